Context: an optimization exercise on an open-source flow, tuned for small area, a short achievable clock period and few clock cycles per item. The choices shown serve that exercise and are no tape-out recipe. RTL that was checked went through simulation tests only; none was proved equivalent to the original. Runs are listed by start time; runs that overlapped did not see each other's results, and the first one shown may already differ from the original design. Not every run is shown, and edits may drop behaviour that the tests do not exercise. The RTL of runs 1 and 3 to 5 was laid out without a check of its function.

**flow/design.v**
```verilog
`default_nettype none
package vedic_pkg;
  localparam int CS_BITS = 500;
  localparam int NROW    = 32;
endpackage
`default_nettype wire
`default_nettype none
module vedic_booth_enc (
  input  logic [63:0] b_i,
  output logic [31:0] one_o,
  output logic [31:0] two_o,
  output logic [31:0] neg_o
);
  logic [65:0] bx;
  assign bx = {1'b0, b_i, 1'b0};
  assign one_o[0] = bx[1] ^ bx[0];
  assign two_o[0] = (bx[2] & ~bx[1] & ~bx[0]) | (~bx[2] & bx[1] & bx[0]);
  assign neg_o[0] = bx[2];
  assign one_o[1] = bx[3] ^ bx[2];
  assign two_o[1] = (bx[4] & ~bx[3] & ~bx[2]) | (~bx[4] & bx[3] & bx[2]);
  assign neg_o[1] = bx[4];
  assign one_o[2] = bx[5] ^ bx[4];
  assign two_o[2] = (bx[6] & ~bx[5] & ~bx[4]) | (~bx[6] & bx[5] & bx[4]);
  assign neg_o[2] = bx[6];
  assign one_o[3] = bx[7] ^ bx[6];
  assign two_o[3] = (bx[8] & ~bx[7] & ~bx[6]) | (~bx[8] & bx[7] & bx[6]);
  assign neg_o[3] = bx[8];
  assign one_o[4] = bx[9] ^ bx[8];
  assign two_o[4] = (bx[10] & ~bx[9] & ~bx[8]) | (~bx[10] & bx[9] & bx[8]);
  assign neg_o[4] = bx[10];
  assign one_o[5] = bx[11] ^ bx[10];
  assign two_o[5] = (bx[12] & ~bx[11] & ~bx[10]) | (~bx[12] & bx[11] & bx[10]);
  assign neg_o[5] = bx[12];
  assign one_o[6] = bx[13] ^ bx[12];
  assign two_o[6] = (bx[14] & ~bx[13] & ~bx[12]) | (~bx[14] & bx[13] & bx[12]);
  assign neg_o[6] = bx[14];
  assign one_o[7] = bx[15] ^ bx[14];
  assign two_o[7] = (bx[16] & ~bx[15] & ~bx[14]) | (~bx[16] & bx[15] & bx[14]);
  assign neg_o[7] = bx[16];
  assign one_o[8] = bx[17] ^ bx[16];
  assign two_o[8] = (bx[18] & ~bx[17] & ~bx[16]) | (~bx[18] & bx[17] & bx[16]);
  assign neg_o[8] = bx[18];
  assign one_o[9] = bx[19] ^ bx[18];
  assign two_o[9] = (bx[20] & ~bx[19] & ~bx[18]) | (~bx[20] & bx[19] & bx[18]);
  assign neg_o[9] = bx[20];
  assign one_o[10] = bx[21] ^ bx[20];
  assign two_o[10] = (bx[22] & ~bx[21] & ~bx[20]) | (~bx[22] & bx[21] & bx[20]);
  assign neg_o[10] = bx[22];
  assign one_o[11] = bx[23] ^ bx[22];
  assign two_o[11] = (bx[24] & ~bx[23] & ~bx[22]) | (~bx[24] & bx[23] & bx[22]);
  assign neg_o[11] = bx[24];
  assign one_o[12] = bx[25] ^ bx[24];
  assign two_o[12] = (bx[26] & ~bx[25] & ~bx[24]) | (~bx[26] & bx[25] & bx[24]);
  assign neg_o[12] = bx[26];
  assign one_o[13] = bx[27] ^ bx[26];
  assign two_o[13] = (bx[28] & ~bx[27] & ~bx[26]) | (~bx[28] & bx[27] & bx[26]);
  assign neg_o[13] = bx[28];
  assign one_o[14] = bx[29] ^ bx[28];
  assign two_o[14] = (bx[30] & ~bx[29] & ~bx[28]) | (~bx[30] & bx[29] & bx[28]);
  assign neg_o[14] = bx[30];
  assign one_o[15] = bx[31] ^ bx[30];
  assign two_o[15] = (bx[32] & ~bx[31] & ~bx[30]) | (~bx[32] & bx[31] & bx[30]);
  assign neg_o[15] = bx[32];
  assign one_o[16] = bx[33] ^ bx[32];
  assign two_o[16] = (bx[34] & ~bx[33] & ~bx[32]) | (~bx[34] & bx[33] & bx[32]);
  assign neg_o[16] = bx[34];
  assign one_o[17] = bx[35] ^ bx[34];
  assign two_o[17] = (bx[36] & ~bx[35] & ~bx[34]) | (~bx[36] & bx[35] & bx[34]);
  assign neg_o[17] = bx[36];
  assign one_o[18] = bx[37] ^ bx[36];
  assign two_o[18] = (bx[38] & ~bx[37] & ~bx[36]) | (~bx[38] & bx[37] & bx[36]);
  assign neg_o[18] = bx[38];
  assign one_o[19] = bx[39] ^ bx[38];
  assign two_o[19] = (bx[40] & ~bx[39] & ~bx[38]) | (~bx[40] & bx[39] & bx[38]);
  assign neg_o[19] = bx[40];
  assign one_o[20] = bx[41] ^ bx[40];
  assign two_o[20] = (bx[42] & ~bx[41] & ~bx[40]) | (~bx[42] & bx[41] & bx[40]);
  assign neg_o[20] = bx[42];
  assign one_o[21] = bx[43] ^ bx[42];
  assign two_o[21] = (bx[44] & ~bx[43] & ~bx[42]) | (~bx[44] & bx[43] & bx[42]);
  assign neg_o[21] = bx[44];
  assign one_o[22] = bx[45] ^ bx[44];
  assign two_o[22] = (bx[46] & ~bx[45] & ~bx[44]) | (~bx[46] & bx[45] & bx[44]);
  assign neg_o[22] = bx[46];
  assign one_o[23] = bx[47] ^ bx[46];
  assign two_o[23] = (bx[48] & ~bx[47] & ~bx[46]) | (~bx[48] & bx[47] & bx[46]);
  assign neg_o[23] = bx[48];
  assign one_o[24] = bx[49] ^ bx[48];
  assign two_o[24] = (bx[50] & ~bx[49] & ~bx[48]) | (~bx[50] & bx[49] & bx[48]);
  assign neg_o[24] = bx[50];
  assign one_o[25] = bx[51] ^ bx[50];
  assign two_o[25] = (bx[52] & ~bx[51] & ~bx[50]) | (~bx[52] & bx[51] & bx[50]);
  assign neg_o[25] = bx[52];
  assign one_o[26] = bx[53] ^ bx[52];
  assign two_o[26] = (bx[54] & ~bx[53] & ~bx[52]) | (~bx[54] & bx[53] & bx[52]);
  assign neg_o[26] = bx[54];
  assign one_o[27] = bx[55] ^ bx[54];
  assign two_o[27] = (bx[56] & ~bx[55] & ~bx[54]) | (~bx[56] & bx[55] & bx[54]);
  assign neg_o[27] = bx[56];
  assign one_o[28] = bx[57] ^ bx[56];
  assign two_o[28] = (bx[58] & ~bx[57] & ~bx[56]) | (~bx[58] & bx[57] & bx[56]);
  assign neg_o[28] = bx[58];
  assign one_o[29] = bx[59] ^ bx[58];
  assign two_o[29] = (bx[60] & ~bx[59] & ~bx[58]) | (~bx[60] & bx[59] & bx[58]);
  assign neg_o[29] = bx[60];
  assign one_o[30] = bx[61] ^ bx[60];
  assign two_o[30] = (bx[62] & ~bx[61] & ~bx[60]) | (~bx[62] & bx[61] & bx[60]);
  assign neg_o[30] = bx[62];
  assign one_o[31] = bx[63] ^ bx[62];
  assign two_o[31] = (bx[64] & ~bx[63] & ~bx[62]) | (~bx[64] & bx[63] & bx[62]);
  assign neg_o[31] = bx[64];
endmodule
module vedic_pp_tree (
  input  logic [63:0] a_i,
  input  logic [31:0] one,
  input  logic [31:0] two,
  input  logic [31:0] neg,
  input  logic          top_i,   
  output logic [499:0] cs_o
);
  logic [65:0] ax;
  assign ax = {1'b0, a_i, 1'b0};
  logic [64:0] pp0;
  logic [64:0] pp1;
  logic [64:0] pp2;
  logic [64:0] pp3;
  logic [64:0] pp4;
  logic [64:0] pp5;
  logic [64:0] pp6;
  logic [64:0] pp7;
  logic [64:0] pp8;
  logic [64:0] pp9;
  logic [64:0] pp10;
  logic [64:0] pp11;
  logic [64:0] pp12;
  logic [64:0] pp13;
  logic [64:0] pp14;
  logic [64:0] pp15;
  logic [64:0] pp16;
  logic [64:0] pp17;
  logic [64:0] pp18;
  logic [64:0] pp19;
  logic [64:0] pp20;
  logic [64:0] pp21;
  logic [64:0] pp22;
  logic [64:0] pp23;
  logic [64:0] pp24;
  logic [64:0] pp25;
  logic [64:0] pp26;
  logic [64:0] pp27;
  logic [64:0] pp28;
  logic [64:0] pp29;
  logic [64:0] pp30;
  logic [64:0] pp31;
  logic [63:0] pl;
  assign pp0 = (({65{one[0]}} & ax[65:1]) | ({65{two[0]}} & ax[64:0])) ^ {65{neg[0]}};
  assign pp1 = (({65{one[1]}} & ax[65:1]) | ({65{two[1]}} & ax[64:0])) ^ {65{neg[1]}};
  assign pp2 = (({65{one[2]}} & ax[65:1]) | ({65{two[2]}} & ax[64:0])) ^ {65{neg[2]}};
  assign pp3 = (({65{one[3]}} & ax[65:1]) | ({65{two[3]}} & ax[64:0])) ^ {65{neg[3]}};
  assign pp4 = (({65{one[4]}} & ax[65:1]) | ({65{two[4]}} & ax[64:0])) ^ {65{neg[4]}};
  assign pp5 = (({65{one[5]}} & ax[65:1]) | ({65{two[5]}} & ax[64:0])) ^ {65{neg[5]}};
  assign pp6 = (({65{one[6]}} & ax[65:1]) | ({65{two[6]}} & ax[64:0])) ^ {65{neg[6]}};
  assign pp7 = (({65{one[7]}} & ax[65:1]) | ({65{two[7]}} & ax[64:0])) ^ {65{neg[7]}};
  assign pp8 = (({65{one[8]}} & ax[65:1]) | ({65{two[8]}} & ax[64:0])) ^ {65{neg[8]}};
  assign pp9 = (({65{one[9]}} & ax[65:1]) | ({65{two[9]}} & ax[64:0])) ^ {65{neg[9]}};
  assign pp10 = (({65{one[10]}} & ax[65:1]) | ({65{two[10]}} & ax[64:0])) ^ {65{neg[10]}};
  assign pp11 = (({65{one[11]}} & ax[65:1]) | ({65{two[11]}} & ax[64:0])) ^ {65{neg[11]}};
  assign pp12 = (({65{one[12]}} & ax[65:1]) | ({65{two[12]}} & ax[64:0])) ^ {65{neg[12]}};
  assign pp13 = (({65{one[13]}} & ax[65:1]) | ({65{two[13]}} & ax[64:0])) ^ {65{neg[13]}};
  assign pp14 = (({65{one[14]}} & ax[65:1]) | ({65{two[14]}} & ax[64:0])) ^ {65{neg[14]}};
  assign pp15 = (({65{one[15]}} & ax[65:1]) | ({65{two[15]}} & ax[64:0])) ^ {65{neg[15]}};
  assign pp16 = (({65{one[16]}} & ax[65:1]) | ({65{two[16]}} & ax[64:0])) ^ {65{neg[16]}};
  assign pp17 = (({65{one[17]}} & ax[65:1]) | ({65{two[17]}} & ax[64:0])) ^ {65{neg[17]}};
  assign pp18 = (({65{one[18]}} & ax[65:1]) | ({65{two[18]}} & ax[64:0])) ^ {65{neg[18]}};
  assign pp19 = (({65{one[19]}} & ax[65:1]) | ({65{two[19]}} & ax[64:0])) ^ {65{neg[19]}};
  assign pp20 = (({65{one[20]}} & ax[65:1]) | ({65{two[20]}} & ax[64:0])) ^ {65{neg[20]}};
  assign pp21 = (({65{one[21]}} & ax[65:1]) | ({65{two[21]}} & ax[64:0])) ^ {65{neg[21]}};
  assign pp22 = (({65{one[22]}} & ax[65:1]) | ({65{two[22]}} & ax[64:0])) ^ {65{neg[22]}};
  assign pp23 = (({65{one[23]}} & ax[65:1]) | ({65{two[23]}} & ax[64:0])) ^ {65{neg[23]}};
  assign pp24 = (({65{one[24]}} & ax[65:1]) | ({65{two[24]}} & ax[64:0])) ^ {65{neg[24]}};
  assign pp25 = (({65{one[25]}} & ax[65:1]) | ({65{two[25]}} & ax[64:0])) ^ {65{neg[25]}};
  assign pp26 = (({65{one[26]}} & ax[65:1]) | ({65{two[26]}} & ax[64:0])) ^ {65{neg[26]}};
  assign pp27 = (({65{one[27]}} & ax[65:1]) | ({65{two[27]}} & ax[64:0])) ^ {65{neg[27]}};
  assign pp28 = (({65{one[28]}} & ax[65:1]) | ({65{two[28]}} & ax[64:0])) ^ {65{neg[28]}};
  assign pp29 = (({65{one[29]}} & ax[65:1]) | ({65{two[29]}} & ax[64:0])) ^ {65{neg[29]}};
  assign pp30 = (({65{one[30]}} & ax[65:1]) | ({65{two[30]}} & ax[64:0])) ^ {65{neg[30]}};
  assign pp31 = (({65{one[31]}} & ax[65:1]) | ({65{two[31]}} & ax[64:0])) ^ {65{neg[31]}};
  assign pl = top_i ? a_i : '0;
  logic xs1, xc2;
  assign {xc2, xs1} = {neg[3]} + {pp0[6]};
  logic xs3, xc4;
  assign {xc4, xs3} = {pp0[7]} + {pp1[5]};
  logic xs5, xc6;
  assign {xc6, xs5} = {neg[4]} + {pp0[8]} + {pp1[6]};
  logic xs7, xc8;
  assign {xc8, xs7} = {pp2[4]} + {pp3[2]};
  logic xs9, xc10;
  assign {xc10, xs9} = {pp0[9]} + {pp1[7]} + {pp2[5]};
  logic xs11, xc12;
  assign {xc12, xs11} = {pp3[3]} + {pp4[1]};
  logic xs13, xc14;
  assign {xc14, xs13} = {neg[5]} + {pp0[10]} + {pp1[8]};
  logic xs15, xc16;
  assign {xc16, xs15} = {pp2[6]} + {pp3[4]} + {pp4[2]};
  logic xs17, xc18;
  assign {xc18, xs17} = {pp5[0]} + {xc12};
  logic xs19, xc20;
  assign {xc20, xs19} = {pp0[11]} + {pp1[9]} + {pp2[7]};
  logic xs21, xc22;
  assign {xc22, xs21} = {pp3[5]} + {pp4[3]} + {pp5[1]};
  logic xs23, xc24;
  assign {xc24, xs23} = {xc14} + {xc16};
  logic xs25, xc26;
  assign {xc26, xs25} = {neg[6]} + {pp0[12]} + {pp1[10]};
  logic xs27, xc28;
  assign {xc28, xs27} = {pp2[8]} + {pp3[6]} + {pp4[4]};
  logic xs29, xc30;
  assign {xc30, xs29} = {pp5[2]} + {pp6[0]} + {xc20};
  logic xs31, xc32;
  assign {xc32, xs31} = {xc22} + {xs25};
  logic xs33, xc34;
  assign {xc34, xs33} = {pp0[13]} + {pp1[11]} + {pp2[9]};
  logic xs35, xc36;
  assign {xc36, xs35} = {pp3[7]} + {pp4[5]} + {pp5[3]};
  logic xs37, xc38;
  assign {xc38, xs37} = {pp6[1]} + {xc26} + {xc28};
  logic xs39, xc40;
  assign {xc40, xs39} = {xs33} + {xs35};
  logic xs41, xc42;
  assign {xc42, xs41} = {neg[7]} + {pp0[14]} + {pp1[12]};
  logic xs43, xc44;
  assign {xc44, xs43} = {pp2[10]} + {pp3[8]} + {pp4[6]};
  logic xs45, xc46;
  assign {xc46, xs45} = {pp5[4]} + {pp6[2]} + {pp7[0]};
  logic xs47, xc48;
  assign {xc48, xs47} = {xc34} + {xc36} + {xs41};
  logic xs49, xc50;
  assign {xc50, xs49} = {xs43} + {xs45};
  logic xs51, xc52;
  assign {xc52, xs51} = {pp0[15]} + {pp1[13]} + {pp2[11]};
  logic xs53, xc54;
  assign {xc54, xs53} = {pp3[9]} + {pp4[7]} + {pp5[5]};
  logic xs55, xc56;
  assign {xc56, xs55} = {pp6[3]} + {pp7[1]} + {xc42};
  logic xs57, xc58;
  assign {xc58, xs57} = {xc44} + {xc46} + {xs51};
  logic xs59, xc60;
  assign {xc60, xs59} = {xs53} + {xc50};
  logic xs61, xc62;
  assign {xc62, xs61} = {neg[8]} + {pp0[16]} + {pp1[14]};
  logic xs63, xc64;
  assign {xc64, xs63} = {pp2[12]} + {pp3[10]} + {pp4[8]};
  logic xs65, xc66;
  assign {xc66, xs65} = {pp5[6]} + {pp6[4]} + {pp7[2]};
  logic xs67, xc68;
  assign {xc68, xs67} = {pp8[0]} + {xc52} + {xc54};
  logic xs69, xc70;
  assign {xc70, xs69} = {xs61} + {xs63} + {xs65};
  logic xs71, xc72;
  assign {xc72, xs71} = {xc56} + {xs67};
  logic xs73, xc74;
  assign {xc74, xs73} = {pp0[17]} + {pp1[15]} + {pp2[13]};
  logic xs75, xc76;
  assign {xc76, xs75} = {pp3[11]} + {pp4[9]} + {pp5[7]};
  logic xs77, xc78;
  assign {xc78, xs77} = {pp6[5]} + {pp7[3]} + {pp8[1]};
  logic xs79, xc80;
  assign {xc80, xs79} = {xc62} + {xc64} + {xc66};
  logic xs81, xc82;
  assign {xc82, xs81} = {xs73} + {xs75} + {xs77};
  logic xs83, xc84;
  assign {xc84, xs83} = {xc68} + {xs79};
  logic xs85, xc86;
  assign {xc86, xs85} = {neg[9]} + {pp0[18]} + {pp1[16]};
  logic xs87, xc88;
  assign {xc88, xs87} = {pp2[14]} + {pp3[12]} + {pp4[10]};
  logic xs89, xc90;
  assign {xc90, xs89} = {pp5[8]} + {pp6[6]} + {pp7[4]};
  logic xs91, xc92;
  assign {xc92, xs91} = {pp8[2]} + {pp9[0]} + {xc74};
  logic xs93, xc94;
  assign {xc94, xs93} = {xc76} + {xc78} + {xs85};
  logic xs95, xc96;
  assign {xc96, xs95} = {xs87} + {xs89} + {xc80};
  logic xs97, xc98;
  assign {xc98, xs97} = {xs91} + {xc82};
  logic xs99, xc100;
  assign {xc100, xs99} = {pp0[19]} + {pp1[17]} + {pp2[15]};
  logic xs101, xc102;
  assign {xc102, xs101} = {pp3[13]} + {pp4[11]} + {pp5[9]};
  logic xs103, xc104;
  assign {xc104, xs103} = {pp6[7]} + {pp7[5]} + {pp8[3]};
  logic xs105, xc106;
  assign {xc106, xs105} = {pp9[1]} + {xc86} + {xc88};
  logic xs107, xc108;
  assign {xc108, xs107} = {xc90} + {xs99} + {xs101};
  logic xs109, xc110;
  assign {xc110, xs109} = {xs103} + {xc92} + {xs105};
  logic xs111, xc112;
  assign {xc112, xs111} = {xc94} + {xs107};
  logic xs113, xc114;
  assign {xc114, xs113} = {neg[10]} + {pp0[20]} + {pp1[18]};
  logic xs115, xc116;
  assign {xc116, xs115} = {pp2[16]} + {pp3[14]} + {pp4[12]};
  logic xs117, xc118;
  assign {xc118, xs117} = {pp5[10]} + {pp6[8]} + {pp7[6]};
  logic xs119, xc120;
  assign {xc120, xs119} = {pp8[4]} + {pp9[2]} + {pp10[0]};
  logic xs121, xc122;
  assign {xc122, xs121} = {xc100} + {xc102} + {xc104};
  logic xs123, xc124;
  assign {xc124, xs123} = {xs113} + {xs115} + {xs117};
  logic xs125, xc126;
  assign {xc126, xs125} = {xs119} + {xc106} + {xs121};
  logic xs127, xc128;
  assign {xc128, xs127} = {xc108} + {xs123};
  logic xs129, xc130;
  assign {xc130, xs129} = {pp0[21]} + {pp1[19]} + {pp2[17]};
  logic xs131, xc132;
  assign {xc132, xs131} = {pp3[15]} + {pp4[13]} + {pp5[11]};
  logic xs133, xc134;
  assign {xc134, xs133} = {pp6[9]} + {pp7[7]} + {pp8[5]};
  logic xs135, xc136;
  assign {xc136, xs135} = {pp9[3]} + {pp10[1]} + {xc114};
  logic xs137, xc138;
  assign {xc138, xs137} = {xc116} + {xc118} + {xc120};
  logic xs139, xc140;
  assign {xc140, xs139} = {xs129} + {xs131} + {xs133};
  logic xs141, xc142;
  assign {xc142, xs141} = {xc122} + {xs135} + {xs137};
  logic xs143, xc144;
  assign {xc144, xs143} = {xc124} + {xs139};
  logic xs145, xc146;
  assign {xc146, xs145} = {neg[11]} + {pp0[22]} + {pp1[20]};
  logic xs147, xc148;
  assign {xc148, xs147} = {pp2[18]} + {pp3[16]} + {pp4[14]};
  logic xs149, xc150;
  assign {xc150, xs149} = {pp5[12]} + {pp6[10]} + {pp7[8]};
  logic xs151, xc152;
  assign {xc152, xs151} = {pp8[6]} + {pp9[4]} + {pp10[2]};
  logic xs153, xc154;
  assign {xc154, xs153} = {pp11[0]} + {xc130} + {xc132};
  logic xs155, xc156;
  assign {xc156, xs155} = {xc134} + {xs145} + {xs147};
  logic xs157, xc158;
  assign {xc158, xs157} = {xs149} + {xs151} + {xc136};
  logic xs159, xc160;
  assign {xc160, xs159} = {xc138} + {xs153} + {xc140};
  logic xs161, xc162;
  assign {xc162, xs161} = {xs155} + {xc144};
  logic xs163, xc164;
  assign {xc164, xs163} = {pp0[23]} + {pp1[21]} + {pp2[19]};
  logic xs165, xc166;
  assign {xc166, xs165} = {pp3[17]} + {pp4[15]} + {pp5[13]};
  logic xs167, xc168;
  assign {xc168, xs167} = {pp6[11]} + {pp7[9]} + {pp8[7]};
  logic xs169, xc170;
  assign {xc170, xs169} = {pp9[5]} + {pp10[3]} + {pp11[1]};
  logic xs171, xc172;
  assign {xc172, xs171} = {xc146} + {xc148} + {xc150};
  logic xs173, xc174;
  assign {xc174, xs173} = {xc152} + {xs163} + {xs165};
  logic xs175, xc176;
  assign {xc176, xs175} = {xs167} + {xs169} + {xc154};
  logic xs177, xc178;
  assign {xc178, xs177} = {xs171} + {xc156} + {xs173};
  logic xs179, xc180;
  assign {xc180, xs179} = {xc158} + {xs175};
  logic xs181, xc182;
  assign {xc182, xs181} = {neg[12]} + {pp0[24]} + {pp1[22]};
  logic xs183, xc184;
  assign {xc184, xs183} = {pp2[20]} + {pp3[18]} + {pp4[16]};
  logic xs185, xc186;
  assign {xc186, xs185} = {pp5[14]} + {pp6[12]} + {pp7[10]};
  logic xs187, xc188;
  assign {xc188, xs187} = {pp8[8]} + {pp9[6]} + {pp10[4]};
  logic xs189, xc190;
  assign {xc190, xs189} = {pp11[2]} + {pp12[0]} + {xc164};
  logic xs191, xc192;
  assign {xc192, xs191} = {xc166} + {xc168} + {xc170};
  logic xs193, xc194;
  assign {xc194, xs193} = {xs181} + {xs183} + {xs185};
  logic xs195, xc196;
  assign {xc196, xs195} = {xs187} + {xc172} + {xs189};
  logic xs197, xc198;
  assign {xc198, xs197} = {xs191} + {xc174} + {xs193};
  logic xs199, xc200;
  assign {xc200, xs199} = {xc176} + {xc178};
  logic xs201, xc202;
  assign {xc202, xs201} = {pp0[25]} + {pp1[23]} + {pp2[21]};
  logic xs203, xc204;
  assign {xc204, xs203} = {pp3[19]} + {pp4[17]} + {pp5[15]};
  logic xs205, xc206;
  assign {xc206, xs205} = {pp6[13]} + {pp7[11]} + {pp8[9]};
  logic xs207, xc208;
  assign {xc208, xs207} = {pp9[7]} + {pp10[5]} + {pp11[3]};
  logic xs209, xc210;
  assign {xc210, xs209} = {pp12[1]} + {xc182} + {xc184};
  logic xs211, xc212;
  assign {xc212, xs211} = {xc186} + {xc188} + {xs201};
  logic xs213, xc214;
  assign {xc214, xs213} = {xs203} + {xs205} + {xs207};
  logic xs215, xc216;
  assign {xc216, xs215} = {xc190} + {xc192} + {xs209};
  logic xs217, xc218;
  assign {xc218, xs217} = {xc194} + {xs211} + {xs213};
  logic xs219, xc220;
  assign {xc220, xs219} = {xc196} + {xc198};
  logic xs221, xc222;
  assign {xc222, xs221} = {neg[13]} + {pp0[26]} + {pp1[24]};
  logic xs223, xc224;
  assign {xc224, xs223} = {pp2[22]} + {pp3[20]} + {pp4[18]};
  logic xs225, xc226;
  assign {xc226, xs225} = {pp5[16]} + {pp6[14]} + {pp7[12]};
  logic xs227, xc228;
  assign {xc228, xs227} = {pp8[10]} + {pp9[8]} + {pp10[6]};
  logic xs229, xc230;
  assign {xc230, xs229} = {pp11[4]} + {pp12[2]} + {pp13[0]};
  logic xs231, xc232;
  assign {xc232, xs231} = {xc202} + {xc204} + {xc206};
  logic xs233, xc234;
  assign {xc234, xs233} = {xc208} + {xs221} + {xs223};
  logic xs235, xc236;
  assign {xc236, xs235} = {xs225} + {xs227} + {xs229};
  logic xs237, xc238;
  assign {xc238, xs237} = {xc210} + {xs231} + {xc212};
  logic xs239, xc240;
  assign {xc240, xs239} = {xc214} + {xs233} + {xs235};
  logic xs241, xc242;
  assign {xc242, xs241} = {xc216} + {xc218};
  logic xs243, xc244;
  assign {xc244, xs243} = {pp0[27]} + {pp1[25]} + {pp2[23]};
  logic xs245, xc246;
  assign {xc246, xs245} = {pp3[21]} + {pp4[19]} + {pp5[17]};
  logic xs247, xc248;
  assign {xc248, xs247} = {pp6[15]} + {pp7[13]} + {pp8[11]};
  logic xs249, xc250;
  assign {xc250, xs249} = {pp9[9]} + {pp10[7]} + {pp11[5]};
  logic xs251, xc252;
  assign {xc252, xs251} = {pp12[3]} + {pp13[1]} + {xc222};
  logic xs253, xc254;
  assign {xc254, xs253} = {xc224} + {xc226} + {xc228};
  logic xs255, xc256;
  assign {xc256, xs255} = {xc230} + {xs243} + {xs245};
  logic xs257, xc258;
  assign {xc258, xs257} = {xs247} + {xs249} + {xc232};
  logic xs259, xc260;
  assign {xc260, xs259} = {xs251} + {xs253} + {xc234};
  logic xs261, xc262;
  assign {xc262, xs261} = {xc236} + {xs255} + {xs257};
  logic xs263, xc264;
  assign {xc264, xs263} = {xc238} + {xc240};
  logic xs265, xc266;
  assign {xc266, xs265} = {neg[14]} + {pp0[28]} + {pp1[26]};
  logic xs267, xc268;
  assign {xc268, xs267} = {pp2[24]} + {pp3[22]} + {pp4[20]};
  logic xs269, xc270;
  assign {xc270, xs269} = {pp5[18]} + {pp6[16]} + {pp7[14]};
  logic xs271, xc272;
  assign {xc272, xs271} = {pp8[12]} + {pp9[10]} + {pp10[8]};
  logic xs273, xc274;
  assign {xc274, xs273} = {pp11[6]} + {pp12[4]} + {pp13[2]};
  logic xs275, xc276;
  assign {xc276, xs275} = {pp14[0]} + {xc244} + {xc246};
  logic xs277, xc278;
  assign {xc278, xs277} = {xc248} + {xc250} + {xs265};
  logic xs279, xc280;
  assign {xc280, xs279} = {xs267} + {xs269} + {xs271};
  logic xs281, xc282;
  assign {xc282, xs281} = {xs273} + {xc252} + {xc254};
  logic xs283, xc284;
  assign {xc284, xs283} = {xs275} + {xc256} + {xs277};
  logic xs285, xc286;
  assign {xc286, xs285} = {xs279} + {xc258} + {xs281};
  logic xs287, xc288;
  assign {xc288, xs287} = {xc260} + {xs283};
  logic xs289, xc290;
  assign {xc290, xs289} = {pp0[29]} + {pp1[27]} + {pp2[25]};
  logic xs291, xc292;
  assign {xc292, xs291} = {pp3[23]} + {pp4[21]} + {pp5[19]};
  logic xs293, xc294;
  assign {xc294, xs293} = {pp6[17]} + {pp7[15]} + {pp8[13]};
  logic xs295, xc296;
  assign {xc296, xs295} = {pp9[11]} + {pp10[9]} + {pp11[7]};
  logic xs297, xc298;
  assign {xc298, xs297} = {pp12[5]} + {pp13[3]} + {pp14[1]};
  logic xs299, xc300;
  assign {xc300, xs299} = {xc266} + {xc268} + {xc270};
  logic xs301, xc302;
  assign {xc302, xs301} = {xc272} + {xc274} + {xs289};
  logic xs303, xc304;
  assign {xc304, xs303} = {xs291} + {xs293} + {xs295};
  logic xs305, xc306;
  assign {xc306, xs305} = {xs297} + {xc276} + {xs299};
  logic xs307, xc308;
  assign {xc308, xs307} = {xc278} + {xc280} + {xs301};
  logic xs309, xc310;
  assign {xc310, xs309} = {xs303} + {xc282} + {xc284};
  logic xs311, xc312;
  assign {xc312, xs311} = {xs305} + {xs307};
  logic xs313, xc314;
  assign {xc314, xs313} = {neg[15]} + {pp0[30]} + {pp1[28]};
  logic xs315, xc316;
  assign {xc316, xs315} = {pp2[26]} + {pp3[24]} + {pp4[22]};
  logic xs317, xc318;
  assign {xc318, xs317} = {pp5[20]} + {pp6[18]} + {pp7[16]};
  logic xs319, xc320;
  assign {xc320, xs319} = {pp8[14]} + {pp9[12]} + {pp10[10]};
  logic xs321, xc322;
  assign {xc322, xs321} = {pp11[8]} + {pp12[6]} + {pp13[4]};
  logic xs323, xc324;
  assign {xc324, xs323} = {pp14[2]} + {pp15[0]} + {xc290};
  logic xs325, xc326;
  assign {xc326, xs325} = {xc292} + {xc294} + {xc296};
  logic xs327, xc328;
  assign {xc328, xs327} = {xc298} + {xs313} + {xs315};
  logic xs329, xc330;
  assign {xc330, xs329} = {xs317} + {xs319} + {xs321};
  logic xs331, xc332;
  assign {xc332, xs331} = {xc300} + {xs323} + {xs325};
  logic xs333, xc334;
  assign {xc334, xs333} = {xc302} + {xc304} + {xs327};
  logic xs335, xc336;
  assign {xc336, xs335} = {xs329} + {xc306} + {xc308};
  logic xs337, xc338;
  assign {xc338, xs337} = {xs331} + {xs333};
  logic xs339, xc340;
  assign {xc340, xs339} = {pp0[31]} + {pp1[29]} + {pp2[27]};
  logic xs341, xc342;
  assign {xc342, xs341} = {pp3[25]} + {pp4[23]} + {pp5[21]};
  logic xs343, xc344;
  assign {xc344, xs343} = {pp6[19]} + {pp7[17]} + {pp8[15]};
  logic xs345, xc346;
  assign {xc346, xs345} = {pp9[13]} + {pp10[11]} + {pp11[9]};
  logic xs347, xc348;
  assign {xc348, xs347} = {pp12[7]} + {pp13[5]} + {pp14[3]};
  logic xs349, xc350;
  assign {xc350, xs349} = {pp15[1]} + {xc314} + {xc316};
  logic xs351, xc352;
  assign {xc352, xs351} = {xc318} + {xc320} + {xc322};
  logic xs353, xc354;
  assign {xc354, xs353} = {xs339} + {xs341} + {xs343};
  logic xs355, xc356;
  assign {xc356, xs355} = {xs345} + {xs347} + {xc324};
  logic xs357, xc358;
  assign {xc358, xs357} = {xc326} + {xs349} + {xs351};
  logic xs359, xc360;
  assign {xc360, xs359} = {xc328} + {xc330} + {xs353};
  logic xs361, xc362;
  assign {xc362, xs361} = {xc332} + {xs355} + {xc334};
  logic xs363, xc364;
  assign {xc364, xs363} = {xs357} + {xs359};
  logic xs365, xc366;
  assign {xc366, xs365} = {neg[16]} + {pp0[32]} + {pp1[30]};
  logic xs367, xc368;
  assign {xc368, xs367} = {pp2[28]} + {pp3[26]} + {pp4[24]};
  logic xs369, xc370;
  assign {xc370, xs369} = {pp5[22]} + {pp6[20]} + {pp7[18]};
  logic xs371, xc372;
  assign {xc372, xs371} = {pp8[16]} + {pp9[14]} + {pp10[12]};
  logic xs373, xc374;
  assign {xc374, xs373} = {pp11[10]} + {pp12[8]} + {pp13[6]};
  logic xs375, xc376;
  assign {xc376, xs375} = {pp14[4]} + {pp15[2]} + {pp16[0]};
  logic xs377, xc378;
  assign {xc378, xs377} = {xc340} + {xc342} + {xc344};
  logic xs379, xc380;
  assign {xc380, xs379} = {xc346} + {xc348} + {xs365};
  logic xs381, xc382;
  assign {xc382, xs381} = {xs367} + {xs369} + {xs371};
  logic xs383, xc384;
  assign {xc384, xs383} = {xs373} + {xs375} + {xc350};
  logic xs385, xc386;
  assign {xc386, xs385} = {xc352} + {xs377} + {xc354};
  logic xs387, xc388;
  assign {xc388, xs387} = {xs379} + {xs381} + {xc356};
  logic xs389, xc390;
  assign {xc390, xs389} = {xc358} + {xs383} + {xc360};
  logic xs391, xc392;
  assign {xc392, xs391} = {xs385} + {xs387};
  logic xs393, xc394;
  assign {xc394, xs393} = {pp0[33]} + {pp1[31]} + {pp2[29]};
  logic xs395, xc396;
  assign {xc396, xs395} = {pp3[27]} + {pp4[25]} + {pp5[23]};
  logic xs397, xc398;
  assign {xc398, xs397} = {pp6[21]} + {pp7[19]} + {pp8[17]};
  logic xs399, xc400;
  assign {xc400, xs399} = {pp9[15]} + {pp10[13]} + {pp11[11]};
  logic xs401, xc402;
  assign {xc402, xs401} = {pp12[9]} + {pp13[7]} + {pp14[5]};
  logic xs403, xc404;
  assign {xc404, xs403} = {pp15[3]} + {pp16[1]} + {xc366};
  logic xs405, xc406;
  assign {xc406, xs405} = {xc368} + {xc370} + {xc372};
  logic xs407, xc408;
  assign {xc408, xs407} = {xc374} + {xc376} + {xs393};
  logic xs409, xc410;
  assign {xc410, xs409} = {xs395} + {xs397} + {xs399};
  logic xs411, xc412;
  assign {xc412, xs411} = {xs401} + {xc378} + {xs403};
  logic xs413, xc414;
  assign {xc414, xs413} = {xs405} + {xc380} + {xc382};
  logic xs415, xc416;
  assign {xc416, xs415} = {xs407} + {xs409} + {xc384};
  logic xs417, xc418;
  assign {xc418, xs417} = {xc386} + {xs411} + {xs413};
  logic xs419, xc420;
  assign {xc420, xs419} = {xc388} + {xs415};
  logic xs421, xc422;
  assign {xc422, xs421} = {neg[17]} + {pp0[34]} + {pp1[32]};
  logic xs423, xc424;
  assign {xc424, xs423} = {pp2[30]} + {pp3[28]} + {pp4[26]};
  logic xs425, xc426;
  assign {xc426, xs425} = {pp5[24]} + {pp6[22]} + {pp7[20]};
  logic xs427, xc428;
  assign {xc428, xs427} = {pp8[18]} + {pp9[16]} + {pp10[14]};
  logic xs429, xc430;
  assign {xc430, xs429} = {pp11[12]} + {pp12[10]} + {pp13[8]};
  logic xs431, xc432;
  assign {xc432, xs431} = {pp14[6]} + {pp15[4]} + {pp16[2]};
  logic xs433, xc434;
  assign {xc434, xs433} = {pp17[0]} + {xc394} + {xc396};
  logic xs435, xc436;
  assign {xc436, xs435} = {xc398} + {xc400} + {xc402};
  logic xs437, xc438;
  assign {xc438, xs437} = {xs421} + {xs423} + {xs425};
  logic xs439, xc440;
  assign {xc440, xs439} = {xs427} + {xs429} + {xs431};
  logic xs441, xc442;
  assign {xc442, xs441} = {xc404} + {xc406} + {xs433};
  logic xs443, xc444;
  assign {xc444, xs443} = {xs435} + {xc408} + {xc410};
  logic xs445, xc446;
  assign {xc446, xs445} = {xs437} + {xs439} + {xc412};
  logic xs447, xc448;
  assign {xc448, xs447} = {xc414} + {xs441} + {xs443};
  logic xs449, xc450;
  assign {xc450, xs449} = {xc416} + {xs445};
  logic xs451, xc452;
  assign {xc452, xs451} = {pp0[35]} + {pp1[33]} + {pp2[31]};
  logic xs453, xc454;
  assign {xc454, xs453} = {pp3[29]} + {pp4[27]} + {pp5[25]};
  logic xs455, xc456;
  assign {xc456, xs455} = {pp6[23]} + {pp7[21]} + {pp8[19]};
  logic xs457, xc458;
  assign {xc458, xs457} = {pp9[17]} + {pp10[15]} + {pp11[13]};
  logic xs459, xc460;
  assign {xc460, xs459} = {pp12[11]} + {pp13[9]} + {pp14[7]};
  logic xs461, xc462;
  assign {xc462, xs461} = {pp15[5]} + {pp16[3]} + {pp17[1]};
  logic xs463, xc464;
  assign {xc464, xs463} = {xc422} + {xc424} + {xc426};
  logic xs465, xc466;
  assign {xc466, xs465} = {xc428} + {xc430} + {xc432};
  logic xs467, xc468;
  assign {xc468, xs467} = {xs451} + {xs453} + {xs455};
  logic xs469, xc470;
  assign {xc470, xs469} = {xs457} + {xs459} + {xs461};
  logic xs471, xc472;
  assign {xc472, xs471} = {xc434} + {xc436} + {xs463};
  logic xs473, xc474;
  assign {xc474, xs473} = {xs465} + {xc438} + {xc440};
  logic xs475, xc476;
  assign {xc476, xs475} = {xs467} + {xs469} + {xc442};
  logic xs477, xc478;
  assign {xc478, xs477} = {xc444} + {xs471} + {xs473};
  logic xs479, xc480;
  assign {xc480, xs479} = {xc446} + {xs475};
  logic xs481, xc482;
  assign {xc482, xs481} = {neg[18]} + {pp0[36]} + {pp1[34]};
  logic xs483, xc484;
  assign {xc484, xs483} = {pp2[32]} + {pp3[30]} + {pp4[28]};
  logic xs485, xc486;
  assign {xc486, xs485} = {pp5[26]} + {pp6[24]} + {pp7[22]};
  logic xs487, xc488;
  assign {xc488, xs487} = {pp8[20]} + {pp9[18]} + {pp10[16]};
  logic xs489, xc490;
  assign {xc490, xs489} = {pp11[14]} + {pp12[12]} + {pp13[10]};
  logic xs491, xc492;
  assign {xc492, xs491} = {pp14[8]} + {pp15[6]} + {pp16[4]};
  logic xs493, xc494;
  assign {xc494, xs493} = {pp17[2]} + {pp18[0]} + {xc452};
  logic xs495, xc496;
  assign {xc496, xs495} = {xc454} + {xc456} + {xc458};
  logic xs497, xc498;
  assign {xc498, xs497} = {xc460} + {xc462} + {xs481};
  logic xs499, xc500;
  assign {xc500, xs499} = {xs483} + {xs485} + {xs487};
  logic xs501, xc502;
  assign {xc502, xs501} = {xs489} + {xs491} + {xc464};
  logic xs503, xc504;
  assign {xc504, xs503} = {xc466} + {xs493} + {xs495};
  logic xs505, xc506;
  assign {xc506, xs505} = {xc468} + {xc470} + {xs497};
  logic xs507, xc508;
  assign {xc508, xs507} = {xs499} + {xc472} + {xs501};
  logic xs509, xc510;
  assign {xc510, xs509} = {xc474} + {xs503} + {xs505};
  logic xs511, xc512;
  assign {xc512, xs511} = {xc476} + {xs507};
  logic xs513, xc514;
  assign {xc514, xs513} = {pp0[37]} + {pp1[35]} + {pp2[33]};
  logic xs515, xc516;
  assign {xc516, xs515} = {pp3[31]} + {pp4[29]} + {pp5[27]};
  logic xs517, xc518;
  assign {xc518, xs517} = {pp6[25]} + {pp7[23]} + {pp8[21]};
  logic xs519, xc520;
  assign {xc520, xs519} = {pp9[19]} + {pp10[17]} + {pp11[15]};
  logic xs521, xc522;
  assign {xc522, xs521} = {pp12[13]} + {pp13[11]} + {pp14[9]};
  logic xs523, xc524;
  assign {xc524, xs523} = {pp15[7]} + {pp16[5]} + {pp17[3]};
  logic xs525, xc526;
  assign {xc526, xs525} = {pp18[1]} + {xc482} + {xc484};
  logic xs527, xc528;
  assign {xc528, xs527} = {xc486} + {xc488} + {xc490};
  logic xs529, xc530;
  assign {xc530, xs529} = {xc492} + {xs513} + {xs515};
  logic xs531, xc532;
  assign {xc532, xs531} = {xs517} + {xs519} + {xs521};
  logic xs533, xc534;
  assign {xc534, xs533} = {xs523} + {xc494} + {xc496};
  logic xs535, xc536;
  assign {xc536, xs535} = {xs525} + {xs527} + {xc498};
  logic xs537, xc538;
  assign {xc538, xs537} = {xc500} + {xs529} + {xs531};
  logic xs539, xc540;
  assign {xc540, xs539} = {xc502} + {xc504} + {xs533};
  logic xs541, xc542;
  assign {xc542, xs541} = {xc506} + {xs535} + {xs537};
  logic xs543, xc544;
  assign {xc544, xs543} = {xc508} + {xs539};
  logic xs545, xc546;
  assign {xc546, xs545} = {neg[19]} + {pp0[38]} + {pp1[36]};
  logic xs547, xc548;
  assign {xc548, xs547} = {pp2[34]} + {pp3[32]} + {pp4[30]};
  logic xs549, xc550;
  assign {xc550, xs549} = {pp5[28]} + {pp6[26]} + {pp7[24]};
  logic xs551, xc552;
  assign {xc552, xs551} = {pp8[22]} + {pp9[20]} + {pp10[18]};
  logic xs553, xc554;
  assign {xc554, xs553} = {pp11[16]} + {pp12[14]} + {pp13[12]};
  logic xs555, xc556;
  assign {xc556, xs555} = {pp14[10]} + {pp15[8]} + {pp16[6]};
  logic xs557, xc558;
  assign {xc558, xs557} = {pp17[4]} + {pp18[2]} + {pp19[0]};
  logic xs559, xc560;
  assign {xc560, xs559} = {xc514} + {xc516} + {xc518};
  logic xs561, xc562;
  assign {xc562, xs561} = {xc520} + {xc522} + {xc524};
  logic xs563, xc564;
  assign {xc564, xs563} = {xs545} + {xs547} + {xs549};
  logic xs565, xc566;
  assign {xc566, xs565} = {xs551} + {xs553} + {xs555};
  logic xs567, xc568;
  assign {xc568, xs567} = {xs557} + {xc526} + {xc528};
  logic xs569, xc570;
  assign {xc570, xs569} = {xs559} + {xs561} + {xc530};
  logic xs571, xc572;
  assign {xc572, xs571} = {xc532} + {xs563} + {xs565};
  logic xs573, xc574;
  assign {xc574, xs573} = {xc534} + {xs567} + {xc536};
  logic xs575, xc576;
  assign {xc576, xs575} = {xc538} + {xs569} + {xs571};
  logic xs577, xc578;
  assign {xc578, xs577} = {xc540} + {xs573};
  logic xs579, xc580;
  assign {xc580, xs579} = {pp0[39]} + {pp1[37]} + {pp2[35]};
  logic xs581, xc582;
  assign {xc582, xs581} = {pp3[33]} + {pp4[31]} + {pp5[29]};
  logic xs583, xc584;
  assign {xc584, xs583} = {pp6[27]} + {pp7[25]} + {pp8[23]};
  logic xs585, xc586;
  assign {xc586, xs585} = {pp9[21]} + {pp10[19]} + {pp11[17]};
  logic xs587, xc588;
  assign {xc588, xs587} = {pp12[15]} + {pp13[13]} + {pp14[11]};
  logic xs589, xc590;
  assign {xc590, xs589} = {pp15[9]} + {pp16[7]} + {pp17[5]};
  logic xs591, xc592;
  assign {xc592, xs591} = {pp18[3]} + {pp19[1]} + {xc546};
  logic xs593, xc594;
  assign {xc594, xs593} = {xc548} + {xc550} + {xc552};
  logic xs595, xc596;
  assign {xc596, xs595} = {xc554} + {xc556} + {xc558};
  logic xs597, xc598;
  assign {xc598, xs597} = {xs579} + {xs581} + {xs583};
  logic xs599, xc600;
  assign {xc600, xs599} = {xs585} + {xs587} + {xs589};
  logic xs601, xc602;
  assign {xc602, xs601} = {xc560} + {xc562} + {xs591};
  logic xs603, xc604;
  assign {xc604, xs603} = {xs593} + {xs595} + {xc564};
  logic xs605, xc606;
  assign {xc606, xs605} = {xc566} + {xs597} + {xs599};
  logic xs607, xc608;
  assign {xc608, xs607} = {xc568} + {xc570} + {xc572};
  logic xs609, xc610;
  assign {xc610, xs609} = {xs601} + {xs603} + {xs605};
  logic xs611, xc612;
  assign {xc612, xs611} = {xc574} + {xc576};
  logic xs613, xc614;
  assign {xc614, xs613} = {neg[20]} + {pp0[40]} + {pp1[38]};
  logic xs615, xc616;
  assign {xc616, xs615} = {pp2[36]} + {pp3[34]} + {pp4[32]};
  logic xs617, xc618;
  assign {xc618, xs617} = {pp5[30]} + {pp6[28]} + {pp7[26]};
  logic xs619, xc620;
  assign {xc620, xs619} = {pp8[24]} + {pp9[22]} + {pp10[20]};
  logic xs621, xc622;
  assign {xc622, xs621} = {pp11[18]} + {pp12[16]} + {pp13[14]};
  logic xs623, xc624;
  assign {xc624, xs623} = {pp14[12]} + {pp15[10]} + {pp16[8]};
  logic xs625, xc626;
  assign {xc626, xs625} = {pp17[6]} + {pp18[4]} + {pp19[2]};
  logic xs627, xc628;
  assign {xc628, xs627} = {pp20[0]} + {xc580} + {xc582};
  logic xs629, xc630;
  assign {xc630, xs629} = {xc584} + {xc586} + {xc588};
  logic xs631, xc632;
  assign {xc632, xs631} = {xc590} + {xs613} + {xs615};
  logic xs633, xc634;
  assign {xc634, xs633} = {xs617} + {xs619} + {xs621};
  logic xs635, xc636;
  assign {xc636, xs635} = {xs623} + {xs625} + {xc592};
  logic xs637, xc638;
  assign {xc638, xs637} = {xc594} + {xc596} + {xs627};
  logic xs639, xc640;
  assign {xc640, xs639} = {xs629} + {xc598} + {xc600};
  logic xs641, xc642;
  assign {xc642, xs641} = {xs631} + {xs633} + {xc602};
  logic xs643, xc644;
  assign {xc644, xs643} = {xs635} + {xc604} + {xc606};
  logic xs645, xc646;
  assign {xc646, xs645} = {xs637} + {xs639} + {xc608};
  logic xs647, xc648;
  assign {xc648, xs647} = {xs641} + {xc610};
  logic xs649, xc650;
  assign {xc650, xs649} = {pp0[41]} + {pp1[39]} + {pp2[37]};
  logic xs651, xc652;
  assign {xc652, xs651} = {pp3[35]} + {pp4[33]} + {pp5[31]};
  logic xs653, xc654;
  assign {xc654, xs653} = {pp6[29]} + {pp7[27]} + {pp8[25]};
  logic xs655, xc656;
  assign {xc656, xs655} = {pp9[23]} + {pp10[21]} + {pp11[19]};
  logic xs657, xc658;
  assign {xc658, xs657} = {pp12[17]} + {pp13[15]} + {pp14[13]};
  logic xs659, xc660;
  assign {xc660, xs659} = {pp15[11]} + {pp16[9]} + {pp17[7]};
  logic xs661, xc662;
  assign {xc662, xs661} = {pp18[5]} + {pp19[3]} + {pp20[1]};
  logic xs663, xc664;
  assign {xc664, xs663} = {xc614} + {xc616} + {xc618};
  logic xs665, xc666;
  assign {xc666, xs665} = {xc620} + {xc622} + {xc624};
  logic xs667, xc668;
  assign {xc668, xs667} = {xc626} + {xs649} + {xs651};
  logic xs669, xc670;
  assign {xc670, xs669} = {xs653} + {xs655} + {xs657};
  logic xs671, xc672;
  assign {xc672, xs671} = {xs659} + {xs661} + {xc628};
  logic xs673, xc674;
  assign {xc674, xs673} = {xc630} + {xs663} + {xs665};
  logic xs675, xc676;
  assign {xc676, xs675} = {xc632} + {xc634} + {xs667};
  logic xs677, xc678;
  assign {xc678, xs677} = {xs669} + {xc636} + {xc638};
  logic xs679, xc680;
  assign {xc680, xs679} = {xs671} + {xc640} + {xs673};
  logic xs681, xc682;
  assign {xc682, xs681} = {xs675} + {xc642} + {xc644};
  logic xs683, xc684;
  assign {xc684, xs683} = {xs677} + {xs679};
  logic xs685, xc686;
  assign {xc686, xs685} = {neg[21]} + {pp0[42]} + {pp1[40]};
  logic xs687, xc688;
  assign {xc688, xs687} = {pp2[38]} + {pp3[36]} + {pp4[34]};
  logic xs689, xc690;
  assign {xc690, xs689} = {pp5[32]} + {pp6[30]} + {pp7[28]};
  logic xs691, xc692;
  assign {xc692, xs691} = {pp8[26]} + {pp9[24]} + {pp10[22]};
  logic xs693, xc694;
  assign {xc694, xs693} = {pp11[20]} + {pp12[18]} + {pp13[16]};
  logic xs695, xc696;
  assign {xc696, xs695} = {pp14[14]} + {pp15[12]} + {pp16[10]};
  logic xs697, xc698;
  assign {xc698, xs697} = {pp17[8]} + {pp18[6]} + {pp19[4]};
  logic xs699, xc700;
  assign {xc700, xs699} = {pp20[2]} + {pp21[0]} + {xc650};
  logic xs701, xc702;
  assign {xc702, xs701} = {xc652} + {xc654} + {xc656};
  logic xs703, xc704;
  assign {xc704, xs703} = {xc658} + {xc660} + {xc662};
  logic xs705, xc706;
  assign {xc706, xs705} = {xs685} + {xs687} + {xs689};
  logic xs707, xc708;
  assign {xc708, xs707} = {xs691} + {xs693} + {xs695};
  logic xs709, xc710;
  assign {xc710, xs709} = {xs697} + {xc664} + {xc666};
  logic xs711, xc712;
  assign {xc712, xs711} = {xs699} + {xs701} + {xs703};
  logic xs713, xc714;
  assign {xc714, xs713} = {xc668} + {xc670} + {xs705};
  logic xs715, xc716;
  assign {xc716, xs715} = {xs707} + {xc672} + {xc674};
  logic xs717, xc718;
  assign {xc718, xs717} = {xs709} + {xc676} + {xs711};
  logic xs719, xc720;
  assign {xc720, xs719} = {xs713} + {xc678} + {xc680};
  logic xs721, xc722;
  assign {xc722, xs721} = {xs715} + {xs717};
  logic xs723, xc724;
  assign {xc724, xs723} = {pp0[43]} + {pp1[41]} + {pp2[39]};
  logic xs725, xc726;
  assign {xc726, xs725} = {pp3[37]} + {pp4[35]} + {pp5[33]};
  logic xs727, xc728;
  assign {xc728, xs727} = {pp6[31]} + {pp7[29]} + {pp8[27]};
  logic xs729, xc730;
  assign {xc730, xs729} = {pp9[25]} + {pp10[23]} + {pp11[21]};
  logic xs731, xc732;
  assign {xc732, xs731} = {pp12[19]} + {pp13[17]} + {pp14[15]};
  logic xs733, xc734;
  assign {xc734, xs733} = {pp15[13]} + {pp16[11]} + {pp17[9]};
  logic xs735, xc736;
  assign {xc736, xs735} = {pp18[7]} + {pp19[5]} + {pp20[3]};
  logic xs737, xc738;
  assign {xc738, xs737} = {pp21[1]} + {xc686} + {xc688};
  logic xs739, xc740;
  assign {xc740, xs739} = {xc690} + {xc692} + {xc694};
  logic xs741, xc742;
  assign {xc742, xs741} = {xc696} + {xc698} + {xs723};
  logic xs743, xc744;
  assign {xc744, xs743} = {xs725} + {xs727} + {xs729};
  logic xs745, xc746;
  assign {xc746, xs745} = {xs731} + {xs733} + {xs735};
  logic xs747, xc748;
  assign {xc748, xs747} = {xc700} + {xc702} + {xc704};
  logic xs749, xc750;
  assign {xc750, xs749} = {xs737} + {xs739} + {xc706};
  logic xs751, xc752;
  assign {xc752, xs751} = {xc708} + {xs741} + {xs743};
  logic xs753, xc754;
  assign {xc754, xs753} = {xs745} + {xc710} + {xc712};
  logic xs755, xc756;
  assign {xc756, xs755} = {xs747} + {xc714} + {xs749};
  logic xs757, xc758;
  assign {xc758, xs757} = {xs751} + {xc716} + {xc718};
  logic xs759, xc760;
  assign {xc760, xs759} = {xs753} + {xs755};
  logic xs761, xc762;
  assign {xc762, xs761} = {neg[22]} + {pp0[44]} + {pp1[42]};
  logic xs763, xc764;
  assign {xc764, xs763} = {pp2[40]} + {pp3[38]} + {pp4[36]};
  logic xs765, xc766;
  assign {xc766, xs765} = {pp5[34]} + {pp6[32]} + {pp7[30]};
  logic xs767, xc768;
  assign {xc768, xs767} = {pp8[28]} + {pp9[26]} + {pp10[24]};
  logic xs769, xc770;
  assign {xc770, xs769} = {pp11[22]} + {pp12[20]} + {pp13[18]};
  logic xs771, xc772;
  assign {xc772, xs771} = {pp14[16]} + {pp15[14]} + {pp16[12]};
  logic xs773, xc774;
  assign {xc774, xs773} = {pp17[10]} + {pp18[8]} + {pp19[6]};
  logic xs775, xc776;
  assign {xc776, xs775} = {pp20[4]} + {pp21[2]} + {pp22[0]};
  logic xs777, xc778;
  assign {xc778, xs777} = {xc724} + {xc726} + {xc728};
  logic xs779, xc780;
  assign {xc780, xs779} = {xc730} + {xc732} + {xc734};
  logic xs781, xc782;
  assign {xc782, xs781} = {xc736} + {xs761} + {xs763};
  logic xs783, xc784;
  assign {xc784, xs783} = {xs765} + {xs767} + {xs769};
  logic xs785, xc786;
  assign {xc786, xs785} = {xs771} + {xs773} + {xs775};
  logic xs787, xc788;
  assign {xc788, xs787} = {xc738} + {xc740} + {xs777};
  logic xs789, xc790;
  assign {xc790, xs789} = {xs779} + {xc742} + {xc744};
  logic xs791, xc792;
  assign {xc792, xs791} = {xc746} + {xs781} + {xs783};
  logic xs793, xc794;
  assign {xc794, xs793} = {xs785} + {xc748} + {xc750};
  logic xs795, xc796;
  assign {xc796, xs795} = {xc752} + {xs787} + {xs789};
  logic xs797, xc798;
  assign {xc798, xs797} = {xs791} + {xc754} + {xc756};
  logic xs799, xc800;
  assign {xc800, xs799} = {xs793} + {xs795};
  logic xs801, xc802;
  assign {xc802, xs801} = {pp0[45]} + {pp1[43]} + {pp2[41]};
  logic xs803, xc804;
  assign {xc804, xs803} = {pp3[39]} + {pp4[37]} + {pp5[35]};
  logic xs805, xc806;
  assign {xc806, xs805} = {pp6[33]} + {pp7[31]} + {pp8[29]};
  logic xs807, xc808;
  assign {xc808, xs807} = {pp9[27]} + {pp10[25]} + {pp11[23]};
  logic xs809, xc810;
  assign {xc810, xs809} = {pp12[21]} + {pp13[19]} + {pp14[17]};
  logic xs811, xc812;
  assign {xc812, xs811} = {pp15[15]} + {pp16[13]} + {pp17[11]};
  logic xs813, xc814;
  assign {xc814, xs813} = {pp18[9]} + {pp19[7]} + {pp20[5]};
  logic xs815, xc816;
  assign {xc816, xs815} = {pp21[3]} + {pp22[1]} + {xc762};
  logic xs817, xc818;
  assign {xc818, xs817} = {xc764} + {xc766} + {xc768};
  logic xs819, xc820;
  assign {xc820, xs819} = {xc770} + {xc772} + {xc774};
  logic xs821, xc822;
  assign {xc822, xs821} = {xc776} + {xs801} + {xs803};
  logic xs823, xc824;
  assign {xc824, xs823} = {xs805} + {xs807} + {xs809};
  logic xs825, xc826;
  assign {xc826, xs825} = {xs811} + {xs813} + {xc778};
  logic xs827, xc828;
  assign {xc828, xs827} = {xc780} + {xs815} + {xs817};
  logic xs829, xc830;
  assign {xc830, xs829} = {xs819} + {xc782} + {xc784};
  logic xs831, xc832;
  assign {xc832, xs831} = {xc786} + {xs821} + {xs823};
  logic xs833, xc834;
  assign {xc834, xs833} = {xc788} + {xs825} + {xc790};
  logic xs835, xc836;
  assign {xc836, xs835} = {xc792} + {xs827} + {xs829};
  logic xs837, xc838;
  assign {xc838, xs837} = {xs831} + {xc794} + {xc796};
  logic xs839, xc840;
  assign {xc840, xs839} = {xs833} + {xs835};
  logic xs841, xc842;
  assign {xc842, xs841} = {neg[23]} + {pp0[46]} + {pp1[44]};
  logic xs843, xc844;
  assign {xc844, xs843} = {pp2[42]} + {pp3[40]} + {pp4[38]};
  logic xs845, xc846;
  assign {xc846, xs845} = {pp5[36]} + {pp6[34]} + {pp7[32]};
  logic xs847, xc848;
  assign {xc848, xs847} = {pp8[30]} + {pp9[28]} + {pp10[26]};
  logic xs849, xc850;
  assign {xc850, xs849} = {pp11[24]} + {pp12[22]} + {pp13[20]};
  logic xs851, xc852;
  assign {xc852, xs851} = {pp14[18]} + {pp15[16]} + {pp16[14]};
  logic xs853, xc854;
  assign {xc854, xs853} = {pp17[12]} + {pp18[10]} + {pp19[8]};
  logic xs855, xc856;
  assign {xc856, xs855} = {pp20[6]} + {pp21[4]} + {pp22[2]};
  logic xs857, xc858;
  assign {xc858, xs857} = {pp23[0]} + {xc802} + {xc804};
  logic xs859, xc860;
  assign {xc860, xs859} = {xc806} + {xc808} + {xc810};
  logic xs861, xc862;
  assign {xc862, xs861} = {xc812} + {xc814} + {xs841};
  logic xs863, xc864;
  assign {xc864, xs863} = {xs843} + {xs845} + {xs847};
  logic xs865, xc866;
  assign {xc866, xs865} = {xs849} + {xs851} + {xs853};
  logic xs867, xc868;
  assign {xc868, xs867} = {xs855} + {xc816} + {xc818};
  logic xs869, xc870;
  assign {xc870, xs869} = {xc820} + {xs857} + {xs859};
  logic xs871, xc872;
  assign {xc872, xs871} = {xc822} + {xc824} + {xs861};
  logic xs873, xc874;
  assign {xc874, xs873} = {xs863} + {xs865} + {xc826};
  logic xs875, xc876;
  assign {xc876, xs875} = {xc828} + {xs867} + {xc830};
  logic xs877, xc878;
  assign {xc878, xs877} = {xc832} + {xs869} + {xs871};
  logic xs879, xc880;
  assign {xc880, xs879} = {xc834} + {xs873} + {xc836};
  logic xs881, xc882;
  assign {xc882, xs881} = {xs875} + {xs877};
  logic xs883, xc884;
  assign {xc884, xs883} = {pp0[47]} + {pp1[45]} + {pp2[43]};
  logic xs885, xc886;
  assign {xc886, xs885} = {pp3[41]} + {pp4[39]} + {pp5[37]};
  logic xs887, xc888;
  assign {xc888, xs887} = {pp6[35]} + {pp7[33]} + {pp8[31]};
  logic xs889, xc890;
  assign {xc890, xs889} = {pp9[29]} + {pp10[27]} + {pp11[25]};
  logic xs891, xc892;
  assign {xc892, xs891} = {pp12[23]} + {pp13[21]} + {pp14[19]};
  logic xs893, xc894;
  assign {xc894, xs893} = {pp15[17]} + {pp16[15]} + {pp17[13]};
  logic xs895, xc896;
  assign {xc896, xs895} = {pp18[11]} + {pp19[9]} + {pp20[7]};
  logic xs897, xc898;
  assign {xc898, xs897} = {pp21[5]} + {pp22[3]} + {pp23[1]};
  logic xs899, xc900;
  assign {xc900, xs899} = {xc842} + {xc844} + {xc846};
  logic xs901, xc902;
  assign {xc902, xs901} = {xc848} + {xc850} + {xc852};
  logic xs903, xc904;
  assign {xc904, xs903} = {xc854} + {xc856} + {xs883};
  logic xs905, xc906;
  assign {xc906, xs905} = {xs885} + {xs887} + {xs889};
  logic xs907, xc908;
  assign {xc908, xs907} = {xs891} + {xs893} + {xs895};
  logic xs909, xc910;
  assign {xc910, xs909} = {xs897} + {xc858} + {xc860};
  logic xs911, xc912;
  assign {xc912, xs911} = {xs899} + {xs901} + {xc862};
  logic xs913, xc914;
  assign {xc914, xs913} = {xc864} + {xc866} + {xs903};
  logic xs915, xc916;
  assign {xc916, xs915} = {xs905} + {xs907} + {xc868};
  logic xs917, xc918;
  assign {xc918, xs917} = {xc870} + {xs909} + {xc872};
  logic xs919, xc920;
  assign {xc920, xs919} = {xs911} + {xs913} + {xc874};
  logic xs921, xc922;
  assign {xc922, xs921} = {xc876} + {xs915} + {xc878};
  logic xs923, xc924;
  assign {xc924, xs923} = {xs917} + {xs919};
  logic xs925, xc926;
  assign {xc926, xs925} = {neg[24]} + {pp0[48]} + {pp1[46]};
  logic xs927, xc928;
  assign {xc928, xs927} = {pp2[44]} + {pp3[42]} + {pp4[40]};
  logic xs929, xc930;
  assign {xc930, xs929} = {pp5[38]} + {pp6[36]} + {pp7[34]};
  logic xs931, xc932;
  assign {xc932, xs931} = {pp8[32]} + {pp9[30]} + {pp10[28]};
  logic xs933, xc934;
  assign {xc934, xs933} = {pp11[26]} + {pp12[24]} + {pp13[22]};
  logic xs935, xc936;
  assign {xc936, xs935} = {pp14[20]} + {pp15[18]} + {pp16[16]};
  logic xs937, xc938;
  assign {xc938, xs937} = {pp17[14]} + {pp18[12]} + {pp19[10]};
  logic xs939, xc940;
  assign {xc940, xs939} = {pp20[8]} + {pp21[6]} + {pp22[4]};
  logic xs941, xc942;
  assign {xc942, xs941} = {pp23[2]} + {pp24[0]} + {xc884};
  logic xs943, xc944;
  assign {xc944, xs943} = {xc886} + {xc888} + {xc890};
  logic xs945, xc946;
  assign {xc946, xs945} = {xc892} + {xc894} + {xc896};
  logic xs947, xc948;
  assign {xc948, xs947} = {xc898} + {xs925} + {xs927};
  logic xs949, xc950;
  assign {xc950, xs949} = {xs929} + {xs931} + {xs933};
  logic xs951, xc952;
  assign {xc952, xs951} = {xs935} + {xs937} + {xs939};
  logic xs953, xc954;
  assign {xc954, xs953} = {xc900} + {xc902} + {xs941};
  logic xs955, xc956;
  assign {xc956, xs955} = {xs943} + {xs945} + {xc904};
  logic xs957, xc958;
  assign {xc958, xs957} = {xc906} + {xc908} + {xs947};
  logic xs959, xc960;
  assign {xc960, xs959} = {xs949} + {xs951} + {xc910};
  logic xs961, xc962;
  assign {xc962, xs961} = {xc912} + {xc914} + {xs953};
  logic xs963, xc964;
  assign {xc964, xs963} = {xs955} + {xs957} + {xc916};
  logic xs965, xc966;
  assign {xc966, xs965} = {xs959} + {xc918} + {xs961};
  logic xs967, xc968;
  assign {xc968, xs967} = {xc920} + {xs963};
  logic xs969, xc970;
  assign {xc970, xs969} = {pp0[49]} + {pp1[47]} + {pp2[45]};
  logic xs971, xc972;
  assign {xc972, xs971} = {pp3[43]} + {pp4[41]} + {pp5[39]};
  logic xs973, xc974;
  assign {xc974, xs973} = {pp6[37]} + {pp7[35]} + {pp8[33]};
  logic xs975, xc976;
  assign {xc976, xs975} = {pp9[31]} + {pp10[29]} + {pp11[27]};
  logic xs977, xc978;
  assign {xc978, xs977} = {pp12[25]} + {pp13[23]} + {pp14[21]};
  logic xs979, xc980;
  assign {xc980, xs979} = {pp15[19]} + {pp16[17]} + {pp17[15]};
  logic xs981, xc982;
  assign {xc982, xs981} = {pp18[13]} + {pp19[11]} + {pp20[9]};
  logic xs983, xc984;
  assign {xc984, xs983} = {pp21[7]} + {pp22[5]} + {pp23[3]};
  logic xs985, xc986;
  assign {xc986, xs985} = {pp24[1]} + {xc926} + {xc928};
  logic xs987, xc988;
  assign {xc988, xs987} = {xc930} + {xc932} + {xc934};
  logic xs989, xc990;
  assign {xc990, xs989} = {xc936} + {xc938} + {xc940};
  logic xs991, xc992;
  assign {xc992, xs991} = {xs969} + {xs971} + {xs973};
  logic xs993, xc994;
  assign {xc994, xs993} = {xs975} + {xs977} + {xs979};
  logic xs995, xc996;
  assign {xc996, xs995} = {xs981} + {xs983} + {xc942};
  logic xs997, xc998;
  assign {xc998, xs997} = {xc944} + {xc946} + {xs985};
  logic xs999, xc1000;
  assign {xc1000, xs999} = {xs987} + {xs989} + {xc948};
  logic xs1001, xc1002;
  assign {xc1002, xs1001} = {xc950} + {xc952} + {xs991};
  logic xs1003, xc1004;
  assign {xc1004, xs1003} = {xs993} + {xc954} + {xs995};
  logic xs1005, xc1006;
  assign {xc1006, xs1005} = {xc956} + {xc958} + {xs997};
  logic xs1007, xc1008;
  assign {xc1008, xs1007} = {xs999} + {xs1001} + {xc960};
  logic xs1009, xc1010;
  assign {xc1010, xs1009} = {xc962} + {xs1003} + {xs1005};
  logic xs1011, xc1012;
  assign {xc1012, xs1011} = {xc964} + {xs1007};
  logic xs1013, xc1014;
  assign {xc1014, xs1013} = {neg[25]} + {pp0[50]} + {pp1[48]};
  logic xs1015, xc1016;
  assign {xc1016, xs1015} = {pp2[46]} + {pp3[44]} + {pp4[42]};
  logic xs1017, xc1018;
  assign {xc1018, xs1017} = {pp5[40]} + {pp6[38]} + {pp7[36]};
  logic xs1019, xc1020;
  assign {xc1020, xs1019} = {pp8[34]} + {pp9[32]} + {pp10[30]};
  logic xs1021, xc1022;
  assign {xc1022, xs1021} = {pp11[28]} + {pp12[26]} + {pp13[24]};
  logic xs1023, xc1024;
  assign {xc1024, xs1023} = {pp14[22]} + {pp15[20]} + {pp16[18]};
  logic xs1025, xc1026;
  assign {xc1026, xs1025} = {pp17[16]} + {pp18[14]} + {pp19[12]};
  logic xs1027, xc1028;
  assign {xc1028, xs1027} = {pp20[10]} + {pp21[8]} + {pp22[6]};
  logic xs1029, xc1030;
  assign {xc1030, xs1029} = {pp23[4]} + {pp24[2]} + {pp25[0]};
  logic xs1031, xc1032;
  assign {xc1032, xs1031} = {xc970} + {xc972} + {xc974};
  logic xs1033, xc1034;
  assign {xc1034, xs1033} = {xc976} + {xc978} + {xc980};
  logic xs1035, xc1036;
  assign {xc1036, xs1035} = {xc982} + {xc984} + {xs1013};
  logic xs1037, xc1038;
  assign {xc1038, xs1037} = {xs1015} + {xs1017} + {xs1019};
  logic xs1039, xc1040;
  assign {xc1040, xs1039} = {xs1021} + {xs1023} + {xs1025};
  logic xs1041, xc1042;
  assign {xc1042, xs1041} = {xs1027} + {xs1029} + {xc986};
  logic xs1043, xc1044;
  assign {xc1044, xs1043} = {xc988} + {xc990} + {xs1031};
  logic xs1045, xc1046;
  assign {xc1046, xs1045} = {xs1033} + {xc992} + {xc994};
  logic xs1047, xc1048;
  assign {xc1048, xs1047} = {xs1035} + {xs1037} + {xs1039};
  logic xs1049, xc1050;
  assign {xc1050, xs1049} = {xc996} + {xc998} + {xs1041};
  logic xs1051, xc1052;
  assign {xc1052, xs1051} = {xc1000} + {xc1002} + {xs1043};
  logic xs1053, xc1054;
  assign {xc1054, xs1053} = {xs1045} + {xs1047} + {xc1004};
  logic xs1055, xc1056;
  assign {xc1056, xs1055} = {xc1006} + {xs1049} + {xs1051};
  logic xs1057, xc1058;
  assign {xc1058, xs1057} = {xc1008} + {xs1053};
  logic xs1059, xc1060;
  assign {xc1060, xs1059} = {pp0[51]} + {pp1[49]} + {pp2[47]};
  logic xs1061, xc1062;
  assign {xc1062, xs1061} = {pp3[45]} + {pp4[43]} + {pp5[41]};
  logic xs1063, xc1064;
  assign {xc1064, xs1063} = {pp6[39]} + {pp7[37]} + {pp8[35]};
  logic xs1065, xc1066;
  assign {xc1066, xs1065} = {pp9[33]} + {pp10[31]} + {pp11[29]};
  logic xs1067, xc1068;
  assign {xc1068, xs1067} = {pp12[27]} + {pp13[25]} + {pp14[23]};
  logic xs1069, xc1070;
  assign {xc1070, xs1069} = {pp15[21]} + {pp16[19]} + {pp17[17]};
  logic xs1071, xc1072;
  assign {xc1072, xs1071} = {pp18[15]} + {pp19[13]} + {pp20[11]};
  logic xs1073, xc1074;
  assign {xc1074, xs1073} = {pp21[9]} + {pp22[7]} + {pp23[5]};
  logic xs1075, xc1076;
  assign {xc1076, xs1075} = {pp24[3]} + {pp25[1]} + {xc1014};
  logic xs1077, xc1078;
  assign {xc1078, xs1077} = {xc1016} + {xc1018} + {xc1020};
  logic xs1079, xc1080;
  assign {xc1080, xs1079} = {xc1022} + {xc1024} + {xc1026};
  logic xs1081, xc1082;
  assign {xc1082, xs1081} = {xc1028} + {xc1030} + {xs1059};
  logic xs1083, xc1084;
  assign {xc1084, xs1083} = {xs1061} + {xs1063} + {xs1065};
  logic xs1085, xc1086;
  assign {xc1086, xs1085} = {xs1067} + {xs1069} + {xs1071};
  logic xs1087, xc1088;
  assign {xc1088, xs1087} = {xs1073} + {xc1032} + {xc1034};
  logic xs1089, xc1090;
  assign {xc1090, xs1089} = {xs1075} + {xs1077} + {xs1079};
  logic xs1091, xc1092;
  assign {xc1092, xs1091} = {xc1036} + {xc1038} + {xc1040};
  logic xs1093, xc1094;
  assign {xc1094, xs1093} = {xs1081} + {xs1083} + {xs1085};
  logic xs1095, xc1096;
  assign {xc1096, xs1095} = {xc1042} + {xc1044} + {xs1087};
  logic xs1097, xc1098;
  assign {xc1098, xs1097} = {xc1046} + {xc1048} + {xs1089};
  logic xs1099, xc1100;
  assign {xc1100, xs1099} = {xs1091} + {xs1093} + {xc1050};
  logic xs1101, xc1102;
  assign {xc1102, xs1101} = {xc1052} + {xs1095} + {xs1097};
  logic xs1103, xc1104;
  assign {xc1104, xs1103} = {xc1054} + {xs1099};
  logic xs1105, xc1106;
  assign {xc1106, xs1105} = {neg[26]} + {pp0[52]} + {pp1[50]};
  logic xs1107, xc1108;
  assign {xc1108, xs1107} = {pp2[48]} + {pp3[46]} + {pp4[44]};
  logic xs1109, xc1110;
  assign {xc1110, xs1109} = {pp5[42]} + {pp6[40]} + {pp7[38]};
  logic xs1111, xc1112;
  assign {xc1112, xs1111} = {pp8[36]} + {pp9[34]} + {pp10[32]};
  logic xs1113, xc1114;
  assign {xc1114, xs1113} = {pp11[30]} + {pp12[28]} + {pp13[26]};
  logic xs1115, xc1116;
  assign {xc1116, xs1115} = {pp14[24]} + {pp15[22]} + {pp16[20]};
  logic xs1117, xc1118;
  assign {xc1118, xs1117} = {pp17[18]} + {pp18[16]} + {pp19[14]};
  logic xs1119, xc1120;
  assign {xc1120, xs1119} = {pp20[12]} + {pp21[10]} + {pp22[8]};
  logic xs1121, xc1122;
  assign {xc1122, xs1121} = {pp23[6]} + {pp24[4]} + {pp25[2]};
  logic xs1123, xc1124;
  assign {xc1124, xs1123} = {pp26[0]} + {xc1060} + {xc1062};
  logic xs1125, xc1126;
  assign {xc1126, xs1125} = {xc1064} + {xc1066} + {xc1068};
  logic xs1127, xc1128;
  assign {xc1128, xs1127} = {xc1070} + {xc1072} + {xc1074};
  logic xs1129, xc1130;
  assign {xc1130, xs1129} = {xs1105} + {xs1107} + {xs1109};
  logic xs1131, xc1132;
  assign {xc1132, xs1131} = {xs1111} + {xs1113} + {xs1115};
  logic xs1133, xc1134;
  assign {xc1134, xs1133} = {xs1117} + {xs1119} + {xs1121};
  logic xs1135, xc1136;
  assign {xc1136, xs1135} = {xc1076} + {xc1078} + {xc1080};
  logic xs1137, xc1138;
  assign {xc1138, xs1137} = {xs1123} + {xs1125} + {xs1127};
  logic xs1139, xc1140;
  assign {xc1140, xs1139} = {xc1082} + {xc1084} + {xc1086};
  logic xs1141, xc1142;
  assign {xc1142, xs1141} = {xs1129} + {xs1131} + {xs1133};
  logic xs1143, xc1144;
  assign {xc1144, xs1143} = {xc1088} + {xc1090} + {xs1135};
  logic xs1145, xc1146;
  assign {xc1146, xs1145} = {xc1092} + {xc1094} + {xs1137};
  logic xs1147, xc1148;
  assign {xc1148, xs1147} = {xs1139} + {xs1141} + {xc1096};
  logic xs1149, xc1150;
  assign {xc1150, xs1149} = {xc1098} + {xs1143} + {xs1145};
  logic xs1151, xc1152;
  assign {xc1152, xs1151} = {xc1100} + {xs1147};
  logic xs1153, xc1154;
  assign {xc1154, xs1153} = {pp0[53]} + {pp1[51]} + {pp2[49]};
  logic xs1155, xc1156;
  assign {xc1156, xs1155} = {pp3[47]} + {pp4[45]} + {pp5[43]};
  logic xs1157, xc1158;
  assign {xc1158, xs1157} = {pp6[41]} + {pp7[39]} + {pp8[37]};
  logic xs1159, xc1160;
  assign {xc1160, xs1159} = {pp9[35]} + {pp10[33]} + {pp11[31]};
  logic xs1161, xc1162;
  assign {xc1162, xs1161} = {pp12[29]} + {pp13[27]} + {pp14[25]};
  logic xs1163, xc1164;
  assign {xc1164, xs1163} = {pp15[23]} + {pp16[21]} + {pp17[19]};
  logic xs1165, xc1166;
  assign {xc1166, xs1165} = {pp18[17]} + {pp19[15]} + {pp20[13]};
  logic xs1167, xc1168;
  assign {xc1168, xs1167} = {pp21[11]} + {pp22[9]} + {pp23[7]};
  logic xs1169, xc1170;
  assign {xc1170, xs1169} = {pp24[5]} + {pp25[3]} + {pp26[1]};
  logic xs1171, xc1172;
  assign {xc1172, xs1171} = {xc1106} + {xc1108} + {xc1110};
  logic xs1173, xc1174;
  assign {xc1174, xs1173} = {xc1112} + {xc1114} + {xc1116};
  logic xs1175, xc1176;
  assign {xc1176, xs1175} = {xc1118} + {xc1120} + {xc1122};
  logic xs1177, xc1178;
  assign {xc1178, xs1177} = {xs1153} + {xs1155} + {xs1157};
  logic xs1179, xc1180;
  assign {xc1180, xs1179} = {xs1159} + {xs1161} + {xs1163};
  logic xs1181, xc1182;
  assign {xc1182, xs1181} = {xs1165} + {xs1167} + {xs1169};
  logic xs1183, xc1184;
  assign {xc1184, xs1183} = {xc1124} + {xc1126} + {xc1128};
  logic xs1185, xc1186;
  assign {xc1186, xs1185} = {xs1171} + {xs1173} + {xs1175};
  logic xs1187, xc1188;
  assign {xc1188, xs1187} = {xc1130} + {xc1132} + {xc1134};
  logic xs1189, xc1190;
  assign {xc1190, xs1189} = {xs1177} + {xs1179} + {xs1181};
  logic xs1191, xc1192;
  assign {xc1192, xs1191} = {xc1136} + {xc1138} + {xs1183};
  logic xs1193, xc1194;
  assign {xc1194, xs1193} = {xc1140} + {xc1142} + {xs1185};
  logic xs1195, xc1196;
  assign {xc1196, xs1195} = {xs1187} + {xs1189} + {xc1144};
  logic xs1197, xc1198;
  assign {xc1198, xs1197} = {xc1146} + {xs1191} + {xs1193};
  logic xs1199, xc1200;
  assign {xc1200, xs1199} = {xc1148} + {xs1195};
  logic xs1201, xc1202;
  assign {xc1202, xs1201} = {neg[27]} + {pp0[54]} + {pp1[52]};
  logic xs1203, xc1204;
  assign {xc1204, xs1203} = {pp2[50]} + {pp3[48]} + {pp4[46]};
  logic xs1205, xc1206;
  assign {xc1206, xs1205} = {pp5[44]} + {pp6[42]} + {pp7[40]};
  logic xs1207, xc1208;
  assign {xc1208, xs1207} = {pp8[38]} + {pp9[36]} + {pp10[34]};
  logic xs1209, xc1210;
  assign {xc1210, xs1209} = {pp11[32]} + {pp12[30]} + {pp13[28]};
  logic xs1211, xc1212;
  assign {xc1212, xs1211} = {pp14[26]} + {pp15[24]} + {pp16[22]};
  logic xs1213, xc1214;
  assign {xc1214, xs1213} = {pp17[20]} + {pp18[18]} + {pp19[16]};
  logic xs1215, xc1216;
  assign {xc1216, xs1215} = {pp20[14]} + {pp21[12]} + {pp22[10]};
  logic xs1217, xc1218;
  assign {xc1218, xs1217} = {pp23[8]} + {pp24[6]} + {pp25[4]};
  logic xs1219, xc1220;
  assign {xc1220, xs1219} = {pp26[2]} + {pp27[0]} + {xc1154};
  logic xs1221, xc1222;
  assign {xc1222, xs1221} = {xc1156} + {xc1158} + {xc1160};
  logic xs1223, xc1224;
  assign {xc1224, xs1223} = {xc1162} + {xc1164} + {xc1166};
  logic xs1225, xc1226;
  assign {xc1226, xs1225} = {xc1168} + {xc1170} + {xs1201};
  logic xs1227, xc1228;
  assign {xc1228, xs1227} = {xs1203} + {xs1205} + {xs1207};
  logic xs1229, xc1230;
  assign {xc1230, xs1229} = {xs1209} + {xs1211} + {xs1213};
  logic xs1231, xc1232;
  assign {xc1232, xs1231} = {xs1215} + {xs1217} + {xc1172};
  logic xs1233, xc1234;
  assign {xc1234, xs1233} = {xc1174} + {xc1176} + {xs1219};
  logic xs1235, xc1236;
  assign {xc1236, xs1235} = {xs1221} + {xs1223} + {xc1178};
  logic xs1237, xc1238;
  assign {xc1238, xs1237} = {xc1180} + {xc1182} + {xs1225};
  logic xs1239, xc1240;
  assign {xc1240, xs1239} = {xs1227} + {xs1229} + {xc1184};
  logic xs1241, xc1242;
  assign {xc1242, xs1241} = {xc1186} + {xs1231} + {xc1188};
  logic xs1243, xc1244;
  assign {xc1244, xs1243} = {xc1190} + {xs1233} + {xs1235};
  logic xs1245, xc1246;
  assign {xc1246, xs1245} = {xs1237} + {xc1192} + {xs1239};
  logic xs1247, xc1248;
  assign {xc1248, xs1247} = {xc1194} + {xs1241} + {xs1243};
  logic xs1249, xc1250;
  assign {xc1250, xs1249} = {xc1196} + {xs1245};
  logic xs1251, xc1252;
  assign {xc1252, xs1251} = {pp0[55]} + {pp1[53]} + {pp2[51]};
  logic xs1253, xc1254;
  assign {xc1254, xs1253} = {pp3[49]} + {pp4[47]} + {pp5[45]};
  logic xs1255, xc1256;
  assign {xc1256, xs1255} = {pp6[43]} + {pp7[41]} + {pp8[39]};
  logic xs1257, xc1258;
  assign {xc1258, xs1257} = {pp9[37]} + {pp10[35]} + {pp11[33]};
  logic xs1259, xc1260;
  assign {xc1260, xs1259} = {pp12[31]} + {pp13[29]} + {pp14[27]};
  logic xs1261, xc1262;
  assign {xc1262, xs1261} = {pp15[25]} + {pp16[23]} + {pp17[21]};
  logic xs1263, xc1264;
  assign {xc1264, xs1263} = {pp18[19]} + {pp19[17]} + {pp20[15]};
  logic xs1265, xc1266;
  assign {xc1266, xs1265} = {pp21[13]} + {pp22[11]} + {pp23[9]};
  logic xs1267, xc1268;
  assign {xc1268, xs1267} = {pp24[7]} + {pp25[5]} + {pp26[3]};
  logic xs1269, xc1270;
  assign {xc1270, xs1269} = {pp27[1]} + {xc1202} + {xc1204};
  logic xs1271, xc1272;
  assign {xc1272, xs1271} = {xc1206} + {xc1208} + {xc1210};
  logic xs1273, xc1274;
  assign {xc1274, xs1273} = {xc1212} + {xc1214} + {xc1216};
  logic xs1275, xc1276;
  assign {xc1276, xs1275} = {xc1218} + {xs1251} + {xs1253};
  logic xs1277, xc1278;
  assign {xc1278, xs1277} = {xs1255} + {xs1257} + {xs1259};
  logic xs1279, xc1280;
  assign {xc1280, xs1279} = {xs1261} + {xs1263} + {xs1265};
  logic xs1281, xc1282;
  assign {xc1282, xs1281} = {xs1267} + {xc1220} + {xc1222};
  logic xs1283, xc1284;
  assign {xc1284, xs1283} = {xc1224} + {xs1269} + {xs1271};
  logic xs1285, xc1286;
  assign {xc1286, xs1285} = {xs1273} + {xc1226} + {xc1228};
  logic xs1287, xc1288;
  assign {xc1288, xs1287} = {xc1230} + {xs1275} + {xs1277};
  logic xs1289, xc1290;
  assign {xc1290, xs1289} = {xs1279} + {xc1232} + {xc1234};
  logic xs1291, xc1292;
  assign {xc1292, xs1291} = {xs1281} + {xc1236} + {xc1238};
  logic xs1293, xc1294;
  assign {xc1294, xs1293} = {xs1283} + {xs1285} + {xs1287};
  logic xs1295, xc1296;
  assign {xc1296, xs1295} = {xc1240} + {xc1242} + {xs1289};
  logic xs1297, xc1298;
  assign {xc1298, xs1297} = {xc1244} + {xs1291} + {xs1293};
  logic xs1299, xc1300;
  assign {xc1300, xs1299} = {xc1246} + {xs1295};
  logic xs1301, xc1302;
  assign {xc1302, xs1301} = {neg[28]} + {pp0[56]} + {pp1[54]};
  logic xs1303, xc1304;
  assign {xc1304, xs1303} = {pp2[52]} + {pp3[50]} + {pp4[48]};
  logic xs1305, xc1306;
  assign {xc1306, xs1305} = {pp5[46]} + {pp6[44]} + {pp7[42]};
  logic xs1307, xc1308;
  assign {xc1308, xs1307} = {pp8[40]} + {pp9[38]} + {pp10[36]};
  logic xs1309, xc1310;
  assign {xc1310, xs1309} = {pp11[34]} + {pp12[32]} + {pp13[30]};
  logic xs1311, xc1312;
  assign {xc1312, xs1311} = {pp14[28]} + {pp15[26]} + {pp16[24]};
  logic xs1313, xc1314;
  assign {xc1314, xs1313} = {pp17[22]} + {pp18[20]} + {pp19[18]};
  logic xs1315, xc1316;
  assign {xc1316, xs1315} = {pp20[16]} + {pp21[14]} + {pp22[12]};
  logic xs1317, xc1318;
  assign {xc1318, xs1317} = {pp23[10]} + {pp24[8]} + {pp25[6]};
  logic xs1319, xc1320;
  assign {xc1320, xs1319} = {pp26[4]} + {pp27[2]} + {pp28[0]};
  logic xs1321, xc1322;
  assign {xc1322, xs1321} = {xc1252} + {xc1254} + {xc1256};
  logic xs1323, xc1324;
  assign {xc1324, xs1323} = {xc1258} + {xc1260} + {xc1262};
  logic xs1325, xc1326;
  assign {xc1326, xs1325} = {xc1264} + {xc1266} + {xc1268};
  logic xs1327, xc1328;
  assign {xc1328, xs1327} = {xs1301} + {xs1303} + {xs1305};
  logic xs1329, xc1330;
  assign {xc1330, xs1329} = {xs1307} + {xs1309} + {xs1311};
  logic xs1331, xc1332;
  assign {xc1332, xs1331} = {xs1313} + {xs1315} + {xs1317};
  logic xs1333, xc1334;
  assign {xc1334, xs1333} = {xs1319} + {xc1270} + {xc1272};
  logic xs1335, xc1336;
  assign {xc1336, xs1335} = {xc1274} + {xs1321} + {xs1323};
  logic xs1337, xc1338;
  assign {xc1338, xs1337} = {xs1325} + {xc1276} + {xc1278};
  logic xs1339, xc1340;
  assign {xc1340, xs1339} = {xc1280} + {xs1327} + {xs1329};
  logic xs1341, xc1342;
  assign {xc1342, xs1341} = {xs1331} + {xc1282} + {xc1284};
  logic xs1343, xc1344;
  assign {xc1344, xs1343} = {xs1333} + {xc1286} + {xc1288};
  logic xs1345, xc1346;
  assign {xc1346, xs1345} = {xs1335} + {xs1337} + {xs1339};
  logic xs1347, xc1348;
  assign {xc1348, xs1347} = {xc1290} + {xc1292} + {xs1341};
  logic xs1349, xc1350;
  assign {xc1350, xs1349} = {xc1294} + {xs1343} + {xs1345};
  logic xs1351, xc1352;
  assign {xc1352, xs1351} = {xc1296} + {xs1347};
  logic xs1353, xc1354;
  assign {xc1354, xs1353} = {pp0[57]} + {pp1[55]} + {pp2[53]};
  logic xs1355, xc1356;
  assign {xc1356, xs1355} = {pp3[51]} + {pp4[49]} + {pp5[47]};
  logic xs1357, xc1358;
  assign {xc1358, xs1357} = {pp6[45]} + {pp7[43]} + {pp8[41]};
  logic xs1359, xc1360;
  assign {xc1360, xs1359} = {pp9[39]} + {pp10[37]} + {pp11[35]};
  logic xs1361, xc1362;
  assign {xc1362, xs1361} = {pp12[33]} + {pp13[31]} + {pp14[29]};
  logic xs1363, xc1364;
  assign {xc1364, xs1363} = {pp15[27]} + {pp16[25]} + {pp17[23]};
  logic xs1365, xc1366;
  assign {xc1366, xs1365} = {pp18[21]} + {pp19[19]} + {pp20[17]};
  logic xs1367, xc1368;
  assign {xc1368, xs1367} = {pp21[15]} + {pp22[13]} + {pp23[11]};
  logic xs1369, xc1370;
  assign {xc1370, xs1369} = {pp24[9]} + {pp25[7]} + {pp26[5]};
  logic xs1371, xc1372;
  assign {xc1372, xs1371} = {pp27[3]} + {pp28[1]} + {xc1302};
  logic xs1373, xc1374;
  assign {xc1374, xs1373} = {xc1304} + {xc1306} + {xc1308};
  logic xs1375, xc1376;
  assign {xc1376, xs1375} = {xc1310} + {xc1312} + {xc1314};
  logic xs1377, xc1378;
  assign {xc1378, xs1377} = {xc1316} + {xc1318} + {xc1320};
  logic xs1379, xc1380;
  assign {xc1380, xs1379} = {xs1353} + {xs1355} + {xs1357};
  logic xs1381, xc1382;
  assign {xc1382, xs1381} = {xs1359} + {xs1361} + {xs1363};
  logic xs1383, xc1384;
  assign {xc1384, xs1383} = {xs1365} + {xs1367} + {xs1369};
  logic xs1385, xc1386;
  assign {xc1386, xs1385} = {xc1322} + {xc1324} + {xc1326};
  logic xs1387, xc1388;
  assign {xc1388, xs1387} = {xs1371} + {xs1373} + {xs1375};
  logic xs1389, xc1390;
  assign {xc1390, xs1389} = {xs1377} + {xc1328} + {xc1330};
  logic xs1391, xc1392;
  assign {xc1392, xs1391} = {xc1332} + {xs1379} + {xs1381};
  logic xs1393, xc1394;
  assign {xc1394, xs1393} = {xs1383} + {xc1334} + {xc1336};
  logic xs1395, xc1396;
  assign {xc1396, xs1395} = {xs1385} + {xc1338} + {xc1340};
  logic xs1397, xc1398;
  assign {xc1398, xs1397} = {xs1387} + {xs1389} + {xs1391};
  logic xs1399, xc1400;
  assign {xc1400, xs1399} = {xc1342} + {xc1344} + {xs1393};
  logic xs1401, xc1402;
  assign {xc1402, xs1401} = {xc1346} + {xs1395} + {xs1397};
  logic xs1403, xc1404;
  assign {xc1404, xs1403} = {xc1348} + {xs1399};
  logic xs1405, xc1406;
  assign {xc1406, xs1405} = {neg[29]} + {pp0[58]} + {pp1[56]};
  logic xs1407, xc1408;
  assign {xc1408, xs1407} = {pp2[54]} + {pp3[52]} + {pp4[50]};
  logic xs1409, xc1410;
  assign {xc1410, xs1409} = {pp5[48]} + {pp6[46]} + {pp7[44]};
  logic xs1411, xc1412;
  assign {xc1412, xs1411} = {pp8[42]} + {pp9[40]} + {pp10[38]};
  logic xs1413, xc1414;
  assign {xc1414, xs1413} = {pp11[36]} + {pp12[34]} + {pp13[32]};
  logic xs1415, xc1416;
  assign {xc1416, xs1415} = {pp14[30]} + {pp15[28]} + {pp16[26]};
  logic xs1417, xc1418;
  assign {xc1418, xs1417} = {pp17[24]} + {pp18[22]} + {pp19[20]};
  logic xs1419, xc1420;
  assign {xc1420, xs1419} = {pp20[18]} + {pp21[16]} + {pp22[14]};
  logic xs1421, xc1422;
  assign {xc1422, xs1421} = {pp23[12]} + {pp24[10]} + {pp25[8]};
  logic xs1423, xc1424;
  assign {xc1424, xs1423} = {pp26[6]} + {pp27[4]} + {pp28[2]};
  logic xs1425, xc1426;
  assign {xc1426, xs1425} = {pp29[0]} + {xc1354} + {xc1356};
  logic xs1427, xc1428;
  assign {xc1428, xs1427} = {xc1358} + {xc1360} + {xc1362};
  logic xs1429, xc1430;
  assign {xc1430, xs1429} = {xc1364} + {xc1366} + {xc1368};
  logic xs1431, xc1432;
  assign {xc1432, xs1431} = {xc1370} + {xs1405} + {xs1407};
  logic xs1433, xc1434;
  assign {xc1434, xs1433} = {xs1409} + {xs1411} + {xs1413};
  logic xs1435, xc1436;
  assign {xc1436, xs1435} = {xs1415} + {xs1417} + {xs1419};
  logic xs1437, xc1438;
  assign {xc1438, xs1437} = {xs1421} + {xs1423} + {xc1372};
  logic xs1439, xc1440;
  assign {xc1440, xs1439} = {xc1374} + {xc1376} + {xc1378};
  logic xs1441, xc1442;
  assign {xc1442, xs1441} = {xs1425} + {xs1427} + {xs1429};
  logic xs1443, xc1444;
  assign {xc1444, xs1443} = {xc1380} + {xc1382} + {xc1384};
  logic xs1445, xc1446;
  assign {xc1446, xs1445} = {xs1431} + {xs1433} + {xs1435};
  logic xs1447, xc1448;
  assign {xc1448, xs1447} = {xc1386} + {xc1388} + {xs1437};
  logic xs1449, xc1450;
  assign {xc1450, xs1449} = {xs1439} + {xc1390} + {xc1392};
  logic xs1451, xc1452;
  assign {xc1452, xs1451} = {xs1441} + {xs1443} + {xs1445};
  logic xs1453, xc1454;
  assign {xc1454, xs1453} = {xc1394} + {xc1396} + {xs1447};
  logic xs1455, xc1456;
  assign {xc1456, xs1455} = {xc1398} + {xs1449} + {xs1451};
  logic xs1457, xc1458;
  assign {xc1458, xs1457} = {xc1400} + {xs1453};
  logic xs1459, xc1460;
  assign {xc1460, xs1459} = {pp0[59]} + {pp1[57]} + {pp2[55]};
  logic xs1461, xc1462;
  assign {xc1462, xs1461} = {pp3[53]} + {pp4[51]} + {pp5[49]};
  logic xs1463, xc1464;
  assign {xc1464, xs1463} = {pp6[47]} + {pp7[45]} + {pp8[43]};
  logic xs1465, xc1466;
  assign {xc1466, xs1465} = {pp9[41]} + {pp10[39]} + {pp11[37]};
  logic xs1467, xc1468;
  assign {xc1468, xs1467} = {pp12[35]} + {pp13[33]} + {pp14[31]};
  logic xs1469, xc1470;
  assign {xc1470, xs1469} = {pp15[29]} + {pp16[27]} + {pp17[25]};
  logic xs1471, xc1472;
  assign {xc1472, xs1471} = {pp18[23]} + {pp19[21]} + {pp20[19]};
  logic xs1473, xc1474;
  assign {xc1474, xs1473} = {pp21[17]} + {pp22[15]} + {pp23[13]};
  logic xs1475, xc1476;
  assign {xc1476, xs1475} = {pp24[11]} + {pp25[9]} + {pp26[7]};
  logic xs1477, xc1478;
  assign {xc1478, xs1477} = {pp27[5]} + {pp28[3]} + {pp29[1]};
  logic xs1479, xc1480;
  assign {xc1480, xs1479} = {xc1406} + {xc1408} + {xc1410};
  logic xs1481, xc1482;
  assign {xc1482, xs1481} = {xc1412} + {xc1414} + {xc1416};
  logic xs1483, xc1484;
  assign {xc1484, xs1483} = {xc1418} + {xc1420} + {xc1422};
  logic xs1485, xc1486;
  assign {xc1486, xs1485} = {xc1424} + {xs1459} + {xs1461};
  logic xs1487, xc1488;
  assign {xc1488, xs1487} = {xs1463} + {xs1465} + {xs1467};
  logic xs1489, xc1490;
  assign {xc1490, xs1489} = {xs1469} + {xs1471} + {xs1473};
  logic xs1491, xc1492;
  assign {xc1492, xs1491} = {xs1475} + {xs1477} + {xc1426};
  logic xs1493, xc1494;
  assign {xc1494, xs1493} = {xc1428} + {xc1430} + {xs1479};
  logic xs1495, xc1496;
  assign {xc1496, xs1495} = {xs1481} + {xs1483} + {xc1432};
  logic xs1497, xc1498;
  assign {xc1498, xs1497} = {xc1434} + {xc1436} + {xs1485};
  logic xs1499, xc1500;
  assign {xc1500, xs1499} = {xs1487} + {xs1489} + {xc1438};
  logic xs1501, xc1502;
  assign {xc1502, xs1501} = {xc1440} + {xc1442} + {xs1491};
  logic xs1503, xc1504;
  assign {xc1504, xs1503} = {xc1444} + {xc1446} + {xs1493};
  logic xs1505, xc1506;
  assign {xc1506, xs1505} = {xs1495} + {xs1497} + {xc1448};
  logic xs1507, xc1508;
  assign {xc1508, xs1507} = {xs1499} + {xc1450} + {xs1501};
  logic xs1509, xc1510;
  assign {xc1510, xs1509} = {xc1452} + {xs1503} + {xc1454};
  logic xs1511, xc1512;
  assign {xc1512, xs1511} = {xs1505} + {xs1507};
  logic xs1513, xc1514;
  assign {xc1514, xs1513} = {neg[30]} + {pp0[60]} + {pp1[58]};
  logic xs1515, xc1516;
  assign {xc1516, xs1515} = {pp2[56]} + {pp3[54]} + {pp4[52]};
  logic xs1517, xc1518;
  assign {xc1518, xs1517} = {pp5[50]} + {pp6[48]} + {pp7[46]};
  logic xs1519, xc1520;
  assign {xc1520, xs1519} = {pp8[44]} + {pp9[42]} + {pp10[40]};
  logic xs1521, xc1522;
  assign {xc1522, xs1521} = {pp11[38]} + {pp12[36]} + {pp13[34]};
  logic xs1523, xc1524;
  assign {xc1524, xs1523} = {pp14[32]} + {pp15[30]} + {pp16[28]};
  logic xs1525, xc1526;
  assign {xc1526, xs1525} = {pp17[26]} + {pp18[24]} + {pp19[22]};
  logic xs1527, xc1528;
  assign {xc1528, xs1527} = {pp20[20]} + {pp21[18]} + {pp22[16]};
  logic xs1529, xc1530;
  assign {xc1530, xs1529} = {pp23[14]} + {pp24[12]} + {pp25[10]};
  logic xs1531, xc1532;
  assign {xc1532, xs1531} = {pp26[8]} + {pp27[6]} + {pp28[4]};
  logic xs1533, xc1534;
  assign {xc1534, xs1533} = {pp29[2]} + {pp30[0]} + {xc1460};
  logic xs1535, xc1536;
  assign {xc1536, xs1535} = {xc1462} + {xc1464} + {xc1466};
  logic xs1537, xc1538;
  assign {xc1538, xs1537} = {xc1468} + {xc1470} + {xc1472};
  logic xs1539, xc1540;
  assign {xc1540, xs1539} = {xc1474} + {xc1476} + {xc1478};
  logic xs1541, xc1542;
  assign {xc1542, xs1541} = {xs1513} + {xs1515} + {xs1517};
  logic xs1543, xc1544;
  assign {xc1544, xs1543} = {xs1519} + {xs1521} + {xs1523};
  logic xs1545, xc1546;
  assign {xc1546, xs1545} = {xs1525} + {xs1527} + {xs1529};
  logic xs1547, xc1548;
  assign {xc1548, xs1547} = {xs1531} + {xc1480} + {xc1482};
  logic xs1549, xc1550;
  assign {xc1550, xs1549} = {xc1484} + {xs1533} + {xs1535};
  logic xs1551, xc1552;
  assign {xc1552, xs1551} = {xs1537} + {xs1539} + {xc1486};
  logic xs1553, xc1554;
  assign {xc1554, xs1553} = {xc1488} + {xc1490} + {xs1541};
  logic xs1555, xc1556;
  assign {xc1556, xs1555} = {xs1543} + {xs1545} + {xc1492};
  logic xs1557, xc1558;
  assign {xc1558, xs1557} = {xc1494} + {xs1547} + {xc1496};
  logic xs1559, xc1560;
  assign {xc1560, xs1559} = {xc1498} + {xs1549} + {xs1551};
  logic xs1561, xc1562;
  assign {xc1562, xs1561} = {xs1553} + {xc1500} + {xc1502};
  logic xs1563, xc1564;
  assign {xc1564, xs1563} = {xs1555} + {xc1504} + {xs1557};
  logic xs1565, xc1566;
  assign {xc1566, xs1565} = {xs1559} + {xc1506} + {xc1508};
  logic xs1567, xc1568;
  assign {xc1568, xs1567} = {xs1561} + {xs1563};
  logic xs1569, xc1570;
  assign {xc1570, xs1569} = {pp0[61]} + {pp1[59]} + {pp2[57]};
  logic xs1571, xc1572;
  assign {xc1572, xs1571} = {pp3[55]} + {pp4[53]} + {pp5[51]};
  logic xs1573, xc1574;
  assign {xc1574, xs1573} = {pp6[49]} + {pp7[47]} + {pp8[45]};
  logic xs1575, xc1576;
  assign {xc1576, xs1575} = {pp9[43]} + {pp10[41]} + {pp11[39]};
  logic xs1577, xc1578;
  assign {xc1578, xs1577} = {pp12[37]} + {pp13[35]} + {pp14[33]};
  logic xs1579, xc1580;
  assign {xc1580, xs1579} = {pp15[31]} + {pp16[29]} + {pp17[27]};
  logic xs1581, xc1582;
  assign {xc1582, xs1581} = {pp18[25]} + {pp19[23]} + {pp20[21]};
  logic xs1583, xc1584;
  assign {xc1584, xs1583} = {pp21[19]} + {pp22[17]} + {pp23[15]};
  logic xs1585, xc1586;
  assign {xc1586, xs1585} = {pp24[13]} + {pp25[11]} + {pp26[9]};
  logic xs1587, xc1588;
  assign {xc1588, xs1587} = {pp27[7]} + {pp28[5]} + {pp29[3]};
  logic xs1589, xc1590;
  assign {xc1590, xs1589} = {pp30[1]} + {xc1514} + {xc1516};
  logic xs1591, xc1592;
  assign {xc1592, xs1591} = {xc1518} + {xc1520} + {xc1522};
  logic xs1593, xc1594;
  assign {xc1594, xs1593} = {xc1524} + {xc1526} + {xc1528};
  logic xs1595, xc1596;
  assign {xc1596, xs1595} = {xc1530} + {xc1532} + {xs1569};
  logic xs1597, xc1598;
  assign {xc1598, xs1597} = {xs1571} + {xs1573} + {xs1575};
  logic xs1599, xc1600;
  assign {xc1600, xs1599} = {xs1577} + {xs1579} + {xs1581};
  logic xs1601, xc1602;
  assign {xc1602, xs1601} = {xs1583} + {xs1585} + {xs1587};
  logic xs1603, xc1604;
  assign {xc1604, xs1603} = {xc1534} + {xc1536} + {xc1538};
  logic xs1605, xc1606;
  assign {xc1606, xs1605} = {xc1540} + {xs1589} + {xs1591};
  logic xs1607, xc1608;
  assign {xc1608, xs1607} = {xs1593} + {xc1542} + {xc1544};
  logic xs1609, xc1610;
  assign {xc1610, xs1609} = {xc1546} + {xs1595} + {xs1597};
  logic xs1611, xc1612;
  assign {xc1612, xs1611} = {xs1599} + {xs1601} + {xc1548};
  logic xs1613, xc1614;
  assign {xc1614, xs1613} = {xc1550} + {xs1603} + {xc1552};
  logic xs1615, xc1616;
  assign {xc1616, xs1615} = {xc1554} + {xs1605} + {xs1607};
  logic xs1617, xc1618;
  assign {xc1618, xs1617} = {xs1609} + {xc1556} + {xc1558};
  logic xs1619, xc1620;
  assign {xc1620, xs1619} = {xs1611} + {xc1560} + {xs1613};
  logic xs1621, xc1622;
  assign {xc1622, xs1621} = {xs1615} + {xc1562} + {xc1564};
  logic xs1623, xc1624;
  assign {xc1624, xs1623} = {xs1617} + {xs1619};
  logic xs1625, xc1626;
  assign {xc1626, xs1625} = {neg[31]} + {pp0[62]} + {pp1[60]};
  logic xs1627, xc1628;
  assign {xc1628, xs1627} = {pp2[58]} + {pp3[56]} + {pp4[54]};
  logic xs1629, xc1630;
  assign {xc1630, xs1629} = {pp5[52]} + {pp6[50]} + {pp7[48]};
  logic xs1631, xc1632;
  assign {xc1632, xs1631} = {pp8[46]} + {pp9[44]} + {pp10[42]};
  logic xs1633, xc1634;
  assign {xc1634, xs1633} = {pp11[40]} + {pp12[38]} + {pp13[36]};
  logic xs1635, xc1636;
  assign {xc1636, xs1635} = {pp14[34]} + {pp15[32]} + {pp16[30]};
  logic xs1637, xc1638;
  assign {xc1638, xs1637} = {pp17[28]} + {pp18[26]} + {pp19[24]};
  logic xs1639, xc1640;
  assign {xc1640, xs1639} = {pp20[22]} + {pp21[20]} + {pp22[18]};
  logic xs1641, xc1642;
  assign {xc1642, xs1641} = {pp23[16]} + {pp24[14]} + {pp25[12]};
  logic xs1643, xc1644;
  assign {xc1644, xs1643} = {pp26[10]} + {pp27[8]} + {pp28[6]};
  logic xs1645, xc1646;
  assign {xc1646, xs1645} = {pp29[4]} + {pp30[2]} + {pp31[0]};
  logic xs1647, xc1648;
  assign {xc1648, xs1647} = {xc1570} + {xc1572} + {xc1574};
  logic xs1649, xc1650;
  assign {xc1650, xs1649} = {xc1576} + {xc1578} + {xc1580};
  logic xs1651, xc1652;
  assign {xc1652, xs1651} = {xc1582} + {xc1584} + {xc1586};
  logic xs1653, xc1654;
  assign {xc1654, xs1653} = {xc1588} + {xs1625} + {xs1627};
  logic xs1655, xc1656;
  assign {xc1656, xs1655} = {xs1629} + {xs1631} + {xs1633};
  logic xs1657, xc1658;
  assign {xc1658, xs1657} = {xs1635} + {xs1637} + {xs1639};
  logic xs1659, xc1660;
  assign {xc1660, xs1659} = {xs1641} + {xs1643} + {xs1645};
  logic xs1661, xc1662;
  assign {xc1662, xs1661} = {xc1590} + {xc1592} + {xc1594};
  logic xs1663, xc1664;
  assign {xc1664, xs1663} = {xs1647} + {xs1649} + {xs1651};
  logic xs1665, xc1666;
  assign {xc1666, xs1665} = {xc1596} + {xc1598} + {xc1600};
  logic xs1667, xc1668;
  assign {xc1668, xs1667} = {xc1602} + {xs1653} + {xs1655};
  logic xs1669, xc1670;
  assign {xc1670, xs1669} = {xs1657} + {xs1659} + {xc1604};
  logic xs1671, xc1672;
  assign {xc1672, xs1671} = {xc1606} + {xs1661} + {xc1608};
  logic xs1673, xc1674;
  assign {xc1674, xs1673} = {xc1610} + {xs1663} + {xs1665};
  logic xs1675, xc1676;
  assign {xc1676, xs1675} = {xs1667} + {xc1612} + {xc1614};
  logic xs1677, xc1678;
  assign {xc1678, xs1677} = {xs1669} + {xc1616} + {xs1671};
  logic xs1679, xc1680;
  assign {xc1680, xs1679} = {xs1673} + {xc1618} + {xc1620};
  logic xs1681, xc1682;
  assign {xc1682, xs1681} = {xs1675} + {xs1677};
  logic xs1683, xc1684;
  assign {xc1684, xs1683} = {pp0[63]} + {pp1[61]} + {pp2[59]};
  logic xs1685, xc1686;
  assign {xc1686, xs1685} = {pp3[57]} + {pp4[55]} + {pp5[53]};
  logic xs1687, xc1688;
  assign {xc1688, xs1687} = {pp6[51]} + {pp7[49]} + {pp8[47]};
  logic xs1689, xc1690;
  assign {xc1690, xs1689} = {pp9[45]} + {pp10[43]} + {pp11[41]};
  logic xs1691, xc1692;
  assign {xc1692, xs1691} = {pp12[39]} + {pp13[37]} + {pp14[35]};
  logic xs1693, xc1694;
  assign {xc1694, xs1693} = {pp15[33]} + {pp16[31]} + {pp17[29]};
  logic xs1695, xc1696;
  assign {xc1696, xs1695} = {pp18[27]} + {pp19[25]} + {pp20[23]};
  logic xs1697, xc1698;
  assign {xc1698, xs1697} = {pp21[21]} + {pp22[19]} + {pp23[17]};
  logic xs1699, xc1700;
  assign {xc1700, xs1699} = {pp24[15]} + {pp25[13]} + {pp26[11]};
  logic xs1701, xc1702;
  assign {xc1702, xs1701} = {pp27[9]} + {pp28[7]} + {pp29[5]};
  logic xs1703, xc1704;
  assign {xc1704, xs1703} = {pp30[3]} + {pp31[1]} + {xc1626};
  logic xs1705, xc1706;
  assign {xc1706, xs1705} = {xc1628} + {xc1630} + {xc1632};
  logic xs1707, xc1708;
  assign {xc1708, xs1707} = {xc1634} + {xc1636} + {xc1638};
  logic xs1709, xc1710;
  assign {xc1710, xs1709} = {xc1640} + {xc1642} + {xc1644};
  logic xs1711, xc1712;
  assign {xc1712, xs1711} = {xc1646} + {xs1683} + {xs1685};
  logic xs1713, xc1714;
  assign {xc1714, xs1713} = {xs1687} + {xs1689} + {xs1691};
  logic xs1715, xc1716;
  assign {xc1716, xs1715} = {xs1693} + {xs1695} + {xs1697};
  logic xs1717, xc1718;
  assign {xc1718, xs1717} = {xs1699} + {xs1701} + {xc1648};
  logic xs1719, xc1720;
  assign {xc1720, xs1719} = {xc1650} + {xc1652} + {xs1703};
  logic xs1721, xc1722;
  assign {xc1722, xs1721} = {xs1705} + {xs1707} + {xs1709};
  logic xs1723, xc1724;
  assign {xc1724, xs1723} = {xc1654} + {xc1656} + {xc1658};
  logic xs1725, xc1726;
  assign {xc1726, xs1725} = {xc1660} + {xs1711} + {xs1713};
  logic xs1727, xc1728;
  assign {xc1728, xs1727} = {xs1715} + {xc1662} + {xc1664};
  logic xs1729, xc1730;
  assign {xc1730, xs1729} = {xs1717} + {xc1666} + {xc1668};
  logic xs1731, xc1732;
  assign {xc1732, xs1731} = {xs1719} + {xs1721} + {xs1723};
  logic xs1733, xc1734;
  assign {xc1734, xs1733} = {xs1725} + {xc1670} + {xc1672};
  logic xs1735, xc1736;
  assign {xc1736, xs1735} = {xs1727} + {xc1674} + {xs1729};
  logic xs1737, xc1738;
  assign {xc1738, xs1737} = {xs1731} + {xc1676} + {xc1678};
  logic xs1739, xc1740;
  assign {xc1740, xs1739} = {xs1733} + {xs1735};
  logic xs1741, xc1742;
  assign {xc1742, xs1741} = {pl[0]} + {pp0[64]} + {pp1[62]};
  logic xs1743, xc1744;
  assign {xc1744, xs1743} = {pp2[60]} + {pp3[58]} + {pp4[56]};
  logic xs1745, xc1746;
  assign {xc1746, xs1745} = {pp5[54]} + {pp6[52]} + {pp7[50]};
  logic xs1747, xc1748;
  assign {xc1748, xs1747} = {pp8[48]} + {pp9[46]} + {pp10[44]};
  logic xs1749, xc1750;
  assign {xc1750, xs1749} = {pp11[42]} + {pp12[40]} + {pp13[38]};
  logic xs1751, xc1752;
  assign {xc1752, xs1751} = {pp14[36]} + {pp15[34]} + {pp16[32]};
  logic xs1753, xc1754;
  assign {xc1754, xs1753} = {pp17[30]} + {pp18[28]} + {pp19[26]};
  logic xs1755, xc1756;
  assign {xc1756, xs1755} = {pp20[24]} + {pp21[22]} + {pp22[20]};
  logic xs1757, xc1758;
  assign {xc1758, xs1757} = {pp23[18]} + {pp24[16]} + {pp25[14]};
  logic xs1759, xc1760;
  assign {xc1760, xs1759} = {pp26[12]} + {pp27[10]} + {pp28[8]};
  logic xs1761, xc1762;
  assign {xc1762, xs1761} = {pp29[6]} + {pp30[4]} + {pp31[2]};
  logic xs1763, xc1764;
  assign {xc1764, xs1763} = {xc1684} + {xc1686} + {xc1688};
  logic xs1765, xc1766;
  assign {xc1766, xs1765} = {xc1690} + {xc1692} + {xc1694};
  logic xs1767, xc1768;
  assign {xc1768, xs1767} = {xc1696} + {xc1698} + {xc1700};
  logic xs1769, xc1770;
  assign {xc1770, xs1769} = {xc1702} + {xs1741} + {xs1743};
  logic xs1771, xc1772;
  assign {xc1772, xs1771} = {xs1745} + {xs1747} + {xs1749};
  logic xs1773, xc1774;
  assign {xc1774, xs1773} = {xs1751} + {xs1753} + {xs1755};
  logic xs1775, xc1776;
  assign {xc1776, xs1775} = {xs1757} + {xs1759} + {xs1761};
  logic xs1777, xc1778;
  assign {xc1778, xs1777} = {xc1704} + {xc1706} + {xc1708};
  logic xs1779, xc1780;
  assign {xc1780, xs1779} = {xc1710} + {xs1763} + {xs1765};
  logic xs1781, xc1782;
  assign {xc1782, xs1781} = {xs1767} + {xc1712} + {xc1714};
  logic xs1783, xc1784;
  assign {xc1784, xs1783} = {xc1716} + {xs1769} + {xs1771};
  logic xs1785, xc1786;
  assign {xc1786, xs1785} = {xs1773} + {xs1775} + {xc1718};
  logic xs1787, xc1788;
  assign {xc1788, xs1787} = {xc1720} + {xc1722} + {xs1777};
  logic xs1789, xc1790;
  assign {xc1790, xs1789} = {xc1724} + {xc1726} + {xs1779};
  logic xs1791, xc1792;
  assign {xc1792, xs1791} = {xs1781} + {xs1783} + {xc1728};
  logic xs1793, xc1794;
  assign {xc1794, xs1793} = {xs1785} + {xc1730} + {xs1787};
  logic xs1795, xc1796;
  assign {xc1796, xs1795} = {xc1732} + {xs1789} + {xc1734};
  logic xs1797, xc1798;
  assign {xc1798, xs1797} = {xs1791} + {xc1736} + {xs1793};
  logic xs1799, xc1800;
  assign {xc1800, xs1799} = {1'b1} + {~neg[0]} + {pl[1]};
  logic xs1801, xc1802;
  assign {xc1802, xs1801} = {pp1[63]} + {pp2[61]} + {pp3[59]};
  logic xs1803, xc1804;
  assign {xc1804, xs1803} = {pp4[57]} + {pp5[55]} + {pp6[53]};
  logic xs1805, xc1806;
  assign {xc1806, xs1805} = {pp7[51]} + {pp8[49]} + {pp9[47]};
  logic xs1807, xc1808;
  assign {xc1808, xs1807} = {pp10[45]} + {pp11[43]} + {pp12[41]};
  logic xs1809, xc1810;
  assign {xc1810, xs1809} = {pp13[39]} + {pp14[37]} + {pp15[35]};
  logic xs1811, xc1812;
  assign {xc1812, xs1811} = {pp16[33]} + {pp17[31]} + {pp18[29]};
  logic xs1813, xc1814;
  assign {xc1814, xs1813} = {pp19[27]} + {pp20[25]} + {pp21[23]};
  logic xs1815, xc1816;
  assign {xc1816, xs1815} = {pp22[21]} + {pp23[19]} + {pp24[17]};
  logic xs1817, xc1818;
  assign {xc1818, xs1817} = {pp25[15]} + {pp26[13]} + {pp27[11]};
  logic xs1819, xc1820;
  assign {xc1820, xs1819} = {pp28[9]} + {pp29[7]} + {pp30[5]};
  logic xs1821, xc1822;
  assign {xc1822, xs1821} = {pp31[3]} + {xs1799} + {xc1742};
  logic xs1823, xc1824;
  assign {xc1824, xs1823} = {xc1744} + {xc1746} + {xc1748};
  logic xs1825, xc1826;
  assign {xc1826, xs1825} = {xc1750} + {xc1752} + {xc1754};
  logic xs1827, xc1828;
  assign {xc1828, xs1827} = {xc1756} + {xc1758} + {xc1760};
  logic xs1829, xc1830;
  assign {xc1830, xs1829} = {xc1762} + {xs1801} + {xs1803};
  logic xs1831, xc1832;
  assign {xc1832, xs1831} = {xs1805} + {xs1807} + {xs1809};
  logic xs1833, xc1834;
  assign {xc1834, xs1833} = {xs1811} + {xs1813} + {xs1815};
  logic xs1835, xc1836;
  assign {xc1836, xs1835} = {xs1817} + {xs1819} + {xc1764};
  logic xs1837, xc1838;
  assign {xc1838, xs1837} = {xc1766} + {xc1768} + {xs1821};
  logic xs1839, xc1840;
  assign {xc1840, xs1839} = {xs1823} + {xs1825} + {xs1827};
  logic xs1841, xc1842;
  assign {xc1842, xs1841} = {xc1770} + {xc1772} + {xc1774};
  logic xs1843, xc1844;
  assign {xc1844, xs1843} = {xc1776} + {xs1829} + {xs1831};
  logic xs1845, xc1846;
  assign {xc1846, xs1845} = {xs1833} + {xc1778} + {xc1780};
  logic xs1847, xc1848;
  assign {xc1848, xs1847} = {xs1835} + {xc1782} + {xc1784};
  logic xs1849, xc1850;
  assign {xc1850, xs1849} = {xs1837} + {xs1839} + {xs1841};
  logic xs1851, xc1852;
  assign {xc1852, xs1851} = {xs1843} + {xc1786} + {xc1788};
  logic xs1853, xc1854;
  assign {xc1854, xs1853} = {xc1790} + {xs1845} + {xs1847};
  logic xs1855, xc1856;
  assign {xc1856, xs1855} = {xs1849} + {xc1792} + {xc1794};
  logic xs1857, xc1858;
  assign {xc1858, xs1857} = {xs1851} + {xs1853};
  logic xs1859, xc1860;
  assign {xc1860, xs1859} = {1'b1} + {pl[2]} + {pp1[64]};
  logic xs1861, xc1862;
  assign {xc1862, xs1861} = {pp2[62]} + {pp3[60]} + {pp4[58]};
  logic xs1863, xc1864;
  assign {xc1864, xs1863} = {pp5[56]} + {pp6[54]} + {pp7[52]};
  logic xs1865, xc1866;
  assign {xc1866, xs1865} = {pp8[50]} + {pp9[48]} + {pp10[46]};
  logic xs1867, xc1868;
  assign {xc1868, xs1867} = {pp11[44]} + {pp12[42]} + {pp13[40]};
  logic xs1869, xc1870;
  assign {xc1870, xs1869} = {pp14[38]} + {pp15[36]} + {pp16[34]};
  logic xs1871, xc1872;
  assign {xc1872, xs1871} = {pp17[32]} + {pp18[30]} + {pp19[28]};
  logic xs1873, xc1874;
  assign {xc1874, xs1873} = {pp20[26]} + {pp21[24]} + {pp22[22]};
  logic xs1875, xc1876;
  assign {xc1876, xs1875} = {pp23[20]} + {pp24[18]} + {pp25[16]};
  logic xs1877, xc1878;
  assign {xc1878, xs1877} = {pp26[14]} + {pp27[12]} + {pp28[10]};
  logic xs1879, xc1880;
  assign {xc1880, xs1879} = {pp29[8]} + {pp30[6]} + {pp31[4]};
  logic xs1881, xc1882;
  assign {xc1882, xs1881} = {xc1800} + {xc1802} + {xc1804};
  logic xs1883, xc1884;
  assign {xc1884, xs1883} = {xc1806} + {xc1808} + {xc1810};
  logic xs1885, xc1886;
  assign {xc1886, xs1885} = {xc1812} + {xc1814} + {xc1816};
  logic xs1887, xc1888;
  assign {xc1888, xs1887} = {xc1818} + {xc1820} + {xs1859};
  logic xs1889, xc1890;
  assign {xc1890, xs1889} = {xs1861} + {xs1863} + {xs1865};
  logic xs1891, xc1892;
  assign {xc1892, xs1891} = {xs1867} + {xs1869} + {xs1871};
  logic xs1893, xc1894;
  assign {xc1894, xs1893} = {xs1873} + {xs1875} + {xs1877};
  logic xs1895, xc1896;
  assign {xc1896, xs1895} = {xs1879} + {xc1822} + {xc1824};
  logic xs1897, xc1898;
  assign {xc1898, xs1897} = {xc1826} + {xc1828} + {xs1881};
  logic xs1899, xc1900;
  assign {xc1900, xs1899} = {xs1883} + {xs1885} + {xc1830};
  logic xs1901, xc1902;
  assign {xc1902, xs1901} = {xc1832} + {xc1834} + {xs1887};
  logic xs1903, xc1904;
  assign {xc1904, xs1903} = {xs1889} + {xs1891} + {xs1893};
  logic xs1905, xc1906;
  assign {xc1906, xs1905} = {xc1836} + {xc1838} + {xc1840};
  logic xs1907, xc1908;
  assign {xc1908, xs1907} = {xs1895} + {xc1842} + {xc1844};
  logic xs1909, xc1910;
  assign {xc1910, xs1909} = {xs1897} + {xs1899} + {xs1901};
  logic xs1911, xc1912;
  assign {xc1912, xs1911} = {xs1903} + {xc1846} + {xc1848};
  logic xs1913, xc1914;
  assign {xc1914, xs1913} = {xs1905} + {xc1850} + {xs1907};
  logic xs1915, xc1916;
  assign {xc1916, xs1915} = {xs1909} + {xc1852} + {xc1854};
  logic xs1917, xc1918;
  assign {xc1918, xs1917} = {xs1911} + {xs1913};
  logic xs1919, xc1920;
  assign {xc1920, xs1919} = {~neg[1]} + {pl[3]} + {pp2[63]};
  logic xs1921, xc1922;
  assign {xc1922, xs1921} = {pp3[61]} + {pp4[59]} + {pp5[57]};
  logic xs1923, xc1924;
  assign {xc1924, xs1923} = {pp6[55]} + {pp7[53]} + {pp8[51]};
  logic xs1925, xc1926;
  assign {xc1926, xs1925} = {pp9[49]} + {pp10[47]} + {pp11[45]};
  logic xs1927, xc1928;
  assign {xc1928, xs1927} = {pp12[43]} + {pp13[41]} + {pp14[39]};
  logic xs1929, xc1930;
  assign {xc1930, xs1929} = {pp15[37]} + {pp16[35]} + {pp17[33]};
  logic xs1931, xc1932;
  assign {xc1932, xs1931} = {pp18[31]} + {pp19[29]} + {pp20[27]};
  logic xs1933, xc1934;
  assign {xc1934, xs1933} = {pp21[25]} + {pp22[23]} + {pp23[21]};
  logic xs1935, xc1936;
  assign {xc1936, xs1935} = {pp24[19]} + {pp25[17]} + {pp26[15]};
  logic xs1937, xc1938;
  assign {xc1938, xs1937} = {pp27[13]} + {pp28[11]} + {pp29[9]};
  logic xs1939, xc1940;
  assign {xc1940, xs1939} = {pp30[7]} + {pp31[5]} + {xc1860};
  logic xs1941, xc1942;
  assign {xc1942, xs1941} = {xc1862} + {xc1864} + {xc1866};
  logic xs1943, xc1944;
  assign {xc1944, xs1943} = {xc1868} + {xc1870} + {xc1872};
  logic xs1945, xc1946;
  assign {xc1946, xs1945} = {xc1874} + {xc1876} + {xc1878};
  logic xs1947, xc1948;
  assign {xc1948, xs1947} = {xc1880} + {xs1919} + {xs1921};
  logic xs1949, xc1950;
  assign {xc1950, xs1949} = {xs1923} + {xs1925} + {xs1927};
  logic xs1951, xc1952;
  assign {xc1952, xs1951} = {xs1929} + {xs1931} + {xs1933};
  logic xs1953, xc1954;
  assign {xc1954, xs1953} = {xs1935} + {xs1937} + {xc1882};
  logic xs1955, xc1956;
  assign {xc1956, xs1955} = {xc1884} + {xc1886} + {xs1939};
  logic xs1957, xc1958;
  assign {xc1958, xs1957} = {xs1941} + {xs1943} + {xs1945};
  logic xs1959, xc1960;
  assign {xc1960, xs1959} = {xc1888} + {xc1890} + {xc1892};
  logic xs1961, xc1962;
  assign {xc1962, xs1961} = {xc1894} + {xs1947} + {xs1949};
  logic xs1963, xc1964;
  assign {xc1964, xs1963} = {xs1951} + {xc1896} + {xc1898};
  logic xs1965, xc1966;
  assign {xc1966, xs1965} = {xs1953} + {xc1900} + {xc1902};
  logic xs1967, xc1968;
  assign {xc1968, xs1967} = {xc1904} + {xs1955} + {xs1957};
  logic xs1969, xc1970;
  assign {xc1970, xs1969} = {xs1959} + {xs1961} + {xc1906};
  logic xs1971, xc1972;
  assign {xc1972, xs1971} = {xc1908} + {xs1963} + {xc1910};
  logic xs1973, xc1974;
  assign {xc1974, xs1973} = {xs1965} + {xs1967} + {xc1912};
  logic xs1975, xc1976;
  assign {xc1976, xs1975} = {xs1969} + {xc1914} + {xs1971};
  logic xs1977, xc1978;
  assign {xc1978, xs1977} = {1'b1} + {pl[4]} + {pp2[64]};
  logic xs1979, xc1980;
  assign {xc1980, xs1979} = {pp3[62]} + {pp4[60]} + {pp5[58]};
  logic xs1981, xc1982;
  assign {xc1982, xs1981} = {pp6[56]} + {pp7[54]} + {pp8[52]};
  logic xs1983, xc1984;
  assign {xc1984, xs1983} = {pp9[50]} + {pp10[48]} + {pp11[46]};
  logic xs1985, xc1986;
  assign {xc1986, xs1985} = {pp12[44]} + {pp13[42]} + {pp14[40]};
  logic xs1987, xc1988;
  assign {xc1988, xs1987} = {pp15[38]} + {pp16[36]} + {pp17[34]};
  logic xs1989, xc1990;
  assign {xc1990, xs1989} = {pp18[32]} + {pp19[30]} + {pp20[28]};
  logic xs1991, xc1992;
  assign {xc1992, xs1991} = {pp21[26]} + {pp22[24]} + {pp23[22]};
  logic xs1993, xc1994;
  assign {xc1994, xs1993} = {pp24[20]} + {pp25[18]} + {pp26[16]};
  logic xs1995, xc1996;
  assign {xc1996, xs1995} = {pp27[14]} + {pp28[12]} + {pp29[10]};
  logic xs1997, xc1998;
  assign {xc1998, xs1997} = {pp30[8]} + {pp31[6]} + {xc1920};
  logic xs1999, xc2000;
  assign {xc2000, xs1999} = {xc1922} + {xc1924} + {xc1926};
  logic xs2001, xc2002;
  assign {xc2002, xs2001} = {xc1928} + {xc1930} + {xc1932};
  logic xs2003, xc2004;
  assign {xc2004, xs2003} = {xc1934} + {xc1936} + {xc1938};
  logic xs2005, xc2006;
  assign {xc2006, xs2005} = {xs1977} + {xs1979} + {xs1981};
  logic xs2007, xc2008;
  assign {xc2008, xs2007} = {xs1983} + {xs1985} + {xs1987};
  logic xs2009, xc2010;
  assign {xc2010, xs2009} = {xs1989} + {xs1991} + {xs1993};
  logic xs2011, xc2012;
  assign {xc2012, xs2011} = {xs1995} + {xc1940} + {xc1942};
  logic xs2013, xc2014;
  assign {xc2014, xs2013} = {xc1944} + {xc1946} + {xs1997};
  logic xs2015, xc2016;
  assign {xc2016, xs2015} = {xs1999} + {xs2001} + {xs2003};
  logic xs2017, xc2018;
  assign {xc2018, xs2017} = {xc1948} + {xc1950} + {xc1952};
  logic xs2019, xc2020;
  assign {xc2020, xs2019} = {xs2005} + {xs2007} + {xs2009};
  logic xs2021, xc2022;
  assign {xc2022, xs2021} = {xc1954} + {xc1956} + {xc1958};
  logic xs2023, xc2024;
  assign {xc2024, xs2023} = {xs2011} + {xc1960} + {xc1962};
  logic xs2025, xc2026;
  assign {xc2026, xs2025} = {xs2013} + {xs2015} + {xs2017};
  logic xs2027, xc2028;
  assign {xc2028, xs2027} = {xs2019} + {xc1964} + {xc1966};
  logic xs2029, xc2030;
  assign {xc2030, xs2029} = {xc1968} + {xs2021} + {xs2023};
  logic xs2031, xc2032;
  assign {xc2032, xs2031} = {xs2025} + {xc1970} + {xc1972};
  logic xs2033, xc2034;
  assign {xc2034, xs2033} = {xs2027} + {xs2029};
  logic xs2035, xc2036;
  assign {xc2036, xs2035} = {~neg[2]} + {pl[5]} + {pp3[63]};
  logic xs2037, xc2038;
  assign {xc2038, xs2037} = {pp4[61]} + {pp5[59]} + {pp6[57]};
  logic xs2039, xc2040;
  assign {xc2040, xs2039} = {pp7[55]} + {pp8[53]} + {pp9[51]};
  logic xs2041, xc2042;
  assign {xc2042, xs2041} = {pp10[49]} + {pp11[47]} + {pp12[45]};
  logic xs2043, xc2044;
  assign {xc2044, xs2043} = {pp13[43]} + {pp14[41]} + {pp15[39]};
  logic xs2045, xc2046;
  assign {xc2046, xs2045} = {pp16[37]} + {pp17[35]} + {pp18[33]};
  logic xs2047, xc2048;
  assign {xc2048, xs2047} = {pp19[31]} + {pp20[29]} + {pp21[27]};
  logic xs2049, xc2050;
  assign {xc2050, xs2049} = {pp22[25]} + {pp23[23]} + {pp24[21]};
  logic xs2051, xc2052;
  assign {xc2052, xs2051} = {pp25[19]} + {pp26[17]} + {pp27[15]};
  logic xs2053, xc2054;
  assign {xc2054, xs2053} = {pp28[13]} + {pp29[11]} + {pp30[9]};
  logic xs2055, xc2056;
  assign {xc2056, xs2055} = {pp31[7]} + {xc1978} + {xc1980};
  logic xs2057, xc2058;
  assign {xc2058, xs2057} = {xc1982} + {xc1984} + {xc1986};
  logic xs2059, xc2060;
  assign {xc2060, xs2059} = {xc1988} + {xc1990} + {xc1992};
  logic xs2061, xc2062;
  assign {xc2062, xs2061} = {xc1994} + {xc1996} + {xs2035};
  logic xs2063, xc2064;
  assign {xc2064, xs2063} = {xs2037} + {xs2039} + {xs2041};
  logic xs2065, xc2066;
  assign {xc2066, xs2065} = {xs2043} + {xs2045} + {xs2047};
  logic xs2067, xc2068;
  assign {xc2068, xs2067} = {xs2049} + {xs2051} + {xs2053};
  logic xs2069, xc2070;
  assign {xc2070, xs2069} = {xc1998} + {xc2000} + {xc2002};
  logic xs2071, xc2072;
  assign {xc2072, xs2071} = {xc2004} + {xs2055} + {xs2057};
  logic xs2073, xc2074;
  assign {xc2074, xs2073} = {xs2059} + {xc2006} + {xc2008};
  logic xs2075, xc2076;
  assign {xc2076, xs2075} = {xc2010} + {xs2061} + {xs2063};
  logic xs2077, xc2078;
  assign {xc2078, xs2077} = {xs2065} + {xs2067} + {xc2012};
  logic xs2079, xc2080;
  assign {xc2080, xs2079} = {xc2014} + {xc2016} + {xs2069};
  logic xs2081, xc2082;
  assign {xc2082, xs2081} = {xc2018} + {xc2020} + {xs2071};
  logic xs2083, xc2084;
  assign {xc2084, xs2083} = {xs2073} + {xs2075} + {xc2022};
  logic xs2085, xc2086;
  assign {xc2086, xs2085} = {xs2077} + {xc2024} + {xs2079};
  logic xs2087, xc2088;
  assign {xc2088, xs2087} = {xc2026} + {xs2081} + {xc2028};
  logic xs2089, xc2090;
  assign {xc2090, xs2089} = {xs2083} + {xc2030} + {xs2085};
  logic xs2091, xc2092;
  assign {xc2092, xs2091} = {1'b1} + {pl[6]} + {pp3[64]};
  logic xs2093, xc2094;
  assign {xc2094, xs2093} = {pp4[62]} + {pp5[60]} + {pp6[58]};
  logic xs2095, xc2096;
  assign {xc2096, xs2095} = {pp7[56]} + {pp8[54]} + {pp9[52]};
  logic xs2097, xc2098;
  assign {xc2098, xs2097} = {pp10[50]} + {pp11[48]} + {pp12[46]};
  logic xs2099, xc2100;
  assign {xc2100, xs2099} = {pp13[44]} + {pp14[42]} + {pp15[40]};
  logic xs2101, xc2102;
  assign {xc2102, xs2101} = {pp16[38]} + {pp17[36]} + {pp18[34]};
  logic xs2103, xc2104;
  assign {xc2104, xs2103} = {pp19[32]} + {pp20[30]} + {pp21[28]};
  logic xs2105, xc2106;
  assign {xc2106, xs2105} = {pp22[26]} + {pp23[24]} + {pp24[22]};
  logic xs2107, xc2108;
  assign {xc2108, xs2107} = {pp25[20]} + {pp26[18]} + {pp27[16]};
  logic xs2109, xc2110;
  assign {xc2110, xs2109} = {pp28[14]} + {pp29[12]} + {pp30[10]};
  logic xs2111, xc2112;
  assign {xc2112, xs2111} = {pp31[8]} + {xc2036} + {xc2038};
  logic xs2113, xc2114;
  assign {xc2114, xs2113} = {xc2040} + {xc2042} + {xc2044};
  logic xs2115, xc2116;
  assign {xc2116, xs2115} = {xc2046} + {xc2048} + {xc2050};
  logic xs2117, xc2118;
  assign {xc2118, xs2117} = {xc2052} + {xc2054} + {xs2091};
  logic xs2119, xc2120;
  assign {xc2120, xs2119} = {xs2093} + {xs2095} + {xs2097};
  logic xs2121, xc2122;
  assign {xc2122, xs2121} = {xs2099} + {xs2101} + {xs2103};
  logic xs2123, xc2124;
  assign {xc2124, xs2123} = {xs2105} + {xs2107} + {xs2109};
  logic xs2125, xc2126;
  assign {xc2126, xs2125} = {xc2056} + {xc2058} + {xc2060};
  logic xs2127, xc2128;
  assign {xc2128, xs2127} = {xs2111} + {xs2113} + {xs2115};
  logic xs2129, xc2130;
  assign {xc2130, xs2129} = {xc2062} + {xc2064} + {xc2066};
  logic xs2131, xc2132;
  assign {xc2132, xs2131} = {xc2068} + {xs2117} + {xs2119};
  logic xs2133, xc2134;
  assign {xc2134, xs2133} = {xs2121} + {xs2123} + {xc2070};
  logic xs2135, xc2136;
  assign {xc2136, xs2135} = {xc2072} + {xs2125} + {xc2074};
  logic xs2137, xc2138;
  assign {xc2138, xs2137} = {xc2076} + {xs2127} + {xs2129};
  logic xs2139, xc2140;
  assign {xc2140, xs2139} = {xs2131} + {xc2078} + {xc2080};
  logic xs2141, xc2142;
  assign {xc2142, xs2141} = {xs2133} + {xc2082} + {xs2135};
  logic xs2143, xc2144;
  assign {xc2144, xs2143} = {xs2137} + {xc2084} + {xc2086};
  logic xs2145, xc2146;
  assign {xc2146, xs2145} = {xs2139} + {xs2141};
  logic xs2147, xc2148;
  assign {xc2148, xs2147} = {~neg[3]} + {pl[7]} + {pp4[63]};
  logic xs2149, xc2150;
  assign {xc2150, xs2149} = {pp5[61]} + {pp6[59]} + {pp7[57]};
  logic xs2151, xc2152;
  assign {xc2152, xs2151} = {pp8[55]} + {pp9[53]} + {pp10[51]};
  logic xs2153, xc2154;
  assign {xc2154, xs2153} = {pp11[49]} + {pp12[47]} + {pp13[45]};
  logic xs2155, xc2156;
  assign {xc2156, xs2155} = {pp14[43]} + {pp15[41]} + {pp16[39]};
  logic xs2157, xc2158;
  assign {xc2158, xs2157} = {pp17[37]} + {pp18[35]} + {pp19[33]};
  logic xs2159, xc2160;
  assign {xc2160, xs2159} = {pp20[31]} + {pp21[29]} + {pp22[27]};
  logic xs2161, xc2162;
  assign {xc2162, xs2161} = {pp23[25]} + {pp24[23]} + {pp25[21]};
  logic xs2163, xc2164;
  assign {xc2164, xs2163} = {pp26[19]} + {pp27[17]} + {pp28[15]};
  logic xs2165, xc2166;
  assign {xc2166, xs2165} = {pp29[13]} + {pp30[11]} + {pp31[9]};
  logic xs2167, xc2168;
  assign {xc2168, xs2167} = {xc2092} + {xc2094} + {xc2096};
  logic xs2169, xc2170;
  assign {xc2170, xs2169} = {xc2098} + {xc2100} + {xc2102};
  logic xs2171, xc2172;
  assign {xc2172, xs2171} = {xc2104} + {xc2106} + {xc2108};
  logic xs2173, xc2174;
  assign {xc2174, xs2173} = {xc2110} + {xs2147} + {xs2149};
  logic xs2175, xc2176;
  assign {xc2176, xs2175} = {xs2151} + {xs2153} + {xs2155};
  logic xs2177, xc2178;
  assign {xc2178, xs2177} = {xs2157} + {xs2159} + {xs2161};
  logic xs2179, xc2180;
  assign {xc2180, xs2179} = {xs2163} + {xs2165} + {xc2112};
  logic xs2181, xc2182;
  assign {xc2182, xs2181} = {xc2114} + {xc2116} + {xs2167};
  logic xs2183, xc2184;
  assign {xc2184, xs2183} = {xs2169} + {xs2171} + {xc2118};
  logic xs2185, xc2186;
  assign {xc2186, xs2185} = {xc2120} + {xc2122} + {xc2124};
  logic xs2187, xc2188;
  assign {xc2188, xs2187} = {xs2173} + {xs2175} + {xs2177};
  logic xs2189, xc2190;
  assign {xc2190, xs2189} = {xc2126} + {xc2128} + {xs2179};
  logic xs2191, xc2192;
  assign {xc2192, xs2191} = {xc2130} + {xc2132} + {xs2181};
  logic xs2193, xc2194;
  assign {xc2194, xs2193} = {xs2183} + {xs2185} + {xs2187};
  logic xs2195, xc2196;
  assign {xc2196, xs2195} = {xc2134} + {xc2136} + {xs2189};
  logic xs2197, xc2198;
  assign {xc2198, xs2197} = {xc2138} + {xs2191} + {xs2193};
  logic xs2199, xc2200;
  assign {xc2200, xs2199} = {xc2140} + {xc2142} + {xs2195};
  logic xs2201, xc2202;
  assign {xc2202, xs2201} = {1'b1} + {pl[8]} + {pp4[64]};
  logic xs2203, xc2204;
  assign {xc2204, xs2203} = {pp5[62]} + {pp6[60]} + {pp7[58]};
  logic xs2205, xc2206;
  assign {xc2206, xs2205} = {pp8[56]} + {pp9[54]} + {pp10[52]};
  logic xs2207, xc2208;
  assign {xc2208, xs2207} = {pp11[50]} + {pp12[48]} + {pp13[46]};
  logic xs2209, xc2210;
  assign {xc2210, xs2209} = {pp14[44]} + {pp15[42]} + {pp16[40]};
  logic xs2211, xc2212;
  assign {xc2212, xs2211} = {pp17[38]} + {pp18[36]} + {pp19[34]};
  logic xs2213, xc2214;
  assign {xc2214, xs2213} = {pp20[32]} + {pp21[30]} + {pp22[28]};
  logic xs2215, xc2216;
  assign {xc2216, xs2215} = {pp23[26]} + {pp24[24]} + {pp25[22]};
  logic xs2217, xc2218;
  assign {xc2218, xs2217} = {pp26[20]} + {pp27[18]} + {pp28[16]};
  logic xs2219, xc2220;
  assign {xc2220, xs2219} = {pp29[14]} + {pp30[12]} + {pp31[10]};
  logic xs2221, xc2222;
  assign {xc2222, xs2221} = {xc2148} + {xc2150} + {xc2152};
  logic xs2223, xc2224;
  assign {xc2224, xs2223} = {xc2154} + {xc2156} + {xc2158};
  logic xs2225, xc2226;
  assign {xc2226, xs2225} = {xc2160} + {xc2162} + {xc2164};
  logic xs2227, xc2228;
  assign {xc2228, xs2227} = {xc2166} + {xs2201} + {xs2203};
  logic xs2229, xc2230;
  assign {xc2230, xs2229} = {xs2205} + {xs2207} + {xs2209};
  logic xs2231, xc2232;
  assign {xc2232, xs2231} = {xs2211} + {xs2213} + {xs2215};
  logic xs2233, xc2234;
  assign {xc2234, xs2233} = {xs2217} + {xs2219} + {xc2168};
  logic xs2235, xc2236;
  assign {xc2236, xs2235} = {xc2170} + {xc2172} + {xs2221};
  logic xs2237, xc2238;
  assign {xc2238, xs2237} = {xs2223} + {xs2225} + {xc2174};
  logic xs2239, xc2240;
  assign {xc2240, xs2239} = {xc2176} + {xc2178} + {xs2227};
  logic xs2241, xc2242;
  assign {xc2242, xs2241} = {xs2229} + {xs2231} + {xc2180};
  logic xs2243, xc2244;
  assign {xc2244, xs2243} = {xc2182} + {xs2233} + {xc2184};
  logic xs2245, xc2246;
  assign {xc2246, xs2245} = {xc2186} + {xc2188} + {xs2235};
  logic xs2247, xc2248;
  assign {xc2248, xs2247} = {xs2237} + {xs2239} + {xc2190};
  logic xs2249, xc2250;
  assign {xc2250, xs2249} = {xs2241} + {xc2192} + {xs2243};
  logic xs2251, xc2252;
  assign {xc2252, xs2251} = {xc2194} + {xs2245} + {xc2196};
  logic xs2253, xc2254;
  assign {xc2254, xs2253} = {xs2247} + {xs2249};
  logic xs2255, xc2256;
  assign {xc2256, xs2255} = {~neg[4]} + {pl[9]} + {pp5[63]};
  logic xs2257, xc2258;
  assign {xc2258, xs2257} = {pp6[61]} + {pp7[59]} + {pp8[57]};
  logic xs2259, xc2260;
  assign {xc2260, xs2259} = {pp9[55]} + {pp10[53]} + {pp11[51]};
  logic xs2261, xc2262;
  assign {xc2262, xs2261} = {pp12[49]} + {pp13[47]} + {pp14[45]};
  logic xs2263, xc2264;
  assign {xc2264, xs2263} = {pp15[43]} + {pp16[41]} + {pp17[39]};
  logic xs2265, xc2266;
  assign {xc2266, xs2265} = {pp18[37]} + {pp19[35]} + {pp20[33]};
  logic xs2267, xc2268;
  assign {xc2268, xs2267} = {pp21[31]} + {pp22[29]} + {pp23[27]};
  logic xs2269, xc2270;
  assign {xc2270, xs2269} = {pp24[25]} + {pp25[23]} + {pp26[21]};
  logic xs2271, xc2272;
  assign {xc2272, xs2271} = {pp27[19]} + {pp28[17]} + {pp29[15]};
  logic xs2273, xc2274;
  assign {xc2274, xs2273} = {pp30[13]} + {pp31[11]} + {xc2202};
  logic xs2275, xc2276;
  assign {xc2276, xs2275} = {xc2204} + {xc2206} + {xc2208};
  logic xs2277, xc2278;
  assign {xc2278, xs2277} = {xc2210} + {xc2212} + {xc2214};
  logic xs2279, xc2280;
  assign {xc2280, xs2279} = {xc2216} + {xc2218} + {xc2220};
  logic xs2281, xc2282;
  assign {xc2282, xs2281} = {xs2255} + {xs2257} + {xs2259};
  logic xs2283, xc2284;
  assign {xc2284, xs2283} = {xs2261} + {xs2263} + {xs2265};
  logic xs2285, xc2286;
  assign {xc2286, xs2285} = {xs2267} + {xs2269} + {xs2271};
  logic xs2287, xc2288;
  assign {xc2288, xs2287} = {xc2222} + {xc2224} + {xc2226};
  logic xs2289, xc2290;
  assign {xc2290, xs2289} = {xs2273} + {xs2275} + {xs2277};
  logic xs2291, xc2292;
  assign {xc2292, xs2291} = {xs2279} + {xc2228} + {xc2230};
  logic xs2293, xc2294;
  assign {xc2294, xs2293} = {xc2232} + {xs2281} + {xs2283};
  logic xs2295, xc2296;
  assign {xc2296, xs2295} = {xs2285} + {xc2234} + {xc2236};
  logic xs2297, xc2298;
  assign {xc2298, xs2297} = {xs2287} + {xc2238} + {xc2240};
  logic xs2299, xc2300;
  assign {xc2300, xs2299} = {xs2289} + {xs2291} + {xs2293};
  logic xs2301, xc2302;
  assign {xc2302, xs2301} = {xc2242} + {xc2244} + {xc2246};
  logic xs2303, xc2304;
  assign {xc2304, xs2303} = {xs2295} + {xs2297} + {xs2299};
  logic xs2305, xc2306;
  assign {xc2306, xs2305} = {xc2248} + {xc2250} + {xs2301};
  logic xs2307, xc2308;
  assign {xc2308, xs2307} = {1'b1} + {pl[10]} + {pp5[64]};
  logic xs2309, xc2310;
  assign {xc2310, xs2309} = {pp6[62]} + {pp7[60]} + {pp8[58]};
  logic xs2311, xc2312;
  assign {xc2312, xs2311} = {pp9[56]} + {pp10[54]} + {pp11[52]};
  logic xs2313, xc2314;
  assign {xc2314, xs2313} = {pp12[50]} + {pp13[48]} + {pp14[46]};
  logic xs2315, xc2316;
  assign {xc2316, xs2315} = {pp15[44]} + {pp16[42]} + {pp17[40]};
  logic xs2317, xc2318;
  assign {xc2318, xs2317} = {pp18[38]} + {pp19[36]} + {pp20[34]};
  logic xs2319, xc2320;
  assign {xc2320, xs2319} = {pp21[32]} + {pp22[30]} + {pp23[28]};
  logic xs2321, xc2322;
  assign {xc2322, xs2321} = {pp24[26]} + {pp25[24]} + {pp26[22]};
  logic xs2323, xc2324;
  assign {xc2324, xs2323} = {pp27[20]} + {pp28[18]} + {pp29[16]};
  logic xs2325, xc2326;
  assign {xc2326, xs2325} = {pp30[14]} + {pp31[12]} + {xc2256};
  logic xs2327, xc2328;
  assign {xc2328, xs2327} = {xc2258} + {xc2260} + {xc2262};
  logic xs2329, xc2330;
  assign {xc2330, xs2329} = {xc2264} + {xc2266} + {xc2268};
  logic xs2331, xc2332;
  assign {xc2332, xs2331} = {xc2270} + {xc2272} + {xs2307};
  logic xs2333, xc2334;
  assign {xc2334, xs2333} = {xs2309} + {xs2311} + {xs2313};
  logic xs2335, xc2336;
  assign {xc2336, xs2335} = {xs2315} + {xs2317} + {xs2319};
  logic xs2337, xc2338;
  assign {xc2338, xs2337} = {xs2321} + {xs2323} + {xc2274};
  logic xs2339, xc2340;
  assign {xc2340, xs2339} = {xc2276} + {xc2278} + {xc2280};
  logic xs2341, xc2342;
  assign {xc2342, xs2341} = {xs2325} + {xs2327} + {xs2329};
  logic xs2343, xc2344;
  assign {xc2344, xs2343} = {xc2282} + {xc2284} + {xc2286};
  logic xs2345, xc2346;
  assign {xc2346, xs2345} = {xs2331} + {xs2333} + {xs2335};
  logic xs2347, xc2348;
  assign {xc2348, xs2347} = {xc2288} + {xc2290} + {xs2337};
  logic xs2349, xc2350;
  assign {xc2350, xs2349} = {xs2339} + {xc2292} + {xc2294};
  logic xs2351, xc2352;
  assign {xc2352, xs2351} = {xs2341} + {xs2343} + {xs2345};
  logic xs2353, xc2354;
  assign {xc2354, xs2353} = {xc2296} + {xc2298} + {xs2347};
  logic xs2355, xc2356;
  assign {xc2356, xs2355} = {xc2300} + {xs2349} + {xs2351};
  logic xs2357, xc2358;
  assign {xc2358, xs2357} = {xc2302} + {xs2353};
  logic xs2359, xc2360;
  assign {xc2360, xs2359} = {~neg[5]} + {pl[11]} + {pp6[63]};
  logic xs2361, xc2362;
  assign {xc2362, xs2361} = {pp7[61]} + {pp8[59]} + {pp9[57]};
  logic xs2363, xc2364;
  assign {xc2364, xs2363} = {pp10[55]} + {pp11[53]} + {pp12[51]};
  logic xs2365, xc2366;
  assign {xc2366, xs2365} = {pp13[49]} + {pp14[47]} + {pp15[45]};
  logic xs2367, xc2368;
  assign {xc2368, xs2367} = {pp16[43]} + {pp17[41]} + {pp18[39]};
  logic xs2369, xc2370;
  assign {xc2370, xs2369} = {pp19[37]} + {pp20[35]} + {pp21[33]};
  logic xs2371, xc2372;
  assign {xc2372, xs2371} = {pp22[31]} + {pp23[29]} + {pp24[27]};
  logic xs2373, xc2374;
  assign {xc2374, xs2373} = {pp25[25]} + {pp26[23]} + {pp27[21]};
  logic xs2375, xc2376;
  assign {xc2376, xs2375} = {pp28[19]} + {pp29[17]} + {pp30[15]};
  logic xs2377, xc2378;
  assign {xc2378, xs2377} = {pp31[13]} + {xc2308} + {xc2310};
  logic xs2379, xc2380;
  assign {xc2380, xs2379} = {xc2312} + {xc2314} + {xc2316};
  logic xs2381, xc2382;
  assign {xc2382, xs2381} = {xc2318} + {xc2320} + {xc2322};
  logic xs2383, xc2384;
  assign {xc2384, xs2383} = {xc2324} + {xs2359} + {xs2361};
  logic xs2385, xc2386;
  assign {xc2386, xs2385} = {xs2363} + {xs2365} + {xs2367};
  logic xs2387, xc2388;
  assign {xc2388, xs2387} = {xs2369} + {xs2371} + {xs2373};
  logic xs2389, xc2390;
  assign {xc2390, xs2389} = {xs2375} + {xc2326} + {xc2328};
  logic xs2391, xc2392;
  assign {xc2392, xs2391} = {xc2330} + {xs2377} + {xs2379};
  logic xs2393, xc2394;
  assign {xc2394, xs2393} = {xs2381} + {xc2332} + {xc2334};
  logic xs2395, xc2396;
  assign {xc2396, xs2395} = {xc2336} + {xs2383} + {xs2385};
  logic xs2397, xc2398;
  assign {xc2398, xs2397} = {xs2387} + {xc2338} + {xc2340};
  logic xs2399, xc2400;
  assign {xc2400, xs2399} = {xc2342} + {xs2389} + {xc2344};
  logic xs2401, xc2402;
  assign {xc2402, xs2401} = {xc2346} + {xs2391} + {xs2393};
  logic xs2403, xc2404;
  assign {xc2404, xs2403} = {xs2395} + {xc2348} + {xs2397};
  logic xs2405, xc2406;
  assign {xc2406, xs2405} = {xc2350} + {xs2399} + {xc2352};
  logic xs2407, xc2408;
  assign {xc2408, xs2407} = {xs2401} + {xc2354} + {xs2403};
  logic xs2409, xc2410;
  assign {xc2410, xs2409} = {1'b1} + {pl[12]} + {pp6[64]};
  logic xs2411, xc2412;
  assign {xc2412, xs2411} = {pp7[62]} + {pp8[60]} + {pp9[58]};
  logic xs2413, xc2414;
  assign {xc2414, xs2413} = {pp10[56]} + {pp11[54]} + {pp12[52]};
  logic xs2415, xc2416;
  assign {xc2416, xs2415} = {pp13[50]} + {pp14[48]} + {pp15[46]};
  logic xs2417, xc2418;
  assign {xc2418, xs2417} = {pp16[44]} + {pp17[42]} + {pp18[40]};
  logic xs2419, xc2420;
  assign {xc2420, xs2419} = {pp19[38]} + {pp20[36]} + {pp21[34]};
  logic xs2421, xc2422;
  assign {xc2422, xs2421} = {pp22[32]} + {pp23[30]} + {pp24[28]};
  logic xs2423, xc2424;
  assign {xc2424, xs2423} = {pp25[26]} + {pp26[24]} + {pp27[22]};
  logic xs2425, xc2426;
  assign {xc2426, xs2425} = {pp28[20]} + {pp29[18]} + {pp30[16]};
  logic xs2427, xc2428;
  assign {xc2428, xs2427} = {pp31[14]} + {xc2360} + {xc2362};
  logic xs2429, xc2430;
  assign {xc2430, xs2429} = {xc2364} + {xc2366} + {xc2368};
  logic xs2431, xc2432;
  assign {xc2432, xs2431} = {xc2370} + {xc2372} + {xc2374};
  logic xs2433, xc2434;
  assign {xc2434, xs2433} = {xc2376} + {xs2409} + {xs2411};
  logic xs2435, xc2436;
  assign {xc2436, xs2435} = {xs2413} + {xs2415} + {xs2417};
  logic xs2437, xc2438;
  assign {xc2438, xs2437} = {xs2419} + {xs2421} + {xs2423};
  logic xs2439, xc2440;
  assign {xc2440, xs2439} = {xs2425} + {xc2378} + {xc2380};
  logic xs2441, xc2442;
  assign {xc2442, xs2441} = {xc2382} + {xs2427} + {xs2429};
  logic xs2443, xc2444;
  assign {xc2444, xs2443} = {xs2431} + {xc2384} + {xc2386};
  logic xs2445, xc2446;
  assign {xc2446, xs2445} = {xc2388} + {xs2433} + {xs2435};
  logic xs2447, xc2448;
  assign {xc2448, xs2447} = {xs2437} + {xc2390} + {xc2392};
  logic xs2449, xc2450;
  assign {xc2450, xs2449} = {xs2439} + {xc2394} + {xc2396};
  logic xs2451, xc2452;
  assign {xc2452, xs2451} = {xs2441} + {xs2443} + {xs2445};
  logic xs2453, xc2454;
  assign {xc2454, xs2453} = {xc2398} + {xc2400} + {xs2447};
  logic xs2455, xc2456;
  assign {xc2456, xs2455} = {xc2402} + {xs2449} + {xs2451};
  logic xs2457, xc2458;
  assign {xc2458, xs2457} = {xc2404} + {xc2406};
  logic xs2459, xc2460;
  assign {xc2460, xs2459} = {~neg[6]} + {pl[13]} + {pp7[63]};
  logic xs2461, xc2462;
  assign {xc2462, xs2461} = {pp8[61]} + {pp9[59]} + {pp10[57]};
  logic xs2463, xc2464;
  assign {xc2464, xs2463} = {pp11[55]} + {pp12[53]} + {pp13[51]};
  logic xs2465, xc2466;
  assign {xc2466, xs2465} = {pp14[49]} + {pp15[47]} + {pp16[45]};
  logic xs2467, xc2468;
  assign {xc2468, xs2467} = {pp17[43]} + {pp18[41]} + {pp19[39]};
  logic xs2469, xc2470;
  assign {xc2470, xs2469} = {pp20[37]} + {pp21[35]} + {pp22[33]};
  logic xs2471, xc2472;
  assign {xc2472, xs2471} = {pp23[31]} + {pp24[29]} + {pp25[27]};
  logic xs2473, xc2474;
  assign {xc2474, xs2473} = {pp26[25]} + {pp27[23]} + {pp28[21]};
  logic xs2475, xc2476;
  assign {xc2476, xs2475} = {pp29[19]} + {pp30[17]} + {pp31[15]};
  logic xs2477, xc2478;
  assign {xc2478, xs2477} = {xc2410} + {xc2412} + {xc2414};
  logic xs2479, xc2480;
  assign {xc2480, xs2479} = {xc2416} + {xc2418} + {xc2420};
  logic xs2481, xc2482;
  assign {xc2482, xs2481} = {xc2422} + {xc2424} + {xc2426};
  logic xs2483, xc2484;
  assign {xc2484, xs2483} = {xs2459} + {xs2461} + {xs2463};
  logic xs2485, xc2486;
  assign {xc2486, xs2485} = {xs2465} + {xs2467} + {xs2469};
  logic xs2487, xc2488;
  assign {xc2488, xs2487} = {xs2471} + {xs2473} + {xs2475};
  logic xs2489, xc2490;
  assign {xc2490, xs2489} = {xc2428} + {xc2430} + {xc2432};
  logic xs2491, xc2492;
  assign {xc2492, xs2491} = {xs2477} + {xs2479} + {xs2481};
  logic xs2493, xc2494;
  assign {xc2494, xs2493} = {xc2434} + {xc2436} + {xc2438};
  logic xs2495, xc2496;
  assign {xc2496, xs2495} = {xs2483} + {xs2485} + {xs2487};
  logic xs2497, xc2498;
  assign {xc2498, xs2497} = {xc2440} + {xc2442} + {xs2489};
  logic xs2499, xc2500;
  assign {xc2500, xs2499} = {xc2444} + {xc2446} + {xs2491};
  logic xs2501, xc2502;
  assign {xc2502, xs2501} = {xs2493} + {xs2495} + {xc2448};
  logic xs2503, xc2504;
  assign {xc2504, xs2503} = {xc2450} + {xs2497} + {xc2452};
  logic xs2505, xc2506;
  assign {xc2506, xs2505} = {xs2499} + {xc2454} + {xs2501};
  logic xs2507, xc2508;
  assign {xc2508, xs2507} = {1'b1} + {pl[14]} + {pp7[64]};
  logic xs2509, xc2510;
  assign {xc2510, xs2509} = {pp8[62]} + {pp9[60]} + {pp10[58]};
  logic xs2511, xc2512;
  assign {xc2512, xs2511} = {pp11[56]} + {pp12[54]} + {pp13[52]};
  logic xs2513, xc2514;
  assign {xc2514, xs2513} = {pp14[50]} + {pp15[48]} + {pp16[46]};
  logic xs2515, xc2516;
  assign {xc2516, xs2515} = {pp17[44]} + {pp18[42]} + {pp19[40]};
  logic xs2517, xc2518;
  assign {xc2518, xs2517} = {pp20[38]} + {pp21[36]} + {pp22[34]};
  logic xs2519, xc2520;
  assign {xc2520, xs2519} = {pp23[32]} + {pp24[30]} + {pp25[28]};
  logic xs2521, xc2522;
  assign {xc2522, xs2521} = {pp26[26]} + {pp27[24]} + {pp28[22]};
  logic xs2523, xc2524;
  assign {xc2524, xs2523} = {pp29[20]} + {pp30[18]} + {pp31[16]};
  logic xs2525, xc2526;
  assign {xc2526, xs2525} = {xc2460} + {xc2462} + {xc2464};
  logic xs2527, xc2528;
  assign {xc2528, xs2527} = {xc2466} + {xc2468} + {xc2470};
  logic xs2529, xc2530;
  assign {xc2530, xs2529} = {xc2472} + {xc2474} + {xc2476};
  logic xs2531, xc2532;
  assign {xc2532, xs2531} = {xs2507} + {xs2509} + {xs2511};
  logic xs2533, xc2534;
  assign {xc2534, xs2533} = {xs2513} + {xs2515} + {xs2517};
  logic xs2535, xc2536;
  assign {xc2536, xs2535} = {xs2519} + {xs2521} + {xs2523};
  logic xs2537, xc2538;
  assign {xc2538, xs2537} = {xc2478} + {xc2480} + {xc2482};
  logic xs2539, xc2540;
  assign {xc2540, xs2539} = {xs2525} + {xs2527} + {xs2529};
  logic xs2541, xc2542;
  assign {xc2542, xs2541} = {xc2484} + {xc2486} + {xc2488};
  logic xs2543, xc2544;
  assign {xc2544, xs2543} = {xs2531} + {xs2533} + {xs2535};
  logic xs2545, xc2546;
  assign {xc2546, xs2545} = {xc2490} + {xc2492} + {xs2537};
  logic xs2547, xc2548;
  assign {xc2548, xs2547} = {xc2494} + {xc2496} + {xs2539};
  logic xs2549, xc2550;
  assign {xc2550, xs2549} = {xs2541} + {xs2543} + {xc2498};
  logic xs2551, xc2552;
  assign {xc2552, xs2551} = {xc2500} + {xs2545} + {xs2547};
  logic xs2553, xc2554;
  assign {xc2554, xs2553} = {xc2502} + {xs2549};
  logic xs2555, xc2556;
  assign {xc2556, xs2555} = {~neg[7]} + {pl[15]} + {pp8[63]};
  logic xs2557, xc2558;
  assign {xc2558, xs2557} = {pp9[61]} + {pp10[59]} + {pp11[57]};
  logic xs2559, xc2560;
  assign {xc2560, xs2559} = {pp12[55]} + {pp13[53]} + {pp14[51]};
  logic xs2561, xc2562;
  assign {xc2562, xs2561} = {pp15[49]} + {pp16[47]} + {pp17[45]};
  logic xs2563, xc2564;
  assign {xc2564, xs2563} = {pp18[43]} + {pp19[41]} + {pp20[39]};
  logic xs2565, xc2566;
  assign {xc2566, xs2565} = {pp21[37]} + {pp22[35]} + {pp23[33]};
  logic xs2567, xc2568;
  assign {xc2568, xs2567} = {pp24[31]} + {pp25[29]} + {pp26[27]};
  logic xs2569, xc2570;
  assign {xc2570, xs2569} = {pp27[25]} + {pp28[23]} + {pp29[21]};
  logic xs2571, xc2572;
  assign {xc2572, xs2571} = {pp30[19]} + {pp31[17]} + {xc2508};
  logic xs2573, xc2574;
  assign {xc2574, xs2573} = {xc2510} + {xc2512} + {xc2514};
  logic xs2575, xc2576;
  assign {xc2576, xs2575} = {xc2516} + {xc2518} + {xc2520};
  logic xs2577, xc2578;
  assign {xc2578, xs2577} = {xc2522} + {xc2524} + {xs2555};
  logic xs2579, xc2580;
  assign {xc2580, xs2579} = {xs2557} + {xs2559} + {xs2561};
  logic xs2581, xc2582;
  assign {xc2582, xs2581} = {xs2563} + {xs2565} + {xs2567};
  logic xs2583, xc2584;
  assign {xc2584, xs2583} = {xs2569} + {xc2526} + {xc2528};
  logic xs2585, xc2586;
  assign {xc2586, xs2585} = {xc2530} + {xs2571} + {xs2573};
  logic xs2587, xc2588;
  assign {xc2588, xs2587} = {xs2575} + {xc2532} + {xc2534};
  logic xs2589, xc2590;
  assign {xc2590, xs2589} = {xc2536} + {xs2577} + {xs2579};
  logic xs2591, xc2592;
  assign {xc2592, xs2591} = {xs2581} + {xc2538} + {xc2540};
  logic xs2593, xc2594;
  assign {xc2594, xs2593} = {xs2583} + {xc2542} + {xc2544};
  logic xs2595, xc2596;
  assign {xc2596, xs2595} = {xs2585} + {xs2587} + {xs2589};
  logic xs2597, xc2598;
  assign {xc2598, xs2597} = {xc2546} + {xc2548} + {xs2591};
  logic xs2599, xc2600;
  assign {xc2600, xs2599} = {xs2593} + {xs2595} + {xc2550};
  logic xs2601, xc2602;
  assign {xc2602, xs2601} = {1'b1} + {pl[16]} + {pp8[64]};
  logic xs2603, xc2604;
  assign {xc2604, xs2603} = {pp9[62]} + {pp10[60]} + {pp11[58]};
  logic xs2605, xc2606;
  assign {xc2606, xs2605} = {pp12[56]} + {pp13[54]} + {pp14[52]};
  logic xs2607, xc2608;
  assign {xc2608, xs2607} = {pp15[50]} + {pp16[48]} + {pp17[46]};
  logic xs2609, xc2610;
  assign {xc2610, xs2609} = {pp18[44]} + {pp19[42]} + {pp20[40]};
  logic xs2611, xc2612;
  assign {xc2612, xs2611} = {pp21[38]} + {pp22[36]} + {pp23[34]};
  logic xs2613, xc2614;
  assign {xc2614, xs2613} = {pp24[32]} + {pp25[30]} + {pp26[28]};
  logic xs2615, xc2616;
  assign {xc2616, xs2615} = {pp27[26]} + {pp28[24]} + {pp29[22]};
  logic xs2617, xc2618;
  assign {xc2618, xs2617} = {pp30[20]} + {pp31[18]} + {xc2556};
  logic xs2619, xc2620;
  assign {xc2620, xs2619} = {xc2558} + {xc2560} + {xc2562};
  logic xs2621, xc2622;
  assign {xc2622, xs2621} = {xc2564} + {xc2566} + {xc2568};
  logic xs2623, xc2624;
  assign {xc2624, xs2623} = {xc2570} + {xs2601} + {xs2603};
  logic xs2625, xc2626;
  assign {xc2626, xs2625} = {xs2605} + {xs2607} + {xs2609};
  logic xs2627, xc2628;
  assign {xc2628, xs2627} = {xs2611} + {xs2613} + {xs2615};
  logic xs2629, xc2630;
  assign {xc2630, xs2629} = {xc2572} + {xc2574} + {xc2576};
  logic xs2631, xc2632;
  assign {xc2632, xs2631} = {xs2617} + {xs2619} + {xs2621};
  logic xs2633, xc2634;
  assign {xc2634, xs2633} = {xc2578} + {xc2580} + {xc2582};
  logic xs2635, xc2636;
  assign {xc2636, xs2635} = {xs2623} + {xs2625} + {xs2627};
  logic xs2637, xc2638;
  assign {xc2638, xs2637} = {xc2584} + {xc2586} + {xs2629};
  logic xs2639, xc2640;
  assign {xc2640, xs2639} = {xc2588} + {xc2590} + {xs2631};
  logic xs2641, xc2642;
  assign {xc2642, xs2641} = {xs2633} + {xs2635} + {xc2592};
  logic xs2643, xc2644;
  assign {xc2644, xs2643} = {xc2594} + {xs2637} + {xc2596};
  logic xs2645, xc2646;
  assign {xc2646, xs2645} = {xs2639} + {xc2598};
  logic xs2647, xc2648;
  assign {xc2648, xs2647} = {~neg[8]} + {pl[17]} + {pp9[63]};
  logic xs2649, xc2650;
  assign {xc2650, xs2649} = {pp10[61]} + {pp11[59]} + {pp12[57]};
  logic xs2651, xc2652;
  assign {xc2652, xs2651} = {pp13[55]} + {pp14[53]} + {pp15[51]};
  logic xs2653, xc2654;
  assign {xc2654, xs2653} = {pp16[49]} + {pp17[47]} + {pp18[45]};
  logic xs2655, xc2656;
  assign {xc2656, xs2655} = {pp19[43]} + {pp20[41]} + {pp21[39]};
  logic xs2657, xc2658;
  assign {xc2658, xs2657} = {pp22[37]} + {pp23[35]} + {pp24[33]};
  logic xs2659, xc2660;
  assign {xc2660, xs2659} = {pp25[31]} + {pp26[29]} + {pp27[27]};
  logic xs2661, xc2662;
  assign {xc2662, xs2661} = {pp28[25]} + {pp29[23]} + {pp30[21]};
  logic xs2663, xc2664;
  assign {xc2664, xs2663} = {pp31[19]} + {xc2602} + {xc2604};
  logic xs2665, xc2666;
  assign {xc2666, xs2665} = {xc2606} + {xc2608} + {xc2610};
  logic xs2667, xc2668;
  assign {xc2668, xs2667} = {xc2612} + {xc2614} + {xc2616};
  logic xs2669, xc2670;
  assign {xc2670, xs2669} = {xs2647} + {xs2649} + {xs2651};
  logic xs2671, xc2672;
  assign {xc2672, xs2671} = {xs2653} + {xs2655} + {xs2657};
  logic xs2673, xc2674;
  assign {xc2674, xs2673} = {xs2659} + {xs2661} + {xc2618};
  logic xs2675, xc2676;
  assign {xc2676, xs2675} = {xc2620} + {xc2622} + {xs2663};
  logic xs2677, xc2678;
  assign {xc2678, xs2677} = {xs2665} + {xs2667} + {xc2624};
  logic xs2679, xc2680;
  assign {xc2680, xs2679} = {xc2626} + {xc2628} + {xs2669};
  logic xs2681, xc2682;
  assign {xc2682, xs2681} = {xs2671} + {xc2630} + {xc2632};
  logic xs2683, xc2684;
  assign {xc2684, xs2683} = {xs2673} + {xc2634} + {xc2636};
  logic xs2685, xc2686;
  assign {xc2686, xs2685} = {xs2675} + {xs2677} + {xs2679};
  logic xs2687, xc2688;
  assign {xc2688, xs2687} = {xc2638} + {xc2640} + {xs2681};
  logic xs2689, xc2690;
  assign {xc2690, xs2689} = {xs2683} + {xs2685} + {xc2642};
  logic xs2691, xc2692;
  assign {xc2692, xs2691} = {1'b1} + {pl[18]} + {pp9[64]};
  logic xs2693, xc2694;
  assign {xc2694, xs2693} = {pp10[62]} + {pp11[60]} + {pp12[58]};
  logic xs2695, xc2696;
  assign {xc2696, xs2695} = {pp13[56]} + {pp14[54]} + {pp15[52]};
  logic xs2697, xc2698;
  assign {xc2698, xs2697} = {pp16[50]} + {pp17[48]} + {pp18[46]};
  logic xs2699, xc2700;
  assign {xc2700, xs2699} = {pp19[44]} + {pp20[42]} + {pp21[40]};
  logic xs2701, xc2702;
  assign {xc2702, xs2701} = {pp22[38]} + {pp23[36]} + {pp24[34]};
  logic xs2703, xc2704;
  assign {xc2704, xs2703} = {pp25[32]} + {pp26[30]} + {pp27[28]};
  logic xs2705, xc2706;
  assign {xc2706, xs2705} = {pp28[26]} + {pp29[24]} + {pp30[22]};
  logic xs2707, xc2708;
  assign {xc2708, xs2707} = {pp31[20]} + {xc2648} + {xc2650};
  logic xs2709, xc2710;
  assign {xc2710, xs2709} = {xc2652} + {xc2654} + {xc2656};
  logic xs2711, xc2712;
  assign {xc2712, xs2711} = {xc2658} + {xc2660} + {xc2662};
  logic xs2713, xc2714;
  assign {xc2714, xs2713} = {xs2691} + {xs2693} + {xs2695};
  logic xs2715, xc2716;
  assign {xc2716, xs2715} = {xs2697} + {xs2699} + {xs2701};
  logic xs2717, xc2718;
  assign {xc2718, xs2717} = {xs2703} + {xs2705} + {xc2664};
  logic xs2719, xc2720;
  assign {xc2720, xs2719} = {xc2666} + {xc2668} + {xs2707};
  logic xs2721, xc2722;
  assign {xc2722, xs2721} = {xs2709} + {xs2711} + {xc2670};
  logic xs2723, xc2724;
  assign {xc2724, xs2723} = {xc2672} + {xs2713} + {xs2715};
  logic xs2725, xc2726;
  assign {xc2726, xs2725} = {xc2674} + {xc2676} + {xs2717};
  logic xs2727, xc2728;
  assign {xc2728, xs2727} = {xc2678} + {xc2680} + {xs2719};
  logic xs2729, xc2730;
  assign {xc2730, xs2729} = {xs2721} + {xs2723} + {xc2682};
  logic xs2731, xc2732;
  assign {xc2732, xs2731} = {xc2684} + {xs2725} + {xc2686};
  logic xs2733, xc2734;
  assign {xc2734, xs2733} = {xs2727} + {xc2688};
  logic xs2735, xc2736;
  assign {xc2736, xs2735} = {~neg[9]} + {pl[19]} + {pp10[63]};
  logic xs2737, xc2738;
  assign {xc2738, xs2737} = {pp11[61]} + {pp12[59]} + {pp13[57]};
  logic xs2739, xc2740;
  assign {xc2740, xs2739} = {pp14[55]} + {pp15[53]} + {pp16[51]};
  logic xs2741, xc2742;
  assign {xc2742, xs2741} = {pp17[49]} + {pp18[47]} + {pp19[45]};
  logic xs2743, xc2744;
  assign {xc2744, xs2743} = {pp20[43]} + {pp21[41]} + {pp22[39]};
  logic xs2745, xc2746;
  assign {xc2746, xs2745} = {pp23[37]} + {pp24[35]} + {pp25[33]};
  logic xs2747, xc2748;
  assign {xc2748, xs2747} = {pp26[31]} + {pp27[29]} + {pp28[27]};
  logic xs2749, xc2750;
  assign {xc2750, xs2749} = {pp29[25]} + {pp30[23]} + {pp31[21]};
  logic xs2751, xc2752;
  assign {xc2752, xs2751} = {xc2692} + {xc2694} + {xc2696};
  logic xs2753, xc2754;
  assign {xc2754, xs2753} = {xc2698} + {xc2700} + {xc2702};
  logic xs2755, xc2756;
  assign {xc2756, xs2755} = {xc2704} + {xc2706} + {xs2735};
  logic xs2757, xc2758;
  assign {xc2758, xs2757} = {xs2737} + {xs2739} + {xs2741};
  logic xs2759, xc2760;
  assign {xc2760, xs2759} = {xs2743} + {xs2745} + {xs2747};
  logic xs2761, xc2762;
  assign {xc2762, xs2761} = {xs2749} + {xc2708} + {xc2710};
  logic xs2763, xc2764;
  assign {xc2764, xs2763} = {xc2712} + {xs2751} + {xs2753};
  logic xs2765, xc2766;
  assign {xc2766, xs2765} = {xc2714} + {xc2716} + {xs2755};
  logic xs2767, xc2768;
  assign {xc2768, xs2767} = {xs2757} + {xs2759} + {xc2718};
  logic xs2769, xc2770;
  assign {xc2770, xs2769} = {xc2720} + {xs2761} + {xc2722};
  logic xs2771, xc2772;
  assign {xc2772, xs2771} = {xc2724} + {xs2763} + {xs2765};
  logic xs2773, xc2774;
  assign {xc2774, xs2773} = {xc2726} + {xs2767} + {xc2728};
  logic xs2775, xc2776;
  assign {xc2776, xs2775} = {xs2769} + {xs2771} + {xc2730};
  logic xs2777, xc2778;
  assign {xc2778, xs2777} = {1'b1} + {pl[20]} + {pp10[64]};
  logic xs2779, xc2780;
  assign {xc2780, xs2779} = {pp11[62]} + {pp12[60]} + {pp13[58]};
  logic xs2781, xc2782;
  assign {xc2782, xs2781} = {pp14[56]} + {pp15[54]} + {pp16[52]};
  logic xs2783, xc2784;
  assign {xc2784, xs2783} = {pp17[50]} + {pp18[48]} + {pp19[46]};
  logic xs2785, xc2786;
  assign {xc2786, xs2785} = {pp20[44]} + {pp21[42]} + {pp22[40]};
  logic xs2787, xc2788;
  assign {xc2788, xs2787} = {pp23[38]} + {pp24[36]} + {pp25[34]};
  logic xs2789, xc2790;
  assign {xc2790, xs2789} = {pp26[32]} + {pp27[30]} + {pp28[28]};
  logic xs2791, xc2792;
  assign {xc2792, xs2791} = {pp29[26]} + {pp30[24]} + {pp31[22]};
  logic xs2793, xc2794;
  assign {xc2794, xs2793} = {xc2736} + {xc2738} + {xc2740};
  logic xs2795, xc2796;
  assign {xc2796, xs2795} = {xc2742} + {xc2744} + {xc2746};
  logic xs2797, xc2798;
  assign {xc2798, xs2797} = {xc2748} + {xc2750} + {xs2777};
  logic xs2799, xc2800;
  assign {xc2800, xs2799} = {xs2779} + {xs2781} + {xs2783};
  logic xs2801, xc2802;
  assign {xc2802, xs2801} = {xs2785} + {xs2787} + {xs2789};
  logic xs2803, xc2804;
  assign {xc2804, xs2803} = {xs2791} + {xc2752} + {xc2754};
  logic xs2805, xc2806;
  assign {xc2806, xs2805} = {xs2793} + {xs2795} + {xc2756};
  logic xs2807, xc2808;
  assign {xc2808, xs2807} = {xc2758} + {xc2760} + {xs2797};
  logic xs2809, xc2810;
  assign {xc2810, xs2809} = {xs2799} + {xs2801} + {xc2762};
  logic xs2811, xc2812;
  assign {xc2812, xs2811} = {xc2764} + {xs2803} + {xc2766};
  logic xs2813, xc2814;
  assign {xc2814, xs2813} = {xs2805} + {xs2807} + {xc2768};
  logic xs2815, xc2816;
  assign {xc2816, xs2815} = {xc2770} + {xs2809} + {xc2772};
  logic xs2817, xc2818;
  assign {xc2818, xs2817} = {xs2811} + {xs2813};
  logic xs2819, xc2820;
  assign {xc2820, xs2819} = {~neg[10]} + {pl[21]} + {pp11[63]};
  logic xs2821, xc2822;
  assign {xc2822, xs2821} = {pp12[61]} + {pp13[59]} + {pp14[57]};
  logic xs2823, xc2824;
  assign {xc2824, xs2823} = {pp15[55]} + {pp16[53]} + {pp17[51]};
  logic xs2825, xc2826;
  assign {xc2826, xs2825} = {pp18[49]} + {pp19[47]} + {pp20[45]};
  logic xs2827, xc2828;
  assign {xc2828, xs2827} = {pp21[43]} + {pp22[41]} + {pp23[39]};
  logic xs2829, xc2830;
  assign {xc2830, xs2829} = {pp24[37]} + {pp25[35]} + {pp26[33]};
  logic xs2831, xc2832;
  assign {xc2832, xs2831} = {pp27[31]} + {pp28[29]} + {pp29[27]};
  logic xs2833, xc2834;
  assign {xc2834, xs2833} = {pp30[25]} + {pp31[23]} + {xc2778};
  logic xs2835, xc2836;
  assign {xc2836, xs2835} = {xc2780} + {xc2782} + {xc2784};
  logic xs2837, xc2838;
  assign {xc2838, xs2837} = {xc2786} + {xc2788} + {xc2790};
  logic xs2839, xc2840;
  assign {xc2840, xs2839} = {xc2792} + {xs2819} + {xs2821};
  logic xs2841, xc2842;
  assign {xc2842, xs2841} = {xs2823} + {xs2825} + {xs2827};
  logic xs2843, xc2844;
  assign {xc2844, xs2843} = {xs2829} + {xs2831} + {xc2794};
  logic xs2845, xc2846;
  assign {xc2846, xs2845} = {xc2796} + {xs2833} + {xs2835};
  logic xs2847, xc2848;
  assign {xc2848, xs2847} = {xs2837} + {xc2798} + {xc2800};
  logic xs2849, xc2850;
  assign {xc2850, xs2849} = {xc2802} + {xs2839} + {xs2841};
  logic xs2851, xc2852;
  assign {xc2852, xs2851} = {xc2804} + {xs2843} + {xc2806};
  logic xs2853, xc2854;
  assign {xc2854, xs2853} = {xc2808} + {xs2845} + {xs2847};
  logic xs2855, xc2856;
  assign {xc2856, xs2855} = {xs2849} + {xc2810} + {xc2812};
  logic xs2857, xc2858;
  assign {xc2858, xs2857} = {xs2851} + {xs2853} + {xc2814};
  logic xs2859, xc2860;
  assign {xc2860, xs2859} = {1'b1} + {pl[22]} + {pp11[64]};
  logic xs2861, xc2862;
  assign {xc2862, xs2861} = {pp12[62]} + {pp13[60]} + {pp14[58]};
  logic xs2863, xc2864;
  assign {xc2864, xs2863} = {pp15[56]} + {pp16[54]} + {pp17[52]};
  logic xs2865, xc2866;
  assign {xc2866, xs2865} = {pp18[50]} + {pp19[48]} + {pp20[46]};
  logic xs2867, xc2868;
  assign {xc2868, xs2867} = {pp21[44]} + {pp22[42]} + {pp23[40]};
  logic xs2869, xc2870;
  assign {xc2870, xs2869} = {pp24[38]} + {pp25[36]} + {pp26[34]};
  logic xs2871, xc2872;
  assign {xc2872, xs2871} = {pp27[32]} + {pp28[30]} + {pp29[28]};
  logic xs2873, xc2874;
  assign {xc2874, xs2873} = {pp30[26]} + {pp31[24]} + {xc2820};
  logic xs2875, xc2876;
  assign {xc2876, xs2875} = {xc2822} + {xc2824} + {xc2826};
  logic xs2877, xc2878;
  assign {xc2878, xs2877} = {xc2828} + {xc2830} + {xc2832};
  logic xs2879, xc2880;
  assign {xc2880, xs2879} = {xs2859} + {xs2861} + {xs2863};
  logic xs2881, xc2882;
  assign {xc2882, xs2881} = {xs2865} + {xs2867} + {xs2869};
  logic xs2883, xc2884;
  assign {xc2884, xs2883} = {xs2871} + {xc2834} + {xc2836};
  logic xs2885, xc2886;
  assign {xc2886, xs2885} = {xc2838} + {xs2873} + {xs2875};
  logic xs2887, xc2888;
  assign {xc2888, xs2887} = {xs2877} + {xc2840} + {xc2842};
  logic xs2889, xc2890;
  assign {xc2890, xs2889} = {xs2879} + {xs2881} + {xc2844};
  logic xs2891, xc2892;
  assign {xc2892, xs2891} = {xc2846} + {xs2883} + {xc2848};
  logic xs2893, xc2894;
  assign {xc2894, xs2893} = {xc2850} + {xs2885} + {xs2887};
  logic xs2895, xc2896;
  assign {xc2896, xs2895} = {xc2852} + {xs2889} + {xc2854};
  logic xs2897, xc2898;
  assign {xc2898, xs2897} = {xs2891} + {xs2893};
  logic xs2899, xc2900;
  assign {xc2900, xs2899} = {~neg[11]} + {pl[23]} + {pp12[63]};
  logic xs2901, xc2902;
  assign {xc2902, xs2901} = {pp13[61]} + {pp14[59]} + {pp15[57]};
  logic xs2903, xc2904;
  assign {xc2904, xs2903} = {pp16[55]} + {pp17[53]} + {pp18[51]};
  logic xs2905, xc2906;
  assign {xc2906, xs2905} = {pp19[49]} + {pp20[47]} + {pp21[45]};
  logic xs2907, xc2908;
  assign {xc2908, xs2907} = {pp22[43]} + {pp23[41]} + {pp24[39]};
  logic xs2909, xc2910;
  assign {xc2910, xs2909} = {pp25[37]} + {pp26[35]} + {pp27[33]};
  logic xs2911, xc2912;
  assign {xc2912, xs2911} = {pp28[31]} + {pp29[29]} + {pp30[27]};
  logic xs2913, xc2914;
  assign {xc2914, xs2913} = {pp31[25]} + {xc2860} + {xc2862};
  logic xs2915, xc2916;
  assign {xc2916, xs2915} = {xc2864} + {xc2866} + {xc2868};
  logic xs2917, xc2918;
  assign {xc2918, xs2917} = {xc2870} + {xc2872} + {xs2899};
  logic xs2919, xc2920;
  assign {xc2920, xs2919} = {xs2901} + {xs2903} + {xs2905};
  logic xs2921, xc2922;
  assign {xc2922, xs2921} = {xs2907} + {xs2909} + {xs2911};
  logic xs2923, xc2924;
  assign {xc2924, xs2923} = {xc2874} + {xc2876} + {xc2878};
  logic xs2925, xc2926;
  assign {xc2926, xs2925} = {xs2913} + {xs2915} + {xc2880};
  logic xs2927, xc2928;
  assign {xc2928, xs2927} = {xc2882} + {xs2917} + {xs2919};
  logic xs2929, xc2930;
  assign {xc2930, xs2929} = {xs2921} + {xc2884} + {xc2886};
  logic xs2931, xc2932;
  assign {xc2932, xs2931} = {xs2923} + {xc2888} + {xs2925};
  logic xs2933, xc2934;
  assign {xc2934, xs2933} = {xs2927} + {xc2890} + {xc2892};
  logic xs2935, xc2936;
  assign {xc2936, xs2935} = {xs2929} + {xc2894} + {xs2931};
  logic xs2937, xc2938;
  assign {xc2938, xs2937} = {1'b1} + {pl[24]} + {pp12[64]};
  logic xs2939, xc2940;
  assign {xc2940, xs2939} = {pp13[62]} + {pp14[60]} + {pp15[58]};
  logic xs2941, xc2942;
  assign {xc2942, xs2941} = {pp16[56]} + {pp17[54]} + {pp18[52]};
  logic xs2943, xc2944;
  assign {xc2944, xs2943} = {pp19[50]} + {pp20[48]} + {pp21[46]};
  logic xs2945, xc2946;
  assign {xc2946, xs2945} = {pp22[44]} + {pp23[42]} + {pp24[40]};
  logic xs2947, xc2948;
  assign {xc2948, xs2947} = {pp25[38]} + {pp26[36]} + {pp27[34]};
  logic xs2949, xc2950;
  assign {xc2950, xs2949} = {pp28[32]} + {pp29[30]} + {pp30[28]};
  logic xs2951, xc2952;
  assign {xc2952, xs2951} = {pp31[26]} + {xc2900} + {xc2902};
  logic xs2953, xc2954;
  assign {xc2954, xs2953} = {xc2904} + {xc2906} + {xc2908};
  logic xs2955, xc2956;
  assign {xc2956, xs2955} = {xc2910} + {xc2912} + {xs2937};
  logic xs2957, xc2958;
  assign {xc2958, xs2957} = {xs2939} + {xs2941} + {xs2943};
  logic xs2959, xc2960;
  assign {xc2960, xs2959} = {xs2945} + {xs2947} + {xs2949};
  logic xs2961, xc2962;
  assign {xc2962, xs2961} = {xc2914} + {xc2916} + {xs2951};
  logic xs2963, xc2964;
  assign {xc2964, xs2963} = {xs2953} + {xc2918} + {xc2920};
  logic xs2965, xc2966;
  assign {xc2966, xs2965} = {xc2922} + {xs2955} + {xs2957};
  logic xs2967, xc2968;
  assign {xc2968, xs2967} = {xs2959} + {xc2924} + {xc2926};
  logic xs2969, xc2970;
  assign {xc2970, xs2969} = {xc2928} + {xs2961} + {xs2963};
  logic xs2971, xc2972;
  assign {xc2972, xs2971} = {xs2965} + {xc2930} + {xc2932};
  logic xs2973, xc2974;
  assign {xc2974, xs2973} = {xs2967} + {xs2969};
  logic xs2975, xc2976;
  assign {xc2976, xs2975} = {~neg[12]} + {pl[25]} + {pp13[63]};
  logic xs2977, xc2978;
  assign {xc2978, xs2977} = {pp14[61]} + {pp15[59]} + {pp16[57]};
  logic xs2979, xc2980;
  assign {xc2980, xs2979} = {pp17[55]} + {pp18[53]} + {pp19[51]};
  logic xs2981, xc2982;
  assign {xc2982, xs2981} = {pp20[49]} + {pp21[47]} + {pp22[45]};
  logic xs2983, xc2984;
  assign {xc2984, xs2983} = {pp23[43]} + {pp24[41]} + {pp25[39]};
  logic xs2985, xc2986;
  assign {xc2986, xs2985} = {pp26[37]} + {pp27[35]} + {pp28[33]};
  logic xs2987, xc2988;
  assign {xc2988, xs2987} = {pp29[31]} + {pp30[29]} + {pp31[27]};
  logic xs2989, xc2990;
  assign {xc2990, xs2989} = {xc2938} + {xc2940} + {xc2942};
  logic xs2991, xc2992;
  assign {xc2992, xs2991} = {xc2944} + {xc2946} + {xc2948};
  logic xs2993, xc2994;
  assign {xc2994, xs2993} = {xc2950} + {xs2975} + {xs2977};
  logic xs2995, xc2996;
  assign {xc2996, xs2995} = {xs2979} + {xs2981} + {xs2983};
  logic xs2997, xc2998;
  assign {xc2998, xs2997} = {xs2985} + {xs2987} + {xc2952};
  logic xs2999, xc3000;
  assign {xc3000, xs2999} = {xc2954} + {xs2989} + {xs2991};
  logic xs3001, xc3002;
  assign {xc3002, xs3001} = {xc2956} + {xc2958} + {xc2960};
  logic xs3003, xc3004;
  assign {xc3004, xs3003} = {xs2993} + {xs2995} + {xc2962};
  logic xs3005, xc3006;
  assign {xc3006, xs3005} = {xs2997} + {xc2964} + {xc2966};
  logic xs3007, xc3008;
  assign {xc3008, xs3007} = {xs2999} + {xs3001} + {xc2968};
  logic xs3009, xc3010;
  assign {xc3010, xs3009} = {xs3003} + {xc2970} + {xs3005};
  logic xs3011, xc3012;
  assign {xc3012, xs3011} = {1'b1} + {pl[26]} + {pp13[64]};
  logic xs3013, xc3014;
  assign {xc3014, xs3013} = {pp14[62]} + {pp15[60]} + {pp16[58]};
  logic xs3015, xc3016;
  assign {xc3016, xs3015} = {pp17[56]} + {pp18[54]} + {pp19[52]};
  logic xs3017, xc3018;
  assign {xc3018, xs3017} = {pp20[50]} + {pp21[48]} + {pp22[46]};
  logic xs3019, xc3020;
  assign {xc3020, xs3019} = {pp23[44]} + {pp24[42]} + {pp25[40]};
  logic xs3021, xc3022;
  assign {xc3022, xs3021} = {pp26[38]} + {pp27[36]} + {pp28[34]};
  logic xs3023, xc3024;
  assign {xc3024, xs3023} = {pp29[32]} + {pp30[30]} + {pp31[28]};
  logic xs3025, xc3026;
  assign {xc3026, xs3025} = {xc2976} + {xc2978} + {xc2980};
  logic xs3027, xc3028;
  assign {xc3028, xs3027} = {xc2982} + {xc2984} + {xc2986};
  logic xs3029, xc3030;
  assign {xc3030, xs3029} = {xc2988} + {xs3011} + {xs3013};
  logic xs3031, xc3032;
  assign {xc3032, xs3031} = {xs3015} + {xs3017} + {xs3019};
  logic xs3033, xc3034;
  assign {xc3034, xs3033} = {xs3021} + {xs3023} + {xc2990};
  logic xs3035, xc3036;
  assign {xc3036, xs3035} = {xc2992} + {xs3025} + {xs3027};
  logic xs3037, xc3038;
  assign {xc3038, xs3037} = {xc2994} + {xc2996} + {xs3029};
  logic xs3039, xc3040;
  assign {xc3040, xs3039} = {xs3031} + {xc2998} + {xc3000};
  logic xs3041, xc3042;
  assign {xc3042, xs3041} = {xs3033} + {xc3002} + {xs3035};
  logic xs3043, xc3044;
  assign {xc3044, xs3043} = {xs3037} + {xc3004} + {xc3006};
  logic xs3045, xc3046;
  assign {xc3046, xs3045} = {xs3039} + {xs3041};
  logic xs3047, xc3048;
  assign {xc3048, xs3047} = {~neg[13]} + {pl[27]} + {pp14[63]};
  logic xs3049, xc3050;
  assign {xc3050, xs3049} = {pp15[61]} + {pp16[59]} + {pp17[57]};
  logic xs3051, xc3052;
  assign {xc3052, xs3051} = {pp18[55]} + {pp19[53]} + {pp20[51]};
  logic xs3053, xc3054;
  assign {xc3054, xs3053} = {pp21[49]} + {pp22[47]} + {pp23[45]};
  logic xs3055, xc3056;
  assign {xc3056, xs3055} = {pp24[43]} + {pp25[41]} + {pp26[39]};
  logic xs3057, xc3058;
  assign {xc3058, xs3057} = {pp27[37]} + {pp28[35]} + {pp29[33]};
  logic xs3059, xc3060;
  assign {xc3060, xs3059} = {pp30[31]} + {pp31[29]} + {xc3012};
  logic xs3061, xc3062;
  assign {xc3062, xs3061} = {xc3014} + {xc3016} + {xc3018};
  logic xs3063, xc3064;
  assign {xc3064, xs3063} = {xc3020} + {xc3022} + {xc3024};
  logic xs3065, xc3066;
  assign {xc3066, xs3065} = {xs3047} + {xs3049} + {xs3051};
  logic xs3067, xc3068;
  assign {xc3068, xs3067} = {xs3053} + {xs3055} + {xs3057};
  logic xs3069, xc3070;
  assign {xc3070, xs3069} = {xc3026} + {xc3028} + {xs3059};
  logic xs3071, xc3072;
  assign {xc3072, xs3071} = {xs3061} + {xs3063} + {xc3030};
  logic xs3073, xc3074;
  assign {xc3074, xs3073} = {xc3032} + {xs3065} + {xs3067};
  logic xs3075, xc3076;
  assign {xc3076, xs3075} = {xc3034} + {xc3036} + {xc3038};
  logic xs3077, xc3078;
  assign {xc3078, xs3077} = {xs3069} + {xs3071} + {xs3073};
  logic xs3079, xc3080;
  assign {xc3080, xs3079} = {xc3040} + {xc3042} + {xs3075};
  logic xs3081, xc3082;
  assign {xc3082, xs3081} = {1'b1} + {pl[28]} + {pp14[64]};
  logic xs3083, xc3084;
  assign {xc3084, xs3083} = {pp15[62]} + {pp16[60]} + {pp17[58]};
  logic xs3085, xc3086;
  assign {xc3086, xs3085} = {pp18[56]} + {pp19[54]} + {pp20[52]};
  logic xs3087, xc3088;
  assign {xc3088, xs3087} = {pp21[50]} + {pp22[48]} + {pp23[46]};
  logic xs3089, xc3090;
  assign {xc3090, xs3089} = {pp24[44]} + {pp25[42]} + {pp26[40]};
  logic xs3091, xc3092;
  assign {xc3092, xs3091} = {pp27[38]} + {pp28[36]} + {pp29[34]};
  logic xs3093, xc3094;
  assign {xc3094, xs3093} = {pp30[32]} + {pp31[30]} + {xc3048};
  logic xs3095, xc3096;
  assign {xc3096, xs3095} = {xc3050} + {xc3052} + {xc3054};
  logic xs3097, xc3098;
  assign {xc3098, xs3097} = {xc3056} + {xc3058} + {xs3081};
  logic xs3099, xc3100;
  assign {xc3100, xs3099} = {xs3083} + {xs3085} + {xs3087};
  logic xs3101, xc3102;
  assign {xc3102, xs3101} = {xs3089} + {xs3091} + {xc3060};
  logic xs3103, xc3104;
  assign {xc3104, xs3103} = {xc3062} + {xc3064} + {xs3093};
  logic xs3105, xc3106;
  assign {xc3106, xs3105} = {xs3095} + {xc3066} + {xc3068};
  logic xs3107, xc3108;
  assign {xc3108, xs3107} = {xs3097} + {xs3099} + {xc3070};
  logic xs3109, xc3110;
  assign {xc3110, xs3109} = {xs3101} + {xc3072} + {xc3074};
  logic xs3111, xc3112;
  assign {xc3112, xs3111} = {xs3103} + {xs3105} + {xc3076};
  logic xs3113, xc3114;
  assign {xc3114, xs3113} = {xs3107} + {xc3078};
  logic xs3115, xc3116;
  assign {xc3116, xs3115} = {~neg[14]} + {pl[29]} + {pp15[63]};
  logic xs3117, xc3118;
  assign {xc3118, xs3117} = {pp16[61]} + {pp17[59]} + {pp18[57]};
  logic xs3119, xc3120;
  assign {xc3120, xs3119} = {pp19[55]} + {pp20[53]} + {pp21[51]};
  logic xs3121, xc3122;
  assign {xc3122, xs3121} = {pp22[49]} + {pp23[47]} + {pp24[45]};
  logic xs3123, xc3124;
  assign {xc3124, xs3123} = {pp25[43]} + {pp26[41]} + {pp27[39]};
  logic xs3125, xc3126;
  assign {xc3126, xs3125} = {pp28[37]} + {pp29[35]} + {pp30[33]};
  logic xs3127, xc3128;
  assign {xc3128, xs3127} = {pp31[31]} + {xc3082} + {xc3084};
  logic xs3129, xc3130;
  assign {xc3130, xs3129} = {xc3086} + {xc3088} + {xc3090};
  logic xs3131, xc3132;
  assign {xc3132, xs3131} = {xc3092} + {xs3115} + {xs3117};
  logic xs3133, xc3134;
  assign {xc3134, xs3133} = {xs3119} + {xs3121} + {xs3123};
  logic xs3135, xc3136;
  assign {xc3136, xs3135} = {xs3125} + {xc3094} + {xc3096};
  logic xs3137, xc3138;
  assign {xc3138, xs3137} = {xs3127} + {xs3129} + {xc3098};
  logic xs3139, xc3140;
  assign {xc3140, xs3139} = {xc3100} + {xs3131} + {xs3133};
  logic xs3141, xc3142;
  assign {xc3142, xs3141} = {xc3102} + {xc3104} + {xs3135};
  logic xs3143, xc3144;
  assign {xc3144, xs3143} = {xc3106} + {xs3137} + {xs3139};
  logic xs3145, xc3146;
  assign {xc3146, xs3145} = {xc3108} + {xc3110} + {xs3141};
  logic xs3147, xc3148;
  assign {xc3148, xs3147} = {1'b1} + {pl[30]} + {pp15[64]};
  logic xs3149, xc3150;
  assign {xc3150, xs3149} = {pp16[62]} + {pp17[60]} + {pp18[58]};
  logic xs3151, xc3152;
  assign {xc3152, xs3151} = {pp19[56]} + {pp20[54]} + {pp21[52]};
  logic xs3153, xc3154;
  assign {xc3154, xs3153} = {pp22[50]} + {pp23[48]} + {pp24[46]};
  logic xs3155, xc3156;
  assign {xc3156, xs3155} = {pp25[44]} + {pp26[42]} + {pp27[40]};
  logic xs3157, xc3158;
  assign {xc3158, xs3157} = {pp28[38]} + {pp29[36]} + {pp30[34]};
  logic xs3159, xc3160;
  assign {xc3160, xs3159} = {pp31[32]} + {xc3116} + {xc3118};
  logic xs3161, xc3162;
  assign {xc3162, xs3161} = {xc3120} + {xc3122} + {xc3124};
  logic xs3163, xc3164;
  assign {xc3164, xs3163} = {xc3126} + {xs3147} + {xs3149};
  logic xs3165, xc3166;
  assign {xc3166, xs3165} = {xs3151} + {xs3153} + {xs3155};
  logic xs3167, xc3168;
  assign {xc3168, xs3167} = {xs3157} + {xc3128} + {xc3130};
  logic xs3169, xc3170;
  assign {xc3170, xs3169} = {xs3159} + {xs3161} + {xc3132};
  logic xs3171, xc3172;
  assign {xc3172, xs3171} = {xc3134} + {xs3163} + {xs3165};
  logic xs3173, xc3174;
  assign {xc3174, xs3173} = {xc3136} + {xs3167} + {xc3138};
  logic xs3175, xc3176;
  assign {xc3176, xs3175} = {xc3140} + {xs3169} + {xs3171};
  logic xs3177, xc3178;
  assign {xc3178, xs3177} = {xc3142} + {xs3173};
  logic xs3179, xc3180;
  assign {xc3180, xs3179} = {~neg[15]} + {pl[31]} + {pp16[63]};
  logic xs3181, xc3182;
  assign {xc3182, xs3181} = {pp17[61]} + {pp18[59]} + {pp19[57]};
  logic xs3183, xc3184;
  assign {xc3184, xs3183} = {pp20[55]} + {pp21[53]} + {pp22[51]};
  logic xs3185, xc3186;
  assign {xc3186, xs3185} = {pp23[49]} + {pp24[47]} + {pp25[45]};
  logic xs3187, xc3188;
  assign {xc3188, xs3187} = {pp26[43]} + {pp27[41]} + {pp28[39]};
  logic xs3189, xc3190;
  assign {xc3190, xs3189} = {pp29[37]} + {pp30[35]} + {pp31[33]};
  logic xs3191, xc3192;
  assign {xc3192, xs3191} = {xc3148} + {xc3150} + {xc3152};
  logic xs3193, xc3194;
  assign {xc3194, xs3193} = {xc3154} + {xc3156} + {xc3158};
  logic xs3195, xc3196;
  assign {xc3196, xs3195} = {xs3179} + {xs3181} + {xs3183};
  logic xs3197, xc3198;
  assign {xc3198, xs3197} = {xs3185} + {xs3187} + {xs3189};
  logic xs3199, xc3200;
  assign {xc3200, xs3199} = {xc3160} + {xc3162} + {xs3191};
  logic xs3201, xc3202;
  assign {xc3202, xs3201} = {xs3193} + {xc3164} + {xc3166};
  logic xs3203, xc3204;
  assign {xc3204, xs3203} = {xs3195} + {xs3197} + {xc3168};
  logic xs3205, xc3206;
  assign {xc3206, xs3205} = {xc3170} + {xc3172} + {xs3199};
  logic xs3207, xc3208;
  assign {xc3208, xs3207} = {xs3201} + {xc3174} + {xs3203};
  logic xs3209, xc3210;
  assign {xc3210, xs3209} = {1'b1} + {pl[32]} + {pp16[64]};
  logic xs3211, xc3212;
  assign {xc3212, xs3211} = {pp17[62]} + {pp18[60]} + {pp19[58]};
  logic xs3213, xc3214;
  assign {xc3214, xs3213} = {pp20[56]} + {pp21[54]} + {pp22[52]};
  logic xs3215, xc3216;
  assign {xc3216, xs3215} = {pp23[50]} + {pp24[48]} + {pp25[46]};
  logic xs3217, xc3218;
  assign {xc3218, xs3217} = {pp26[44]} + {pp27[42]} + {pp28[40]};
  logic xs3219, xc3220;
  assign {xc3220, xs3219} = {pp29[38]} + {pp30[36]} + {pp31[34]};
  logic xs3221, xc3222;
  assign {xc3222, xs3221} = {xc3180} + {xc3182} + {xc3184};
  logic xs3223, xc3224;
  assign {xc3224, xs3223} = {xc3186} + {xc3188} + {xc3190};
  logic xs3225, xc3226;
  assign {xc3226, xs3225} = {xs3209} + {xs3211} + {xs3213};
  logic xs3227, xc3228;
  assign {xc3228, xs3227} = {xs3215} + {xs3217} + {xs3219};
  logic xs3229, xc3230;
  assign {xc3230, xs3229} = {xc3192} + {xc3194} + {xs3221};
  logic xs3231, xc3232;
  assign {xc3232, xs3231} = {xs3223} + {xc3196} + {xc3198};
  logic xs3233, xc3234;
  assign {xc3234, xs3233} = {xs3225} + {xs3227} + {xc3200};
  logic xs3235, xc3236;
  assign {xc3236, xs3235} = {xc3202} + {xs3229} + {xs3231};
  logic xs3237, xc3238;
  assign {xc3238, xs3237} = {xc3204} + {xc3206};
  logic xs3239, xc3240;
  assign {xc3240, xs3239} = {~neg[16]} + {pl[33]} + {pp17[63]};
  logic xs3241, xc3242;
  assign {xc3242, xs3241} = {pp18[61]} + {pp19[59]} + {pp20[57]};
  logic xs3243, xc3244;
  assign {xc3244, xs3243} = {pp21[55]} + {pp22[53]} + {pp23[51]};
  logic xs3245, xc3246;
  assign {xc3246, xs3245} = {pp24[49]} + {pp25[47]} + {pp26[45]};
  logic xs3247, xc3248;
  assign {xc3248, xs3247} = {pp27[43]} + {pp28[41]} + {pp29[39]};
  logic xs3249, xc3250;
  assign {xc3250, xs3249} = {pp30[37]} + {pp31[35]} + {xc3210};
  logic xs3251, xc3252;
  assign {xc3252, xs3251} = {xc3212} + {xc3214} + {xc3216};
  logic xs3253, xc3254;
  assign {xc3254, xs3253} = {xc3218} + {xc3220} + {xs3239};
  logic xs3255, xc3256;
  assign {xc3256, xs3255} = {xs3241} + {xs3243} + {xs3245};
  logic xs3257, xc3258;
  assign {xc3258, xs3257} = {xs3247} + {xc3222} + {xc3224};
  logic xs3259, xc3260;
  assign {xc3260, xs3259} = {xs3249} + {xs3251} + {xc3226};
  logic xs3261, xc3262;
  assign {xc3262, xs3261} = {xc3228} + {xs3253} + {xs3255};
  logic xs3263, xc3264;
  assign {xc3264, xs3263} = {xc3230} + {xs3257} + {xc3232};
  logic xs3265, xc3266;
  assign {xc3266, xs3265} = {xs3259} + {xs3261} + {xc3234};
  logic xs3267, xc3268;
  assign {xc3268, xs3267} = {1'b1} + {pl[34]} + {pp17[64]};
  logic xs3269, xc3270;
  assign {xc3270, xs3269} = {pp18[62]} + {pp19[60]} + {pp20[58]};
  logic xs3271, xc3272;
  assign {xc3272, xs3271} = {pp21[56]} + {pp22[54]} + {pp23[52]};
  logic xs3273, xc3274;
  assign {xc3274, xs3273} = {pp24[50]} + {pp25[48]} + {pp26[46]};
  logic xs3275, xc3276;
  assign {xc3276, xs3275} = {pp27[44]} + {pp28[42]} + {pp29[40]};
  logic xs3277, xc3278;
  assign {xc3278, xs3277} = {pp30[38]} + {pp31[36]} + {xc3240};
  logic xs3279, xc3280;
  assign {xc3280, xs3279} = {xc3242} + {xc3244} + {xc3246};
  logic xs3281, xc3282;
  assign {xc3282, xs3281} = {xc3248} + {xs3267} + {xs3269};
  logic xs3283, xc3284;
  assign {xc3284, xs3283} = {xs3271} + {xs3273} + {xs3275};
  logic xs3285, xc3286;
  assign {xc3286, xs3285} = {xc3250} + {xc3252} + {xs3277};
  logic xs3287, xc3288;
  assign {xc3288, xs3287} = {xs3279} + {xc3254} + {xc3256};
  logic xs3289, xc3290;
  assign {xc3290, xs3289} = {xs3281} + {xs3283} + {xc3258};
  logic xs3291, xc3292;
  assign {xc3292, xs3291} = {xc3260} + {xc3262} + {xs3285};
  logic xs3293, xc3294;
  assign {xc3294, xs3293} = {xs3287} + {xc3264};
  logic xs3295, xc3296;
  assign {xc3296, xs3295} = {~neg[17]} + {pl[35]} + {pp18[63]};
  logic xs3297, xc3298;
  assign {xc3298, xs3297} = {pp19[61]} + {pp20[59]} + {pp21[57]};
  logic xs3299, xc3300;
  assign {xc3300, xs3299} = {pp22[55]} + {pp23[53]} + {pp24[51]};
  logic xs3301, xc3302;
  assign {xc3302, xs3301} = {pp25[49]} + {pp26[47]} + {pp27[45]};
  logic xs3303, xc3304;
  assign {xc3304, xs3303} = {pp28[43]} + {pp29[41]} + {pp30[39]};
  logic xs3305, xc3306;
  assign {xc3306, xs3305} = {pp31[37]} + {xc3268} + {xc3270};
  logic xs3307, xc3308;
  assign {xc3308, xs3307} = {xc3272} + {xc3274} + {xc3276};
  logic xs3309, xc3310;
  assign {xc3310, xs3309} = {xs3295} + {xs3297} + {xs3299};
  logic xs3311, xc3312;
  assign {xc3312, xs3311} = {xs3301} + {xs3303} + {xc3278};
  logic xs3313, xc3314;
  assign {xc3314, xs3313} = {xc3280} + {xs3305} + {xs3307};
  logic xs3315, xc3316;
  assign {xc3316, xs3315} = {xc3282} + {xc3284} + {xs3309};
  logic xs3317, xc3318;
  assign {xc3318, xs3317} = {xc3286} + {xs3311} + {xc3288};
  logic xs3319, xc3320;
  assign {xc3320, xs3319} = {xs3313} + {xs3315} + {xc3290};
  logic xs3321, xc3322;
  assign {xc3322, xs3321} = {1'b1} + {pl[36]} + {pp18[64]};
  logic xs3323, xc3324;
  assign {xc3324, xs3323} = {pp19[62]} + {pp20[60]} + {pp21[58]};
  logic xs3325, xc3326;
  assign {xc3326, xs3325} = {pp22[56]} + {pp23[54]} + {pp24[52]};
  logic xs3327, xc3328;
  assign {xc3328, xs3327} = {pp25[50]} + {pp26[48]} + {pp27[46]};
  logic xs3329, xc3330;
  assign {xc3330, xs3329} = {pp28[44]} + {pp29[42]} + {pp30[40]};
  logic xs3331, xc3332;
  assign {xc3332, xs3331} = {pp31[38]} + {xc3296} + {xc3298};
  logic xs3333, xc3334;
  assign {xc3334, xs3333} = {xc3300} + {xc3302} + {xc3304};
  logic xs3335, xc3336;
  assign {xc3336, xs3335} = {xs3321} + {xs3323} + {xs3325};
  logic xs3337, xc3338;
  assign {xc3338, xs3337} = {xs3327} + {xs3329} + {xc3306};
  logic xs3339, xc3340;
  assign {xc3340, xs3339} = {xc3308} + {xs3331} + {xs3333};
  logic xs3341, xc3342;
  assign {xc3342, xs3341} = {xc3310} + {xs3335} + {xc3312};
  logic xs3343, xc3344;
  assign {xc3344, xs3343} = {xc3314} + {xs3337} + {xc3316};
  logic xs3345, xc3346;
  assign {xc3346, xs3345} = {xs3339} + {xc3318};
  logic xs3347, xc3348;
  assign {xc3348, xs3347} = {~neg[18]} + {pl[37]} + {pp19[63]};
  logic xs3349, xc3350;
  assign {xc3350, xs3349} = {pp20[61]} + {pp21[59]} + {pp22[57]};
  logic xs3351, xc3352;
  assign {xc3352, xs3351} = {pp23[55]} + {pp24[53]} + {pp25[51]};
  logic xs3353, xc3354;
  assign {xc3354, xs3353} = {pp26[49]} + {pp27[47]} + {pp28[45]};
  logic xs3355, xc3356;
  assign {xc3356, xs3355} = {pp29[43]} + {pp30[41]} + {pp31[39]};
  logic xs3357, xc3358;
  assign {xc3358, xs3357} = {xc3322} + {xc3324} + {xc3326};
  logic xs3359, xc3360;
  assign {xc3360, xs3359} = {xc3328} + {xc3330} + {xs3347};
  logic xs3361, xc3362;
  assign {xc3362, xs3361} = {xs3349} + {xs3351} + {xs3353};
  logic xs3363, xc3364;
  assign {xc3364, xs3363} = {xs3355} + {xc3332} + {xc3334};
  logic xs3365, xc3366;
  assign {xc3366, xs3365} = {xs3357} + {xc3336} + {xs3359};
  logic xs3367, xc3368;
  assign {xc3368, xs3367} = {xs3361} + {xc3338} + {xc3340};
  logic xs3369, xc3370;
  assign {xc3370, xs3369} = {xs3363} + {xs3365} + {xc3342};
  logic xs3371, xc3372;
  assign {xc3372, xs3371} = {1'b1} + {pl[38]} + {pp19[64]};
  logic xs3373, xc3374;
  assign {xc3374, xs3373} = {pp20[62]} + {pp21[60]} + {pp22[58]};
  logic xs3375, xc3376;
  assign {xc3376, xs3375} = {pp23[56]} + {pp24[54]} + {pp25[52]};
  logic xs3377, xc3378;
  assign {xc3378, xs3377} = {pp26[50]} + {pp27[48]} + {pp28[46]};
  logic xs3379, xc3380;
  assign {xc3380, xs3379} = {pp29[44]} + {pp30[42]} + {pp31[40]};
  logic xs3381, xc3382;
  assign {xc3382, xs3381} = {xc3348} + {xc3350} + {xc3352};
  logic xs3383, xc3384;
  assign {xc3384, xs3383} = {xc3354} + {xc3356} + {xs3371};
  logic xs3385, xc3386;
  assign {xc3386, xs3385} = {xs3373} + {xs3375} + {xs3377};
  logic xs3387, xc3388;
  assign {xc3388, xs3387} = {xs3379} + {xc3358} + {xs3381};
  logic xs3389, xc3390;
  assign {xc3390, xs3389} = {xc3360} + {xc3362} + {xs3383};
  logic xs3391, xc3392;
  assign {xc3392, xs3391} = {xs3385} + {xc3364} + {xc3366};
  logic xs3393, xc3394;
  assign {xc3394, xs3393} = {xs3387} + {xs3389};
  logic xs3395, xc3396;
  assign {xc3396, xs3395} = {~neg[19]} + {pl[39]} + {pp20[63]};
  logic xs3397, xc3398;
  assign {xc3398, xs3397} = {pp21[61]} + {pp22[59]} + {pp23[57]};
  logic xs3399, xc3400;
  assign {xc3400, xs3399} = {pp24[55]} + {pp25[53]} + {pp26[51]};
  logic xs3401, xc3402;
  assign {xc3402, xs3401} = {pp27[49]} + {pp28[47]} + {pp29[45]};
  logic xs3403, xc3404;
  assign {xc3404, xs3403} = {pp30[43]} + {pp31[41]} + {xc3372};
  logic xs3405, xc3406;
  assign {xc3406, xs3405} = {xc3374} + {xc3376} + {xc3378};
  logic xs3407, xc3408;
  assign {xc3408, xs3407} = {xc3380} + {xs3395} + {xs3397};
  logic xs3409, xc3410;
  assign {xc3410, xs3409} = {xs3399} + {xs3401} + {xc3382};
  logic xs3411, xc3412;
  assign {xc3412, xs3411} = {xs3403} + {xs3405} + {xc3384};
  logic xs3413, xc3414;
  assign {xc3414, xs3413} = {xc3386} + {xs3407} + {xc3388};
  logic xs3415, xc3416;
  assign {xc3416, xs3415} = {xs3409} + {xc3390} + {xs3411};
  logic xs3417, xc3418;
  assign {xc3418, xs3417} = {1'b1} + {pl[40]} + {pp20[64]};
  logic xs3419, xc3420;
  assign {xc3420, xs3419} = {pp21[62]} + {pp22[60]} + {pp23[58]};
  logic xs3421, xc3422;
  assign {xc3422, xs3421} = {pp24[56]} + {pp25[54]} + {pp26[52]};
  logic xs3423, xc3424;
  assign {xc3424, xs3423} = {pp27[50]} + {pp28[48]} + {pp29[46]};
  logic xs3425, xc3426;
  assign {xc3426, xs3425} = {pp30[44]} + {pp31[42]} + {xc3396};
  logic xs3427, xc3428;
  assign {xc3428, xs3427} = {xc3398} + {xc3400} + {xc3402};
  logic xs3429, xc3430;
  assign {xc3430, xs3429} = {xs3417} + {xs3419} + {xs3421};
  logic xs3431, xc3432;
  assign {xc3432, xs3431} = {xs3423} + {xc3404} + {xc3406};
  logic xs3433, xc3434;
  assign {xc3434, xs3433} = {xs3425} + {xs3427} + {xc3408};
  logic xs3435, xc3436;
  assign {xc3436, xs3435} = {xs3429} + {xc3410} + {xs3431};
  logic xs3437, xc3438;
  assign {xc3438, xs3437} = {xc3412} + {xs3433};
  logic xs3439, xc3440;
  assign {xc3440, xs3439} = {~neg[20]} + {pl[41]} + {pp21[63]};
  logic xs3441, xc3442;
  assign {xc3442, xs3441} = {pp22[61]} + {pp23[59]} + {pp24[57]};
  logic xs3443, xc3444;
  assign {xc3444, xs3443} = {pp25[55]} + {pp26[53]} + {pp27[51]};
  logic xs3445, xc3446;
  assign {xc3446, xs3445} = {pp28[49]} + {pp29[47]} + {pp30[45]};
  logic xs3447, xc3448;
  assign {xc3448, xs3447} = {pp31[43]} + {xc3418} + {xc3420};
  logic xs3449, xc3450;
  assign {xc3450, xs3449} = {xc3422} + {xc3424} + {xs3439};
  logic xs3451, xc3452;
  assign {xc3452, xs3451} = {xs3441} + {xs3443} + {xs3445};
  logic xs3453, xc3454;
  assign {xc3454, xs3453} = {xc3426} + {xc3428} + {xs3447};
  logic xs3455, xc3456;
  assign {xc3456, xs3455} = {xc3430} + {xs3449} + {xs3451};
  logic xs3457, xc3458;
  assign {xc3458, xs3457} = {xc3432} + {xc3434} + {xs3453};
  logic xs3459, xc3460;
  assign {xc3460, xs3459} = {1'b1} + {pl[42]} + {pp21[64]};
  logic xs3461, xc3462;
  assign {xc3462, xs3461} = {pp22[62]} + {pp23[60]} + {pp24[58]};
  logic xs3463, xc3464;
  assign {xc3464, xs3463} = {pp25[56]} + {pp26[54]} + {pp27[52]};
  logic xs3465, xc3466;
  assign {xc3466, xs3465} = {pp28[50]} + {pp29[48]} + {pp30[46]};
  logic xs3467, xc3468;
  assign {xc3468, xs3467} = {pp31[44]} + {xc3440} + {xc3442};
  logic xs3469, xc3470;
  assign {xc3470, xs3469} = {xc3444} + {xc3446} + {xs3459};
  logic xs3471, xc3472;
  assign {xc3472, xs3471} = {xs3461} + {xs3463} + {xs3465};
  logic xs3473, xc3474;
  assign {xc3474, xs3473} = {xc3448} + {xs3467} + {xc3450};
  logic xs3475, xc3476;
  assign {xc3476, xs3475} = {xc3452} + {xs3469} + {xs3471};
  logic xs3477, xc3478;
  assign {xc3478, xs3477} = {xc3454} + {xc3456};
  logic xs3479, xc3480;
  assign {xc3480, xs3479} = {~neg[21]} + {pl[43]} + {pp22[63]};
  logic xs3481, xc3482;
  assign {xc3482, xs3481} = {pp23[61]} + {pp24[59]} + {pp25[57]};
  logic xs3483, xc3484;
  assign {xc3484, xs3483} = {pp26[55]} + {pp27[53]} + {pp28[51]};
  logic xs3485, xc3486;
  assign {xc3486, xs3485} = {pp29[49]} + {pp30[47]} + {pp31[45]};
  logic xs3487, xc3488;
  assign {xc3488, xs3487} = {xc3460} + {xc3462} + {xc3464};
  logic xs3489, xc3490;
  assign {xc3490, xs3489} = {xc3466} + {xs3479} + {xs3481};
  logic xs3491, xc3492;
  assign {xc3492, xs3491} = {xs3483} + {xs3485} + {xc3468};
  logic xs3493, xc3494;
  assign {xc3494, xs3493} = {xs3487} + {xc3470} + {xc3472};
  logic xs3495, xc3496;
  assign {xc3496, xs3495} = {xs3489} + {xs3491} + {xc3474};
  logic xs3497, xc3498;
  assign {xc3498, xs3497} = {1'b1} + {pl[44]} + {pp22[64]};
  logic xs3499, xc3500;
  assign {xc3500, xs3499} = {pp23[62]} + {pp24[60]} + {pp25[58]};
  logic xs3501, xc3502;
  assign {xc3502, xs3501} = {pp26[56]} + {pp27[54]} + {pp28[52]};
  logic xs3503, xc3504;
  assign {xc3504, xs3503} = {pp29[50]} + {pp30[48]} + {pp31[46]};
  logic xs3505, xc3506;
  assign {xc3506, xs3505} = {xc3480} + {xc3482} + {xc3484};
  logic xs3507, xc3508;
  assign {xc3508, xs3507} = {xc3486} + {xs3497} + {xs3499};
  logic xs3509, xc3510;
  assign {xc3510, xs3509} = {xs3501} + {xs3503} + {xc3488};
  logic xs3511, xc3512;
  assign {xc3512, xs3511} = {xs3505} + {xc3490} + {xs3507};
  logic xs3513, xc3514;
  assign {xc3514, xs3513} = {xc3492} + {xs3509};
  logic xs3515, xc3516;
  assign {xc3516, xs3515} = {~neg[22]} + {pl[45]} + {pp23[63]};
  logic xs3517, xc3518;
  assign {xc3518, xs3517} = {pp24[61]} + {pp25[59]} + {pp26[57]};
  logic xs3519, xc3520;
  assign {xc3520, xs3519} = {pp27[55]} + {pp28[53]} + {pp29[51]};
  logic xs3521, xc3522;
  assign {xc3522, xs3521} = {pp30[49]} + {pp31[47]} + {xc3498};
  logic xs3523, xc3524;
  assign {xc3524, xs3523} = {xc3500} + {xc3502} + {xc3504};
  logic xs3525, xc3526;
  assign {xc3526, xs3525} = {xs3515} + {xs3517} + {xs3519};
  logic xs3527, xc3528;
  assign {xc3528, xs3527} = {xc3506} + {xs3521} + {xs3523};
  logic xs3529, xc3530;
  assign {xc3530, xs3529} = {xc3508} + {xs3525} + {xc3510};
  logic xs3531, xc3532;
  assign {xc3532, xs3531} = {1'b1} + {pl[46]} + {pp23[64]};
  logic xs3533, xc3534;
  assign {xc3534, xs3533} = {pp24[62]} + {pp25[60]} + {pp26[58]};
  logic xs3535, xc3536;
  assign {xc3536, xs3535} = {pp27[56]} + {pp28[54]} + {pp29[52]};
  logic xs3537, xc3538;
  assign {xc3538, xs3537} = {pp30[50]} + {pp31[48]} + {xc3516};
  logic xs3539, xc3540;
  assign {xc3540, xs3539} = {xc3518} + {xc3520} + {xs3531};
  logic xs3541, xc3542;
  assign {xc3542, xs3541} = {xs3533} + {xs3535} + {xc3522};
  logic xs3543, xc3544;
  assign {xc3544, xs3543} = {xc3524} + {xs3537} + {xc3526};
  logic xs3545, xc3546;
  assign {xc3546, xs3545} = {xs3539} + {xc3528};
  logic xs3547, xc3548;
  assign {xc3548, xs3547} = {~neg[23]} + {pl[47]} + {pp24[63]};
  logic xs3549, xc3550;
  assign {xc3550, xs3549} = {pp25[61]} + {pp26[59]} + {pp27[57]};
  logic xs3551, xc3552;
  assign {xc3552, xs3551} = {pp28[55]} + {pp29[53]} + {pp30[51]};
  logic xs3553, xc3554;
  assign {xc3554, xs3553} = {pp31[49]} + {xc3532} + {xc3534};
  logic xs3555, xc3556;
  assign {xc3556, xs3555} = {xc3536} + {xs3547} + {xs3549};
  logic xs3557, xc3558;
  assign {xc3558, xs3557} = {xs3551} + {xc3538} + {xs3553};
  logic xs3559, xc3560;
  assign {xc3560, xs3559} = {xc3540} + {xs3555} + {xc3542};
  logic xs3561, xc3562;
  assign {xc3562, xs3561} = {1'b1} + {pl[48]} + {pp24[64]};
  logic xs3563, xc3564;
  assign {xc3564, xs3563} = {pp25[62]} + {pp26[60]} + {pp27[58]};
  logic xs3565, xc3566;
  assign {xc3566, xs3565} = {pp28[56]} + {pp29[54]} + {pp30[52]};
  logic xs3567, xc3568;
  assign {xc3568, xs3567} = {pp31[50]} + {xc3548} + {xc3550};
  logic xs3569, xc3570;
  assign {xc3570, xs3569} = {xc3552} + {xs3561} + {xs3563};
  logic xs3571, xc3572;
  assign {xc3572, xs3571} = {xs3565} + {xc3554} + {xs3567};
  logic xs3573, xc3574;
  assign {xc3574, xs3573} = {xc3556} + {xs3569};
  logic xs3575, xc3576;
  assign {xc3576, xs3575} = {~neg[24]} + {pl[49]} + {pp25[63]};
  logic xs3577, xc3578;
  assign {xc3578, xs3577} = {pp26[61]} + {pp27[59]} + {pp28[57]};
  logic xs3579, xc3580;
  assign {xc3580, xs3579} = {pp29[55]} + {pp30[53]} + {pp31[51]};
  logic xs3581, xc3582;
  assign {xc3582, xs3581} = {xc3562} + {xc3564} + {xc3566};
  logic xs3583, xc3584;
  assign {xc3584, xs3583} = {xs3575} + {xs3577} + {xs3579};
  logic xs3585, xc3586;
  assign {xc3586, xs3585} = {xc3568} + {xs3581} + {xc3570};
  logic xs3587, xc3588;
  assign {xc3588, xs3587} = {1'b1} + {pl[50]} + {pp25[64]};
  logic xs3589, xc3590;
  assign {xc3590, xs3589} = {pp26[62]} + {pp27[60]} + {pp28[58]};
  logic xs3591, xc3592;
  assign {xc3592, xs3591} = {pp29[56]} + {pp30[54]} + {pp31[52]};
  logic xs3593, xc3594;
  assign {xc3594, xs3593} = {xc3576} + {xc3578} + {xc3580};
  logic xs3595, xc3596;
  assign {xc3596, xs3595} = {xs3587} + {xs3589} + {xs3591};
  logic xs3597, xc3598;
  assign {xc3598, xs3597} = {xc3582} + {xs3593};
  logic xs3599, xc3600;
  assign {xc3600, xs3599} = {~neg[25]} + {pl[51]} + {pp26[63]};
  logic xs3601, xc3602;
  assign {xc3602, xs3601} = {pp27[61]} + {pp28[59]} + {pp29[57]};
  logic xs3603, xc3604;
  assign {xc3604, xs3603} = {pp30[55]} + {pp31[53]} + {xc3588};
  logic xs3605, xc3606;
  assign {xc3606, xs3605} = {xc3590} + {xc3592} + {xs3599};
  logic xs3607, xc3608;
  assign {xc3608, xs3607} = {xs3601} + {xc3594} + {xs3603};
  logic xs3609, xc3610;
  assign {xc3610, xs3609} = {1'b1} + {pl[52]} + {pp26[64]};
  logic xs3611, xc3612;
  assign {xc3612, xs3611} = {pp27[62]} + {pp28[60]} + {pp29[58]};
  logic xs3613, xc3614;
  assign {xc3614, xs3613} = {pp30[56]} + {pp31[54]} + {xc3600};
  logic xs3615, xc3616;
  assign {xc3616, xs3615} = {xc3602} + {xs3609} + {xs3611};
  logic xs3617, xc3618;
  assign {xc3618, xs3617} = {xc3604} + {xs3613};
  logic xs3619, xc3620;
  assign {xc3620, xs3619} = {~neg[26]} + {pl[53]} + {pp27[63]};
  logic xs3621, xc3622;
  assign {xc3622, xs3621} = {pp28[61]} + {pp29[59]} + {pp30[57]};
  logic xs3623, xc3624;
  assign {xc3624, xs3623} = {pp31[55]} + {xc3610} + {xc3612};
  logic xs3625, xc3626;
  assign {xc3626, xs3625} = {xs3619} + {xs3621} + {xc3614};
  logic xs3627, xc3628;
  assign {xc3628, xs3627} = {1'b1} + {pl[54]} + {pp27[64]};
  logic xs3629, xc3630;
  assign {xc3630, xs3629} = {pp28[62]} + {pp29[60]} + {pp30[58]};
  logic xs3631, xc3632;
  assign {xc3632, xs3631} = {pp31[56]} + {xc3620} + {xc3622};
  logic xs3633, xc3634;
  assign {xc3634, xs3633} = {xs3627} + {xs3629};
  logic xs3635, xc3636;
  assign {xc3636, xs3635} = {~neg[27]} + {pl[55]} + {pp28[63]};
  logic xs3637, xc3638;
  assign {xc3638, xs3637} = {pp29[61]} + {pp30[59]} + {pp31[57]};
  logic xs3639, xc3640;
  assign {xc3640, xs3639} = {xc3628} + {xc3630} + {xs3635};
  logic xs3641, xc3642;
  assign {xc3642, xs3641} = {1'b1} + {pl[56]} + {pp28[64]};
  logic xs3643, xc3644;
  assign {xc3644, xs3643} = {pp29[62]} + {pp30[60]} + {pp31[58]};
  logic xs3645, xc3646;
  assign {xc3646, xs3645} = {xc3636} + {xc3638};
  logic xs3647, xc3648;
  assign {xc3648, xs3647} = {~neg[28]} + {pl[57]} + {pp29[63]};
  logic xs3649, xc3650;
  assign {xc3650, xs3649} = {pp30[61]} + {pp31[59]} + {xc3642};
  logic xs3651, xc3652;
  assign {xc3652, xs3651} = {1'b1} + {pl[58]} + {pp29[64]};
  logic xs3653, xc3654;
  assign {xc3654, xs3653} = {pp30[62]} + {pp31[60]};
  logic xs3655, xc3656;
  assign {xc3656, xs3655} = {~neg[29]} + {pl[59]} + {pp30[63]};
  logic xs3657, xc3658;
  assign {xc3658, xs3657} = {1'b1} + {pl[60]};
  assign cs_o[0] = pp0[0];
  assign cs_o[1] = neg[0];
  assign cs_o[2] = pp0[1];
  assign cs_o[3] = pp0[2];
  assign cs_o[4] = pp1[0];
  assign cs_o[5] = neg[1];
  assign cs_o[6] = pp0[3];
  assign cs_o[7] = pp1[1];
  assign cs_o[8] = pp0[4];
  assign cs_o[9] = pp1[2];
  assign cs_o[10] = pp2[0];
  assign cs_o[11] = neg[2];
  assign cs_o[12] = pp0[5];
  assign cs_o[13] = pp1[3];
  assign cs_o[14] = pp2[1];
  assign cs_o[15] = pp1[4];
  assign cs_o[16] = pp2[2];
  assign cs_o[17] = pp3[0];
  assign cs_o[18] = xs1;
  assign cs_o[19] = pp2[3];
  assign cs_o[20] = pp3[1];
  assign cs_o[21] = xc2;
  assign cs_o[22] = xs3;
  assign cs_o[23] = pp4[0];
  assign cs_o[24] = xc4;
  assign cs_o[25] = xs5;
  assign cs_o[26] = xs7;
  assign cs_o[27] = xc8;
  assign cs_o[28] = xc6;
  assign cs_o[29] = xs9;
  assign cs_o[30] = xs11;
  assign cs_o[31] = xc10;
  assign cs_o[32] = xs13;
  assign cs_o[33] = xs15;
  assign cs_o[34] = xs17;
  assign cs_o[35] = xc18;
  assign cs_o[36] = xs19;
  assign cs_o[37] = xs21;
  assign cs_o[38] = xs23;
  assign cs_o[39] = xs27;
  assign cs_o[40] = xc24;
  assign cs_o[41] = xs29;
  assign cs_o[42] = xs31;
  assign cs_o[43] = xc32;
  assign cs_o[44] = xc30;
  assign cs_o[45] = xs37;
  assign cs_o[46] = xs39;
  assign cs_o[47] = xc40;
  assign cs_o[48] = xc38;
  assign cs_o[49] = xs47;
  assign cs_o[50] = xs49;
  assign cs_o[51] = xs55;
  assign cs_o[52] = xc48;
  assign cs_o[53] = xs57;
  assign cs_o[54] = xs59;
  assign cs_o[55] = xc58;
  assign cs_o[56] = xc60;
  assign cs_o[57] = xs69;
  assign cs_o[58] = xs71;
  assign cs_o[59] = xc70;
  assign cs_o[60] = xs81;
  assign cs_o[61] = xc72;
  assign cs_o[62] = xs83;
  assign cs_o[63] = xs93;
  assign cs_o[64] = xc84;
  assign cs_o[65] = xs95;
  assign cs_o[66] = xs97;
  assign cs_o[67] = xc98;
  assign cs_o[68] = xc96;
  assign cs_o[69] = xs109;
  assign cs_o[70] = xs111;
  assign cs_o[71] = xc112;
  assign cs_o[72] = xc110;
  assign cs_o[73] = xs125;
  assign cs_o[74] = xs127;
  assign cs_o[75] = xc128;
  assign cs_o[76] = xc126;
  assign cs_o[77] = xs141;
  assign cs_o[78] = xs143;
  assign cs_o[79] = xc142;
  assign cs_o[80] = xs157;
  assign cs_o[81] = xs159;
  assign cs_o[82] = xs161;
  assign cs_o[83] = xc160;
  assign cs_o[84] = xc162;
  assign cs_o[85] = xs177;
  assign cs_o[86] = xs179;
  assign cs_o[87] = xs195;
  assign cs_o[88] = xc180;
  assign cs_o[89] = xs197;
  assign cs_o[90] = xs199;
  assign cs_o[91] = xs215;
  assign cs_o[92] = xs217;
  assign cs_o[93] = xc200;
  assign cs_o[94] = xs219;
  assign cs_o[95] = xs237;
  assign cs_o[96] = xs239;
  assign cs_o[97] = xc220;
  assign cs_o[98] = xs241;
  assign cs_o[99] = xs259;
  assign cs_o[100] = xc242;
  assign cs_o[101] = xs261;
  assign cs_o[102] = xs263;
  assign cs_o[103] = xc264;
  assign cs_o[104] = xc262;
  assign cs_o[105] = xs285;
  assign cs_o[106] = xs287;
  assign cs_o[107] = xc286;
  assign cs_o[108] = xc288;
  assign cs_o[109] = xs309;
  assign cs_o[110] = xs311;
  assign cs_o[111] = xc312;
  assign cs_o[112] = xc310;
  assign cs_o[113] = xs335;
  assign cs_o[114] = xs337;
  assign cs_o[115] = xc338;
  assign cs_o[116] = xc336;
  assign cs_o[117] = xs361;
  assign cs_o[118] = xs363;
  assign cs_o[119] = xc364;
  assign cs_o[120] = xc362;
  assign cs_o[121] = xs389;
  assign cs_o[122] = xs391;
  assign cs_o[123] = xc390;
  assign cs_o[124] = xc392;
  assign cs_o[125] = xs417;
  assign cs_o[126] = xs419;
  assign cs_o[127] = xc418;
  assign cs_o[128] = xc420;
  assign cs_o[129] = xs447;
  assign cs_o[130] = xs449;
  assign cs_o[131] = xc448;
  assign cs_o[132] = xs477;
  assign cs_o[133] = xc450;
  assign cs_o[134] = xs479;
  assign cs_o[135] = xc478;
  assign cs_o[136] = xc480;
  assign cs_o[137] = xs509;
  assign cs_o[138] = xs511;
  assign cs_o[139] = xc510;
  assign cs_o[140] = xc512;
  assign cs_o[141] = xs541;
  assign cs_o[142] = xs543;
  assign cs_o[143] = xc542;
  assign cs_o[144] = xc544;
  assign cs_o[145] = xs575;
  assign cs_o[146] = xs577;
  assign cs_o[147] = xs607;
  assign cs_o[148] = xs609;
  assign cs_o[149] = xc578;
  assign cs_o[150] = xs611;
  assign cs_o[151] = xs643;
  assign cs_o[152] = xc612;
  assign cs_o[153] = xs645;
  assign cs_o[154] = xs647;
  assign cs_o[155] = xc648;
  assign cs_o[156] = xc646;
  assign cs_o[157] = xs681;
  assign cs_o[158] = xs683;
  assign cs_o[159] = xc684;
  assign cs_o[160] = xc682;
  assign cs_o[161] = xs719;
  assign cs_o[162] = xs721;
  assign cs_o[163] = xc722;
  assign cs_o[164] = xc720;
  assign cs_o[165] = xs757;
  assign cs_o[166] = xs759;
  assign cs_o[167] = xc760;
  assign cs_o[168] = xc758;
  assign cs_o[169] = xs797;
  assign cs_o[170] = xs799;
  assign cs_o[171] = xc800;
  assign cs_o[172] = xc798;
  assign cs_o[173] = xs837;
  assign cs_o[174] = xs839;
  assign cs_o[175] = xc840;
  assign cs_o[176] = xc838;
  assign cs_o[177] = xs879;
  assign cs_o[178] = xs881;
  assign cs_o[179] = xc880;
  assign cs_o[180] = xc882;
  assign cs_o[181] = xs921;
  assign cs_o[182] = xs923;
  assign cs_o[183] = xc922;
  assign cs_o[184] = xc924;
  assign cs_o[185] = xs965;
  assign cs_o[186] = xs967;
  assign cs_o[187] = xc966;
  assign cs_o[188] = xc968;
  assign cs_o[189] = xs1009;
  assign cs_o[190] = xs1011;
  assign cs_o[191] = xc1010;
  assign cs_o[192] = xc1012;
  assign cs_o[193] = xs1055;
  assign cs_o[194] = xs1057;
  assign cs_o[195] = xc1056;
  assign cs_o[196] = xc1058;
  assign cs_o[197] = xs1101;
  assign cs_o[198] = xs1103;
  assign cs_o[199] = xc1102;
  assign cs_o[200] = xc1104;
  assign cs_o[201] = xs1149;
  assign cs_o[202] = xs1151;
  assign cs_o[203] = xc1150;
  assign cs_o[204] = xc1152;
  assign cs_o[205] = xs1197;
  assign cs_o[206] = xs1199;
  assign cs_o[207] = xc1198;
  assign cs_o[208] = xc1200;
  assign cs_o[209] = xs1247;
  assign cs_o[210] = xs1249;
  assign cs_o[211] = xc1248;
  assign cs_o[212] = xc1250;
  assign cs_o[213] = xs1297;
  assign cs_o[214] = xs1299;
  assign cs_o[215] = xc1298;
  assign cs_o[216] = xc1300;
  assign cs_o[217] = xs1349;
  assign cs_o[218] = xs1351;
  assign cs_o[219] = xc1350;
  assign cs_o[220] = xc1352;
  assign cs_o[221] = xs1401;
  assign cs_o[222] = xs1403;
  assign cs_o[223] = xc1402;
  assign cs_o[224] = xc1404;
  assign cs_o[225] = xs1455;
  assign cs_o[226] = xs1457;
  assign cs_o[227] = xc1456;
  assign cs_o[228] = xc1458;
  assign cs_o[229] = xs1509;
  assign cs_o[230] = xs1511;
  assign cs_o[231] = xc1512;
  assign cs_o[232] = xc1510;
  assign cs_o[233] = xs1565;
  assign cs_o[234] = xs1567;
  assign cs_o[235] = xc1568;
  assign cs_o[236] = xc1566;
  assign cs_o[237] = xs1621;
  assign cs_o[238] = xs1623;
  assign cs_o[239] = xc1624;
  assign cs_o[240] = xc1622;
  assign cs_o[241] = xs1679;
  assign cs_o[242] = xs1681;
  assign cs_o[243] = xc1682;
  assign cs_o[244] = xc1680;
  assign cs_o[245] = xs1737;
  assign cs_o[246] = xs1739;
  assign cs_o[247] = xc1738;
  assign cs_o[248] = xs1795;
  assign cs_o[249] = xc1740;
  assign cs_o[250] = xs1797;
  assign cs_o[251] = xc1796;
  assign cs_o[252] = xc1798;
  assign cs_o[253] = xs1855;
  assign cs_o[254] = xs1857;
  assign cs_o[255] = xc1856;
  assign cs_o[256] = xc1858;
  assign cs_o[257] = xs1915;
  assign cs_o[258] = xs1917;
  assign cs_o[259] = xc1918;
  assign cs_o[260] = xc1916;
  assign cs_o[261] = xs1973;
  assign cs_o[262] = xs1975;
  assign cs_o[263] = xc1974;
  assign cs_o[264] = xc1976;
  assign cs_o[265] = xs2031;
  assign cs_o[266] = xs2033;
  assign cs_o[267] = xc2034;
  assign cs_o[268] = xc2032;
  assign cs_o[269] = xs2087;
  assign cs_o[270] = xs2089;
  assign cs_o[271] = xc2088;
  assign cs_o[272] = xc2090;
  assign cs_o[273] = xs2143;
  assign cs_o[274] = xs2145;
  assign cs_o[275] = xs2197;
  assign cs_o[276] = xc2146;
  assign cs_o[277] = xc2144;
  assign cs_o[278] = xs2199;
  assign cs_o[279] = xc2198;
  assign cs_o[280] = xc2200;
  assign cs_o[281] = xs2251;
  assign cs_o[282] = xs2253;
  assign cs_o[283] = xs2303;
  assign cs_o[284] = xc2254;
  assign cs_o[285] = xc2252;
  assign cs_o[286] = xs2305;
  assign cs_o[287] = xc2304;
  assign cs_o[288] = xs2355;
  assign cs_o[289] = xc2306;
  assign cs_o[290] = xs2357;
  assign cs_o[291] = xc2356;
  assign cs_o[292] = xs2405;
  assign cs_o[293] = xc2358;
  assign cs_o[294] = xs2407;
  assign cs_o[295] = xs2453;
  assign cs_o[296] = xs2455;
  assign cs_o[297] = xc2408;
  assign cs_o[298] = xs2457;
  assign cs_o[299] = xc2456;
  assign cs_o[300] = xs2503;
  assign cs_o[301] = xc2458;
  assign cs_o[302] = xs2505;
  assign cs_o[303] = xc2504;
  assign cs_o[304] = xs2551;
  assign cs_o[305] = xc2506;
  assign cs_o[306] = xs2553;
  assign cs_o[307] = xc2552;
  assign cs_o[308] = xs2597;
  assign cs_o[309] = xc2554;
  assign cs_o[310] = xs2599;
  assign cs_o[311] = xs2641;
  assign cs_o[312] = xs2643;
  assign cs_o[313] = xc2600;
  assign cs_o[314] = xs2645;
  assign cs_o[315] = xc2644;
  assign cs_o[316] = xs2687;
  assign cs_o[317] = xc2646;
  assign cs_o[318] = xs2689;
  assign cs_o[319] = xs2729;
  assign cs_o[320] = xs2731;
  assign cs_o[321] = xc2690;
  assign cs_o[322] = xs2733;
  assign cs_o[323] = xc2732;
  assign cs_o[324] = xs2773;
  assign cs_o[325] = xc2734;
  assign cs_o[326] = xs2775;
  assign cs_o[327] = xc2774;
  assign cs_o[328] = xs2815;
  assign cs_o[329] = xc2776;
  assign cs_o[330] = xs2817;
  assign cs_o[331] = xc2816;
  assign cs_o[332] = xs2855;
  assign cs_o[333] = xc2818;
  assign cs_o[334] = xs2857;
  assign cs_o[335] = xc2856;
  assign cs_o[336] = xs2895;
  assign cs_o[337] = xc2858;
  assign cs_o[338] = xs2897;
  assign cs_o[339] = xc2898;
  assign cs_o[340] = xc2896;
  assign cs_o[341] = xs2933;
  assign cs_o[342] = xs2935;
  assign cs_o[343] = xc2934;
  assign cs_o[344] = xc2936;
  assign cs_o[345] = xs2971;
  assign cs_o[346] = xs2973;
  assign cs_o[347] = xc2974;
  assign cs_o[348] = xc2972;
  assign cs_o[349] = xs3007;
  assign cs_o[350] = xs3009;
  assign cs_o[351] = xc3008;
  assign cs_o[352] = xc3010;
  assign cs_o[353] = xs3043;
  assign cs_o[354] = xs3045;
  assign cs_o[355] = xs3077;
  assign cs_o[356] = xc3046;
  assign cs_o[357] = xc3044;
  assign cs_o[358] = xs3079;
  assign cs_o[359] = xs3109;
  assign cs_o[360] = xc3080;
  assign cs_o[361] = xs3111;
  assign cs_o[362] = xs3113;
  assign cs_o[363] = xs3143;
  assign cs_o[364] = xc3114;
  assign cs_o[365] = xc3112;
  assign cs_o[366] = xs3145;
  assign cs_o[367] = xc3144;
  assign cs_o[368] = xs3175;
  assign cs_o[369] = xc3146;
  assign cs_o[370] = xs3177;
  assign cs_o[371] = xc3176;
  assign cs_o[372] = xs3205;
  assign cs_o[373] = xc3178;
  assign cs_o[374] = xs3207;
  assign cs_o[375] = xs3233;
  assign cs_o[376] = xs3235;
  assign cs_o[377] = xc3208;
  assign cs_o[378] = xs3237;
  assign cs_o[379] = xc3236;
  assign cs_o[380] = xs3263;
  assign cs_o[381] = xc3238;
  assign cs_o[382] = xs3265;
  assign cs_o[383] = xs3289;
  assign cs_o[384] = xs3291;
  assign cs_o[385] = xc3266;
  assign cs_o[386] = xs3293;
  assign cs_o[387] = xc3292;
  assign cs_o[388] = xs3317;
  assign cs_o[389] = xc3294;
  assign cs_o[390] = xs3319;
  assign cs_o[391] = xs3341;
  assign cs_o[392] = xs3343;
  assign cs_o[393] = xc3320;
  assign cs_o[394] = xs3345;
  assign cs_o[395] = xc3344;
  assign cs_o[396] = xs3367;
  assign cs_o[397] = xc3346;
  assign cs_o[398] = xs3369;
  assign cs_o[399] = xc3368;
  assign cs_o[400] = xs3391;
  assign cs_o[401] = xc3370;
  assign cs_o[402] = xs3393;
  assign cs_o[403] = xc3394;
  assign cs_o[404] = xc3392;
  assign cs_o[405] = xs3413;
  assign cs_o[406] = xs3415;
  assign cs_o[407] = xc3414;
  assign cs_o[408] = xs3435;
  assign cs_o[409] = xc3416;
  assign cs_o[410] = xs3437;
  assign cs_o[411] = xs3455;
  assign cs_o[412] = xc3438;
  assign cs_o[413] = xc3436;
  assign cs_o[414] = xs3457;
  assign cs_o[415] = xs3473;
  assign cs_o[416] = xs3475;
  assign cs_o[417] = xc3458;
  assign cs_o[418] = xs3477;
  assign cs_o[419] = xc3476;
  assign cs_o[420] = xs3493;
  assign cs_o[421] = xc3478;
  assign cs_o[422] = xs3495;
  assign cs_o[423] = xc3494;
  assign cs_o[424] = xs3511;
  assign cs_o[425] = xc3496;
  assign cs_o[426] = xs3513;
  assign cs_o[427] = xc3512;
  assign cs_o[428] = xs3527;
  assign cs_o[429] = xc3514;
  assign cs_o[430] = xs3529;
  assign cs_o[431] = xs3541;
  assign cs_o[432] = xs3543;
  assign cs_o[433] = xc3530;
  assign cs_o[434] = xs3545;
  assign cs_o[435] = xc3544;
  assign cs_o[436] = xs3557;
  assign cs_o[437] = xc3546;
  assign cs_o[438] = xs3559;
  assign cs_o[439] = xc3558;
  assign cs_o[440] = xs3571;
  assign cs_o[441] = xc3560;
  assign cs_o[442] = xs3573;
  assign cs_o[443] = xs3583;
  assign cs_o[444] = xc3574;
  assign cs_o[445] = xc3572;
  assign cs_o[446] = xs3585;
  assign cs_o[447] = xc3584;
  assign cs_o[448] = xs3595;
  assign cs_o[449] = xc3586;
  assign cs_o[450] = xs3597;
  assign cs_o[451] = xc3596;
  assign cs_o[452] = xs3605;
  assign cs_o[453] = xc3598;
  assign cs_o[454] = xs3607;
  assign cs_o[455] = xc3606;
  assign cs_o[456] = xs3615;
  assign cs_o[457] = xc3608;
  assign cs_o[458] = xs3617;
  assign cs_o[459] = xs3623;
  assign cs_o[460] = xc3616;
  assign cs_o[461] = xc3618;
  assign cs_o[462] = xs3625;
  assign cs_o[463] = xc3624;
  assign cs_o[464] = xs3631;
  assign cs_o[465] = xc3626;
  assign cs_o[466] = xs3633;
  assign cs_o[467] = xs3637;
  assign cs_o[468] = xc3634;
  assign cs_o[469] = xc3632;
  assign cs_o[470] = xs3639;
  assign cs_o[471] = xs3641;
  assign cs_o[472] = xs3643;
  assign cs_o[473] = xc3640;
  assign cs_o[474] = xs3645;
  assign cs_o[475] = xc3644;
  assign cs_o[476] = xs3647;
  assign cs_o[477] = xc3646;
  assign cs_o[478] = xs3649;
  assign cs_o[479] = xc3648;
  assign cs_o[480] = xs3651;
  assign cs_o[481] = xc3650;
  assign cs_o[482] = xs3653;
  assign cs_o[483] = pp31[61];
  assign cs_o[484] = xc3654;
  assign cs_o[485] = xc3652;
  assign cs_o[486] = xs3655;
  assign cs_o[487] = pp30[64];
  assign cs_o[488] = pp31[62];
  assign cs_o[489] = xc3656;
  assign cs_o[490] = xs3657;
  assign cs_o[491] = ~neg[30];
  assign cs_o[492] = pp31[63];
  assign cs_o[493] = pl[61];
  assign cs_o[494] = xc3658;
  assign cs_o[495] = pp31[64];
  assign cs_o[496] = pl[62];
  assign cs_o[497] = 1'b1;
  assign cs_o[498] = ~neg[31];
  assign cs_o[499] = pl[63];
endmodule
module vedic_sum (
  input  logic [499:0] cs_i,
  output logic [127:0] p_o
);
  logic ys1, yc2;
  assign {yc2, ys1} = {cs_i[3]} + {cs_i[4]};
  logic ys3, yc4;
  assign {yc4, ys3} = {cs_i[6]} + {cs_i[7]};
  logic ys5, yc6;
  assign {yc6, ys5} = {cs_i[8]} + {cs_i[9]} + {cs_i[10]};
  logic ys7, yc8;
  assign {yc8, ys7} = {cs_i[11]} + {yc4};
  logic ys9, yc10;
  assign {yc10, ys9} = {cs_i[12]} + {cs_i[13]} + {cs_i[14]};
  logic ys11, yc12;
  assign {yc12, ys11} = {yc6} + {yc8};
  logic ys13, yc14;
  assign {yc14, ys13} = {cs_i[15]} + {cs_i[16]} + {cs_i[17]};
  logic ys15, yc16;
  assign {yc16, ys15} = {cs_i[18]} + {yc10} + {ys13};
  logic ys17, yc18;
  assign {yc18, ys17} = {cs_i[19]} + {cs_i[20]} + {cs_i[21]};
  logic ys19, yc20;
  assign {yc20, ys19} = {cs_i[22]} + {yc14} + {ys17};
  logic ys21, yc22;
  assign {yc22, ys21} = {cs_i[23]} + {cs_i[24]} + {cs_i[25]};
  logic ys23, yc24;
  assign {yc24, ys23} = {cs_i[26]} + {yc18} + {ys21};
  logic ys25, yc26;
  assign {yc26, ys25} = {cs_i[27]} + {cs_i[28]} + {cs_i[29]};
  logic ys27, yc28;
  assign {yc28, ys27} = {cs_i[30]} + {yc22} + {ys25};
  logic ys29, yc30;
  assign {yc30, ys29} = {cs_i[31]} + {cs_i[32]} + {cs_i[33]};
  logic ys31, yc32;
  assign {yc32, ys31} = {cs_i[34]} + {yc26} + {ys29};
  logic ys33, yc34;
  assign {yc34, ys33} = {cs_i[35]} + {cs_i[36]} + {cs_i[37]};
  logic ys35, yc36;
  assign {yc36, ys35} = {cs_i[38]} + {yc30} + {ys33};
  logic ys37, yc38;
  assign {yc38, ys37} = {cs_i[39]} + {cs_i[40]} + {cs_i[41]};
  logic ys39, yc40;
  assign {yc40, ys39} = {cs_i[42]} + {yc34} + {ys37};
  logic ys41, yc42;
  assign {yc42, ys41} = {cs_i[43]} + {cs_i[44]} + {cs_i[45]};
  logic ys43, yc44;
  assign {yc44, ys43} = {cs_i[46]} + {yc38} + {ys41};
  logic ys45, yc46;
  assign {yc46, ys45} = {cs_i[47]} + {cs_i[48]} + {cs_i[49]};
  logic ys47, yc48;
  assign {yc48, ys47} = {cs_i[50]} + {yc42} + {ys45};
  logic ys49, yc50;
  assign {yc50, ys49} = {cs_i[51]} + {cs_i[52]} + {cs_i[53]};
  logic ys51, yc52;
  assign {yc52, ys51} = {cs_i[54]} + {yc46} + {ys49};
  logic ys53, yc54;
  assign {yc54, ys53} = {cs_i[55]} + {cs_i[56]} + {cs_i[57]};
  logic ys55, yc56;
  assign {yc56, ys55} = {cs_i[58]} + {yc50} + {ys53};
  logic ys57, yc58;
  assign {yc58, ys57} = {cs_i[59]} + {cs_i[60]} + {cs_i[61]};
  logic ys59, yc60;
  assign {yc60, ys59} = {cs_i[62]} + {yc54} + {ys57};
  logic ys61, yc62;
  assign {yc62, ys61} = {cs_i[63]} + {cs_i[64]} + {cs_i[65]};
  logic ys63, yc64;
  assign {yc64, ys63} = {cs_i[66]} + {yc58} + {ys61};
  logic ys65, yc66;
  assign {yc66, ys65} = {cs_i[67]} + {cs_i[68]} + {cs_i[69]};
  logic ys67, yc68;
  assign {yc68, ys67} = {cs_i[70]} + {yc62} + {ys65};
  logic ys69, yc70;
  assign {yc70, ys69} = {cs_i[71]} + {cs_i[72]} + {cs_i[73]};
  logic ys71, yc72;
  assign {yc72, ys71} = {cs_i[74]} + {yc66} + {ys69};
  logic ys73, yc74;
  assign {yc74, ys73} = {cs_i[75]} + {cs_i[76]} + {cs_i[77]};
  logic ys75, yc76;
  assign {yc76, ys75} = {cs_i[78]} + {yc70} + {ys73};
  logic ys77, yc78;
  assign {yc78, ys77} = {cs_i[79]} + {cs_i[80]} + {cs_i[81]};
  logic ys79, yc80;
  assign {yc80, ys79} = {cs_i[82]} + {yc74} + {ys77};
  logic ys81, yc82;
  assign {yc82, ys81} = {cs_i[83]} + {cs_i[84]} + {cs_i[85]};
  logic ys83, yc84;
  assign {yc84, ys83} = {cs_i[86]} + {yc78} + {ys81};
  logic ys85, yc86;
  assign {yc86, ys85} = {cs_i[87]} + {cs_i[88]} + {cs_i[89]};
  logic ys87, yc88;
  assign {yc88, ys87} = {cs_i[90]} + {yc82} + {ys85};
  logic ys89, yc90;
  assign {yc90, ys89} = {cs_i[91]} + {cs_i[92]} + {cs_i[93]};
  logic ys91, yc92;
  assign {yc92, ys91} = {cs_i[94]} + {yc86} + {ys89};
  logic ys93, yc94;
  assign {yc94, ys93} = {cs_i[95]} + {cs_i[96]} + {cs_i[97]};
  logic ys95, yc96;
  assign {yc96, ys95} = {cs_i[98]} + {yc90} + {ys93};
  logic ys97, yc98;
  assign {yc98, ys97} = {cs_i[99]} + {cs_i[100]} + {cs_i[101]};
  logic ys99, yc100;
  assign {yc100, ys99} = {cs_i[102]} + {yc94} + {ys97};
  logic ys101, yc102;
  assign {yc102, ys101} = {cs_i[103]} + {cs_i[104]} + {cs_i[105]};
  logic ys103, yc104;
  assign {yc104, ys103} = {cs_i[106]} + {yc98} + {ys101};
  logic ys105, yc106;
  assign {yc106, ys105} = {cs_i[107]} + {cs_i[108]} + {cs_i[109]};
  logic ys107, yc108;
  assign {yc108, ys107} = {cs_i[110]} + {yc102} + {ys105};
  logic ys109, yc110;
  assign {yc110, ys109} = {cs_i[111]} + {cs_i[112]} + {cs_i[113]};
  logic ys111, yc112;
  assign {yc112, ys111} = {cs_i[114]} + {yc106} + {ys109};
  logic ys113, yc114;
  assign {yc114, ys113} = {cs_i[115]} + {cs_i[116]} + {cs_i[117]};
  logic ys115, yc116;
  assign {yc116, ys115} = {cs_i[118]} + {yc110} + {ys113};
  logic ys117, yc118;
  assign {yc118, ys117} = {cs_i[119]} + {cs_i[120]} + {cs_i[121]};
  logic ys119, yc120;
  assign {yc120, ys119} = {cs_i[122]} + {yc114} + {ys117};
  logic ys121, yc122;
  assign {yc122, ys121} = {cs_i[123]} + {cs_i[124]} + {cs_i[125]};
  logic ys123, yc124;
  assign {yc124, ys123} = {cs_i[126]} + {yc118} + {ys121};
  logic ys125, yc126;
  assign {yc126, ys125} = {cs_i[127]} + {cs_i[128]} + {cs_i[129]};
  logic ys127, yc128;
  assign {yc128, ys127} = {cs_i[130]} + {yc122} + {ys125};
  logic ys129, yc130;
  assign {yc130, ys129} = {cs_i[131]} + {cs_i[132]} + {cs_i[133]};
  logic ys131, yc132;
  assign {yc132, ys131} = {cs_i[134]} + {yc126} + {ys129};
  logic ys133, yc134;
  assign {yc134, ys133} = {cs_i[135]} + {cs_i[136]} + {cs_i[137]};
  logic ys135, yc136;
  assign {yc136, ys135} = {cs_i[138]} + {yc130} + {ys133};
  logic ys137, yc138;
  assign {yc138, ys137} = {cs_i[139]} + {cs_i[140]} + {cs_i[141]};
  logic ys139, yc140;
  assign {yc140, ys139} = {cs_i[142]} + {yc134} + {ys137};
  logic ys141, yc142;
  assign {yc142, ys141} = {cs_i[143]} + {cs_i[144]} + {cs_i[145]};
  logic ys143, yc144;
  assign {yc144, ys143} = {cs_i[146]} + {yc138} + {ys141};
  logic ys145, yc146;
  assign {yc146, ys145} = {cs_i[147]} + {cs_i[148]} + {cs_i[149]};
  logic ys147, yc148;
  assign {yc148, ys147} = {cs_i[150]} + {yc142} + {ys145};
  logic ys149, yc150;
  assign {yc150, ys149} = {cs_i[151]} + {cs_i[152]} + {cs_i[153]};
  logic ys151, yc152;
  assign {yc152, ys151} = {cs_i[154]} + {yc146} + {ys149};
  logic ys153, yc154;
  assign {yc154, ys153} = {cs_i[155]} + {cs_i[156]} + {cs_i[157]};
  logic ys155, yc156;
  assign {yc156, ys155} = {cs_i[158]} + {yc150} + {ys153};
  logic ys157, yc158;
  assign {yc158, ys157} = {cs_i[159]} + {cs_i[160]} + {cs_i[161]};
  logic ys159, yc160;
  assign {yc160, ys159} = {cs_i[162]} + {yc154} + {ys157};
  logic ys161, yc162;
  assign {yc162, ys161} = {cs_i[163]} + {cs_i[164]} + {cs_i[165]};
  logic ys163, yc164;
  assign {yc164, ys163} = {cs_i[166]} + {yc158} + {ys161};
  logic ys165, yc166;
  assign {yc166, ys165} = {cs_i[167]} + {cs_i[168]} + {cs_i[169]};
  logic ys167, yc168;
  assign {yc168, ys167} = {cs_i[170]} + {yc162} + {ys165};
  logic ys169, yc170;
  assign {yc170, ys169} = {cs_i[171]} + {cs_i[172]} + {cs_i[173]};
  logic ys171, yc172;
  assign {yc172, ys171} = {cs_i[174]} + {yc166} + {ys169};
  logic ys173, yc174;
  assign {yc174, ys173} = {cs_i[175]} + {cs_i[176]} + {cs_i[177]};
  logic ys175, yc176;
  assign {yc176, ys175} = {cs_i[178]} + {yc170} + {ys173};
  logic ys177, yc178;
  assign {yc178, ys177} = {cs_i[179]} + {cs_i[180]} + {cs_i[181]};
  logic ys179, yc180;
  assign {yc180, ys179} = {cs_i[182]} + {yc174} + {ys177};
  logic ys181, yc182;
  assign {yc182, ys181} = {cs_i[183]} + {cs_i[184]} + {cs_i[185]};
  logic ys183, yc184;
  assign {yc184, ys183} = {cs_i[186]} + {yc178} + {ys181};
  logic ys185, yc186;
  assign {yc186, ys185} = {cs_i[187]} + {cs_i[188]} + {cs_i[189]};
  logic ys187, yc188;
  assign {yc188, ys187} = {cs_i[190]} + {yc182} + {ys185};
  logic ys189, yc190;
  assign {yc190, ys189} = {cs_i[191]} + {cs_i[192]} + {cs_i[193]};
  logic ys191, yc192;
  assign {yc192, ys191} = {cs_i[194]} + {yc186} + {ys189};
  logic ys193, yc194;
  assign {yc194, ys193} = {cs_i[195]} + {cs_i[196]} + {cs_i[197]};
  logic ys195, yc196;
  assign {yc196, ys195} = {cs_i[198]} + {yc190} + {ys193};
  logic ys197, yc198;
  assign {yc198, ys197} = {cs_i[199]} + {cs_i[200]} + {cs_i[201]};
  logic ys199, yc200;
  assign {yc200, ys199} = {cs_i[202]} + {yc194} + {ys197};
  logic ys201, yc202;
  assign {yc202, ys201} = {cs_i[203]} + {cs_i[204]} + {cs_i[205]};
  logic ys203, yc204;
  assign {yc204, ys203} = {cs_i[206]} + {yc198} + {ys201};
  logic ys205, yc206;
  assign {yc206, ys205} = {cs_i[207]} + {cs_i[208]} + {cs_i[209]};
  logic ys207, yc208;
  assign {yc208, ys207} = {cs_i[210]} + {yc202} + {ys205};
  logic ys209, yc210;
  assign {yc210, ys209} = {cs_i[211]} + {cs_i[212]} + {cs_i[213]};
  logic ys211, yc212;
  assign {yc212, ys211} = {cs_i[214]} + {yc206} + {ys209};
  logic ys213, yc214;
  assign {yc214, ys213} = {cs_i[215]} + {cs_i[216]} + {cs_i[217]};
  logic ys215, yc216;
  assign {yc216, ys215} = {cs_i[218]} + {yc210} + {ys213};
  logic ys217, yc218;
  assign {yc218, ys217} = {cs_i[219]} + {cs_i[220]} + {cs_i[221]};
  logic ys219, yc220;
  assign {yc220, ys219} = {cs_i[222]} + {yc214} + {ys217};
  logic ys221, yc222;
  assign {yc222, ys221} = {cs_i[223]} + {cs_i[224]} + {cs_i[225]};
  logic ys223, yc224;
  assign {yc224, ys223} = {cs_i[226]} + {yc218} + {ys221};
  logic ys225, yc226;
  assign {yc226, ys225} = {cs_i[227]} + {cs_i[228]} + {cs_i[229]};
  logic ys227, yc228;
  assign {yc228, ys227} = {cs_i[230]} + {yc222} + {ys225};
  logic ys229, yc230;
  assign {yc230, ys229} = {cs_i[231]} + {cs_i[232]} + {cs_i[233]};
  logic ys231, yc232;
  assign {yc232, ys231} = {cs_i[234]} + {yc226} + {ys229};
  logic ys233, yc234;
  assign {yc234, ys233} = {cs_i[235]} + {cs_i[236]} + {cs_i[237]};
  logic ys235, yc236;
  assign {yc236, ys235} = {cs_i[238]} + {yc230} + {ys233};
  logic ys237, yc238;
  assign {yc238, ys237} = {cs_i[239]} + {cs_i[240]} + {cs_i[241]};
  logic ys239, yc240;
  assign {yc240, ys239} = {cs_i[242]} + {yc234} + {ys237};
  logic ys241, yc242;
  assign {yc242, ys241} = {cs_i[243]} + {cs_i[244]} + {cs_i[245]};
  logic ys243, yc244;
  assign {yc244, ys243} = {cs_i[246]} + {yc238} + {ys241};
  logic ys245, yc246;
  assign {yc246, ys245} = {cs_i[247]} + {cs_i[248]} + {cs_i[249]};
  logic ys247, yc248;
  assign {yc248, ys247} = {cs_i[250]} + {yc242} + {ys245};
  logic ys249, yc250;
  assign {yc250, ys249} = {cs_i[251]} + {cs_i[252]} + {cs_i[253]};
  logic ys251, yc252;
  assign {yc252, ys251} = {cs_i[254]} + {yc246} + {ys249};
  logic ys253, yc254;
  assign {yc254, ys253} = {cs_i[255]} + {cs_i[256]} + {cs_i[257]};
  logic ys255, yc256;
  assign {yc256, ys255} = {cs_i[258]} + {yc250} + {ys253};
  logic ys257, yc258;
  assign {yc258, ys257} = {cs_i[259]} + {cs_i[260]} + {cs_i[261]};
  logic ys259, yc260;
  assign {yc260, ys259} = {cs_i[262]} + {yc254} + {ys257};
  logic ys261, yc262;
  assign {yc262, ys261} = {cs_i[263]} + {cs_i[264]} + {cs_i[265]};
  logic ys263, yc264;
  assign {yc264, ys263} = {cs_i[266]} + {yc258} + {ys261};
  logic ys265, yc266;
  assign {yc266, ys265} = {cs_i[267]} + {cs_i[268]} + {cs_i[269]};
  logic ys267, yc268;
  assign {yc268, ys267} = {cs_i[270]} + {yc262} + {ys265};
  logic ys269, yc270;
  assign {yc270, ys269} = {cs_i[271]} + {cs_i[272]} + {cs_i[273]};
  logic ys271, yc272;
  assign {yc272, ys271} = {cs_i[274]} + {yc266} + {ys269};
  logic ys273, yc274;
  assign {yc274, ys273} = {cs_i[275]} + {cs_i[276]} + {cs_i[277]};
  logic ys275, yc276;
  assign {yc276, ys275} = {cs_i[278]} + {yc270} + {ys273};
  logic ys277, yc278;
  assign {yc278, ys277} = {cs_i[279]} + {cs_i[280]} + {cs_i[281]};
  logic ys279, yc280;
  assign {yc280, ys279} = {cs_i[282]} + {yc274} + {ys277};
  logic ys281, yc282;
  assign {yc282, ys281} = {cs_i[283]} + {cs_i[284]} + {cs_i[285]};
  logic ys283, yc284;
  assign {yc284, ys283} = {cs_i[286]} + {yc278} + {ys281};
  logic ys285, yc286;
  assign {yc286, ys285} = {cs_i[287]} + {cs_i[288]} + {cs_i[289]};
  logic ys287, yc288;
  assign {yc288, ys287} = {cs_i[290]} + {yc282} + {ys285};
  logic ys289, yc290;
  assign {yc290, ys289} = {cs_i[291]} + {cs_i[292]} + {cs_i[293]};
  logic ys291, yc292;
  assign {yc292, ys291} = {cs_i[294]} + {yc286} + {ys289};
  logic ys293, yc294;
  assign {yc294, ys293} = {cs_i[295]} + {cs_i[296]} + {cs_i[297]};
  logic ys295, yc296;
  assign {yc296, ys295} = {cs_i[298]} + {yc290} + {ys293};
  logic ys297, yc298;
  assign {yc298, ys297} = {cs_i[299]} + {cs_i[300]} + {cs_i[301]};
  logic ys299, yc300;
  assign {yc300, ys299} = {cs_i[302]} + {yc294} + {ys297};
  logic ys301, yc302;
  assign {yc302, ys301} = {cs_i[303]} + {cs_i[304]} + {cs_i[305]};
  logic ys303, yc304;
  assign {yc304, ys303} = {cs_i[306]} + {yc298} + {ys301};
  logic ys305, yc306;
  assign {yc306, ys305} = {cs_i[307]} + {cs_i[308]} + {cs_i[309]};
  logic ys307, yc308;
  assign {yc308, ys307} = {cs_i[310]} + {yc302} + {ys305};
  logic ys309, yc310;
  assign {yc310, ys309} = {cs_i[311]} + {cs_i[312]} + {cs_i[313]};
  logic ys311, yc312;
  assign {yc312, ys311} = {cs_i[314]} + {yc306} + {ys309};
  logic ys313, yc314;
  assign {yc314, ys313} = {cs_i[315]} + {cs_i[316]} + {cs_i[317]};
  logic ys315, yc316;
  assign {yc316, ys315} = {cs_i[318]} + {yc310} + {ys313};
  logic ys317, yc318;
  assign {yc318, ys317} = {cs_i[319]} + {cs_i[320]} + {cs_i[321]};
  logic ys319, yc320;
  assign {yc320, ys319} = {cs_i[322]} + {yc314} + {ys317};
  logic ys321, yc322;
  assign {yc322, ys321} = {cs_i[323]} + {cs_i[324]} + {cs_i[325]};
  logic ys323, yc324;
  assign {yc324, ys323} = {cs_i[326]} + {yc318} + {ys321};
  logic ys325, yc326;
  assign {yc326, ys325} = {cs_i[327]} + {cs_i[328]} + {cs_i[329]};
  logic ys327, yc328;
  assign {yc328, ys327} = {cs_i[330]} + {yc322} + {ys325};
  logic ys329, yc330;
  assign {yc330, ys329} = {cs_i[331]} + {cs_i[332]} + {cs_i[333]};
  logic ys331, yc332;
  assign {yc332, ys331} = {cs_i[334]} + {yc326} + {ys329};
  logic ys333, yc334;
  assign {yc334, ys333} = {cs_i[335]} + {cs_i[336]} + {cs_i[337]};
  logic ys335, yc336;
  assign {yc336, ys335} = {cs_i[338]} + {yc330} + {ys333};
  logic ys337, yc338;
  assign {yc338, ys337} = {cs_i[339]} + {cs_i[340]} + {cs_i[341]};
  logic ys339, yc340;
  assign {yc340, ys339} = {cs_i[342]} + {yc334} + {ys337};
  logic ys341, yc342;
  assign {yc342, ys341} = {cs_i[343]} + {cs_i[344]} + {cs_i[345]};
  logic ys343, yc344;
  assign {yc344, ys343} = {cs_i[346]} + {yc338} + {ys341};
  logic ys345, yc346;
  assign {yc346, ys345} = {cs_i[347]} + {cs_i[348]} + {cs_i[349]};
  logic ys347, yc348;
  assign {yc348, ys347} = {cs_i[350]} + {yc342} + {ys345};
  logic ys349, yc350;
  assign {yc350, ys349} = {cs_i[351]} + {cs_i[352]} + {cs_i[353]};
  logic ys351, yc352;
  assign {yc352, ys351} = {cs_i[354]} + {yc346} + {ys349};
  logic ys353, yc354;
  assign {yc354, ys353} = {cs_i[355]} + {cs_i[356]} + {cs_i[357]};
  logic ys355, yc356;
  assign {yc356, ys355} = {cs_i[358]} + {yc350} + {ys353};
  logic ys357, yc358;
  assign {yc358, ys357} = {cs_i[359]} + {cs_i[360]} + {cs_i[361]};
  logic ys359, yc360;
  assign {yc360, ys359} = {cs_i[362]} + {yc354} + {ys357};
  logic ys361, yc362;
  assign {yc362, ys361} = {cs_i[363]} + {cs_i[364]} + {cs_i[365]};
  logic ys363, yc364;
  assign {yc364, ys363} = {cs_i[366]} + {yc358} + {ys361};
  logic ys365, yc366;
  assign {yc366, ys365} = {cs_i[367]} + {cs_i[368]} + {cs_i[369]};
  logic ys367, yc368;
  assign {yc368, ys367} = {cs_i[370]} + {yc362} + {ys365};
  logic ys369, yc370;
  assign {yc370, ys369} = {cs_i[371]} + {cs_i[372]} + {cs_i[373]};
  logic ys371, yc372;
  assign {yc372, ys371} = {cs_i[374]} + {yc366} + {ys369};
  logic ys373, yc374;
  assign {yc374, ys373} = {cs_i[375]} + {cs_i[376]} + {cs_i[377]};
  logic ys375, yc376;
  assign {yc376, ys375} = {cs_i[378]} + {yc370} + {ys373};
  logic ys377, yc378;
  assign {yc378, ys377} = {cs_i[379]} + {cs_i[380]} + {cs_i[381]};
  logic ys379, yc380;
  assign {yc380, ys379} = {cs_i[382]} + {yc374} + {ys377};
  logic ys381, yc382;
  assign {yc382, ys381} = {cs_i[383]} + {cs_i[384]} + {cs_i[385]};
  logic ys383, yc384;
  assign {yc384, ys383} = {cs_i[386]} + {yc378} + {ys381};
  logic ys385, yc386;
  assign {yc386, ys385} = {cs_i[387]} + {cs_i[388]} + {cs_i[389]};
  logic ys387, yc388;
  assign {yc388, ys387} = {cs_i[390]} + {yc382} + {ys385};
  logic ys389, yc390;
  assign {yc390, ys389} = {cs_i[391]} + {cs_i[392]} + {cs_i[393]};
  logic ys391, yc392;
  assign {yc392, ys391} = {cs_i[394]} + {yc386} + {ys389};
  logic ys393, yc394;
  assign {yc394, ys393} = {cs_i[395]} + {cs_i[396]} + {cs_i[397]};
  logic ys395, yc396;
  assign {yc396, ys395} = {cs_i[398]} + {yc390} + {ys393};
  logic ys397, yc398;
  assign {yc398, ys397} = {cs_i[399]} + {cs_i[400]} + {cs_i[401]};
  logic ys399, yc400;
  assign {yc400, ys399} = {cs_i[402]} + {yc394} + {ys397};
  logic ys401, yc402;
  assign {yc402, ys401} = {cs_i[403]} + {cs_i[404]} + {cs_i[405]};
  logic ys403, yc404;
  assign {yc404, ys403} = {cs_i[406]} + {yc398} + {ys401};
  logic ys405, yc406;
  assign {yc406, ys405} = {cs_i[407]} + {cs_i[408]} + {cs_i[409]};
  logic ys407, yc408;
  assign {yc408, ys407} = {cs_i[410]} + {yc402} + {ys405};
  logic ys409, yc410;
  assign {yc410, ys409} = {cs_i[411]} + {cs_i[412]} + {cs_i[413]};
  logic ys411, yc412;
  assign {yc412, ys411} = {cs_i[414]} + {yc406} + {ys409};
  logic ys413, yc414;
  assign {yc414, ys413} = {cs_i[415]} + {cs_i[416]} + {cs_i[417]};
  logic ys415, yc416;
  assign {yc416, ys415} = {cs_i[418]} + {yc410} + {ys413};
  logic ys417, yc418;
  assign {yc418, ys417} = {cs_i[419]} + {cs_i[420]} + {cs_i[421]};
  logic ys419, yc420;
  assign {yc420, ys419} = {cs_i[422]} + {yc414} + {ys417};
  logic ys421, yc422;
  assign {yc422, ys421} = {cs_i[423]} + {cs_i[424]} + {cs_i[425]};
  logic ys423, yc424;
  assign {yc424, ys423} = {cs_i[426]} + {yc418} + {ys421};
  logic ys425, yc426;
  assign {yc426, ys425} = {cs_i[427]} + {cs_i[428]} + {cs_i[429]};
  logic ys427, yc428;
  assign {yc428, ys427} = {cs_i[430]} + {yc422} + {ys425};
  logic ys429, yc430;
  assign {yc430, ys429} = {cs_i[431]} + {cs_i[432]} + {cs_i[433]};
  logic ys431, yc432;
  assign {yc432, ys431} = {cs_i[434]} + {yc426} + {ys429};
  logic ys433, yc434;
  assign {yc434, ys433} = {cs_i[435]} + {cs_i[436]} + {cs_i[437]};
  logic ys435, yc436;
  assign {yc436, ys435} = {cs_i[438]} + {yc430} + {ys433};
  logic ys437, yc438;
  assign {yc438, ys437} = {cs_i[439]} + {cs_i[440]} + {cs_i[441]};
  logic ys439, yc440;
  assign {yc440, ys439} = {cs_i[442]} + {yc434} + {ys437};
  logic ys441, yc442;
  assign {yc442, ys441} = {cs_i[443]} + {cs_i[444]} + {cs_i[445]};
  logic ys443, yc444;
  assign {yc444, ys443} = {cs_i[446]} + {yc438} + {ys441};
  logic ys445, yc446;
  assign {yc446, ys445} = {cs_i[447]} + {cs_i[448]} + {cs_i[449]};
  logic ys447, yc448;
  assign {yc448, ys447} = {cs_i[450]} + {yc442} + {ys445};
  logic ys449, yc450;
  assign {yc450, ys449} = {cs_i[451]} + {cs_i[452]} + {cs_i[453]};
  logic ys451, yc452;
  assign {yc452, ys451} = {cs_i[454]} + {yc446} + {ys449};
  logic ys453, yc454;
  assign {yc454, ys453} = {cs_i[455]} + {cs_i[456]} + {cs_i[457]};
  logic ys455, yc456;
  assign {yc456, ys455} = {cs_i[458]} + {yc450} + {ys453};
  logic ys457, yc458;
  assign {yc458, ys457} = {cs_i[459]} + {cs_i[460]} + {cs_i[461]};
  logic ys459, yc460;
  assign {yc460, ys459} = {cs_i[462]} + {yc454} + {ys457};
  logic ys461, yc462;
  assign {yc462, ys461} = {cs_i[463]} + {cs_i[464]} + {cs_i[465]};
  logic ys463, yc464;
  assign {yc464, ys463} = {cs_i[466]} + {yc458} + {ys461};
  logic ys465, yc466;
  assign {yc466, ys465} = {cs_i[467]} + {cs_i[468]} + {cs_i[469]};
  logic ys467, yc468;
  assign {yc468, ys467} = {cs_i[470]} + {yc462} + {ys465};
  logic ys469, yc470;
  assign {yc470, ys469} = {cs_i[471]} + {cs_i[472]} + {cs_i[473]};
  logic ys471, yc472;
  assign {yc472, ys471} = {cs_i[474]} + {yc466} + {ys469};
  logic ys473, yc474;
  assign {yc474, ys473} = {cs_i[475]} + {cs_i[476]} + {cs_i[477]};
  logic ys475, yc476;
  assign {yc476, ys475} = {cs_i[478]} + {yc470} + {ys473};
  logic ys477, yc478;
  assign {yc478, ys477} = {cs_i[479]} + {cs_i[480]} + {cs_i[481]};
  logic ys479, yc480;
  assign {yc480, ys479} = {cs_i[482]} + {yc474} + {ys477};
  logic ys481, yc482;
  assign {yc482, ys481} = {cs_i[483]} + {cs_i[484]} + {cs_i[485]};
  logic ys483, yc484;
  assign {yc484, ys483} = {cs_i[486]} + {yc478} + {ys481};
  logic ys485, yc486;
  assign {yc486, ys485} = {cs_i[487]} + {cs_i[488]} + {cs_i[489]};
  logic ys487, yc488;
  assign {yc488, ys487} = {cs_i[490]} + {yc482} + {ys485};
  logic ys489, yc490;
  assign {yc490, ys489} = {cs_i[491]} + {cs_i[492]} + {cs_i[493]};
  logic ys491, yc492;
  assign {yc492, ys491} = {cs_i[494]} + {yc486} + {ys489};
  logic ys493, yc494;
  assign {yc494, ys493} = {cs_i[495]} + {cs_i[496]} + {cs_i[497]};
  logic ys495, yc496;
  assign {yc496, ys495} = {yc490} + {ys493};
  logic ys497, yc498;
  assign {yc498, ys497} = {cs_i[498]} + {cs_i[499]} + {yc494};
  logic [127:0] ra, rb;
  assign ra = {yc496, yc492, yc488, yc484, yc480, yc476, yc472, yc468, yc464, yc460, yc456, yc452, yc448, yc444, yc440, yc436, yc432, yc428, yc424, yc420, yc416, yc412, yc408, yc404, yc400, yc396, yc392, yc388, yc384, yc380, yc376, yc372, yc368, yc364, yc360, yc356, yc352, yc348, yc344, yc340, yc336, yc332, yc328, yc324, yc320, yc316, yc312, yc308, yc304, yc300, yc296, yc292, yc288, yc284, yc280, yc276, yc272, yc268, yc264, yc260, yc256, yc252, yc248, yc244, yc240, yc236, yc232, yc228, yc224, yc220, yc216, yc212, yc208, yc204, yc200, yc196, yc192, yc188, yc184, yc180, yc176, yc172, yc168, yc164, yc160, yc156, yc152, yc148, yc144, yc140, yc136, yc132, yc128, yc124, yc120, yc116, yc112, yc108, yc104, yc100, yc96, yc92, yc88, yc84, yc80, yc76, yc72, yc68, yc64, yc60, yc56, yc52, yc48, yc44, yc40, yc36, yc32, yc28, yc24, yc20, yc16, yc12, ys9, ys5, yc2, cs_i[5], cs_i[2], cs_i[0]};
  assign rb = {ys497, ys495, ys491, ys487, ys483, ys479, ys475, ys471, ys467, ys463, ys459, ys455, ys451, ys447, ys443, ys439, ys435, ys431, ys427, ys423, ys419, ys415, ys411, ys407, ys403, ys399, ys395, ys391, ys387, ys383, ys379, ys375, ys371, ys367, ys363, ys359, ys355, ys351, ys347, ys343, ys339, ys335, ys331, ys327, ys323, ys319, ys315, ys311, ys307, ys303, ys299, ys295, ys291, ys287, ys283, ys279, ys275, ys271, ys267, ys263, ys259, ys255, ys251, ys247, ys243, ys239, ys235, ys231, ys227, ys223, ys219, ys215, ys211, ys207, ys203, ys199, ys195, ys191, ys187, ys183, ys179, ys175, ys171, ys167, ys163, ys159, ys155, ys151, ys147, ys143, ys139, ys135, ys131, ys127, ys123, ys119, ys115, ys111, ys107, ys103, ys99, ys95, ys91, ys87, ys83, ys79, ys75, ys71, ys67, ys63, ys59, ys55, ys51, ys47, ys43, ys39, ys35, ys31, ys27, ys23, ys19, ys15, ys11, ys7, ys3, ys1, 1'b0, cs_i[1]};
  assign p_o = ra + rb;
endmodule
`default_nettype wire
`default_nettype none
module vedic_mult_seq
#(
  parameter int WIDTH = 64,
  parameter int DIGIT = 16
) (
  input  logic               clk,
  input  logic               rst_n,
  input  logic               in_valid_i,
  output logic               in_ready_o,
  input  logic [WIDTH-1:0]   a_i,
  input  logic [WIDTH-1:0]   b_i,
  input  logic               abort_i,
  output logic               busy_o,
  output logic               out_valid_o,
  input  logic               out_ready_i,
  output logic [2*WIDTH-1:0] p_o
);
  localparam int PW = 2 * WIDTH;
  localparam int NC = vedic_pkg::CS_BITS;
  localparam int NR = vedic_pkg::NROW;
  logic adv_q, v0_q, v1_q, pv_q, sv_q;
  logic adv_d, v0_d, v1_d, pv_d, sv_d;
  logic [WIDTH-1:0] a_q;
  logic [NR-1:0]    one_q, two_q, neg_q;
  logic             top_q;
  logic [NC-1:0]    cs_q;
  logic [PW-1:0]    p_q, s_q;
  logic [NC-1:0]    w_cs;
  logic [PW-1:0]    w_prod;
  logic [NR-1:0]    w_one, w_two, w_neg;
  vedic_booth_enc u_enc (
    .b_i   (b_i),
    .one_o (w_one),
    .two_o (w_two),
    .neg_o (w_neg)
  );
  vedic_pp_tree u_tree (
    .a_i  (a_q),
    .one  (one_q),
    .two  (two_q),
    .neg  (neg_q),
    .top_i(top_q),
    .cs_o (w_cs)
  );
  vedic_sum u_sum (
    .cs_i (cs_q),
    .p_o  (w_prod)
  );
  logic w_accept, w_pop, w_push, w_keep_p;
  assign w_accept = in_valid_i & adv_q;
  assign w_pop    = pv_q & out_ready_i;
  assign w_push   = adv_q & v1_q;
  assign w_keep_p = pv_q & ~w_pop;
  always_comb begin
    if (abort_i) begin
      v0_d = w_accept;
      v1_d = 1'b0;
      pv_d = 1'b0;
      sv_d = 1'b0;
    end else begin
      v0_d = adv_q ? in_valid_i : v0_q;
      v1_d = adv_q ? v0_q : v1_q;
      pv_d = w_keep_p | sv_q | w_push;
      sv_d = (w_keep_p & sv_q) | (w_keep_p & w_push) | (sv_q & w_push);
    end
    adv_d = ~(sv_d & v1_d);
  end
  always_ff @(posedge clk or negedge rst_n) begin
    if (!rst_n) begin
      adv_q <= 1'b1;
      v0_q  <= 1'b0;
      v1_q  <= 1'b0;
      pv_q  <= 1'b0;
      sv_q  <= 1'b0;
    end else begin
      adv_q <= adv_d;
      v0_q  <= v0_d;
      v1_q  <= v1_d;
      pv_q  <= pv_d;
      sv_q  <= sv_d;
    end
  end
  always_ff @(posedge clk) begin
    if (adv_q) begin
      a_q  <= a_i;
      one_q <= w_one;
      two_q <= w_two;
      neg_q <= w_neg;
      top_q <= b_i[WIDTH-1];
      cs_q <= w_cs;
    end
    if (!w_keep_p) p_q <= sv_q ? s_q : w_prod;
    if (!(w_keep_p & sv_q)) s_q <= w_prod;
  end
  assign in_ready_o  = adv_q;
  assign busy_o      = v0_q | v1_q | pv_q | sv_q;
  assign out_valid_o = pv_q;
  assign p_o         = p_q;
endmodule
`default_nettype wire
```
**flow/flow/run.sh**
```bash
#!/bin/bash
# The standard layout, with timing repair asked to leave 8 ns of setup slack at
# the 12 ns clock, so that repair_timing works on the real critical paths.
set -euo pipefail
export SETUP_SLACK_MARGIN=8
bash standard.sh > standard_flow.log 2>&1
```
**flow/standard.sh**
```bash
#!/bin/bash
# synth_recipe.tcl (not shown) runs the flow's synth.tcl, then flattens the netlist and writes it again
# the make line also repeats each setting of config.mk as NAME=value (left out here)
make -C /OpenROAD-flow-scripts/flow DESIGN_CONFIG=/design/flow/config.mk WORK_HOME=/design/flow/orfs CLKGATE_MAP_FILE= SYNTH_SCRIPT=/design/flow/synth_recipe.tcl "${@:-finish}"
```
**flow/config.mk**
```make
export PLATFORM = sky130hd
export DESIGN_NAME = vedic_mult_seq
export DESIGN_NICKNAME = vedic_mult_seq
export VERILOG_FILES = /design/flow/design.v
export SDC_FILE = /design/flow/constraint.sdc
export NUM_CORES = 4
export LEC_CHECK = 0
export ABC_AREA = 1
export CAP_MARGIN = 20
export CORE_MARGIN = 2
export CORE_UTILIZATION = 40
export SLEW_MARGIN = 20
```
**flow/constraint.sdc**
```tcl
create_clock -name core_clock -period 12.0 [get_ports {clk}]
set_input_delay 2.4000 -clock core_clock [delete_from_list [all_inputs] [get_ports {clk}]]
set_output_delay 2.4000 -clock core_clock [all_outputs]
set_load 0.01 [all_outputs]
```
==> impl_metrics.json, run 1 <==
{
  "clkSinkCount": 920,
  "syn_area_per_cell_um2": 9.57,
  "synth_nets": 15200,
  "grt_max_degree": 81,
  "synth_top_area_share_pct": 31.7,
  "syn_area_mm2": 0.123,
  "stop_stage": "global routing",
  "die_h_um": 560,
  "io_pins": 264,
  "syn_inst": 12900,
  "synth-seq-cells": 920,
  "routabilityCongestion": 1.06,
  "yosys_warnings": 1,
  "io_buffers": 263,
  "synth.area.top_cells": "fa_1 32%, edfxtp_1 22%, xor2_1 15%",
  "cts_max_level": 3,
  "ys_types": 35,
  "hold_buffers": 0,
  "fp-row-count": 203,
  "synth_largest_area_cell": "fa_1",
  "start_util_pct": 40.3,
  "outcome": "did not finish",
  "cts-root-buf": "clkbuf_16",
  "cts_max_path_buffers": 3,
  "dieWidth_um": 560,
  "yosysSeqAreaShare_pct": 22.4,
  "hpwl_um": 413000,
  "error_line": "[ERROR GRT-0232] Routing congestion too high. Check the congestion heatmap in the GUI.",
  "numCtsBuffers": 114
}
[worst max path at each step]
stage	from	endpoint	slack [ns]	depth (start not counted)
after floorplan	adv_q	in_ready_o	5.23	0
after global placement	neg_q[4]	cs_q[250]	6.11	10
after detailed placement	neg_q[4]	cs_q[250]	6.14	10
after CTS	a_q[55]	cs_q[241]	7.57	12
[kinds of logic after synthesis]
family	after synthesis	share of synthesized area, %
buffers and inverters	2856	8.74
and+or+nand+nor	2626	8.52
adders and majority gates	2203	34.2
xor gates and xnor gates	2144	15.2
AOI/OAI and AO/OA	2121	10.7
DFF	920	22.4
muxes	31	0.283
[cell usage after synthesis]
cell type / number
nor4_1: 16
mux2_2: 31
nand4_1: 3
buf_1: 111
nand2_2: 15
fa_1: 1952
o21ai_0: 11
and3_2: 1
nor2_2: 23
or2_2: 1
o31ai_1: 1
xnor2_1: 1
edfxtp_1: 915
a21oi_1: 87
dfrtp_1: 4
ha_1: 251
clkbuf_1: 861
nor2_1: 342
nand3b_1: 25
nand2_1: 1961
clkinv_1: 2
xor2_2: 5
dfstp_2: 1
inv_1: 1663
nand3_1: 149
nor3_2: 3
inv_2: 162
buf_2: 57
nor3_1: 16
xor2_1: 2138
o21bai_1: 4
o22ai_1: 2016
o21a_1: 2
and2_1: 69
nor2_4: 2
[per-stage QoR]
step	setup slack (ns)	cells	hold WS (ns)	instance area, um^2
after CTS	7.57	17900	0.516	162000
after detailed placement	6.14	16600	0.504	130000
after global placement	6.11	16600	0.499	130000
after floorplan	5.23	12900	0.425	128000
[repair_timing]
item | in CTS
pin swaps | 418
cloned | 362
resized for setup | 2748
setup buffers | 769
endpoints found under the setup margin | 1012
## Run 2: large edit since run 1, in outline
flow/design.v: 4956 -> 6307 lines; modules unchanged: 1
  vedic_pp_tree: edited, 4235 -> 4235 lines, shown in part
  vedic_sum: edited, 507 -> 1856 lines, not shown
  vedic_mult_seq: edited, 99 -> 101 lines
==> module vedic_pp_tree, changes in run 2, first 50 of 1929 lines <==
@@ -145,7 +145,7 @@
   logic xs69, xc70;
   assign {xc70, xs69} = {xs61} + {xs63} + {xs65};
   logic xs71, xc72;
-  assign {xc72, xs71} = {xc56} + {xs67};
+  assign {xc72, xs71} = {xc56} + {xc58};
   logic xs73, xc74;
   assign {xc74, xs73} = {pp0[17]} + {pp1[15]} + {pp2[13]};
   logic xs75, xc76;
@@ -157,7 +157,7 @@
   logic xs81, xc82;
   assign {xc82, xs81} = {xs73} + {xs75} + {xs77};
   logic xs83, xc84;
-  assign {xc84, xs83} = {xc68} + {xs79};
+  assign {xc84, xs83} = {xc68} + {xc70};
   logic xs85, xc86;
   assign {xc86, xs85} = {neg[9]} + {pp0[18]} + {pp1[16]};
   logic xs87, xc88;
@@ -171,7 +171,7 @@
   logic xs95, xc96;
   assign {xc96, xs95} = {xs87} + {xs89} + {xc80};
   logic xs97, xc98;
-  assign {xc98, xs97} = {xs91} + {xc82};
+  assign {xc98, xs97} = {xc82} + {xs91};
   logic xs99, xc100;
   assign {xc100, xs99} = {pp0[19]} + {pp1[17]} + {pp2[15]};
   logic xs101, xc102;
@@ -183,9 +183,9 @@
   logic xs107, xc108;
   assign {xc108, xs107} = {xc90} + {xs99} + {xs101};
   logic xs109, xc110;
-  assign {xc110, xs109} = {xs103} + {xc92} + {xs105};
+  assign {xc110, xs109} = {xs103} + {xc92} + {xc94};
   logic xs111, xc112;
-  assign {xc112, xs111} = {xc94} + {xs107};
+  assign {xc112, xs111} = {xs105} + {xs107};
   logic xs113, xc114;
   assign {xc114, xs113} = {neg[10]} + {pp0[20]} + {pp1[18]};
   logic xs115, xc116;
@@ -199,9 +199,9 @@
   logic xs123, xc124;
   assign {xc124, xs123} = {xs113} + {xs115} + {xs117};
   logic xs125, xc126;
-  assign {xc126, xs125} = {xs119} + {xc106} + {xs121};
+  assign {xc126, xs125} = {xs119} + {xc106} + {xc108};
   logic xs127, xc128;
-  assign {xc128, xs127} = {xc108} + {xs123};
+  assign {xc128, xs127} = {xs121} + {xs123};
   logic xs129, xc130;
   assign {xc130, xs129} = {pp0[21]} + {pp1[19]} + {pp2[17]};
==> module vedic_mult_seq, changes in run 2 <==
@@ -18,7 +18,7 @@
   localparam int PW = 2 * WIDTH;
   localparam int NC = vedic_pkg::CS_BITS;
   localparam int NR = vedic_pkg::NROW;
-  logic adv_q, v0_q, v1_q, pv_q, sv_q;
+  logic adv_q, v0_q, v1_q, pv_q, sv_q, busy_q;
   logic adv_d, v0_d, v1_d, pv_d, sv_d;
   logic [WIDTH-1:0] a_q;
   logic [NR-1:0]    one_q, two_q, neg_q;
@@ -72,12 +72,14 @@
       v1_q  <= 1'b0;
       pv_q  <= 1'b0;
       sv_q  <= 1'b0;
+      busy_q <= 1'b0;
     end else begin
       adv_q <= adv_d;
       v0_q  <= v0_d;
       v1_q  <= v1_d;
       pv_q  <= pv_d;
       sv_q  <= sv_d;
+      busy_q <= v0_d | v1_d | pv_d | sv_d;
     end
   end
   always_ff @(posedge clk) begin
@@ -93,7 +95,7 @@
     if (!(w_keep_p & sv_q)) s_q <= w_prod;
   end
   assign in_ready_o  = adv_q;
-  assign busy_o      = v0_q | v1_q | pv_q | sv_q;
+  assign busy_o      = busy_q;   
   assign out_valid_o = pv_q;
   assign p_o         = p_q;
 endmodule
==> flow/flow/run.sh (replaced) <==
#!/bin/bash
# The standard layout, with timing repair asked to leave 7 ns of setup slack at
# the 12 ns clock, so that repair_timing works on the real critical paths.
set -euo pipefail
export SETUP_SLACK_MARGIN=7
bash standard.sh > standard_flow.log 2>&1
--- a/flow/config.mk
+++ b/flow/config.mk
@@ -8,5 +8,6 @@
 export ABC_AREA = 1
 export CAP_MARGIN = 20
 export CORE_MARGIN = 2
-export CORE_UTILIZATION = 40
+export CORE_UTILIZATION = 35
+export PLACE_DENSITY = 0.45
 export SLEW_MARGIN = 20
==> run 2 against run 1 <==
Effect of this change:
- the run now finishes clean
- area after synthesis shrank 4.7%
- synthesized cell count is 12% lower
==> impl_metrics.json, run 2 <==
{
  "outcome": "finished clean",
  "dieWidth_um": 584,
  "hp-class": "flop to flop",
  "fp-row-count": 212,
  "fp.coreArea_mm2": 0.334,
  "grt_antenna_before_repair": 26,
  "critPathCaptureType": "flop",
  "clkTransAtPathRegs_ns": 0.07,
  "synth_flop_cell": "edfxtp_1",
  "synth-seq-cells": 921,
  "reg.largest.list": "cs_q: 499 flops, p_q: 128 flops, s_q: 128 flops",
  "numCtsBuffers": 121,
  "clkSinkCount": 921,
  "cp_max_fo": 33,
  "multi_input_area_mm2": 0.0817,
  "grt_pass1_wl_um": 800000,
  "cts_max_path_buffers": 4,
  "yosysMostFrequentCell": "xor2_1",
  "syn_area_per_cell_um2": 10.4,
  "synth_enable_flop_cells": 915,
  "drive_gt1_share_pct": 7.56,
  "syn_area_mm2": 0.118,
  "synthTopCellsByCount": "2,107 x xor2_1, 2,016 x o22ai_1, 1,958 x fa_1",
  "crit_top_cell": "fa_1",
  "yosysSeqAreaShare_pct": 23.5,
  "startpoint_type": "flop",
  "synth-async-reset-ratio_pct": 0.651,
  "post-route-drc-count": 0,
  "ys_types": 43,
  "synth_nets": 13700,
  "die-area_mm2": 0.341,
  "regMostFlops": "cs_q",
  "final_nets": 13400,
  "place_inst": 15200,
  "wirelength_um": 584000,
  "avgRoutedWirePerCell_um": 37.5,
  "syn_to_final_growth_pct": 12.7,
  "yosys_warnings": 1,
  "period_minus_slack_ns": 5.06,
  "worstPathRequired_ns": 12.64,
  "start_util_pct": 35.2,
  "synth_largest_area_cell": "fa_1",
  "syn_inst": 11300,
  "routabilityCongestion": 1.01,
  "cts-root-buf": "clkbuf_16",
  "hold_violations": 0,
  "grtUsageTotal_pct": 33.4,
  "io_pins": 264,
  "path_class": "flop to flop",
  "fin_crit_sh_pct": 42.1,
  "worstMarginPinSlew_ns": 1.37,
  "max_freq_mhz": 198,
  "firstDrtPassIters": 11,
  "rrSetupSlack_ns": 6.94,
  "critPathArrivalTime_ns": 5.70,
  "synth_top_area_share_pct": 33.3,
  "drt_iter0_markers": 14600,
  "first_global_vias": 100000,
  "vias": 98500,
  "worstSkewPairLatency_ns": 0.94,
  "fin_cells": 15600,
  "ant_nets": 0,
  "maxSlewViolCount": 0,
  "cts_max_level": 3,
  "crit_chain": "bufinv_8 > buf_6 > o22ai_1 > xor2_1 > fa_1 > fa_1 > fa_1 > inv_1 > fa_1 > fa_1 > fa_1",
  "rsz0062_at_grt": "yes",
  "setup_tns_ns": 0,
  "io_buffers": 263,
  "setup_viol": 0,
  "num-fill-cells": 32100,
  "die_h_um": 584,
  "slew_headroom_pct": 8.26,
  "layout_commonest_cell": "xor2_1",
  "area.sequential_mm2": 0.0276,
  "fin_worst_skew_ns": 0.0952,
  "avgViaCountPerCell": 6.32,
  "grt_max_degree": 75,
  "synth.area.top_cells": "fa_1 33%, edfxtp_1 23%, xor2_1 16%",
  "critPathSlowestCell": "fa_1",
  "slowest_delay_ns": 0.53,
  "final_cell_mix": "2,087 x xor2_1, 2,013 x o22ai_1, 1,953 x fa_1, 1,052 x inv_1, 1,018 x nand2_1",
  "drv_cap": 0,
  "fin_hold_ws_ns": 0.517,
  "overflow": 0,
  "largest_reg_flops": 499,
  "hpwl_um": 377000,
  "cts_tree": "built"
}
run 2: cell types whose count changed after synthesis, sizes merged, moves of 14 or more:
cell    before   now
a21oi       87   128
nand3      149   204
nor2       367   215
xor2      2143  2107
and2        69    88
nor4        16     2
inv       1825  1221
nand3b      25     8
nand2     1976  1031
run 2: what timing repair did:
action,4_1_cts,5_1_grt
endpoints found under the setup margin,430,164
pin swaps,0,3
setup buffers,23,51
cloned,4,14
hold buffers,0,0
resized for setup,488,298
run 2: cell type report:
type,count,share of cell area [%]
diodes,30,0.0566
clock buffers,135,2.34
clock inverters,89,0.671
inverters,1223,4.11
multi-input cells,8134,61.6
flip-flops and latches,921,20.8
well taps,4387,4.14
repair buffers,654,6.23
repair inverters,2,0.0132
run 2: worst paths after layout:
kind	start	endpoint	cells past startpoint
setup / recovery	one_q[25]	cs_q[281]	11
hold / removal	s_q[93]	p_q[93]	2
setup reg to reg	one_q[25]	cs_q[281]	11
hold reg to reg	s_q[93]	p_q[93]	2
max in group asynchronous	rst_n	adv_q	1
min in group asynchronous	rst_n	pv_q	1
run 2: stage by stage:
step,worst slack (ns),area (um^2),util [%]
after detailed placement,6.19,124000,37.2
after CTS,6.97,131000,39.1
after global placement,6.18,124000,37.2
after floorplan,5.23,118000,-
final,6.94,133000,39.7
after global routing,6.97,133000,39.7
run 2: layer usage:
layer	track usage [%]	share of wire, %	up-vias
li1	-	-	37300
met1	40.4	36	49700
met2	48.2	42	8674
met3	13.0	14	2783
met4	23.8	9.3	26
met5	1.64	0.065	-
run 2: worst max-delay path, delay by kind of cell, from the launching register on:
family,cells,cell delay [ns]
adders and majority gates,6,2.87
buffers and inverters,3,0.94
DFF,1,0.40
xor gates and xnor gates,1,0.22
AOI/OAI and AO/OA,1,0.20
run 2: cells by family after synthesis:
kind of cell,share of synthesized area (%)
buffers and inverters,7.30
flip-flops,23.5
AND/OR/NAND/NOR,5.58
multiplexers,0.297
adder cells (fa/ha/maj),36.0
XOR/XNOR,15.7
AO/OA/AOI/OAI,11.6
Testbench counts for the RTL of run 2, summed over its fixed seeds: cycles 1,624, items 1,600.
Power of run 2 is not shown: the default activity estimate is doubtful for this run.
==> run 3: too many edits to list; what changed since run 2 <==
flow/design.v: 6307 -> 6288 lines; modules unchanged: 0
  vedic_booth_enc: edited, 105 -> 138 lines
  vedic_pp_tree: edited, 4235 -> 4175 lines, shown in part
  vedic_sum: edited, 1856 -> 1858 lines, not shown
  vedic_mult_seq: edited, 101 -> 107 lines
  code outside the modules changed too, not shown
==> module vedic_booth_enc as of run 3 <==
module vedic_booth_enc (
  input  logic [63:0] b_i,
  output logic [31:0] one_o,
  output logic [31:0] two_o,
  output logic [31:0] neg_o,
  output logic [31:0] negx_o   
);
  logic [65:0] bx;
  assign bx = {1'b0, b_i, 1'b0};
  assign one_o[0] = bx[1] ^ bx[0];
  assign two_o[0] = (bx[2] & ~bx[1] & ~bx[0]) | (~bx[2] & bx[1] & bx[0]);
  assign neg_o[0] = bx[2];
  assign negx_o[0] = bx[2] ^ one_o[0] ^ two_o[0];
  assign one_o[1] = bx[3] ^ bx[2];
  assign two_o[1] = (bx[4] & ~bx[3] & ~bx[2]) | (~bx[4] & bx[3] & bx[2]);
  assign neg_o[1] = bx[4];
  assign negx_o[1] = bx[4] ^ one_o[1] ^ two_o[1];
  assign one_o[2] = bx[5] ^ bx[4];
  assign two_o[2] = (bx[6] & ~bx[5] & ~bx[4]) | (~bx[6] & bx[5] & bx[4]);
  assign neg_o[2] = bx[6];
  assign negx_o[2] = bx[6] ^ one_o[2] ^ two_o[2];
  assign one_o[3] = bx[7] ^ bx[6];
  assign two_o[3] = (bx[8] & ~bx[7] & ~bx[6]) | (~bx[8] & bx[7] & bx[6]);
  assign neg_o[3] = bx[8];
  assign negx_o[3] = bx[8] ^ one_o[3] ^ two_o[3];
  assign one_o[4] = bx[9] ^ bx[8];
  assign two_o[4] = (bx[10] & ~bx[9] & ~bx[8]) | (~bx[10] & bx[9] & bx[8]);
  assign neg_o[4] = bx[10];
  assign negx_o[4] = bx[10] ^ one_o[4] ^ two_o[4];
  assign one_o[5] = bx[11] ^ bx[10];
  assign two_o[5] = (bx[12] & ~bx[11] & ~bx[10]) | (~bx[12] & bx[11] & bx[10]);
  assign neg_o[5] = bx[12];
  assign negx_o[5] = bx[12] ^ one_o[5] ^ two_o[5];
  assign one_o[6] = bx[13] ^ bx[12];
  assign two_o[6] = (bx[14] & ~bx[13] & ~bx[12]) | (~bx[14] & bx[13] & bx[12]);
  assign neg_o[6] = bx[14];
  assign negx_o[6] = bx[14] ^ one_o[6] ^ two_o[6];
  assign one_o[7] = bx[15] ^ bx[14];
  assign two_o[7] = (bx[16] & ~bx[15] & ~bx[14]) | (~bx[16] & bx[15] & bx[14]);
  assign neg_o[7] = bx[16];
  assign negx_o[7] = bx[16] ^ one_o[7] ^ two_o[7];
  assign one_o[8] = bx[17] ^ bx[16];
  assign two_o[8] = (bx[18] & ~bx[17] & ~bx[16]) | (~bx[18] & bx[17] & bx[16]);
  assign neg_o[8] = bx[18];
  assign negx_o[8] = bx[18] ^ one_o[8] ^ two_o[8];
  assign one_o[9] = bx[19] ^ bx[18];
  assign two_o[9] = (bx[20] & ~bx[19] & ~bx[18]) | (~bx[20] & bx[19] & bx[18]);
  assign neg_o[9] = bx[20];
  assign negx_o[9] = bx[20] ^ one_o[9] ^ two_o[9];
  assign one_o[10] = bx[21] ^ bx[20];
  assign two_o[10] = (bx[22] & ~bx[21] & ~bx[20]) | (~bx[22] & bx[21] & bx[20]);
  assign neg_o[10] = bx[22];
  assign negx_o[10] = bx[22] ^ one_o[10] ^ two_o[10];
  assign one_o[11] = bx[23] ^ bx[22];
  assign two_o[11] = (bx[24] & ~bx[23] & ~bx[22]) | (~bx[24] & bx[23] & bx[22]);
  assign neg_o[11] = bx[24];
  assign negx_o[11] = bx[24] ^ one_o[11] ^ two_o[11];
  assign one_o[12] = bx[25] ^ bx[24];
  assign two_o[12] = (bx[26] & ~bx[25] & ~bx[24]) | (~bx[26] & bx[25] & bx[24]);
  assign neg_o[12] = bx[26];
  assign negx_o[12] = bx[26] ^ one_o[12] ^ two_o[12];
  assign one_o[13] = bx[27] ^ bx[26];
  assign two_o[13] = (bx[28] & ~bx[27] & ~bx[26]) | (~bx[28] & bx[27] & bx[26]);
  assign neg_o[13] = bx[28];
  assign negx_o[13] = bx[28] ^ one_o[13] ^ two_o[13];
  assign one_o[14] = bx[29] ^ bx[28];
  assign two_o[14] = (bx[30] & ~bx[29] & ~bx[28]) | (~bx[30] & bx[29] & bx[28]);
  assign neg_o[14] = bx[30];
  assign negx_o[14] = bx[30] ^ one_o[14] ^ two_o[14];
  assign one_o[15] = bx[31] ^ bx[30];
  assign two_o[15] = (bx[32] & ~bx[31] & ~bx[30]) | (~bx[32] & bx[31] & bx[30]);
  assign neg_o[15] = bx[32];
  assign negx_o[15] = bx[32] ^ one_o[15] ^ two_o[15];
  assign one_o[16] = bx[33] ^ bx[32];
  assign two_o[16] = (bx[34] & ~bx[33] & ~bx[32]) | (~bx[34] & bx[33] & bx[32]);
  assign neg_o[16] = bx[34];
  assign negx_o[16] = bx[34] ^ one_o[16] ^ two_o[16];
  assign one_o[17] = bx[35] ^ bx[34];
  assign two_o[17] = (bx[36] & ~bx[35] & ~bx[34]) | (~bx[36] & bx[35] & bx[34]);
  assign neg_o[17] = bx[36];
  assign negx_o[17] = bx[36] ^ one_o[17] ^ two_o[17];
  assign one_o[18] = bx[37] ^ bx[36];
  assign two_o[18] = (bx[38] & ~bx[37] & ~bx[36]) | (~bx[38] & bx[37] & bx[36]);
  assign neg_o[18] = bx[38];
  assign negx_o[18] = bx[38] ^ one_o[18] ^ two_o[18];
  assign one_o[19] = bx[39] ^ bx[38];
  assign two_o[19] = (bx[40] & ~bx[39] & ~bx[38]) | (~bx[40] & bx[39] & bx[38]);
  assign neg_o[19] = bx[40];
  assign negx_o[19] = bx[40] ^ one_o[19] ^ two_o[19];
  assign one_o[20] = bx[41] ^ bx[40];
  assign two_o[20] = (bx[42] & ~bx[41] & ~bx[40]) | (~bx[42] & bx[41] & bx[40]);
  assign neg_o[20] = bx[42];
  assign negx_o[20] = bx[42] ^ one_o[20] ^ two_o[20];
  assign one_o[21] = bx[43] ^ bx[42];
  assign two_o[21] = (bx[44] & ~bx[43] & ~bx[42]) | (~bx[44] & bx[43] & bx[42]);
  assign neg_o[21] = bx[44];
  assign negx_o[21] = bx[44] ^ one_o[21] ^ two_o[21];
  assign one_o[22] = bx[45] ^ bx[44];
  assign two_o[22] = (bx[46] & ~bx[45] & ~bx[44]) | (~bx[46] & bx[45] & bx[44]);
  assign neg_o[22] = bx[46];
  assign negx_o[22] = bx[46] ^ one_o[22] ^ two_o[22];
  assign one_o[23] = bx[47] ^ bx[46];
  assign two_o[23] = (bx[48] & ~bx[47] & ~bx[46]) | (~bx[48] & bx[47] & bx[46]);
  assign neg_o[23] = bx[48];
  assign negx_o[23] = bx[48] ^ one_o[23] ^ two_o[23];
  assign one_o[24] = bx[49] ^ bx[48];
  assign two_o[24] = (bx[50] & ~bx[49] & ~bx[48]) | (~bx[50] & bx[49] & bx[48]);
  assign neg_o[24] = bx[50];
  assign negx_o[24] = bx[50] ^ one_o[24] ^ two_o[24];
  assign one_o[25] = bx[51] ^ bx[50];
  assign two_o[25] = (bx[52] & ~bx[51] & ~bx[50]) | (~bx[52] & bx[51] & bx[50]);
  assign neg_o[25] = bx[52];
  assign negx_o[25] = bx[52] ^ one_o[25] ^ two_o[25];
  assign one_o[26] = bx[53] ^ bx[52];
  assign two_o[26] = (bx[54] & ~bx[53] & ~bx[52]) | (~bx[54] & bx[53] & bx[52]);
  assign neg_o[26] = bx[54];
  assign negx_o[26] = bx[54] ^ one_o[26] ^ two_o[26];
  assign one_o[27] = bx[55] ^ bx[54];
  assign two_o[27] = (bx[56] & ~bx[55] & ~bx[54]) | (~bx[56] & bx[55] & bx[54]);
  assign neg_o[27] = bx[56];
  assign negx_o[27] = bx[56] ^ one_o[27] ^ two_o[27];
  assign one_o[28] = bx[57] ^ bx[56];
  assign two_o[28] = (bx[58] & ~bx[57] & ~bx[56]) | (~bx[58] & bx[57] & bx[56]);
  assign neg_o[28] = bx[58];
  assign negx_o[28] = bx[58] ^ one_o[28] ^ two_o[28];
  assign one_o[29] = bx[59] ^ bx[58];
  assign two_o[29] = (bx[60] & ~bx[59] & ~bx[58]) | (~bx[60] & bx[59] & bx[58]);
  assign neg_o[29] = bx[60];
  assign negx_o[29] = bx[60] ^ one_o[29] ^ two_o[29];
  assign one_o[30] = bx[61] ^ bx[60];
  assign two_o[30] = (bx[62] & ~bx[61] & ~bx[60]) | (~bx[62] & bx[61] & bx[60]);
  assign neg_o[30] = bx[62];
  assign negx_o[30] = bx[62] ^ one_o[30] ^ two_o[30];
  assign one_o[31] = bx[63] ^ bx[62];
  assign two_o[31] = (bx[64] & ~bx[63] & ~bx[62]) | (~bx[64] & bx[63] & bx[62]);
  assign neg_o[31] = bx[64];
  assign negx_o[31] = bx[64] ^ one_o[31] ^ two_o[31];
endmodule
==> module vedic_pp_tree, changes in run 3, first 47 of 6426 lines <==
@@ -4,7 +4,7 @@
   input  logic [31:0] two,
   input  logic [31:0] neg,
   input  logic          top_i,   
-  output logic [499:0] cs_o
+  output logic [419:0] cs_o
 );
   logic [65:0] ax;
   assign ax = {1'b0, a_i, 1'b0};
@@ -75,4161 +75,4101 @@
   assign pp31 = (({65{one[31]}} & ax[65:1]) | ({65{two[31]}} & ax[64:0])) ^ {65{neg[31]}};
   assign pl = top_i ? a_i : '0;
   logic xs1, xc2;
-  assign {xc2, xs1} = {neg[3]} + {pp0[6]};
+  assign {xc2, xs1} = {neg[1]} + {pp0[2]};
   logic xs3, xc4;
-  assign {xc4, xs3} = {pp0[7]} + {pp1[5]};
+  assign {xc4, xs3} = {pp0[3]} + {pp1[1]};
   logic xs5, xc6;
-  assign {xc6, xs5} = {neg[4]} + {pp0[8]} + {pp1[6]};
+  assign {xc6, xs5} = {neg[2]} + {pp0[4]} + {pp1[2]};
   logic xs7, xc8;
-  assign {xc8, xs7} = {pp2[4]} + {pp3[2]};
+  assign {xc8, xs7} = {pp2[0]} + {xc4};
   logic xs9, xc10;
-  assign {xc10, xs9} = {pp0[9]} + {pp1[7]} + {pp2[5]};
+  assign {xc10, xs9} = {pp0[5]} + {pp1[3]} + {pp2[1]};
   logic xs11, xc12;
-  assign {xc12, xs11} = {pp3[3]} + {pp4[1]};
+  assign {xc12, xs11} = {xc6} + {xc8};
   logic xs13, xc14;
-  assign {xc14, xs13} = {neg[5]} + {pp0[10]} + {pp1[8]};
+  assign {xc14, xs13} = {neg[3]} + {pp0[6]} + {pp1[4]};
   logic xs15, xc16;
-  assign {xc16, xs15} = {pp2[6]} + {pp3[4]} + {pp4[2]};
+  assign {xc16, xs15} = {pp2[2]} + {pp3[0]} + {xc10};
   logic xs17, xc18;
-  assign {xc18, xs17} = {pp5[0]} + {xc12};
+  assign {xc18, xs17} = {xs13} + {xc12};
   logic xs19, xc20;
-  assign {xc20, xs19} = {pp0[11]} + {pp1[9]} + {pp2[7]};
+  assign {xc20, xs19} = {pp0[7]} + {pp1[5]} + {pp2[3]};
   logic xs21, xc22;
-  assign {xc22, xs21} = {pp3[5]} + {pp4[3]} + {pp5[1]};
+  assign {xc22, xs21} = {pp3[1]} + {xc14} + {xs19};
   logic xs23, xc24;
-  assign {xc24, xs23} = {xc14} + {xc16};
==> module vedic_mult_seq as of run 3 <==
module vedic_mult_seq
#(
  parameter int WIDTH = 64,
  parameter int DIGIT = 16
) (
  input  logic               clk,
  input  logic               rst_n,
  input  logic               in_valid_i,
  output logic               in_ready_o,
  input  logic [WIDTH-1:0]   a_i,
  input  logic [WIDTH-1:0]   b_i,
  input  logic               abort_i,
  output logic               busy_o,
  output logic               out_valid_o,
  input  logic               out_ready_i,
  output logic [2*WIDTH-1:0] p_o
);
  localparam int PW = 2 * WIDTH;
  localparam int NC = vedic_pkg::CS_BITS;
  localparam int NR = vedic_pkg::NROW;
  logic adv_q, v0_q, v1_q, e0_q, e1_q, e2_q, busy_q;
  logic adv_d, v0_d, v1_d, e0_d, e1_d, e2_d;
  logic [WIDTH-1:0] a_q;
  logic [NR-1:0]    one_q, two_q, neg_q;
  logic             top_q;
  logic [NC-1:0]    cs_q;
  logic [PW-1:0]    q0_q, q1_q, q2_q;
  logic [NC-1:0]    w_cs;
  logic [PW-1:0]    w_prod;
  logic [NR-1:0]    w_one, w_two, w_neg;
  vedic_booth_enc u_enc (
    .b_i   (b_i),
    .one_o (w_one),
    .two_o (w_two),
    .neg_o (w_neg)
  );
  vedic_pp_tree u_tree (
    .a_i  (a_q),
    .one  (one_q),
    .two  (two_q),
    .neg  (neg_q),
    .top_i(top_q),
    .cs_o (w_cs)
  );
  vedic_sum u_sum (
    .cs_i (cs_q),
    .p_o  (w_prod)
  );
  logic       w_accept, w_pop, w_push;
  logic [1:0] w_cnt;
  assign w_accept = in_valid_i & adv_q;
  assign w_pop    = e0_q & out_ready_i;
  assign w_push   = v1_q;
  always_comb begin
    w_cnt = 2'(e0_q) + 2'(e1_q) + 2'(e2_q) - 2'(w_pop) + 2'(w_push);
    if (abort_i) begin
      v0_d = w_accept;
      v1_d = 1'b0;
      e0_d = 1'b0;
      e1_d = 1'b0;
      e2_d = 1'b0;
    end else begin
      v0_d = adv_q ? in_valid_i : v0_q;
      v1_d = adv_q & v0_q;
      e0_d = (w_cnt != 2'd0);
      e1_d = w_cnt[1];
      e2_d = (w_cnt == 2'd3);
    end
    adv_d = (3'(e0_d) + 3'(e1_d) + 3'(e2_d) + 3'(v1_d) + 3'(v0_d)) <= 3'd3;
  end
  always_ff @(posedge clk or negedge rst_n) begin
    if (!rst_n) begin
      adv_q  <= 1'b1;
      v0_q   <= 1'b0;
      v1_q   <= 1'b0;
      e0_q   <= 1'b0;
      e1_q   <= 1'b0;
      e2_q   <= 1'b0;
      busy_q <= 1'b0;
    end else begin
      adv_q  <= adv_d;
      v0_q   <= v0_d;
      v1_q   <= v1_d;
      e0_q   <= e0_d;
      e1_q   <= e1_d;
      e2_q   <= e2_d;
      busy_q <= v0_d | v1_d | e0_d;
    end
  end
  always_ff @(posedge clk) begin
    if (adv_q) begin
      a_q   <= a_i;
      one_q <= w_one;
      two_q <= w_two;
      neg_q <= w_neg;
      top_q <= b_i[WIDTH-1];
    end
    cs_q <= w_cs;
    if (w_pop | ~e0_q) q0_q <= e1_q ? q1_q : w_prod;
    if (w_pop | ~e1_q) q1_q <= e2_q ? q2_q : w_prod;
    if (w_pop | ~e2_q) q2_q <= w_prod;
  end
  assign in_ready_o  = adv_q;
  assign busy_o      = busy_q;   
  assign out_valid_o = e0_q;
  assign p_o         = q0_q;
endmodule
==> flow/flow/run.sh (replaced) <==
#!/bin/bash
# The standard layout with these changes:
# - synthesis skips the generic ABC pass inside Yosys's synth (SYNTH_ARGS=-noabc), so that the
#   full adders of the multiplier tree are extracted without inverters between them; registers
#   and everything else in the synthesis stay as standard.sh makes them;
# - every port still gets its own buffer, but a plain buf_4 rather than the delay cell that
#   buffer_ports picks by default;
# - timing repair is asked to leave 7.6 ns of setup slack at the 12 ns clock, so that
#   repair_timing works on the real critical paths.
set -euo pipefail
export SYNTH_ARGS=-noabc
export BUFFER_PORTS_ARGS="-buffer_cell sky130_fd_sc_hd__buf_4"
export SETUP_SLACK_MARGIN=7.6
bash standard.sh > standard_flow.log 2>&1
==> run 3 against run 2 <==
Effect of this change:
- synthesized cell count decreased by 1.4%
- hold slack worse by 0.010 ns
- routed wire length up 5.7%
- first-iteration DRC count up 6.2%
- setup slack gained 0.57 ns
- cell area is 0.58% lower
- cell count fell by 1.2%
- critical path depth is 1 lower
- via count rose by 2.7%
- critical endpoint is now cs_q[277]
- largest cell class unchanged
==> impl_metrics.json, run 3 <==
{
  "dieWidth_um": 576,
  "cts_max_level": 4,
  "endpoint": "cs_q[277]",
  "avgRoutedWirePerCell_um": 40.1,
  "startpoint": "neg_q[8]",
  "synth_flop_cell": "edfxtp_1",
  "reg2reg_to": "cs_q[277]",
  "critPathSlowestCell": "fa_1",
  "hold_violations": 0,
  "worstSkewPairLatency_ns": 0.87,
  "post-route-drc-count": 0,
  "drt_iter0_markers": 15500,
  "rrSetupSlack_ns": 7.51,
  "r2r.worst_path.cells": 10,
  "slew_headroom_pct": 14.5,
  "period_minus_slack_ns": 4.49,
  "grtUsageTotal_pct": 34.5,
  "die-area_mm2": 0.331,
  "synth_nets": 13500,
  "start_util_pct": 35.2,
  "syn_to_final_growth_pct": 15.2,
  "hp-class": "flop to flop",
  "routabilityCongestion": 0.974,
  "fin_worst_skew_ns": 0.0449,
  "syn_area_mm2": 0.114,
  "io_buffers": 263,
  "synth_top_area_share_pct": 34.3,
  "startpoint_type": "flop",
  "cp_max_fo": 34,
  "crit_top_cell": "fa_1",
  "first_global_vias": 99900,
  "maxSlewViolCount": 0,
  "path_class": "flop to flop",
  "cts-root-buf": "clkbuf_16",
  "ant_nets": 0,
  "io_pins": 264,
  "firstDrtPassIters": 12,
  "fp.coreArea_mm2": 0.325,
  "grt_pass1_wl_um": 805000,
  "met3_length_um": 94800,
  "syn_area_per_cell_um2": 10.2,
  "largest_reg_flops": 420,
  "grt_max_degree": 129,
  "cts_tree": "built",
  "critPathArrivalTime_ns": 5.23,
  "hpwl_um": 365000,
  "drive_gt1_share_pct": 11.7,
  "synth-seq-cells": 971,
  "layout_commonest_cell": "xor2_1",
  "final_nets": 13300,
  "clkTransAtPathRegs_ns": 0.06,
  "die_h_um": 576,
  "wl_met1_um": 233000,
  "regMostFlops": "cs_q",
  "avgViaCountPerCell": 6.57,
  "slowest_delay_ns": 0.60,
  "drv_cap": 0,
  "synth_enable_flop_cells": 544,
  "ys_types": 45,
  "setup_viol": 0,
  "yosysSeqAreaShare_pct": 21.8,
  "vias": 101000,
  "yosys_warnings": 1,
  "fin_crit_sh_pct": 37.4,
  "numCtsBuffers": 135,
  "synthTopCellsByCount": "2,117 x xor2_1, 2,016 x o22ai_1, 1,959 x fa_1",
  "synth-async-reset-ratio_pct": 0.721,
  "highest_layer": "met5",
  "final_cell_mix": "2,090 x xor2_1, 2,012 x o22ai_1, 1,929 x fa_1, 1,251 x nand2_1, 544 x edfxtp_1",
  "synth.area.top_cells": "fa_1 34%, xor2_1 16%, edfxtp_1 14%",
  "rsz0062_at_grt": "yes",
  "setup_tns_ns": 0,
  "timing.rr.start": "neg_q[8]",
  "met2WireLength_um": 240000,
  "syn_inst": 11200,
  "num-fill-cells": 31200,
  "overflow": 0,
  "wirelength_um": 617000,
  "worstMarginPinSlew_ns": 1.28,
  "fp-row-count": 209,
  "hold_buffers": 0,
  "max_freq_mhz": 223,
  "yosysMostFrequentCell": "xor2_1",
  "cts_max_path_buffers": 4,
  "clkSinkCount": 971,
  "worstPathRequired_ns": 12.74,
  "crit_chain": "buf_12 > buf_16 > inv_1 > xor2_1 > fa_1 > inv_1 > fa_1 > fa_1 > fa_1 > fa_1",
  "critPathCaptureType": "flop",
  "synth_largest_area_cell": "fa_1",
  "outcome": "finished clean",
  "grt_antenna_before_repair": 35
}
[run 3: critical path: cells and delay by family (launching register included)]
family | cells | cell delay [ns]
flip-flops | 1 | 0.38
XOR/XNOR | 1 | 0.24
buffers and inverters | 4 | 1.08
adder cells (fa/ha/maj) | 5 | 2.53
[run 3: kinds of logic (layout without fill, tap and decap cells)]
logic type	count (synthesis)	in the layout	synth area share [%]
mux	31	31	0.305
simple gates	1905	1907	6.84
compound gates	2228	2228	12.0
fa+ha+maj	2228	2228	37.2
xor+xnor	2123	2123	16.3
other cells	0	53	0
flops	971	971	21.8
buf+inv	1680	1523	5.55
[run 3: cell type report]
type | instances | area [um^2] | area share (%)
multi-input cells | 8517 | 84400 | 64.0
flip-flops and latches | 971 | 24900 | 18.9
repair buffers | 669 | 9270 | 7.03
well taps | 4325 | 5410 | 4.10
clock buffers | 186 | 3930 | 2.98
inverters | 605 | 3130 | 2.38
clock inverters | 58 | 621 | 0.471
diodes | 53 | 133 | 0.101
repair inverters | 5 | 43.8 | 0.0332
[run 3: how the worst min path moves through the flow]
| stage | start | endpoint | slack (ns) | depth (start not counted) |
|---|---|---|---|---|
| floorplan | neg_q[0] | cs_q[1] | 0.37 | 0 |
| global route | q2_q[78] | q1_q[78] | 0.53 | 2 |
| global placement | q2_q[56] | q1_q[56] | 0.50 | 2 |
| finish | q2_q[95] | q1_q[95] | 0.51 | 2 |
| CTS | q2_q[95] | q1_q[95] | 0.50 | 2 |
| detailed placement | q2_q[94] | q1_q[94] | 0.50 | 2 |
[run 3: repair_timing]
item	in CTS	in global routing
endpoints found under the setup margin	600	370
gates cloned	19	46
setup buffers	31	59
pin swaps	30	42
gates resized for setup	730	428
[run 3: per-layer routing]
metal | global-route usage [%] | up-vias
met1 | 44.5 | 51300
met2 | 47.7 | 9689
met4 | 18.8 | 36
met5 | 0.531 | -
li1 | - | 37200
met3 | 15.6 | 2920
[run 3: stage by stage]
step                util (%)  instances  instance area (um^2)  setup WS (ns)  hold slack [ns]
floorplan                  -      11200                114000           7.14            0.375
global placement        37.0      14900                120000           6.47            0.495
detailed placement      37.0      14900                120000           6.59            0.502
CTS                     39.5      15200                128000           7.57            0.499
global route            40.6      15300                132000           7.56            0.534
finish                  40.6      15400                132000           7.51            0.507
Power of run 3 is left out: the tool's default activity adds up to more than one toggle a clock period on the data nets, which glitch-free logic cannot reach.
==> run 4: too many edits to list; what changed since run 3 <==
flow/design.v: 6288 -> 7302 lines; modules unchanged: 1
  vedic_pp_tree: edited, 4175 -> 4215 lines
  vedic_sum: edited, 1858 -> 2821 lines, shown in part
  vedic_mult_seq: edited, 107 -> 118 lines
==> module vedic_pp_tree, changes in run 4 <==
@@ -1,13 +1,20 @@
 module vedic_pp_tree (
   input  logic [63:0] a_i,
+  input  logic [63:0] an_i,    
   input  logic [31:0] one,
   input  logic [31:0] two,
+  input  logic [31:0] onen,    
+  input  logic [31:0] twon,    
   input  logic [31:0] neg,
+  input  logic [31:0] negx,    
   input  logic          top_i,   
+  input  logic          topn_i,  
   output logic [419:0] cs_o
 );
   logic [65:0] ax;
   assign ax = {1'b0, a_i, 1'b0};
+  logic [65:0] anx;
+  assign anx = {1'b1, an_i, 1'b1};
   logic [64:0] pp0;
   logic [64:0] pp1;
   logic [64:0] pp2;
@@ -41,39 +48,72 @@
   logic [64:0] pp30;
   logic [64:0] pp31;
   logic [63:0] pl;
-  assign pp0 = (({65{one[0]}} & ax[65:1]) | ({65{two[0]}} & ax[64:0])) ^ {65{neg[0]}};
-  assign pp1 = (({65{one[1]}} & ax[65:1]) | ({65{two[1]}} & ax[64:0])) ^ {65{neg[1]}};
-  assign pp2 = (({65{one[2]}} & ax[65:1]) | ({65{two[2]}} & ax[64:0])) ^ {65{neg[2]}};
-  assign pp3 = (({65{one[3]}} & ax[65:1]) | ({65{two[3]}} & ax[64:0])) ^ {65{neg[3]}};
-  assign pp4 = (({65{one[4]}} & ax[65:1]) | ({65{two[4]}} & ax[64:0])) ^ {65{neg[4]}};
-  assign pp5 = (({65{one[5]}} & ax[65:1]) | ({65{two[5]}} & ax[64:0])) ^ {65{neg[5]}};
-  assign pp6 = (({65{one[6]}} & ax[65:1]) | ({65{two[6]}} & ax[64:0])) ^ {65{neg[6]}};
-  assign pp7 = (({65{one[7]}} & ax[65:1]) | ({65{two[7]}} & ax[64:0])) ^ {65{neg[7]}};
-  assign pp8 = (({65{one[8]}} & ax[65:1]) | ({65{two[8]}} & ax[64:0])) ^ {65{neg[8]}};
-  assign pp9 = (({65{one[9]}} & ax[65:1]) | ({65{two[9]}} & ax[64:0])) ^ {65{neg[9]}};
-  assign pp10 = (({65{one[10]}} & ax[65:1]) | ({65{two[10]}} & ax[64:0])) ^ {65{neg[10]}};
-  assign pp11 = (({65{one[11]}} & ax[65:1]) | ({65{two[11]}} & ax[64:0])) ^ {65{neg[11]}};
-  assign pp12 = (({65{one[12]}} & ax[65:1]) | ({65{two[12]}} & ax[64:0])) ^ {65{neg[12]}};
-  assign pp13 = (({65{one[13]}} & ax[65:1]) | ({65{two[13]}} & ax[64:0])) ^ {65{neg[13]}};
-  assign pp14 = (({65{one[14]}} & ax[65:1]) | ({65{two[14]}} & ax[64:0])) ^ {65{neg[14]}};
-  assign pp15 = (({65{one[15]}} & ax[65:1]) | ({65{two[15]}} & ax[64:0])) ^ {65{neg[15]}};
-  assign pp16 = (({65{one[16]}} & ax[65:1]) | ({65{two[16]}} & ax[64:0])) ^ {65{neg[16]}};
-  assign pp17 = (({65{one[17]}} & ax[65:1]) | ({65{two[17]}} & ax[64:0])) ^ {65{neg[17]}};
-  assign pp18 = (({65{one[18]}} & ax[65:1]) | ({65{two[18]}} & ax[64:0])) ^ {65{neg[18]}};
-  assign pp19 = (({65{one[19]}} & ax[65:1]) | ({65{two[19]}} & ax[64:0])) ^ {65{neg[19]}};
-  assign pp20 = (({65{one[20]}} & ax[65:1]) | ({65{two[20]}} & ax[64:0])) ^ {65{neg[20]}};
-  assign pp21 = (({65{one[21]}} & ax[65:1]) | ({65{two[21]}} & ax[64:0])) ^ {65{neg[21]}};
-  assign pp22 = (({65{one[22]}} & ax[65:1]) | ({65{two[22]}} & ax[64:0])) ^ {65{neg[22]}};
-  assign pp23 = (({65{one[23]}} & ax[65:1]) | ({65{two[23]}} & ax[64:0])) ^ {65{neg[23]}};
-  assign pp24 = (({65{one[24]}} & ax[65:1]) | ({65{two[24]}} & ax[64:0])) ^ {65{neg[24]}};
-  assign pp25 = (({65{one[25]}} & ax[65:1]) | ({65{two[25]}} & ax[64:0])) ^ {65{neg[25]}};
-  assign pp26 = (({65{one[26]}} & ax[65:1]) | ({65{two[26]}} & ax[64:0])) ^ {65{neg[26]}};
-  assign pp27 = (({65{one[27]}} & ax[65:1]) | ({65{two[27]}} & ax[64:0])) ^ {65{neg[27]}};
-  assign pp28 = (({65{one[28]}} & ax[65:1]) | ({65{two[28]}} & ax[64:0])) ^ {65{neg[28]}};
-  assign pp29 = (({65{one[29]}} & ax[65:1]) | ({65{two[29]}} & ax[64:0])) ^ {65{neg[29]}};
-  assign pp30 = (({65{one[30]}} & ax[65:1]) | ({65{two[30]}} & ax[64:0])) ^ {65{neg[30]}};
-  assign pp31 = (({65{one[31]}} & ax[65:1]) | ({65{two[31]}} & ax[64:0])) ^ {65{neg[31]}};
-  assign pl = top_i ? a_i : '0;
+  assign pp0[32:0] = (({33{one[0]}} & ax[33:1]) | ({33{two[0]}} & ax[32:0])) ^ {33{neg[0]}};
+  assign pp0[64:33] = (~({32{onen[0]}} | ax[65:34]) | ~({32{twon[0]}} | ax[64:33])) ^ {32{negx[0]}};
+  assign pp1[32:0] = (({33{one[1]}} & ax[33:1]) | ({33{two[1]}} & ax[32:0])) ^ {33{neg[1]}};
+  assign pp1[64:33] = (~({32{onen[1]}} | ax[65:34]) | ~({32{twon[1]}} | ax[64:33])) ^ {32{negx[1]}};
+  assign pp2[32:0] = (({33{one[2]}} & ax[33:1]) | ({33{two[2]}} & ax[32:0])) ^ {33{neg[2]}};
+  assign pp2[64:33] = (~({32{onen[2]}} | ax[65:34]) | ~({32{twon[2]}} | ax[64:33])) ^ {32{negx[2]}};
+  assign pp3[32:0] = (({33{one[3]}} & ax[33:1]) | ({33{two[3]}} & ax[32:0])) ^ {33{neg[3]}};
+  assign pp3[64:33] = (~({32{onen[3]}} | ax[65:34]) | ~({32{twon[3]}} | ax[64:33])) ^ {32{negx[3]}};
+  assign pp4[32:0] = (({33{one[4]}} & ax[33:1]) | ({33{two[4]}} & ax[32:0])) ^ {33{neg[4]}};
+  assign pp4[64:33] = (~({32{onen[4]}} | ax[65:34]) | ~({32{twon[4]}} | ax[64:33])) ^ {32{negx[4]}};
+  assign pp5[32:0] = (({33{one[5]}} & ax[33:1]) | ({33{two[5]}} & ax[32:0])) ^ {33{neg[5]}};
+  assign pp5[64:33] = (~({32{onen[5]}} | ax[65:34]) | ~({32{twon[5]}} | ax[64:33])) ^ {32{negx[5]}};
+  assign pp6[32:0] = (({33{one[6]}} & ax[33:1]) | ({33{two[6]}} & ax[32:0])) ^ {33{neg[6]}};
+  assign pp6[64:33] = (~({32{onen[6]}} | ax[65:34]) | ~({32{twon[6]}} | ax[64:33])) ^ {32{negx[6]}};
+  assign pp7[32:0] = (({33{one[7]}} & ax[33:1]) | ({33{two[7]}} & ax[32:0])) ^ {33{neg[7]}};
+  assign pp7[64:33] = (~({32{onen[7]}} | ax[65:34]) | ~({32{twon[7]}} | ax[64:33])) ^ {32{negx[7]}};
+  assign pp8[32:0] = (({33{one[8]}} & ax[33:1]) | ({33{two[8]}} & ax[32:0])) ^ {33{neg[8]}};
+  assign pp8[64:33] = (~({32{onen[8]}} | ax[65:34]) | ~({32{twon[8]}} | ax[64:33])) ^ {32{negx[8]}};
+  assign pp9[32:0] = (({33{one[9]}} & ax[33:1]) | ({33{two[9]}} & ax[32:0])) ^ {33{neg[9]}};
+  assign pp9[64:33] = (~({32{onen[9]}} | ax[65:34]) | ~({32{twon[9]}} | ax[64:33])) ^ {32{negx[9]}};
+  assign pp10[32:0] = (({33{one[10]}} & ax[33:1]) | ({33{two[10]}} & ax[32:0])) ^ {33{neg[10]}};
+  assign pp10[64:33] = (~({32{onen[10]}} | ax[65:34]) | ~({32{twon[10]}} | ax[64:33])) ^ {32{negx[10]}};
+  assign pp11[32:0] = (({33{one[11]}} & ax[33:1]) | ({33{two[11]}} & ax[32:0])) ^ {33{neg[11]}};
+  assign pp11[64:33] = (~({32{onen[11]}} | ax[65:34]) | ~({32{twon[11]}} | ax[64:33])) ^ {32{negx[11]}};
+  assign pp12[32:0] = (({33{one[12]}} & ax[33:1]) | ({33{two[12]}} & ax[32:0])) ^ {33{neg[12]}};
+  assign pp12[64:33] = (~({32{onen[12]}} | ax[65:34]) | ~({32{twon[12]}} | ax[64:33])) ^ {32{negx[12]}};
+  assign pp13[32:0] = (({33{one[13]}} & ax[33:1]) | ({33{two[13]}} & ax[32:0])) ^ {33{neg[13]}};
+  assign pp13[64:33] = (~({32{onen[13]}} | ax[65:34]) | ~({32{twon[13]}} | ax[64:33])) ^ {32{negx[13]}};
+  assign pp14[32:0] = (({33{one[14]}} & ax[33:1]) | ({33{two[14]}} & ax[32:0])) ^ {33{neg[14]}};
+  assign pp14[64:33] = (~({32{onen[14]}} | ax[65:34]) | ~({32{twon[14]}} | ax[64:33])) ^ {32{negx[14]}};
+  assign pp15[32:0] = (({33{one[15]}} & ax[33:1]) | ({33{two[15]}} & ax[32:0])) ^ {33{neg[15]}};
+  assign pp15[64:33] = (~({32{onen[15]}} | ax[65:34]) | ~({32{twon[15]}} | ax[64:33])) ^ {32{negx[15]}};
+  assign pp16[32:0] = (({33{one[16]}} & anx[33:1]) | ({33{two[16]}} & anx[32:0])) ^ {33{negx[16]}};
+  assign pp16[64:33] = (~({32{onen[16]}} | anx[65:34]) | ~({32{twon[16]}} | anx[64:33])) ^ {32{neg[16]}};
+  assign pp17[32:0] = (({33{one[17]}} & anx[33:1]) | ({33{two[17]}} & anx[32:0])) ^ {33{negx[17]}};
+  assign pp17[64:33] = (~({32{onen[17]}} | anx[65:34]) | ~({32{twon[17]}} | anx[64:33])) ^ {32{neg[17]}};
+  assign pp18[32:0] = (({33{one[18]}} & anx[33:1]) | ({33{two[18]}} & anx[32:0])) ^ {33{negx[18]}};
+  assign pp18[64:33] = (~({32{onen[18]}} | anx[65:34]) | ~({32{twon[18]}} | anx[64:33])) ^ {32{neg[18]}};
+  assign pp19[32:0] = (({33{one[19]}} & anx[33:1]) | ({33{two[19]}} & anx[32:0])) ^ {33{negx[19]}};
+  assign pp19[64:33] = (~({32{onen[19]}} | anx[65:34]) | ~({32{twon[19]}} | anx[64:33])) ^ {32{neg[19]}};
+  assign pp20[32:0] = (({33{one[20]}} & anx[33:1]) | ({33{two[20]}} & anx[32:0])) ^ {33{negx[20]}};
+  assign pp20[64:33] = (~({32{onen[20]}} | anx[65:34]) | ~({32{twon[20]}} | anx[64:33])) ^ {32{neg[20]}};
+  assign pp21[32:0] = (({33{one[21]}} & anx[33:1]) | ({33{two[21]}} & anx[32:0])) ^ {33{negx[21]}};
+  assign pp21[64:33] = (~({32{onen[21]}} | anx[65:34]) | ~({32{twon[21]}} | anx[64:33])) ^ {32{neg[21]}};
+  assign pp22[32:0] = (({33{one[22]}} & anx[33:1]) | ({33{two[22]}} & anx[32:0])) ^ {33{negx[22]}};
+  assign pp22[64:33] = (~({32{onen[22]}} | anx[65:34]) | ~({32{twon[22]}} | anx[64:33])) ^ {32{neg[22]}};
+  assign pp23[32:0] = (({33{one[23]}} & anx[33:1]) | ({33{two[23]}} & anx[32:0])) ^ {33{negx[23]}};
+  assign pp23[64:33] = (~({32{onen[23]}} | anx[65:34]) | ~({32{twon[23]}} | anx[64:33])) ^ {32{neg[23]}};
+  assign pp24[32:0] = (({33{one[24]}} & anx[33:1]) | ({33{two[24]}} & anx[32:0])) ^ {33{negx[24]}};
+  assign pp24[64:33] = (~({32{onen[24]}} | anx[65:34]) | ~({32{twon[24]}} | anx[64:33])) ^ {32{neg[24]}};
+  assign pp25[32:0] = (({33{one[25]}} & anx[33:1]) | ({33{two[25]}} & anx[32:0])) ^ {33{negx[25]}};
+  assign pp25[64:33] = (~({32{onen[25]}} | anx[65:34]) | ~({32{twon[25]}} | anx[64:33])) ^ {32{neg[25]}};
+  assign pp26[32:0] = (({33{one[26]}} & anx[33:1]) | ({33{two[26]}} & anx[32:0])) ^ {33{negx[26]}};
+  assign pp26[64:33] = (~({32{onen[26]}} | anx[65:34]) | ~({32{twon[26]}} | anx[64:33])) ^ {32{neg[26]}};
+  assign pp27[32:0] = (({33{one[27]}} & anx[33:1]) | ({33{two[27]}} & anx[32:0])) ^ {33{negx[27]}};
+  assign pp27[64:33] = (~({32{onen[27]}} | anx[65:34]) | ~({32{twon[27]}} | anx[64:33])) ^ {32{neg[27]}};
+  assign pp28[32:0] = (({33{one[28]}} & anx[33:1]) | ({33{two[28]}} & anx[32:0])) ^ {33{negx[28]}};
+  assign pp28[64:33] = (~({32{onen[28]}} | anx[65:34]) | ~({32{twon[28]}} | anx[64:33])) ^ {32{neg[28]}};
+  assign pp29[32:0] = (({33{one[29]}} & anx[33:1]) | ({33{two[29]}} & anx[32:0])) ^ {33{negx[29]}};
+  assign pp29[64:33] = (~({32{onen[29]}} | anx[65:34]) | ~({32{twon[29]}} | anx[64:33])) ^ {32{neg[29]}};
+  assign pp30[32:0] = (({33{one[30]}} & anx[33:1]) | ({33{two[30]}} & anx[32:0])) ^ {33{negx[30]}};
+  assign pp30[64:33] = (~({32{onen[30]}} | anx[65:34]) | ~({32{twon[30]}} | anx[64:33])) ^ {32{neg[30]}};
+  assign pp31[32:0] = (({33{one[31]}} & anx[33:1]) | ({33{two[31]}} & anx[32:0])) ^ {33{negx[31]}};
+  assign pp31[64:33] = (~({32{onen[31]}} | anx[65:34]) | ~({32{twon[31]}} | anx[64:33])) ^ {32{neg[31]}};
+  assign pl[31:0] = {32{top_i}} & a_i[31:0];
+  assign pl[63:32] = ~({32{topn_i}} | an_i[63:32]);
   logic xs1, xc2;
   assign {xc2, xs1} = {neg[1]} + {pp0[2]};
   logic xs3, xc4;
==> module vedic_sum, changes in run 4, first 51 of 3209 lines <==
@@ -509,1350 +509,2313 @@
   assign g0 = ra & rb;
   assign p0 = ra ^ rb;
   logic pg1, pp1_;
-  assign pg1 = g0[1] | (p0[1] & g0[0]);
-  assign pp1_ = p0[1] & p0[0];
+  assign pg1 = g0[127] | (p0[127] & g0[126]);
+  assign pp1_ = p0[127] & p0[126];
   logic pg2, pp2_;
-  assign pg2 = g0[3] | (p0[3] & g0[2]);
-  assign pp2_ = p0[3] & p0[2];
+  assign pg2 = g0[126] | (p0[126] & g0[125]);
+  assign pp2_ = p0[126] & p0[125];
   logic pg3, pp3_;
-  assign pg3 = g0[5] | (p0[5] & g0[4]);
-  assign pp3_ = p0[5] & p0[4];
+  assign pg3 = g0[125] | (p0[125] & g0[124]);
+  assign pp3_ = p0[125] & p0[124];
   logic pg4, pp4_;
-  assign pg4 = g0[7] | (p0[7] & g0[6]);
-  assign pp4_ = p0[7] & p0[6];
+  assign pg4 = g0[124] | (p0[124] & g0[123]);
+  assign pp4_ = p0[124] & p0[123];
   logic pg5, pp5_;
-  assign pg5 = g0[9] | (p0[9] & g0[8]);
-  assign pp5_ = p0[9] & p0[8];
+  assign pg5 = g0[123] | (p0[123] & g0[122]);
+  assign pp5_ = p0[123] & p0[122];
   logic pg6, pp6_;
-  assign pg6 = g0[11] | (p0[11] & g0[10]);
-  assign pp6_ = p0[11] & p0[10];
+  assign pg6 = g0[122] | (p0[122] & g0[121]);
+  assign pp6_ = p0[122] & p0[121];
   logic pg7, pp7_;
-  assign pg7 = g0[13] | (p0[13] & g0[12]);
-  assign pp7_ = p0[13] & p0[12];
+  assign pg7 = g0[121] | (p0[121] & g0[120]);
+  assign pp7_ = p0[121] & p0[120];
   logic pg8, pp8_;
-  assign pg8 = g0[15] | (p0[15] & g0[14]);
-  assign pp8_ = p0[15] & p0[14];
+  assign pg8 = g0[120] | (p0[120] & g0[119]);
+  assign pp8_ = p0[120] & p0[119];
   logic pg9, pp9_;
-  assign pg9 = g0[17] | (p0[17] & g0[16]);
-  assign pp9_ = p0[17] & p0[16];
+  assign pg9 = g0[119] | (p0[119] & g0[118]);
+  assign pp9_ = p0[119] & p0[118];
   logic pg10, pp10_;
-  assign pg10 = g0[19] | (p0[19] & g0[18]);
-  assign pp10_ = p0[19] & p0[18];
==> module vedic_mult_seq, changes in run 4 <==
@@ -20,26 +20,32 @@
   localparam int NR = vedic_pkg::NROW;
   logic adv_q, v0_q, v1_q, e0_q, e1_q, e2_q, busy_q;
   logic adv_d, v0_d, v1_d, e0_d, e1_d, e2_d;
-  logic [WIDTH-1:0] a_q;
-  logic [NR-1:0]    one_q, two_q, neg_q;
-  logic             top_q;
+  logic [WIDTH-1:0] a_q, an_q;
+  logic [NR-1:0]    one_q, two_q, onen_q, twon_q, neg_q, negx_q;
+  logic             top_q, topn_q;
   logic [NC-1:0]    cs_q;
   logic [PW-1:0]    q0_q, q1_q, q2_q;
   logic [NC-1:0]    w_cs;
   logic [PW-1:0]    w_prod;
-  logic [NR-1:0]    w_one, w_two, w_neg;
+  logic [NR-1:0]    w_one, w_two, w_neg, w_negx;
   vedic_booth_enc u_enc (
     .b_i   (b_i),
     .one_o (w_one),
     .two_o (w_two),
-    .neg_o (w_neg)
+    .neg_o (w_neg),
+    .negx_o(w_negx)
   );
   vedic_pp_tree u_tree (
-    .a_i  (a_q),
-    .one  (one_q),
-    .two  (two_q),
-    .neg  (neg_q),
-    .top_i(top_q),
+    .a_i   (a_q),
+    .an_i  (an_q),
+    .one   (one_q),
+    .two   (two_q),
+    .onen  (onen_q),
+    .twon  (twon_q),
+    .neg   (neg_q),
+    .negx  (negx_q),
+    .top_i (top_q),
+    .topn_i(topn_q),
     .cs_o (w_cs)
   );
   vedic_sum u_sum (
@@ -89,11 +95,16 @@
   end
   always_ff @(posedge clk) begin
     if (adv_q) begin
-      a_q   <= a_i;
-      one_q <= w_one;
-      two_q <= w_two;
-      neg_q <= w_neg;
-      top_q <= b_i[WIDTH-1];
+      a_q    <= a_i;
+      an_q   <= ~a_i;
+      one_q  <= w_one;
+      two_q  <= w_two;
+      onen_q <= ~w_one;
+      twon_q <= ~w_two;
+      neg_q  <= w_neg;
+      negx_q <= w_negx;
+      top_q  <= b_i[WIDTH-1];
+      topn_q <= ~b_i[WIDTH-1];
     end
     cs_q <= w_cs;
     if (w_pop | ~e0_q) q0_q <= e1_q ? q1_q : w_prod;
--- a/flow/flow/run.sh
+++ b/flow/flow/run.sh
@@ -5,10 +5,10 @@
 #   and everything else in the synthesis stay as standard.sh makes them;
 # - every port still gets its own buffer, but a plain buf_4 rather than the delay cell that
 #   buffer_ports picks by default;
-# - timing repair is asked to leave 7.6 ns of setup slack at the 12 ns clock, so that
+# - timing repair is asked to leave 7.8 ns of setup slack at the 12 ns clock, so that
 #   repair_timing works on the real critical paths.
 set -euo pipefail
 export SYNTH_ARGS=-noabc
 export BUFFER_PORTS_ARGS="-buffer_cell sky130_fd_sc_hd__buf_4"
-export SETUP_SLACK_MARGIN=7.6
+export SETUP_SLACK_MARGIN=7.8
 bash standard.sh > standard_flow.log 2>&1
==> run 4 against run 3 <==
Effect of this change:
- critical path type unchanged
- still clean on timing, DRC and antenna
- critical endpoint is now cs_q[168]
- routed wire length up 7.9%
- sequential share of layout area grew 1.9 points
- core utilization decreased by 1.1 points
- area after synthesis grew 11%
- cell count is 16% higher
==> impl_metrics.json, run 4 <==
{
  "avgViaCountPerCell": 6.06,
  "synth-async-reset-ratio_pct": 0.618,
  "routabilityCongestion": 0.995,
  "synthMuxAreaShare_pct": 0,
  "numCtsBuffers": 154,
  "synth_flop_cell": "edfxtp_1",
  "largest_reg_flops": 420,
  "timing.rr.start": "an_q[0]",
  "wl_met1_um": 256000,
  "die_h_um": 607,
  "grt_max_degree": 78,
  "synthAdderAreaFrac_pct": 33.9,
  "syn_area_per_cell_um2": 9.60,
  "synth_largest_area_cell": "fa_1",
  "hp-class": "flop to flop",
  "firstDrtPassIters": 8,
  "rsz0062_at_grt": "yes",
  "place_inst": 17500,
  "cp_max_fo": 12,
  "fin_worst_skew_ns": 0.0863,
  "final_nets": 15300,
  "grt_antenna_before_repair": 38,
  "yosysMostFrequentCell": "nand2_1",
  "first_global_vias": 111000,
  "synthTopCellsByCount": "2,195 x nand2_1, 2,091 x xor2_1, 2,017 x o22ai_1",
  "post-route-drc-count": 0,
  "synth_xor_area_share_pct": 14.9,
  "hold_violations": 0,
  "setup_viol": 0,
  "cts-root-buf": "clkbuf_16",
  "ant_nets": 0,
  "grt_pass1_wl_um": 910000,
  "min_from": "q2_q[10]",
  "hold_buffers": 0,
  "outcome": "finished clean",
  "path_class": "flop to flop",
  "dpl_worst_slack_ns": 6.65,
  "fin_ws_ns": 7.69,
  "fin_hold_ws_ns": 0.510,
  "synth_nets": 15600,
  "drt_iter0_markers": 14800,
  "clkSinkCount": 1132,
  "final_cell_mix": "2,088 x xor2_1, 2,051 x nand2_1, 2,016 x o22ai_1, 1,928 x fa_1, 1,199 x inv_1",
  "worstMarginPinSlew_ns": 1.11,
  "worstSkewPairLatency_ns": 0.93,
  "cts_max_path_buffers": 4,
  "wirelength_um": 666000,
  "regMostFlops": "cs_q",
  "io_pins": 264,
  "startpoint_type": "flop",
  "cts_max_level": 4,
  "yosysSeqAreaShare_pct": 23.4,
  "synth_compound_area_share_pct": 10.6,
  "highest_layer": "met5",
  "cts_tree": "built",
  "slew_headroom_pct": 25.9,
  "setup_tns_ns": 0,
  "met2WireLength_um": 277000,
  "vias": 108000,
  "critPathArrivalTime_ns": 5.07,
  "synth-seq-cells": 1132,
  "overflow": 0,
  "drive_gt1_share_pct": 12.7,
  "synth.area.top_cells": "fa_1 31%, edfxtp_1 17%, xor2_1 14%",
  "die-area_mm2": 0.368,
  "maxSlewViolCount": 0,
  "drv_cap": 0,
  "synth_enable_flop_cells": 705,
  "hpwl_um": 447000,
  "ys_types": 39,
  "io_buffers": 263,
  "fin_cells": 17900,
  "grtUsageTotal_pct": 35.7,
  "startpoint": "an_q[0]",
  "dieWidth_um": 607,
  "start_util_pct": 35.1,
  "worstPathRequired_ns": 12.77,
  "num-fill-cells": 35600,
  "layout_commonest_cell": "xor2_1",
  "clkTransAtPathRegs_ns": 0.06,
  "max_freq_mhz": 232,
  "fin_crit_sh_pct": 35.9,
  "synth-simple-area-share_pct": 9.79,
  "syn_inst": 13200,
  "critPathCaptureType": "flop",
  "fp.coreArea_mm2": 0.362,
  "synth_comb_area_leader": "adder cells",
  "fp-row-count": 221,
  "yosys_warnings": 1,
  "synth_top_area_share_pct": 31.3,
  "period_minus_slack_ns": 4.31,
  "syn_area_mm2": 0.127,
  "syn_to_final_growth_pct": 12.5,
  "met3_length_um": 82700,
  "avgRoutedWirePerCell_um": 37.3
}
-- run 4: cell types whose count changed after synthesis, sizes merged, moves of 31 or more --
cell	previous run	this run
nand2	1298	2216
inv	605	1362
nor2	213	385
edfxtp	544	705
or2	0	62
a21oi	140	97
nand3	275	237
buf	125	159
mux2	31	0
xnor2	6	37
-- run 4: layout make-up --
type	instances	area [um^2]	area share, %
clock buffers	195	4150	2.90
inverters	1365	5380	3.77
well taps	4794	6000	4.20
repair buffers	661	6220	4.35
flip-flops and latches	1132	29800	20.8
diodes	14	35.0	0.0245
multi-input cells	9615	90500	63.3
clock inverters	79	873	0.611
-- run 4: stage by stage --
stage	area [um^2]	util (%)
3_5_place_dp	133000	36.8
3_3_place_gp	133000	36.8
5_1_grt	143000	39.5
4_1_cts	141000	38.9
6_report	143000	39.5
2_1_floorplan	127000	-
-- run 4: worst max-delay path, cell delays in order, from the launching register on --
cell and delay (ns):
edfxtp_1 0.41, buf_12 0.18, buf_4 0.20, a21oi_4 0.34, xnor2_1 0.15, fa_1 0.51, fa_2 0.69, fa_1 0.51
fa_1 0.62, fa_1 0.49
-- run 4: worst paths after layout --
check	to	slack, ns	depth (start not counted)
max in group asynchronous	adv_q	10.49	1
min in group asynchronous	e0_q	1.31	1
setup reg to reg	cs_q[168]	7.69	9
setup / recovery	cs_q[168]	7.69	9
hold / removal	q1_q[10]	0.51	2
hold reg to reg	q1_q[10]	0.51	2
-- run 4: cells by family after synthesis --
group	after synthesis
buffers and inverters	2482
and+or+nand+nor	3031
DFF	1132
xor gates and xnor gates	2149
AOI/OAI and AO/OA	2180
adders and majority gates	2255
-- run 4: per-layer routing --
layer	global-route usage, %	up-vias
met5	0.0784	-
met4	22.3	34
met3	13.4	2371
met2	51.6	8623
met1	44.8	54700
li1	-	42500
-- run 4: repair_timing --
| action | 4_1_cts | 5_1_grt |
|---|---|---|
| setup buffers | 32 | 43 |
| resized for setup | 516 | 521 |
| pin swaps | 47 | 95 |
| cloned | 0 | 1 |
| endpoints found under the setup margin | 509 | 324 |
| hold endpoints to repair | 0 | 0 |
Power of run 4 is left out for the same reason.
==> run 5: too many edits to list; what changed since run 4 <==
flow/design.v: 7302 -> 6344 lines; modules unchanged: 2
  vedic_sum: edited, 2821 -> 1858 lines, shown in part
  vedic_mult_seq: edited, 118 -> 123 lines
==> module vedic_sum, changes in run 5, first 51 of 3209 lines <==
@@ -509,2313 +509,1350 @@
   assign g0 = ra & rb;
   assign p0 = ra ^ rb;
   logic pg1, pp1_;
-  assign pg1 = g0[127] | (p0[127] & g0[126]);
-  assign pp1_ = p0[127] & p0[126];
+  assign pg1 = g0[1] | (p0[1] & g0[0]);
+  assign pp1_ = p0[1] & p0[0];
   logic pg2, pp2_;
-  assign pg2 = g0[126] | (p0[126] & g0[125]);
-  assign pp2_ = p0[126] & p0[125];
+  assign pg2 = g0[3] | (p0[3] & g0[2]);
+  assign pp2_ = p0[3] & p0[2];
   logic pg3, pp3_;
-  assign pg3 = g0[125] | (p0[125] & g0[124]);
-  assign pp3_ = p0[125] & p0[124];
+  assign pg3 = g0[5] | (p0[5] & g0[4]);
+  assign pp3_ = p0[5] & p0[4];
   logic pg4, pp4_;
-  assign pg4 = g0[124] | (p0[124] & g0[123]);
-  assign pp4_ = p0[124] & p0[123];
+  assign pg4 = g0[7] | (p0[7] & g0[6]);
+  assign pp4_ = p0[7] & p0[6];
   logic pg5, pp5_;
-  assign pg5 = g0[123] | (p0[123] & g0[122]);
-  assign pp5_ = p0[123] & p0[122];
+  assign pg5 = g0[9] | (p0[9] & g0[8]);
+  assign pp5_ = p0[9] & p0[8];
   logic pg6, pp6_;
-  assign pg6 = g0[122] | (p0[122] & g0[121]);
-  assign pp6_ = p0[122] & p0[121];
+  assign pg6 = g0[11] | (p0[11] & g0[10]);
+  assign pp6_ = p0[11] & p0[10];
   logic pg7, pp7_;
-  assign pg7 = g0[121] | (p0[121] & g0[120]);
-  assign pp7_ = p0[121] & p0[120];
+  assign pg7 = g0[13] | (p0[13] & g0[12]);
+  assign pp7_ = p0[13] & p0[12];
   logic pg8, pp8_;
-  assign pg8 = g0[120] | (p0[120] & g0[119]);
-  assign pp8_ = p0[120] & p0[119];
+  assign pg8 = g0[15] | (p0[15] & g0[14]);
+  assign pp8_ = p0[15] & p0[14];
   logic pg9, pp9_;
-  assign pg9 = g0[119] | (p0[119] & g0[118]);
-  assign pp9_ = p0[119] & p0[118];
+  assign pg9 = g0[17] | (p0[17] & g0[16]);
+  assign pp9_ = p0[17] & p0[16];
   logic pg10, pp10_;
-  assign pg10 = g0[118] | (p0[118] & g0[117]);
-  assign pp10_ = p0[118] & p0[117];
==> module vedic_mult_seq, changes in run 5 <==
@@ -19,6 +19,7 @@
   localparam int NC = vedic_pkg::CS_BITS;
   localparam int NR = vedic_pkg::NROW;
   logic adv_q, v0_q, v1_q, e0_q, e1_q, e2_q, busy_q;
+  logic advn_q, e0n_q;
   logic adv_d, v0_d, v1_d, e0_d, e1_d, e2_d;
   logic [WIDTH-1:0] a_q, an_q;
   logic [NR-1:0]    one_q, two_q, onen_q, twon_q, neg_q, negx_q;
@@ -77,6 +78,8 @@
   always_ff @(posedge clk or negedge rst_n) begin
     if (!rst_n) begin
       adv_q  <= 1'b1;
+      advn_q <= 1'b0;
+      e0n_q  <= 1'b1;
       v0_q   <= 1'b0;
       v1_q   <= 1'b0;
       e0_q   <= 1'b0;
@@ -85,6 +88,8 @@
       busy_q <= 1'b0;
     end else begin
       adv_q  <= adv_d;
+      advn_q <= ~adv_d;
+      e0n_q  <= ~e0_d;
       v0_q   <= v0_d;
       v1_q   <= v1_d;
       e0_q   <= e0_d;
@@ -94,7 +99,7 @@
     end
   end
   always_ff @(posedge clk) begin
-    if (adv_q) begin
+    if (!advn_q) begin
       a_q    <= a_i;
       an_q   <= ~a_i;
       one_q  <= w_one;
@@ -107,9 +112,9 @@
       topn_q <= ~b_i[WIDTH-1];
     end
     cs_q <= w_cs;
-    if (w_pop | ~e0_q) q0_q <= e1_q ? q1_q : w_prod;
-    if (w_pop | ~e1_q) q1_q <= e2_q ? q2_q : w_prod;
-    if (w_pop | ~e2_q) q2_q <= w_prod;
+    if (out_ready_i | e0n_q) q0_q <= e1_q ? q1_q : w_prod;
+    if (out_ready_i | ~e1_q) q1_q <= e2_q ? q2_q : w_prod;
+    if (out_ready_i | ~e2_q) q2_q <= w_prod;
   end
   assign in_ready_o  = adv_q;
   assign busy_o      = busy_q;   
--- a/flow/config.mk
+++ b/flow/config.mk
@@ -6,8 +6,8 @@
 export NUM_CORES = 4
 export LEC_CHECK = 0
 export ABC_AREA = 1
-export CAP_MARGIN = 20
+export CAP_MARGIN = 30
 export CORE_MARGIN = 2
 export CORE_UTILIZATION = 35
 export PLACE_DENSITY = 0.45
-export SLEW_MARGIN = 20
+export SLEW_MARGIN = 30
==> run 5 against run 4 <==
Effect of this change:
- still clean on timing, DRC and antenna
- hold slack about the same
- die area is 4.8% lower
- global-route usage down 0.33 points
- cell count down 10%
- count of clock-buffer cells in the layout down 5
- fmax decreased by 1.2%
- critical path type unchanged
==> impl_metrics.json, run 5 <==
{
  "synth-simple-area-share_pct": 6.78,
  "yosysMostFrequentCell": "xor2_1",
  "maxSlewViolCount": 0,
  "firstDrtPassIters": 10,
  "setup_viol": 0,
  "synth_compound_area_share_pct": 11.6,
  "period_minus_slack_ns": 4.36,
  "hp-class": "flop to flop",
  "synth_enable_flop_cells": 705,
  "synth-seq-cells": 1134,
  "critPathArrivalTime_ns": 5.07,
  "numCtsBuffers": 156,
  "syn_area_mm2": 0.121,
  "synth_xor_area_share_pct": 15.4,
  "worstSkewPairLatency_ns": 0.91,
  "cts_tree": "built",
  "layout_commonest_cell": "xor2_1",
  "synth_top_area_share_pct": 32.9,
  "slew_headroom_pct": 21.1,
  "synth_comb_area_leader": "adder cells",
  "synth_nets": 14000,
  "synth_largest_area_cell": "fa_1",
  "ys_types": 47,
  "hpwl_um": 394000,
  "fin_cells": 16000,
  "yosys_warnings": 1,
  "avgRoutedWirePerCell_um": 39.7,
  "routabilityCongestion": 1.01,
  "synth.area.top_cells": "fa_1 33%, edfxtp_1 17%, xor2_1 15%",
  "grtUsageTotal_pct": 35.3,
  "synth-async-reset-ratio_pct": 0.794,
  "clkSinkCount": 1134,
  "vias": 102000,
  "syn_to_final_growth_pct": 13.9,
  "first_global_vias": 104000,
  "clkTransAtPathRegs_ns": 0.06,
  "final_nets": 13700,
  "fp-row-count": 215,
  "max_freq_mhz": 229,
  "place_inst": 15600,
  "dieWidth_um": 592,
  "drt_iter0_markers": 14900,
  "rsz0062_at_grt": "yes",
  "grt_max_degree": 78,
  "fin_crit_sh_pct": 36.3,
  "final_cell_mix": "2,071 x xor2_1, 2,014 x o22ai_1, 1,931 x fa_1, 1,087 x nand2_1, 705 x edfxtp_1",
  "startpoint_type": "flop",
  "synth_flop_cell": "edfxtp_1",
  "io_pins": 264,
  "path_class": "flop to flop",
  "fin_worst_skew_ns": 0.0638,
  "io_buffers": 263,
  "cts_max_path_buffers": 4,
  "drive_gt1_share_pct": 14.2,
  "drv_cap": 0,
  "setup_tns_ns": 0,
  "yosysSeqAreaShare_pct": 24.6,
  "syn_area_per_cell_um2": 10.4,
  "grt_antenna_before_repair": 38,
  "wirelength_um": 637000,
  "cts_max_level": 4,
  "largest_reg_flops": 420,
  "grt_pass1_wl_um": 860000,
  "outcome": "finished clean",
  "num-fill-cells": 32900,
  "worstPathRequired_ns": 12.71,
  "avgViaCountPerCell": 6.39,
  "regMostFlops": "cs_q",
  "critPathCaptureType": "flop",
  "cp_max_fo": 32,
  "start_util_pct": 35.2,
  "post-route-drc-count": 0,
  "synthMuxAreaShare_pct": 0,
  "hold_violations": 0,
  "die-area_mm2": 0.350,
  "ant_nets": 0,
  "overflow": 0,
  "syn_inst": 11600,
  "synthTopCellsByCount": "2,083 x xor2_1, 2,017 x o22ai_1, 1,990 x fa_1",
  "synthAdderAreaFrac_pct": 35.7,
  "cts-root-buf": "clkbuf_16",
  "die_h_um": 592,
  "worstMarginPinSlew_ns": 1.18,
  "hold_buffers": 0,
  "fp.coreArea_mm2": 0.344
}
-- run 5: changes by cell type after synthesis, sizes merged, moves of 7 or more --
cell	delta
nand2	-997
inv	-631
nor2	-163
nand3	+73
a21oi	+56
xor2	-29
nand3b	-24
buf	+16
o21ai	+16
and2	+11
a21boi	+9
a21o	+7
-- run 5: what timing repair did --
| item | 4_1_cts | 5_1_grt |
|---|---|---|
| endpoints found under the setup margin | 455 | 342 |
| setup buffers | 42 | 52 |
| gates resized for setup | 444 | 634 |
| gates cloned | 7 | 12 |
| pin swaps | 23 | 156 |
-- run 5: cells by family (layout without fill, tap and decap cells) --
family / Yosys count / count (layout)
other: 0 / 26
flip-flops: 1134 / 1134
AO/OA/AOI/OAI: 2284 / 2284
buffers and inverters: 1870 / 1704
AND/OR/NAND/NOR: 1938 / 1944
XOR/XNOR: 2125 / 2125
adder cells (fa/ha/maj): 2260 / 2260
-- run 5: layer usage --
metal | vias up | track usage [%] | wire, um
li1 | 38500 | - | -
met1 | 51600 | 44.8 | 240000
met2 | 9547 | 48.2 | 251000
met3 | 2674 | 16.3 | 95900
met4 | 32 | 22.3 | 50400
met5 | - | 0.541 | 360
-- run 5: final timing paths --
path | start | endpoint | slack [ns] | cells after the start
worst min-delay path | q1_q[101] | q0_q[101] | 0.51 | 2
worst max register to register | onen_q[12] | cs_q[242] | 7.64 | 8
max in group asynchronous | rst_n | adv_q | 10.44 | 1
worst min register to register | q1_q[101] | q0_q[101] | 0.51 | 2
worst max-delay path | onen_q[12] | cs_q[242] | 7.64 | 8
min in group asynchronous | rst_n | busy_q | 1.35 | 1
-- run 5: critical path: stages (launching register included) --
cell and delay [ns]:
edfxtp_1 0.37, clkbuf_8 0.27, o22ai_1 0.38, xor2_1 0.22, fa_1 0.47, fa_1 0.69
fa_1 0.52, fa_1 0.55, fa_2 0.51
-- run 5: layout make-up --
| type | count | area (um^2) | area share [%] |
|---|---|---|---|
| clock buffer | 190 | 4130 | 2.99 |
| antenna | 26 | 65.1 | 0.0472 |
| multi-input combinational | 8613 | 86900 | 63.1 |
| tap | 4557 | 5700 | 4.14 |
| sequential | 1134 | 29800 | 21.6 |
| timing repair buffer | 687 | 7220 | 5.24 |
| inverter | 733 | 3030 | 2.20 |
| clock inverter | 94 | 938 | 0.681 |
-- run 5: metrics by stage --
stage               hold WS, ns  setup WS, ns  util (%)  cell area (um^2)
floorplan                 0.375          6.46         -            121000
global placement          0.499          6.77      36.9            127000
detailed placement        0.503          6.77      37.0            127000
CTS                       0.501          7.70      39.1            134000
global route              0.533          7.66      40.1            138000
finish                    0.510          7.64      40.1            138000
Power of run 5 is left out for the same reason.
==> run 6, diff against run 5 <==
--- a/flow/design.v
+++ b/flow/design.v
@@ -145,21 +145,14 @@
 endmodule
 module vedic_pp_tree (
   input  logic [63:0] a_i,
-  input  logic [63:0] an_i,    
   input  logic [31:0] one,
   input  logic [31:0] two,
-  input  logic [31:0] onen,    
-  input  logic [31:0] twon,    
   input  logic [31:0] neg,
-  input  logic [31:0] negx,    
   input  logic          top_i,   
-  input  logic          topn_i,  
   output logic [419:0] cs_o
 );
   logic [65:0] ax;
   assign ax = {1'b0, a_i, 1'b0};
-  logic [65:0] anx;
-  assign anx = {1'b1, an_i, 1'b1};
   logic [64:0] pp0;
   logic [64:0] pp1;
   logic [64:0] pp2;
@@ -193,72 +186,39 @@
   logic [64:0] pp30;
   logic [64:0] pp31;
   logic [63:0] pl;
-  assign pp0[32:0] = (({33{one[0]}} & ax[33:1]) | ({33{two[0]}} & ax[32:0])) ^ {33{neg[0]}};
-  assign pp0[64:33] = (~({32{onen[0]}} | ax[65:34]) | ~({32{twon[0]}} | ax[64:33])) ^ {32{negx[0]}};
-  assign pp1[32:0] = (({33{one[1]}} & ax[33:1]) | ({33{two[1]}} & ax[32:0])) ^ {33{neg[1]}};
-  assign pp1[64:33] = (~({32{onen[1]}} | ax[65:34]) | ~({32{twon[1]}} | ax[64:33])) ^ {32{negx[1]}};
-  assign pp2[32:0] = (({33{one[2]}} & ax[33:1]) | ({33{two[2]}} & ax[32:0])) ^ {33{neg[2]}};
-  assign pp2[64:33] = (~({32{onen[2]}} | ax[65:34]) | ~({32{twon[2]}} | ax[64:33])) ^ {32{negx[2]}};
-  assign pp3[32:0] = (({33{one[3]}} & ax[33:1]) | ({33{two[3]}} & ax[32:0])) ^ {33{neg[3]}};
-  assign pp3[64:33] = (~({32{onen[3]}} | ax[65:34]) | ~({32{twon[3]}} | ax[64:33])) ^ {32{negx[3]}};
-  assign pp4[32:0] = (({33{one[4]}} & ax[33:1]) | ({33{two[4]}} & ax[32:0])) ^ {33{neg[4]}};
-  assign pp4[64:33] = (~({32{onen[4]}} | ax[65:34]) | ~({32{twon[4]}} | ax[64:33])) ^ {32{negx[4]}};
-  assign pp5[32:0] = (({33{one[5]}} & ax[33:1]) | ({33{two[5]}} & ax[32:0])) ^ {33{neg[5]}};
-  assign pp5[64:33] = (~({32{onen[5]}} | ax[65:34]) | ~({32{twon[5]}} | ax[64:33])) ^ {32{negx[5]}};
-  assign pp6[32:0] = (({33{one[6]}} & ax[33:1]) | ({33{two[6]}} & ax[32:0])) ^ {33{neg[6]}};
-  assign pp6[64:33] = (~({32{onen[6]}} | ax[65:34]) | ~({32{twon[6]}} | ax[64:33])) ^ {32{negx[6]}};
-  assign pp7[32:0] = (({33{one[7]}} & ax[33:1]) | ({33{two[7]}} & ax[32:0])) ^ {33{neg[7]}};
-  assign pp7[64:33] = (~({32{onen[7]}} | ax[65:34]) | ~({32{twon[7]}} | ax[64:33])) ^ {32{negx[7]}};
-  assign pp8[32:0] = (({33{one[8]}} & ax[33:1]) | ({33{two[8]}} & ax[32:0])) ^ {33{neg[8]}};
-  assign pp8[64:33] = (~({32{onen[8]}} | ax[65:34]) | ~({32{twon[8]}} | ax[64:33])) ^ {32{negx[8]}};
-  assign pp9[32:0] = (({33{one[9]}} & ax[33:1]) | ({33{two[9]}} & ax[32:0])) ^ {33{neg[9]}};
-  assign pp9[64:33] = (~({32{onen[9]}} | ax[65:34]) | ~({32{twon[9]}} | ax[64:33])) ^ {32{negx[9]}};
-  assign pp10[32:0] = (({33{one[10]}} & ax[33:1]) | ({33{two[10]}} & ax[32:0])) ^ {33{neg[10]}};
-  assign pp10[64:33] = (~({32{onen[10]}} | ax[65:34]) | ~({32{twon[10]}} | ax[64:33])) ^ {32{negx[10]}};
-  assign pp11[32:0] = (({33{one[11]}} & ax[33:1]) | ({33{two[11]}} & ax[32:0])) ^ {33{neg[11]}};
-  assign pp11[64:33] = (~({32{onen[11]}} | ax[65:34]) | ~({32{twon[11]}} | ax[64:33])) ^ {32{negx[11]}};
-  assign pp12[32:0] = (({33{one[12]}} & ax[33:1]) | ({33{two[12]}} & ax[32:0])) ^ {33{neg[12]}};
-  assign pp12[64:33] = (~({32{onen[12]}} | ax[65:34]) | ~({32{twon[12]}} | ax[64:33])) ^ {32{negx[12]}};
-  assign pp13[32:0] = (({33{one[13]}} & ax[33:1]) | ({33{two[13]}} & ax[32:0])) ^ {33{neg[13]}};
-  assign pp13[64:33] = (~({32{onen[13]}} | ax[65:34]) | ~({32{twon[13]}} | ax[64:33])) ^ {32{negx[13]}};
-  assign pp14[32:0] = (({33{one[14]}} & ax[33:1]) | ({33{two[14]}} & ax[32:0])) ^ {33{neg[14]}};
-  assign pp14[64:33] = (~({32{onen[14]}} | ax[65:34]) | ~({32{twon[14]}} | ax[64:33])) ^ {32{negx[14]}};
-  assign pp15[32:0] = (({33{one[15]}} & ax[33:1]) | ({33{two[15]}} & ax[32:0])) ^ {33{neg[15]}};
-  assign pp15[64:33] = (~({32{onen[15]}} | ax[65:34]) | ~({32{twon[15]}} | ax[64:33])) ^ {32{negx[15]}};
-  assign pp16[32:0] = (({33{one[16]}} & anx[33:1]) | ({33{two[16]}} & anx[32:0])) ^ {33{negx[16]}};
-  assign pp16[64:33] = (~({32{onen[16]}} | anx[65:34]) | ~({32{twon[16]}} | anx[64:33])) ^ {32{neg[16]}};
-  assign pp17[32:0] = (({33{one[17]}} & anx[33:1]) | ({33{two[17]}} & anx[32:0])) ^ {33{negx[17]}};
-  assign pp17[64:33] = (~({32{onen[17]}} | anx[65:34]) | ~({32{twon[17]}} | anx[64:33])) ^ {32{neg[17]}};
-  assign pp18[32:0] = (({33{one[18]}} & anx[33:1]) | ({33{two[18]}} & anx[32:0])) ^ {33{negx[18]}};
-  assign pp18[64:33] = (~({32{onen[18]}} | anx[65:34]) | ~({32{twon[18]}} | anx[64:33])) ^ {32{neg[18]}};
-  assign pp19[32:0] = (({33{one[19]}} & anx[33:1]) | ({33{two[19]}} & anx[32:0])) ^ {33{negx[19]}};
-  assign pp19[64:33] = (~({32{onen[19]}} | anx[65:34]) | ~({32{twon[19]}} | anx[64:33])) ^ {32{neg[19]}};
-  assign pp20[32:0] = (({33{one[20]}} & anx[33:1]) | ({33{two[20]}} & anx[32:0])) ^ {33{negx[20]}};
-  assign pp20[64:33] = (~({32{onen[20]}} | anx[65:34]) | ~({32{twon[20]}} | anx[64:33])) ^ {32{neg[20]}};
-  assign pp21[32:0] = (({33{one[21]}} & anx[33:1]) | ({33{two[21]}} & anx[32:0])) ^ {33{negx[21]}};
-  assign pp21[64:33] = (~({32{onen[21]}} | anx[65:34]) | ~({32{twon[21]}} | anx[64:33])) ^ {32{neg[21]}};
-  assign pp22[32:0] = (({33{one[22]}} & anx[33:1]) | ({33{two[22]}} & anx[32:0])) ^ {33{negx[22]}};
-  assign pp22[64:33] = (~({32{onen[22]}} | anx[65:34]) | ~({32{twon[22]}} | anx[64:33])) ^ {32{neg[22]}};
-  assign pp23[32:0] = (({33{one[23]}} & anx[33:1]) | ({33{two[23]}} & anx[32:0])) ^ {33{negx[23]}};
-  assign pp23[64:33] = (~({32{onen[23]}} | anx[65:34]) | ~({32{twon[23]}} | anx[64:33])) ^ {32{neg[23]}};
-  assign pp24[32:0] = (({33{one[24]}} & anx[33:1]) | ({33{two[24]}} & anx[32:0])) ^ {33{negx[24]}};
-  assign pp24[64:33] = (~({32{onen[24]}} | anx[65:34]) | ~({32{twon[24]}} | anx[64:33])) ^ {32{neg[24]}};
-  assign pp25[32:0] = (({33{one[25]}} & anx[33:1]) | ({33{two[25]}} & anx[32:0])) ^ {33{negx[25]}};
-  assign pp25[64:33] = (~({32{onen[25]}} | anx[65:34]) | ~({32{twon[25]}} | anx[64:33])) ^ {32{neg[25]}};
-  assign pp26[32:0] = (({33{one[26]}} & anx[33:1]) | ({33{two[26]}} & anx[32:0])) ^ {33{negx[26]}};
-  assign pp26[64:33] = (~({32{onen[26]}} | anx[65:34]) | ~({32{twon[26]}} | anx[64:33])) ^ {32{neg[26]}};
-  assign pp27[32:0] = (({33{one[27]}} & anx[33:1]) | ({33{two[27]}} & anx[32:0])) ^ {33{negx[27]}};
-  assign pp27[64:33] = (~({32{onen[27]}} | anx[65:34]) | ~({32{twon[27]}} | anx[64:33])) ^ {32{neg[27]}};
-  assign pp28[32:0] = (({33{one[28]}} & anx[33:1]) | ({33{two[28]}} & anx[32:0])) ^ {33{negx[28]}};
-  assign pp28[64:33] = (~({32{onen[28]}} | anx[65:34]) | ~({32{twon[28]}} | anx[64:33])) ^ {32{neg[28]}};
-  assign pp29[32:0] = (({33{one[29]}} & anx[33:1]) | ({33{two[29]}} & anx[32:0])) ^ {33{negx[29]}};
-  assign pp29[64:33] = (~({32{onen[29]}} | anx[65:34]) | ~({32{twon[29]}} | anx[64:33])) ^ {32{neg[29]}};
-  assign pp30[32:0] = (({33{one[30]}} & anx[33:1]) | ({33{two[30]}} & anx[32:0])) ^ {33{negx[30]}};
-  assign pp30[64:33] = (~({32{onen[30]}} | anx[65:34]) | ~({32{twon[30]}} | anx[64:33])) ^ {32{neg[30]}};
-  assign pp31[32:0] = (({33{one[31]}} & anx[33:1]) | ({33{two[31]}} & anx[32:0])) ^ {33{negx[31]}};
-  assign pp31[64:33] = (~({32{onen[31]}} | anx[65:34]) | ~({32{twon[31]}} | anx[64:33])) ^ {32{neg[31]}};
-  assign pl[31:0] = {32{top_i}} & a_i[31:0];
-  assign pl[63:32] = ~({32{topn_i}} | an_i[63:32]);
+  assign pp0 = (({65{one[0]}} & ax[65:1]) | ({65{two[0]}} & ax[64:0])) ^ {65{neg[0]}};
+  assign pp1 = (({65{one[1]}} & ax[65:1]) | ({65{two[1]}} & ax[64:0])) ^ {65{neg[1]}};
+  assign pp2 = (({65{one[2]}} & ax[65:1]) | ({65{two[2]}} & ax[64:0])) ^ {65{neg[2]}};
+  assign pp3 = (({65{one[3]}} & ax[65:1]) | ({65{two[3]}} & ax[64:0])) ^ {65{neg[3]}};
+  assign pp4 = (({65{one[4]}} & ax[65:1]) | ({65{two[4]}} & ax[64:0])) ^ {65{neg[4]}};
+  assign pp5 = (({65{one[5]}} & ax[65:1]) | ({65{two[5]}} & ax[64:0])) ^ {65{neg[5]}};
+  assign pp6 = (({65{one[6]}} & ax[65:1]) | ({65{two[6]}} & ax[64:0])) ^ {65{neg[6]}};
+  assign pp7 = (({65{one[7]}} & ax[65:1]) | ({65{two[7]}} & ax[64:0])) ^ {65{neg[7]}};
+  assign pp8 = (({65{one[8]}} & ax[65:1]) | ({65{two[8]}} & ax[64:0])) ^ {65{neg[8]}};
+  assign pp9 = (({65{one[9]}} & ax[65:1]) | ({65{two[9]}} & ax[64:0])) ^ {65{neg[9]}};
+  assign pp10 = (({65{one[10]}} & ax[65:1]) | ({65{two[10]}} & ax[64:0])) ^ {65{neg[10]}};
+  assign pp11 = (({65{one[11]}} & ax[65:1]) | ({65{two[11]}} & ax[64:0])) ^ {65{neg[11]}};
+  assign pp12 = (({65{one[12]}} & ax[65:1]) | ({65{two[12]}} & ax[64:0])) ^ {65{neg[12]}};
+  assign pp13 = (({65{one[13]}} & ax[65:1]) | ({65{two[13]}} & ax[64:0])) ^ {65{neg[13]}};
+  assign pp14 = (({65{one[14]}} & ax[65:1]) | ({65{two[14]}} & ax[64:0])) ^ {65{neg[14]}};
+  assign pp15 = (({65{one[15]}} & ax[65:1]) | ({65{two[15]}} & ax[64:0])) ^ {65{neg[15]}};
+  assign pp16 = (({65{one[16]}} & ax[65:1]) | ({65{two[16]}} & ax[64:0])) ^ {65{neg[16]}};
+  assign pp17 = (({65{one[17]}} & ax[65:1]) | ({65{two[17]}} & ax[64:0])) ^ {65{neg[17]}};
+  assign pp18 = (({65{one[18]}} & ax[65:1]) | ({65{two[18]}} & ax[64:0])) ^ {65{neg[18]}};
+  assign pp19 = (({65{one[19]}} & ax[65:1]) | ({65{two[19]}} & ax[64:0])) ^ {65{neg[19]}};
+  assign pp20 = (({65{one[20]}} & ax[65:1]) | ({65{two[20]}} & ax[64:0])) ^ {65{neg[20]}};
+  assign pp21 = (({65{one[21]}} & ax[65:1]) | ({65{two[21]}} & ax[64:0])) ^ {65{neg[21]}};
+  assign pp22 = (({65{one[22]}} & ax[65:1]) | ({65{two[22]}} & ax[64:0])) ^ {65{neg[22]}};
+  assign pp23 = (({65{one[23]}} & ax[65:1]) | ({65{two[23]}} & ax[64:0])) ^ {65{neg[23]}};
+  assign pp24 = (({65{one[24]}} & ax[65:1]) | ({65{two[24]}} & ax[64:0])) ^ {65{neg[24]}};
+  assign pp25 = (({65{one[25]}} & ax[65:1]) | ({65{two[25]}} & ax[64:0])) ^ {65{neg[25]}};
+  assign pp26 = (({65{one[26]}} & ax[65:1]) | ({65{two[26]}} & ax[64:0])) ^ {65{neg[26]}};
+  assign pp27 = (({65{one[27]}} & ax[65:1]) | ({65{two[27]}} & ax[64:0])) ^ {65{neg[27]}};
+  assign pp28 = (({65{one[28]}} & ax[65:1]) | ({65{two[28]}} & ax[64:0])) ^ {65{neg[28]}};
+  assign pp29 = (({65{one[29]}} & ax[65:1]) | ({65{two[29]}} & ax[64:0])) ^ {65{neg[29]}};
+  assign pp30 = (({65{one[30]}} & ax[65:1]) | ({65{two[30]}} & ax[64:0])) ^ {65{neg[30]}};
+  assign pp31 = (({65{one[31]}} & ax[65:1]) | ({65{two[31]}} & ax[64:0])) ^ {65{neg[31]}};
+  assign pl = top_i ? a_i : '0;
   logic xs1, xc2;
   assign {xc2, xs1} = {neg[1]} + {pp0[2]};
   logic xs3, xc4;
@@ -6241,32 +6201,26 @@
   logic adv_q, v0_q, v1_q, e0_q, e1_q, e2_q, busy_q;
   logic advn_q, e0n_q;
   logic adv_d, v0_d, v1_d, e0_d, e1_d, e2_d;
-  logic [WIDTH-1:0] a_q, an_q;
-  logic [NR-1:0]    one_q, two_q, onen_q, twon_q, neg_q, negx_q;
-  logic             top_q, topn_q;
+  logic [WIDTH-1:0] a_q;
+  logic [NR-1:0]    one_q, two_q, neg_q;
+  logic             top_q;
   logic [NC-1:0]    cs_q;
   logic [PW-1:0]    q0_q, q1_q, q2_q;
   logic [NC-1:0]    w_cs;
   logic [PW-1:0]    w_prod;
-  logic [NR-1:0]    w_one, w_two, w_neg, w_negx;
+  logic [NR-1:0]    w_one, w_two, w_neg;
   vedic_booth_enc u_enc (
     .b_i   (b_i),
     .one_o (w_one),
     .two_o (w_two),
-    .neg_o (w_neg),
-    .negx_o(w_negx)
+    .neg_o (w_neg)
   );
   vedic_pp_tree u_tree (
-    .a_i   (a_q),
-    .an_i  (an_q),
-    .one   (one_q),
-    .two   (two_q),
-    .onen  (onen_q),
-    .twon  (twon_q),
-    .neg   (neg_q),
-    .negx  (negx_q),
-    .top_i (top_q),
-    .topn_i(topn_q),
+    .a_i  (a_q),
+    .one  (one_q),
+    .two  (two_q),
+    .neg  (neg_q),
+    .top_i(top_q),
     .cs_o (w_cs)
   );
   vedic_sum u_sum (
@@ -6320,16 +6274,11 @@
   end
   always_ff @(posedge clk) begin
     if (!advn_q) begin
-      a_q    <= a_i;
-      an_q   <= ~a_i;
-      one_q  <= w_one;
-      two_q  <= w_two;
-      onen_q <= ~w_one;
-      twon_q <= ~w_two;
-      neg_q  <= w_neg;
-      negx_q <= w_negx;
-      top_q  <= b_i[WIDTH-1];
-      topn_q <= ~b_i[WIDTH-1];
+      a_q   <= a_i;
+      one_q <= w_one;
+      two_q <= w_two;
+      neg_q <= w_neg;
+      top_q <= b_i[WIDTH-1];
     end
     cs_q <= w_cs;
     if (out_ready_i | e0n_q) q0_q <= e1_q ? q1_q : w_prod;
--- a/flow/flow/run.sh
+++ b/flow/flow/run.sh
@@ -5,10 +5,10 @@
 #   and everything else in the synthesis stay as standard.sh makes them;
 # - every port still gets its own buffer, but a plain buf_4 rather than the delay cell that
 #   buffer_ports picks by default;
-# - timing repair is asked to leave 7.8 ns of setup slack at the 12 ns clock, so that
+# - timing repair is asked to leave 7.6 ns of setup slack at the 12 ns clock, so that
 #   repair_timing works on the real critical paths.
 set -euo pipefail
 export SYNTH_ARGS=-noabc
 export BUFFER_PORTS_ARGS="-buffer_cell sky130_fd_sc_hd__buf_4"
-export SETUP_SLACK_MARGIN=7.8
+export SETUP_SLACK_MARGIN=7.6
 bash standard.sh > standard_flow.log 2>&1
==> run 6 against run 5 <==
Effect of this change:
- fmax shrank 3.7%
- flip-flop and latch count shrank 161
- routed wire length shrank 3.1%
- cell count shrank 4.0%
- cell area shrank 3.3%
- register-to-register slack lost 0.17 ns
- first-iteration DRC count grew 7.2%
- via count shrank 1.1%
- count of clock-buffer cells in the layout shrank 4
- synthesized cell count shrank 3.8%
- setup slack lost 0.17 ns
- critical path type unchanged
- largest cell class unchanged
- highest routed layer unchanged
==> impl_metrics.json, run 6 <==
{
  "outcome": "finished clean",
  "yosys_warnings": 1,
  "yosysMostFrequentCell": "xor2_1",
  "synth_largest_area_cell": "fa_1",
  "overflow": 0,
  "first_global_vias": 101000,
  "ys_types": 43,
  "max_freq_mhz": 221,
  "fp-row-count": 209,
  "hold_violations": 0,
  "path_class": "flop to flop",
  "ant_nets": 0,
  "worstMarginPinSlew_ns": 1.17,
  "syn_area_mm2": 0.114,
  "grt_antenna_before_repair": 46,
  "post-route-drc-count": 0,
  "fp.coreArea_mm2": 0.325,
  "num-fill-cells": 31200,
  "critPathArrivalTime_ns": 5.28,
  "layout_commonest_cell": "xor2_1",
  "worstSkewPairLatency_ns": 0.88,
  "clkTransAtPathRegs_ns": 0.06,
  "drv_cap": 0,
  "firstDrtPassIters": 10,
  "io_pins": 264,
  "synth-async-reset-ratio_pct": 0.925,
  "wirelength_um": 617000,
  "period_minus_slack_ns": 4.53,
  "drt_iter0_markers": 16000,
  "rrSetupSlack_ns": 7.47,
  "rsz0062_at_grt": "yes",
  "fin_crit_sh_pct": 37.8,
  "multi_input_area_mm2": 0.0856,
  "worstPathRequired_ns": 12.74,
  "setup_tns_ns": 0,
  "cts_max_path_buffers": 4,
  "die-area_mm2": 0.332,
  "cts-root-buf": "clkbuf_16",
  "slew_headroom_pct": 22.1,
  "cts_max_level": 4,
  "final_cell_mix": "2,083 x xor2_1, 2,017 x o22ai_1, 1,936 x fa_1, 1,107 x nand2_1, 544 x edfxtp_1",
  "yosysSeqAreaShare_pct": 21.8,
  "grt_pass1_wl_um": 809000,
  "fin_worst_skew_ns": 0.0534,
  "cts_tree": "built",
  "startpoint_type": "flop",
  "synth_flop_cell": "edfxtp_1",
  "critPathCaptureType": "flop",
  "hpwl_um": 367000,
  "synth.area.top_cells": "fa_1 34%, xor2_1 16%, edfxtp_1 14%",
  "syn_inst": 11200,
  "final_nets": 13300,
  "io_buffers": 263,
  "cp_max_fo": 16,
  "largest_reg_flops": 420,
  "clkSinkCount": 973,
  "grtUsageTotal_pct": 34.6,
  "area.sequential_mm2": 0.0250,
  "numCtsBuffers": 134,
  "dieWidth_um": 576,
  "die_h_um": 576,
  "regMostFlops": "cs_q",
  "vias": 101000,
  "setup_viol": 0,
  "start_util_pct": 35.2,
  "synth_enable_flop_cells": 544,
  "syn_area_per_cell_um2": 10.2,
  "grt_max_degree": 77,
  "maxSlewViolCount": 0,
  "synth_top_area_share_pct": 34.3,
  "avgRoutedWirePerCell_um": 40.1,
  "synth-seq-cells": 973,
  "avgViaCountPerCell": 6.58,
  "syn_to_final_growth_pct": 16.4,
  "hp-class": "flop to flop",
  "synth_nets": 13500,
  "routabilityCongestion": 0.984,
  "drive_gt1_share_pct": 14.1,
  "synthTopCellsByCount": "2,117 x xor2_1, 2,017 x o22ai_1, 1,959 x fa_1"
}
run 6: cell count changes after synthesis, moves of 59 or more:
cell      delta
or2_2       -62
buf_1       -59
inv_1      -246
nand2_1     +96
edfxtp_1   -161
inv_2      +122
run 6: worst paths after layout:
check	from	end	cells past startpoint
max reg2reg	neg_q[5]	cs_q[250]	10
min	q1_q[77]	q0_q[77]	2
min in group asynchronous	rst_n	advn_q	1
min reg2reg	q1_q[77]	q0_q[77]	2
max in group asynchronous	rst_n	adv_q	1
max	neg_q[5]	cs_q[250]	10
run 6: worst max-delay path, stage by stage, from the launching register on:
cell	delay, ns
edfxtp_1	0.34
buf_4	0.46
inv_1	0.29
xor2_2	0.57
inv_1	0.24
ha_1	0.34
inv_1	0.09
fa_1	0.57
fa_1	0.48
fa_1	0.54
fa_1	0.48
run 6: layer usage:
metal / global-route usage, % / share of wire (%)
met1: 45.0 / 38
met2: 47.8 / 39
met3: 16.0 / 16
met4: 17.1 / 7.3
met5: 0.445 / 0.14
run 6: cell type report:
cell class	count	share of cell area [%]
Multi-Input combinational cell	8513	64.3
Clock buffer	186	2.91
Timing Repair Buffer	703	7.28
Tap cell	4325	4.06
Antenna cell	26	0.0488
Sequential cell	973	18.8
Inverter	607	2.20
Clock inverter	53	0.472
run 6: cell families (layout without fill, tap and decap cells):
family / after synthesis / count (layout) / share of synthesized area (%)
multiplexers: 31 / 31 / 0.305
AND/OR/NAND/NOR: 1909 / 1912 / 6.85
flip-flops: 973 / 973 / 21.8
AO/OA/AOI/OAI: 2219 / 2219 / 12.0
other: 0 / 26 / 0
adder cells (fa/ha/maj): 2227 / 2227 / 37.2
XOR/XNOR: 2124 / 2124 / 16.3
buffers and inverters: 1684 / 1549 / 5.58
run 6: what timing repair did:
item | in CTS | in global routing
hold buffers | 0 | 0
pin swaps | 75 | 87
resized for setup | 870 | 615
gates cloned | 15 | 46
setup buffers | 41 | 48
setup endpoints to repair | 580 | 358
run 6: per-stage QoR:
stage / std cells / utilization, % / hold WS, ns / area (um^2) / worst slack, ns
after floorplan: 11200 / - / 0.375 / 115000 / 7.05
after global placement: 15000 / 37.0 / 0.498 / 120000 / 6.00
after detailed placement: 15000 / 37.0 / 0.503 / 120000 / 6.08
after CTS: 15300 / 39.7 / 0.511 / 129000 / 7.46
after global routing: 15400 / 41.0 / 0.529 / 133000 / 7.37
final: 15400 / 41.0 / 0.506 / 133000 / 7.47
Testbench counts for the RTL of run 6, summed over its fixed seeds: cycles 1,624, items 1,600.
Power of run 6 is left out for the same reason.
==> run 7, diff against run 6 <==
--- a/flow/config.mk
+++ b/flow/config.mk
@@ -9,5 +9,6 @@
 export CAP_MARGIN = 30
 export CORE_MARGIN = 2
 export CORE_UTILIZATION = 35
+export CTS_BUF_LIST = sky130_fd_sc_hd__clkbuf_8
 export PLACE_DENSITY = 0.45
 export SLEW_MARGIN = 30
==> run 7 against run 6 <==
Effect of this change:
- still clean
- clock skew up 0.064 ns
- first-iteration DRC count up 7.8%
- setup slack worse by 0.020 ns
- cell count up 1.2%
- hold slack worse by 0.064 ns
- critical path type unchanged
- critical endpoint is now q2_q[91]
- highest routed layer unchanged
==> impl_metrics.json, run 7 <==
{
  "outcome": "finished clean",
  "cts_tree": "built",
  "crit_chain": "fa_1 > fa_1 > ha_1 > ha_4 > nand2_1 > nor2_4 > nand2_8 > nor3_4 > buf_12 > and3_4 > nand2_4 > nand2_8 > buf_6 > buf_12 > buf_8 > buf_16 > nand2_4 > nand2_2 > nand2_2 > and2_1",
  "hold_violations": 0,
  "firstDrtPassIters": 19,
  "cts_max_level": 4,
  "slew_headroom_pct": 19.5,
  "start_util_pct": 35.2,
  "fp.coreArea_mm2": 0.325,
  "regMostFlops": "cs_q",
  "cts-root-buf": "clkbuf_8",
  "routabilityCongestion": 0.984,
  "yosysMostFrequentCell": "xor2_1",
  "wl_met1_um": 237000,
  "final_cell_mix": "2,087 x xor2_1, 2,017 x o22ai_1, 1,943 x fa_1, 1,102 x nand2_1, 544 x edfxtp_1",
  "grt_pass1_wl_um": 818000,
  "grt_antenna_before_repair": 59,
  "cp_max_fo": 9,
  "first_global_vias": 102000,
  "ant_nets": 0,
  "cts_max_path_buffers": 4,
  "syn_to_final_growth_pct": 17.1,
  "ys_types": 43,
  "fin_crit_sh_pct": 37.9,
  "maxSlewViolCount": 0,
  "vias": 104000,
  "met3_length_um": 104000,
  "synthTopCellsByCount": "2,117 x xor2_1, 2,017 x o22ai_1, 1,959 x fa_1",
  "worstPathRequired_ns": 12.85,
  "synth_flop_cell": "edfxtp_1",
  "critPathCaptureType": "flop",
  "grtUsageTotal_pct": 35.0,
  "die-area_mm2": 0.332,
  "drt_iter0_markers": 17200,
  "clkSinkCount": 973,
  "dieWidth_um": 576,
  "setup_tns_ns": 0,
  "worstMarginPinSlew_ns": 1.20,
  "synth-async-reset-ratio_pct": 0.925,
  "wirelength_um": 637000,
  "worstSkewPairLatency_ns": 1.10,
  "synth_largest_area_cell": "fa_1",
  "critPathBufInv": 5,
  "drive_gt1_share_pct": 15.1,
  "synth.area.top_cells": "fa_1 34%, xor2_1 16%, edfxtp_1 14%",
  "avgViaCountPerCell": 6.66,
  "syn_area_mm2": 0.114,
  "yosysSeqAreaShare_pct": 21.8,
  "final_nets": 13400,
  "path_delay_family": "adder cells",
  "largest_reg_flops": 420,
  "drv_cap": 0,
  "yosys_warnings": 1,
  "critPathArrivalTime_ns": 5.40,
  "critPathSlowestCell": "fa_1",
  "rsz0062_at_grt": "yes",
  "slowest_delay_ns": 0.65,
  "synth-seq-cells": 973,
  "die_h_um": 576,
  "io_pins": 264,
  "hpwl_um": 367000,
  "overflow": 0,
  "hp-class": "flop to flop",
  "met2WireLength_um": 246000,
  "period_minus_slack_ns": 4.55,
  "fin_worst_skew_ns": 0.117,
  "max_freq_mhz": 220,
  "startpoint_type": "flop",
  "synth_enable_flop_cells": 544,
  "io_buffers": 263,
  "post-route-drc-count": 0,
  "grt_max_degree": 77,
  "clkTransAtPathRegs_ns": 0.07,
  "avgRoutedWirePerCell_um": 40.9,
  "layout_commonest_cell": "xor2_1",
  "syn_inst": 11200,
  "synth_top_area_share_pct": 34.3,
  "synth_nets": 13500,
  "path_class": "flop to flop",
  "syn_area_per_cell_um2": 10.2,
  "numCtsBuffers": 194,
  "setup_viol": 0,
  "fp-row-count": 209,
  "highest_layer": "met5"
}
[run 7: worst paths after layout]
path / startpoint / to / slack [ns] / cells past startpoint
worst max-delay path: cs_q[149] / q2_q[91] / 7.45 / 20
worst min-delay path: q1_q[69] / q0_q[69] / 0.44 / 2
worst max register to register: cs_q[149] / q2_q[91] / 7.45 / 20
worst min register to register: q1_q[69] / q0_q[69] / 0.44 / 2
max in group asynchronous: rst_n / e0n_q / 10.57 / 1
min in group asynchronous: rst_n / advn_q / 1.21 / 1
[run 7: metrics by stage]
step	hold slack, ns	utilization (%)	instance area (um^2)	instances	setup WS [ns]
floorplan	0.375	-	115000	11200	7.05
global placement	0.498	37.0	120000	15000	6.00
detailed placement	0.503	37.0	120000	15000	6.08
CTS	0.438	39.8	129000	15400	7.45
global route	0.453	41.2	134000	15500	7.40
finish	0.442	41.3	134000	15600	7.45
[run 7: logic make-up (layout without fill, tap and decap cells)]
family | Yosys count | count (layout) | synth area share, %
AO/OA/AOI/OAI | 2219 | 2219 | 12.0
XOR/XNOR | 2124 | 2124 | 16.3
adder cells (fa/ha/maj) | 2227 | 2227 | 37.2
buffers and inverters | 1684 | 1712 | 5.58
flip-flops | 973 | 973 | 21.8
multiplexers | 31 | 31 | 0.305
other | 0 | 49 | 0
AND/OR/NAND/NOR | 1909 | 1913 | 6.85
[run 7: repair_timing]
item / CTS / global route
setup endpoints to repair: 576 / 349
resized for setup: 899 / 673
hold buffers: 0 / 0
setup buffers: 47 / 64
pin swaps: 68 / 81
cloned: 26 / 66
[run 7: layout make-up]
cell class,instances,area [um^2]
fill,31200,191000
tap,4325,5410
timing repair buffer,749,10700
multi-input combinational,8514,85600
clock inverter,127,1010
sequential,973,25000
inverter,607,3070
clock buffer,223,3070
timing repair inverter,6,48.8
antenna,49,123
[run 7: tightest hold or removal path: stages, from the launching register on]
cell and delay [ns]:
edfxtp_1 0.32, nand2_1 0.05, nand2_1 0.06
[run 7: layer usage]
layer | track usage [%] | vias to the layer above
met3 | 16.4 | 3157
met2 | 48.5 | 10500
met5 | 0.473 | -
li1 | - | 37500
met1 | 45.4 | 52500
met4 | 17.3 | 83
Power of run 7 is left out for the same reason.
==> run 8, diff against run 7 <==
--- a/flow/config.mk
+++ b/flow/config.mk
@@ -8,7 +8,6 @@
 export ABC_AREA = 1
 export CAP_MARGIN = 30
 export CORE_MARGIN = 2
-export CORE_UTILIZATION = 35
-export CTS_BUF_LIST = sky130_fd_sc_hd__clkbuf_8
-export PLACE_DENSITY = 0.45
+export CORE_UTILIZATION = 40
+export PLACE_DENSITY = 0.55
 export SLEW_MARGIN = 30
==> run 8 against run 7 <==
Effect of this change:
- still clean on timing, DRC and antenna
- core utilization increased by 4.2 points
- setup slack better by 0.057 ns
- die area fell by 12%
- synthesized cell count did not move
- count of clock-buffer cells in the layout shrank 73
- routed wire length down 13%
- via count shrank 3.5%
- flip-flop and latch count is the same
- critical path depth down 9
- critical endpoint is now cs_q[333]
- highest routed layer unchanged
==> impl_metrics.json, run 8 <==
{
  "clkSinkCount": 973,
  "hold_violations": 0,
  "r2r.worst_path.cells": 11,
  "synth.area.top_cells": "fa_1 34%, xor2_1 16%, edfxtp_1 14%",
  "synth_enable_flop_cells": 544,
  "final_nets": 13200,
  "clkTransAtPathRegs_ns": 0.06,
  "drt_iter0_markers": 16600,
  "num-fill-cells": 26400,
  "fin_hold_ws_ns": 0.502,
  "startpoint_type": "flop",
  "slew_headroom_pct": 23.4,
  "fp.coreArea_mm2": 0.285,
  "synth_top_area_share_pct": 34.3,
  "min_from": "q1_q[101]",
  "final_area_mm2": 0.130,
  "fp-row-count": 196,
  "cts-root-buf": "clkbuf_16",
  "worstSkewPairLatency_ns": 0.86,
  "worstPathRequired_ns": 12.67,
  "grt_antenna_before_repair": 34,
  "place_inst": 14400,
  "path_class": "flop to flop",
  "ant_nets": 0,
  "grt_pass1_wl_um": 757000,
  "hp-class": "flop to flop",
  "die-area_mm2": 0.290,
  "path_depth": 11,
  "dieWidth_um": 539,
  "fin_cells": 14700,
  "maxSlewViolCount": 0,
  "cts_tree": "built",
  "grt_max_degree": 75,
  "hpwl_um": 345000,
  "cts_max_level": 3,
  "routabilityCongestion": 1.00,
  "rrSetupSlack_ns": 7.51,
  "synth_flop_cell": "edfxtp_1",
  "postPlaceCellArea_mm2": 0.119,
  "cts_max_path_buffers": 3,
  "numCtsBuffers": 118,
  "critPathArrivalTime_ns": 5.16,
  "syn_to_final_growth_pct": 13.2,
  "synth-seq-cells": 973,
  "final_cell_mix": "2,097 x xor2_1, 2,016 x o22ai_1, 1,931 x fa_1, 1,211 x nand2_1, 544 x edfxtp_1",
  "avgRoutedWirePerCell_um": 37.7,
  "area.sequential_mm2": 0.0250,
  "syn_area_per_cell_um2": 10.2,
  "cp_max_fo": 21,
  "firstDrtPassIters": 11,
  "yosysSeqAreaShare_pct": 21.8,
  "slowest_delay_ns": 0.62,
  "period_minus_slack_ns": 4.49,
  "setup_viol": 0,
  "startpoint": "a_q[63]",
  "reg2reg_to": "cs_q[333]",
  "critPathCaptureType": "flop",
  "timing.rr.start": "a_q[63]",
  "hold_buffers": 0,
  "max_freq_mhz": 222,
  "regMostFlops": "cs_q",
  "crit_chain": "buf_4 > buf_4 > nand2_1 > xor2_1 > inv_1 > ha_1 > inv_1 > fa_1 > fa_1 > fa_1 > fa_1",
  "endpoint": "cs_q[333]",
  "fin_crit_sh_pct": 37.5,
  "rsz0062_at_grt": "yes",
  "drive_gt1_share_pct": 11.8,
  "multi_input_area_mm2": 0.0847,
  "layout_commonest_cell": "xor2_1",
  "outcome": "finished clean",
  "vias": 100000,
  "critPathSlowestCell": "buf_4",
  "overflow": 0,
  "grtUsageTotal_pct": 36.3,
  "setup_tns_ns": 0,
  "path_delay_family": "adder cells",
  "post-route-drc-count": 0,
  "io_buffers": 263,
  "largest_reg_flops": 420,
  "synth-async-reset-ratio_pct": 0.925,
  "syn_inst": 11200,
  "critPathBufInv": 4,
  "die_h_um": 539,
  "avgViaCountPerCell": 6.80,
  "synth_largest_area_cell": "fa_1",
  "wirelength_um": 554000,
  "first_global_vias": 101000,
  "crit_top_cell": "fa_1",
  "worstMarginPinSlew_ns": 1.15,
  "io_pins": 264,
  "yosys_warnings": 1,
  "ys_types": 43,
  "synth_nets": 13500,
  "yosysMostFrequentCell": "xor2_1",
  "drv_cap": 0,
  "fin_worst_skew_ns": 0.0823,
  "syn_area_mm2": 0.114,
  "synthTopCellsByCount": "2,117 x xor2_1, 2,017 x o22ai_1, 1,959 x fa_1",
  "start_util_pct": 40.2
}
-- run 8: cell counts after synthesis --
No cell type changed its count.
-- run 8: tightest hold or removal path, delay by kind of cell (launching register included) --
kind,cells,cell delay [ns]
flip-flops,1,0.31
AND/OR/NAND/NOR,2,0.10
-- run 8: kinds of logic after synthesis --
group	after synthesis	share of synthesized area (%)
AO/OA/AOI/OAI	2219	12.0
buffers and inverters	1684	5.58
adder cells (fa/ha/maj)	2227	37.2
flip-flops	973	21.8
multiplexers	31	0.305
XOR/XNOR	2124	16.3
AND/OR/NAND/NOR	1909	6.85
-- run 8: how the worst min path moves through the flow --
stage	slack, ns	cells after the start	to
final	0.50	2	q0_q[101]
after global routing	0.53	2	q1_q[61]
after CTS	0.51	2	q0_q[101]
after detailed placement	0.50	2	q1_q[7]
after global placement	0.50	2	q1_q[22]
after floorplan	0.37	0	cs_q[1]
-- run 8: layout make-up --
type	count	area share [%]
Antenna cell	14	0.0270
Clock buffer	150	2.58
Clock inverter	74	0.582
Inverter	607	2.36
Multi-Input combinational cell	8510	65.4
Sequential cell	973	19.3
Tap cell	3762	3.63
Timing Repair Buffer	617	6.16
Timing Repair inverter	2	0.0135
-- run 8: stage by stage --
| step | utilization (%) | setup WS [ns] |
|---|---|---|
| CTS | 44.3 | 7.59 |
| detailed placement | 41.9 | 6.29 |
| global route | 45.4 | 7.53 |
| finish | 45.5 | 7.51 |
| floorplan | - | 7.05 |
| global placement | 41.8 | 6.22 |
-- run 8: repair_timing --
| action | 4_1_cts | 5_1_grt |
|---|---|---|
| gates resized for setup | 633 | 587 |
| gates cloned | 8 | 23 |
| pin swaps | 17 | 43 |
| setup buffers | 18 | 44 |
| endpoints found under the setup margin | 546 | 350 |
| hold endpoints to repair | 0 | 0 |
-- run 8: routing by layer --
metal  vias to the layer above  share of wire, %  global-route usage [%]
met5                         -              0.34                    1.81
li1                      37000                 -                       -
met3                      3006                17                    19.2
met2                     10300                39                    49.5
met1                     49800                36                    45.8
met4                        68               7.2                    19.0
Power of run 8 is left out for the same reason.

port drivers added, routing unchanged:
Ports are ideal in the flow. The routed layouts listed here were re-timed in OpenROAD. Step 1 (the two cells are an assumption about what drives the block):
set clk [get_ports {clk}]
set_driving_cell -lib_cell sky130_fd_sc_hd__clkbuf_16 $clk
set_driving_cell -lib_cell sky130_fd_sc_hd__buf_2 [delete_from_list [all_inputs] $clk]
Step 2, shift: input delay + t, output delay - t, t = (earliest + latest rising clock arrival at the registers) / 2. This alone moves slack from input paths to output paths. Three values: ideal, step 1, step 2; two values: the first two.
run	shift t [ns]	slack for setup (ns)	hold WS [ns]	worst setup path at the end	slew at the worst register clock pin (ns)
run 2	1.007	6.942 / 6.942 / 6.942	0.517 / 0.517 / 0.517	register to register	0.07 / 0.07
run 3	0.956	7.509 / 7.509 / 6.906	0.507 / 0.507 / 0.507	input to register	0.07 / 0.07
run 4	1.005	7.692 / 7.658 / 6.857	0.510 / 0.510 / 0.510	input to register	0.08 / 0.08
run 5	0.993	7.638 / 7.638 / 6.994	0.510 / 0.510 / 0.510	input to register	0.08 / 0.08
run 6	0.953	7.469 / 7.469 / 6.881	0.506 / 0.506 / 0.506	input to register	0.09 / 0.09
run 7	1.157	7.449 / 7.449 / 6.858	0.442 / 0.442 / 0.442	input to register	0.07 / 0.07
run 8	0.920	7.505 / 7.505 / 6.862	0.502 / 0.502 / 0.502	input to register	0.07 / 0.07
After both steps every run listed still meets setup and hold. For run 4, which loses most, drivers alone change the setup slack by -0.034 ns; drivers and shift together by -0.835 ns.
